Background: an optimization exercise with open tools, aiming at small area, a short achievable clock period and few clock cycles per item. Do not read the settings as production practice. Where RTL was checked, it was by simulation tests only, not by an equivalence proof against the original. The runs stand in the order in which they began. Some may have run side by side, so a run need not build on the results above it, and the first need not be the original design. Some runs may be left out. An edit can pass the tests and still lose a function that they never use. The RTL of runs 5 to 11, 14, 16, 24 and 26 was laid out without a check of its function. Power and IR drop assume default switching activity.

==> design/flow/design.v <==
`timescale 1ns/10ps
module booth_recoder (
	input  logic                          clk,
	input  logic                          reset,
	input  logic                          in_valid,
	input  logic signed [16-1:0] multiplicand,
	input  logic signed [16-1:0] multiplier,
	output logic                          out_valid,
	output logic signed [16-1:0] out_md,
	output logic [2*16-1:0]      out_digits,
	output logic signed [32-1:0] out_acc
);
	localparam logic [1:0] BOOTH_NONE = 2'b00;  
	localparam logic [1:0] BOOTH_ADD  = 2'b01;  
	localparam logic [1:0] BOOTH_SUB  = 2'b10;  
	logic [16:0]       mpr_ext;   
	logic [2*16-1:0]   digits_next;
	assign mpr_ext = {multiplier, 1'b0};  
	always_comb begin
		for (int j = 0; j < 16; j++) begin
			case (mpr_ext[j +: 2])
				2'b01:   digits_next[2*j +: 2] = BOOTH_ADD;
				2'b10:   digits_next[2*j +: 2] = BOOTH_SUB;
				default: digits_next[2*j +: 2] = BOOTH_NONE;
			endcase
		end
	end
	always_ff @(posedge clk) begin
		if (reset) begin
			out_valid <= 1'b0;
		end else begin
			out_valid <= in_valid;
		end
		out_md     <= multiplicand;
		out_digits <= digits_next;
		out_acc    <= '0;  
	end
endmodule
`timescale 1ns/10ps
module cass_stage #(
	parameter int FIRST_ROW = 0   
) (
	input  logic                          clk,
	input  logic                          reset,
	input  logic                          in_valid,
	input  logic signed [16-1:0] in_md,
	input  logic [2*16-1:0]      in_digits,
	input  logic signed [32-1:0] in_acc,
	output logic                          out_valid,
	output logic signed [16-1:0] out_md,
	output logic [2*16-1:0]      out_digits,
	output logic signed [32-1:0] out_acc
);
	localparam logic [1:0] BOOTH_ADD = 2'b01;
	localparam logic [1:0] BOOTH_SUB = 2'b10;
	logic signed [32-1:0] md_ext;                         
	logic signed [32-1:0] row_acc [4+1];    
	assign md_ext     = 32'(in_md);
	assign row_acc[0] = in_acc;
	for (genvar r = 0; r < 4; r++) begin : g_row
		localparam int ROW = FIRST_ROW + r;
		logic signed [32-1:0] row_md;   
		logic signed [32-1:0] addend;
		logic                          cin;
		assign row_md = md_ext <<< ROW;
		always_comb begin
			case (in_digits[2*ROW +: 2])
				BOOTH_ADD: begin
					addend = row_md;
					cin    = 1'b0;
				end
				BOOTH_SUB: begin
					addend = ~row_md;  
					cin    = 1'b1;
				end
				default: begin
					addend = '0;
					cin    = 1'b0;
				end
			endcase
		end
		assign row_acc[r+1] = row_acc[r] + addend + {{(32-1){1'b0}}, cin};
	end
	always_ff @(posedge clk) begin
		if (reset) begin
			out_valid <= 1'b0;
		end else begin
			out_valid <= in_valid;
		end
		out_md     <= in_md;
		out_digits <= in_digits;  
		out_acc    <= row_acc[4];
	end
endmodule
`timescale 1ns/10ps
module product_assembler (
	input  logic                          clk,
	input  logic                          reset,
	input  logic                          in_valid,
	input  logic signed [32-1:0] in_acc,
	output logic                          out_valid,
	output logic signed [32-1:0] product
);
	localparam logic signed [32-1:0] ACC_OVF = {2'b01, {(32-2){1'b0}}};
	logic                          sign_bit;
	logic signed [32-1:0] product_next;
	assign sign_bit     = (in_acc == ACC_OVF) ? 1'b0 : in_acc[32-2];
	assign product_next = {sign_bit, in_acc[32-2:0]};
	always_ff @(posedge clk) begin
		if (reset) begin
			out_valid <= 1'b0;
		end else begin
			out_valid <= in_valid;
		end
		product <= product_next;
	end
endmodule
`timescale 1ns/10ps
module booth_mult_top (
	input  logic                          clk,
	input  logic                          reset,
	input  logic                          in_valid,
	input  logic signed [16-1:0] multiplicand,
	input  logic signed [16-1:0] multiplier,
	output logic                          out_valid,
	output logic signed [32-1:0] product
);
	logic                          c_valid  [4+1];
	logic signed [16-1:0] c_md     [4+1];
	logic [2*16-1:0]      c_digits [4+1];
	logic signed [32-1:0] c_acc    [4+1];
	booth_recoder u_decode (
		.clk          (clk),
		.reset        (reset),
		.in_valid     (in_valid),
		.multiplicand (multiplicand),
		.multiplier   (multiplier),
		.out_valid    (c_valid[0]),
		.out_md       (c_md[0]),
		.out_digits   (c_digits[0]),
		.out_acc      (c_acc[0])
	);
	for (genvar k = 0; k < 4; k++) begin : g_stage
		cass_stage #(
			.FIRST_ROW (k * 4)
		) u_exec (
			.clk        (clk),
			.reset      (reset),
			.in_valid   (c_valid[k]),
			.in_md      (c_md[k]),
			.in_digits  (c_digits[k]),
			.in_acc     (c_acc[k]),
			.out_valid  (c_valid[k+1]),
			.out_md     (c_md[k+1]),
			.out_digits (c_digits[k+1]),
			.out_acc    (c_acc[k+1])
		);
	end
	product_assembler u_result (
		.clk       (clk),
		.reset     (reset),
		.in_valid  (c_valid[4]),
		.in_acc    (c_acc[4]),
		.out_valid (out_valid),
		.product   (product)
	);
endmodule
==> design/flow/run.sh <==
#!/bin/bash
# synth_recipe.tcl (not shown) runs the flow's synth.tcl, then flattens the netlist and writes it again
# the make line also repeats each setting of config.mk as NAME=value (left out here)
make -C /OpenROAD-flow-scripts/flow DESIGN_CONFIG=/design/flow/config.mk WORK_HOME=/design/flow/orfs CLKGATE_MAP_FILE= SYNTH_SCRIPT=/design/flow/synth_recipe.tcl finish
==> design/flow/config.mk <==
export PLATFORM = sky130hd
export DESIGN_NAME = booth_mult_top
export DESIGN_NICKNAME = booth_mult_top
export VERILOG_FILES = /design/flow/design.v
export SDC_FILE = /design/flow/constraint.sdc
export NUM_CORES = 4
export LEC_CHECK = 0
export CAP_MARGIN = 20
export CORE_MARGIN = 2
export CORE_UTILIZATION = 40
export SLEW_MARGIN = 20
==> design/flow/constraint.sdc <==
create_clock -name core_clock -period 5.5 [get_ports {clk}]
set_input_delay 1.1000 -clock core_clock [delete_from_list [all_inputs] [get_ports {clk}]]
set_output_delay 1.1000 -clock core_clock [all_outputs]
set_load 0.01 [all_outputs]
==> metrics.md, run 1 <==
| Metric | Value |
|---|---|
| Setup_tns | 0 ns |
| TritonCTS Buffers | 37 |
| Grt ovf | 0 |
| Worst path bufs/invs | 3 |
| Final hold vios | 0 |
| Post-Place Setup Slack | -0.03857 ns |
| # Max-Cap Violations | 0 |
| Run status | finished clean |
| Post-route ant nets | 0 |
| Starting density of the core | between 40 and 50% |
| Part of the power in the clock network | 14.7% |
| Synthesis-to-layout area growth | 11.64% |
| Count leader, synth | inv_1 |
| Area leader, netlist | fa_1 |
| Clk latency of the worst-skew pair | approximately 0.56 ns |
| Synthesized instance count | 2710 |
| Net Sw Frac | about 44% |
| Initial antenna violation count | 0 |
| Combinational Power Share | about 66% |
| Die H | 248.8 um |
| Worst EP arrival | ~5.7 ns |
| Crit Path Max Fanout | 5 |
| CTS tree | built |
| Power Total | 17.44 mW |
| First-pass GRT wire length | roughly 74 mm |
| Buffers on Ports | 67 |
| Depth of the worst hold-timing path | 0 |
| Cell variety after synth | 61 |
| Post-DP HPWL | between 30 and 40 mm |
| Top Family by Delay on Critical Path | adder cells |
| Element type at the critical path end | flip-flop |
| Register area share after synthesis | 25.82% |
| Worst min path class | reg -> reg |
| Final min period | approximately 5.2 ns |
| Pleak | approximately 14 nW |
| Worst-path cell with the longest stage delay | fa_1 |
| Num Clock Sinks | just over 300 |
| I/O pin cnt | 68 |
| Crit-path cells | nand2b_1 > inv_1 > fa_1 > fa_1 > inv_1 > fa_1 > inv_1 > fa_1 > fa_1 > a211oi_1 > nor2_1 > o211ai_1 > nand3_1 > a31oi_4 > nand3b_1 > a31o_2 > a21oi_1 > xnor2_1 |
| Levels on crit path | 18 |
| Crit-path most repeated cell | fa_1 |
| Peak VDD IR | 0.2326 mV |
| H-tree depth | 2 |
| Drt drc | 0 |
| Final Max Tran Viols | 0 |
| Required time of the critical path | approximately 6.0 ns |
| Startpoint types | flip-flop |
| Die area | ~0.062 sq mm |
| YS warnings | 15 |
| Worst Setup Path Type | reg -> reg |
| Yosys reg bits | 309 |
| Pwr dens | approximately 650 mW/mm^2 |
| Fin nets | ~3200 |
| Pin count of the biggest net entering global routing | 31 |
| Hold buffer count at CTS | 0 |
| Die width | ~250 um |
| Synth top area share | a little over a quarter |
| Row Count | approximately 90 |
| Vias per inst | roughly 4.6 |
| Root Buffer | clkbuf_16 |
| Crit path largest cell delay | roughly 0.56 ns |
| Global Route Usage Sum | about 14% |
| Total number of vias | between 15000 and 20000 |
| Syn_area_per_cell | between 8 and 9 sq um |
| Ys async rst share | 0% |
| Reg power frac | a little under a fifth |
| Total wire length | ~42 mm |
| RSZ-0062 raised after global routing | no |
| Drt wl/cell | 11.82 um |
| Worst slew pin tran | ~0.75 ns |
| Post-synth top cells | inv_1, fa_1, dfxtp_1 |
| Clk slew on worst S/H paths | approximately 0.060 ns |
| Syn Nets | 3205 |
| Synthesized area | about 0.024 sq mm |
| N_diodes | 0 |
| Final period utilization | 94.69% |
| Setup WS post-layout | 0.2921 ns |
| Post-synth EDFFs | 0 |
| Share of cells above drive strength 1 | approximately 4.5% |
| Core ar. | 0.05913 sq mm |
| Vias in the first global route | between 15000 and 20000 |
| Largest cells by area after synthesis | fa_1, dfxtp_1, inv_1 |
| CTS max path bufs | 3 |
| Final setup fails | 0 |
| 1st-iter DRT viols | 600 |
| Slew HR | 49.80% |
| P_sw | ~7.7 mW |
| Post-CTS setup buffers | 0 |
| Worst clock skew | approximately 0.027 ns |
| Internal | around 9.7 mW |
| Reg2reg path depth | 18 |
| Fmax | 0.1920 GHz |
| Final GP Congestion | approximately 0.86 |
| Pre-antenna DRT Iters | 5 |
| Most common flop cell mapped by yosys | dfxtp_1 |
## power groups by stage
stage | sequential, mW | clock (mW) | combinational [mW]
finish | 3.35 | 2.57 | 11.5
global route | 3.44 | 2.75 | 13.3
CTS | 3.37 | 2.65 | 11.5
detailed placement | 3.42 | 0 | 11.4
global placement | 3.41 | 0 | 11.1
floorplan | 3.37 | 0 | 9.08
## cell usage in the layout, fill, tap and decap left out, types with 31 or more instances in the layout
cell type and count:
a21o_1 58, a21oi_1 232, buf_4 31, clkbuf_16 37, clkdlybuf4s50_1 67, dfxtp_1 309, fa_1 328, ha_1 132
inv_1 639, nand2_1 136, nor2_1 193, nor2b_1 74, o21ai_0 150, xnor2_1 86, xor2_1 36
## final timing paths
check | from | end | slack, ns
worst min register to register | g_stage[0].u_exec.out_digits[21] | g_stage[1].u_exec.out_digits[21] | 0.32
worst max-delay path | g_stage[2].u_exec.out_digits[28] | g_stage[3].u_exec.out_acc[24] | 0.29
worst max register to register | g_stage[2].u_exec.out_digits[28] | g_stage[3].u_exec.out_acc[24] | 0.29
worst min-delay path | g_stage[0].u_exec.out_digits[21] | g_stage[1].u_exec.out_digits[21] | 0.32
## final cells by class
class	count	area, sq um
fill	5674	32380
multi-input combinational	1645	14980
sequential	309	6186
inverter	639	2399
clock buffer	44	1002
tap	773	967.2
timing repair buffer	98	903.4
clock inverter	21	317.8
## registers in the layout, summed over array words and instances (netlist names)
register and count:
g_stage.u_exec.out_acc 128, g_stage.u_exec.out_digits 48, g_stage.u_exec.out_md 48, u_result.product 32, u_decode.out_digits 31, u_decode.out_md 16, g_stage.u_exec.out_valid 4, u_decode.out_valid 1
u_result.out_valid 1
## worst reg2reg max path: cells and delay by family, from the launching register on
kind | cells | cell delay [ns]
adder cells (fa/ha/maj) | 5 | 2.57
buffers and inverters | 3 | 0.24
AO/OA/AOI/OAI | 5 | 1.26
flip-flops | 1 | 0.30
XOR/XNOR | 1 | 0.13
AND/OR/NAND/NOR | 4 | 0.64
## kinds of logic (layout without fill, tap and decap cells)
kind of cell	after synthesis	count (layout)	share of synthesized area, %
buffers and inverters	756	802	11.84
adder cells (fa/ha/maj)	460	460	34.30
AND/OR/NAND/NOR	504	504	9.603
AO/OA/AOI/OAI	559	559	13.98
flip-flops	309	309	25.82
XOR/XNOR	122	122	4.459
## through the flow
step | instance area [sq um] | hold WS [ns] | std cells | utilization (%)
6_report | 26750 | 0.3239 | 3529 | 45.24
5_1_grt | 26750 | 0.3259 | 3529 | 45.24
4_1_cts | 26720 | 0.3249 | 3529 | 45.18
3_5_place_dp | 25390 | 0.3121 | 3464 | 42.94
3_3_place_gp | 25390 | 0.3106 | 3464 | 42.94
2_1_floorplan | 23980 | 0.3096 | 2710 | -
## what timing repair did
action,CTS,global route
pin swaps,0,1
gates resized for setup,1,6
cloned,0,0
endpoints found under the setup margin,1,5
## per-layer routing
| layer | track usage, % | wire (um) | vias up |
|---|---|---|---|
| li1 | - | - | 8390 |
| met4 | 4.277 | 817 | 0 |
| met3 | 2.038 | 1242 | 55 |
| met5 | 0 | 0 | - |
| met1 | 17.43 | 19460 | 7399 |
| met2 | 24.70 | 20190 | 220 |
Testbench counts, summed over its fixed seeds: cycles 24,040, items 24,000.
==> inputs of run 2 (changes only) <==
==> design/flow/design.v (replaced) <==
`timescale 1ns/10ps
module booth_recoder (
	input  logic [16-1:0]   multiplier,
	output logic [16/2-1:0] one,   
	output logic [16/2-1:0] two,   
	output logic [16/2-1:0] neg    
);
	logic [16:0] b;   
	assign b = {multiplier, 1'b0};
	always_comb begin
		for (int i = 0; i < 16/2; i++) begin
			one[i] = b[2*i+1] ^ b[2*i];
			two[i] = (b[2*i+2] & ~b[2*i+1] & ~b[2*i]) | (~b[2*i+2] & b[2*i+1] & b[2*i]);
			neg[i] = b[2*i+2];
		end
	end
endmodule
`timescale 1ns/10ps
module booth_mult_top (
	input  logic                          clk,
	input  logic                          reset,
	input  logic                          in_valid,
	input  logic signed [16-1:0] multiplicand,
	input  logic signed [16-1:0] multiplier,
	output logic                          out_valid,
	output logic signed [32-1:0] product
);
	logic        v0_r, v1_r;
	logic [15:0] md_r;
	logic [7:0]  one_r, two_r, neg_r;
	logic [7:0]  one_d, two_d, neg_d;
	booth_recoder u_rec (.multiplier(multiplier), .one(one_d), .two(two_d), .neg(neg_d));
	always_ff @(posedge clk) begin
		if (reset) begin
			v0_r <= 1'b0;
			v1_r <= 1'b0;
			out_valid <= 1'b0;
		end else begin
			v0_r <= in_valid;
			v1_r <= v0_r;
			out_valid <= v1_r;
		end
		md_r  <= multiplicand;
		one_r <= one_d;
		two_r <= two_d;
		neg_r <= neg_d;
	end
	logic pp_0_0;
	logic pp_0_1;
	logic pp_0_2;
	logic pp_0_3;
	logic pp_0_4;
	logic pp_0_5;
	logic pp_0_6;
	logic pp_0_7;
	logic pp_0_8;
	logic pp_0_9;
	logic pp_0_10;
	logic pp_0_11;
	logic pp_0_12;
	logic pp_0_13;
	logic pp_0_14;
	logic pp_0_15;
	logic pp_0_16;
	logic pps_0;
	logic pp_1_0;
	logic pp_1_1;
	logic pp_1_2;
	logic pp_1_3;
	logic pp_1_4;
	logic pp_1_5;
	logic pp_1_6;
	logic pp_1_7;
	logic pp_1_8;
	logic pp_1_9;
	logic pp_1_10;
	logic pp_1_11;
	logic pp_1_12;
	logic pp_1_13;
	logic pp_1_14;
	logic pp_1_15;
	logic pp_1_16;
	logic pps_1;
	logic pp_2_0;
	logic pp_2_1;
	logic pp_2_2;
	logic pp_2_3;
	logic pp_2_4;
	logic pp_2_5;
	logic pp_2_6;
	logic pp_2_7;
	logic pp_2_8;
	logic pp_2_9;
	logic pp_2_10;
	logic pp_2_11;
	logic pp_2_12;
	logic pp_2_13;
	logic pp_2_14;
	logic pp_2_15;
	logic pp_2_16;
	logic pps_2;
	logic pp_3_0;
	logic pp_3_1;
	logic pp_3_2;
	logic pp_3_3;
	logic pp_3_4;
	logic pp_3_5;
	logic pp_3_6;
	logic pp_3_7;
	logic pp_3_8;
	logic pp_3_9;
	logic pp_3_10;
	logic pp_3_11;
	logic pp_3_12;
	logic pp_3_13;
	logic pp_3_14;
	logic pp_3_15;
	logic pp_3_16;
	logic pps_3;
	logic pp_4_0;
	logic pp_4_1;
	logic pp_4_2;
	logic pp_4_3;
	logic pp_4_4;
	logic pp_4_5;
	logic pp_4_6;
	logic pp_4_7;
	logic pp_4_8;
	logic pp_4_9;
	logic pp_4_10;
	logic pp_4_11;
	logic pp_4_12;
	logic pp_4_13;
	logic pp_4_14;
	logic pp_4_15;
	logic pp_4_16;
	logic pps_4;
	logic pp_5_0;
	logic pp_5_1;
	logic pp_5_2;
	logic pp_5_3;
	logic pp_5_4;
	logic pp_5_5;
	logic pp_5_6;
	logic pp_5_7;
	logic pp_5_8;
	logic pp_5_9;
	logic pp_5_10;
	logic pp_5_11;
	logic pp_5_12;
	logic pp_5_13;
	logic pp_5_14;
	logic pp_5_15;
	logic pp_5_16;
	logic pps_5;
	logic pp_6_0;
	logic pp_6_1;
	logic pp_6_2;
	logic pp_6_3;
	logic pp_6_4;
	logic pp_6_5;
	logic pp_6_6;
	logic pp_6_7;
	logic pp_6_8;
	logic pp_6_9;
	logic pp_6_10;
	logic pp_6_11;
	logic pp_6_12;
	logic pp_6_13;
	logic pp_6_14;
	logic pp_6_15;
	logic pp_6_16;
	logic pps_6;
	logic pp_7_0;
	logic pp_7_1;
	logic pp_7_2;
	logic pp_7_3;
	logic pp_7_4;
	logic pp_7_5;
	logic pp_7_6;
	logic pp_7_7;
	logic pp_7_8;
	logic pp_7_9;
	logic pp_7_10;
	logic pp_7_11;
	logic pp_7_12;
	logic pp_7_13;
	logic pp_7_14;
	logic pp_7_15;
	logic pp_7_16;
	logic pps_7;
	logic s1;
	logic c2;
	logic s3;
	logic c4;
	logic s5;
	logic c6;
	logic s7;
	logic c8;
	logic s9;
	logic c10;
	logic s11;
	logic c12;
	logic s13;
	logic c14;
	logic s15;
	logic c16;
	logic s17;
	logic c18;
	logic s19;
	logic c20;
	logic s21;
	logic c22;
	logic s23;
	logic c24;
	logic s25;
	logic c26;
	logic s27;
	logic c28;
	logic s29;
	logic c30;
	logic s31;
	logic c32;
	logic s33;
	logic c34;
	logic s35;
	logic c36;
	logic s37;
	logic c38;
	logic s39;
	logic c40;
	logic s41;
	logic c42;
	logic s43;
	logic c44;
	logic s45;
	logic c46;
	logic s47;
	logic c48;
	logic s49;
	logic c50;
	logic s51;
	logic c52;
	logic s53;
	logic c54;
	logic s55;
	logic c56;
	logic s57;
	logic c58;
	logic s59;
	logic c60;
	logic s61;
	logic c62;
	logic s63;
	logic c64;
	logic s65;
	logic c66;
	logic s67;
	logic c68;
	logic s69;
	logic c70;
	logic s71;
	logic c72;
	logic s73;
	logic c74;
	logic s75;
	logic c76;
	logic s77;
	logic c78;
	logic s79;
	logic c80;
	logic s81;
	logic c82;
	logic s83;
	logic c84;
	logic s85;
	logic c86;
	logic s87;
	logic c88;
	logic s89;
	logic c90;
	logic s91;
	logic c92;
	logic s93;
	logic c94;
	logic s95;
	logic c96;
	logic s97;
	logic c98;
	logic s99;
	logic c100;
	logic s101;
	logic c102;
	logic s103;
	logic c104;
	logic s105;
	logic c106;
	logic s107;
	logic c108;
	logic s109;
	logic c110;
	logic s111;
	logic c112;
	logic s113;
	logic c114;
	logic s115;
	logic c116;
	logic s117;
	logic c118;
	logic s119;
	logic c120;
	logic s121;
	logic c122;
	logic s123;
	logic c124;
	logic s125;
	logic c126;
	logic s127;
	logic c128;
	logic s129;
	logic c130;
	logic s131;
	logic c132;
	logic s133;
	logic c134;
	logic s135;
	logic c136;
	logic s137;
	logic c138;
	logic s139;
	logic c140;
	logic s141;
	logic c142;
	logic s143;
	logic c144;
	logic s145;
	logic c146;
	logic s147;
	logic c148;
	logic s149;
	logic c150;
	logic s151;
	logic c152;
	logic s153;
	logic c154;
	logic s155;
	logic c156;
	logic s157;
	logic c158;
	logic s159;
	logic c160;
	logic s161;
	logic c162;
	logic s163;
	logic c164;
	logic s165;
	logic c166;
	logic s167;
	logic c168;
	logic s169;
	logic c170;
	logic s171;
	logic c172;
	logic s173;
	logic c174;
	logic s175;
	logic c176;
	logic s177;
	logic c178;
	logic s179;
	logic c180;
	logic s181;
	logic c182;
	logic s183;
	logic c184;
	logic s185;
	logic c186;
	logic s187;
	logic c188;
	logic s189;
	logic c190;
	logic s191;
	logic c192;
	logic s193;
	logic c194;
	logic s195;
	logic c196;
	logic s197;
	logic c198;
	logic s199;
	logic c200;
	logic s201;
	logic c202;
	logic s203;
	logic c204;
	logic s205;
	logic c206;
	logic s207;
	logic c208;
	logic s209;
	logic c210;
	logic s211;
	logic c212;
	logic s213;
	logic c214;
	logic s215;
	logic c216;
	logic s217;
	logic c218;
	logic s219;
	logic c220;
	logic s221;
	logic c222;
	logic s223;
	logic c224;
	logic s225;
	logic c226;
	logic t_r_0_0;
	logic t_r_0_1;
	logic t_r_1_0;
	logic t_r_2_0;
	logic t_r_2_1;
	logic t_r_2_2;
	logic t_r_3_0;
	logic t_r_3_1;
	logic t_r_4_0;
	logic t_r_4_1;
	logic t_r_4_2;
	logic t_r_5_0;
	logic t_r_5_1;
	logic t_r_5_2;
	logic t_r_6_0;
	logic t_r_6_1;
	logic t_r_6_2;
	logic t_r_7_0;
	logic t_r_7_1;
	logic t_r_7_2;
	logic t_r_8_0;
	logic t_r_8_1;
	logic t_r_8_2;
	logic t_r_9_0;
	logic t_r_9_1;
	logic t_r_9_2;
	logic t_r_10_0;
	logic t_r_10_1;
	logic t_r_10_2;
	logic t_r_11_0;
	logic t_r_11_1;
	logic t_r_11_2;
	logic t_r_12_0;
	logic t_r_12_1;
	logic t_r_12_2;
	logic t_r_13_0;
	logic t_r_13_1;
	logic t_r_13_2;
	logic t_r_14_0;
	logic t_r_14_1;
	logic t_r_14_2;
	logic t_r_15_0;
	logic t_r_15_1;
	logic t_r_15_2;
	logic t_r_16_0;
	logic t_r_16_1;
	logic t_r_16_2;
	logic t_r_17_0;
	logic t_r_17_1;
	logic t_r_17_2;
	logic t_r_18_0;
	logic t_r_18_1;
	logic t_r_18_2;
	logic t_r_19_0;
	logic t_r_19_1;
	logic t_r_19_2;
	logic t_r_20_0;
	logic t_r_20_1;
	logic t_r_20_2;
	logic t_r_21_0;
	logic t_r_21_1;
	logic t_r_21_2;
	logic t_r_22_0;
	logic t_r_22_1;
	logic t_r_22_2;
	logic t_r_23_0;
	logic t_r_23_1;
	logic t_r_23_2;
	logic t_r_24_0;
	logic t_r_24_1;
	logic t_r_24_2;
	logic t_r_25_1;
	logic t_r_25_2;
	logic t_r_26_0;
	logic t_r_26_1;
	logic t_r_26_2;
	logic t_r_27_1;
	logic t_r_27_2;
	logic t_r_28_0;
	logic t_r_28_1;
	logic t_r_28_2;
	logic t_r_29_0;
	logic t_r_30_0;
	assign pp_0_0 = (one_r[0] & md_r[0]) ^ neg_r[0];
	assign pp_0_1 = ((one_r[0] & md_r[1]) | (two_r[0] & md_r[0])) ^ neg_r[0];
	assign pp_0_2 = ((one_r[0] & md_r[2]) | (two_r[0] & md_r[1])) ^ neg_r[0];
	assign pp_0_3 = ((one_r[0] & md_r[3]) | (two_r[0] & md_r[2])) ^ neg_r[0];
	assign pp_0_4 = ((one_r[0] & md_r[4]) | (two_r[0] & md_r[3])) ^ neg_r[0];
	assign pp_0_5 = ((one_r[0] & md_r[5]) | (two_r[0] & md_r[4])) ^ neg_r[0];
	assign pp_0_6 = ((one_r[0] & md_r[6]) | (two_r[0] & md_r[5])) ^ neg_r[0];
	assign pp_0_7 = ((one_r[0] & md_r[7]) | (two_r[0] & md_r[6])) ^ neg_r[0];
	assign pp_0_8 = ((one_r[0] & md_r[8]) | (two_r[0] & md_r[7])) ^ neg_r[0];
	assign pp_0_9 = ((one_r[0] & md_r[9]) | (two_r[0] & md_r[8])) ^ neg_r[0];
	assign pp_0_10 = ((one_r[0] & md_r[10]) | (two_r[0] & md_r[9])) ^ neg_r[0];
	assign pp_0_11 = ((one_r[0] & md_r[11]) | (two_r[0] & md_r[10])) ^ neg_r[0];
	assign pp_0_12 = ((one_r[0] & md_r[12]) | (two_r[0] & md_r[11])) ^ neg_r[0];
	assign pp_0_13 = ((one_r[0] & md_r[13]) | (two_r[0] & md_r[12])) ^ neg_r[0];
	assign pp_0_14 = ((one_r[0] & md_r[14]) | (two_r[0] & md_r[13])) ^ neg_r[0];
	assign pp_0_15 = ((one_r[0] & md_r[15]) | (two_r[0] & md_r[14])) ^ neg_r[0];
	assign pp_0_16 = ((one_r[0] & md_r[15]) | (two_r[0] & md_r[15])) ^ neg_r[0];
	assign pps_0 = ~pp_0_16;
	assign pp_1_0 = (one_r[1] & md_r[0]) ^ neg_r[1];
	assign pp_1_1 = ((one_r[1] & md_r[1]) | (two_r[1] & md_r[0])) ^ neg_r[1];
	assign pp_1_2 = ((one_r[1] & md_r[2]) | (two_r[1] & md_r[1])) ^ neg_r[1];
	assign pp_1_3 = ((one_r[1] & md_r[3]) | (two_r[1] & md_r[2])) ^ neg_r[1];
	assign pp_1_4 = ((one_r[1] & md_r[4]) | (two_r[1] & md_r[3])) ^ neg_r[1];
	assign pp_1_5 = ((one_r[1] & md_r[5]) | (two_r[1] & md_r[4])) ^ neg_r[1];
	assign pp_1_6 = ((one_r[1] & md_r[6]) | (two_r[1] & md_r[5])) ^ neg_r[1];
	assign pp_1_7 = ((one_r[1] & md_r[7]) | (two_r[1] & md_r[6])) ^ neg_r[1];
	assign pp_1_8 = ((one_r[1] & md_r[8]) | (two_r[1] & md_r[7])) ^ neg_r[1];
	assign pp_1_9 = ((one_r[1] & md_r[9]) | (two_r[1] & md_r[8])) ^ neg_r[1];
	assign pp_1_10 = ((one_r[1] & md_r[10]) | (two_r[1] & md_r[9])) ^ neg_r[1];
	assign pp_1_11 = ((one_r[1] & md_r[11]) | (two_r[1] & md_r[10])) ^ neg_r[1];
	assign pp_1_12 = ((one_r[1] & md_r[12]) | (two_r[1] & md_r[11])) ^ neg_r[1];
	assign pp_1_13 = ((one_r[1] & md_r[13]) | (two_r[1] & md_r[12])) ^ neg_r[1];
	assign pp_1_14 = ((one_r[1] & md_r[14]) | (two_r[1] & md_r[13])) ^ neg_r[1];
	assign pp_1_15 = ((one_r[1] & md_r[15]) | (two_r[1] & md_r[14])) ^ neg_r[1];
	assign pp_1_16 = ((one_r[1] & md_r[15]) | (two_r[1] & md_r[15])) ^ neg_r[1];
	assign pps_1 = ~pp_1_16;
	assign pp_2_0 = (one_r[2] & md_r[0]) ^ neg_r[2];
	assign pp_2_1 = ((one_r[2] & md_r[1]) | (two_r[2] & md_r[0])) ^ neg_r[2];
	assign pp_2_2 = ((one_r[2] & md_r[2]) | (two_r[2] & md_r[1])) ^ neg_r[2];
	assign pp_2_3 = ((one_r[2] & md_r[3]) | (two_r[2] & md_r[2])) ^ neg_r[2];
	assign pp_2_4 = ((one_r[2] & md_r[4]) | (two_r[2] & md_r[3])) ^ neg_r[2];
	assign pp_2_5 = ((one_r[2] & md_r[5]) | (two_r[2] & md_r[4])) ^ neg_r[2];
	assign pp_2_6 = ((one_r[2] & md_r[6]) | (two_r[2] & md_r[5])) ^ neg_r[2];
	assign pp_2_7 = ((one_r[2] & md_r[7]) | (two_r[2] & md_r[6])) ^ neg_r[2];
	assign pp_2_8 = ((one_r[2] & md_r[8]) | (two_r[2] & md_r[7])) ^ neg_r[2];
	assign pp_2_9 = ((one_r[2] & md_r[9]) | (two_r[2] & md_r[8])) ^ neg_r[2];
	assign pp_2_10 = ((one_r[2] & md_r[10]) | (two_r[2] & md_r[9])) ^ neg_r[2];
	assign pp_2_11 = ((one_r[2] & md_r[11]) | (two_r[2] & md_r[10])) ^ neg_r[2];
	assign pp_2_12 = ((one_r[2] & md_r[12]) | (two_r[2] & md_r[11])) ^ neg_r[2];
	assign pp_2_13 = ((one_r[2] & md_r[13]) | (two_r[2] & md_r[12])) ^ neg_r[2];
	assign pp_2_14 = ((one_r[2] & md_r[14]) | (two_r[2] & md_r[13])) ^ neg_r[2];
	assign pp_2_15 = ((one_r[2] & md_r[15]) | (two_r[2] & md_r[14])) ^ neg_r[2];
	assign pp_2_16 = ((one_r[2] & md_r[15]) | (two_r[2] & md_r[15])) ^ neg_r[2];
	assign pps_2 = ~pp_2_16;
	assign pp_3_0 = (one_r[3] & md_r[0]) ^ neg_r[3];
	assign pp_3_1 = ((one_r[3] & md_r[1]) | (two_r[3] & md_r[0])) ^ neg_r[3];
	assign pp_3_2 = ((one_r[3] & md_r[2]) | (two_r[3] & md_r[1])) ^ neg_r[3];
	assign pp_3_3 = ((one_r[3] & md_r[3]) | (two_r[3] & md_r[2])) ^ neg_r[3];
	assign pp_3_4 = ((one_r[3] & md_r[4]) | (two_r[3] & md_r[3])) ^ neg_r[3];
	assign pp_3_5 = ((one_r[3] & md_r[5]) | (two_r[3] & md_r[4])) ^ neg_r[3];
	assign pp_3_6 = ((one_r[3] & md_r[6]) | (two_r[3] & md_r[5])) ^ neg_r[3];
	assign pp_3_7 = ((one_r[3] & md_r[7]) | (two_r[3] & md_r[6])) ^ neg_r[3];
	assign pp_3_8 = ((one_r[3] & md_r[8]) | (two_r[3] & md_r[7])) ^ neg_r[3];
	assign pp_3_9 = ((one_r[3] & md_r[9]) | (two_r[3] & md_r[8])) ^ neg_r[3];
	assign pp_3_10 = ((one_r[3] & md_r[10]) | (two_r[3] & md_r[9])) ^ neg_r[3];
	assign pp_3_11 = ((one_r[3] & md_r[11]) | (two_r[3] & md_r[10])) ^ neg_r[3];
	assign pp_3_12 = ((one_r[3] & md_r[12]) | (two_r[3] & md_r[11])) ^ neg_r[3];
	assign pp_3_13 = ((one_r[3] & md_r[13]) | (two_r[3] & md_r[12])) ^ neg_r[3];
	assign pp_3_14 = ((one_r[3] & md_r[14]) | (two_r[3] & md_r[13])) ^ neg_r[3];
	assign pp_3_15 = ((one_r[3] & md_r[15]) | (two_r[3] & md_r[14])) ^ neg_r[3];
	assign pp_3_16 = ((one_r[3] & md_r[15]) | (two_r[3] & md_r[15])) ^ neg_r[3];
	assign pps_3 = ~pp_3_16;
	assign pp_4_0 = (one_r[4] & md_r[0]) ^ neg_r[4];
	assign pp_4_1 = ((one_r[4] & md_r[1]) | (two_r[4] & md_r[0])) ^ neg_r[4];
	assign pp_4_2 = ((one_r[4] & md_r[2]) | (two_r[4] & md_r[1])) ^ neg_r[4];
	assign pp_4_3 = ((one_r[4] & md_r[3]) | (two_r[4] & md_r[2])) ^ neg_r[4];
	assign pp_4_4 = ((one_r[4] & md_r[4]) | (two_r[4] & md_r[3])) ^ neg_r[4];
	assign pp_4_5 = ((one_r[4] & md_r[5]) | (two_r[4] & md_r[4])) ^ neg_r[4];
	assign pp_4_6 = ((one_r[4] & md_r[6]) | (two_r[4] & md_r[5])) ^ neg_r[4];
	assign pp_4_7 = ((one_r[4] & md_r[7]) | (two_r[4] & md_r[6])) ^ neg_r[4];
	assign pp_4_8 = ((one_r[4] & md_r[8]) | (two_r[4] & md_r[7])) ^ neg_r[4];
	assign pp_4_9 = ((one_r[4] & md_r[9]) | (two_r[4] & md_r[8])) ^ neg_r[4];
	assign pp_4_10 = ((one_r[4] & md_r[10]) | (two_r[4] & md_r[9])) ^ neg_r[4];
	assign pp_4_11 = ((one_r[4] & md_r[11]) | (two_r[4] & md_r[10])) ^ neg_r[4];
	assign pp_4_12 = ((one_r[4] & md_r[12]) | (two_r[4] & md_r[11])) ^ neg_r[4];
	assign pp_4_13 = ((one_r[4] & md_r[13]) | (two_r[4] & md_r[12])) ^ neg_r[4];
	assign pp_4_14 = ((one_r[4] & md_r[14]) | (two_r[4] & md_r[13])) ^ neg_r[4];
	assign pp_4_15 = ((one_r[4] & md_r[15]) | (two_r[4] & md_r[14])) ^ neg_r[4];
	assign pp_4_16 = ((one_r[4] & md_r[15]) | (two_r[4] & md_r[15])) ^ neg_r[4];
	assign pps_4 = ~pp_4_16;
	assign pp_5_0 = (one_r[5] & md_r[0]) ^ neg_r[5];
	assign pp_5_1 = ((one_r[5] & md_r[1]) | (two_r[5] & md_r[0])) ^ neg_r[5];
	assign pp_5_2 = ((one_r[5] & md_r[2]) | (two_r[5] & md_r[1])) ^ neg_r[5];
	assign pp_5_3 = ((one_r[5] & md_r[3]) | (two_r[5] & md_r[2])) ^ neg_r[5];
	assign pp_5_4 = ((one_r[5] & md_r[4]) | (two_r[5] & md_r[3])) ^ neg_r[5];
	assign pp_5_5 = ((one_r[5] & md_r[5]) | (two_r[5] & md_r[4])) ^ neg_r[5];
	assign pp_5_6 = ((one_r[5] & md_r[6]) | (two_r[5] & md_r[5])) ^ neg_r[5];
	assign pp_5_7 = ((one_r[5] & md_r[7]) | (two_r[5] & md_r[6])) ^ neg_r[5];
	assign pp_5_8 = ((one_r[5] & md_r[8]) | (two_r[5] & md_r[7])) ^ neg_r[5];
	assign pp_5_9 = ((one_r[5] & md_r[9]) | (two_r[5] & md_r[8])) ^ neg_r[5];
	assign pp_5_10 = ((one_r[5] & md_r[10]) | (two_r[5] & md_r[9])) ^ neg_r[5];
	assign pp_5_11 = ((one_r[5] & md_r[11]) | (two_r[5] & md_r[10])) ^ neg_r[5];
	assign pp_5_12 = ((one_r[5] & md_r[12]) | (two_r[5] & md_r[11])) ^ neg_r[5];
	assign pp_5_13 = ((one_r[5] & md_r[13]) | (two_r[5] & md_r[12])) ^ neg_r[5];
	assign pp_5_14 = ((one_r[5] & md_r[14]) | (two_r[5] & md_r[13])) ^ neg_r[5];
	assign pp_5_15 = ((one_r[5] & md_r[15]) | (two_r[5] & md_r[14])) ^ neg_r[5];
	assign pp_5_16 = ((one_r[5] & md_r[15]) | (two_r[5] & md_r[15])) ^ neg_r[5];
	assign pps_5 = ~pp_5_16;
	assign pp_6_0 = (one_r[6] & md_r[0]) ^ neg_r[6];
	assign pp_6_1 = ((one_r[6] & md_r[1]) | (two_r[6] & md_r[0])) ^ neg_r[6];
	assign pp_6_2 = ((one_r[6] & md_r[2]) | (two_r[6] & md_r[1])) ^ neg_r[6];
	assign pp_6_3 = ((one_r[6] & md_r[3]) | (two_r[6] & md_r[2])) ^ neg_r[6];
	assign pp_6_4 = ((one_r[6] & md_r[4]) | (two_r[6] & md_r[3])) ^ neg_r[6];
	assign pp_6_5 = ((one_r[6] & md_r[5]) | (two_r[6] & md_r[4])) ^ neg_r[6];
	assign pp_6_6 = ((one_r[6] & md_r[6]) | (two_r[6] & md_r[5])) ^ neg_r[6];
	assign pp_6_7 = ((one_r[6] & md_r[7]) | (two_r[6] & md_r[6])) ^ neg_r[6];
	assign pp_6_8 = ((one_r[6] & md_r[8]) | (two_r[6] & md_r[7])) ^ neg_r[6];
	assign pp_6_9 = ((one_r[6] & md_r[9]) | (two_r[6] & md_r[8])) ^ neg_r[6];
	assign pp_6_10 = ((one_r[6] & md_r[10]) | (two_r[6] & md_r[9])) ^ neg_r[6];
	assign pp_6_11 = ((one_r[6] & md_r[11]) | (two_r[6] & md_r[10])) ^ neg_r[6];
	assign pp_6_12 = ((one_r[6] & md_r[12]) | (two_r[6] & md_r[11])) ^ neg_r[6];
	assign pp_6_13 = ((one_r[6] & md_r[13]) | (two_r[6] & md_r[12])) ^ neg_r[6];
	assign pp_6_14 = ((one_r[6] & md_r[14]) | (two_r[6] & md_r[13])) ^ neg_r[6];
	assign pp_6_15 = ((one_r[6] & md_r[15]) | (two_r[6] & md_r[14])) ^ neg_r[6];
	assign pp_6_16 = ((one_r[6] & md_r[15]) | (two_r[6] & md_r[15])) ^ neg_r[6];
	assign pps_6 = ~pp_6_16;
	assign pp_7_0 = (one_r[7] & md_r[0]) ^ neg_r[7];
	assign pp_7_1 = ((one_r[7] & md_r[1]) | (two_r[7] & md_r[0])) ^ neg_r[7];
	assign pp_7_2 = ((one_r[7] & md_r[2]) | (two_r[7] & md_r[1])) ^ neg_r[7];
	assign pp_7_3 = ((one_r[7] & md_r[3]) | (two_r[7] & md_r[2])) ^ neg_r[7];
	assign pp_7_4 = ((one_r[7] & md_r[4]) | (two_r[7] & md_r[3])) ^ neg_r[7];
	assign pp_7_5 = ((one_r[7] & md_r[5]) | (two_r[7] & md_r[4])) ^ neg_r[7];
	assign pp_7_6 = ((one_r[7] & md_r[6]) | (two_r[7] & md_r[5])) ^ neg_r[7];
	assign pp_7_7 = ((one_r[7] & md_r[7]) | (two_r[7] & md_r[6])) ^ neg_r[7];
	assign pp_7_8 = ((one_r[7] & md_r[8]) | (two_r[7] & md_r[7])) ^ neg_r[7];
	assign pp_7_9 = ((one_r[7] & md_r[9]) | (two_r[7] & md_r[8])) ^ neg_r[7];
	assign pp_7_10 = ((one_r[7] & md_r[10]) | (two_r[7] & md_r[9])) ^ neg_r[7];
	assign pp_7_11 = ((one_r[7] & md_r[11]) | (two_r[7] & md_r[10])) ^ neg_r[7];
	assign pp_7_12 = ((one_r[7] & md_r[12]) | (two_r[7] & md_r[11])) ^ neg_r[7];
	assign pp_7_13 = ((one_r[7] & md_r[13]) | (two_r[7] & md_r[12])) ^ neg_r[7];
	assign pp_7_14 = ((one_r[7] & md_r[14]) | (two_r[7] & md_r[13])) ^ neg_r[7];
	assign pp_7_15 = ((one_r[7] & md_r[15]) | (two_r[7] & md_r[14])) ^ neg_r[7];
	assign pp_7_16 = ((one_r[7] & md_r[15]) | (two_r[7] & md_r[15])) ^ neg_r[7];
	assign pps_7 = ~pp_7_16;
	assign s1 = pp_0_10 ^ pp_1_8;
	assign c2 = pp_0_10 & pp_1_8;
	assign s3 = pp_0_11 ^ pp_1_9;
	assign c4 = pp_0_11 & pp_1_9;
	assign s5 = pp_0_12 ^ pp_1_10 ^ pp_2_8;
	assign c6 = (pp_0_12 & pp_1_10) | (pp_0_12 & pp_2_8) | (pp_1_10 & pp_2_8);
	assign s7 = pp_3_6 ^ pp_4_4;
	assign c8 = pp_3_6 & pp_4_4;
	assign s9 = pp_0_13 ^ pp_1_11 ^ pp_2_9;
	assign c10 = (pp_0_13 & pp_1_11) | (pp_0_13 & pp_2_9) | (pp_1_11 & pp_2_9);
	assign s11 = pp_3_7 ^ pp_4_5;
	assign c12 = pp_3_7 & pp_4_5;
	assign s13 = pp_0_14 ^ pp_1_12 ^ pp_2_10;
	assign c14 = (pp_0_14 & pp_1_12) | (pp_0_14 & pp_2_10) | (pp_1_12 & pp_2_10);
	assign s15 = pp_3_8 ^ pp_4_6 ^ pp_5_4;
	assign c16 = (pp_3_8 & pp_4_6) | (pp_3_8 & pp_5_4) | (pp_4_6 & pp_5_4);
	assign s17 = pp_6_2 ^ pp_7_0;
	assign c18 = pp_6_2 & pp_7_0;
	assign s19 = pp_0_15 ^ pp_1_13 ^ pp_2_11;
	assign c20 = (pp_0_15 & pp_1_13) | (pp_0_15 & pp_2_11) | (pp_1_13 & pp_2_11);
	assign s21 = pp_3_9 ^ pp_4_7 ^ pp_5_5;
	assign c22 = (pp_3_9 & pp_4_7) | (pp_3_9 & pp_5_5) | (pp_4_7 & pp_5_5);
	assign s23 = pp_6_3 ^ pp_7_1;
	assign c24 = pp_6_3 & pp_7_1;
	assign s25 = pp_0_16 ^ pp_1_14 ^ pp_2_12;
	assign c26 = (pp_0_16 & pp_1_14) | (pp_0_16 & pp_2_12) | (pp_1_14 & pp_2_12);
	assign s27 = pp_3_10 ^ pp_4_8 ^ pp_5_6;
	assign c28 = (pp_3_10 & pp_4_8) | (pp_3_10 & pp_5_6) | (pp_4_8 & pp_5_6);
	assign s29 = pp_6_4 ^ pp_7_2;
	assign c30 = pp_6_4 & pp_7_2;
	assign s31 = pp_0_16 ^ pp_1_15 ^ pp_2_13;
	assign c32 = (pp_0_16 & pp_1_15) | (pp_0_16 & pp_2_13) | (pp_1_15 & pp_2_13);
	assign s33 = pp_3_11 ^ pp_4_9 ^ pp_5_7;
	assign c34 = (pp_3_11 & pp_4_9) | (pp_3_11 & pp_5_7) | (pp_4_9 & pp_5_7);
	assign s35 = pp_6_5 ^ pp_7_3;
	assign c36 = pp_6_5 & pp_7_3;
	assign s37 = pps_0 ^ pps_1 ^ pp_2_14;
	assign c38 = (pps_0 & pps_1) | (pps_0 & pp_2_14) | (pps_1 & pp_2_14);
	assign s39 = pp_3_12 ^ pp_4_10 ^ pp_5_8;
	assign c40 = (pp_3_12 & pp_4_10) | (pp_3_12 & pp_5_8) | (pp_4_10 & pp_5_8);
	assign s41 = pp_6_6 ^ pp_7_4;
	assign c42 = pp_6_6 & pp_7_4;
	assign s43 = pp_2_15 ^ pp_3_13 ^ pp_4_11;
	assign c44 = (pp_2_15 & pp_3_13) | (pp_2_15 & pp_4_11) | (pp_3_13 & pp_4_11);
	assign s45 = pp_5_9 ^ pp_6_7 ^ pp_7_5;
	assign c46 = (pp_5_9 & pp_6_7) | (pp_5_9 & pp_7_5) | (pp_6_7 & pp_7_5);
	assign s47 = pps_2 ^ pp_3_14 ^ pp_4_12;
	assign c48 = (pps_2 & pp_3_14) | (pps_2 & pp_4_12) | (pp_3_14 & pp_4_12);
	assign s49 = pp_3_15 ^ pp_4_13;
	assign c50 = pp_3_15 & pp_4_13;
	assign s51 = pp_0_6 ^ pp_1_4;
	assign c52 = pp_0_6 & pp_1_4;
	assign s53 = pp_0_7 ^ pp_1_5;
	assign c54 = pp_0_7 & pp_1_5;
	assign s55 = pp_0_8 ^ pp_1_6 ^ pp_2_4;
	assign c56 = (pp_0_8 & pp_1_6) | (pp_0_8 & pp_2_4) | (pp_1_6 & pp_2_4);
	assign s57 = pp_3_2 ^ pp_4_0;
	assign c58 = pp_3_2 & pp_4_0;
	assign s59 = pp_0_9 ^ pp_1_7 ^ pp_2_5;
	assign c60 = (pp_0_9 & pp_1_7) | (pp_0_9 & pp_2_5) | (pp_1_7 & pp_2_5);
	assign s61 = pp_3_3 ^ pp_4_1;
	assign c62 = pp_3_3 & pp_4_1;
	assign s63 = pp_2_6 ^ pp_3_4 ^ pp_4_2;
	assign c64 = (pp_2_6 & pp_3_4) | (pp_2_6 & pp_4_2) | (pp_3_4 & pp_4_2);
	assign s65 = pp_5_0 ^ neg_r[5] ^ s1;
	assign c66 = (pp_5_0 & neg_r[5]) | (pp_5_0 & s1) | (neg_r[5] & s1);
	assign s67 = pp_2_7 ^ pp_3_5 ^ pp_4_3;
	assign c68 = (pp_2_7 & pp_3_5) | (pp_2_7 & pp_4_3) | (pp_3_5 & pp_4_3);
	assign s69 = pp_5_1 ^ s3 ^ c2;
	assign c70 = (pp_5_1 & s3) | (pp_5_1 & c2) | (s3 & c2);
	assign s71 = pp_5_2 ^ pp_6_0 ^ neg_r[6];
	assign c72 = (pp_5_2 & pp_6_0) | (pp_5_2 & neg_r[6]) | (pp_6_0 & neg_r[6]);
	assign s73 = s5 ^ s7 ^ c4;
	assign c74 = (s5 & s7) | (s5 & c4) | (s7 & c4);
	assign s75 = pp_5_3 ^ pp_6_1 ^ s9;
	assign c76 = (pp_5_3 & pp_6_1) | (pp_5_3 & s9) | (pp_6_1 & s9);
	assign s77 = s11 ^ c6 ^ c8;
	assign c78 = (s11 & c6) | (s11 & c8) | (c6 & c8);
	assign s79 = neg_r[7] ^ s13 ^ s15;
	assign c80 = (neg_r[7] & s13) | (neg_r[7] & s15) | (s13 & s15);
	assign s81 = s17 ^ c10 ^ c12;
	assign c82 = (s17 & c10) | (s17 & c12) | (c10 & c12);
	assign s83 = s19 ^ s21 ^ s23;
	assign c84 = (s19 & s21) | (s19 & s23) | (s21 & s23);
	assign s85 = c14 ^ c16 ^ c18;
	assign c86 = (c14 & c16) | (c14 & c18) | (c16 & c18);
	assign s87 = s25 ^ s27 ^ s29;
	assign c88 = (s25 & s27) | (s25 & s29) | (s27 & s29);
	assign s89 = c20 ^ c22 ^ c24;
	assign c90 = (c20 & c22) | (c20 & c24) | (c22 & c24);
	assign s91 = s31 ^ s33 ^ s35;
	assign c92 = (s31 & s33) | (s31 & s35) | (s33 & s35);
	assign s93 = c26 ^ c28 ^ c30;
	assign c94 = (c26 & c28) | (c26 & c30) | (c28 & c30);
	assign s95 = s37 ^ s39 ^ s41;
	assign c96 = (s37 & s39) | (s37 & s41) | (s39 & s41);
	assign s97 = c32 ^ c34 ^ c36;
	assign c98 = (c32 & c34) | (c32 & c36) | (c34 & c36);
	assign s99 = s43 ^ s45 ^ c38;
	assign c100 = (s43 & s45) | (s43 & c38) | (s45 & c38);
	assign s101 = c40 ^ c42 ^ 1'b1;
	assign c102 = (c40 & c42) | (c40 & 1'b1) | (c42 & 1'b1);
	assign s103 = pp_5_10 ^ pp_6_8 ^ pp_7_6;
	assign c104 = (pp_5_10 & pp_6_8) | (pp_5_10 & pp_7_6) | (pp_6_8 & pp_7_6);
	assign s105 = s47 ^ c44 ^ c46;
	assign c106 = (s47 & c44) | (s47 & c46) | (c44 & c46);
	assign s107 = pp_5_11 ^ pp_6_9 ^ pp_7_7;
	assign c108 = (pp_5_11 & pp_6_9) | (pp_5_11 & pp_7_7) | (pp_6_9 & pp_7_7);
	assign s109 = s49 ^ c48 ^ 1'b1;
	assign c110 = (s49 & c48) | (s49 & 1'b1) | (c48 & 1'b1);
	assign s111 = pps_3 ^ pp_4_14 ^ pp_5_12;
	assign c112 = (pps_3 & pp_4_14) | (pps_3 & pp_5_12) | (pp_4_14 & pp_5_12);
	assign s113 = pp_6_10 ^ pp_7_8 ^ c50;
	assign c114 = (pp_6_10 & pp_7_8) | (pp_6_10 & c50) | (pp_7_8 & c50);
	assign s115 = pp_4_15 ^ pp_5_13 ^ pp_6_11;
	assign c116 = (pp_4_15 & pp_5_13) | (pp_4_15 & pp_6_11) | (pp_5_13 & pp_6_11);
	assign s117 = pp_7_9 ^ 1'b1;
	assign c118 = pp_7_9 & 1'b1;
	assign s119 = pps_4 ^ pp_5_14 ^ pp_6_12;
	assign c120 = (pps_4 & pp_5_14) | (pps_4 & pp_6_12) | (pp_5_14 & pp_6_12);
	assign s121 = pp_5_15 ^ pp_6_13;
	assign c122 = pp_5_15 & pp_6_13;
	assign s123 = pp_0_4 ^ pp_1_2;
	assign c124 = pp_0_4 & pp_1_2;
	assign s125 = pp_0_5 ^ pp_1_3;
	assign c126 = pp_0_5 & pp_1_3;
	assign s127 = pp_2_2 ^ pp_3_0 ^ neg_r[3];
	assign c128 = (pp_2_2 & pp_3_0) | (pp_2_2 & neg_r[3]) | (pp_3_0 & neg_r[3]);
	assign s129 = pp_2_3 ^ pp_3_1 ^ s53;
	assign c130 = (pp_2_3 & pp_3_1) | (pp_2_3 & s53) | (pp_3_1 & s53);
	assign s131 = neg_r[4] ^ s55 ^ s57;
	assign c132 = (neg_r[4] & s55) | (neg_r[4] & s57) | (s55 & s57);
	assign s133 = s59 ^ s61 ^ c56;
	assign c134 = (s59 & s61) | (s59 & c56) | (s61 & c56);
	assign s135 = s63 ^ s65 ^ c60;
	assign c136 = (s63 & s65) | (s63 & c60) | (s65 & c60);
	assign s137 = s67 ^ s69 ^ c64;
	assign c138 = (s67 & s69) | (s67 & c64) | (s69 & c64);
	assign s139 = s71 ^ s73 ^ c68;
	assign c140 = (s71 & s73) | (s71 & c68) | (s73 & c68);
	assign s141 = s75 ^ s77 ^ c72;
	assign c142 = (s75 & s77) | (s75 & c72) | (s77 & c72);
	assign s143 = s79 ^ s81 ^ c76;
	assign c144 = (s79 & s81) | (s79 & c76) | (s81 & c76);
	assign s145 = s83 ^ s85 ^ c80;
	assign c146 = (s83 & s85) | (s83 & c80) | (s85 & c80);
	assign s147 = s87 ^ s89 ^ c84;
	assign c148 = (s87 & s89) | (s87 & c84) | (s89 & c84);
	assign s149 = s91 ^ s93 ^ c88;
	assign c150 = (s91 & s93) | (s91 & c88) | (s93 & c88);
	assign s151 = s95 ^ s97 ^ c92;
	assign c152 = (s95 & s97) | (s95 & c92) | (s97 & c92);
	assign s153 = s99 ^ s101 ^ c96;
	assign c154 = (s99 & s101) | (s99 & c96) | (s101 & c96);
	assign s155 = s103 ^ s105 ^ c100;
	assign c156 = (s103 & s105) | (s103 & c100) | (s105 & c100);
	assign s157 = s107 ^ s109 ^ c104;
	assign c158 = (s107 & s109) | (s107 & c104) | (s109 & c104);
	assign s159 = s111 ^ s113 ^ c108;
	assign c160 = (s111 & s113) | (s111 & c108) | (s113 & c108);
	assign s161 = s115 ^ s117 ^ c112;
	assign c162 = (s115 & s117) | (s115 & c112) | (s117 & c112);
	assign s163 = pp_7_10 ^ s119 ^ c116;
	assign c164 = (pp_7_10 & s119) | (pp_7_10 & c116) | (s119 & c116);
	assign s165 = pp_7_11 ^ s121 ^ c120;
	assign c166 = (pp_7_11 & s121) | (pp_7_11 & c120) | (s121 & c120);
	assign s167 = pps_5 ^ pp_6_14 ^ pp_7_12;
	assign c168 = (pps_5 & pp_6_14) | (pps_5 & pp_7_12) | (pp_6_14 & pp_7_12);
	assign s169 = pp_6_15 ^ pp_7_13;
	assign c170 = pp_6_15 & pp_7_13;
	assign s171 = t_r_2_0 ^ t_r_2_1;
	assign c172 = t_r_2_0 & t_r_2_1;
	assign s173 = t_r_3_0 ^ t_r_3_1;
	assign c174 = t_r_3_0 & t_r_3_1;
	assign s175 = t_r_4_0 ^ t_r_4_1 ^ t_r_4_2;
	assign c176 = (t_r_4_0 & t_r_4_1) | (t_r_4_0 & t_r_4_2) | (t_r_4_1 & t_r_4_2);
	assign s177 = t_r_5_0 ^ t_r_5_1 ^ t_r_5_2;
	assign c178 = (t_r_5_0 & t_r_5_1) | (t_r_5_0 & t_r_5_2) | (t_r_5_1 & t_r_5_2);
	assign s179 = t_r_6_0 ^ t_r_6_1 ^ t_r_6_2;
	assign c180 = (t_r_6_0 & t_r_6_1) | (t_r_6_0 & t_r_6_2) | (t_r_6_1 & t_r_6_2);
	assign s181 = t_r_7_0 ^ t_r_7_1 ^ t_r_7_2;
	assign c182 = (t_r_7_0 & t_r_7_1) | (t_r_7_0 & t_r_7_2) | (t_r_7_1 & t_r_7_2);
	assign s183 = t_r_8_0 ^ t_r_8_1 ^ t_r_8_2;
	assign c184 = (t_r_8_0 & t_r_8_1) | (t_r_8_0 & t_r_8_2) | (t_r_8_1 & t_r_8_2);
	assign s185 = t_r_9_0 ^ t_r_9_1 ^ t_r_9_2;
	assign c186 = (t_r_9_0 & t_r_9_1) | (t_r_9_0 & t_r_9_2) | (t_r_9_1 & t_r_9_2);
	assign s187 = t_r_10_0 ^ t_r_10_1 ^ t_r_10_2;
	assign c188 = (t_r_10_0 & t_r_10_1) | (t_r_10_0 & t_r_10_2) | (t_r_10_1 & t_r_10_2);
	assign s189 = t_r_11_0 ^ t_r_11_1 ^ t_r_11_2;
	assign c190 = (t_r_11_0 & t_r_11_1) | (t_r_11_0 & t_r_11_2) | (t_r_11_1 & t_r_11_2);
	assign s191 = t_r_12_0 ^ t_r_12_1 ^ t_r_12_2;
	assign c192 = (t_r_12_0 & t_r_12_1) | (t_r_12_0 & t_r_12_2) | (t_r_12_1 & t_r_12_2);
	assign s193 = t_r_13_0 ^ t_r_13_1 ^ t_r_13_2;
	assign c194 = (t_r_13_0 & t_r_13_1) | (t_r_13_0 & t_r_13_2) | (t_r_13_1 & t_r_13_2);
	assign s195 = t_r_14_0 ^ t_r_14_1 ^ t_r_14_2;
	assign c196 = (t_r_14_0 & t_r_14_1) | (t_r_14_0 & t_r_14_2) | (t_r_14_1 & t_r_14_2);
	assign s197 = t_r_15_0 ^ t_r_15_1 ^ t_r_15_2;
	assign c198 = (t_r_15_0 & t_r_15_1) | (t_r_15_0 & t_r_15_2) | (t_r_15_1 & t_r_15_2);
	assign s199 = t_r_16_0 ^ t_r_16_1 ^ t_r_16_2;
	assign c200 = (t_r_16_0 & t_r_16_1) | (t_r_16_0 & t_r_16_2) | (t_r_16_1 & t_r_16_2);
	assign s201 = t_r_17_0 ^ t_r_17_1 ^ t_r_17_2;
	assign c202 = (t_r_17_0 & t_r_17_1) | (t_r_17_0 & t_r_17_2) | (t_r_17_1 & t_r_17_2);
	assign s203 = t_r_18_0 ^ t_r_18_1 ^ t_r_18_2;
	assign c204 = (t_r_18_0 & t_r_18_1) | (t_r_18_0 & t_r_18_2) | (t_r_18_1 & t_r_18_2);
	assign s205 = t_r_19_0 ^ t_r_19_1 ^ t_r_19_2;
	assign c206 = (t_r_19_0 & t_r_19_1) | (t_r_19_0 & t_r_19_2) | (t_r_19_1 & t_r_19_2);
	assign s207 = t_r_20_0 ^ t_r_20_1 ^ t_r_20_2;
	assign c208 = (t_r_20_0 & t_r_20_1) | (t_r_20_0 & t_r_20_2) | (t_r_20_1 & t_r_20_2);
	assign s209 = t_r_21_0 ^ t_r_21_1 ^ t_r_21_2;
	assign c210 = (t_r_21_0 & t_r_21_1) | (t_r_21_0 & t_r_21_2) | (t_r_21_1 & t_r_21_2);
	assign s211 = t_r_22_0 ^ t_r_22_1 ^ t_r_22_2;
	assign c212 = (t_r_22_0 & t_r_22_1) | (t_r_22_0 & t_r_22_2) | (t_r_22_1 & t_r_22_2);
	assign s213 = t_r_23_0 ^ t_r_23_1 ^ t_r_23_2;
	assign c214 = (t_r_23_0 & t_r_23_1) | (t_r_23_0 & t_r_23_2) | (t_r_23_1 & t_r_23_2);
	assign s215 = t_r_24_0 ^ t_r_24_1 ^ t_r_24_2;
	assign c216 = (t_r_24_0 & t_r_24_1) | (t_r_24_0 & t_r_24_2) | (t_r_24_1 & t_r_24_2);
	assign s217 = t_r_25_1 ^ t_r_25_2 ^ 1'b1;
	assign c218 = (t_r_25_1 & t_r_25_2) | (t_r_25_1 & 1'b1) | (t_r_25_2 & 1'b1);
	assign s219 = t_r_26_0 ^ t_r_26_1 ^ t_r_26_2;
	assign c220 = (t_r_26_0 & t_r_26_1) | (t_r_26_0 & t_r_26_2) | (t_r_26_1 & t_r_26_2);
	assign s221 = t_r_27_1 ^ t_r_27_2 ^ 1'b1;
	assign c222 = (t_r_27_1 & t_r_27_2) | (t_r_27_1 & 1'b1) | (t_r_27_2 & 1'b1);
	assign s223 = t_r_28_0 ^ t_r_28_1 ^ t_r_28_2;
	assign c224 = (t_r_28_0 & t_r_28_1) | (t_r_28_0 & t_r_28_2) | (t_r_28_1 & t_r_28_2);
	assign s225 = t_r_29_0 ^ 1'b1;
	assign c226 = t_r_29_0 & 1'b1;
	always_ff @(posedge clk) begin
		t_r_0_0 <= pp_0_0;
		t_r_0_1 <= neg_r[0];
		t_r_1_0 <= pp_0_1;
		t_r_2_0 <= pp_0_2;
		t_r_2_1 <= pp_1_0;
		t_r_2_2 <= neg_r[1];
		t_r_3_0 <= pp_0_3;
		t_r_3_1 <= pp_1_1;
		t_r_4_0 <= pp_2_0;
		t_r_4_1 <= neg_r[2];
		t_r_4_2 <= s123;
		t_r_5_0 <= pp_2_1;
		t_r_5_1 <= s125;
		t_r_5_2 <= c124;
		t_r_6_0 <= s51;
		t_r_6_1 <= s127;
		t_r_6_2 <= c126;
		t_r_7_0 <= c52;
		t_r_7_1 <= s129;
		t_r_7_2 <= c128;
		t_r_8_0 <= c54;
		t_r_8_1 <= s131;
		t_r_8_2 <= c130;
		t_r_9_0 <= c58;
		t_r_9_1 <= s133;
		t_r_9_2 <= c132;
		t_r_10_0 <= c62;
		t_r_10_1 <= s135;
		t_r_10_2 <= c134;
		t_r_11_0 <= c66;
		t_r_11_1 <= s137;
		t_r_11_2 <= c136;
		t_r_12_0 <= c70;
		t_r_12_1 <= s139;
		t_r_12_2 <= c138;
		t_r_13_0 <= c74;
		t_r_13_1 <= s141;
		t_r_13_2 <= c140;
		t_r_14_0 <= c78;
		t_r_14_1 <= s143;
		t_r_14_2 <= c142;
		t_r_15_0 <= c82;
		t_r_15_1 <= s145;
		t_r_15_2 <= c144;
		t_r_16_0 <= c86;
		t_r_16_1 <= s147;
		t_r_16_2 <= c146;
		t_r_17_0 <= c90;
		t_r_17_1 <= s149;
		t_r_17_2 <= c148;
		t_r_18_0 <= c94;
		t_r_18_1 <= s151;
		t_r_18_2 <= c150;
		t_r_19_0 <= c98;
		t_r_19_1 <= s153;
		t_r_19_2 <= c152;
		t_r_20_0 <= c102;
		t_r_20_1 <= s155;
		t_r_20_2 <= c154;
		t_r_21_0 <= c106;
		t_r_21_1 <= s157;
		t_r_21_2 <= c156;
		t_r_22_0 <= c110;
		t_r_22_1 <= s159;
		t_r_22_2 <= c158;
		t_r_23_0 <= c114;
		t_r_23_1 <= s161;
		t_r_23_2 <= c160;
		t_r_24_0 <= c118;
		t_r_24_1 <= s163;
		t_r_24_2 <= c162;
		t_r_25_1 <= s165;
		t_r_25_2 <= c164;
		t_r_26_0 <= c122;
		t_r_26_1 <= s167;
		t_r_26_2 <= c166;
		t_r_27_1 <= s169;
		t_r_27_2 <= c168;
		t_r_28_0 <= pps_6;
		t_r_28_1 <= pp_7_14;
		t_r_28_2 <= c170;
		t_r_29_0 <= pp_7_15;
		t_r_30_0 <= pps_7;
	end
	logic [31:0] row_a, row_b;
	assign row_a = {1'b1, t_r_30_0, s225, s223, s221, s219, s217, s215, s213, s211, s209, s207, s205, s203, s201, s199, s197, s195, s193, s191, s189, s187, s185, s183, s181, s179, s177, s175, s173, t_r_2_2, t_r_1_0, t_r_0_0};
	assign row_b = {1'b0, c226, c224, c222, c220, c218, c216, c214, c212, c210, c208, c206, c204, c202, c200, c198, c196, c194, c192, c190, c188, c186, c184, c182, c180, c178, c176, c174, c172, s171, 1'b0, t_r_0_1};
	always_ff @(posedge clk) begin
		product <= row_a + row_b;
	end
endmodule
==> run 2 against run 1 <==
  * Register-to-register slack improved by 2.0 ns
  * Clock-buffer cell count fell by 25
  * Final cell count fell by 63%
  * Critical endpoint is now t_r_16_1
  * Largest cell class unchanged
==> metrics.md, run 2 <==
| Metric | Value |
|---|---|
| Run status | finished clean |
| Max reg flops | 32 |
| Required time of the critical path | 5.80 ns |
| R2R Setup Slk | roughly 2.3 ns |
| Fin nets | approximately 1100 |
| Die H | 160.2 um |
| Share of cells above drive strength 1 | 5.797% |
| Slew HR | approximately 29% |
| Post-DP HPWL | about 16 mm |
| TritonCTS Buffers | 17 |
| CTS max path bufs | 2 |
| Most common cell after layout, fill and taps aside | dfxtp_1 |
| Root Buffer | clkbuf_16 |
| Worst EP arrival | between 3 and 4 ns |
| Post-Place Setup Slack | around 2.3 ns |
| H-tree depth | 4 |
| Grt met1 use | about a quarter |
| Final period utilization | about three fifths |
| Post-synth top cells | dfxtp_1, a22oi_1, xnor2_1 |
| Met2 Track Usage GR | 26.25% |
| Worst Setup EP | t_r_16_1 |
| Area after DPL | roughly 0.011 sq mm |
| Clk slew on worst S/H paths | ~0.060 ns |
| Synthesized area | around 0.0098 sq mm |
| Final GP Congestion | 0.8612 |
| Final Max Tran Viols | 0 |
| Pin count of the biggest net entering global routing | 19 |
| Gr busiest metal | met2 |
| Synthesis-to-layout area growth | 14.76% |
| Buffers on Ports | 67 |
| Commonest cells after routing, fill and taps aside | dfxtp_1, a22oi_1, xnor2_1, fa_1, inv_1 |
| I/O pin cnt | 68 |
| N_diodes | 0 |
| Cts repair resizes | 0 |
| Final setup fails | 0 |
| # Max-Cap Violations | 0 |
| Final Cell Area | ~0.011 sq mm |
| Core ar. | about 0.024 sq mm |
| Die area | ~0.026 sq mm |
| Crit path largest cell delay | approximately 0.95 ns |
| Fmax | between 0.3 and 0.4 GHz |
| Clk latency of the worst-skew pair | 0.42 ns |
| R2r endpoint | t_r_16_1 |
| Final Instance Count excl. Fillers | approximately 1300 |
| Register area share after synthesis | about a third |
| Post-CTS setup buffers | 0 |
| CTS tree | built |
| Element type at the critical path end | flip-flop |
| Critical Path Source | neg_r[0] |
| RSZ-0062 raised after global routing | no |
| Area leader, netlist | dfxtp_1 |
| Crit-path cells | xor2_1 > fa_1 > fa_1 > inv_1 > fa_1 |
| Vias per inst | 5.156 |
| Grt ovf | 0 |
| Pwr dens | 668.7 mW/mm^2 |
| Final min period | ~3.2 ns |
| Reg2reg start | neg_r[0] |
| Crit Path Max Fanout | 18 |
| Num Clock Sinks | roughly 160 |
| Starting density of the core | 40.49% |
| Pleak | roughly 4.6 nW |
| Synthesized instance count | 939 |
| Yosys reg bits | ~160 |
| Peak VDD IR | 0.2758 mV |
| Die width | approximately 160 um |
| Drt wl/cell | 16.95 um |
| Hold buffer count at CTS | 0 |
| Setup_tns | 0 ns |
| Initial antenna violation count | 0 |
| Setup WS post-layout | roughly 2.3 ns |
| Count leader, synth | dfxtp_1 |
| Worst Setup Path Type | reg -> reg |
| 1st-iter DRT viols | about 560 |
| Drt drc | 0 |
| Largest Register | product |
| YS warnings | 2 |
| Cell variety after synth | 58 |
| Largest cells by area after synthesis | dfxtp_1, fa_1, xnor2_1 |
| Pre-antenna DRT Iters | 5 |
| Crit-path most repeated cell | fa_1 |
| Row Count | 57 |
| Synth top area share | between 30% and 40% |
| Startpoint types | flip-flop |
| Ys async rst share | 0% |
| Worst clock skew | 0.008270 ns |
| Most common flop cell mapped by yosys | dfxtp_1 |
| Post-synth EDFFs | 0 |
| Global Route Usage Sum | around 18% |
| Post-route ant nets | 0 |
| First-pass GRT wire length | 35.93 mm |
| Syn Nets | ~1100 |
| Syn_area_per_cell | between 10 and 15 sq um |
| Met3 usage | approximately 3.7% |
| Worst slew pin tran | 1.062 ns |
| Vias in the first global route | 6596 |
| Worst-path cell with the longest stage delay | dfxtp_1 |
| Final hold vios | 0 |
| Total number of vias | between 6000 and 7000 |
| Total wire length | 21.87 mm |
| # placed instances | 1259 |
| Reg2reg path depth | 5 |
| Worst min path class | reg -> reg |
| Biggest regs | product x32, md_r x16 |
run 2: changes by cell type in the layout (fill, tap and decap cells not counted), sizes merged, moves of 68 or more:
cell / change
inv: -563
ha: -77
a22oi: +120
nor2: -175
dfxtp: -151
fa: -244
a21oi: -206
nor2b: -68
o21ai: -122
nand2: -111
run 2: routing by layer:
layer  wire [um]  vias up
met5           0        -
met4         238        0
met3        1547       16
met2        9554      237
met1       10530     3197
li1            -     3201
run 2: final cells by class:
| class | count | area, sq um |
|---|---|---|
| Fill cell | 2289 | 12910 |
| Clock inverter | 12 | 183.9 |
| Inverter | 79 | 296.5 |
| Clock buffer | 19 | 442.9 |
| Sequential cell | 158 | 3163 |
| Tap cell | 324 | 405.4 |
| Multi-Input combinational cell | 627 | 6007 |
| Timing Repair Buffer | 71 | 700.7 |
run 2: critical path, delay by kind of cell, from the launching register on:
kind	cells	cell delay (ns)
adders and majority gates	3	1.54
DFF	1	0.95
xor gates and xnor gates	1	0.57
buffers and inverters	1	0.05
run 2: power by group:
part	switching (mW)	internal [mW]
clock	0.477	0.777
sequential	0.237	1.58
combinational	2.42	2.00
total	3.13	4.36
run 2: cells by family (layout without fill, tap and decap cells):
family                   Yosys count  count (layout)  synth area share, %
AO/OA/AOI/OAI                    223             223                16.50
XOR/XNOR                         169             169                15.17
flip-flops                       158             158                32.41
buffers and inverters            154             181                6.038
adder cells (fa/ha/maj)          139             139                24.28
AND/OR/NAND/NOR                   92              92                5.154
multiplexers                       4               4               0.4487
run 2: worst min path at each step:
stage	slack, ns	endpoint	cells past startpoint	startpoint
final	0.44	out_valid	1	v1_r
after global routing	0.47	v1_r	1	v0_r
after CTS	0.45	v1_r	1	v0_r
after detailed placement	0.43	v1_r	1	v0_r
after global placement	0.42	v1_r	1	v0_r
after floorplan	0.33	t_r_0_1	0	neg_r[0]
run 2: stage by stage:
step / power, mW / hold slack [ns] / utilization (%)
2_1_floorplan: 5.126 / 0.3290 / -
3_3_place_gp: 6.183 / 0.4181 / 43.86
3_5_place_dp: 6.250 / 0.4319 / 43.86
4_1_cts: 7.542 / 0.4466 / 46.46
5_1_grt: 8.209 / 0.4654 / 46.46
6_report: 7.490 / 0.4429 / 46.46
Testbench counts for the RTL of run 2, summed over its fixed seeds: cycles 24,016, items 24,000.
==> inputs of run 3 (changes only) <==
--- a/design/flow/config.mk
+++ b/design/flow/config.mk
@@ -9,3 +9,4 @@
 export CORE_MARGIN = 2
 export CORE_UTILIZATION = 40
+export SETUP_SLACK_MARGIN = 2.5
 export SLEW_MARGIN = 20
==> run 3 against run 2 <==
  * Still clean
  * Sequential power hardly changed
  * Non-clock buffer count unchanged
  * Sequential cell count stayed put
  * Routed wire length shrank 1.5%
  * Highest routed layer unchanged
==> metrics.md, run 3 <==
| Metric | Value |
|---|---|
| Final min period | 2.943 ns |
| Most common flop cell mapped by yosys | dfxtp_1 |
| Reg2reg path depth | 6 |
| Reg power frac | roughly 25% |
| Clk slew on worst S/H paths | 0.07 ns |
| Pre-antenna DRT Iters | 5 |
| Post-Place Setup Slack | around 2.3 ns |
| Clk latency of the worst-skew pair | between 0.4 and 0.5 ns |
| Ys async rst share | 0% |
| P_sw | approximately 3.2 mW |
| I/O pin cnt | between 60 and 70 |
| Syn Nets | approximately 1100 |
| Starting density of the core | between 40 and 50% |
| Setup_tns | 0 ns |
| Hold buffer count at CTS | 0 |
| YS warnings | 2 |
| CTS tree | built |
| Critical Path Source | md_r[4] |
| CTS max path bufs | 2 |
| Post-route ant nets | 0 |
| Peak VDD IR | around 0.28 mV |
| Final GP Congestion | 0.8594 |
| Final setup fails | 0 |
| Element type at the critical path end | flip-flop |
| Footprint of the multi-input gates | between 0.006 and 0.007 sq mm |
| Net Sw Frac | between 40% and 50% |
| Vias per inst | just over 5 |
| Fill cell count | between 2000 and 2500 |
| Area leader, netlist | dfxtp_1 |
| Die area | around 0.026 sq mm |
| Worst EP arrival | about 3.2 ns |
| TritonCTS Buffers | 17 |
| Die width | about 160 um |
| Setup WS post-layout | between 2 and 3 ns |
| Part of the power in the clock network | 15.9% |
| Crit Path Max Fanout | 16 |
| Buffers on Ports | between 60 and 70 |
| Fin nets | 1128 |
| Slew HR | between 30% and 40% |
| Commonest cells after routing, fill and taps aside | dfxtp_1, a22oi_1, xnor2_1, fa_1, inv_1 |
| Worst clock skew | about 0.0087 ns |
| Pwr dens | about 660 mW/mm^2 |
| Pin count of the biggest net entering global routing | 19 |
| Run status | finished clean |
| Worst slew pin tran | 0.9165 ns |
| Row Count | 57 |
| Largest Register | product |
| N_diodes | 0 |
| Pleak | around 4.5 nW |
| Syn_area_per_cell | between 10 and 15 sq um |
| Drt drc | 0 |
| Register area share after synthesis | roughly 32% |
| Largest cells by area after synthesis | dfxtp_1, fa_1, xnor2_1 |
| 1st-iter DRT viols | between 400 and 500 |
| Worst min path class | reg -> reg |
| Final hold vios | 0 |
| Count leader, synth | dfxtp_1 |
| Post-synth top cells | dfxtp_1, a22oi_1, xnor2_1 |
| Reg2reg start | md_r[4] |
| Global Route Usage Sum | 17.25% |
| H-tree depth | 4 |
| Grt ovf | 0 |
| Required time of the critical path | between 5 and 6 ns |
| Post-synth EDFFs | 0 |
| Synthesized instance count | ~940 |
| Register area | ~0.0032 sq mm |
| Post-CTS setup buffers | 0 |
| Root Buffer | clkbuf_16 |
| Biggest regs | product x32, md_r x16 |
| Total number of vias | ~6600 |
| R2R Setup Slk | between 2 and 3 ns |
| Initial antenna violation count | 0 |
| Internal | 4.267 mW |
| Worst Setup EP | t_r_14_1 |
| Num Clock Sinks | approximately 160 |
| Die H | 160.2 um |
| Cts repair resizes | 5 |
| Startpoint types | flip-flop |
| RSZ-0062 raised after global routing | yes |
| Fmax | 0.3398 GHz |
| Share of cells above drive strength 1 | between 8 and 9% |
| # Max-Cap Violations | 0 |
| Cell variety after synth | 58 |
| Max reg flops | 32 |
| Yosys reg bits | roughly 160 |
| Post-DP HPWL | 15.61 mm |
| Vias in the first global route | between 6000 and 7000 |
| Final period utilization | between 50 and 60% |
| Final Max Tran Viols | 0 |
| First-pass GRT wire length | 35.20 mm |
| Most common cell after layout, fill and taps aside | dfxtp_1 |
| Synthesis-to-layout area growth | 15.06% |
| Power Total | 7.425 mW |
| R2r endpoint | t_r_14_1 |
| Total wire length | ~22 mm |
| Synth top area share | roughly a third |
| Worst Setup Path Type | reg -> reg |
| Core ar. | roughly 0.024 sq mm |
| Combinational Power Share | approximately three fifths |
| Drt wl/cell | ~17 um |
| Synthesized area | 0.009759 sq mm |
==> run 3: cell counts after synthesis <==
Identical to the previous run, type by type.
==> run 3: worst min path at each step <==
stage,cells past startpoint,startpoint,end,slack [ns]
floorplan,0,neg_r[0],t_r_0_1,0.33
global placement,1,v0_r,v1_r,0.42
detailed placement,1,v1_r,out_valid,0.43
CTS,1,v1_r,out_valid,0.45
global route,1,t_r_0_1,product[0],0.46
finish,1,v1_r,out_valid,0.44
==> run 3: worst max-delay path, cell delays in order (launching register included) <==
cell and delay, ns:
dfxtp_1 0.82, a22oi_1 0.22, xor2_1 0.20, fa_1 0.53, fa_1 0.51, inv_1 0.06, fa_1 0.47
==> run 3: area by class of cell <==
| class | instances | share of cell area [%] |
|---|---|---|
| tap | 324 | 3.610 |
| multi-input combinational | 627 | 53.87 |
| timing repair buffer | 71 | 6.240 |
| inverter | 79 | 2.641 |
| clock buffer | 17 | 3.788 |
| sequential | 158 | 28.43 |
| clock inverter | 15 | 1.415 |
==> run 3: per-layer routing <==
metal / routed length [um] / track usage (%)
met3: 1604 / 4.805
met4: 149 / 4.054
met2: 9181 / 25.42
met1: 10610 / 25.11
met5: 0 / 0
==> run 3: per-stage QoR <==
step | cells | area [sq um] | utilization, % | hold slack (ns)
6_report | 1291 | 11230 | 46.58 | 0.4444
2_1_floorplan | 939 | 9763 | - | 0.3290
5_1_grt | 1291 | 11230 | 46.58 | 0.4597
3_5_place_dp | 1259 | 10570 | 43.86 | 0.4324
4_1_cts | 1291 | 11170 | 46.34 | 0.4487
3_3_place_gp | 1259 | 10570 | 43.86 | 0.4175
==> run 3: kinds of logic after synthesis <==
kind of cell               count (synthesis)  synth area share (%)
adders and majority gates                139                 24.28
AOI/OAI and AO/OA                        223                 16.50
DFF                                      158                 32.41
muxes                                      4                0.4487
xor gates and xnor gates                 169                 15.17
and+or+nand+nor                           92                 5.154
buffers and inverters                    154                 6.038
==> run 3: power by group through the flow <==
stage / registers [mW] / logic, mW / clock network (mW)
floorplan: 1.79 / 3.34 / 0
global placement: 1.84 / 4.34 / 0
detailed placement: 1.84 / 4.38 / 0
CTS: 1.82 / 4.40 / 1.21
global route: 1.86 / 5.00 / 1.26
finish: 1.82 / 4.42 / 1.18
==> inputs of run 4 (changes only) <==
--- a/design/flow/config.mk
+++ b/design/flow/config.mk
@@ -9,4 +9,4 @@
 export CORE_MARGIN = 2
 export CORE_UTILIZATION = 40
-export SETUP_SLACK_MARGIN = 2.5
+export SETUP_SLACK_MARGIN = 3.3
 export SLEW_MARGIN = 20
==> run 4 against run 3 <==
  * Still clean
  * Combinational power up 43%
  * Worst setup slack better by 0.24 ns
  * First-iteration DRC count down 0.82%
  * Clock skew up 0.0098 ns
  * Sequential share of layout area down 3.4 points
  * Hold slack worse by 0.0029 ns
  * Clock power up 6%
  * Non-clock buffer count up 107
  * Power up 26%
  * Clock-buffer cell count up 5
  * Final cell count up 8.3%
  * Routed wire length up 14%
  * Critical endpoint is now product[30]
  * Highest routed layer unchanged
==> metrics.md, run 4 <==
| Metric | Value |
|---|---|
| Fin nets | between 1000 and 1500 |
| Die width | approximately 160 um |
| Share of cells above drive strength 1 | about a third |
| Die area | roughly 0.026 sq mm |
| Startpoint types | flip-flop |
| CTS max path bufs | 2 |
| Cell variety after synth | between 50 and 60 |
| Ys async rst share | 0% |
| Count leader, synth | dfxtp_1 |
| Peak VDD IR | roughly 0.38 mV |
| YS warnings | 2 |
| Setup_tns | 0 ns |
| Pleak | about 5.3 nW |
| Hold EP | out_valid |
| Largest cells by area after synthesis | dfxtp_1, fa_1, xnor2_1 |
| Num Clock Sinks | 158 |
| N_diodes | 0 |
| Vias per inst | 5.083 |
| Grt ovf | 0 |
| Area leader, netlist | dfxtp_1 |
| Initial antenna violation count | 0 |
| TritonCTS Buffers | 17 |
| Setup WS post-layout | about 2.8 ns |
| Most common cell after layout, fill and taps aside | dfxtp_1 |
| Post-route ant nets | 0 |
| RSZ-0062 raised after global routing | yes |
| Drt drc | 0 |
| Adder-Cell Fraction of Synth Area | between 20% and 30% |
| Compound-cell area share of the yosys netlist | 16.50% |
| Post-synth EDFFs | 0 |
| Clk latency of the worst-skew pair | 0.43 ns |
| Drt wl/cell | 17.56 um |
| # Max-Cap Violations | 0 |
| Register area | 0.003302 sq mm |
| First-pass GRT wire length | between 30 and 40 mm |
| Power Total | a little over 9 mW |
| Syn Nets | between 1000 and 1500 |
| Total number of vias | a little over 7000 |
| Reg2reg path depth | 9 |
| Row Count | 57 |
| Final GP Congestion | between 0.8 and 0.9 |
| Worst clock skew | ~0.018 ns |
| Post-DP HPWL | ~16 mm |
| Most common flop cell mapped by yosys | dfxtp_1 |
| Commonest cells after routing, fill and taps aside | dfxtp_1, xnor2_1, buf_4, inv_1, fa_1 |
| Crit path largest cell delay | around 0.5 ns |
| 1st-iter DRT viols | slightly below 500 |
| Vias in the first global route | about 7000 |
| Reg2reg start | t_r_15_0 |
| Pwr dens | approximately 710 mW/mm^2 |
| Worst EP arrival | between 3 and 4 ns |
| R2r endpoint | product[30] |
| Buffers on Ports | between 60 and 70 |
| Main combinational cell family by area after synthesis | adder cells |
| Clk slew on worst S/H paths | 0.07 ns |
| Final hold vios | 0 |
| Synthesized instance count | around 940 |
| Core ar. | between 0.02 and 0.025 sq mm |
| Final min period | about 2.7 ns |
| Pre-antenna DRT Iters | 5 |
| Pin count of the biggest net entering global routing | 19 |
| Post-Place Setup Slack | 2.438 ns |
| H-tree depth | 4 |
| Worst-path cell with the longest stage delay | or4_4 |
| Footprint of the multi-input gates | between 0.006 and 0.007 sq mm |
| Final period utilization | approximately 49% |
| CTS tree | built |
| Max reg flops | 32 |
| I/O pin cnt | 68 |
| Global Route Usage Sum | 19.28% |
| Crit-path cells | fa_1 > ha_1 > inv_2 > o22ai_1 > or4_4 > o21ai_4 > o21ai_4 > nor4b_2 > a211o_1 |
| Yosys reg bits | between 150 and 200 |
| HP Start | v1_r |
| Starting density of the core | 40.49% |
| Biggest regs | product x32, md_r x16 |
| Die H | 160.2 um |
| Worst Setup Path Type | reg -> reg |
| Fmax | approximately 0.37 GHz |
| Root Buffer | clkbuf_16 |
| Worst min path class | reg -> reg |
| R2R Setup Slk | between 2 and 3 ns |
| Worst slew pin tran | 0.3705 ns |
| Crit-path most repeated cell | o21ai_4 |
| Crit Path Max Fanout | 6 |
| Synth top area share | 32.41% |
| Fill cell count | 2162 |
| Final Max Tran Viols | 0 |
| XOR/XNOR Fraction of Synth Area | 15.17% |
| Post-synth top cells | dfxtp_1, a22oi_1, xnor2_1 |
| Simple-gate area share of the yosys netlist | under 10% |
| Syn_area_per_cell | around 10 sq um |
| Hold buffer count at CTS | 0 |
| Register area share after synthesis | between 30% and 40% |
| Run status | finished clean |
| Synthesized area | 0.009759 sq mm |
| Required time of the critical path | a little under 6 ns |
| Slew HR | ~75% |
| Final setup fails | 0 |
| Multiplexer share of the synthesized area | less than 1% |
| Synthesis-to-layout area growth | 35.27% |
| Largest Register | product |
| Element type at the critical path end | flip-flop |
| Total wire length | 24.55 mm |
| Depth of the worst hold-timing path | 1 |
[run 4: changes by cell type in the layout (fill, tap and decap cells not counted), moves of 33 or more]
| cell | delta |
|---|---|
| dlygate4sd2_1 | +33 |
| clkdlybuf4s50_1 | -33 |
| dfxtp_4 | +34 |
| a22oi_2 | +55 |
| buf_4 | +71 |
| a22oi_1 | -55 |
[run 4: power by group]
part / switching (mW) / internal, mW / total, mW
combinational: 3.16 / 3.15 / 6.30
sequential: 0.206 / 1.58 / 1.79
clock: 0.485 / 0.761 / 1.25
[run 4: per-stage QoR]
| stage | hold WS (ns) | cell area, sq um | utilization (%) | std cells |
|---|---|---|---|---|
| CTS | 0.4422 | 12860 | 53.35 | 1386 |
| detailed placement | 0.4254 | 10980 | 45.56 | 1259 |
| finish | 0.4415 | 13200 | 54.76 | 1398 |
| floorplan | 0.3294 | 10690 | - | 939 |
| global placement | 0.4250 | 10980 | 45.56 | 1259 |
| global route | 0.4608 | 13200 | 54.76 | 1398 |
[run 4: what timing repair did]
action,CTS,global route
pin swaps,87,62
setup endpoints to repair,95,53
setup buffers,95,12
resized for setup,194,64
gates cloned,0,0
[run 4: critical path, delay by kind of cell, from the launching register on]
family	cells	cell delay [ns]
AND/OR/NAND/NOR	2	0.73
adder cells (fa/ha/maj)	2	0.88
AO/OA/AOI/OAI	4	0.55
buffers and inverters	1	0.18
flip-flops	1	0.31
[run 4: layout make-up]
cell class,instances,share of cell area [%]
clock buffer,22,3.602
clock inverter,10,1.137
inverter,79,2.246
multi-input combinational,627,52.64
sequential,158,25.01
tap,324,3.071
timing repair buffer,178,12.29
[run 4: kinds of logic after synthesis]
| kind of cell | Yosys count |
|---|---|
| compound gates | 223 |
| xor+xnor | 169 |
| fa+ha+maj | 139 |
| buf+inv | 154 |
| flops | 158 |
| mux | 4 |
| simple gates | 92 |
[run 4: worst max-delay path by stage]
stage / from / to / slack [ns] / depth (start not counted)
2_1_floorplan: t_r_17_0 / product[30] / 2.92 / 9
3_3_place_gp: neg_r[0] / t_r_18_1 / 2.46 / 6
3_5_place_dp: neg_r[0] / t_r_18_1 / 2.44 / 6
4_1_cts: t_r_21_2 / product[30] / 2.78 / 9
5_1_grt: t_r_21_2 / product[30] / 2.67 / 9
6_report: t_r_15_0 / product[30] / 2.79 / 9
[run 4: metal layers]
layer  vias up  routed length, um  GRT usage, %
met5         -                  0             0
met1      3438              12010         27.59
met3        42               1206         4.078
li1       3423                  -             -
met4         0                599         7.371
met2       203              10740         28.59
==> run 5: too many edits to list; what changed since run 4 <==
design/flow/design.v: 962 -> 1679 lines; modules unchanged: 1
  booth_mult_top: edited, 944 -> 1661 lines, shown in part
==> module booth_mult_top, changes in run 5, first 85 of 1308 lines <==
@@ -8,19 +8,19 @@
 	output logic signed [32-1:0] product
 );
-	logic        v0_r, v1_r;
-	logic [15:0] md_r;
-	logic [7:0]  one_r, two_r, neg_r;
-	logic [7:0]  one_d, two_d, neg_d;
-	booth_recoder u_rec (.multiplier(multiplier), .one(one_d), .two(two_d), .neg(neg_d));
+	logic [2:0] vld_r;
 	always_ff @(posedge clk) begin
 		if (reset) begin
-			v0_r <= 1'b0;
-			v1_r <= 1'b0;
+			vld_r <= '0;
 			out_valid <= 1'b0;
 		end else begin
-			v0_r <= in_valid;
-			v1_r <= v0_r;
-			out_valid <= v1_r;
+			vld_r <= {vld_r[1:0], in_valid};
+			out_valid <= vld_r[2];
 		end
+	end
+	logic [15:0] md_r;
+	logic [7:0]  one_r, two_r, neg_r;
+	logic [7:0]  one_d, two_d, neg_d;
+	booth_recoder u_rec (.multiplier(multiplier), .one(one_d), .two(two_d), .neg(neg_d));
+	always_ff @(posedge clk) begin
 		md_r  <= multiplicand;
 		one_r <= one_d;
@@ -398,87 +398,169 @@
 	logic s225;
 	logic c226;
-	logic t_r_0_0;
-	logic t_r_0_1;
-	logic t_r_1_0;
-	logic t_r_2_0;
-	logic t_r_2_1;
-	logic t_r_2_2;
-	logic t_r_3_0;
-	logic t_r_3_1;
-	logic t_r_4_0;
-	logic t_r_4_1;
-	logic t_r_4_2;
-	logic t_r_5_0;
-	logic t_r_5_1;
-	logic t_r_5_2;
-	logic t_r_6_0;
-	logic t_r_6_1;
-	logic t_r_6_2;
-	logic t_r_7_0;
-	logic t_r_7_1;
-	logic t_r_7_2;
-	logic t_r_8_0;
-	logic t_r_8_1;
-	logic t_r_8_2;
-	logic t_r_9_0;
-	logic t_r_9_1;
-	logic t_r_9_2;
-	logic t_r_10_0;
-	logic t_r_10_1;
-	logic t_r_10_2;
-	logic t_r_11_0;
-	logic t_r_11_1;
-	logic t_r_11_2;
-	logic t_r_12_0;
-	logic t_r_12_1;
-	logic t_r_12_2;
-	logic t_r_13_0;
-	logic t_r_13_1;
-	logic t_r_13_2;
-	logic t_r_14_0;
-	logic t_r_14_1;
-	logic t_r_14_2;
-	logic t_r_15_0;
-	logic t_r_15_1;
-	logic t_r_15_2;
-	logic t_r_16_0;
-	logic t_r_16_1;
-	logic t_r_16_2;
-	logic t_r_17_0;
-	logic t_r_17_1;
-	logic t_r_17_2;
-	logic t_r_18_0;
-	logic t_r_18_1;
--- a/design/flow/config.mk
+++ b/design/flow/config.mk
@@ -9,4 +9,4 @@
 export CORE_MARGIN = 2
 export CORE_UTILIZATION = 40
-export SETUP_SLACK_MARGIN = 3.3
+export SETUP_SLACK_MARGIN = 3.2
 export SLEW_MARGIN = 20
==> run 5 against run 4 <==
  * Critical path type unchanged
  * Still clean
  * Maximum frequency rose by 20%
  * Sequential cell count up 83
  * Largest power group unchanged
  * Clock power rose by 46%
  * Synthesized area grew 16%
  * Via count is 0.35% lower
  * Clock-buffer cell count rose by 12
  * Power shrank 16%
  * Non-clock buffer count decreased by 104
==> metrics.md, run 5 <==
| Metric | Value |
|---|---|
| Final GP Congestion | about 0.88 |
| Max reg flops | 32 |
| Part of the power in the clock network | between 20 and 25% |
| Synthesized instance count | ~1000 |
| Syn Nets | around 1200 |
| Biggest regs | product x32, md_r x16 |
| Worst clock skew | ~0.0074 ns |
| Fmax | about 0.44 GHz |
| Pre-antenna DRT Iters | 5 |
| Hold Slack | between 0.3 and 0.4 ns |
| Global Route Usage Sum | approximately 17% |
| Util after Layout | a little under half |
| YS warnings | 2 |
| Grt ovf | 0 |
| Synthesized area | between 0.01 and 0.015 sq mm |
| Post-DP HPWL | ~17 mm |
| TritonCTS Buffers | 26 |
| H-tree depth | 1 |
| Die H | approximately 170 um |
| Post-route ant nets | 0 |
| Final min period | 2.249 ns |
| # Max-Cap Violations | 0 |
| I/O pin cnt | roughly 70 |
| Post-synth top cells | dfxtp_1, a22oi_1, xnor2_1 |
| N_diodes | 0 |
| Final Instance Count excl. Fillers | 1428 |
| First-pass GRT wire length | ~39 mm |
| Pin count of the biggest net entering global routing | 19 |
| Total number of vias | just over 7000 |
| CTS tree | built |
| Internal | approximately 5.1 mW |
| Starting density of the core | approximately two fifths |
| Share of cells above drive strength 1 | between 10% and 20% |
| Root Buffer | clkbuf_16 |
| Power Total | slightly below 8 mW |
| Buffers on Ports | 67 |
| Startpoint types | flip-flop |
| Total wire length | ~25 mm |
| Initial antenna violation count | 0 |
| Synthesis-to-layout area growth | 17.17% |
| Slew HR | around 47% |
| Crit Path Max Fanout | 6 |
| Largest cells by area after synthesis | dfxtp_1, fa_1, xnor2_1 |
| 1st-iter DRT viols | 540 |
| Fin nets | around 1200 |
| Commonest cells after routing, fill and taps aside | dfxtp_1, a22oi_1, xnor2_1, fa_1, inv_1 |
| Clk latency of the worst-skew pair | roughly 0.52 ns |
| Fill cell count | 2563 |
| Worst slew pin tran | about 0.8 ns |
| P_sw | about 2.8 mW |
| Register area share after synthesis | a little over two fifths |
| Most common cell after layout, fill and taps aside | dfxtp_1 |
| Synth top area share | 42.53% |
| Count leader, synth | dfxtp_1 |
| Drt drc | 0 |
| Vias in the first global route | between 7000 and 8000 |
| Hold buffer count at CTS | 0 |
| Num Clock Sinks | 241 |
| Largest Register | product |
| Core ar. | 0.02786 sq mm |
| Syn_area_per_cell | between 10 and 15 sq um |
| Run status | finished clean |
| Yosys reg bits | 241 |
| RSZ-0062 raised after global routing | yes |
| # placed instances | between 1000 and 1500 |
| Worst min path class | reg -> reg |
| Element type at the critical path end | flip-flop |
| Die area | around 0.030 sq mm |
| Row Count | 61 |
| CTS max path bufs | 3 |
| Final hold vios | 0 |
| Pwr dens | ~600 mW/mm^2 |
| Area leader, netlist | dfxtp_1 |
| Final setup fails | 0 |
| Worst EP arrival | roughly 2.7 ns |
| Reg power frac | a little over a third |
| Vias per inst | 4.959 |
| Most common flop cell mapped by yosys | dfxtp_1 |
| Pleak | 5.415 nW |
| Combinational Power Share | between 40% and 50% |
| Net Sw Frac | between 30% and 40% |
| Peak VDD IR | approximately 0.23 mV |
| Cell variety after synth | 50 |
| Post-synth EDFFs | 0 |
| Clk slew on worst S/H paths | about 0.06 ns |
| Ys async rst share | 0% |
| Worst Setup Path Type | reg -> reg |
| Setup_tns | 0 ns |
| Required time of the critical path | a little under 6 ns |
| Final period utilization | between 40% and 50% |
| Final Max Tran Viols | 0 |
| Drt wl/cell | approximately 17 um |
| Die width | 172.4 um |
==> run 5: cell count changes after synthesis, sizes merged, moves of 3 or more <==
cell | previous run | this run
nor4b | 3 | 0
xnor2 | 110 | 120
a21o | 12 | 15
inv | 79 | 55
nand2b | 10 | 1
o21ai | 31 | 35
nand3b | 7 | 0
buf | 2 | 5
nand2 | 25 | 40
xor2 | 59 | 51
and2 | 1 | 4
dfxtp | 158 | 241
nor3 | 5 | 1
and3 | 1 | 5
==> run 5: cell type report <==
class / count / area [sq um] / share of cell area [%]
clock buffers: 34 / 732.0 / 5.506
clock inverters: 14 / 187.7 / 1.412
inverters: 55 / 206.4 / 1.553
multi-input cells: 632 / 6143 / 46.22
flip-flops and latches: 241 / 4868 / 36.62
well taps: 378 / 473.0 / 3.558
repair buffers: 74 / 681.9 / 5.130
==> run 5: through the flow <==
step | setup WS [ns] | instance area [sq um]
finish | 3.251 | 13290
CTS | 3.128 | 13200
global route | 3.158 | 13290
global placement | 2.945 | 12200
floorplan | 3.224 | 11350
detailed placement | 2.898 | 12210
==> run 5: kinds of logic after synthesis <==
family	count (synthesis)	share of synthesized area [%]
flops	241	42.53
compound gates	233	15.10
xor+xnor	171	13.20
fa+ha+maj	140	21.07
buf+inv	132	4.456
simple gates	86	3.452
mux	2	0.1985
==> run 5: power groups by stage <==
stage	combinational, mW	clock (mW)	sequential (mW)
global placement	3.20	0	2.77
floorplan	2.34	0	2.67
CTS	3.26	1.87	2.74
global route	3.72	1.95	2.81
finish	3.30	1.83	2.75
detailed placement	3.25	0	2.78
==> run 5: worst paths after layout <==
check               start     endpoint  slack [ns]  depth (start not counted)
hold / removal     r1_1_0       r2_1_0        0.33                          0
hold reg to reg    r1_1_0       r2_1_0        0.33                          0
setup / recovery  r2_10_1  product[29]        3.25                          8
setup reg to reg  r2_10_1  product[29]        3.25                          8
==> run 5: what timing repair did <==
action / in CTS / in global routing
hold endpoints to repair: 0 / 0
pin swaps: 2 / 7
setup buffers: 2 / 3
setup endpoints to repair: 68 / 19
resized for setup: 74 / 16
==> run 5: per-layer routing <==
layer	GRT usage, %	part of all wire, %
met1	24.72	48
met4	4.713	1.8
met3	3.113	6.9
met2	25.41	43
met5	0	0
==> run 5: critical path: stages, from the launching register on <==
cell and delay (ns):
dfxtp_1 0.31, ha_2 0.41, nand4_1 0.14, or3_1 0.45
o221a_1 0.28, o311ai_4 0.13, a21oi_2 0.15, o21ai_1 0.18
xnor2_1 0.14
## Run 6: large edit since run 5, in outline
design/flow/design.v: 1679 -> 1317 lines; modules unchanged: 1
  booth_mult_top: edited, 1661 -> 1299 lines, shown in part
==> module booth_mult_top, changes in run 6, first 101 of 1234 lines <==
@@ -8,5 +8,5 @@
 	output logic signed [32-1:0] product
 );
-	logic [2:0] vld_r;
+	logic [1:0] vld_r;
 	always_ff @(posedge clk) begin
 		if (reset) begin
@@ -14,6 +14,6 @@
 			out_valid <= 1'b0;
 		end else begin
-			vld_r <= {vld_r[1:0], in_valid};
-			out_valid <= vld_r[2];
+			vld_r <= {vld_r[0:0], in_valid};
+			out_valid <= vld_r[1];
 		end
 	end
@@ -409,5 +409,4 @@
 	logic r1_4_1;
 	logic r1_4_2;
-	logic r1_4_3;
 	logic r1_5_0;
 	logic r1_5_1;
@@ -416,151 +415,70 @@
 	logic r1_6_1;
 	logic r1_6_2;
-	logic r1_6_3;
 	logic r1_7_0;
 	logic r1_7_1;
 	logic r1_7_2;
-	logic r1_7_3;
 	logic r1_8_0;
 	logic r1_8_1;
 	logic r1_8_2;
-	logic r1_8_3;
 	logic r1_9_0;
 	logic r1_9_1;
 	logic r1_9_2;
-	logic r1_9_3;
 	logic r1_10_0;
 	logic r1_10_1;
 	logic r1_10_2;
-	logic r1_10_3;
 	logic r1_11_0;
 	logic r1_11_1;
 	logic r1_11_2;
-	logic r1_11_3;
 	logic r1_12_0;
 	logic r1_12_1;
 	logic r1_12_2;
-	logic r1_12_3;
 	logic r1_13_0;
 	logic r1_13_1;
 	logic r1_13_2;
-	logic r1_13_3;
 	logic r1_14_0;
 	logic r1_14_1;
 	logic r1_14_2;
-	logic r1_14_3;
 	logic r1_15_0;
 	logic r1_15_1;
 	logic r1_15_2;
-	logic r1_15_3;
 	logic r1_16_0;
 	logic r1_16_1;
 	logic r1_16_2;
-	logic r1_16_3;
 	logic r1_17_0;
 	logic r1_17_1;
 	logic r1_17_2;
-	logic r1_17_3;
 	logic r1_18_0;
 	logic r1_18_1;
 	logic r1_18_2;
-	logic r1_18_3;
 	logic r1_19_0;
 	logic r1_19_1;
 	logic r1_19_2;
-	logic r1_19_3;
 	logic r1_20_0;
 	logic r1_20_1;
 	logic r1_20_2;
-	logic r1_20_3;
 	logic r1_21_0;
 	logic r1_21_1;
 	logic r1_21_2;
-	logic r1_21_3;
 	logic r1_22_0;
 	logic r1_22_1;
 	logic r1_22_2;
-	logic r1_22_3;
 	logic r1_23_0;
 	logic r1_23_1;
 	logic r1_23_2;
-	logic r1_23_3;
 	logic r1_24_0;
 	logic r1_24_1;
 	logic r1_24_2;
-	logic r1_24_3;
-	logic r1_25_0;
+	logic r1_25_1;
 	logic r1_25_2;
--- a/design/flow/config.mk
+++ b/design/flow/config.mk
@@ -9,4 +9,4 @@
 export CORE_MARGIN = 2
 export CORE_UTILIZATION = 40
-export SETUP_SLACK_MARGIN = 3.2
+export SETUP_SLACK_MARGIN = 2.7
 export SLEW_MARGIN = 20
==> run 6 against run 5 <==
  * Still clean
  * Power is 13% lower
  * Die area is 16% lower
  * Combinational power is 19% higher
  * Routed wire length is 19% lower
  * Critical path depth is 1 lower
  * Maximum frequency is 17% lower
  * Largest cell class unchanged
==> metrics.md, run 6 <==
| Metric | Value |
|---|---|
| Worst min path class | reg -> reg |
| Cell variety after synth | 44 |
| Ys async rst share | 0% |
| Syn_area_per_cell | around 10 sq um |
| HP Start | vld_r[1] |
| Starting density of the core | 40.54% |
| Worst Setup Path Type | reg -> reg |
| Final GP Congestion | 0.8548 |
| Peak VDD IR | just under 0.3 mV |
| Most common cell after layout, fill and taps aside | dfxtp_1 |
| Slew HR | 50.54% |
| Root Buffer | clkbuf_16 |
| Drt drc | 0 |
| Clk latency of the worst-skew pair | 0.43 ns |
| Post-synth EDFFs | 0 |
| Syn Nets | 1082 |
| Final period utilization | around half |
| H-tree depth | 4 |
| Buffers on Ports | 67 |
| Final min period | approximately 2.7 ns |
| Final Instance Count excl. Fillers | about 1300 |
| Synth top area share | about a third |
| Reg2reg start | one_r[5] |
| N_diodes | 0 |
| Pwr dens | slightly above 600 mW/mm^2 |
| Run status | finished clean |
| Count leader, synth | dfxtp_1 |
| Initial antenna violation count | 0 |
| Fill cell count | ~2200 |
| Final Max Tran Viols | 0 |
| CTS tree | built |
| Setup WS post-layout | approximately 2.8 ns |
| Fmax | about 0.37 GHz |
| Die H | approximately 160 um |
| Required time of the critical path | roughly 5.8 ns |
| Post-DP HPWL | roughly 15 mm |
| Drt wl/cell | 16.05 um |
| Row Count | 56 |
| YS warnings | 2 |
| Element type at the critical path end | flip-flop |
| Commonest cells after routing, fill and taps aside | dfxtp_1, a22oi_1, xnor2_1, inv_1, fa_1 |
| R2R Setup Slk | around 2.8 ns |
| Biggest regs | product x32, md_r x16 |
| Setup_tns | 0 ns |
| Most common flop cell mapped by yosys | dfxtp_1 |
| Vias in the first global route | roughly 6300 |
| Reg2reg path depth | 7 |
| Synthesis-to-layout area growth | 16.67% |
| Pin count of the biggest net entering global routing | 19 |
| Area leader, netlist | dfxtp_1 |
| Vias per inst | about 5.0 |
| Core ar. | 0.02333 sq mm |
| Hold EP | out_valid |
| Num Clock Sinks | about 160 |
| Synthesized area | ~0.0095 sq mm |
| Clk slew on worst S/H paths | 0.07 ns |
| Total number of vias | 6231 |
| I/O pin cnt | 68 |
| Post-synth top cells | dfxtp_1, a22oi_1, xnor2_1 |
| R2r endpoint | r1_18_1 |
| Yosys reg bits | 158 |
| Largest Register | product |
| First-pass GRT wire length | around 33 mm |
| Register area share after synthesis | 33.44% |
| Largest cells by area after synthesis | dfxtp_1, fa_1, xnor2_1 |
| Synthesized instance count | around 900 |
| Post-Place Setup Slack | 2.381 ns |
| Worst clock skew | 0.02599 ns |
| Crit Path Max Fanout | 17 |
| Share of cells above drive strength 1 | 10.66% |
| Startpoint types | flip-flop |
| Post-route ant nets | 0 |
| Final hold vios | 0 |
| Die area | about 0.025 sq mm |
| Worst EP arrival | about 3 ns |
| Depth of the worst hold-timing path | 1 |
| 1st-iter DRT viols | around 360 |
| Total wire length | approximately 20 mm |
| Max reg flops | 32 |
| RSZ-0062 raised after global routing | yes |
| CTS max path bufs | 2 |
| Final setup fails | 0 |
| # placed instances | 1222 |
| Grt ovf | 0 |
| Pleak | roughly 4.6 nW |
| Worst slew pin tran | between 0.7 and 0.8 ns |
| Global Route Usage Sum | between 15 and 20% |
| Fin nets | 1103 |
| Pre-antenna DRT Iters | 7 |
| # Max-Cap Violations | 0 |
| Die width | between 150 and 200 um |
| TritonCTS Buffers | 17 |
## run 6: per-stage QoR
| step | utilization [%] | cell area [sq um] | total power [mW] | hold WS [ns] |
|---|---|---|---|---|
| 2_1_floorplan | - | 9464 | 4.496 | 0.3290 |
| 3_3_place_gp | 44.06 | 10280 | 5.490 | 0.4200 |
| 3_5_place_dp | 44.06 | 10280 | 5.546 | 0.4327 |
| 4_1_cts | 46.65 | 10890 | 6.721 | 0.4499 |
| 5_1_grt | 47.30 | 11040 | 7.560 | 0.4576 |
| 6_report | 47.30 | 11040 | 6.873 | 0.4409 |
## run 6: worst max path at each step
stage                     slack (ns)       to     start
after floorplan                 2.69  r1_19_1  md_r[12]
after global placement          2.41  r1_16_1  neg_r[0]
after detailed placement        2.38  r1_16_1  neg_r[0]
after CTS                       2.70  r1_16_1  md_r[15]
after global routing            2.70  r1_16_1  md_r[15]
final                           2.80  r1_18_1  one_r[5]
## run 6: report_power, final
group | leakage [nW] | total (mW) | internal (mW) | switching [mW]
Sequential | 1.33 | 1.81 | 1.58 | 0.230
Combinational | 2.95 | 3.93 | 1.85 | 2.09
Clock | 0.274 | 1.13 | 0.631 | 0.498
## run 6: timing repair
action | CTS | global route
endpoints found under the setup margin | 24 | 21
pin swaps | 0 | 9
setup buffers | 0 | 3
hold buffers | 0 | 0
gates resized for setup | 34 | 25
## run 6: critical path, cell delays in order, from the launching register on
cell     delay, ns
dfxtp_2       0.59
a22oi_1       0.17
xnor2_1       0.18
fa_1          0.54
inv_1         0.05
fa_1          0.50
inv_1         0.06
fa_1          0.46
## run 6: final cells by class
cell class	count	area (sq um)	share of cell area [%]
Clock buffer	18	429.2	3.889
Clock inverter	14	132.6	1.202
Inverter	107	401.6	3.639
Multi-Input combinational cell	567	5729	51.92
Sequential cell	158	3221	29.18
Tap cell	319	399.1	3.617
Timing Repair Buffer	74	723.2	6.553
## run 6: per-layer routing
layer	wire length [um]	vias to the layer above	track usage (%)
met3	1193	13	3.778
met5	0	-	0
met2	8898	187	26.67
met4	229	0	5.238
met1	9857	3028	24.25
li1	-	3003	-
## run 6: cell families after synthesis
logic type,after synthesis,synth area share (%)
adder cells (fa/ha/maj),143,25.90
flip-flops,158,33.44
AND/OR/NAND/NOR,67,3.228
buffers and inverters,179,7.196
AO/OA/AOI/OAI,188,14.51
multiplexers,3,0.3571
XOR/XNOR,166,15.37
==> inputs of run 7 (changes only) <==
--- a/design/flow/design.v
+++ b/design/flow/design.v
@@ -26,5 +26,5 @@
 	output logic signed [32-1:0] product
 );
-	logic [1:0] vld_r;
+	logic [2:0] vld_r;
 	always_ff @(posedge clk) begin
 		if (reset) begin
@@ -32,6 +32,6 @@
 			out_valid <= 1'b0;
 		end else begin
-			vld_r <= {vld_r[0:0], in_valid};
-			out_valid <= vld_r[1];
+			vld_r <= {vld_r[1:0], in_valid};
+			out_valid <= vld_r[2];
 		end
 	end
@@ -416,87 +416,158 @@
 	logic s225;
 	logic c226;
-	logic r1_0_0;
-	logic r1_0_1;
-	logic r1_1_0;
-	logic r1_2_0;
-	logic r1_2_1;
-	logic r1_2_2;
-	logic r1_3_0;
-	logic r1_3_1;
-	logic r1_4_0;
-	logic r1_4_1;
-	logic r1_4_2;
-	logic r1_5_0;
-	logic r1_5_1;
-	logic r1_5_2;
-	logic r1_6_0;
-	logic r1_6_1;
-	logic r1_6_2;
-	logic r1_7_0;
-	logic r1_7_1;
-	logic r1_7_2;
-	logic r1_8_0;
-	logic r1_8_1;
-	logic r1_8_2;
-	logic r1_9_0;
-	logic r1_9_1;
-	logic r1_9_2;
-	logic r1_10_0;
-	logic r1_10_1;
-	logic r1_10_2;
-	logic r1_11_0;
-	logic r1_11_1;
-	logic r1_11_2;
-	logic r1_12_0;
-	logic r1_12_1;
-	logic r1_12_2;
-	logic r1_13_0;
-	logic r1_13_1;
-	logic r1_13_2;
-	logic r1_14_0;
-	logic r1_14_1;
-	logic r1_14_2;
-	logic r1_15_0;
-	logic r1_15_1;
-	logic r1_15_2;
-	logic r1_16_0;
-	logic r1_16_1;
-	logic r1_16_2;
-	logic r1_17_0;
-	logic r1_17_1;
-	logic r1_17_2;
-	logic r1_18_0;
-	logic r1_18_1;
-	logic r1_18_2;
-	logic r1_19_0;
-	logic r1_19_1;
-	logic r1_19_2;
-	logic r1_20_0;
-	logic r1_20_1;
-	logic r1_20_2;
-	logic r1_21_0;
-	logic r1_21_1;
-	logic r1_21_2;
-	logic r1_22_0;
-	logic r1_22_1;
-	logic r1_22_2;
-	logic r1_23_0;
-	logic r1_23_1;
-	logic r1_23_2;
-	logic r1_24_0;
-	logic r1_24_1;
-	logic r1_24_2;
-	logic r1_25_1;
-	logic r1_25_2;
-	logic r1_26_0;
-	logic r1_26_1;
-	logic r1_26_2;
-	logic r1_27_1;
-	logic r1_27_2;
-	logic r1_28_0;
-	logic r1_28_1;
-	logic r1_28_2;
-	logic r1_29_0;
-	logic r1_30_0;
+	logic s63_q1;
+	logic s65_q1;
+	logic c60_q1;
+	logic s67_q1;
+	logic s69_q1;
+	logic c64_q1;
+	logic s71_q1;
+	logic s73_q1;
+	logic c68_q1;
+	logic s75_q1;
+	logic s77_q1;
+	logic c72_q1;
+	logic s79_q1;
+	logic s81_q1;
+	logic c76_q1;
+	logic s83_q1;
+	logic s85_q1;
+	logic c80_q1;
+	logic s87_q1;
+	logic s89_q1;
+	logic c84_q1;
+	logic s91_q1;
+	logic s93_q1;
+	logic c88_q1;
+	logic s95_q1;
+	logic s97_q1;
+	logic c92_q1;
+	logic s99_q1;
+	logic s101_q1;
+	logic c96_q1;
+	logic s103_q1;
+	logic s105_q1;
+	logic c100_q1;
+	logic s107_q1;
+	logic s109_q1;
+	logic c104_q1;
+	logic s111_q1;
+	logic s113_q1;
+	logic c108_q1;
+	logic c52_q1;
+	logic s129_q1;
+	logic c128_q1;
+	logic c54_q1;
+	logic s131_q1;
+	logic c130_q1;
+	logic c58_q1;
+	logic s133_q1;
+	logic c132_q1;
+	logic c62_q1;
+	logic c134_q1;
+	logic c66_q1;
+	logic c70_q1;
+	logic c74_q1;
+	logic c78_q1;
+	logic c82_q1;
+	logic c86_q1;
+	logic c90_q1;
+	logic c94_q1;
+	logic c98_q1;
+	logic c102_q1;
+	logic c106_q1;
+	logic c110_q1;
+	logic c114_q1;
+	logic s161_q1;
+	logic c118_q1;
+	logic s163_q1;
+	logic c162_q1;
+	logic s165_q1;
+	logic c164_q1;
+	logic c122_q1;
+	logic s167_q1;
+	logic c166_q1;
+	logic pp_0_0_q1;
+	logic pp_0_1_q1;
+	logic neg_r_1_q1;
+	logic s173_q1;
+	logic s175_q1;
+	logic s177_q1;
+	logic s179_q1;
+	logic s221_q1;
+	logic s223_q1;
+	logic s225_q1;
+	logic pps_7_q1;
+	logic neg_r_0_q1;
+	logic s171_q1;
+	logic c172_q1;
+	logic c174_q1;
+	logic c176_q1;
+	logic c178_q1;
+	logic c180_q1;
+	logic c222_q1;
+	logic c224_q1;
+	logic c226_q1;
+	logic pp_0_0_q2;
+	logic pp_0_1_q2;
+	logic neg_r_1_q2;
+	logic s173_q2;
+	logic s175_q2;
+	logic s177_q2;
+	logic s179_q2;
+	logic s181_q2;
+	logic s183_q2;
+	logic s185_q2;
+	logic s187_q2;
+	logic s189_q2;
+	logic s191_q2;
+	logic s193_q2;
+	logic s195_q2;
+	logic s197_q2;
+	logic s199_q2;
+	logic s201_q2;
+	logic s203_q2;
+	logic s205_q2;
+	logic s207_q2;
+	logic s209_q2;
+	logic s211_q2;
+	logic s213_q2;
+	logic s215_q2;
+	logic s217_q2;
+	logic s219_q2;
+	logic s221_q2;
+	logic s223_q2;
+	logic s225_q2;
+	logic pps_7_q2;
+	logic neg_r_0_q2;
+	logic s171_q2;
+	logic c172_q2;
+	logic c174_q2;
+	logic c176_q2;
+	logic c178_q2;
+	logic c180_q2;
+	logic c182_q2;
+	logic c184_q2;
+	logic c186_q2;
+	logic c188_q2;
+	logic c190_q2;
+	logic c192_q2;
+	logic c194_q2;
+	logic c196_q2;
+	logic c198_q2;
+	logic c200_q2;
+	logic c202_q2;
+	logic c204_q2;
+	logic c206_q2;
+	logic c208_q2;
+	logic c210_q2;
+	logic c212_q2;
+	logic c214_q2;
+	logic c216_q2;
+	logic c218_q2;
+	logic c220_q2;
+	logic c222_q2;
+	logic c224_q2;
+	logic c226_q2;
 	assign pp_0_0 = (one_r[0] & md_r[0]) ^ neg_r[0];
 	assign pp_0_1 = ((one_r[0] & md_r[1]) | (two_r[0] & md_r[0])) ^ neg_r[0];
@@ -777,30 +848,30 @@
 	assign s133 = s59 ^ s61 ^ c56;
 	assign c134 = (s59 & s61) | (s59 & c56) | (s61 & c56);
-	assign s135 = s63 ^ s65 ^ c60;
-	assign c136 = (s63 & s65) | (s63 & c60) | (s65 & c60);
-	assign s137 = s67 ^ s69 ^ c64;
-	assign c138 = (s67 & s69) | (s67 & c64) | (s69 & c64);
-	assign s139 = s71 ^ s73 ^ c68;
-	assign c140 = (s71 & s73) | (s71 & c68) | (s73 & c68);
-	assign s141 = s75 ^ s77 ^ c72;
-	assign c142 = (s75 & s77) | (s75 & c72) | (s77 & c72);
-	assign s143 = s79 ^ s81 ^ c76;
-	assign c144 = (s79 & s81) | (s79 & c76) | (s81 & c76);
-	assign s145 = s83 ^ s85 ^ c80;
-	assign c146 = (s83 & s85) | (s83 & c80) | (s85 & c80);
-	assign s147 = s87 ^ s89 ^ c84;
-	assign c148 = (s87 & s89) | (s87 & c84) | (s89 & c84);
-	assign s149 = s91 ^ s93 ^ c88;
-	assign c150 = (s91 & s93) | (s91 & c88) | (s93 & c88);
-	assign s151 = s95 ^ s97 ^ c92;
-	assign c152 = (s95 & s97) | (s95 & c92) | (s97 & c92);
-	assign s153 = s99 ^ s101 ^ c96;
-	assign c154 = (s99 & s101) | (s99 & c96) | (s101 & c96);
-	assign s155 = s103 ^ s105 ^ c100;
-	assign c156 = (s103 & s105) | (s103 & c100) | (s105 & c100);
-	assign s157 = s107 ^ s109 ^ c104;
-	assign c158 = (s107 & s109) | (s107 & c104) | (s109 & c104);
-	assign s159 = s111 ^ s113 ^ c108;
-	assign c160 = (s111 & s113) | (s111 & c108) | (s113 & c108);
+	assign s135 = s63_q1 ^ s65_q1 ^ c60_q1;
+	assign c136 = (s63_q1 & s65_q1) | (s63_q1 & c60_q1) | (s65_q1 & c60_q1);
+	assign s137 = s67_q1 ^ s69_q1 ^ c64_q1;
+	assign c138 = (s67_q1 & s69_q1) | (s67_q1 & c64_q1) | (s69_q1 & c64_q1);
+	assign s139 = s71_q1 ^ s73_q1 ^ c68_q1;
+	assign c140 = (s71_q1 & s73_q1) | (s71_q1 & c68_q1) | (s73_q1 & c68_q1);
+	assign s141 = s75_q1 ^ s77_q1 ^ c72_q1;
+	assign c142 = (s75_q1 & s77_q1) | (s75_q1 & c72_q1) | (s77_q1 & c72_q1);
+	assign s143 = s79_q1 ^ s81_q1 ^ c76_q1;
+	assign c144 = (s79_q1 & s81_q1) | (s79_q1 & c76_q1) | (s81_q1 & c76_q1);
+	assign s145 = s83_q1 ^ s85_q1 ^ c80_q1;
+	assign c146 = (s83_q1 & s85_q1) | (s83_q1 & c80_q1) | (s85_q1 & c80_q1);
+	assign s147 = s87_q1 ^ s89_q1 ^ c84_q1;
+	assign c148 = (s87_q1 & s89_q1) | (s87_q1 & c84_q1) | (s89_q1 & c84_q1);
+	assign s149 = s91_q1 ^ s93_q1 ^ c88_q1;
+	assign c150 = (s91_q1 & s93_q1) | (s91_q1 & c88_q1) | (s93_q1 & c88_q1);
+	assign s151 = s95_q1 ^ s97_q1 ^ c92_q1;
+	assign c152 = (s95_q1 & s97_q1) | (s95_q1 & c92_q1) | (s97_q1 & c92_q1);
+	assign s153 = s99_q1 ^ s101_q1 ^ c96_q1;
+	assign c154 = (s99_q1 & s101_q1) | (s99_q1 & c96_q1) | (s101_q1 & c96_q1);
+	assign s155 = s103_q1 ^ s105_q1 ^ c100_q1;
+	assign c156 = (s103_q1 & s105_q1) | (s103_q1 & c100_q1) | (s105_q1 & c100_q1);
+	assign s157 = s107_q1 ^ s109_q1 ^ c104_q1;
+	assign c158 = (s107_q1 & s109_q1) | (s107_q1 & c104_q1) | (s109_q1 & c104_q1);
+	assign s159 = s111_q1 ^ s113_q1 ^ c108_q1;
+	assign c160 = (s111_q1 & s113_q1) | (s111_q1 & c108_q1) | (s113_q1 & c108_q1);
 	assign s161 = s115 ^ s117 ^ c112;
 	assign c162 = (s115 & s117) | (s115 & c112) | (s117 & c112);
@@ -813,148 +884,221 @@
 	assign s169 = pp_6_15 ^ pp_7_13;
 	assign c170 = pp_6_15 & pp_7_13;
-	assign s171 = r1_2_0 ^ r1_2_1;
-	assign c172 = r1_2_0 & r1_2_1;
-	assign s173 = r1_3_0 ^ r1_3_1;
-	assign c174 = r1_3_0 & r1_3_1;
-	assign s175 = r1_4_0 ^ r1_4_1 ^ r1_4_2;
-	assign c176 = (r1_4_0 & r1_4_1) | (r1_4_0 & r1_4_2) | (r1_4_1 & r1_4_2);
-	assign s177 = r1_5_0 ^ r1_5_1 ^ r1_5_2;
-	assign c178 = (r1_5_0 & r1_5_1) | (r1_5_0 & r1_5_2) | (r1_5_1 & r1_5_2);
-	assign s179 = r1_6_0 ^ r1_6_1 ^ r1_6_2;
-	assign c180 = (r1_6_0 & r1_6_1) | (r1_6_0 & r1_6_2) | (r1_6_1 & r1_6_2);
-	assign s181 = r1_7_0 ^ r1_7_1 ^ r1_7_2;
-	assign c182 = (r1_7_0 & r1_7_1) | (r1_7_0 & r1_7_2) | (r1_7_1 & r1_7_2);
-	assign s183 = r1_8_0 ^ r1_8_1 ^ r1_8_2;
-	assign c184 = (r1_8_0 & r1_8_1) | (r1_8_0 & r1_8_2) | (r1_8_1 & r1_8_2);
-	assign s185 = r1_9_0 ^ r1_9_1 ^ r1_9_2;
-	assign c186 = (r1_9_0 & r1_9_1) | (r1_9_0 & r1_9_2) | (r1_9_1 & r1_9_2);
-	assign s187 = r1_10_0 ^ r1_10_1 ^ r1_10_2;
-	assign c188 = (r1_10_0 & r1_10_1) | (r1_10_0 & r1_10_2) | (r1_10_1 & r1_10_2);
-	assign s189 = r1_11_0 ^ r1_11_1 ^ r1_11_2;
-	assign c190 = (r1_11_0 & r1_11_1) | (r1_11_0 & r1_11_2) | (r1_11_1 & r1_11_2);
-	assign s191 = r1_12_0 ^ r1_12_1 ^ r1_12_2;
-	assign c192 = (r1_12_0 & r1_12_1) | (r1_12_0 & r1_12_2) | (r1_12_1 & r1_12_2);
-	assign s193 = r1_13_0 ^ r1_13_1 ^ r1_13_2;
-	assign c194 = (r1_13_0 & r1_13_1) | (r1_13_0 & r1_13_2) | (r1_13_1 & r1_13_2);
-	assign s195 = r1_14_0 ^ r1_14_1 ^ r1_14_2;
-	assign c196 = (r1_14_0 & r1_14_1) | (r1_14_0 & r1_14_2) | (r1_14_1 & r1_14_2);
-	assign s197 = r1_15_0 ^ r1_15_1 ^ r1_15_2;
-	assign c198 = (r1_15_0 & r1_15_1) | (r1_15_0 & r1_15_2) | (r1_15_1 & r1_15_2);
-	assign s199 = r1_16_0 ^ r1_16_1 ^ r1_16_2;
-	assign c200 = (r1_16_0 & r1_16_1) | (r1_16_0 & r1_16_2) | (r1_16_1 & r1_16_2);
-	assign s201 = r1_17_0 ^ r1_17_1 ^ r1_17_2;
-	assign c202 = (r1_17_0 & r1_17_1) | (r1_17_0 & r1_17_2) | (r1_17_1 & r1_17_2);
-	assign s203 = r1_18_0 ^ r1_18_1 ^ r1_18_2;
-	assign c204 = (r1_18_0 & r1_18_1) | (r1_18_0 & r1_18_2) | (r1_18_1 & r1_18_2);
-	assign s205 = r1_19_0 ^ r1_19_1 ^ r1_19_2;
-	assign c206 = (r1_19_0 & r1_19_1) | (r1_19_0 & r1_19_2) | (r1_19_1 & r1_19_2);
-	assign s207 = r1_20_0 ^ r1_20_1 ^ r1_20_2;
-	assign c208 = (r1_20_0 & r1_20_1) | (r1_20_0 & r1_20_2) | (r1_20_1 & r1_20_2);
-	assign s209 = r1_21_0 ^ r1_21_1 ^ r1_21_2;
-	assign c210 = (r1_21_0 & r1_21_1) | (r1_21_0 & r1_21_2) | (r1_21_1 & r1_21_2);
-	assign s211 = r1_22_0 ^ r1_22_1 ^ r1_22_2;
-	assign c212 = (r1_22_0 & r1_22_1) | (r1_22_0 & r1_22_2) | (r1_22_1 & r1_22_2);
-	assign s213 = r1_23_0 ^ r1_23_1 ^ r1_23_2;
-	assign c214 = (r1_23_0 & r1_23_1) | (r1_23_0 & r1_23_2) | (r1_23_1 & r1_23_2);
-	assign s215 = r1_24_0 ^ r1_24_1 ^ r1_24_2;
-	assign c216 = (r1_24_0 & r1_24_1) | (r1_24_0 & r1_24_2) | (r1_24_1 & r1_24_2);
-	assign s217 = r1_25_1 ^ r1_25_2 ^ 1'b1;
-	assign c218 = (r1_25_1 & r1_25_2) | (r1_25_1 & 1'b1) | (r1_25_2 & 1'b1);
-	assign s219 = r1_26_0 ^ r1_26_1 ^ r1_26_2;
-	assign c220 = (r1_26_0 & r1_26_1) | (r1_26_0 & r1_26_2) | (r1_26_1 & r1_26_2);
-	assign s221 = r1_27_1 ^ r1_27_2 ^ 1'b1;
-	assign c222 = (r1_27_1 & r1_27_2) | (r1_27_1 & 1'b1) | (r1_27_2 & 1'b1);
-	assign s223 = r1_28_0 ^ r1_28_1 ^ r1_28_2;
-	assign c224 = (r1_28_0 & r1_28_1) | (r1_28_0 & r1_28_2) | (r1_28_1 & r1_28_2);
-	assign s225 = r1_29_0 ^ 1'b1;
-	assign c226 = r1_29_0 & 1'b1;
+	assign s171 = pp_0_2 ^ pp_1_0;
+	assign c172 = pp_0_2 & pp_1_0;
+	assign s173 = pp_0_3 ^ pp_1_1;
+	assign c174 = pp_0_3 & pp_1_1;
+	assign s175 = pp_2_0 ^ neg_r[2] ^ s123;
+	assign c176 = (pp_2_0 & neg_r[2]) | (pp_2_0 & s123) | (neg_r[2] & s123);
+	assign s177 = pp_2_1 ^ s125 ^ c124;
+	assign c178 = (pp_2_1 & s125) | (pp_2_1 & c124) | (s125 & c124);
+	assign s179 = s51 ^ s127 ^ c126;
+	assign c180 = (s51 & s127) | (s51 & c126) | (s127 & c126);
+	assign s181 = c52_q1 ^ s129_q1 ^ c128_q1;
+	assign c182 = (c52_q1 & s129_q1) | (c52_q1 & c128_q1) | (s129_q1 & c128_q1);
+	assign s183 = c54_q1 ^ s131_q1 ^ c130_q1;
+	assign c184 = (c54_q1 & s131_q1) | (c54_q1 & c130_q1) | (s131_q1 & c130_q1);
+	assign s185 = c58_q1 ^ s133_q1 ^ c132_q1;
+	assign c186 = (c58_q1 & s133_q1) | (c58_q1 & c132_q1) | (s133_q1 & c132_q1);
+	assign s187 = c62_q1 ^ s135 ^ c134_q1;
+	assign c188 = (c62_q1 & s135) | (c62_q1 & c134_q1) | (s135 & c134_q1);
+	assign s189 = c66_q1 ^ s137 ^ c136;
+	assign c190 = (c66_q1 & s137) | (c66_q1 & c136) | (s137 & c136);
+	assign s191 = c70_q1 ^ s139 ^ c138;
+	assign c192 = (c70_q1 & s139) | (c70_q1 & c138) | (s139 & c138);
+	assign s193 = c74_q1 ^ s141 ^ c140;
+	assign c194 = (c74_q1 & s141) | (c74_q1 & c140) | (s141 & c140);
+	assign s195 = c78_q1 ^ s143 ^ c142;
+	assign c196 = (c78_q1 & s143) | (c78_q1 & c142) | (s143 & c142);
+	assign s197 = c82_q1 ^ s145 ^ c144;
+	assign c198 = (c82_q1 & s145) | (c82_q1 & c144) | (s145 & c144);
+	assign s199 = c86_q1 ^ s147 ^ c146;
+	assign c200 = (c86_q1 & s147) | (c86_q1 & c146) | (s147 & c146);
+	assign s201 = c90_q1 ^ s149 ^ c148;
+	assign c202 = (c90_q1 & s149) | (c90_q1 & c148) | (s149 & c148);
+	assign s203 = c94_q1 ^ s151 ^ c150;
+	assign c204 = (c94_q1 & s151) | (c94_q1 & c150) | (s151 & c150);
+	assign s205 = c98_q1 ^ s153 ^ c152;
+	assign c206 = (c98_q1 & s153) | (c98_q1 & c152) | (s153 & c152);
+	assign s207 = c102_q1 ^ s155 ^ c154;
+	assign c208 = (c102_q1 & s155) | (c102_q1 & c154) | (s155 & c154);
+	assign s209 = c106_q1 ^ s157 ^ c156;
+	assign c210 = (c106_q1 & s157) | (c106_q1 & c156) | (s157 & c156);
+	assign s211 = c110_q1 ^ s159 ^ c158;
+	assign c212 = (c110_q1 & s159) | (c110_q1 & c158) | (s159 & c158);
+	assign s213 = c114_q1 ^ s161_q1 ^ c160;
+	assign c214 = (c114_q1 & s161_q1) | (c114_q1 & c160) | (s161_q1 & c160);
+	assign s215 = c118_q1 ^ s163_q1 ^ c162_q1;
+	assign c216 = (c118_q1 & s163_q1) | (c118_q1 & c162_q1) | (s163_q1 & c162_q1);
+	assign s217 = s165_q1 ^ c164_q1 ^ 1'b1;
+	assign c218 = (s165_q1 & c164_q1) | (s165_q1 & 1'b1) | (c164_q1 & 1'b1);
+	assign s219 = c122_q1 ^ s167_q1 ^ c166_q1;
+	assign c220 = (c122_q1 & s167_q1) | (c122_q1 & c166_q1) | (s167_q1 & c166_q1);
+	assign s221 = s169 ^ c168 ^ 1'b1;
+	assign c222 = (s169 & c168) | (s169 & 1'b1) | (c168 & 1'b1);
+	assign s223 = pps_6 ^ pp_7_14 ^ c170;
+	assign c224 = (pps_6 & pp_7_14) | (pps_6 & c170) | (pp_7_14 & c170);
+	assign s225 = pp_7_15 ^ 1'b1;
+	assign c226 = pp_7_15 & 1'b1;
 	always_ff @(posedge clk) begin
-		r1_0_0 <= pp_0_0;
-		r1_0_1 <= neg_r[0];
-		r1_1_0 <= pp_0_1;
-		r1_2_0 <= pp_0_2;
-		r1_2_1 <= pp_1_0;
-		r1_2_2 <= neg_r[1];
-		r1_3_0 <= pp_0_3;
-		r1_3_1 <= pp_1_1;
-		r1_4_0 <= pp_2_0;
-		r1_4_1 <= neg_r[2];
-		r1_4_2 <= s123;
-		r1_5_0 <= pp_2_1;
-		r1_5_1 <= s125;
-		r1_5_2 <= c124;
-		r1_6_0 <= s51;
-		r1_6_1 <= s127;
-		r1_6_2 <= c126;
-		r1_7_0 <= c52;
-		r1_7_1 <= s129;
-		r1_7_2 <= c128;
-		r1_8_0 <= c54;
-		r1_8_1 <= s131;
-		r1_8_2 <= c130;
-		r1_9_0 <= c58;
-		r1_9_1 <= s133;
-		r1_9_2 <= c132;
-		r1_10_0 <= c62;
-		r1_10_1 <= s135;
-		r1_10_2 <= c134;
-		r1_11_0 <= c66;
-		r1_11_1 <= s137;
-		r1_11_2 <= c136;
-		r1_12_0 <= c70;
-		r1_12_1 <= s139;
-		r1_12_2 <= c138;
-		r1_13_0 <= c74;
-		r1_13_1 <= s141;
-		r1_13_2 <= c140;
-		r1_14_0 <= c78;
-		r1_14_1 <= s143;
-		r1_14_2 <= c142;
-		r1_15_0 <= c82;
-		r1_15_1 <= s145;
-		r1_15_2 <= c144;
-		r1_16_0 <= c86;
-		r1_16_1 <= s147;
-		r1_16_2 <= c146;
-		r1_17_0 <= c90;
-		r1_17_1 <= s149;
-		r1_17_2 <= c148;
-		r1_18_0 <= c94;
-		r1_18_1 <= s151;
-		r1_18_2 <= c150;
-		r1_19_0 <= c98;
-		r1_19_1 <= s153;
-		r1_19_2 <= c152;
-		r1_20_0 <= c102;
-		r1_20_1 <= s155;
-		r1_20_2 <= c154;
-		r1_21_0 <= c106;
-		r1_21_1 <= s157;
-		r1_21_2 <= c156;
-		r1_22_0 <= c110;
-		r1_22_1 <= s159;
-		r1_22_2 <= c158;
-		r1_23_0 <= c114;
-		r1_23_1 <= s161;
-		r1_23_2 <= c160;
-		r1_24_0 <= c118;
-		r1_24_1 <= s163;
-		r1_24_2 <= c162;
-		r1_25_1 <= s165;
-		r1_25_2 <= c164;
-		r1_26_0 <= c122;
-		r1_26_1 <= s167;
-		r1_26_2 <= c166;
-		r1_27_1 <= s169;
-		r1_27_2 <= c168;
-		r1_28_0 <= pps_6;
-		r1_28_1 <= pp_7_14;
-		r1_28_2 <= c170;
-		r1_29_0 <= pp_7_15;
-		r1_30_0 <= pps_7;
+		s63_q1 <= s63;
+		s65_q1 <= s65;
+		c60_q1 <= c60;
+		s67_q1 <= s67;
+		s69_q1 <= s69;
+		c64_q1 <= c64;
+		s71_q1 <= s71;
+		s73_q1 <= s73;
+		c68_q1 <= c68;
+		s75_q1 <= s75;
+		s77_q1 <= s77;
+		c72_q1 <= c72;
+		s79_q1 <= s79;
+		s81_q1 <= s81;
+		c76_q1 <= c76;
+		s83_q1 <= s83;
+		s85_q1 <= s85;
+		c80_q1 <= c80;
+		s87_q1 <= s87;
+		s89_q1 <= s89;
+		c84_q1 <= c84;
+		s91_q1 <= s91;
+		s93_q1 <= s93;
+		c88_q1 <= c88;
+		s95_q1 <= s95;
+		s97_q1 <= s97;
+		c92_q1 <= c92;
+		s99_q1 <= s99;
+		s101_q1 <= s101;
+		c96_q1 <= c96;
+		s103_q1 <= s103;
+		s105_q1 <= s105;
+		c100_q1 <= c100;
+		s107_q1 <= s107;
+		s109_q1 <= s109;
+		c104_q1 <= c104;
+		s111_q1 <= s111;
+		s113_q1 <= s113;
+		c108_q1 <= c108;
+		c52_q1 <= c52;
+		s129_q1 <= s129;
+		c128_q1 <= c128;
+		c54_q1 <= c54;
+		s131_q1 <= s131;
+		c130_q1 <= c130;
+		c58_q1 <= c58;
+		s133_q1 <= s133;
+		c132_q1 <= c132;
+		c62_q1 <= c62;
+		c134_q1 <= c134;
+		c66_q1 <= c66;
+		c70_q1 <= c70;
+		c74_q1 <= c74;
+		c78_q1 <= c78;
+		c82_q1 <= c82;
+		c86_q1 <= c86;
+		c90_q1 <= c90;
+		c94_q1 <= c94;
+		c98_q1 <= c98;
+		c102_q1 <= c102;
+		c106_q1 <= c106;
+		c110_q1 <= c110;
+		c114_q1 <= c114;
+		s161_q1 <= s161;
+		c118_q1 <= c118;
+		s163_q1 <= s163;
+		c162_q1 <= c162;
+		s165_q1 <= s165;
+		c164_q1 <= c164;
+		c122_q1 <= c122;
+		s167_q1 <= s167;
+		c166_q1 <= c166;
+		pp_0_0_q1 <= pp_0_0;
+		pp_0_1_q1 <= pp_0_1;
+		neg_r_1_q1 <= neg_r[1];
+		s173_q1 <= s173;
+		s175_q1 <= s175;
+		s177_q1 <= s177;
+		s179_q1 <= s179;
+		s221_q1 <= s221;
+		s223_q1 <= s223;
+		s225_q1 <= s225;
+		pps_7_q1 <= pps_7;
+		neg_r_0_q1 <= neg_r[0];
+		s171_q1 <= s171;
+		c172_q1 <= c172;
+		c174_q1 <= c174;
+		c176_q1 <= c176;
+		c178_q1 <= c178;
+		c180_q1 <= c180;
+		c222_q1 <= c222;
+		c224_q1 <= c224;
+		c226_q1 <= c226;
+	end
+	always_ff @(posedge clk) begin
+		pp_0_0_q2 <= pp_0_0_q1;
+		pp_0_1_q2 <= pp_0_1_q1;
+		neg_r_1_q2 <= neg_r_1_q1;
+		s173_q2 <= s173_q1;
+		s175_q2 <= s175_q1;
+		s177_q2 <= s177_q1;
+		s179_q2 <= s179_q1;
+		s181_q2 <= s181;
+		s183_q2 <= s183;
+		s185_q2 <= s185;
+		s187_q2 <= s187;
+		s189_q2 <= s189;
+		s191_q2 <= s191;
+		s193_q2 <= s193;
+		s195_q2 <= s195;
+		s197_q2 <= s197;
+		s199_q2 <= s199;
+		s201_q2 <= s201;
+		s203_q2 <= s203;
+		s205_q2 <= s205;
+		s207_q2 <= s207;
+		s209_q2 <= s209;
+		s211_q2 <= s211;
+		s213_q2 <= s213;
+		s215_q2 <= s215;
+		s217_q2 <= s217;
+		s219_q2 <= s219;
+		s221_q2 <= s221_q1;
+		s223_q2 <= s223_q1;
+		s225_q2 <= s225_q1;
+		pps_7_q2 <= pps_7_q1;
+		neg_r_0_q2 <= neg_r_0_q1;
+		s171_q2 <= s171_q1;
+		c172_q2 <= c172_q1;
+		c174_q2 <= c174_q1;
+		c176_q2 <= c176_q1;
+		c178_q2 <= c178_q1;
+		c180_q2 <= c180_q1;
+		c182_q2 <= c182;
+		c184_q2 <= c184;
+		c186_q2 <= c186;
+		c188_q2 <= c188;
+		c190_q2 <= c190;
+		c192_q2 <= c192;
+		c194_q2 <= c194;
+		c196_q2 <= c196;
+		c198_q2 <= c198;
+		c200_q2 <= c200;
+		c202_q2 <= c202;
+		c204_q2 <= c204;
+		c206_q2 <= c206;
+		c208_q2 <= c208;
+		c210_q2 <= c210;
+		c212_q2 <= c212;
+		c214_q2 <= c214;
+		c216_q2 <= c216;
+		c218_q2 <= c218;
+		c220_q2 <= c220;
+		c222_q2 <= c222_q1;
+		c224_q2 <= c224_q1;
+		c226_q2 <= c226_q1;
 	end
 	logic [31:0] fa_x, fa_y, sum_w;
-	assign fa_x = {1'b1, r1_30_0, s225, s223, s221, s219, s217, s215, s213, s211, s209, s207, s205, s203, s201, s199, s197, s195, s193, s191, s189, s187, s185, s183, s181, s179, s177, s175, s173, r1_2_2, r1_1_0, r1_0_0};
-	assign fa_y = {1'b0, c226, c224, c222, c220, c218, c216, c214, c212, c210, c208, c206, c204, c202, c200, c198, c196, c194, c192, c190, c188, c186, c184, c182, c180, c178, c176, c174, c172, s171, 1'b0, r1_0_1};
+	assign fa_x = {1'b1, pps_7_q2, s225_q2, s223_q2, s221_q2, s219_q2, s217_q2, s215_q2, s213_q2, s211_q2, s209_q2, s207_q2, s205_q2, s203_q2, s201_q2, s199_q2, s197_q2, s195_q2, s193_q2, s191_q2, s189_q2, s187_q2, s185_q2, s183_q2, s181_q2, s179_q2, s177_q2, s175_q2, s173_q2, neg_r_1_q2, pp_0_1_q2, pp_0_0_q2};
+	assign fa_y = {1'b0, c226_q2, c224_q2, c222_q2, c220_q2, c218_q2, c216_q2, c214_q2, c212_q2, c210_q2, c208_q2, c206_q2, c204_q2, c202_q2, c200_q2, c198_q2, c196_q2, c194_q2, c192_q2, c190_q2, c188_q2, c186_q2, c184_q2, c182_q2, c180_q2, c178_q2, c176_q2, c174_q2, c172_q2, s171_q2, 1'b0, neg_r_0_q2};
 	logic [31:0] pg_p0, pg_g0;
 	assign pg_p0 = fa_x[31:0] ^ fa_y[31:0];
==> design/flow/flow/run.sh (new file) <==
#!/bin/bash
# Layout flow: the standard ORFS flow, with the smallest buffer (buf_1) as the port buffers
# instead of the delay buffer that buffer_ports picks by default. Each tool's output goes to
# the ORFS logs under orfs/ and to standard.log here.
set -euo pipefail
export BUFFER_PORTS_ARGS="-buffer_cell sky130_fd_sc_hd__buf_1"
bash standard.sh > standard.log 2>&1
==> design/flow/standard.sh (new file) <==
#!/bin/bash
# synth_recipe.tcl (not shown) runs the flow's synth.tcl, then flattens the netlist and writes it again
# the make line also repeats each setting of config.mk as NAME=value (left out here)
make -C /OpenROAD-flow-scripts/flow DESIGN_CONFIG=/design/flow/config.mk WORK_HOME=/design/flow/orfs CLKGATE_MAP_FILE= SYNTH_SCRIPT=/design/flow/synth_recipe.tcl "${@:-finish}"
--- a/design/flow/config.mk
+++ b/design/flow/config.mk
@@ -9,4 +9,5 @@
 export CORE_MARGIN = 2
 export CORE_UTILIZATION = 40
-export SETUP_SLACK_MARGIN = 2.7
+export CTS_BUF_LIST = sky130_fd_sc_hd__clkbuf_4 sky130_fd_sc_hd__clkbuf_8
+export SETUP_SLACK_MARGIN = 3.3
 export SLEW_MARGIN = 20
removed: design/flow/run.sh
==> run 7 against run 6 <==
  * Sequential share of layout area is 8.7 points higher
  * Routed wire length is 11% higher
  * Critical endpoint is now product[26]
  * Largest cell class unchanged
  * Hold slack lost 0.12 ns
  * Die area grew 13%
  * Non-clock buffer count is 2 higher
  * Clock power increased by 42%
  * Clock-buffer cell count increased by 34
  * Core utilization fell by 0.94 points
  * Global-route usage down 1.0 points
  * Clock skew down 0.0060 ns
==> metrics.md, run 7 <==
| Metric | Value |
|---|---|
| Core ar. | 0.02665 sq mm |
| Area after DPL | approximately 0.011 sq mm |
| Share of cells above drive strength 1 | about 15% |
| Final min period | approximately 2.3 ns |
| Final period utilization | between 40% and 50% |
| Post-synth top cells | dfxtp_1, a22oi_1, xnor2_1 |
| Syn_area_per_cell | ~11 sq um |
| Depth of the worst hold-timing path | 0 |
| Drt wl/cell | between 15 and 20 um |
| Synthesized area | around 0.011 sq mm |
| Fill cell count | between 2000 and 2500 |
| Count leader, synth | dfxtp_1 |
| Max reg flops | 32 |
| Total number of vias | roughly 6700 |
| Buffers on Ports | 67 |
| Startpoint types | flip-flop |
| Slew HR | a little over half |
| Largest Register | product |
| Cell variety after synth | 42 |
| Final Cell Area | about 0.012 sq mm |
| Peak VDD IR | approximately 0.28 mV |
| Final GP Congestion | between 0.8 and 0.9 |
| Total wire length | roughly 22 mm |
| Post-route ant nets | 0 |
| Final Max Tran Viols | 0 |
| Synthesis-to-layout area growth | 14.80% |
| Vias per inst | 4.944 |
| Drt drc | 0 |
| Reg2reg start | neg_r_0_q2 |
| Syn Nets | about 1100 |
| Root Buffer | clkbuf_8 |
| Crit Path Max Fanout | 6 |
| Worst EP arrival | between 2 and 3 ns |
| Yosys reg bits | 230 |
| Synthesized instance count | between 900 and 1000 |
| Global Route Usage Sum | approximately 16% |
| Register area share after synthesis | approximately 43% |
| Setup_tns | 0 ns |
| Starting density of the core | approximately two fifths |
| YS warnings | 2 |
| Post-DP HPWL | 15.69 mm |
| Pre-antenna DRT Iters | 5 |
| Clk slew on worst S/H paths | approximately 0.060 ns |
| Worst min path class | reg -> reg |
| Post-Place Setup Slack | 2.930 ns |
| First-pass GRT wire length | 36.76 mm |
| Worst clock skew | 0.01998 ns |
| Pin count of the biggest net entering global routing | 19 |
| Most common cell after layout, fill and taps aside | dfxtp_1 |
| Row Count | 60 |
| R2R Setup Slk | ~3.2 ns |
| RSZ-0062 raised after global routing | yes |
| CTS max path bufs | 3 |
| R2r endpoint | product[26] |
| N_diodes | 0 |
| 1st-iter DRT viols | ~420 |
| Final hold vios | 0 |
| Fin nets | approximately 1200 |
| CTS tree | built |
| Die width | ~170 um |
| Commonest cells after routing, fill and taps aside | dfxtp_1, a22oi_1, xnor2_1, fa_1, inv_1 |
| Largest cells by area after synthesis | dfxtp_1, fa_1, xnor2_1 |
| Pleak | 5.056 nW |
| Vias in the first global route | 6965 |
| # Max-Cap Violations | 0 |
| Synth top area share | between 40 and 50% |
| Critical Path Source | neg_r_0_q2 |
| Element type at the critical path end | flip-flop |
| Final Instance Count excl. Fillers | 1360 |
| Worst Setup Path Type | reg -> reg |
| # placed instances | 1288 |
| Most common flop cell mapped by yosys | dfxtp_1 |
| Reg2reg path depth | 9 |
| Num Clock Sinks | 230 |
| Post-synth EDFFs | 0 |
| Die area | 0.02823 sq mm |
| Ys async rst share | 0% |
| Setup WS post-layout | ~3.2 ns |
| Hold EP | c222_q2 |
| Biggest regs | product x32, md_r x16 |
| H-tree depth | 2 |
| Power Total | ~7 mW |
| Initial antenna violation count | 0 |
| Fmax | between 0.4 and 0.5 GHz |
| Die H | ~170 um |
| Pwr dens | approximately 570 mW/mm^2 |
| HP Start | c222_q1 |
| Run status | finished clean |
| Final setup fails | 0 |
| Clk latency of the worst-skew pair | approximately 0.53 ns |
| I/O pin cnt | 68 |
| TritonCTS Buffers | 38 |
| Grt ovf | 0 |
| Worst slew pin tran | roughly 0.68 ns |
| Required time of the critical path | between 5 and 6 ns |
| Area leader, netlist | dfxtp_1 |
run 7: cell type report:
cell class	count	area (sq um)	area share [%]
Multi-Input combinational cell	575	5824	47.14
Sequential cell	230	4674	37.84
Clock buffer	52	671.9	5.439
Tap cell	341	426.7	3.454
Timing Repair Buffer	76	326.6	2.643
Inverter	72	270.3	2.188
Clock inverter	14	160.2	1.296
run 7: kinds of logic (layout without fill, tap and decap cells):
logic type	Yosys count	count (layout)	share of synthesized area [%]
adder cells (fa/ha/maj)	142	142	22.58
buffers and inverters	143	214	4.988
AND/OR/NAND/NOR	79	79	3.383
multiplexers	4	4	0.4185
flip-flops	230	230	42.79
AO/OA/AOI/OAI	185	185	12.42
XOR/XNOR	165	165	13.43
run 7: what timing repair did:
action	CTS	global route
resized for setup	59	29
endpoints found under the setup margin	58	27
hold endpoints to repair	0	0
hold buffers	0	0
pin swaps	14	8
setup buffers	4	2
run 7: critical path, stage by stage, from the launching register on:
cell	delay (ns)
dfxtp_2	0.33
ha_4	0.16
ha_4	0.15
a211o_1	0.31
a41o_4	0.25
a31oi_4	0.19
nand2_4	0.12
a32o_2	0.30
o22a_2	0.19
xor2_1	0.14
run 7: worst max-delay path by stage:
stage	to	slack, ns	cells past startpoint
floorplan	s83_q1	3.30	7
global placement	s161_q1	2.97	4
detailed placement	s161_q1	2.93	4
CTS	product[26]	3.19	9
global route	product[29]	3.18	10
finish	product[26]	3.24	9
run 7: power breakdown:
group	switching, mW	internal [mW]	total [mW]
combinational	1.47	1.30	2.76
clock	0.670	0.939	1.61
sequential	0.339	2.33	2.67
run 7: routing by layer:
layer / wire length (um) / global-route usage [%]
met1: 10390 / 22.46
met2: 10240 / 26.09
met3: 1359 / 3.079
met4: 379 / 4.764
met5: 0 / 0
run 7: stage by stage:
stage	utilization (%)	hold slack [ns]
after floorplan	-	0.3096
after global placement	42.04	0.3096
after detailed placement	42.04	0.3121
after CTS	45.83	0.3251
after global routing	46.36	0.3131
final	46.36	0.3227
==> inputs of run 8 (changes only) <==
--- a/design/flow/design.v
+++ b/design/flow/design.v
@@ -26,5 +26,5 @@
 	output logic signed [32-1:0] product
 );
-	logic [2:0] vld_r;
+	logic [1:0] vld_r;
 	always_ff @(posedge clk) begin
 		if (reset) begin
@@ -32,6 +32,6 @@
 			out_valid <= 1'b0;
 		end else begin
-			vld_r <= {vld_r[1:0], in_valid};
-			out_valid <= vld_r[2];
+			vld_r <= {vld_r[0:0], in_valid};
+			out_valid <= vld_r[1];
 		end
 	end
@@ -416,76 +416,46 @@
 	logic s225;
 	logic c226;
-	logic s63_q1;
-	logic s65_q1;
-	logic c60_q1;
-	logic s67_q1;
-	logic s69_q1;
-	logic c64_q1;
-	logic s71_q1;
-	logic s73_q1;
-	logic c68_q1;
-	logic s75_q1;
-	logic s77_q1;
-	logic c72_q1;
-	logic s79_q1;
-	logic s81_q1;
-	logic c76_q1;
-	logic s83_q1;
-	logic s85_q1;
-	logic c80_q1;
-	logic s87_q1;
-	logic s89_q1;
-	logic c84_q1;
-	logic s91_q1;
-	logic s93_q1;
-	logic c88_q1;
-	logic s95_q1;
-	logic s97_q1;
-	logic c92_q1;
-	logic s99_q1;
-	logic s101_q1;
-	logic c96_q1;
-	logic s103_q1;
-	logic s105_q1;
-	logic c100_q1;
-	logic s107_q1;
-	logic s109_q1;
-	logic c104_q1;
-	logic s111_q1;
-	logic s113_q1;
-	logic c108_q1;
-	logic c52_q1;
-	logic s129_q1;
-	logic c128_q1;
-	logic c54_q1;
-	logic s131_q1;
-	logic c130_q1;
-	logic c58_q1;
-	logic s133_q1;
-	logic c132_q1;
 	logic c62_q1;
+	logic s135_q1;
 	logic c134_q1;
 	logic c66_q1;
+	logic s137_q1;
+	logic c136_q1;
 	logic c70_q1;
+	logic s139_q1;
+	logic c138_q1;
 	logic c74_q1;
+	logic s141_q1;
+	logic c140_q1;
 	logic c78_q1;
+	logic s143_q1;
+	logic c142_q1;
 	logic c82_q1;
+	logic s145_q1;
+	logic c144_q1;
 	logic c86_q1;
+	logic s147_q1;
+	logic c146_q1;
 	logic c90_q1;
+	logic s149_q1;
+	logic c148_q1;
 	logic c94_q1;
+	logic s151_q1;
+	logic c150_q1;
 	logic c98_q1;
+	logic s153_q1;
+	logic c152_q1;
 	logic c102_q1;
+	logic s155_q1;
+	logic c154_q1;
 	logic c106_q1;
+	logic s157_q1;
+	logic c156_q1;
 	logic c110_q1;
+	logic s159_q1;
+	logic c158_q1;
 	logic c114_q1;
 	logic s161_q1;
-	logic c118_q1;
-	logic s163_q1;
-	logic c162_q1;
-	logic s165_q1;
-	logic c164_q1;
-	logic c122_q1;
-	logic s167_q1;
-	logic c166_q1;
+	logic c160_q1;
 	logic pp_0_0_q1;
 	logic pp_0_1_q1;
@@ -495,4 +465,10 @@
 	logic s177_q1;
 	logic s179_q1;
+	logic s181_q1;
+	logic s183_q1;
+	logic s185_q1;
+	logic s215_q1;
+	logic s217_q1;
+	logic s219_q1;
 	logic s221_q1;
 	logic s223_q1;
@@ -506,68 +482,13 @@
 	logic c178_q1;
 	logic c180_q1;
+	logic c182_q1;
+	logic c184_q1;
+	logic c186_q1;
+	logic c216_q1;
+	logic c218_q1;
+	logic c220_q1;
 	logic c222_q1;
 	logic c224_q1;
 	logic c226_q1;
-	logic pp_0_0_q2;
-	logic pp_0_1_q2;
-	logic neg_r_1_q2;
-	logic s173_q2;
-	logic s175_q2;
-	logic s177_q2;
-	logic s179_q2;
-	logic s181_q2;
-	logic s183_q2;
-	logic s185_q2;
-	logic s187_q2;
-	logic s189_q2;
-	logic s191_q2;
-	logic s193_q2;
-	logic s195_q2;
-	logic s197_q2;
-	logic s199_q2;
-	logic s201_q2;
-	logic s203_q2;
-	logic s205_q2;
-	logic s207_q2;
-	logic s209_q2;
-	logic s211_q2;
-	logic s213_q2;
-	logic s215_q2;
-	logic s217_q2;
-	logic s219_q2;
-	logic s221_q2;
-	logic s223_q2;
-	logic s225_q2;
-	logic pps_7_q2;
-	logic neg_r_0_q2;
-	logic s171_q2;
-	logic c172_q2;
-	logic c174_q2;
-	logic c176_q2;
-	logic c178_q2;
-	logic c180_q2;
-	logic c182_q2;
-	logic c184_q2;
-	logic c186_q2;
-	logic c188_q2;
-	logic c190_q2;
-	logic c192_q2;
-	logic c194_q2;
-	logic c196_q2;
-	logic c198_q2;
-	logic c200_q2;
-	logic c202_q2;
-	logic c204_q2;
-	logic c206_q2;
-	logic c208_q2;
-	logic c210_q2;
-	logic c212_q2;
-	logic c214_q2;
-	logic c216_q2;
-	logic c218_q2;
-	logic c220_q2;
-	logic c222_q2;
-	logic c224_q2;
-	logic c226_q2;
 	assign pp_0_0 = (one_r[0] & md_r[0]) ^ neg_r[0];
 	assign pp_0_1 = ((one_r[0] & md_r[1]) | (two_r[0] & md_r[0])) ^ neg_r[0];
@@ -848,30 +769,30 @@
 	assign s133 = s59 ^ s61 ^ c56;
 	assign c134 = (s59 & s61) | (s59 & c56) | (s61 & c56);
-	assign s135 = s63_q1 ^ s65_q1 ^ c60_q1;
-	assign c136 = (s63_q1 & s65_q1) | (s63_q1 & c60_q1) | (s65_q1 & c60_q1);
-	assign s137 = s67_q1 ^ s69_q1 ^ c64_q1;
-	assign c138 = (s67_q1 & s69_q1) | (s67_q1 & c64_q1) | (s69_q1 & c64_q1);
-	assign s139 = s71_q1 ^ s73_q1 ^ c68_q1;
-	assign c140 = (s71_q1 & s73_q1) | (s71_q1 & c68_q1) | (s73_q1 & c68_q1);
-	assign s141 = s75_q1 ^ s77_q1 ^ c72_q1;
-	assign c142 = (s75_q1 & s77_q1) | (s75_q1 & c72_q1) | (s77_q1 & c72_q1);
-	assign s143 = s79_q1 ^ s81_q1 ^ c76_q1;
-	assign c144 = (s79_q1 & s81_q1) | (s79_q1 & c76_q1) | (s81_q1 & c76_q1);
-	assign s145 = s83_q1 ^ s85_q1 ^ c80_q1;
-	assign c146 = (s83_q1 & s85_q1) | (s83_q1 & c80_q1) | (s85_q1 & c80_q1);
-	assign s147 = s87_q1 ^ s89_q1 ^ c84_q1;
-	assign c148 = (s87_q1 & s89_q1) | (s87_q1 & c84_q1) | (s89_q1 & c84_q1);
-	assign s149 = s91_q1 ^ s93_q1 ^ c88_q1;
-	assign c150 = (s91_q1 & s93_q1) | (s91_q1 & c88_q1) | (s93_q1 & c88_q1);
-	assign s151 = s95_q1 ^ s97_q1 ^ c92_q1;
-	assign c152 = (s95_q1 & s97_q1) | (s95_q1 & c92_q1) | (s97_q1 & c92_q1);
-	assign s153 = s99_q1 ^ s101_q1 ^ c96_q1;
-	assign c154 = (s99_q1 & s101_q1) | (s99_q1 & c96_q1) | (s101_q1 & c96_q1);
-	assign s155 = s103_q1 ^ s105_q1 ^ c100_q1;
-	assign c156 = (s103_q1 & s105_q1) | (s103_q1 & c100_q1) | (s105_q1 & c100_q1);
-	assign s157 = s107_q1 ^ s109_q1 ^ c104_q1;
-	assign c158 = (s107_q1 & s109_q1) | (s107_q1 & c104_q1) | (s109_q1 & c104_q1);
-	assign s159 = s111_q1 ^ s113_q1 ^ c108_q1;
-	assign c160 = (s111_q1 & s113_q1) | (s111_q1 & c108_q1) | (s113_q1 & c108_q1);
+	assign s135 = s63 ^ s65 ^ c60;
+	assign c136 = (s63 & s65) | (s63 & c60) | (s65 & c60);
+	assign s137 = s67 ^ s69 ^ c64;
+	assign c138 = (s67 & s69) | (s67 & c64) | (s69 & c64);
+	assign s139 = s71 ^ s73 ^ c68;
+	assign c140 = (s71 & s73) | (s71 & c68) | (s73 & c68);
+	assign s141 = s75 ^ s77 ^ c72;
+	assign c142 = (s75 & s77) | (s75 & c72) | (s77 & c72);
+	assign s143 = s79 ^ s81 ^ c76;
+	assign c144 = (s79 & s81) | (s79 & c76) | (s81 & c76);
+	assign s145 = s83 ^ s85 ^ c80;
+	assign c146 = (s83 & s85) | (s83 & c80) | (s85 & c80);
+	assign s147 = s87 ^ s89 ^ c84;
+	assign c148 = (s87 & s89) | (s87 & c84) | (s89 & c84);
+	assign s149 = s91 ^ s93 ^ c88;
+	assign c150 = (s91 & s93) | (s91 & c88) | (s93 & c88);
+	assign s151 = s95 ^ s97 ^ c92;
+	assign c152 = (s95 & s97) | (s95 & c92) | (s97 & c92);
+	assign s153 = s99 ^ s101 ^ c96;
+	assign c154 = (s99 & s101) | (s99 & c96) | (s101 & c96);
+	assign s155 = s103 ^ s105 ^ c100;
+	assign c156 = (s103 & s105) | (s103 & c100) | (s105 & c100);
+	assign s157 = s107 ^ s109 ^ c104;
+	assign c158 = (s107 & s109) | (s107 & c104) | (s109 & c104);
+	assign s159 = s111 ^ s113 ^ c108;
+	assign c160 = (s111 & s113) | (s111 & c108) | (s113 & c108);
 	assign s161 = s115 ^ s117 ^ c112;
 	assign c162 = (s115 & s117) | (s115 & c112) | (s117 & c112);
@@ -894,44 +815,44 @@
 	assign s179 = s51 ^ s127 ^ c126;
 	assign c180 = (s51 & s127) | (s51 & c126) | (s127 & c126);
-	assign s181 = c52_q1 ^ s129_q1 ^ c128_q1;
-	assign c182 = (c52_q1 & s129_q1) | (c52_q1 & c128_q1) | (s129_q1 & c128_q1);
-	assign s183 = c54_q1 ^ s131_q1 ^ c130_q1;
-	assign c184 = (c54_q1 & s131_q1) | (c54_q1 & c130_q1) | (s131_q1 & c130_q1);
-	assign s185 = c58_q1 ^ s133_q1 ^ c132_q1;
-	assign c186 = (c58_q1 & s133_q1) | (c58_q1 & c132_q1) | (s133_q1 & c132_q1);
-	assign s187 = c62_q1 ^ s135 ^ c134_q1;
-	assign c188 = (c62_q1 & s135) | (c62_q1 & c134_q1) | (s135 & c134_q1);
-	assign s189 = c66_q1 ^ s137 ^ c136;
-	assign c190 = (c66_q1 & s137) | (c66_q1 & c136) | (s137 & c136);
-	assign s191 = c70_q1 ^ s139 ^ c138;
-	assign c192 = (c70_q1 & s139) | (c70_q1 & c138) | (s139 & c138);
-	assign s193 = c74_q1 ^ s141 ^ c140;
-	assign c194 = (c74_q1 & s141) | (c74_q1 & c140) | (s141 & c140);
-	assign s195 = c78_q1 ^ s143 ^ c142;
-	assign c196 = (c78_q1 & s143) | (c78_q1 & c142) | (s143 & c142);
-	assign s197 = c82_q1 ^ s145 ^ c144;
-	assign c198 = (c82_q1 & s145) | (c82_q1 & c144) | (s145 & c144);
-	assign s199 = c86_q1 ^ s147 ^ c146;
-	assign c200 = (c86_q1 & s147) | (c86_q1 & c146) | (s147 & c146);
-	assign s201 = c90_q1 ^ s149 ^ c148;
-	assign c202 = (c90_q1 & s149) | (c90_q1 & c148) | (s149 & c148);
-	assign s203 = c94_q1 ^ s151 ^ c150;
-	assign c204 = (c94_q1 & s151) | (c94_q1 & c150) | (s151 & c150);
-	assign s205 = c98_q1 ^ s153 ^ c152;
-	assign c206 = (c98_q1 & s153) | (c98_q1 & c152) | (s153 & c152);
-	assign s207 = c102_q1 ^ s155 ^ c154;
-	assign c208 = (c102_q1 & s155) | (c102_q1 & c154) | (s155 & c154);
-	assign s209 = c106_q1 ^ s157 ^ c156;
-	assign c210 = (c106_q1 & s157) | (c106_q1 & c156) | (s157 & c156);
-	assign s211 = c110_q1 ^ s159 ^ c158;
-	assign c212 = (c110_q1 & s159) | (c110_q1 & c158) | (s159 & c158);
-	assign s213 = c114_q1 ^ s161_q1 ^ c160;
-	assign c214 = (c114_q1 & s161_q1) | (c114_q1 & c160) | (s161_q1 & c160);
-	assign s215 = c118_q1 ^ s163_q1 ^ c162_q1;
-	assign c216 = (c118_q1 & s163_q1) | (c118_q1 & c162_q1) | (s163_q1 & c162_q1);
-	assign s217 = s165_q1 ^ c164_q1 ^ 1'b1;
-	assign c218 = (s165_q1 & c164_q1) | (s165_q1 & 1'b1) | (c164_q1 & 1'b1);
-	assign s219 = c122_q1 ^ s167_q1 ^ c166_q1;
-	assign c220 = (c122_q1 & s167_q1) | (c122_q1 & c166_q1) | (s167_q1 & c166_q1);
+	assign s181 = c52 ^ s129 ^ c128;
+	assign c182 = (c52 & s129) | (c52 & c128) | (s129 & c128);
+	assign s183 = c54 ^ s131 ^ c130;
+	assign c184 = (c54 & s131) | (c54 & c130) | (s131 & c130);
+	assign s185 = c58 ^ s133 ^ c132;
+	assign c186 = (c58 & s133) | (c58 & c132) | (s133 & c132);
+	assign s187 = c62_q1 ^ s135_q1 ^ c134_q1;
+	assign c188 = (c62_q1 & s135_q1) | (c62_q1 & c134_q1) | (s135_q1 & c134_q1);
+	assign s189 = c66_q1 ^ s137_q1 ^ c136_q1;
+	assign c190 = (c66_q1 & s137_q1) | (c66_q1 & c136_q1) | (s137_q1 & c136_q1);
+	assign s191 = c70_q1 ^ s139_q1 ^ c138_q1;
+	assign c192 = (c70_q1 & s139_q1) | (c70_q1 & c138_q1) | (s139_q1 & c138_q1);
+	assign s193 = c74_q1 ^ s141_q1 ^ c140_q1;
+	assign c194 = (c74_q1 & s141_q1) | (c74_q1 & c140_q1) | (s141_q1 & c140_q1);
+	assign s195 = c78_q1 ^ s143_q1 ^ c142_q1;
+	assign c196 = (c78_q1 & s143_q1) | (c78_q1 & c142_q1) | (s143_q1 & c142_q1);
+	assign s197 = c82_q1 ^ s145_q1 ^ c144_q1;
+	assign c198 = (c82_q1 & s145_q1) | (c82_q1 & c144_q1) | (s145_q1 & c144_q1);
+	assign s199 = c86_q1 ^ s147_q1 ^ c146_q1;
+	assign c200 = (c86_q1 & s147_q1) | (c86_q1 & c146_q1) | (s147_q1 & c146_q1);
+	assign s201 = c90_q1 ^ s149_q1 ^ c148_q1;
+	assign c202 = (c90_q1 & s149_q1) | (c90_q1 & c148_q1) | (s149_q1 & c148_q1);
+	assign s203 = c94_q1 ^ s151_q1 ^ c150_q1;
+	assign c204 = (c94_q1 & s151_q1) | (c94_q1 & c150_q1) | (s151_q1 & c150_q1);
+	assign s205 = c98_q1 ^ s153_q1 ^ c152_q1;
+	assign c206 = (c98_q1 & s153_q1) | (c98_q1 & c152_q1) | (s153_q1 & c152_q1);
+	assign s207 = c102_q1 ^ s155_q1 ^ c154_q1;
+	assign c208 = (c102_q1 & s155_q1) | (c102_q1 & c154_q1) | (s155_q1 & c154_q1);
+	assign s209 = c106_q1 ^ s157_q1 ^ c156_q1;
+	assign c210 = (c106_q1 & s157_q1) | (c106_q1 & c156_q1) | (s157_q1 & c156_q1);
+	assign s211 = c110_q1 ^ s159_q1 ^ c158_q1;
+	assign c212 = (c110_q1 & s159_q1) | (c110_q1 & c158_q1) | (s159_q1 & c158_q1);
+	assign s213 = c114_q1 ^ s161_q1 ^ c160_q1;
+	assign c214 = (c114_q1 & s161_q1) | (c114_q1 & c160_q1) | (s161_q1 & c160_q1);
+	assign s215 = c118 ^ s163 ^ c162;
+	assign c216 = (c118 & s163) | (c118 & c162) | (s163 & c162);
+	assign s217 = s165 ^ c164 ^ 1'b1;
+	assign c218 = (s165 & c164) | (s165 & 1'b1) | (c164 & 1'b1);
+	assign s219 = c122 ^ s167 ^ c166;
+	assign c220 = (c122 & s167) | (c122 & c166) | (s167 & c166);
 	assign s221 = s169 ^ c168 ^ 1'b1;
 	assign c222 = (s169 & c168) | (s169 & 1'b1) | (c168 & 1'b1);
@@ -941,76 +862,46 @@
 	assign c226 = pp_7_15 & 1'b1;
 	always_ff @(posedge clk) begin
-		s63_q1 <= s63;
-		s65_q1 <= s65;
-		c60_q1 <= c60;
-		s67_q1 <= s67;
-		s69_q1 <= s69;
-		c64_q1 <= c64;
-		s71_q1 <= s71;
-		s73_q1 <= s73;
-		c68_q1 <= c68;
-		s75_q1 <= s75;
-		s77_q1 <= s77;
-		c72_q1 <= c72;
-		s79_q1 <= s79;
-		s81_q1 <= s81;
-		c76_q1 <= c76;
-		s83_q1 <= s83;
-		s85_q1 <= s85;
-		c80_q1 <= c80;
-		s87_q1 <= s87;
-		s89_q1 <= s89;
-		c84_q1 <= c84;
-		s91_q1 <= s91;
-		s93_q1 <= s93;
-		c88_q1 <= c88;
-		s95_q1 <= s95;
-		s97_q1 <= s97;
-		c92_q1 <= c92;
-		s99_q1 <= s99;
-		s101_q1 <= s101;
-		c96_q1 <= c96;
-		s103_q1 <= s103;
-		s105_q1 <= s105;
-		c100_q1 <= c100;
-		s107_q1 <= s107;
-		s109_q1 <= s109;
-		c104_q1 <= c104;
-		s111_q1 <= s111;
-		s113_q1 <= s113;
-		c108_q1 <= c108;
-		c52_q1 <= c52;
-		s129_q1 <= s129;
-		c128_q1 <= c128;
-		c54_q1 <= c54;
-		s131_q1 <= s131;
-		c130_q1 <= c130;
-		c58_q1 <= c58;
-		s133_q1 <= s133;
-		c132_q1 <= c132;
 		c62_q1 <= c62;
+		s135_q1 <= s135;
 		c134_q1 <= c134;
 		c66_q1 <= c66;
+		s137_q1 <= s137;
+		c136_q1 <= c136;
 		c70_q1 <= c70;
+		s139_q1 <= s139;
+		c138_q1 <= c138;
 		c74_q1 <= c74;
+		s141_q1 <= s141;
+		c140_q1 <= c140;
 		c78_q1 <= c78;
+		s143_q1 <= s143;
+		c142_q1 <= c142;
 		c82_q1 <= c82;
+		s145_q1 <= s145;
+		c144_q1 <= c144;
 		c86_q1 <= c86;
+		s147_q1 <= s147;
+		c146_q1 <= c146;
 		c90_q1 <= c90;
+		s149_q1 <= s149;
+		c148_q1 <= c148;
 		c94_q1 <= c94;
+		s151_q1 <= s151;
+		c150_q1 <= c150;
 		c98_q1 <= c98;
+		s153_q1 <= s153;
+		c152_q1 <= c152;
 		c102_q1 <= c102;
+		s155_q1 <= s155;
+		c154_q1 <= c154;
 		c106_q1 <= c106;
+		s157_q1 <= s157;
+		c156_q1 <= c156;
 		c110_q1 <= c110;
+		s159_q1 <= s159;
+		c158_q1 <= c158;
 		c114_q1 <= c114;
 		s161_q1 <= s161;
-		c118_q1 <= c118;
-		s163_q1 <= s163;
-		c162_q1 <= c162;
-		s165_q1 <= s165;
-		c164_q1 <= c164;
-		c122_q1 <= c122;
-		s167_q1 <= s167;
-		c166_q1 <= c166;
+		c160_q1 <= c160;
 		pp_0_0_q1 <= pp_0_0;
 		pp_0_1_q1 <= pp_0_1;
@@ -1020,4 +911,10 @@
 		s177_q1 <= s177;
 		s179_q1 <= s179;
+		s181_q1 <= s181;
+		s183_q1 <= s183;
+		s185_q1 <= s185;
+		s215_q1 <= s215;
+		s217_q1 <= s217;
+		s219_q1 <= s219;
 		s221_q1 <= s221;
 		s223_q1 <= s223;
@@ -1031,74 +928,17 @@
 		c178_q1 <= c178;
 		c180_q1 <= c180;
+		c182_q1 <= c182;
+		c184_q1 <= c184;
+		c186_q1 <= c186;
+		c216_q1 <= c216;
+		c218_q1 <= c218;
+		c220_q1 <= c220;
 		c222_q1 <= c222;
 		c224_q1 <= c224;
 		c226_q1 <= c226;
 	end
-	always_ff @(posedge clk) begin
-		pp_0_0_q2 <= pp_0_0_q1;
-		pp_0_1_q2 <= pp_0_1_q1;
-		neg_r_1_q2 <= neg_r_1_q1;
-		s173_q2 <= s173_q1;
-		s175_q2 <= s175_q1;
-		s177_q2 <= s177_q1;
-		s179_q2 <= s179_q1;
-		s181_q2 <= s181;
-		s183_q2 <= s183;
-		s185_q2 <= s185;
-		s187_q2 <= s187;
-		s189_q2 <= s189;
-		s191_q2 <= s191;
-		s193_q2 <= s193;
-		s195_q2 <= s195;
-		s197_q2 <= s197;
-		s199_q2 <= s199;
-		s201_q2 <= s201;
-		s203_q2 <= s203;
-		s205_q2 <= s205;
-		s207_q2 <= s207;
-		s209_q2 <= s209;
-		s211_q2 <= s211;
-		s213_q2 <= s213;
-		s215_q2 <= s215;
-		s217_q2 <= s217;
-		s219_q2 <= s219;
-		s221_q2 <= s221_q1;
-		s223_q2 <= s223_q1;
-		s225_q2 <= s225_q1;
-		pps_7_q2 <= pps_7_q1;
-		neg_r_0_q2 <= neg_r_0_q1;
-		s171_q2 <= s171_q1;
-		c172_q2 <= c172_q1;
-		c174_q2 <= c174_q1;
-		c176_q2 <= c176_q1;
-		c178_q2 <= c178_q1;
-		c180_q2 <= c180_q1;
-		c182_q2 <= c182;
-		c184_q2 <= c184;
-		c186_q2 <= c186;
-		c188_q2 <= c188;
-		c190_q2 <= c190;
-		c192_q2 <= c192;
-		c194_q2 <= c194;
-		c196_q2 <= c196;
-		c198_q2 <= c198;
-		c200_q2 <= c200;
-		c202_q2 <= c202;
-		c204_q2 <= c204;
-		c206_q2 <= c206;
-		c208_q2 <= c208;
-		c210_q2 <= c210;
-		c212_q2 <= c212;
-		c214_q2 <= c214;
-		c216_q2 <= c216;
-		c218_q2 <= c218;
-		c220_q2 <= c220;
-		c222_q2 <= c222_q1;
-		c224_q2 <= c224_q1;
-		c226_q2 <= c226_q1;
-	end
 	logic [31:0] fa_x, fa_y, sum_w;
-	assign fa_x = {1'b1, pps_7_q2, s225_q2, s223_q2, s221_q2, s219_q2, s217_q2, s215_q2, s213_q2, s211_q2, s209_q2, s207_q2, s205_q2, s203_q2, s201_q2, s199_q2, s197_q2, s195_q2, s193_q2, s191_q2, s189_q2, s187_q2, s185_q2, s183_q2, s181_q2, s179_q2, s177_q2, s175_q2, s173_q2, neg_r_1_q2, pp_0_1_q2, pp_0_0_q2};
-	assign fa_y = {1'b0, c226_q2, c224_q2, c222_q2, c220_q2, c218_q2, c216_q2, c214_q2, c212_q2, c210_q2, c208_q2, c206_q2, c204_q2, c202_q2, c200_q2, c198_q2, c196_q2, c194_q2, c192_q2, c190_q2, c188_q2, c186_q2, c184_q2, c182_q2, c180_q2, c178_q2, c176_q2, c174_q2, c172_q2, s171_q2, 1'b0, neg_r_0_q2};
+	assign fa_x = {1'b1, pps_7_q1, s225_q1, s223_q1, s221_q1, s219_q1, s217_q1, s215_q1, s213, s211, s209, s207, s205, s203, s201, s199, s197, s195, s193, s191, s189, s187, s185_q1, s183_q1, s181_q1, s179_q1, s177_q1, s175_q1, s173_q1, neg_r_1_q1, pp_0_1_q1, pp_0_0_q1};
+	assign fa_y = {1'b0, c226_q1, c224_q1, c222_q1, c220_q1, c218_q1, c216_q1, c214, c212, c210, c208, c206, c204, c202, c200, c198, c196, c194, c192, c190, c188, c186_q1, c184_q1, c182_q1, c180_q1, c178_q1, c176_q1, c174_q1, c172_q1, s171_q1, 1'b0, neg_r_0_q1};
 	logic [31:0] pg_p0, pg_g0;
 	assign pg_p0 = fa_x[31:0] ^ fa_y[31:0];
--- a/design/flow/config.mk
+++ b/design/flow/config.mk
@@ -10,4 +10,4 @@
 export CORE_UTILIZATION = 40
 export CTS_BUF_LIST = sky130_fd_sc_hd__clkbuf_4 sky130_fd_sc_hd__clkbuf_8
-export SETUP_SLACK_MARGIN = 3.3
+export SETUP_SLACK_MARGIN = 2.8
 export SLEW_MARGIN = 20
==> run 8 against run 7 <==
  * Still clean
  * Core utilization rose by 0.91 points
  * Critical path depth increased by 6
  * Global-route usage grew 0.86 points
  * Worst setup slack lost 0.49 ns
  * Synthesized area is 14% lower
  * Synthesized cell count shrank 6.9%
  * Via count fell by 8.1%
  * First-iteration DRC count decreased by 13%
  * Largest cell class unchanged
==> metrics.md, run 8 <==
| Metric | Value |
|---|---|
| Num Clock Sinks | 150 |
| Depth of the worst hold-timing path | 1 |
| Global Route Usage Sum | 17.12% |
| Most common cell after layout, fill and taps aside | a22oi_1 |
| RSZ-0062 raised after global routing | yes |
| Internal | just under 4 mW |
| YS warnings | 2 |
| Final Max Tran Viols | 0 |
| Startpoint types | flip-flop |
| Largest cells by area after synthesis | dfxtp_1, fa_1, xnor2_1 |
| Cell variety after synth | 37 |
| Reg power frac | 26.4% |
| Commonest cells after routing, fill and taps aside | a22oi_1, xnor2_1, dfxtp_1, inv_1, fa_1 |
| Die area | between 0.02 and 0.025 sq mm |
| Run status | finished clean |
| Wl on met1 | slightly below 9 mm |
| Synthesized area | a little over 0.009 sq mm |
| Area leader, netlist | dfxtp_1 |
| Register area share after synthesis | 32.47% |
| Hold buffer count at CTS | 0 |
| Synth top area share | roughly a third |
| Fmax | 0.3635 GHz |
| Hold EP | out_valid |
| Fin nets | 1116 |
| Uppermost layer routed | met4 |
| Post-synth top cells | dfxtp_1, a22oi_1, xnor2_1 |
| Slew HR | a little under three fifths |
| Synthesis-to-layout area growth | 15.71% |
| Pwr dens | 624.9 mW/mm^2 |
| Most common flop cell mapped by yosys | dfxtp_1 |
| Ys async rst share | 0% |
| Biggest regs | product x32, md_r x16 |
| Combinational Power Share | about three fifths |
| Total number of vias | slightly above 6000 |
| Final setup fails | 0 |
| Net Sw Frac | just over 40% |
| TritonCTS Buffers | 17 |
| Pin count of the biggest net entering global routing | 19 |
| Reg2reg path depth | 15 |
| Clk latency of the worst-skew pair | around 0.46 ns |
| Pleak | 4.425 nW |
| Crit Path Max Fanout | 3 |
| Post-route ant nets | 0 |
| Starting density of the core | between 40% and 50% |
| First-pass GRT wire length | approximately 33 mm |
| Worst slew pin tran | 0.6599 ns |
| Total wire length | around 20 mm |
| Power Total | 6.687 mW |
| CTS max path bufs | 2 |
| N_diodes | 0 |
| Critical Path Source | c90_q1 |
| Post-DP HPWL | around 14 mm |
| CTS tree | built |
| Worst min path class | reg -> reg |
| Reg2reg start | c90_q1 |
| Pre-antenna DRT Iters | 5 |
| Synthesized instance count | ~880 |
| Final period utilization | 50.02% |
| Worst EP arrival | around 3.1 ns |
| Row Count | 55 |
| Buffers on Ports | between 60 and 70 |
| P_sw | between 2 and 3 mW |
| Grt ovf | 0 |
| R2r endpoint | product[23] |
| Worst clock skew | between 0.01 and 0.015 ns |
| Part of the power in the clock network | between 10% and 20% |
| Vias per inst | roughly 5 |
| Post-synth EDFFs | 0 |
| Syn_area_per_cell | around 10 sq um |
| H-tree depth | 4 |
| Die H | ~160 um |
| 1st-iter DRT viols | approximately 370 |
| Vias in the first global route | ~6300 |
| Share of cells above drive strength 1 | between 15 and 20% |
| Yosys reg bits | 150 |
| # Max-Cap Violations | 0 |
| Drt drc | 0 |
| Final GP Congestion | 0.8117 |
| Worst Setup Path Type | reg -> reg |
| I/O pin cnt | 68 |
| Met3 routed WL | roughly 760 um |
| Largest Register | product |
| Met2 Wirelength | just under 10 mm |
| Core ar. | between 0.02 and 0.025 sq mm |
| Max reg flops | 32 |
| Clk slew on worst S/H paths | 0.09 ns |
| Initial antenna violation count | 0 |
| Final min period | 2.751 ns |
| Syn Nets | approximately 1100 |
| Root Buffer | clkbuf_8 |
| Required time of the critical path | between 5 and 6 ns |
| Drt wl/cell | 15.86 um |
| Peak VDD IR | around 0.41 mV |
| Setup_tns | 0 ns |
| Die width | approximately 160 um |
| HP Start | vld_r[1] |
| Element type at the critical path end | flip-flop |
| Count leader, synth | dfxtp_1 |
| R2R Setup Slk | around 2.7 ns |
| Final hold vios | 0 |
==> run 8: cell types whose count changed after synthesis, moves of 3 or more <==
cell and change:
o21ai_0 +3, dfxtp_1 -80, inv_1 +30, nand2_1 -7
nor2_1 -4, a21boi_0 -3
==> run 8: per-layer routing <==
| metal | GRT usage, % | vias up |
|---|---|---|
| met4 | 6.073 | 0 |
| met1 | 22.05 | 3017 |
| met3 | 3.333 | 27 |
| met5 | 0 | - |
| met2 | 28.74 | 143 |
| li1 | - | 2994 |
==> run 8: critical path, stage by stage, from the launching register on <==
cell and delay [ns]:
dfxtp_2 0.33, fa_1 0.57, ha_4 0.21, a21o_1 0.19, a41oi_2 0.16, o21ai_2 0.09, o31ai_2 0.25, buf_4 0.16
buf_4 0.09, buf_4 0.09, buf_4 0.08, buf_4 0.08, buf_4 0.08, buf_4 0.09, o21ai_2 0.04, xnor2_1 0.11
==> run 8: worst max path at each step <==
stage                       end  depth (start not counted)  slack (ns)
detailed placement      s147_q1                          5        2.41
floorplan               s215_q1                         10        2.77
global route        product[29]                         11        2.64
finish              product[23]                         15        2.75
global placement        s147_q1                          5        2.46
CTS                 product[23]                         15        2.75
==> run 8: timing repair <==
item,4_1_cts,5_1_grt
cloned,0,0
endpoints found under the hold margin,0,0
gates resized for setup,54,62
pin swaps,12,20
endpoints found under the setup margin,33,34
setup buffers,13,29
==> run 8: stage by stage <==
step | util (%) | hold slack (ns) | area, sq um | setup slack, ns | std cells
detailed placement | 42.46 | 0.4288 | 9613 | 2.412 | 1163
floorplan | - | 0.3300 | 9338 | 2.772 | 883
global placement | 42.46 | 0.4274 | 9613 | 2.459 | 1163
global route | 47.27 | 0.4589 | 10700 | 2.640 | 1237
CTS | 45.21 | 0.4496 | 10230 | 2.754 | 1208
finish | 47.27 | 0.4448 | 10700 | 2.749 | 1237
==> run 8: area by class of cell <==
class / count / area [sq um]
Fill cell: 2078 / 11940
Multi-Input combinational cell: 559 / 5856
Sequential cell: 150 / 3138
Timing Repair Buffer: 109 / 566.8
Inverter: 102 / 382.9
Tap cell: 285 / 356.6
Clock buffer: 18 / 241.5
Clock inverter: 14 / 160.2
==> run 8: kinds of logic (layout without fill, tap and decap cells) <==
logic type      after synthesis  in the layout  share of synthesized area [%]
flops                       150            150                          32.47
fa+ha+maj                   142            142                          26.27
xor+xnor                    168            168                          15.91
mux                           4              4                         0.4870
simple gates                 63             63                          3.071
compound gates              182            182                          14.73
buf+inv                     174            243                          7.062
==> run 8: power groups by stage <==
stage,Sequential [mW],Combinational (mW),Clock [mW]
floorplan,1.73,2.63,0
global placement,1.79,3.30,0
detailed placement,1.79,3.34,0
CTS,1.77,3.77,0.881
global route,1.81,4.61,0.933
finish,1.77,4.07,0.850
==> inputs of run 9 (changes only) <==
==> design/flow/design.v: back to that of run 7 <==
==> design/flow/flow/run.sh (replaced) <==
#!/bin/bash
# Layout flow: the standard ORFS flow (standard.sh) with three changes:
#  - port buffers are buf_1 instead of the delay buffer that buffer_ports picks by default;
#  - clock tree: larger sink clusters of clkbuf_8 leaves and no dummy loads;
#  - power recovery after global routing (downsizes cells off the critical paths).
# Every tool's output goes to the ORFS logs under orfs/ and to standard.log here.
set -euo pipefail
export BUFFER_PORTS_ARGS="-buffer_cell sky130_fd_sc_hd__buf_1"
export CTS_ARGS="-sink_clustering_enable -repair_clock_nets -buf_list sky130_fd_sc_hd__clkbuf_8 -sink_clustering_size 24 -sink_clustering_max_diameter 60 -dont_use_dummy_load"
export RECOVER_POWER=0
bash standard.sh > standard.log 2>&1
--- a/design/flow/config.mk
+++ b/design/flow/config.mk
@@ -9,5 +9,4 @@
 export CORE_MARGIN = 2
 export CORE_UTILIZATION = 40
-export CTS_BUF_LIST = sky130_fd_sc_hd__clkbuf_4 sky130_fd_sc_hd__clkbuf_8
-export SETUP_SLACK_MARGIN = 2.8
+export SETUP_SLACK_MARGIN = 3.3
 export SLEW_MARGIN = 20
==> run 9 against run 8 <==
  * Still clean on timing, DRC and antenna
  * Sequential power up about 50%
  * Maximum frequency up 24%
  * Combinational power decreased by 31%
  * Hold slack got worse by 0.18 ns
  * Clock skew up 0.058 ns
  * Clock power fell by 2.5%
  * Die area rose by 16%
  * Synthesized area rose by 16%
  * Power down 5.9%
  * Worst setup slack better by 0.53 ns
  * Critical path type unchanged
  * Largest cell class unchanged
==> metrics.md, run 9 <==
| Metric | Value |
|---|---|
| Run status | finished clean |
| RSZ-0062 raised after global routing | yes |
| Clk slew on worst S/H paths | approximately 0.12 ns |
| Worst min path class | reg -> reg |
| 1st-iter DRT viols | approximately 540 |
| Fill cell count | about 2500 |
| Worst slew pin tran | around 0.7 ns |
| Ys async rst share | 0% |
| Most common flop cell mapped by yosys | dfxtp_1 |
| Largest Register | product |
| Most common cell after layout, fill and taps aside | dfxtp_1 |
| Num Clock Sinks | between 200 and 250 |
| Final GP Congestion | about 0.80 |
| Final hold vios | 0 |
| Util after Layout | approximately 45% |
| Pin count of the biggest net entering global routing | 25 |
| Final Max Tran Viols | 0 |
| Vias in the first global route | 6795 |
| Final setup fails | 0 |
| Slew HR | between 50% and 60% |
| Die area | between 0.02 and 0.03 sq mm |
| Element type at the critical path end | flip-flop |
| Die width | between 150 and 200 um |
| YS warnings | 2 |
| Pleak | just under 5 nW |
| Fmax | between 0.4 and 0.5 GHz |
| I/O pin cnt | 68 |
| Post-Place Setup Slack | roughly 2.9 ns |
| Worst EP arrival | approximately 2.7 ns |
| Vias per inst | between 4 and 5 |
| Synthesized area | ~0.011 sq mm |
| Share of cells above drive strength 1 | between 10% and 20% |
| Buffers on Ports | between 60 and 70 |
| Core ar. | 0.02665 sq mm |
| Row Count | 60 |
| TritonCTS Buffers | 20 |
| Post-synth top cells | dfxtp_1, a22oi_1, xnor2_1 |
| Biggest regs | product x32, md_r x16 |
| Setup_tns | 0 ns |
| Initial antenna violation count | 0 |
| Pwr dens | around 530 mW/mm^2 |
| # Max-Cap Violations | 0 |
| Syn_area_per_cell | roughly 11 sq um |
| Cell variety after synth | 42 |
| Syn Nets | roughly 1100 |
| Final period utilization | 40.43% |
| CTS tree | built |
| Count leader, synth | dfxtp_1 |
| Synthesized instance count | 948 |
| Grt ovf | 0 |
| Max reg flops | 32 |
| Root Buffer | clkbuf_8 |
| Crit Path Max Fanout | 6 |
| Starting density of the core | 40.38% |
| Drt drc | 0 |
| Synth top area share | between 40% and 50% |
| Commonest cells after routing, fill and taps aside | dfxtp_1, a22oi_1, xnor2_1, fa_1, inv_1 |
| Post-route ant nets | 0 |
| N_diodes | 0 |
| Global Route Usage Sum | 15.92% |
| Area leader, netlist | dfxtp_1 |
| Post-DP HPWL | roughly 16 mm |
| Clk latency of the worst-skew pair | 0.55 ns |
| Drt wl/cell | ~17 um |
| Yosys reg bits | 230 |
| Hold buffer count at CTS | 0 |
| Total wire length | about 22 mm |
| Peak VDD IR | roughly 0.4 mV |
| Required time of the critical path | about 5.9 ns |
| CTS max path bufs | 3 |
| First-pass GRT wire length | approximately 36 mm |
| Startpoint types | flip-flop |
| Pre-antenna DRT Iters | 5 |
| Setup WS post-layout | ~3.3 ns |
| Die H | approximately 170 um |
| Total number of vias | around 6600 |
| Worst clock skew | 0.07253 ns |
| Synthesis-to-layout area growth | 10.37% |
| Final min period | 2.223 ns |
| Register area share after synthesis | 42.79% |
| Worst Setup Path Type | reg -> reg |
| Largest cells by area after synthesis | dfxtp_1, fa_1, xnor2_1 |
| Fin nets | 1158 |
| H-tree depth | 1 |
| Post-synth EDFFs | 0 |
[run 9: stage by stage]
step                      power (mW)  hold WS, ns  cells  instance area, sq um
after floorplan                4.485       0.3096    948                 10790
after global placement         5.203       0.3096   1288                 11200
after detailed placement       5.250       0.3121   1288                 11200
after CTS                      6.215       0.2748   1312                 11670
after global routing           6.900       0.2757   1320                 11880
final                          6.291       0.2685   1320                 11880
[run 9: path summary, 6_finish.rpt]
kind / cells after the start / from / endpoint / slack (ns)
worst max register to register: 8 / s171_q2 / product[26] / 3.28
worst max-delay path: 8 / s171_q2 / product[26] / 3.28
worst min register to register: 0 / pps_7_q1 / pps_7_q2 / 0.27
worst min-delay path: 0 / pps_7_q1 / pps_7_q2 / 0.27
[run 9: layer usage]
| layer | up-vias | routed length [um] | track usage [%] |
|---|---|---|---|
| met2 | 176 | 10150 | 26.09 |
| met1 | 3195 | 10350 | 22.40 |
| met4 | 0 | 363 | 3.743 |
| met3 | 27 | 1166 | 2.257 |
| li1 | 3182 | - | - |
| met5 | - | 0 | 0 |
[run 9: logic make-up after synthesis]
family	after synthesis	share of synthesized area [%]
flip-flops	230	42.79
AND/OR/NAND/NOR	79	3.383
AO/OA/AOI/OAI	185	12.42
XOR/XNOR	165	13.43
adder cells (fa/ha/maj)	142	22.58
multiplexers	4	0.4185
buffers and inverters	143	4.988
[run 9: worst max-delay path: stages, from the launching register on]
cell and delay [ns]:
dfxtp_2 0.36, ha_4 0.24, a211o_1 0.32, a41o_4 0.25, a31oi_4 0.19, nand2_4 0.12
a32o_2 0.30, o22a_2 0.20, xor2_1 0.14
[run 9: area by class of cell]
cell class	count	area, sq um	area share, %
Clock buffer	20	275.3	2.318
Sequential cell	230	4681	39.41
Timing Repair Buffer	82	370.4	3.118
Inverter	72	270.3	2.275
Tap cell	341	426.7	3.592
Multi-Input combinational cell	575	5854	49.29
[run 9: what timing repair did]
action,CTS,global route
resized for setup,66,35
pin swaps,15,18
setup buffers,4,8
cloned,0,0
setup endpoints to repair,62,29
[run 9: where the power goes]
part / switching [mW] / internal [mW]
registers: 0.337 / 2.32
logic: 1.47 / 1.33
clock network: 0.503 / 0.326
total: 2.31 / 3.98
==> inputs of run 10 (changes only) <==
--- a/design/flow/flow/run.sh
+++ b/design/flow/flow/run.sh
@@ -7,5 +7,5 @@
 set -euo pipefail
 export BUFFER_PORTS_ARGS="-buffer_cell sky130_fd_sc_hd__buf_1"
-export CTS_ARGS="-sink_clustering_enable -repair_clock_nets -buf_list sky130_fd_sc_hd__clkbuf_8 -sink_clustering_size 24 -sink_clustering_max_diameter 60 -dont_use_dummy_load"
+export CTS_ARGS="-sink_clustering_enable -repair_clock_nets -buf_list sky130_fd_sc_hd__clkbuf_8 -sink_clustering_size 20 -sink_clustering_max_diameter 60 -dont_use_dummy_load"
 export RECOVER_POWER=0
 bash standard.sh > standard.log 2>&1
==> run 10 against run 9 <==
  * Synthesized area did not move
  * Sequential cell count unchanged
  * Global-route usage is essentially flat
  * First-iteration DRC count shrank 16%
  * Clock skew is 0.0044 ns lower
  * Register-to-register slack worse by 0.02 ns
  * Final cell count unchanged
  * Clock power shrank 0.6%
  * Worst setup slack worse by 0.016 ns
  * Clock-buffer cell count is the same
  * Via count about the same
  * Routed wire length down 0.26%
  * Critical endpoint unchanged
==> metrics.md, run 10 <==
| Metric | Value |
|---|---|
| Synthesized instance count | between 900 and 1000 |
| Most common cell after layout, fill and taps aside | dfxtp_1 |
| Area leader, netlist | dfxtp_1 |
| Post-synth top cells | dfxtp_1, a22oi_1, xnor2_1 |
| Clk latency of the worst-skew pair | approximately 0.54 ns |
| Cell variety after synth | 42 |
| Worst EP arrival | roughly 2.7 ns |
| Num Clock Sinks | 230 |
| YS warnings | 2 |
| Vias per inst | about 5.0 |
| CTS max path bufs | 3 |
| Largest cells by area after synthesis | dfxtp_1, fa_1, xnor2_1 |
| Synthesized area | between 0.01 and 0.015 sq mm |
| I/O pin cnt | just under 70 |
| Crit Path Max Fanout | 6 |
| Biggest regs | product x32, md_r x16 |
| Synth top area share | a little over two fifths |
| Register area share after synthesis | between 40% and 50% |
| Ys async rst share | 0% |
| Slew HR | between 50 and 60% |
| H-tree depth | 1 |
| Part of the power in the clock network | about an eighth |
| Power Total | ~6.3 mW |
| Root Buffer | clkbuf_8 |
| Initial antenna violation count | 0 |
| 1st-iter DRT viols | 456 |
| Vias in the first global route | ~6800 |
| Hold Slack | 0.3131 ns |
| First-pass GRT wire length | ~36 mm |
| Clk slew on worst S/H paths | roughly 0.11 ns |
| Final GP Congestion | 0.8008 |
| Die area | roughly 0.028 sq mm |
| Count leader, synth | dfxtp_1 |
| Post-route ant nets | 0 |
| Hold buffer count at CTS | 0 |
| Worst min path class | reg -> reg |
| # placed instances | 1288 |
| Final hold vios | 0 |
| Worst Setup Path Type | reg -> reg |
| TritonCTS Buffers | 20 |
| Fill cell count | 2493 |
| Reg power frac | a little over two fifths |
| Final min period | 2.239 ns |
| Drt wl/cell | roughly 17 um |
| Startpoint types | flip-flop |
| Pwr dens | 526.9 mW/mm^2 |
| Drt drc | 0 |
| Post-DP HPWL | about 16 mm |
| Row Count | 60 |
| Combinational Power Share | between 40% and 50% |
| Final setup fails | 0 |
| Total wire length | about 22 mm |
| # Max-Cap Violations | 0 |
| Die width | around 170 um |
| Synthesis-to-layout area growth | 10.59% |
| Pre-antenna DRT Iters | 5 |
| Worst clock skew | ~0.068 ns |
| RSZ-0062 raised after global routing | yes |
| Syn Nets | roughly 1100 |
| Pin count of the biggest net entering global routing | 21 |
| Worst slew pin tran | between 0.6 and 0.7 ns |
| Grt ovf | 0 |
| Final period utilization | about two fifths |
| Die H | roughly 170 um |
| Core ar. | 0.02665 sq mm |
| Syn_area_per_cell | roughly 11 sq um |
| Share of cells above drive strength 1 | 11.85% |
| Largest Register | product |
| P_sw | 2.302 mW |
| Max reg flops | 32 |
| Buffers on Ports | 67 |
| Most common flop cell mapped by yosys | dfxtp_1 |
| Global Route Usage Sum | between 15 and 20% |
| Fin nets | 1158 |
| Required time of the critical path | around 6 ns |
| Commonest cells after routing, fill and taps aside | dfxtp_1, a22oi_1, xnor2_1, fa_1, inv_1 |
| Internal | 3.969 mW |
| Yosys reg bits | 230 |
| Fmax | roughly 0.45 GHz |
| Setup_tns | 0 ns |
| Peak VDD IR | ~0.27 mV |
| Final Instance Count excl. Fillers | between 1000 and 1500 |
| Run status | finished clean |
| Pleak | 4.800 nW |
| Total number of vias | 6582 |
| Element type at the critical path end | flip-flop |
| Util after Layout | 44.66% |
| Final Max Tran Viols | 0 |
| N_diodes | 0 |
| Post-synth EDFFs | 0 |
| Starting density of the core | between 40% and 50% |
| CTS tree | built |
| Net Sw Frac | 36.71% |
-- run 10: cell counts after synthesis --
Identical to the previous run, type by type.
-- run 10: area by class of cell --
| class | count | area, sq um | area share, % |
|---|---|---|---|
| well taps | 341 | 426.7 | 3.585 |
| flip-flops and latches | 230 | 4693 | 39.43 |
| clock buffers | 20 | 275.3 | 2.313 |
| inverters | 72 | 270.3 | 2.271 |
| multi-input cells | 575 | 5864 | 49.27 |
| repair buffers | 82 | 371.6 | 3.122 |
-- run 10: kinds of logic (layout without fill, tap and decap cells) --
logic type	Yosys count	in the layout	share of synthesized area [%]
compound gates	185	185	12.42
xor+xnor	165	165	13.43
fa+ha+maj	142	142	22.58
buf+inv	143	174	4.988
flops	230	230	42.79
mux	4	4	0.4185
simple gates	79	79	3.383
-- run 10: power by group through the flow --
stage          clock network (mW)  logic [mW]  registers, mW
5_1_grt                     0.929        3.22           2.73
3_5_place_dp                    0        2.56           2.69
2_1_floorplan                   0        1.88           2.60
6_report                    0.824        2.78           2.67
3_3_place_gp                    0        2.52           2.68
4_1_cts                     0.870        2.70           2.66
-- run 10: metrics by stage --
step / setup slack [ns] / instance area, sq um
2_1_floorplan: 3.300 / 10790
3_3_place_gp: 2.970 / 11200
3_5_place_dp: 2.930 / 11200
4_1_cts: 3.193 / 11680
5_1_grt: 3.178 / 11900
6_report: 3.261 / 11900
-- run 10: what timing repair did --
| item | 4_1_cts | 5_1_grt |
|---|---|---|
| setup endpoints to repair | 59 | 27 |
| resized for setup | 64 | 36 |
| pin swaps | 16 | 18 |
| hold endpoints to repair | 0 | 0 |
| setup buffers | 4 | 8 |
-- run 10: path summary, 6_finish.rpt --
check	startpoint	to	cells past startpoint	slack, ns
setup / recovery	c176_q2	product[26]	8	3.26
setup reg to reg	c176_q2	product[26]	8	3.26
hold / removal	c178_q1	c178_q2	0	0.31
hold reg to reg	c178_q1	c178_q2	0	0.31
-- run 10: worst max-delay path: stages, from the launching register on --
cell	delay, ns
dfxtp_1	0.34
ha_4	0.26
a211o_1	0.30
a41o_4	0.27
a31oi_4	0.19
nand2_4	0.12
a32o_2	0.31
o22a_2	0.19
xor2_1	0.14
-- run 10: routing by layer --
metal / share of wire [%] / up-vias / global-route usage [%]
li1: - / 3188 / -
met1: 47 / 3198 / 22.34
met2: 46 / 175 / 26.14
met3: 5.1 / 21 / 2.139
met4: 1.6 / 0 / 3.705
met5: 0 / - / 0
==> inputs of run 11 (changes only) <==
==> design/flow/flow/run.sh (replaced) <==
#!/bin/bash
# Layout flow: the standard ORFS flow (standard.sh), unchanged synthesis, with these changes:
#  - after synthesis, polarity.py re-chooses the polarity of full adders and xor gates so that
#    fewer inverters are needed (registers and all other cells are left as they are);
#  - port buffers are buf_1 instead of the delay buffer that buffer_ports picks by default;
#  - clock tree: sink clusters of up to 20 registers under clkbuf_8 leaves, no dummy loads.
# Each tool writes its full output to a log here: synth.log, polarity.log, standard.log
# (and ORFS's own logs under orfs/).
set -euo pipefail
R=orfs/results/sky130hd/booth_mult_top/base
bash standard.sh synth > synth.log 2>&1
cp $R/1_2_yosys.v $R/1_2_yosys_std.v
python3 flow/polarity.py $R/1_2_yosys_std.v $R/1_2_yosys.v > polarity.log 2>&1
rm -f $R/1_synth.odb $R/1_synth.sdc
export BUFFER_PORTS_ARGS="-buffer_cell sky130_fd_sc_hd__buf_1"
export CTS_ARGS="-sink_clustering_enable -repair_clock_nets -buf_list sky130_fd_sc_hd__clkbuf_8 -sink_clustering_size 20 -sink_clustering_max_diameter 60 -dont_use_dummy_load"
bash standard.sh > standard.log 2>&1
==> design/flow/flow/polarity.py (new file) <==
#!/usr/bin/env python3
"""Re-choose the polarity of full adders and xor gates in a mapped sky130 netlist so that fewer
inverters are needed.

usage: polarity.py IN.v OUT.v

A full adder with all three inputs inverted gives both outputs inverted, and an xor/xnor gate
can take in or give out either polarity by trading xor for xnor. Synthesis leaves inverters
between such cells; this picks a polarity per cell that needs the fewest inverters, removes the
old inverters and adds one inverter per net whose complement is still needed. Registers and
all other cells keep their polarity.
"""
import re
import sys
from collections import defaultdict

src = open(sys.argv[1]).read()
m = re.search(r'^(.*?\n)(\s*sky130_fd_sc_hd__.*?;\n)(\s*endmodule.*)$', src, re.S)
head = src[:src.index('  sky130_fd_sc_hd__')]
tail = src[src.rindex(');') + 3:]
cells = []
for cm in re.finditer(r'^\s*(sky130_fd_sc_hd__(\w+))\s+(\S+)\s*\((.*?)\);', src, re.S | re.M):
    pins = [(p, n.strip()) for p, n in re.findall(r'\.(\w+)\(([^()]*)\)', cm.group(4))]
    cells.append({'type': cm.group(1), 'base': cm.group(2), 'name': cm.group(3), 'pins': pins})

OUTP = {'X', 'Y', 'Q', 'Q_N', 'SUM', 'COUT', 'HI', 'LO'}
ports = set()
for d in re.findall(r'^\s*(?:input|output)\s+(?:\[[^\]]*\]\s*)?(\S+);', head, re.M):
    ports.add(d)


def is_port_net(n):
    base = n.split('[')[0].strip().lstrip('\\')
    return base in ports


def kind(c):
    b = c['base']
    if re.match(r'(clk)?inv_\d+$', b):
        return 'inv'
    if re.match(r'fa_\d+$', b):
        return 'fa'
    if re.match(r'x(n)?or2_\d+$', b):
        return 'xor'
    return 'fixed'


driver = {}
for i, c in enumerate(cells):
    for p, n in c['pins']:
        if p in OUTP:
            driver[n] = (i, p)

# inverters whose output is a port stay as they are
for c in cells:
    c['kind'] = kind(c)
    if c['kind'] == 'inv' and is_port_net(dict(c['pins'])['Y']):
        c['kind'] = 'fixed'


def root(n):
    """(root net, parity) following removable inverters back"""
    par = 0
    while n in driver and cells[driver[n][0]]['kind'] == 'inv':
        n = dict(cells[driver[n][0]]['pins'])['A']
        par ^= 1
    return n, par


# loads: (cell index, pin, root, parity)
loads = []
for i, c in enumerate(cells):
    if c['kind'] == 'inv':
        continue
    for p, n in c['pins']:
        if p in OUTP:
            continue
        if n.startswith("1'b") or n == '':
            loads.append((i, p, n, 0))
            continue
        r, par = root(n)
        loads.append((i, p, r, par))
# output ports driven through inverters are kept by the fixed inverters above; ports driven
# directly keep their driver.

flip = [0] * len(cells)
flippable = [i for i, c in enumerate(cells) if c['kind'] in ('fa', 'xor')]
by_root = defaultdict(list)
for k, (i, p, r, par) in enumerate(loads):
    by_root[r].append(k)
cell_loads = defaultdict(list)   # loads on cell i's inputs
for k, (i, p, r, par) in enumerate(loads):
    cell_loads[i].append(k)
cell_roots = defaultdict(set)    # roots driven by cell i
for n, (i, p) in driver.items():
    if cells[i]['kind'] != 'inv':
        cell_roots[i].add(n)


def drv_flip(r):
    if r in driver:
        i = driver[r][0]
        return flip[i]
    return 0


def need(k):
    """1 if load k needs the complement of what its root net carries"""
    i, p, r, par = loads[k]
    if r.startswith("1'b"):
        return 0
    if cells[i]['kind'] == 'xor':
        return 0
    want = par ^ (flip[i] if cells[i]['kind'] == 'fa' else 0)
    return want ^ drv_flip(r)


def root_cost(r):
    return 1 if any(need(k) for k in by_root[r]) else 0


def cost_around(i):
    rs = set(cell_roots[i])
    for k in cell_loads[i]:
        rs.add(loads[k][2])
    return sum(root_cost(r) for r in rs if not r.startswith("1'b"))


total = sum(root_cost(r) for r in by_root if not r.startswith("1'b"))
start = sum(1 for c in cells if c['kind'] == 'inv')
# local search: single-cell flips, sideways moves allowed, annealed; keep the best found
import math
import random
rng = random.Random(1)
cur = total
best = cur
best_flip = list(flip)
iters = int(__import__("os").environ.get("POL_ITERS", "40000"))
for it in range(iters):
    temp = 0.6 * (1 - it / iters) + 0.01
    i = flippable[rng.randrange(len(flippable))]
    before = cost_around(i)
    flip[i] ^= 1
    d = cost_around(i) - before
    if d <= 0 or rng.random() < math.exp(-d / temp):
        cur += d
        if cur < best:
            best = cur
            best_flip = list(flip)
    else:
        flip[i] ^= 1
flip = best_flip
passes = iters
total = sum(root_cost(r) for r in by_root if not r.startswith("1'b"))

# ---- emit ----
inv_of = {}
new_wires = []


def complement(r):
    if r not in inv_of:
        k = len(inv_of)
        n = f'polinv_{k}_n'
        inv_of[r] = n
        new_wires.append(n)
    return inv_of[r]


out_cells = []
for i, c in enumerate(cells):
    if c['kind'] == 'inv':
        continue
    pins = []
    xor_par = 0
    for p, n in c['pins']:
        if p in OUTP:
            pins.append((p, n))
            continue
        if n.startswith("1'b") or n == '':
            pins.append((p, n))
            continue
        r, par = root(n)
        have = drv_flip(r)
        if c['kind'] == 'xor':
            xor_par ^= par ^ have
            pins.append((p, r))
        else:
            want = par ^ (flip[i] if c['kind'] == 'fa' else 0)
            pins.append((p, complement(r) if want ^ have else r))
    typ = c['type']
    if c['kind'] == 'xor':
        if xor_par ^ flip[i]:
            typ = typ.replace('__xor2', '__XX').replace('__xnor2', '__xor2').replace('__XX', '__xnor2')
            # xor2 drives X, xnor2 drives Y
            outp = 'X' if '__xor2' in typ else 'Y'
            pins = [((outp if p in ('X', 'Y') else p), n) for p, n in pins]
    out_cells.append((typ, c['name'], pins))
for r, n in inv_of.items():
    out_cells.append(('sky130_fd_sc_hd__inv_1', f'polinv_{n.split("_")[1]}', [('A', r), ('Y', n)]))

lines = [head.rstrip('\n')]
for n in new_wires:
    lines.append(f'  wire {n};')
for typ, name, pins in out_cells:
    lines.append(f'  {typ} {name} (')
    lines.append(',\n'.join(f'    .{p}({n} )' if n.startswith('\\') else f'    .{p}({n})' for p, n in pins))
    lines.append('  );')
lines.append(tail.lstrip('\n').rstrip('\n'))
open(sys.argv[2], 'w').write('\n'.join(lines) + '\n')
sys.stderr.write(f'polarity: {start} inverters before, {len(inv_of)} after, '
                 f'{sum(flip)} of {len(flippable)} cells flipped, {passes} passes\n')
==> run 11 against run 10 <==
  * Core utilization is essentially flat
  * Still clean
  * Sequential power about the same
  * Non-clock buffer count is 4 lower
  * Register-to-register slack got worse by 0.05 ns
  * First-iteration DRC count up 3.1%
  * Maximum frequency shrank 2.0%
  * Combinational power fell by 4%
  * Final area shrank 2.2%
  * Synthesized area is 1.5% lower
  * Hold slack improved by 0.0095 ns
  * Clock-buffer cell count is 1 higher
  * Clock power rose by 3.2%
==> metrics.md, run 11 <==
| Metric | Value |
|---|---|
| Synthesized instance count | around 910 |
| YS warnings | 2 |
| Worst EP arrival | roughly 2.8 ns |
| Crit-path most repeated cell | ha_4 |
| Util after Layout | between 40% and 50% |
| N_diodes | 0 |
| Fmax | about 0.44 GHz |
| Slew HR | between 50% and 60% |
| Buffers on Ports | 67 |
| Die area | 0.02782 sq mm |
| CTS max path bufs | 3 |
| Crit path largest cell delay | around 0.34 ns |
| Final hold vios | 0 |
| # Max-Cap Violations | 0 |
| Run status | finished clean |
| Global Route Usage Sum | 16.11% |
| Final GP Congestion | 0.7884 |
| Vias in the first global route | 6700 |
| TritonCTS Buffers | 21 |
| Initial antenna violation count | 0 |
| Element type at the critical path end | flip-flop |
| RSZ-0062 raised after global routing | yes |
| Total wire length | between 20 and 25 mm |
| First-pass GRT wire length | approximately 36 mm |
| Pre-antenna DRT Iters | 5 |
| Core ar. | 0.02606 sq mm |
| Fin nets | 1112 |
| Final min period | about 2.3 ns |
| Syn_area_per_cell | between 10 and 15 sq um |
| Post-route ant nets | 0 |
| Synthesized area | around 0.011 sq mm |
| Pwr dens | 533.2 mW/mm^2 |
| Grt ovf | 0 |
| Hold buffer count at CTS | 0 |
| Final setup fails | 0 |
| Crit-path cells | ha_4 > ha_4 > a211o_1 > a41o_4 > a31oi_4 > nand2_4 > a32o_2 > o22a_2 > xor2_1 |
| Worst clock skew | 0.06454 ns |
| Setup_tns | 0 ns |
| Share of cells above drive strength 1 | approximately an eighth |
| Root Buffer | clkbuf_8 |
| Starting density of the core | between 40% and 50% |
| Post-DP HPWL | ~15 mm |
| Drt wl/cell | around 18 um |
| Peak VDD IR | 0.3082 mV |
| Total number of vias | 6528 |
| 1st-iter DRT viols | 470 |
| Num Clock Sinks | 230 |
| Row Count | 59 |
| Final period utilization | roughly two fifths |
| Crit Path Max Fanout | 6 |
| Vias per inst | ~5.1 |
| Pleak | 4.562 nW |
| Startpoint types | flip-flop |
| Final Cell Area | 0.01164 sq mm |
| Max reg flops | 32 |
| Most common cell after layout, fill and taps aside | dfxtp_1 |
| Die width | 166.8 um |
| H-tree depth | 1 |
| Biggest regs | product x32, md_r x16 |
| CTS tree | built |
| Pin count of the biggest net entering global routing | 21 |
| Synthesis-to-layout area growth | 9.785% |
| Worst slew pin tran | between 0.7 and 0.8 ns |
| Clk slew on worst S/H paths | between 0.1 and 0.15 ns |
| Area after DPL | between 0.01 and 0.015 sq mm |
| Syn Nets | approximately 1100 |
| Drt drc | 0 |
| Largest Register | product |
| I/O pin cnt | 68 |
| Worst-path cell with the longest stage delay | dfxtp_2 |
| Worst min path class | reg -> reg |
| Clk latency of the worst-skew pair | between 0.5 and 0.6 ns |
| Final Max Tran Viols | 0 |
| Required time of the critical path | 5.96 ns |
| Die H | between 150 and 200 um |
| Commonest cells after routing, fill and taps aside | dfxtp_1, xnor2_1, a22oi_1, fa_1, buf_1 |
| Worst Setup Path Type | reg -> reg |
## run 11: worst max-delay path: cells and delay by family, from the launching register on
family | cells | cell delay [ns]
AOI/OAI and AO/OA | 5 | 1.31
adders and majority gates | 2 | 0.31
DFF | 1 | 0.34
and+or+nand+nor | 1 | 0.12
xor gates and xnor gates | 1 | 0.13
## run 11: path summary, 6_finish.rpt
check	from	to	slack [ns]	cells after the start
setup reg to reg	neg_r_0_q2	product[26]	3.21	9
hold reg to reg	c180_q1	c180_q2	0.32	0
setup / recovery	neg_r_0_q2	product[26]	3.21	9
hold / removal	c180_q1	c180_q2	0.32	0
## run 11: area by class of cell
class / count / area, sq um
fill: 2416 / 14420
multi-input combinational: 575 / 5782
sequential: 230 / 4686
tap: 335 / 419.2
timing repair buffer: 78 / 352.8
clock buffer: 21 / 289.0
inverter: 29 / 108.9
## run 11: through the flow
stage / instances / power (mW) / hold WS (ns) / setup slack [ns]
global route: 1268 / 6.806 / 0.3297 / 3.110
floorplan: 905 / 4.440 / 0.3096 / 3.292
finish: 1268 / 6.205 / 0.3226 / 3.214
detailed placement: 1239 / 5.221 / 0.3121 / 2.878
global placement: 1239 / 5.159 / 0.3106 / 2.947
CTS: 1264 / 6.184 / 0.3194 / 3.156
## run 11: routing by layer
layer	wire [um]	share of wire, %	vias to the layer above	global-route usage (%)
li1	-	-	3088	-
met1	9996	45	3182	22.36
met2	10070	45	215	25.30
met3	1580	7.1	43	3.422
met4	580	2.6	0	4.985
met5	0	0	-	0
## run 11: repair_timing
| action | 4_1_cts | 5_1_grt |
|---|---|---|
| gates cloned | 0 | 0 |
| pin swaps | 11 | 18 |
| resized for setup | 58 | 41 |
| hold endpoints to repair | 0 | 0 |
| setup endpoints to repair | 69 | 35 |
| setup buffers | 4 | 4 |
## run 11: where the power goes
| group | switching (mW) | internal [mW] | leakage [nW] |
|---|---|---|---|
| clock | 0.509 | 0.341 | 0.151 |
| combinational | 1.40 | 1.28 | 2.47 |
| sequential | 0.348 | 2.32 | 1.94 |
--- run 12: outline of the changes from run 11 ---
design/flow/design.v: 1461 -> 1576 lines; modules unchanged: 1
  booth_mult_top: edited, 1443 -> 1558 lines, shown in part
==> module booth_mult_top, changes in run 12, first 101 of 1166 lines <==
@@ -398,4 +398,64 @@
 	logic s225;
 	logic c226;
+	logic pg_p0_0;
+	logic pg_g0_0;
+	logic pg_p0_2;
+	logic pg_g0_2;
+	logic pg_p0_3;
+	logic pg_g0_3;
+	logic pg_p0_4;
+	logic pg_g0_4;
+	logic pg_p0_5;
+	logic pg_g0_5;
+	logic pg_p0_6;
+	logic pg_g0_6;
+	logic pg_p0_7;
+	logic pg_g0_7;
+	logic pg_p0_8;
+	logic pg_g0_8;
+	logic pg_p0_9;
+	logic pg_g0_9;
+	logic pg_p0_10;
+	logic pg_g0_10;
+	logic pg_p0_11;
+	logic pg_g0_11;
+	logic pg_p0_12;
+	logic pg_g0_12;
+	logic pg_p0_13;
+	logic pg_g0_13;
+	logic pg_p0_14;
+	logic pg_g0_14;
+	logic pg_p0_15;
+	logic pg_g0_15;
+	logic pg_p0_16;
+	logic pg_g0_16;
+	logic pg_p0_17;
+	logic pg_g0_17;
+	logic pg_p0_18;
+	logic pg_g0_18;
+	logic pg_p0_19;
+	logic pg_g0_19;
+	logic pg_p0_20;
+	logic pg_g0_20;
+	logic pg_p0_21;
+	logic pg_g0_21;
+	logic pg_p0_22;
+	logic pg_g0_22;
+	logic pg_p0_23;
+	logic pg_g0_23;
+	logic pg_p0_24;
+	logic pg_g0_24;
+	logic pg_p0_25;
+	logic pg_g0_25;
+	logic pg_p0_26;
+	logic pg_g0_26;
+	logic pg_p0_27;
+	logic pg_g0_27;
+	logic pg_p0_28;
+	logic pg_g0_28;
+	logic pg_p0_29;
+	logic pg_g0_29;
+	logic pg_p0_30;
+	logic pg_g0_30;
 	logic s63_q1;
 	logic s65_q1;
@@ -470,86 +530,86 @@
 	logic s167_q1;
 	logic c166_q1;
-	logic pp_0_0_q1;
-	logic pp_0_1_q1;
-	logic neg_r_1_q1;
-	logic s173_q1;
 	logic s175_q1;
-	logic s177_q1;
-	logic s179_q1;
-	logic s221_q1;
-	logic s223_q1;
-	logic s225_q1;
-	logic pps_7_q1;
-	logic neg_r_0_q1;
-	logic s171_q1;
-	logic c172_q1;
 	logic c174_q1;
+	logic s177_q1;
 	logic c176_q1;
+	logic s179_q1;
 	logic c178_q1;
 	logic c180_q1;
+	logic s221_q1;
+	logic s223_q1;
 	logic c222_q1;
+	logic s225_q1;
 	logic c224_q1;
-	logic c226_q1;
-	logic pp_0_0_q2;
+	logic pg_p0_0_q1;
+	logic pp_0_1_q1;
+	logic pg_p0_2_q1;
+	logic pg_p0_3_q1;
+	logic pg_p0_30_q1;
+	logic pg_g0_0_q1;
--- a/design/flow/config.mk
+++ b/design/flow/config.mk
@@ -9,4 +9,4 @@
 export CORE_MARGIN = 2
 export CORE_UTILIZATION = 40
-export SETUP_SLACK_MARGIN = 3.3
+export SETUP_SLACK_MARGIN = 3.5
 export SLEW_MARGIN = 20
==> run 12 against run 11 <==
  * Final cell count grew 5.7%
  * Core utilization grew 5.6 points
  * Maximum frequency grew 6.7%
  * Largest cell class unchanged
  * Critical endpoint is now product[30]
  * Synthesized area shrank 1.1%
  * Largest power group is now sequential cells
  * Sequential power grew 3%
  * Critical path depth grew 1
==> metrics.md, run 12 <==
| Metric | Value |
|---|---|
| Initial antenna violation count | 0 |
| Final setup fails | 0 |
| Reg2reg start | pp_0_1_q2 |
| Crit Path Max Fanout | 4 |
| Grt ovf | 0 |
| Num Clock Sinks | 230 |
| Syn Nets | roughly 1100 |
| Synthesized area | roughly 0.010 sq mm |
| Share of cells above drive strength 1 | a little under a third |
| Worst-path cell with the longest stage delay | dfxtp_2 |
| HP Start | pg_g0_30_q1 |
| Pin count of the biggest net entering global routing | 21 |
| Depth of the worst hold-timing path | 0 |
| Largest Register | product |
| Peak VDD IR | ~0.27 mV |
| Biggest regs | product x32, md_r x16 |
| Synthesis-to-layout area growth | 24.18% |
| Synthesized instance count | slightly below 900 |
| Run status | finished clean |
| Crit-path cells | ha_4 > a211oi_4 > nor3_4 > o2111ai_2 > o211ai_1 > buf_4 > a221oi_4 > buf_4 > o21ai_2 > xor2_1 |
| Util after Layout | 50.26% |
| Total number of vias | 6976 |
| Buffers on Ports | 67 |
| Worst slew pin tran | 0.3987 ns |
| Worst EP arrival | about 2.6 ns |
| RSZ-0062 raised after global routing | yes |
| CTS tree | built |
| Pleak | 5.211 nW |
| Required time of the critical path | approximately 5.9 ns |
| Starting density of the core | approximately 40% |
| Die H | between 150 and 200 um |
| R2r endpoint | product[30] |
| Syn_area_per_cell | roughly 12 sq um |
| Element type at the critical path end | flip-flop |
| Crit path largest cell delay | ~0.34 ns |
| Clk latency of the worst-skew pair | 0.56 ns |
| Critical Path Source | pp_0_1_q2 |
| Total wire length | roughly 25 mm |
| H-tree depth | 1 |
| Post-route ant nets | 0 |
| First-pass GRT wire length | approximately 37 mm |
| Hold buffer count at CTS | 0 |
| Reg2reg path depth | 10 |
| Pwr dens | roughly 470 mW/mm^2 |
| Global Route Usage Sum | approximately 16% |
| YS warnings | 2 |
| Area after DPL | approximately 0.011 sq mm |
| Slew HR | about 73% |
| 1st-iter DRT viols | about 530 |
| Final hold vios | 0 |
| Commonest cells after routing, fill and taps aside | dfxtp_1, xnor2_1, buf_4, a22oi_1, fa_1 |
| Final period utilization | between 30% and 40% |
| Fill cell count | roughly 2200 |
| Startpoint types | flip-flop |
| Die area | between 0.02 and 0.03 sq mm |
| Final GP Congestion | 0.8372 |
| Hold Slack | 0.3359 ns |
| Drt drc | 0 |
| Most common cell after layout, fill and taps aside | dfxtp_1 |
| Post-DP HPWL | 15.20 mm |
| Power Total | ~6 mW |
| Vias in the first global route | approximately 6600 |
| Max reg flops | 32 |
| Final Cell Area | roughly 0.013 sq mm |
| Root Buffer | clkbuf_8 |
| Core ar. | 0.02591 sq mm |
| Row Count | 59 |
| Fin nets | around 1200 |
| I/O pin cnt | between 60 and 70 |
| Setup_tns | 0 ns |
| Die width | ~170 um |
| Worst Setup Path Type | reg -> reg |
| Drt wl/cell | around 19 um |
| Final Max Tran Viols | 0 |
| R2R Setup Slk | 3.36 ns |
| Hold EP | pg_g0_30_q2 |
| N_diodes | 0 |
| Crit-path most repeated cell | buf_4 |
| Worst min path class | reg -> reg |
| Final min period | 2.143 ns |
| TritonCTS Buffers | 20 |
| Fmax | ~0.47 GHz |
| Vias per inst | around 5.2 |
| CTS max path bufs | 3 |
| # Max-Cap Violations | 0 |
| Clk slew on worst S/H paths | roughly 0.10 ns |
| Pre-antenna DRT Iters | 6 |
| Worst clock skew | around 0.076 ns |
[run 12: per-layer routing]
metal | vias to the layer above | track usage [%] | share of wire, %
li1 | 3228 | - | -
met1 | 3376 | 23.54 | 44
met2 | 306 | 25.64 | 45
met3 | 66 | 2.908 | 8.2
met4 | 0 | 4.008 | 3.1
met5 | - | 0 | 0
[run 12: how the worst max path moves through the flow]
stage / end / slack [ns] / depth (start not counted)
final: product[30] / 3.36 / 10
after CTS: product[30] / 3.30 / 10
after global placement: product[30] / 2.95 / 8
after global routing: product[29] / 3.25 / 10
after detailed placement: product[30] / 2.87 / 8
after floorplan: product[15] / 3.47 / 8
[run 12: final cells by class]
class | instances | area (sq um) | share of cell area (%)
clock buffers | 20 | 275.3 | 2.114
inverters | 24 | 90.09 | 0.6917
multi-input cells | 557 | 6071 | 46.61
flip-flops and latches | 230 | 4758 | 36.54
well taps | 335 | 419.2 | 3.218
repair buffers | 174 | 1410 | 10.83
[run 12: metrics by stage]
stage,cells,setup WS (ns)
floorplan,884,3.474
global placement,1219,2.949
detailed placement,1219,2.868
CTS,1255,3.304
global route,1340,3.247
finish,1340,3.357
[run 12: what timing repair did]
item | 4_1_cts | 5_1_grt
resized for setup | 141 | 136
setup buffers | 16 | 85
pin swaps | 18 | 74
endpoints found under the setup margin | 102 | 78
[run 12: where the power goes]
group	switching, mW	internal [mW]
clock network	0.514	0.325
registers	0.419	2.34
logic	1.21	1.34
[run 12: critical path: cells and delay by family, from the launching register on]
kind            cells  cell delay [ns]
compound gates      5             0.93
flops               1             0.34
buf+inv             2             0.34
fa+ha+maj           1             0.16
xor+xnor            1             0.14
simple gates        1             0.08
Testbench counts for the RTL of run 12, summed over its fixed seeds: cycles 24,024, items 24,000.
==> inputs of run 13 (changes only) <==
--- a/design/flow/config.mk
+++ b/design/flow/config.mk
@@ -9,4 +9,4 @@
 export CORE_MARGIN = 2
 export CORE_UTILIZATION = 40
-export SETUP_SLACK_MARGIN = 3.5
+export SETUP_SLACK_MARGIN = 3.3
 export SLEW_MARGIN = 20
==> run 13 against run 12 <==
  * Final cell count decreased by 7.1%
  * Worst setup slack improved by 0.0080 ns
  * Power decreased by 6.1%
  * Register-to-register slack about the same
  * First-iteration DRC count decreased by 32%
  * Final area decreased by 12%
  * Critical endpoint is now product[23]
  * Sequential cell count unchanged
  * Clock power decreased by 2%
  * Die area unchanged
  * Sequential power about the same
  * Global-route usage decreased by 0.34 points
==> metrics.md, run 13 <==
| Metric | Value |
|---|---|
| Met3 usage | 2.979% |
| Worst-path cell with the longest stage delay | or3_4 |
| Clk latency of the worst-skew pair | 0.54 ns |
| Depth of the worst hold-timing path | 0 |
| Final Cell Area | 0.01145 sq mm |
| Core ar. | around 0.026 sq mm |
| Grt met1 use | a little under a quarter |
| Biggest regs | product x32, md_r x16 |
| Startpoint types | flip-flop |
| Num Clock Sinks | 230 |
| Drt drc | 0 |
| Max reg flops | 32 |
| Commonest cells after routing, fill and taps aside | dfxtp_1, xnor2_1, a22oi_1, fa_1, buf_1 |
| RSZ-0062 raised after global routing | yes |
| Power Total | between 5 and 6 mW |
| Fin nets | between 1000 and 1500 |
| Final hold vios | 0 |
| Run status | finished clean |
| Synthesized area | 0.01049 sq mm |
| 1st-iter DRT viols | 360 |
| Worst Setup Path Type | reg -> reg |
| Area after DPL | roughly 0.011 sq mm |
| Gr busiest metal | met2 |
| Slew HR | between 50% and 60% |
| Element type at the critical path end | flip-flop |
| Post-route ant nets | 0 |
| Crit-path cells | ha_4 > a211oi_4 > nor3_4 > o211ai_1 > buf_4 > a31oi_4 > or3_4 > a31oi_4 > xnor2_1 |
| Final Max Tran Viols | 0 |
| Root Buffer | clkbuf_8 |
| Setup WS post-layout | approximately 3.4 ns |
| N_diodes | 0 |
| YS warnings | 2 |
| Die area | between 0.02 and 0.03 sq mm |
| Crit-path most repeated cell | a31oi_4 |
| Vias in the first global route | 6697 |
| Final period utilization | about two fifths |
| Clk slew on worst S/H paths | between 0.1 and 0.15 ns |
| Post-Place Setup Slack | 2.907 ns |
| Most common cell after layout, fill and taps aside | dfxtp_1 |
| Pwr dens | roughly 500 mW/mm^2 |
| Share of cells above drive strength 1 | 10.00% |
| Die width | between 150 and 200 um |
| Total number of vias | 6316 |
| Crit Path Max Fanout | 4 |
| Initial antenna violation count | 0 |
| Worst clock skew | roughly 0.085 ns |
| Largest Register | product |
| Final min period | about 2.1 ns |
| Vias per inst | 5.073 |
| Pin count of the biggest net entering global routing | 21 |
| Worst slew pin tran | just over 0.7 ns |
| CTS tree | built |
| Starting density of the core | 40.48% |
| Buffers on Ports | 67 |
| Top Family by Delay on Critical Path | compound AO/OA/AOI/OAI gates |
| Global Route Usage Sum | 16.01% |
| Row Count | 59 |
| First-pass GRT wire length | roughly 36 mm |
| Post-DP HPWL | 15.47 mm |
| Total wire length | 21.76 mm |
| Grt ovf | 0 |
| TritonCTS Buffers | 20 |
| Syn Nets | between 1000 and 1500 |
| Required time of the critical path | 5.87 ns |
| Levels on crit path | 9 |
| Final GP Congestion | 0.7810 |
| Syn_area_per_cell | between 10 and 15 sq um |
| Fmax | between 0.4 and 0.5 GHz |
| Met2 Track Usage GR | around a quarter |
| Setup_tns | 0 ns |
| Synthesis-to-layout area growth | 9.198% |
| Synthesized instance count | 884 |
| CTS max path bufs | 3 |
| Pre-antenna DRT Iters | 6 |
| Pleak | 4.422 nW |
| Worst min path class | reg -> reg |
| Hold buffer count at CTS | 0 |
| Die H | about 170 um |
| # Max-Cap Violations | 0 |
| I/O pin cnt | around 70 |
| Final setup fails | 0 |
| Worst EP arrival | approximately 2.5 ns |
| H-tree depth | 1 |
| Crit path largest cell delay | ~0.4 ns |
| Reg2reg path depth | 9 |
| Worst path bufs/invs | 1 |
| Drt wl/cell | between 15 and 20 um |
| Peak VDD IR | 0.2426 mV |
run 13: path summary, 6_finish.rpt:
kind | end | slack [ns] | startpoint
max | product[23] | 3.37 | pg_g0_0_q2
min | pg_p0_0_q2 | 0.31 | pg_p0_0_q1
max reg2reg | product[23] | 3.37 | pg_g0_0_q2
min reg2reg | pg_p0_0_q2 | 0.31 | pg_p0_0_q1
run 13: layout make-up:
class | instances | area, sq um
multi-input cells | 557 | 5640
well taps | 335 | 419.2
fillers | 2396 | 14460
inverters | 24 | 90.09
clock buffers | 20 | 275.3
repair buffers | 79 | 344.1
flip-flops and latches | 230 | 4683
run 13: power by group:
group	switching, mW	total (mW)	leakage, nW	internal, mW
registers	0.436	2.76	1.94	2.33
logic	1.10	2.19	2.34	1.09
clock network	0.500	0.825	0.144	0.325
total	2.03	5.78	4.42	3.74
run 13: metal layers:
metal	wire length (um)	vias to the layer above
met5	0	-
met4	354	0
met3	1406	26
met2	9569	193
met1	10430	3071
li1	-	3026
run 13: through the flow:
stage                     hold WS [ns]  cells  util, %
after floorplan                 0.3096    884        -
after global placement          0.3111   1218    42.17
after detailed placement        0.3121   1218    42.17
after CTS                       0.3056   1244    43.74
after global routing            0.3191   1245    44.20
final                           0.3056   1245    44.20
run 13: what timing repair did:
action | in CTS | in global routing
setup buffers | 6 | 1
gates cloned | 0 | 0
pin swaps | 9 | 7
gates resized for setup | 41 | 30
endpoints found under the setup margin | 48 | 24
==> run 14: too many edits to list; what changed since run 13 <==
design/flow/design.v: 1576 -> 1548 lines; modules unchanged: 1
  booth_mult_top: edited, 1558 -> 1530 lines, shown in part
==> module booth_mult_top, changes in run 14, first 109 of 1134 lines <==
@@ -400,8 +400,4 @@
 	logic pg_p0_0;
 	logic pg_g0_0;
-	logic pg_p0_2;
-	logic pg_g0_2;
-	logic pg_p0_3;
-	logic pg_g0_3;
 	logic pg_p0_4;
 	logic pg_g0_4;
@@ -458,101 +454,109 @@
 	logic pg_p0_30;
 	logic pg_g0_30;
+	logic s47_q1;
+	logic s49_q1;
+	logic s55_q1;
+	logic s57_q1;
 	logic s63_q1;
 	logic s65_q1;
+	logic c66_q1;
+	logic s73_q1;
+	logic c74_q1;
+	logic s81_q1;
+	logic c82_q1;
+	logic s89_q1;
+	logic s93_q1;
+	logic s95_q1;
+	logic c90_q1;
+	logic c20_q1;
+	logic s23_q1;
+	logic s29_q1;
+	logic c26_q1;
+	logic s35_q1;
+	logic c32_q1;
+	logic s43_q1;
+	logic c38_q1;
+	logic c44_q1;
+	logic s51_q1;
+	logic c46_q1;
+	logic c52_q1;
+	logic s59_q1;
 	logic c60_q1;
 	logic s67_q1;
-	logic s69_q1;
-	logic c64_q1;
-	logic s71_q1;
-	logic s73_q1;
 	logic c68_q1;
 	logic s75_q1;
-	logic s77_q1;
-	logic c72_q1;
-	logic s79_q1;
-	logic s81_q1;
 	logic c76_q1;
 	logic s83_q1;
-	logic s85_q1;
-	logic c80_q1;
-	logic s87_q1;
-	logic s89_q1;
 	logic c84_q1;
 	logic s91_q1;
-	logic s93_q1;
-	logic c88_q1;
-	logic s95_q1;
 	logic s97_q1;
 	logic c92_q1;
-	logic s99_q1;
 	logic s101_q1;
-	logic c96_q1;
+	logic c98_q1;
 	logic s103_q1;
-	logic s105_q1;
-	logic c100_q1;
 	logic s107_q1;
-	logic s109_q1;
 	logic c104_q1;
+	logic c108_q1;
 	logic s111_q1;
 	logic s113_q1;
-	logic c108_q1;
-	logic c52_q1;
-	logic s129_q1;
-	logic c128_q1;
-	logic c54_q1;
-	logic s131_q1;
-	logic c130_q1;
-	logic c58_q1;
-	logic s133_q1;
-	logic c132_q1;
-	logic c62_q1;
-	logic c134_q1;
-	logic c66_q1;
-	logic c70_q1;
-	logic c74_q1;
-	logic c78_q1;
-	logic c82_q1;
-	logic c86_q1;
-	logic c90_q1;
-	logic c94_q1;
-	logic c98_q1;
-	logic c102_q1;
-	logic c106_q1;
-	logic c110_q1;
+	logic s115_q1;
 	logic c114_q1;
-	logic s161_q1;
+	logic pp_2_0_q1;
+	logic s5_q1;
+	logic c6_q1;
+	logic s7_q1;
==> run 14 against run 13 <==
  * Hold slack better by 0.0086 ns
  * Die area is 2.4% lower
  * Final area is 2.1% lower
  * Sequential cell count is 10 lower
  * Clock-buffer cell count is 1 lower
  * Clock power is 4.2% lower
  * Routed wire length is 5.6% lower
  * Sequential share of layout area is 1.0 points lower
  * Final cell count is 1.9% lower
  * Still clean
  * Critical endpoint is now product[30]
  * Synthesized area is 2.5% lower
  * Highest routed layer unchanged
  * Critical path type unchanged
  * Critical path depth stayed put
  * First-iteration DRC count is 4.2% lower
==> metrics.md, run 14 <==
| Metric | Value |
|---|---|
| Starting density of the core | a little over 40% |
| # placed instances | roughly 1200 |
| Setup_tns | 0 ns |
| Final min period | between 2 and 2.5 ns |
| Final Max Tran Viols | 0 |
| # Max-Cap Violations | 0 |
| Post-route ant nets | 0 |
| Row Count | 58 |
| Post-DP HPWL | 14.25 mm |
| Wl on met1 | roughly 9 mm |
| First-pass GRT wire length | 33.98 mm |
| Global Route Usage Sum | between 15 and 20% |
| Die H | around 160 um |
| Largest Register | product |
| Crit Path Max Fanout | 3 |
| RSZ-0062 raised after global routing | yes |
| Fmax | ~0.44 GHz |
| Final Cell Area | 0.01121 sq mm |
| Critical Path Source | s203_q2 |
| Vias in the first global route | about 6400 |
| Slew HR | slightly below 60% |
| Peak VDD IR | about 0.33 mV |
| Uppermost layer routed | met4 |
| Final Instance Count excl. Fillers | 1221 |
| Register area | between 0.004 and 0.005 sq mm |
| Synthesized instance count | 865 |
| Reg power frac | approximately 46% |
| Clk latency of the worst-skew pair | between 0.5 and 0.6 ns |
| Depth of the worst hold-timing path | 0 |
| Syn_area_per_cell | approximately 12 sq um |
| R2r endpoint | product[30] |
| Buffers on Ports | 67 |
| Pre-antenna DRT Iters | 5 |
| N_diodes | 0 |
| Met3 routed WL | between 1 and 1.5 mm |
| Final hold vios | 0 |
| Crit-path cells | ha_4 > a21o_1 > a211o_1 > a21o_1 > nor3b_4 > a221oi_4 > o311ai_4 > a21o_1 > xor2_1 |
| Hold Slack | 0.3142 ns |
| Net Sw Frac | between 30% and 40% |
| Hold EP | s1_q2 |
| TritonCTS Buffers | 19 |
| Hold buffer count at CTS | 0 |
| Worst min path class | reg -> reg |
| Vias per inst | between 5 and 6 |
| Fin nets | 1071 |
| Crit path largest cell delay | between 0.3 and 0.4 ns |
| Grt ovf | 0 |
| Final GP Congestion | 0.8165 |
| Worst EP arrival | ~2.7 ns |
| I/O pin cnt | between 60 and 70 |
| Most common cell after layout, fill and taps aside | dfxtp_1 |
| Pwr dens | approximately 510 mW/mm^2 |
| P_sw | ~2.0 mW |
| R2R Setup Slk | 3.23 ns |
| Final setup fails | 0 |
| Worst path bufs/invs | 0 |
| Run status | finished clean |
| Total number of vias | 6160 |
| Root Buffer | clkbuf_8 |
| Syn Nets | ~1000 |
| Reg2reg path depth | 9 |
| Synthesized area | around 0.010 sq mm |
| Drt drc | 0 |
| Clk slew on worst S/H paths | approximately 0.11 ns |
| Worst-path cell with the longest stage delay | a221oi_4 |
| Part of the power in the clock network | 13.7% |
| Fill cell count | 2362 |
| Num Clock Sinks | 220 |
| Pleak | between 4 and 5 nW |
| Final period utilization | 41.21% |
| Footprint of the multi-input gates | around 0.0057 sq mm |
| Biggest regs | product x32, md_r x16 |
| Die width | 163.9 um |
| Area after DPL | approximately 0.011 sq mm |
| Met2 Wirelength | approximately 9.5 mm |
| Top Family by Delay on Critical Path | compound AO/OA/AOI/OAI gates |
| CTS tree | built |
| Worst Setup Path Type | reg -> reg |
| 1st-iter DRT viols | 345 |
| CTS max path bufs | 3 |
| Power Total | roughly 5.7 mW |
| Max reg flops | 32 |
| Commonest cells after routing, fill and taps aside | dfxtp_1, xnor2_1, a22oi_1, fa_1, buf_1 |
| Pin count of the biggest net entering global routing | 21 |
| Worst slew pin tran | around 0.61 ns |
| H-tree depth | 1 |
| Reg2reg start | s203_q2 |
| Element type at the critical path end | flip-flop |
| Combinational Power Share | 40.5% |
| Total wire length | 20.54 mm |
| YS warnings | 2 |
| Synthesis-to-layout area growth | 9.577% |
| Core ar. | roughly 0.025 sq mm |
| Crit-path most repeated cell | a21o_1 |
| HP Start | s1_q1 |
| Internal | between 3 and 4 mW |
| Worst clock skew | between 0.06 and 0.07 ns |
| Initial antenna violation count | 0 |
| Drt wl/cell | around 17 um |
| Startpoint types | flip-flop |
| Share of cells above drive strength 1 | 11.11% |
| Die area | about 0.027 sq mm |
| Required time of the critical path | a little under 6 ns |
[run 14: area by class of cell]
| class | count | area share, % |
|---|---|---|
| Clock buffer | 19 | 2.333 |
| Inverter | 16 | 0.5358 |
| Multi-Input combinational cell | 557 | 50.50 |
| Sequential cell | 220 | 39.85 |
| Tap cell | 330 | 3.683 |
| Timing Repair Buffer | 79 | 3.103 |
[run 14: power groups by stage]
stage	Sequential, mW	Combinational, mW	Clock (mW)
floorplan	2.55	1.58	0
global placement	2.64	2.15	0
detailed placement	2.64	2.19	0
CTS	2.63	2.34	0.839
global route	2.70	2.73	0.897
finish	2.63	2.33	0.790
[run 14: metal layers]
metal | global-route usage, % | vias up
met3 | 3.359 | 29
met1 | 21.17 | 2995
met4 | 4.864 | 0
met2 | 26.05 | 180
met5 | 0 | -
li1 | - | 2956
[run 14: how the worst max path moves through the flow]
stage / end / slack, ns / depth (start not counted)
3_5_place_dp: product[30] / 2.88 / 9
6_report: product[30] / 3.23 / 9
4_1_cts: product[30] / 3.15 / 9
3_3_place_gp: product[30] / 2.85 / 9
5_1_grt: product[30] / 3.13 / 9
2_1_floorplan: product[30] / 3.26 / 9
[run 14: timing repair]
item                       4_1_cts  5_1_grt
setup buffers                    5        3
hold endpoints to repair         0        0
pin swaps                       13        7
resized for setup               56       18
setup endpoints to repair       58       27
[run 14: stage by stage]
step           util (%)  setup slack (ns)
2_1_floorplan         -             3.255
3_3_place_gp      42.36             2.847
6_report          44.51             3.233
5_1_grt           44.51             3.133
3_5_place_dp      42.36             2.876
4_1_cts           44.20             3.150
==> inputs of run 15 (changes only) <==
==> design/flow/design.v: back to that of run 12 <==
--- a/design/flow/config.mk
+++ b/design/flow/config.mk
@@ -8,5 +8,5 @@
 export CAP_MARGIN = 20
 export CORE_MARGIN = 2
-export CORE_UTILIZATION = 40
+export CORE_UTILIZATION = 60
 export SETUP_SLACK_MARGIN = 3.3
 export SLEW_MARGIN = 20
==> run 15 against run 14 <==
  * Core utilization is 21 points higher
  * Final cell count is 7.3% lower
  * Via count rose by 3.0%
  * Register-to-register slack better by 0.09 ns
  * Clock skew is 0.017 ns lower
  * Synthesized cell count is 2.2% higher
  * Synthesized area grew 2.5%
  * Sequential cell count increased by 10
  * Sequential power is 5% higher
  * Global-route usage is 7.4 points higher
  * Sequential share of layout area grew 1.8 points
  * Critical path type unchanged
  * Largest cell class unchanged
==> metrics.md, run 15 <==
| Metric | Value |
|---|---|
| Synthesized instance count | between 800 and 900 |
| Power Total | approximately 5.6 mW |
| Final min period | 2.180 ns |
| Num Clock Sinks | 230 |
| Total wire length | 20.42 mm |
| Worst clock skew | 0.04326 ns |
| YS warnings | 2 |
| Global Route Usage Sum | around a quarter |
| TritonCTS Buffers | 16 |
| Post-Place Setup Slack | 2.828 ns |
| I/O pin cnt | just under 70 |
| Starting density of the core | about 61% |
| Max reg flops | 32 |
| Largest Register | product |
| RSZ-0062 raised after global routing | yes |
| Post-route ant nets | 0 |
| Final period utilization | between 30% and 40% |
| Element type at the critical path end | flip-flop |
| Fin nets | approximately 1100 |
| CTS tree | built |
| Drt drc | 0 |
| Worst min path class | reg -> reg |
| Die width | approximately 140 um |
| Fmax | between 0.4 and 0.5 GHz |
| Pleak | 4.380 nW |
| Clk latency of the worst-skew pair | about 0.51 ns |
| Synthesis-to-layout area growth | 7.027% |
| Total number of vias | between 6000 and 7000 |
| Pin count of the biggest net entering global routing | 21 |
| Clk slew on worst S/H paths | 0.10 ns |
| Share of cells above drive strength 1 | around a tenth |
| Vias in the first global route | approximately 6600 |
| 1st-iter DRT viols | slightly below 500 |
| First-pass GRT wire length | approximately 34 mm |
| Required time of the critical path | roughly 5.9 ns |
| CTS max path bufs | 3 |
| H-tree depth | 1 |
| Util after Layout | approximately 65% |
| Syn Nets | approximately 1100 |
| Fill cell count | ~1400 |
| Die area | between 0.015 and 0.02 sq mm |
| Drt wl/cell | 18.04 um |
| Final setup fails | 0 |
| Worst slew pin tran | ~0.66 ns |
| Setup WS post-layout | between 3 and 4 ns |
| Root Buffer | clkbuf_8 |
| # Max-Cap Violations | 0 |
| Pwr dens | between 400 and 500 mW/mm^2 |
| Die H | approximately 140 um |
| Hold Slack | approximately 0.29 ns |
| Hold buffer count at CTS | 0 |
| Peak VDD IR | slightly above 0.3 mV |
| Startpoint types | flip-flop |
| Buffers on Ports | between 60 and 70 |
| Grt ovf | 0 |
| Row Count | 48 |
| Vias per inst | 5.606 |
| Setup_tns | 0 ns |
| Post-DP HPWL | 14.91 mm |
| Crit Path Max Fanout | 4 |
| Most common cell after layout, fill and taps aside | dfxtp_1 |
| Final hold vios | 0 |
| Commonest cells after routing, fill and taps aside | dfxtp_1, xnor2_1, a22oi_1, fa_1, buf_1 |
| Worst Setup Path Type | reg -> reg |
| Run status | finished clean |
| Initial antenna violation count | 0 |
| Pre-antenna DRT Iters | 5 |
| N_diodes | 0 |
| Syn_area_per_cell | roughly 12 sq um |
| Core ar. | 0.01718 sq mm |
| Final GP Congestion | roughly 0.85 |
| Synthesized area | roughly 0.010 sq mm |
| Worst EP arrival | around 2.6 ns |
| Final Max Tran Viols | 0 |
| Slew HR | between 50 and 60% |
| Biggest regs | product x32, md_r x16 |
run 15: cell count changes in the layout (fill, tap and decap cells not counted), moves of 8 or more:
| cell | previous run | this run |
|---|---|---|
| dfxtp_2 | 38 | 29 |
| xnor2_1 | 130 | 141 |
| inv_1 | 16 | 24 |
| xor2_1 | 33 | 23 |
| nand2_1 | 29 | 15 |
| dfxtp_1 | 178 | 191 |
run 15: per-layer routing:
layer	part of all wire [%]	GRT usage, %	up-vias
li1	-	-	3020
met1	45	32.74	3123
met2	47	37.52	175
met3	5.8	3.766	28
met4	2.2	6.887	0
met5	0	0	-
run 15: worst max-delay path: stages, from the launching register on:
cell and delay [ns]:
dfxtp_2 0.34, ha_4 0.17, a211oi_4 0.28, nor3_4 0.10, or3_4 0.37, a21bo_1 0.22
a21o_1 0.18, a311o_1 0.27, xor2_1 0.14
run 15: final cells by class:
type | instances | area, sq um | area share, %
clock buffers | 16 | 220.2 | 1.962
inverters | 24 | 90.09 | 0.8026
multi-input cells | 557 | 5605 | 49.94
flip-flops and latches | 230 | 4678 | 41.68
well taps | 225 | 281.5 | 2.508
repair buffers | 80 | 349.1 | 3.110
run 15: where the power goes:
part           total (mW)  switching [mW]  internal (mW)
Clock               0.728           0.465          0.264
Sequential           2.75           0.417           2.33
Combinational        2.13            1.07           1.07
run 15: worst paths after layout:
check	from	endpoint	slack, ns	depth (start not counted)
max	pg_g0_0_q2	product[15]	3.32	8
min	pg_g0_3_q1	pg_g0_3_q2	0.29	0
min reg2reg	pg_g0_3_q1	pg_g0_3_q2	0.29	0
max reg2reg	pg_g0_0_q2	product[15]	3.32	8
run 15: repair_timing:
action                     4_1_cts  5_1_grt
gates resized for setup         51       13
setup buffers                    7        4
pin swaps                       12       13
setup endpoints to repair       54       21
run 15: through the flow:
stage,cells,instance area (sq um)
2_1_floorplan,884,10520
3_3_place_gp,1105,10770
3_5_place_dp,1105,10770
4_1_cts,1128,11170
5_1_grt,1132,11220
6_report,1132,11220
Testbench counts for the RTL of run 15, summed over its fixed seeds: cycles 24,024, items 24,000.
==> inputs of run 16 (changes only) <==
--- a/design/flow/design.v
+++ b/design/flow/design.v
@@ -1223,60 +1223,120 @@
 	logic pf_p1_1;
 	assign pf_p1_1 = pp_0_1_q2 & pg_p0_0_q2;
+	logic pf_g1_2;
+	assign pf_g1_2 = pg_g0_2_q2 | (pg_p0_2_q2 & 1'b0);
+	logic pf_p1_2;
+	assign pf_p1_2 = pg_p0_2_q2 & pp_0_1_q2;
 	logic pf_g1_3;
 	assign pf_g1_3 = pg_g0_3_q2 | (pg_p0_3_q2 & pg_g0_2_q2);
 	logic pf_p1_3;
 	assign pf_p1_3 = pg_p0_3_q2 & pg_p0_2_q2;
+	logic pf_g1_4;
+	assign pf_g1_4 = pg_g0_4_q2 | (pg_p0_4_q2 & pg_g0_3_q2);
+	logic pf_p1_4;
+	assign pf_p1_4 = pg_p0_4_q2 & pg_p0_3_q2;
 	logic pf_g1_5;
 	assign pf_g1_5 = pg_g0_5_q2 | (pg_p0_5_q2 & pg_g0_4_q2);
 	logic pf_p1_5;
 	assign pf_p1_5 = pg_p0_5_q2 & pg_p0_4_q2;
+	logic pf_g1_6;
+	assign pf_g1_6 = pg_g0_6_q2 | (pg_p0_6_q2 & pg_g0_5_q2);
+	logic pf_p1_6;
+	assign pf_p1_6 = pg_p0_6_q2 & pg_p0_5_q2;
 	logic pf_g1_7;
 	assign pf_g1_7 = pg_g0_7_q2 | (pg_p0_7_q2 & pg_g0_6_q2);
 	logic pf_p1_7;
 	assign pf_p1_7 = pg_p0_7_q2 & pg_p0_6_q2;
+	logic pf_g1_8;
+	assign pf_g1_8 = pg_g0_8_q2 | (pg_p0_8_q2 & pg_g0_7_q2);
+	logic pf_p1_8;
+	assign pf_p1_8 = pg_p0_8_q2 & pg_p0_7_q2;
 	logic pf_g1_9;
 	assign pf_g1_9 = pg_g0_9_q2 | (pg_p0_9_q2 & pg_g0_8_q2);
 	logic pf_p1_9;
 	assign pf_p1_9 = pg_p0_9_q2 & pg_p0_8_q2;
+	logic pf_g1_10;
+	assign pf_g1_10 = pg_g0_10_q2 | (pg_p0_10_q2 & pg_g0_9_q2);
+	logic pf_p1_10;
+	assign pf_p1_10 = pg_p0_10_q2 & pg_p0_9_q2;
 	logic pf_g1_11;
 	assign pf_g1_11 = pg_g0_11_q2 | (pg_p0_11_q2 & pg_g0_10_q2);
 	logic pf_p1_11;
 	assign pf_p1_11 = pg_p0_11_q2 & pg_p0_10_q2;
+	logic pf_g1_12;
+	assign pf_g1_12 = pg_g0_12_q2 | (pg_p0_12_q2 & pg_g0_11_q2);
+	logic pf_p1_12;
+	assign pf_p1_12 = pg_p0_12_q2 & pg_p0_11_q2;
 	logic pf_g1_13;
 	assign pf_g1_13 = pg_g0_13_q2 | (pg_p0_13_q2 & pg_g0_12_q2);
 	logic pf_p1_13;
 	assign pf_p1_13 = pg_p0_13_q2 & pg_p0_12_q2;
+	logic pf_g1_14;
+	assign pf_g1_14 = pg_g0_14_q2 | (pg_p0_14_q2 & pg_g0_13_q2);
+	logic pf_p1_14;
+	assign pf_p1_14 = pg_p0_14_q2 & pg_p0_13_q2;
 	logic pf_g1_15;
 	assign pf_g1_15 = pg_g0_15_q2 | (pg_p0_15_q2 & pg_g0_14_q2);
 	logic pf_p1_15;
 	assign pf_p1_15 = pg_p0_15_q2 & pg_p0_14_q2;
+	logic pf_g1_16;
+	assign pf_g1_16 = pg_g0_16_q2 | (pg_p0_16_q2 & pg_g0_15_q2);
+	logic pf_p1_16;
+	assign pf_p1_16 = pg_p0_16_q2 & pg_p0_15_q2;
 	logic pf_g1_17;
 	assign pf_g1_17 = pg_g0_17_q2 | (pg_p0_17_q2 & pg_g0_16_q2);
 	logic pf_p1_17;
 	assign pf_p1_17 = pg_p0_17_q2 & pg_p0_16_q2;
+	logic pf_g1_18;
+	assign pf_g1_18 = pg_g0_18_q2 | (pg_p0_18_q2 & pg_g0_17_q2);
+	logic pf_p1_18;
+	assign pf_p1_18 = pg_p0_18_q2 & pg_p0_17_q2;
 	logic pf_g1_19;
 	assign pf_g1_19 = pg_g0_19_q2 | (pg_p0_19_q2 & pg_g0_18_q2);
 	logic pf_p1_19;
 	assign pf_p1_19 = pg_p0_19_q2 & pg_p0_18_q2;
+	logic pf_g1_20;
+	assign pf_g1_20 = pg_g0_20_q2 | (pg_p0_20_q2 & pg_g0_19_q2);
+	logic pf_p1_20;
+	assign pf_p1_20 = pg_p0_20_q2 & pg_p0_19_q2;
 	logic pf_g1_21;
 	assign pf_g1_21 = pg_g0_21_q2 | (pg_p0_21_q2 & pg_g0_20_q2);
 	logic pf_p1_21;
 	assign pf_p1_21 = pg_p0_21_q2 & pg_p0_20_q2;
+	logic pf_g1_22;
+	assign pf_g1_22 = pg_g0_22_q2 | (pg_p0_22_q2 & pg_g0_21_q2);
+	logic pf_p1_22;
+	assign pf_p1_22 = pg_p0_22_q2 & pg_p0_21_q2;
 	logic pf_g1_23;
 	assign pf_g1_23 = pg_g0_23_q2 | (pg_p0_23_q2 & pg_g0_22_q2);
 	logic pf_p1_23;
 	assign pf_p1_23 = pg_p0_23_q2 & pg_p0_22_q2;
+	logic pf_g1_24;
+	assign pf_g1_24 = pg_g0_24_q2 | (pg_p0_24_q2 & pg_g0_23_q2);
+	logic pf_p1_24;
+	assign pf_p1_24 = pg_p0_24_q2 & pg_p0_23_q2;
 	logic pf_g1_25;
 	assign pf_g1_25 = pg_g0_25_q2 | (pg_p0_25_q2 & pg_g0_24_q2);
 	logic pf_p1_25;
 	assign pf_p1_25 = pg_p0_25_q2 & pg_p0_24_q2;
+	logic pf_g1_26;
+	assign pf_g1_26 = pg_g0_26_q2 | (pg_p0_26_q2 & pg_g0_25_q2);
+	logic pf_p1_26;
+	assign pf_p1_26 = pg_p0_26_q2 & pg_p0_25_q2;
 	logic pf_g1_27;
 	assign pf_g1_27 = pg_g0_27_q2 | (pg_p0_27_q2 & pg_g0_26_q2);
 	logic pf_p1_27;
 	assign pf_p1_27 = pg_p0_27_q2 & pg_p0_26_q2;
+	logic pf_g1_28;
+	assign pf_g1_28 = pg_g0_28_q2 | (pg_p0_28_q2 & pg_g0_27_q2);
+	logic pf_p1_28;
+	assign pf_p1_28 = pg_p0_28_q2 & pg_p0_27_q2;
 	logic pf_g1_29;
 	assign pf_g1_29 = pg_g0_29_q2 | (pg_p0_29_q2 & pg_g0_28_q2);
 	logic pf_p1_29;
 	assign pf_p1_29 = pg_p0_29_q2 & pg_p0_28_q2;
+	logic pf_g1_30;
+	assign pf_g1_30 = pg_g0_30_q2 | (pg_p0_30_q2 & pg_g0_29_q2);
+	logic pf_p1_30;
+	assign pf_p1_30 = pg_p0_30_q2 & pg_p0_29_q2;
 	logic pf_g1_31;
 	assign pf_g1_31 = 1'b0 | (1'b1 & pg_g0_30_q2);
@@ -1284,63 +1344,119 @@
 	assign pf_p1_31 = 1'b1 & pg_p0_30_q2;
 	logic pf_g2_2;
-	assign pf_g2_2 = pg_g0_2_q2 | (pg_p0_2_q2 & pf_g1_1);
+	assign pf_g2_2 = pf_g1_2 | (pf_p1_2 & pg_g0_0_q2);
 	logic pf_p2_2;
-	assign pf_p2_2 = pg_p0_2_q2 & pf_p1_1;
+	assign pf_p2_2 = pf_p1_2 & pg_p0_0_q2;
 	logic pf_g2_3;
 	assign pf_g2_3 = pf_g1_3 | (pf_p1_3 & pf_g1_1);
 	logic pf_p2_3;
 	assign pf_p2_3 = pf_p1_3 & pf_p1_1;
+	logic pf_g2_4;
+	assign pf_g2_4 = pf_g1_4 | (pf_p1_4 & pf_g1_2);
+	logic pf_p2_4;
+	assign pf_p2_4 = pf_p1_4 & pf_p1_2;
+	logic pf_g2_5;
+	assign pf_g2_5 = pf_g1_5 | (pf_p1_5 & pf_g1_3);
+	logic pf_p2_5;
+	assign pf_p2_5 = pf_p1_5 & pf_p1_3;
 	logic pf_g2_6;
-	assign pf_g2_6 = pg_g0_6_q2 | (pg_p0_6_q2 & pf_g1_5);
+	assign pf_g2_6 = pf_g1_6 | (pf_p1_6 & pf_g1_4);
 	logic pf_p2_6;
-	assign pf_p2_6 = pg_p0_6_q2 & pf_p1_5;
+	assign pf_p2_6 = pf_p1_6 & pf_p1_4;
 	logic pf_g2_7;
 	assign pf_g2_7 = pf_g1_7 | (pf_p1_7 & pf_g1_5);
 	logic pf_p2_7;
 	assign pf_p2_7 = pf_p1_7 & pf_p1_5;
+	logic pf_g2_8;
+	assign pf_g2_8 = pf_g1_8 | (pf_p1_8 & pf_g1_6);
+	logic pf_p2_8;
+	assign pf_p2_8 = pf_p1_8 & pf_p1_6;
+	logic pf_g2_9;
+	assign pf_g2_9 = pf_g1_9 | (pf_p1_9 & pf_g1_7);
+	logic pf_p2_9;
+	assign pf_p2_9 = pf_p1_9 & pf_p1_7;
 	logic pf_g2_10;
-	assign pf_g2_10 = pg_g0_10_q2 | (pg_p0_10_q2 & pf_g1_9);
+	assign pf_g2_10 = pf_g1_10 | (pf_p1_10 & pf_g1_8);
 	logic pf_p2_10;
-	assign pf_p2_10 = pg_p0_10_q2 & pf_p1_9;
+	assign pf_p2_10 = pf_p1_10 & pf_p1_8;
 	logic pf_g2_11;
 	assign pf_g2_11 = pf_g1_11 | (pf_p1_11 & pf_g1_9);
 	logic pf_p2_11;
 	assign pf_p2_11 = pf_p1_11 & pf_p1_9;
+	logic pf_g2_12;
+	assign pf_g2_12 = pf_g1_12 | (pf_p1_12 & pf_g1_10);
+	logic pf_p2_12;
+	assign pf_p2_12 = pf_p1_12 & pf_p1_10;
+	logic pf_g2_13;
+	assign pf_g2_13 = pf_g1_13 | (pf_p1_13 & pf_g1_11);
+	logic pf_p2_13;
+	assign pf_p2_13 = pf_p1_13 & pf_p1_11;
 	logic pf_g2_14;
-	assign pf_g2_14 = pg_g0_14_q2 | (pg_p0_14_q2 & pf_g1_13);
+	assign pf_g2_14 = pf_g1_14 | (pf_p1_14 & pf_g1_12);
 	logic pf_p2_14;
-	assign pf_p2_14 = pg_p0_14_q2 & pf_p1_13;
+	assign pf_p2_14 = pf_p1_14 & pf_p1_12;
 	logic pf_g2_15;
 	assign pf_g2_15 = pf_g1_15 | (pf_p1_15 & pf_g1_13);
 	logic pf_p2_15;
 	assign pf_p2_15 = pf_p1_15 & pf_p1_13;
+	logic pf_g2_16;
+	assign pf_g2_16 = pf_g1_16 | (pf_p1_16 & pf_g1_14);
+	logic pf_p2_16;
+	assign pf_p2_16 = pf_p1_16 & pf_p1_14;
+	logic pf_g2_17;
+	assign pf_g2_17 = pf_g1_17 | (pf_p1_17 & pf_g1_15);
+	logic pf_p2_17;
+	assign pf_p2_17 = pf_p1_17 & pf_p1_15;
 	logic pf_g2_18;
-	assign pf_g2_18 = pg_g0_18_q2 | (pg_p0_18_q2 & pf_g1_17);
+	assign pf_g2_18 = pf_g1_18 | (pf_p1_18 & pf_g1_16);
 	logic pf_p2_18;
-	assign pf_p2_18 = pg_p0_18_q2 & pf_p1_17;
+	assign pf_p2_18 = pf_p1_18 & pf_p1_16;
 	logic pf_g2_19;
 	assign pf_g2_19 = pf_g1_19 | (pf_p1_19 & pf_g1_17);
 	logic pf_p2_19;
 	assign pf_p2_19 = pf_p1_19 & pf_p1_17;
+	logic pf_g2_20;
+	assign pf_g2_20 = pf_g1_20 | (pf_p1_20 & pf_g1_18);
+	logic pf_p2_20;
+	assign pf_p2_20 = pf_p1_20 & pf_p1_18;
+	logic pf_g2_21;
+	assign pf_g2_21 = pf_g1_21 | (pf_p1_21 & pf_g1_19);
+	logic pf_p2_21;
+	assign pf_p2_21 = pf_p1_21 & pf_p1_19;
 	logic pf_g2_22;
-	assign pf_g2_22 = pg_g0_22_q2 | (pg_p0_22_q2 & pf_g1_21);
+	assign pf_g2_22 = pf_g1_22 | (pf_p1_22 & pf_g1_20);
 	logic pf_p2_22;
-	assign pf_p2_22 = pg_p0_22_q2 & pf_p1_21;
+	assign pf_p2_22 = pf_p1_22 & pf_p1_20;
 	logic pf_g2_23;
 	assign pf_g2_23 = pf_g1_23 | (pf_p1_23 & pf_g1_21);
 	logic pf_p2_23;
 	assign pf_p2_23 = pf_p1_23 & pf_p1_21;
+	logic pf_g2_24;
+	assign pf_g2_24 = pf_g1_24 | (pf_p1_24 & pf_g1_22);
+	logic pf_p2_24;
+	assign pf_p2_24 = pf_p1_24 & pf_p1_22;
+	logic pf_g2_25;
+	assign pf_g2_25 = pf_g1_25 | (pf_p1_25 & pf_g1_23);
+	logic pf_p2_25;
+	assign pf_p2_25 = pf_p1_25 & pf_p1_23;
 	logic pf_g2_26;
-	assign pf_g2_26 = pg_g0_26_q2 | (pg_p0_26_q2 & pf_g1_25);
+	assign pf_g2_26 = pf_g1_26 | (pf_p1_26 & pf_g1_24);
 	logic pf_p2_26;
-	assign pf_p2_26 = pg_p0_26_q2 & pf_p1_25;
+	assign pf_p2_26 = pf_p1_26 & pf_p1_24;
 	logic pf_g2_27;
 	assign pf_g2_27 = pf_g1_27 | (pf_p1_27 & pf_g1_25);
 	logic pf_p2_27;
 	assign pf_p2_27 = pf_p1_27 & pf_p1_25;
+	logic pf_g2_28;
+	assign pf_g2_28 = pf_g1_28 | (pf_p1_28 & pf_g1_26);
+	logic pf_p2_28;
+	assign pf_p2_28 = pf_p1_28 & pf_p1_26;
+	logic pf_g2_29;
+	assign pf_g2_29 = pf_g1_29 | (pf_p1_29 & pf_g1_27);
+	logic pf_p2_29;
+	assign pf_p2_29 = pf_p1_29 & pf_p1_27;
 	logic pf_g2_30;
-	assign pf_g2_30 = pg_g0_30_q2 | (pg_p0_30_q2 & pf_g1_29);
+	assign pf_g2_30 = pf_g1_30 | (pf_p1_30 & pf_g1_28);
 	logic pf_p2_30;
-	assign pf_p2_30 = pg_p0_30_q2 & pf_p1_29;
+	assign pf_p2_30 = pf_p1_30 & pf_p1_28;
 	logic pf_g2_31;
 	assign pf_g2_31 = pf_g1_31 | (pf_p1_31 & pf_g1_29);
@@ -1348,63 +1464,111 @@
 	assign pf_p2_31 = pf_p1_31 & pf_p1_29;
 	logic pf_g3_4;
-	assign pf_g3_4 = pg_g0_4_q2 | (pg_p0_4_q2 & pf_g2_3);
+	assign pf_g3_4 = pf_g2_4 | (pf_p2_4 & pg_g0_0_q2);
 	logic pf_p3_4;
-	assign pf_p3_4 = pg_p0_4_q2 & pf_p2_3;
+	assign pf_p3_4 = pf_p2_4 & pg_p0_0_q2;
 	logic pf_g3_5;
-	assign pf_g3_5 = pf_g1_5 | (pf_p1_5 & pf_g2_3);
+	assign pf_g3_5 = pf_g2_5 | (pf_p2_5 & pf_g1_1);
 	logic pf_p3_5;
-	assign pf_p3_5 = pf_p1_5 & pf_p2_3;
+	assign pf_p3_5 = pf_p2_5 & pf_p1_1;
 	logic pf_g3_6;
-	assign pf_g3_6 = pf_g2_6 | (pf_p2_6 & pf_g2_3);
+	assign pf_g3_6 = pf_g2_6 | (pf_p2_6 & pf_g2_2);
 	logic pf_p3_6;
-	assign pf_p3_6 = pf_p2_6 & pf_p2_3;
+	assign pf_p3_6 = pf_p2_6 & pf_p2_2;
 	logic pf_g3_7;
 	assign pf_g3_7 = pf_g2_7 | (pf_p2_7 & pf_g2_3);
 	logic pf_p3_7;
 	assign pf_p3_7 = pf_p2_7 & pf_p2_3;
+	logic pf_g3_8;
+	assign pf_g3_8 = pf_g2_8 | (pf_p2_8 & pf_g2_4);
+	logic pf_p3_8;
+	assign pf_p3_8 = pf_p2_8 & pf_p2_4;
+	logic pf_g3_9;
+	assign pf_g3_9 = pf_g2_9 | (pf_p2_9 & pf_g2_5);
+	logic pf_p3_9;
+	assign pf_p3_9 = pf_p2_9 & pf_p2_5;
+	logic pf_g3_10;
+	assign pf_g3_10 = pf_g2_10 | (pf_p2_10 & pf_g2_6);
+	logic pf_p3_10;
+	assign pf_p3_10 = pf_p2_10 & pf_p2_6;
+	logic pf_g3_11;
+	assign pf_g3_11 = pf_g2_11 | (pf_p2_11 & pf_g2_7);
+	logic pf_p3_11;
+	assign pf_p3_11 = pf_p2_11 & pf_p2_7;
 	logic pf_g3_12;
-	assign pf_g3_12 = pg_g0_12_q2 | (pg_p0_12_q2 & pf_g2_11);
+	assign pf_g3_12 = pf_g2_12 | (pf_p2_12 & pf_g2_8);
 	logic pf_p3_12;
-	assign pf_p3_12 = pg_p0_12_q2 & pf_p2_11;
+	assign pf_p3_12 = pf_p2_12 & pf_p2_8;
 	logic pf_g3_13;
-	assign pf_g3_13 = pf_g1_13 | (pf_p1_13 & pf_g2_11);
+	assign pf_g3_13 = pf_g2_13 | (pf_p2_13 & pf_g2_9);
 	logic pf_p3_13;
-	assign pf_p3_13 = pf_p1_13 & pf_p2_11;
+	assign pf_p3_13 = pf_p2_13 & pf_p2_9;
 	logic pf_g3_14;
-	assign pf_g3_14 = pf_g2_14 | (pf_p2_14 & pf_g2_11);
+	assign pf_g3_14 = pf_g2_14 | (pf_p2_14 & pf_g2_10);
 	logic pf_p3_14;
-	assign pf_p3_14 = pf_p2_14 & pf_p2_11;
+	assign pf_p3_14 = pf_p2_14 & pf_p2_10;
 	logic pf_g3_15;
 	assign pf_g3_15 = pf_g2_15 | (pf_p2_15 & pf_g2_11);
 	logic pf_p3_15;
 	assign pf_p3_15 = pf_p2_15 & pf_p2_11;
+	logic pf_g3_16;
+	assign pf_g3_16 = pf_g2_16 | (pf_p2_16 & pf_g2_12);
+	logic pf_p3_16;
+	assign pf_p3_16 = pf_p2_16 & pf_p2_12;
+	logic pf_g3_17;
+	assign pf_g3_17 = pf_g2_17 | (pf_p2_17 & pf_g2_13);
+	logic pf_p3_17;
+	assign pf_p3_17 = pf_p2_17 & pf_p2_13;
+	logic pf_g3_18;
+	assign pf_g3_18 = pf_g2_18 | (pf_p2_18 & pf_g2_14);
+	logic pf_p3_18;
+	assign pf_p3_18 = pf_p2_18 & pf_p2_14;
+	logic pf_g3_19;
+	assign pf_g3_19 = pf_g2_19 | (pf_p2_19 & pf_g2_15);
+	logic pf_p3_19;
+	assign pf_p3_19 = pf_p2_19 & pf_p2_15;
 	logic pf_g3_20;
-	assign pf_g3_20 = pg_g0_20_q2 | (pg_p0_20_q2 & pf_g2_19);
+	assign pf_g3_20 = pf_g2_20 | (pf_p2_20 & pf_g2_16);
 	logic pf_p3_20;
-	assign pf_p3_20 = pg_p0_20_q2 & pf_p2_19;
+	assign pf_p3_20 = pf_p2_20 & pf_p2_16;
 	logic pf_g3_21;
-	assign pf_g3_21 = pf_g1_21 | (pf_p1_21 & pf_g2_19);
+	assign pf_g3_21 = pf_g2_21 | (pf_p2_21 & pf_g2_17);
 	logic pf_p3_21;
-	assign pf_p3_21 = pf_p1_21 & pf_p2_19;
+	assign pf_p3_21 = pf_p2_21 & pf_p2_17;
 	logic pf_g3_22;
-	assign pf_g3_22 = pf_g2_22 | (pf_p2_22 & pf_g2_19);
+	assign pf_g3_22 = pf_g2_22 | (pf_p2_22 & pf_g2_18);
 	logic pf_p3_22;
-	assign pf_p3_22 = pf_p2_22 & pf_p2_19;
+	assign pf_p3_22 = pf_p2_22 & pf_p2_18;
 	logic pf_g3_23;
 	assign pf_g3_23 = pf_g2_23 | (pf_p2_23 & pf_g2_19);
 	logic pf_p3_23;
 	assign pf_p3_23 = pf_p2_23 & pf_p2_19;
+	logic pf_g3_24;
+	assign pf_g3_24 = pf_g2_24 | (pf_p2_24 & pf_g2_20);
+	logic pf_p3_24;
+	assign pf_p3_24 = pf_p2_24 & pf_p2_20;
+	logic pf_g3_25;
+	assign pf_g3_25 = pf_g2_25 | (pf_p2_25 & pf_g2_21);
+	logic pf_p3_25;
+	assign pf_p3_25 = pf_p2_25 & pf_p2_21;
+	logic pf_g3_26;
+	assign pf_g3_26 = pf_g2_26 | (pf_p2_26 & pf_g2_22);
+	logic pf_p3_26;
+	assign pf_p3_26 = pf_p2_26 & pf_p2_22;
+	logic pf_g3_27;
+	assign pf_g3_27 = pf_g2_27 | (pf_p2_27 & pf_g2_23);
+	logic pf_p3_27;
+	assign pf_p3_27 = pf_p2_27 & pf_p2_23;
 	logic pf_g3_28;
-	assign pf_g3_28 = pg_g0_28_q2 | (pg_p0_28_q2 & pf_g2_27);
+	assign pf_g3_28 = pf_g2_28 | (pf_p2_28 & pf_g2_24);
 	logic pf_p3_28;
-	assign pf_p3_28 = pg_p0_28_q2 & pf_p2_27;
+	assign pf_p3_28 = pf_p2_28 & pf_p2_24;
 	logic pf_g3_29;
-	assign pf_g3_29 = pf_g1_29 | (pf_p1_29 & pf_g2_27);
+	assign pf_g3_29 = pf_g2_29 | (pf_p2_29 & pf_g2_25);
 	logic pf_p3_29;
-	assign pf_p3_29 = pf_p1_29 & pf_p2_27;
+	assign pf_p3_29 = pf_p2_29 & pf_p2_25;
 	logic pf_g3_30;
-	assign pf_g3_30 = pf_g2_30 | (pf_p2_30 & pf_g2_27);
+	assign pf_g3_30 = pf_g2_30 | (pf_p2_30 & pf_g2_26);
 	logic pf_p3_30;
-	assign pf_p3_30 = pf_p2_30 & pf_p2_27;
+	assign pf_p3_30 = pf_p2_30 & pf_p2_26;
 	logic pf_g3_31;
 	assign pf_g3_31 = pf_g2_31 | (pf_p2_31 & pf_g2_27);
@@ -1412,63 +1576,95 @@
 	assign pf_p3_31 = pf_p2_31 & pf_p2_27;
 	logic pf_g4_8;
-	assign pf_g4_8 = pg_g0_8_q2 | (pg_p0_8_q2 & pf_g3_7);
+	assign pf_g4_8 = pf_g3_8 | (pf_p3_8 & pg_g0_0_q2);
 	logic pf_p4_8;
-	assign pf_p4_8 = pg_p0_8_q2 & pf_p3_7;
+	assign pf_p4_8 = pf_p3_8 & pg_p0_0_q2;
 	logic pf_g4_9;
-	assign pf_g4_9 = pf_g1_9 | (pf_p1_9 & pf_g3_7);
+	assign pf_g4_9 = pf_g3_9 | (pf_p3_9 & pf_g1_1);
 	logic pf_p4_9;
-	assign pf_p4_9 = pf_p1_9 & pf_p3_7;
+	assign pf_p4_9 = pf_p3_9 & pf_p1_1;
 	logic pf_g4_10;
-	assign pf_g4_10 = pf_g2_10 | (pf_p2_10 & pf_g3_7);
+	assign pf_g4_10 = pf_g3_10 | (pf_p3_10 & pf_g2_2);
 	logic pf_p4_10;
-	assign pf_p4_10 = pf_p2_10 & pf_p3_7;
+	assign pf_p4_10 = pf_p3_10 & pf_p2_2;
 	logic pf_g4_11;
-	assign pf_g4_11 = pf_g2_11 | (pf_p2_11 & pf_g3_7);
+	assign pf_g4_11 = pf_g3_11 | (pf_p3_11 & pf_g2_3);
 	logic pf_p4_11;
-	assign pf_p4_11 = pf_p2_11 & pf_p3_7;
+	assign pf_p4_11 = pf_p3_11 & pf_p2_3;
 	logic pf_g4_12;
-	assign pf_g4_12 = pf_g3_12 | (pf_p3_12 & pf_g3_7);
+	assign pf_g4_12 = pf_g3_12 | (pf_p3_12 & pf_g3_4);
 	logic pf_p4_12;
-	assign pf_p4_12 = pf_p3_12 & pf_p3_7;
+	assign pf_p4_12 = pf_p3_12 & pf_p3_4;
 	logic pf_g4_13;
-	assign pf_g4_13 = pf_g3_13 | (pf_p3_13 & pf_g3_7);
+	assign pf_g4_13 = pf_g3_13 | (pf_p3_13 & pf_g3_5);
 	logic pf_p4_13;
-	assign pf_p4_13 = pf_p3_13 & pf_p3_7;
+	assign pf_p4_13 = pf_p3_13 & pf_p3_5;
 	logic pf_g4_14;
-	assign pf_g4_14 = pf_g3_14 | (pf_p3_14 & pf_g3_7);
+	assign pf_g4_14 = pf_g3_14 | (pf_p3_14 & pf_g3_6);
 	logic pf_p4_14;
-	assign pf_p4_14 = pf_p3_14 & pf_p3_7;
+	assign pf_p4_14 = pf_p3_14 & pf_p3_6;
 	logic pf_g4_15;
 	assign pf_g4_15 = pf_g3_15 | (pf_p3_15 & pf_g3_7);
 	logic pf_p4_15;
 	assign pf_p4_15 = pf_p3_15 & pf_p3_7;
+	logic pf_g4_16;
+	assign pf_g4_16 = pf_g3_16 | (pf_p3_16 & pf_g3_8);
+	logic pf_p4_16;
+	assign pf_p4_16 = pf_p3_16 & pf_p3_8;
+	logic pf_g4_17;
+	assign pf_g4_17 = pf_g3_17 | (pf_p3_17 & pf_g3_9);
+	logic pf_p4_17;
+	assign pf_p4_17 = pf_p3_17 & pf_p3_9;
+	logic pf_g4_18;
+	assign pf_g4_18 = pf_g3_18 | (pf_p3_18 & pf_g3_10);
+	logic pf_p4_18;
+	assign pf_p4_18 = pf_p3_18 & pf_p3_10;
+	logic pf_g4_19;
+	assign pf_g4_19 = pf_g3_19 | (pf_p3_19 & pf_g3_11);
+	logic pf_p4_19;
+	assign pf_p4_19 = pf_p3_19 & pf_p3_11;
+	logic pf_g4_20;
+	assign pf_g4_20 = pf_g3_20 | (pf_p3_20 & pf_g3_12);
+	logic pf_p4_20;
+	assign pf_p4_20 = pf_p3_20 & pf_p3_12;
+	logic pf_g4_21;
+	assign pf_g4_21 = pf_g3_21 | (pf_p3_21 & pf_g3_13);
+	logic pf_p4_21;
+	assign pf_p4_21 = pf_p3_21 & pf_p3_13;
+	logic pf_g4_22;
+	assign pf_g4_22 = pf_g3_22 | (pf_p3_22 & pf_g3_14);
+	logic pf_p4_22;
+	assign pf_p4_22 = pf_p3_22 & pf_p3_14;
+	logic pf_g4_23;
+	assign pf_g4_23 = pf_g3_23 | (pf_p3_23 & pf_g3_15);
+	logic pf_p4_23;
+	assign pf_p4_23 = pf_p3_23 & pf_p3_15;
 	logic pf_g4_24;
-	assign pf_g4_24 = pg_g0_24_q2 | (pg_p0_24_q2 & pf_g3_23);
+	assign pf_g4_24 = pf_g3_24 | (pf_p3_24 & pf_g3_16);
 	logic pf_p4_24;
-	assign pf_p4_24 = pg_p0_24_q2 & pf_p3_23;
+	assign pf_p4_24 = pf_p3_24 & pf_p3_16;
 	logic pf_g4_25;
-	assign pf_g4_25 = pf_g1_25 | (pf_p1_25 & pf_g3_23);
+	assign pf_g4_25 = pf_g3_25 | (pf_p3_25 & pf_g3_17);
 	logic pf_p4_25;
-	assign pf_p4_25 = pf_p1_25 & pf_p3_23;
+	assign pf_p4_25 = pf_p3_25 & pf_p3_17;
 	logic pf_g4_26;
-	assign pf_g4_26 = pf_g2_26 | (pf_p2_26 & pf_g3_23);
+	assign pf_g4_26 = pf_g3_26 | (pf_p3_26 & pf_g3_18);
 	logic pf_p4_26;
-	assign pf_p4_26 = pf_p2_26 & pf_p3_23;
+	assign pf_p4_26 = pf_p3_26 & pf_p3_18;
 	logic pf_g4_27;
-	assign pf_g4_27 = pf_g2_27 | (pf_p2_27 & pf_g3_23);
+	assign pf_g4_27 = pf_g3_27 | (pf_p3_27 & pf_g3_19);
 	logic pf_p4_27;
-	assign pf_p4_27 = pf_p2_27 & pf_p3_23;
+	assign pf_p4_27 = pf_p3_27 & pf_p3_19;
 	logic pf_g4_28;
-	assign pf_g4_28 = pf_g3_28 | (pf_p3_28 & pf_g3_23);
+	assign pf_g4_28 = pf_g3_28 | (pf_p3_28 & pf_g3_20);
 	logic pf_p4_28;
-	assign pf_p4_28 = pf_p3_28 & pf_p3_23;
+	assign pf_p4_28 = pf_p3_28 & pf_p3_20;
 	logic pf_g4_29;
-	assign pf_g4_29 = pf_g3_29 | (pf_p3_29 & pf_g3_23);
+	assign pf_g4_29 = pf_g3_29 | (pf_p3_29 & pf_g3_21);
 	logic pf_p4_29;
-	assign pf_p4_29 = pf_p3_29 & pf_p3_23;
+	assign pf_p4_29 = pf_p3_29 & pf_p3_21;
 	logic pf_g4_30;
-	assign pf_g4_30 = pf_g3_30 | (pf_p3_30 & pf_g3_23);
+	assign pf_g4_30 = pf_g3_30 | (pf_p3_30 & pf_g3_22);
 	logic pf_p4_30;
-	assign pf_p4_30 = pf_p3_30 & pf_p3_23;
+	assign pf_p4_30 = pf_p3_30 & pf_p3_22;
 	logic pf_g4_31;
 	assign pf_g4_31 = pf_g3_31 | (pf_p3_31 & pf_g3_23);
@@ -1476,63 +1672,63 @@
 	assign pf_p4_31 = pf_p3_31 & pf_p3_23;
 	logic pf_g5_16;
-	assign pf_g5_16 = pg_g0_16_q2 | (pg_p0_16_q2 & pf_g4_15);
+	assign pf_g5_16 = pf_g4_16 | (pf_p4_16 & pg_g0_0_q2);
 	logic pf_p5_16;
-	assign pf_p5_16 = pg_p0_16_q2 & pf_p4_15;
+	assign pf_p5_16 = pf_p4_16 & pg_p0_0_q2;
 	logic pf_g5_17;
-	assign pf_g5_17 = pf_g1_17 | (pf_p1_17 & pf_g4_15);
+	assign pf_g5_17 = pf_g4_17 | (pf_p4_17 & pf_g1_1);
 	logic pf_p5_17;
-	assign pf_p5_17 = pf_p1_17 & pf_p4_15;
+	assign pf_p5_17 = pf_p4_17 & pf_p1_1;
 	logic pf_g5_18;
-	assign pf_g5_18 = pf_g2_18 | (pf_p2_18 & pf_g4_15);
+	assign pf_g5_18 = pf_g4_18 | (pf_p4_18 & pf_g2_2);
 	logic pf_p5_18;
-	assign pf_p5_18 = pf_p2_18 & pf_p4_15;
+	assign pf_p5_18 = pf_p4_18 & pf_p2_2;
 	logic pf_g5_19;
-	assign pf_g5_19 = pf_g2_19 | (pf_p2_19 & pf_g4_15);
+	assign pf_g5_19 = pf_g4_19 | (pf_p4_19 & pf_g2_3);
 	logic pf_p5_19;
-	assign pf_p5_19 = pf_p2_19 & pf_p4_15;
+	assign pf_p5_19 = pf_p4_19 & pf_p2_3;
 	logic pf_g5_20;
-	assign pf_g5_20 = pf_g3_20 | (pf_p3_20 & pf_g4_15);
+	assign pf_g5_20 = pf_g4_20 | (pf_p4_20 & pf_g3_4);
 	logic pf_p5_20;
-	assign pf_p5_20 = pf_p3_20 & pf_p4_15;
+	assign pf_p5_20 = pf_p4_20 & pf_p3_4;
 	logic pf_g5_21;
-	assign pf_g5_21 = pf_g3_21 | (pf_p3_21 & pf_g4_15);
+	assign pf_g5_21 = pf_g4_21 | (pf_p4_21 & pf_g3_5);
 	logic pf_p5_21;
-	assign pf_p5_21 = pf_p3_21 & pf_p4_15;
+	assign pf_p5_21 = pf_p4_21 & pf_p3_5;
 	logic pf_g5_22;
-	assign pf_g5_22 = pf_g3_22 | (pf_p3_22 & pf_g4_15);
+	assign pf_g5_22 = pf_g4_22 | (pf_p4_22 & pf_g3_6);
 	logic pf_p5_22;
-	assign pf_p5_22 = pf_p3_22 & pf_p4_15;
+	assign pf_p5_22 = pf_p4_22 & pf_p3_6;
 	logic pf_g5_23;
-	assign pf_g5_23 = pf_g3_23 | (pf_p3_23 & pf_g4_15);
+	assign pf_g5_23 = pf_g4_23 | (pf_p4_23 & pf_g3_7);
 	logic pf_p5_23;
-	assign pf_p5_23 = pf_p3_23 & pf_p4_15;
+	assign pf_p5_23 = pf_p4_23 & pf_p3_7;
 	logic pf_g5_24;
-	assign pf_g5_24 = pf_g4_24 | (pf_p4_24 & pf_g4_15);
+	assign pf_g5_24 = pf_g4_24 | (pf_p4_24 & pf_g4_8);
 	logic pf_p5_24;
-	assign pf_p5_24 = pf_p4_24 & pf_p4_15;
+	assign pf_p5_24 = pf_p4_24 & pf_p4_8;
 	logic pf_g5_25;
-	assign pf_g5_25 = pf_g4_25 | (pf_p4_25 & pf_g4_15);
+	assign pf_g5_25 = pf_g4_25 | (pf_p4_25 & pf_g4_9);
 	logic pf_p5_25;
-	assign pf_p5_25 = pf_p4_25 & pf_p4_15;
+	assign pf_p5_25 = pf_p4_25 & pf_p4_9;
 	logic pf_g5_26;
-	assign pf_g5_26 = pf_g4_26 | (pf_p4_26 & pf_g4_15);
+	assign pf_g5_26 = pf_g4_26 | (pf_p4_26 & pf_g4_10);
 	logic pf_p5_26;
-	assign pf_p5_26 = pf_p4_26 & pf_p4_15;
+	assign pf_p5_26 = pf_p4_26 & pf_p4_10;
 	logic pf_g5_27;
-	assign pf_g5_27 = pf_g4_27 | (pf_p4_27 & pf_g4_15);
+	assign pf_g5_27 = pf_g4_27 | (pf_p4_27 & pf_g4_11);
 	logic pf_p5_27;
-	assign pf_p5_27 = pf_p4_27 & pf_p4_15;
+	assign pf_p5_27 = pf_p4_27 & pf_p4_11;
 	logic pf_g5_28;
-	assign pf_g5_28 = pf_g4_28 | (pf_p4_28 & pf_g4_15);
+	assign pf_g5_28 = pf_g4_28 | (pf_p4_28 & pf_g4_12);
 	logic pf_p5_28;
-	assign pf_p5_28 = pf_p4_28 & pf_p4_15;
+	assign pf_p5_28 = pf_p4_28 & pf_p4_12;
 	logic pf_g5_29;
-	assign pf_g5_29 = pf_g4_29 | (pf_p4_29 & pf_g4_15);
+	assign pf_g5_29 = pf_g4_29 | (pf_p4_29 & pf_g4_13);
 	logic pf_p5_29;
-	assign pf_p5_29 = pf_p4_29 & pf_p4_15;
+	assign pf_p5_29 = pf_p4_29 & pf_p4_13;
 	logic pf_g5_30;
-	assign pf_g5_30 = pf_g4_30 | (pf_p4_30 & pf_g4_15);
+	assign pf_g5_30 = pf_g4_30 | (pf_p4_30 & pf_g4_14);
 	logic pf_p5_30;
-	assign pf_p5_30 = pf_p4_30 & pf_p4_15;
+	assign pf_p5_30 = pf_p4_30 & pf_p4_14;
 	logic pf_g5_31;
 	assign pf_g5_31 = pf_g4_31 | (pf_p4_31 & pf_g4_15);
--- a/design/flow/config.mk
+++ b/design/flow/config.mk
@@ -8,5 +8,5 @@
 export CAP_MARGIN = 20
 export CORE_MARGIN = 2
-export CORE_UTILIZATION = 60
-export SETUP_SLACK_MARGIN = 3.3
+export CORE_UTILIZATION = 40
+export SETUP_SLACK_MARGIN = 3.4
 export SLEW_MARGIN = 20
==> run 16 against run 15 <==
  * Routed wire length rose by 17%
  * Worst setup slack gained 0.089 ns
  * Core utilization is 21 points lower
  * Still clean
  * Sequential share of layout area shrank 2.2 points
  * Clock power up 15%
  * Die area grew 55%
  * Via count rose by 9.2%
  * Critical path depth fell by 7
  * Final cell count grew 18%
  * Sequential power up 5%
  * Clock-buffer cell count up 4
  * Register-to-register slack better by 0.16 ns
==> metrics.md, run 16 <==
| Metric | Value |
|---|---|
| First-pass GRT wire length | between 30 and 40 mm |
| 1st-iter DRT viols | 424 |
| Power Total | between 6 and 7 mW |
| Grt ovf | 0 |
| Area after DPL | between 0.01 and 0.015 sq mm |
| Final Max Tran Viols | 0 |
| CTS max path bufs | 3 |
| Worst clock skew | between 0.05 and 0.06 ns |
| Vias in the first global route | approximately 6800 |
| Required time of the critical path | about 4.4 ns |
| Hold buffer count at CTS | 0 |
| Final GP Congestion | 0.8679 |
| Worst EP arrival | between 0.9 and 1 ns |
| Global Route Usage Sum | around 17% |
| Final hold vios | 0 |
| Buffers on Ports | 67 |
| Worst slew pin tran | around 0.57 ns |
| Largest Register | product |
| Setup_tns | 0 ns |
| P_sw | roughly 2.3 mW |
| TritonCTS Buffers | 20 |
| Row Count | 60 |
| RSZ-0062 raised after global routing | yes |
| Worst-path cell with the longest stage delay | dfxtp_1 |
| Worst path bufs/invs | 1 |
| # Max-Cap Violations | 0 |
| Num Clock Sinks | 230 |
| Final Cell Area | roughly 0.012 sq mm |
| Internal | a little under 4 mW |
| Util after Layout | around 45% |
| Fmax | approximately 0.48 GHz |
| Core ar. | around 0.027 sq mm |
| Total number of vias | 6932 |
| Final setup fails | 0 |
| Startpoint types | flip-flop |
| Final period utilization | between 30% and 40% |
| N_diodes | 0 |
| Slew HR | 61.85% |
| Fin nets | approximately 1200 |
| I/O pin cnt | a little under 70 |
| Reg power frac | between 40% and 50% |
| Commonest cells after routing, fill and taps aside | dfxtp_1, xnor2_1, a22oi_1, fa_1, ha_1 |
| Syn_area_per_cell | around 11 sq um |
| Synthesized instance count | between 900 and 1000 |
| Crit Path Max Fanout | 1 |
| Combinational Power Share | 39.6% |
| Synthesis-to-layout area growth | 9.565% |
| Total wire length | 23.95 mm |
| Pre-antenna DRT Iters | 7 |
| Starting density of the core | 40.82% |
| Pwr dens | 510.6 mW/mm^2 |
| Most common cell after layout, fill and taps aside | dfxtp_1 |
| Clk slew on worst S/H paths | 0.11 ns |
| Crit path largest cell delay | 0.32 ns |
| Die width | approximately 170 um |
| Initial antenna violation count | 0 |
| Max reg flops | 32 |
| Net Sw Frac | a little under two fifths |
| H-tree depth | 1 |
| Pin count of the biggest net entering global routing | 21 |
| Crit-path cells | buf_2 |
| Vias per inst | 5.181 |
| Drt wl/cell | around 18 um |
| Drt drc | 0 |
| Final Instance Count excl. Fillers | 1338 |
| Clk latency of the worst-skew pair | 0.55 ns |
| Die H | around 170 um |
| Post-route ant nets | 0 |
| YS warnings | 2 |
| Final min period | roughly 2.1 ns |
| Pleak | between 4 and 5 nW |
| Die area | 0.02885 sq mm |
| Post-DP HPWL | 16.52 mm |
| Element type at the critical path end | primary output |
| Root Buffer | clkbuf_8 |
| Worst min path class | reg -> reg |
| Run status | finished clean |
| # placed instances | about 1300 |
| Synthesized area | 0.01100 sq mm |
| Part of the power in the clock network | ~14% |
| Worst Setup Path Type | reg -> out |
| Syn Nets | about 1200 |
| Share of cells above drive strength 1 | approximately 14% |
| Biggest regs | product x32, md_r x16 |
| Top Family by Delay on Critical Path | flip-flops |
| Fill cell count | 2478 |
| Peak VDD IR | ~0.14 mV |
| CTS tree | built |
-- run 16: cell count changes in the layout (fill, tap and decap cells not counted), moves of 13 or more --
| cell | change |
|---|---|
| buf_1 | -31 |
| buf_2 | +22 |
| dfxtp_1 | -14 |
| dfxtp_4 | +24 |
| nand2_1 | +15 |
| nand3_1 | +13 |
-- run 16: power groups by stage --
stage / Clock [mW] / Sequential, mW / Combinational [mW]
6_report: 0.835 / 2.88 / 2.44
3_5_place_dp: 0 / 2.91 / 2.35
5_1_grt: 0.948 / 2.97 / 2.87
2_1_floorplan: 0 / 2.70 / 1.80
4_1_cts: 0.878 / 2.87 / 2.43
3_3_place_gp: 0 / 2.91 / 2.28
-- run 16: metrics by stage --
| step | hold WS (ns) | worst slack (ns) |
|---|---|---|
| final | 0.2697 | 3.409 |
| after global placement | 0.3126 | 3.008 |
| after CTS | 0.2714 | 3.367 |
| after detailed placement | 0.3121 | 3.030 |
| after floorplan | 0.3096 | 3.377 |
| after global routing | 0.2713 | 3.339 |
-- run 16: path summary, 6_finish.rpt --
check / slack [ns] / cells past startpoint / start / endpoint
max reg2reg: 3.48 / 5 / two_r[0] / s91_q1
max: 3.41 / 1 / product[2] / product[2]
min reg2reg: 0.27 / 0 / pg_g0_0_q1 / pg_g0_0_q2
min: 0.27 / 0 / pg_g0_0_q1 / pg_g0_0_q2
-- run 16: area by class of cell --
type                            count  area (sq um)  area share, %
Inverter                           33         123.9          1.028
Timing Repair Buffer               80         419.2          3.477
Tap cell                          341         426.7          3.540
Multi-Input combinational cell    634          6053          50.22
Sequential cell                   230          4756          39.45
Clock buffer                       20         275.3          2.284
-- run 16: what timing repair did --
action                     CTS  global route
setup buffers                3             9
setup endpoints to repair   81            52
gates cloned                 0             0
pin swaps                    6             4
resized for setup           83            54
-- run 16: worst register-to-register path, stage by stage, from the launching register on --
cell	delay, ns
dfxtp_4	0.45
o21ai_1	0.12
xnor2_2	0.16
buf_4	0.16
fa_1	0.50
fa_1	0.49
-- run 16: per-layer routing --
metal	GRT usage [%]	part of all wire, %
met1	24.70	49
met2	25.38	44
met3	2.209	5.7
met4	4.608	1.8
met5	0	0
==> inputs of run 17 (changes only) <==
==> design/flow/design.v: back to that of run 12 <==
--- a/design/flow/flow/run.sh
+++ b/design/flow/flow/run.sh
@@ -4,5 +4,5 @@
 #    fewer inverters are needed (registers and all other cells are left as they are);
 #  - port buffers are buf_1 instead of the delay buffer that buffer_ports picks by default;
-#  - clock tree: sink clusters of up to 20 registers under clkbuf_8 leaves, no dummy loads.
+#  - clock tree: sink clusters of up to 12 registers under sky130_fd_sc_hd__clkbuf_4 leaves, no dummy loads.
 # Each tool writes its full output to a log here: synth.log, polarity.log, standard.log
 # (and ORFS's own logs under orfs/).
@@ -14,4 +14,4 @@
 rm -f $R/1_synth.odb $R/1_synth.sdc
 export BUFFER_PORTS_ARGS="-buffer_cell sky130_fd_sc_hd__buf_1"
-export CTS_ARGS="-sink_clustering_enable -repair_clock_nets -buf_list sky130_fd_sc_hd__clkbuf_8 -sink_clustering_size 20 -sink_clustering_max_diameter 60 -dont_use_dummy_load"
+export CTS_ARGS="-sink_clustering_enable -repair_clock_nets -buf_list sky130_fd_sc_hd__clkbuf_4 -sink_clustering_size 12 -sink_clustering_max_diameter 40 -dont_use_dummy_load"
 bash standard.sh > standard.log 2>&1
--- a/design/flow/config.mk
+++ b/design/flow/config.mk
@@ -9,4 +9,4 @@
 export CORE_MARGIN = 2
 export CORE_UTILIZATION = 40
-export SETUP_SLACK_MARGIN = 3.4
+export SETUP_SLACK_MARGIN = 3.3
 export SLEW_MARGIN = 20
==> run 17 against run 16 <==
  * Still clean on timing, DRC and antenna
  * Clock-buffer cell count rose by 15
  * Synthesized area is 4.7% lower
  * Final cell count shrank 5.6%
  * Clock power decreased by 3.4%
  * Largest power group unchanged
==> metrics.md, run 17 <==
| Metric | Value |
|---|---|
| Final Cell Area | between 0.01 and 0.015 sq mm |
| Core ar. | roughly 0.026 sq mm |
| Slew HR | between 50% and 60% |
| Crit Path Max Fanout | 1 |
| Levels on crit path | 1 |
| Row Count | just under 60 |
| Syn Nets | roughly 1100 |
| Element type at the critical path end | primary output |
| Final Instance Count excl. Fillers | 1263 |
| Part of the power in the clock network | around 14% |
| Critical Path Source | product[30] |
| Total wire length | 21.83 mm |
| Synthesized instance count | just under 900 |
| Global Route Usage Sum | 16.26% |
| YS warnings | 2 |
| Pre-antenna DRT Iters | 5 |
| Worst path bufs/invs | 1 |
| Run status | finished clean |
| Fill cell count | between 2000 and 2500 |
| Commonest cells after routing, fill and taps aside | dfxtp_1, xnor2_1, a22oi_1, fa_1, ha_1 |
| Worst Setup EP | product[30] |
| Final period utilization | between 30 and 40% |
| Post-Place Setup Slack | approximately 2.9 ns |
| Reg2reg start | pp_0_1_q2 |
| Final GP Congestion | 0.7810 |
| TritonCTS Buffers | 35 |
| R2r endpoint | product[15] |
| Top Family by Delay on Critical Path | flip-flops |
| Drt drc | 0 |
| Setup_tns | 0 ns |
| Pin count of the biggest net entering global routing | 19 |
| Area after DPL | 0.01093 sq mm |
| Final hold vios | 0 |
| Final min period | about 2.2 ns |
| Worst-path cell with the longest stage delay | dfxtp_2 |
| Startpoint types | flip-flop |
| Synthesized area | about 0.010 sq mm |
| Fmax | 0.4591 GHz |
| Crit-path cells | buf_6 |
| Final Max Tran Viols | 0 |
| Root Buffer | clkbuf_4 |
| R2R Setup Slk | between 3 and 4 ns |
| Worst min path class | reg -> reg |
| Synthesis-to-layout area growth | 9.676% |
| Post-route ant nets | 0 |
| Clk slew on worst S/H paths | between 0.1 and 0.15 ns |
| Largest Register | product |
| Fin nets | 1105 |
| Biggest regs | product x32, md_r x16 |
| Vias per inst | about 5 |
| Hold Slack | between 0.2 and 0.3 ns |
| Max reg flops | 32 |
| P_sw | 2.045 mW |
| Peak VDD IR | between 0.2 and 0.3 mV |
| RSZ-0062 raised after global routing | yes |
| Worst EP arrival | 1.08 ns |
| Num Clock Sinks | 230 |
| CTS tree | built |
| Pwr dens | 504.7 mW/mm^2 |
| H-tree depth | 2 |
| Initial antenna violation count | 1 |
| Die width | 165.9 um |
| Share of cells above drive strength 1 | 14.69% |
| Pleak | between 4 and 5 nW |
| Setup WS post-layout | 3.322 ns |
| Grt ovf | 0 |
| Die area | around 0.028 sq mm |
| Die H | ~170 um |
| Reg2reg path depth | 8 |
| Reg power frac | between 40 and 50% |
| CTS max path bufs | 3 |
| Crit path largest cell delay | 0.34 ns |
| First-pass GRT wire length | roughly 36 mm |
| Drt wl/cell | between 15 and 20 um |
| 1st-iter DRT viols | between 300 and 400 |
| Starting density of the core | between 40% and 50% |
| I/O pin cnt | 68 |
| Final setup fails | 0 |
| Most common cell after layout, fill and taps aside | dfxtp_1 |
| Total number of vias | ~6400 |
| # placed instances | between 1000 and 1500 |
| Worst slew pin tran | 0.7032 ns |
| Worst Setup Path Type | reg -> out |
| Post-DP HPWL | about 15 mm |
| Vias in the first global route | 6868 |
| Clk latency of the worst-skew pair | approximately 0.62 ns |
| Internal | around 3.8 mW |
| Worst clock skew | between 0.07 and 0.08 ns |
| Buffers on Ports | 67 |
| Net Sw Frac | about a third |
| Combinational Power Share | 38.4% |
| # Max-Cap Violations | 0 |
| Required time of the critical path | 4.40 ns |
| Syn_area_per_cell | ~12 sq um |
==> run 17: layout make-up <==
cell class                      count  area, sq um  share of cell area, %
Inverter                           24        90.09                 0.7832
Multi-Input combinational cell    557         5629                  48.94
Sequential cell                   230         4686                  40.74
Tap cell                          335        419.2                  3.644
Timing Repair Buffer               80        410.4                  3.568
Clock buffer                       35        262.8                  2.284
Antenna cell                        2        5.005                0.04351
==> run 17: per-stage QoR <==
| stage | util (%) | total power, mW |
|---|---|---|
| floorplan | - | 4.176 |
| global placement | 42.17 | 4.856 |
| detailed placement | 42.17 | 4.915 |
| CTS | 43.83 | 5.843 |
| global route | 44.39 | 6.400 |
| finish | 44.39 | 5.805 |
==> run 17: worst min path at each step <==
| stage | start | endpoint | slack [ns] | cells after the start |
|---|---|---|---|---|
| after floorplan | pg_g0_0_q1 | pg_g0_0_q2 | 0.31 | 0 |
| after global placement | pg_p0_30_q1 | pg_p0_30_q2 | 0.31 | 0 |
| after detailed placement | pg_p0_0_q1 | pg_p0_0_q2 | 0.31 | 0 |
| after CTS | pg_p0_0_q1 | pg_p0_0_q2 | 0.27 | 0 |
| after global routing | pg_p0_0_q1 | pg_p0_0_q2 | 0.28 | 0 |
| final | pg_p0_0_q1 | pg_p0_0_q2 | 0.27 | 0 |
==> run 17: repair_timing <==
action,CTS,global route
hold buffers,0,0
endpoints found under the hold margin,0,0
setup endpoints to repair,68,42
setup buffers,5,3
pin swaps,8,9
resized for setup,66,37
==> run 17: power groups by stage <==
stage,Combinational (mW),Sequential (mW),Clock (mW)
after detailed placement,2.12,2.80,0
after global placement,2.06,2.79,0
after floorplan,1.50,2.68,0
final,2.23,2.77,0.807
after global routing,2.63,2.85,0.922
after CTS,2.22,2.77,0.855
==> run 17: layer usage <==
| layer | up-vias | global-route usage, % | wire [um] |
|---|---|---|---|
| li1 | 3073 | - | - |
| met1 | 3127 | 22.68 | 10500 |
| met2 | 188 | 24.97 | 9386 |
| met3 | 47 | 3.599 | 1386 |
| met4 | 0 | 5.784 | 556 |
| met5 | - | 0 | 0 |
Testbench counts for the RTL of run 17, summed over its fixed seeds: cycles 24,024, items 24,000.
==> inputs of run 18 (changes only) <==
--- a/design/flow/flow/run.sh
+++ b/design/flow/flow/run.sh
@@ -4,5 +4,5 @@
 #    fewer inverters are needed (registers and all other cells are left as they are);
 #  - port buffers are buf_1 instead of the delay buffer that buffer_ports picks by default;
-#  - clock tree: sink clusters of up to 12 registers under sky130_fd_sc_hd__clkbuf_4 leaves, no dummy loads.
+#  - clock tree: sink clusters of up to 32 registers under sky130_fd_sc_hd__clkbuf_16 leaves, no dummy loads.
 # Each tool writes its full output to a log here: synth.log, polarity.log, standard.log
 # (and ORFS's own logs under orfs/).
@@ -14,4 +14,4 @@
 rm -f $R/1_synth.odb $R/1_synth.sdc
 export BUFFER_PORTS_ARGS="-buffer_cell sky130_fd_sc_hd__buf_1"
-export CTS_ARGS="-sink_clustering_enable -repair_clock_nets -buf_list sky130_fd_sc_hd__clkbuf_4 -sink_clustering_size 12 -sink_clustering_max_diameter 40 -dont_use_dummy_load"
+export CTS_ARGS="-sink_clustering_enable -repair_clock_nets -buf_list sky130_fd_sc_hd__clkbuf_16 -sink_clustering_size 32 -sink_clustering_max_diameter 80 -dont_use_dummy_load"
 bash standard.sh > standard.log 2>&1
==> run 18 against run 17 <==
  * Still clean on timing, DRC and antenna
  * Maximum frequency grew 2.2%
  * Core utilization increased by 0.10 points
  * Via count is 2.3% lower
  * Clock-buffer cell count decreased by 21
  * First-iteration DRC count is 8.5% higher
==> metrics.md, run 18 <==
| Metric | Value |
|---|---|
| Worst Setup Path Type | reg -> reg |
| Max reg flops | 32 |
| Register area | between 0.004 and 0.005 sq mm |
| Pre-antenna DRT Iters | 5 |
| Reg power frac | 46.8% |
| 1st-iter DRT viols | 423 |
| Buffers on Ports | 67 |
| Clk latency of the worst-skew pair | slightly below 0.5 ns |
| Post-route ant nets | 0 |
| Final GP Congestion | a little under 0.8 |
| Hold Slack | approximately 0.29 ns |
| Hold buffer count at CTS | 0 |
| Worst EP arrival | roughly 2.5 ns |
| HP Start | pp_0_1_q1 |
| Setup_tns | 0 ns |
| CTS max path bufs | 3 |
| Internal | 3.872 mW |
| Die width | 165.9 um |
| Hold EP | pp_0_1_q2 |
| Final period utilization | 38.74% |
| Area after DPL | between 0.01 and 0.015 sq mm |
| Worst min path class | reg -> reg |
| Post-DP HPWL | about 15 mm |
| YS warnings | 2 |
| Fin nets | 1083 |
| Starting density of the core | about two fifths |
| Die H | around 170 um |
| Row Count | 59 |
| Largest Register | product |
| Final Cell Area | around 0.012 sq mm |
| Worst slew pin tran | 0.7128 ns |
| Biggest regs | product x32, md_r x16 |
| Final setup fails | 0 |
| Startpoint types | flip-flop |
| Footprint of the multi-input gates | approximately 0.0056 sq mm |
| Syn Nets | approximately 1100 |
| Syn_area_per_cell | 11.86 sq um |
| Crit Path Max Fanout | 4 |
| Fmax | 0.4694 GHz |
| # placed instances | between 1000 and 1500 |
| Die area | between 0.02 and 0.03 sq mm |
| Combinational Power Share | a little under two fifths |
| Num Clock Sinks | 230 |
| Synthesis-to-layout area growth | 9.926% |
| Final Instance Count excl. Fillers | ~1200 |
| Reg2reg start | pg_g0_0_q2 |
| Share of cells above drive strength 1 | under 10% |
| Synthesized instance count | 884 |
| Synthesized area | about 0.010 sq mm |
| Commonest cells after routing, fill and taps aside | dfxtp_1, xnor2_1, a22oi_1, fa_1, buf_1 |
| Final Max Tran Viols | 0 |
| Net Sw Frac | around a third |
| Run status | finished clean |
| Initial antenna violation count | 0 |
| N_diodes | 0 |
| Pwr dens | 513.2 mW/mm^2 |
| Total wire length | 21.77 mm |
| Pleak | between 4 and 5 nW |
| Vias in the first global route | around 6700 |
| Fill cell count | about 2400 |
| Root Buffer | clkbuf_16 |
| CTS tree | built |
| Total number of vias | roughly 6300 |
| Worst clock skew | about 0.061 ns |
| Required time of the critical path | 5.82 ns |
| Core ar. | between 0.02 and 0.03 sq mm |
| R2R Setup Slk | ~3.4 ns |
| # Max-Cap Violations | 0 |
| TritonCTS Buffers | 14 |
| Element type at the critical path end | flip-flop |
| Slew HR | a little over half |
| Part of the power in the clock network | 16.3% |
| Vias per inst | between 5 and 6 |
| Depth of the worst hold-timing path | 0 |
| Peak VDD IR | ~0.36 mV |
| H-tree depth | 1 |
| Reg2reg path depth | 9 |
| First-pass GRT wire length | around 36 mm |
| Final hold vios | 0 |
| Most common cell after layout, fill and taps aside | dfxtp_1 |
| Drt wl/cell | 17.57 um |
| P_sw | about 2 mW |
| Grt ovf | 0 |
| Global Route Usage Sum | between 15 and 20% |
| Clk slew on worst S/H paths | about 0.10 ns |
| Drt drc | 0 |
| Final min period | about 2.1 ns |
| I/O pin cnt | between 60 and 70 |
| R2r endpoint | product[23] |
| RSZ-0062 raised after global routing | yes |
| Pin count of the biggest net entering global routing | 33 |
run 18: final cells by class:
cell class / count / share of cell area (%)
repair buffers: 79 / 2.963
multi-input cells: 557 / 48.93
flip-flops and latches: 230 / 40.66
well taps: 335 / 3.636
clock buffers: 14 / 3.039
inverters: 24 / 0.7814
run 18: what timing repair did:
item                                    in CTS  in global routing
endpoints found under the setup margin      49                 19
pin swaps                                    9                  9
setup buffers                                6                  1
resized for setup                           44                 26
run 18: critical path, stage by stage, from the launching register on:
cell	delay [ns]
dfxtp_2	0.35
ha_4	0.16
a211oi_4	0.25
nor3_4	0.08
o211ai_1	0.20
buf_4	0.17
a31oi_4	0.09
or3_4	0.40
a31oi_4	0.17
xnor2_1	0.08
run 18: power by group through the flow:
stage / Sequential (mW) / Clock [mW] / Combinational, mW
floorplan: 2.68 / 0 / 1.50
global placement: 2.79 / 0 / 2.06
detailed placement: 2.80 / 0 / 2.12
CTS: 2.77 / 1.01 / 2.20
global route: 2.84 / 1.06 / 2.59
finish: 2.77 / 0.964 / 2.19
run 18: per-layer routing:
| metal | track usage (%) | vias to the layer above | wire length, um |
|---|---|---|---|
| met2 | 24.97 | 157 | 9550 |
| met3 | 2.788 | 31 | 1262 |
| met5 | 0 | - | 0 |
| li1 | - | 3015 | - |
| met4 | 4.045 | 0 | 361 |
| met1 | 23.08 | 3081 | 10590 |
run 18: per-stage QoR:
step,utilization (%),setup slack (ns),power (mW)
floorplan,-,3.306,4.176
global placement,42.17,2.950,4.856
CTS,44.10,3.307,5.978
finish,44.49,3.370,5.917
detailed placement,42.17,2.907,4.915
global route,44.49,3.261,6.488
run 18: how the worst max path moves through the flow:
stage	endpoint	slack, ns	startpoint	cells after the start
after floorplan	s91_q1	3.31	one_r[1]	6
after global placement	product[30]	2.95	pp_0_1_q2	8
after detailed placement	product[30]	2.91	pp_0_1_q2	8
after CTS	s99_q1	3.31	two_r[7]	4
after global routing	product[23]	3.26	pg_g0_0_q2	9
final	product[23]	3.37	pg_g0_0_q2	9
==> inputs of run 19 (changes only) <==
--- a/design/flow/flow/run.sh
+++ b/design/flow/flow/run.sh
@@ -4,5 +4,5 @@
 #    fewer inverters are needed (registers and all other cells are left as they are);
 #  - port buffers are buf_1 instead of the delay buffer that buffer_ports picks by default;
-#  - clock tree: sink clusters of up to 32 registers under sky130_fd_sc_hd__clkbuf_16 leaves, no dummy loads.
+#  - clock tree: sink clusters of up to 20 registers under clkbuf_8 leaves, no dummy loads.
 # Each tool writes its full output to a log here: synth.log, polarity.log, standard.log
 # (and ORFS's own logs under orfs/).
@@ -14,4 +14,4 @@
 rm -f $R/1_synth.odb $R/1_synth.sdc
 export BUFFER_PORTS_ARGS="-buffer_cell sky130_fd_sc_hd__buf_1"
-export CTS_ARGS="-sink_clustering_enable -repair_clock_nets -buf_list sky130_fd_sc_hd__clkbuf_16 -sink_clustering_size 32 -sink_clustering_max_diameter 80 -dont_use_dummy_load"
+export CTS_ARGS="-sink_clustering_enable -repair_clock_nets -buf_list sky130_fd_sc_hd__clkbuf_8 -sink_clustering_size 20 -sink_clustering_max_diameter 60 -dont_use_dummy_load"
 bash standard.sh > standard.log 2>&1
--- a/design/flow/config.mk
+++ b/design/flow/config.mk
@@ -9,4 +9,4 @@
 export CORE_MARGIN = 2
 export CORE_UTILIZATION = 40
-export SETUP_SLACK_MARGIN = 3.3
+export SETUP_SLACK_MARGIN = 3.2
 export SLEW_MARGIN = 20
==> run 19 against run 18 <==
  * Still clean
  * Sequential cell count stayed put
  * Sequential share of layout area is 0.35 points higher
  * Clock power is 12% lower
  * First-iteration DRC count is 0.24% higher
  * Critical path depth stayed put
  * Synthesized area stayed put
  * Final area is 1.6% lower
  * Routed wire length is 0.74% lower
  * Final cell count is 0.32% higher
==> metrics.md, run 19 <==
| Metric | Value |
|---|---|
| Fmax | 0.4564 GHz |
| N_diodes | 0 |
| CTS max path bufs | 3 |
| Power Total | 5.748 mW |
| Drt drc | 0 |
| Worst clock skew | roughly 0.067 ns |
| R2R Setup Slk | 3.31 ns |
| Final hold vios | 0 |
| Syn_area_per_cell | about 12 sq um |
| Die width | about 170 um |
| Vias per inst | 5.071 |
| Worst slew pin tran | roughly 0.76 ns |
| Post-DP HPWL | approximately 15 mm |
| Post-route ant nets | 0 |
| R2r endpoint | product[30] |
| Vias in the first global route | roughly 6500 |
| Register area | approximately 0.0047 sq mm |
| Crit Path Max Fanout | 4 |
| Fin nets | around 1100 |
| Worst min path class | reg -> reg |
| Footprint of the multi-input gates | ~0.0056 sq mm |
| Die area | 0.02753 sq mm |
| Syn Nets | between 1000 and 1500 |
| Pleak | approximately 4.4 nW |
| Final setup fails | 0 |
| Share of cells above drive strength 1 | 8.260% |
| Required time of the critical path | between 5 and 6 ns |
| Depth of the worst hold-timing path | 0 |
| Largest Register | product |
| H-tree depth | 1 |
| I/O pin cnt | between 60 and 70 |
| Grt ovf | 0 |
| Max reg flops | 32 |
| Num Clock Sinks | 230 |
| Final Max Tran Viols | 0 |
| Commonest cells after routing, fill and taps aside | dfxtp_1, xnor2_1, a22oi_1, fa_1, buf_1 |
| Clk slew on worst S/H paths | between 0.1 and 0.15 ns |
| Synthesis-to-layout area growth | 8.161% |
| Pwr dens | between 500 and 600 mW/mm^2 |
| Final min period | 2.191 ns |
| Initial antenna violation count | 0 |
| Reg2reg start | pp_0_1_q2 |
| Row Count | 59 |
| 1st-iter DRT viols | about 420 |
| Core ar. | around 0.026 sq mm |
| Root Buffer | clkbuf_8 |
| Total wire length | roughly 22 mm |
| Fill cell count | 2471 |
| Buffers on Ports | 67 |
| Total number of vias | ~6300 |
| Pin count of the biggest net entering global routing | 21 |
| Worst Setup Path Type | reg -> reg |
| First-pass GRT wire length | around 35 mm |
| Hold EP | pg_p0_0_q2 |
| Most common cell after layout, fill and taps aside | dfxtp_1 |
| HP Start | pg_p0_0_q1 |
| Reg2reg path depth | 9 |
| Element type at the critical path end | flip-flop |
| Final period utilization | 39.84% |
| Drt wl/cell | 17.38 um |
| Worst EP arrival | roughly 2.6 ns |
| Setup_tns | 0 ns |
| Slew HR | between 40% and 50% |
| Starting density of the core | approximately 40% |
| Clk latency of the worst-skew pair | between 0.5 and 0.6 ns |
| Startpoint types | flip-flop |
| CTS tree | built |
| YS warnings | 2 |
| Global Route Usage Sum | between 10% and 20% |
| Synthesized area | ~0.010 sq mm |
| Pre-antenna DRT Iters | 5 |
| Peak VDD IR | about 0.23 mV |
| Run status | finished clean |
| Synthesized instance count | around 880 |
| Final GP Congestion | 0.8059 |
| RSZ-0062 raised after global routing | yes |
| Die H | about 170 um |
| Biggest regs | product x32, md_r x16 |
| TritonCTS Buffers | 21 |
| # Max-Cap Violations | 0 |
## run 19: per-layer routing
metal  vias to the layer above  share of wire [%]  track usage (%)
li1                       3017                  -                -
met1                      3060                 49            23.09
met2                       188                 44            23.76
met3                        38                5.4            3.027
met4                         0                2.4            4.650
met5                         -                  0                0
## run 19: critical path: stages (launching register included)
cell and delay (ns):
dfxtp_1 0.32, ha_2 0.21, a211oi_4 0.29, nor3_4 0.08, o2111ai_2 0.26, o211ai_1 0.12
buf_4 0.18, a221oi_4 0.27, o21ai_0 0.19, xor2_1 0.17
## run 19: stage by stage
step,worst slack [ns],instances,hold WS [ns],area (sq um),util [%]
after global placement,2.914,1218,0.3120,10920,42.15
after floorplan,3.206,884,0.3096,10500,-
after CTS,3.209,1241,0.3027,11280,43.55
after global routing,3.145,1243,0.3109,11340,43.78
final,3.309,1243,0.3157,11340,43.78
after detailed placement,2.876,1218,0.3121,10920,42.15
## run 19: how the worst max path moves through the flow
stage               start  slack, ns          end  cells after the start
2_1_floorplan    one_r[0]       3.21       s87_q1                      7
3_3_place_gp    pp_0_1_q2       2.91  product[30]                      8
3_5_place_dp    pp_0_1_q2       2.88  product[30]                      8
4_1_cts          two_r[2]       3.21       s99_q1                      4
5_1_grt        pg_g0_0_q2       3.15  product[23]                      9
6_report        pp_0_1_q2       3.31  product[30]                      9
## run 19: layout make-up
| cell class | count | share of cell area (%) |
|---|---|---|
| Multi-Input combinational cell | 557 | 49.14 |
| Timing Repair Buffer | 76 | 2.813 |
| Sequential cell | 230 | 41.01 |
| Tap cell | 335 | 3.695 |
| Inverter | 24 | 0.7942 |
| Clock buffer | 21 | 2.548 |
## run 19: power by group
group          switching [mW]  internal [mW]  leakage, nW  total, mW
logic                    1.09           1.05         2.31       2.14
registers               0.431           2.33         1.94       2.76
clock network           0.506          0.341        0.151      0.847
## run 19: what timing repair did
action | 4_1_cts | 5_1_grt
pin swaps | 6 | 5
setup endpoints to repair | 46 | 32
hold buffers | 0 | 0
gates resized for setup | 33 | 11
setup buffers | 2 | 2
==> inputs of run 20 (changes only) <==
--- a/design/flow/design.v
+++ b/design/flow/design.v
@@ -476,4 +476,31 @@
 	logic pg_p0_30;
 	logic pg_g0_30;
+	logic lo_g1_1;
+	logic lo_p1_1;
+	logic lo_g1_3;
+	logic lo_p1_3;
+	logic lo_g1_5;
+	logic lo_p1_5;
+	logic lo_g2_2;
+	logic lo_p2_2;
+	logic lo_g2_3;
+	logic lo_p2_3;
+	logic lo_g2_6;
+	logic lo_p2_6;
+	logic lo_g3_4;
+	logic lo_p3_4;
+	logic lo_g3_5;
+	logic lo_p3_5;
+	logic lo_g3_6;
+	logic lo_p3_6;
+	logic lo_sum_0;
+	logic lo_sum_1;
+	logic lo_sum_2;
+	logic lo_sum_3;
+	logic lo_sum_4;
+	logic lo_sum_5;
+	logic lo_sum_6;
+	logic lo_gk_7;
+	logic lo_sum_7;
 	logic s63_q1;
 	logic s65_q1;
@@ -564,17 +591,17 @@
 	logic pg_p0_2_q1;
 	logic pg_p0_3_q1;
-	logic pg_p0_30_q1;
 	logic pg_g0_0_q1;
 	logic pg_g0_2_q1;
 	logic pg_g0_3_q1;
+	logic pg_p0_30_q1;
 	logic pg_g0_30_q1;
-	logic pg_p0_0_q2;
-	logic pp_0_1_q2;
-	logic pg_p0_2_q2;
-	logic pg_p0_3_q2;
-	logic pg_p0_4_q2;
-	logic pg_p0_5_q2;
-	logic pg_p0_6_q2;
-	logic pg_p0_7_q2;
+	logic lo_sum_0_q2;
+	logic lo_sum_1_q2;
+	logic lo_sum_2_q2;
+	logic lo_sum_3_q2;
+	logic lo_sum_4_q2;
+	logic lo_sum_5_q2;
+	logic lo_sum_6_q2;
+	logic lo_sum_7_q2;
 	logic pg_p0_8_q2;
 	logic pg_p0_9_q2;
@@ -600,11 +627,5 @@
 	logic pg_p0_29_q2;
 	logic pg_p0_30_q2;
-	logic pg_g0_0_q2;
-	logic pg_g0_2_q2;
-	logic pg_g0_3_q2;
-	logic pg_g0_4_q2;
-	logic pg_g0_5_q2;
-	logic pg_g0_6_q2;
-	logic pg_g0_7_q2;
+	logic lo_gk_7_q2;
 	logic pg_g0_8_q2;
 	logic pg_g0_9_q2;
@@ -1060,4 +1081,31 @@
 	assign pg_p0_30 = pps_7 ^ c226;
 	assign pg_g0_30 = pps_7 & c226;
+	assign lo_g1_1 = 1'b0 | (pp_0_1_q1 & pg_g0_0_q1);
+	assign lo_p1_1 = pp_0_1_q1 & pg_p0_0_q1;
+	assign lo_g1_3 = pg_g0_3_q1 | (pg_p0_3_q1 & pg_g0_2_q1);
+	assign lo_p1_3 = pg_p0_3_q1 & pg_p0_2_q1;
+	assign lo_g1_5 = pg_g0_5 | (pg_p0_5 & pg_g0_4);
+	assign lo_p1_5 = pg_p0_5 & pg_p0_4;
+	assign lo_g2_2 = pg_g0_2_q1 | (pg_p0_2_q1 & lo_g1_1);
+	assign lo_p2_2 = pg_p0_2_q1 & lo_p1_1;
+	assign lo_g2_3 = lo_g1_3 | (lo_p1_3 & lo_g1_1);
+	assign lo_p2_3 = lo_p1_3 & lo_p1_1;
+	assign lo_g2_6 = pg_g0_6 | (pg_p0_6 & lo_g1_5);
+	assign lo_p2_6 = pg_p0_6 & lo_p1_5;
+	assign lo_g3_4 = pg_g0_4 | (pg_p0_4 & lo_g2_3);
+	assign lo_p3_4 = pg_p0_4 & lo_p2_3;
+	assign lo_g3_5 = lo_g1_5 | (lo_p1_5 & lo_g2_3);
+	assign lo_p3_5 = lo_p1_5 & lo_p2_3;
+	assign lo_g3_6 = lo_g2_6 | (lo_p2_6 & lo_g2_3);
+	assign lo_p3_6 = lo_p2_6 & lo_p2_3;
+	assign lo_sum_0 = pg_p0_0_q1 ^ 1'b0;
+	assign lo_sum_1 = pp_0_1_q1 ^ pg_g0_0_q1;
+	assign lo_sum_2 = pg_p0_2_q1 ^ lo_g1_1;
+	assign lo_sum_3 = pg_p0_3_q1 ^ lo_g2_2;
+	assign lo_sum_4 = pg_p0_4 ^ lo_g2_3;
+	assign lo_sum_5 = pg_p0_5 ^ lo_g3_4;
+	assign lo_sum_6 = pg_p0_6 ^ lo_g3_5;
+	assign lo_gk_7 = pg_g0_7 | (pg_p0_7 & lo_g3_6);
+	assign lo_sum_7 = pg_p0_7 ^ lo_g3_6;
 	always_ff @(posedge clk) begin
 		s63_q1 <= s63;
@@ -1149,19 +1197,19 @@
 		pg_p0_2_q1 <= pg_p0_2;
 		pg_p0_3_q1 <= pg_p0_3;
-		pg_p0_30_q1 <= pg_p0_30;
 		pg_g0_0_q1 <= pg_g0_0;
 		pg_g0_2_q1 <= pg_g0_2;
 		pg_g0_3_q1 <= pg_g0_3;
+		pg_p0_30_q1 <= pg_p0_30;
 		pg_g0_30_q1 <= pg_g0_30;
 	end
 	always_ff @(posedge clk) begin
-		pg_p0_0_q2 <= pg_p0_0_q1;
-		pp_0_1_q2 <= pp_0_1_q1;
-		pg_p0_2_q2 <= pg_p0_2_q1;
-		pg_p0_3_q2 <= pg_p0_3_q1;
-		pg_p0_4_q2 <= pg_p0_4;
-		pg_p0_5_q2 <= pg_p0_5;
-		pg_p0_6_q2 <= pg_p0_6;
-		pg_p0_7_q2 <= pg_p0_7;
+		lo_sum_0_q2 <= lo_sum_0;
+		lo_sum_1_q2 <= lo_sum_1;
+		lo_sum_2_q2 <= lo_sum_2;
+		lo_sum_3_q2 <= lo_sum_3;
+		lo_sum_4_q2 <= lo_sum_4;
+		lo_sum_5_q2 <= lo_sum_5;
+		lo_sum_6_q2 <= lo_sum_6;
+		lo_sum_7_q2 <= lo_sum_7;
 		pg_p0_8_q2 <= pg_p0_8;
 		pg_p0_9_q2 <= pg_p0_9;
@@ -1187,11 +1235,5 @@
 		pg_p0_29_q2 <= pg_p0_29;
 		pg_p0_30_q2 <= pg_p0_30_q1;
-		pg_g0_0_q2 <= pg_g0_0_q1;
-		pg_g0_2_q2 <= pg_g0_2_q1;
-		pg_g0_3_q2 <= pg_g0_3_q1;
-		pg_g0_4_q2 <= pg_g0_4;
-		pg_g0_5_q2 <= pg_g0_5;
-		pg_g0_6_q2 <= pg_g0_6;
-		pg_g0_7_q2 <= pg_g0_7;
+		lo_gk_7_q2 <= lo_gk_7;
 		pg_g0_8_q2 <= pg_g0_8;
 		pg_g0_9_q2 <= pg_g0_9;
@@ -1219,72 +1261,57 @@
 	end
 	logic [31:0] sum_w;
+	assign sum_w[6:0] = {lo_sum_6_q2, lo_sum_5_q2, lo_sum_4_q2, lo_sum_3_q2, lo_sum_2_q2, lo_sum_1_q2, lo_sum_0_q2};
 	logic pf_g1_1;
-	assign pf_g1_1 = 1'b0 | (pp_0_1_q2 & pg_g0_0_q2);
+	assign pf_g1_1 = pg_g0_8_q2 | (pg_p0_8_q2 & lo_gk_7_q2);
 	logic pf_p1_1;
-	assign pf_p1_1 = pp_0_1_q2 & pg_p0_0_q2;
+	assign pf_p1_1 = pg_p0_8_q2 & lo_sum_7_q2;
 	logic pf_g1_3;
-	assign pf_g1_3 = pg_g0_3_q2 | (pg_p0_3_q2 & pg_g0_2_q2);
+	assign pf_g1_3 = pg_g0_10_q2 | (pg_p0_10_q2 & pg_g0_9_q2);
 	logic pf_p1_3;
-	assign pf_p1_3 = pg_p0_3_q2 & pg_p0_2_q2;
+	assign pf_p1_3 = pg_p0_10_q2 & pg_p0_9_q2;
 	logic pf_g1_5;
-	assign pf_g1_5 = pg_g0_5_q2 | (pg_p0_5_q2 & pg_g0_4_q2);
+	assign pf_g1_5 = pg_g0_12_q2 | (pg_p0_12_q2 & pg_g0_11_q2);
 	logic pf_p1_5;
-	assign pf_p1_5 = pg_p0_5_q2 & pg_p0_4_q2;
+	assign pf_p1_5 = pg_p0_12_q2 & pg_p0_11_q2;
 	logic pf_g1_7;
-	assign pf_g1_7 = pg_g0_7_q2 | (pg_p0_7_q2 & pg_g0_6_q2);
+	assign pf_g1_7 = pg_g0_14_q2 | (pg_p0_14_q2 & pg_g0_13_q2);
 	logic pf_p1_7;
-	assign pf_p1_7 = pg_p0_7_q2 & pg_p0_6_q2;
+	assign pf_p1_7 = pg_p0_14_q2 & pg_p0_13_q2;
 	logic pf_g1_9;
-	assign pf_g1_9 = pg_g0_9_q2 | (pg_p0_9_q2 & pg_g0_8_q2);
+	assign pf_g1_9 = pg_g0_16_q2 | (pg_p0_16_q2 & pg_g0_15_q2);
 	logic pf_p1_9;
-	assign pf_p1_9 = pg_p0_9_q2 & pg_p0_8_q2;
+	assign pf_p1_9 = pg_p0_16_q2 & pg_p0_15_q2;
 	logic pf_g1_11;
-	assign pf_g1_11 = pg_g0_11_q2 | (pg_p0_11_q2 & pg_g0_10_q2);
+	assign pf_g1_11 = pg_g0_18_q2 | (pg_p0_18_q2 & pg_g0_17_q2);
 	logic pf_p1_11;
-	assign pf_p1_11 = pg_p0_11_q2 & pg_p0_10_q2;
+	assign pf_p1_11 = pg_p0_18_q2 & pg_p0_17_q2;
 	logic pf_g1_13;
-	assign pf_g1_13 = pg_g0_13_q2 | (pg_p0_13_q2 & pg_g0_12_q2);
+	assign pf_g1_13 = pg_g0_20_q2 | (pg_p0_20_q2 & pg_g0_19_q2);
 	logic pf_p1_13;
-	assign pf_p1_13 = pg_p0_13_q2 & pg_p0_12_q2;
+	assign pf_p1_13 = pg_p0_20_q2 & pg_p0_19_q2;
 	logic pf_g1_15;
-	assign pf_g1_15 = pg_g0_15_q2 | (pg_p0_15_q2 & pg_g0_14_q2);
+	assign pf_g1_15 = pg_g0_22_q2 | (pg_p0_22_q2 & pg_g0_21_q2);
 	logic pf_p1_15;
-	assign pf_p1_15 = pg_p0_15_q2 & pg_p0_14_q2;
+	assign pf_p1_15 = pg_p0_22_q2 & pg_p0_21_q2;
 	logic pf_g1_17;
-	assign pf_g1_17 = pg_g0_17_q2 | (pg_p0_17_q2 & pg_g0_16_q2);
+	assign pf_g1_17 = pg_g0_24_q2 | (pg_p0_24_q2 & pg_g0_23_q2);
 	logic pf_p1_17;
-	assign pf_p1_17 = pg_p0_17_q2 & pg_p0_16_q2;
+	assign pf_p1_17 = pg_p0_24_q2 & pg_p0_23_q2;
 	logic pf_g1_19;
-	assign pf_g1_19 = pg_g0_19_q2 | (pg_p0_19_q2 & pg_g0_18_q2);
+	assign pf_g1_19 = pg_g0_26_q2 | (pg_p0_26_q2 & pg_g0_25_q2);
 	logic pf_p1_19;
-	assign pf_p1_19 = pg_p0_19_q2 & pg_p0_18_q2;
+	assign pf_p1_19 = pg_p0_26_q2 & pg_p0_25_q2;
 	logic pf_g1_21;
-	assign pf_g1_21 = pg_g0_21_q2 | (pg_p0_21_q2 & pg_g0_20_q2);
+	assign pf_g1_21 = pg_g0_28_q2 | (pg_p0_28_q2 & pg_g0_27_q2);
 	logic pf_p1_21;
-	assign pf_p1_21 = pg_p0_21_q2 & pg_p0_20_q2;
+	assign pf_p1_21 = pg_p0_28_q2 & pg_p0_27_q2;
 	logic pf_g1_23;
-	assign pf_g1_23 = pg_g0_23_q2 | (pg_p0_23_q2 & pg_g0_22_q2);
+	assign pf_g1_23 = pg_g0_30_q2 | (pg_p0_30_q2 & pg_g0_29_q2);
 	logic pf_p1_23;
-	assign pf_p1_23 = pg_p0_23_q2 & pg_p0_22_q2;
-	logic pf_g1_25;
-	assign pf_g1_25 = pg_g0_25_q2 | (pg_p0_25_q2 & pg_g0_24_q2);
-	logic pf_p1_25;
-	assign pf_p1_25 = pg_p0_25_q2 & pg_p0_24_q2;
-	logic pf_g1_27;
-	assign pf_g1_27 = pg_g0_27_q2 | (pg_p0_27_q2 & pg_g0_26_q2);
-	logic pf_p1_27;
-	assign pf_p1_27 = pg_p0_27_q2 & pg_p0_26_q2;
-	logic pf_g1_29;
-	assign pf_g1_29 = pg_g0_29_q2 | (pg_p0_29_q2 & pg_g0_28_q2);
-	logic pf_p1_29;
-	assign pf_p1_29 = pg_p0_29_q2 & pg_p0_28_q2;
-	logic pf_g1_31;
-	assign pf_g1_31 = 1'b0 | (1'b1 & pg_g0_30_q2);
-	logic pf_p1_31;
-	assign pf_p1_31 = 1'b1 & pg_p0_30_q2;
+	assign pf_p1_23 = pg_p0_30_q2 & pg_p0_29_q2;
 	logic pf_g2_2;
-	assign pf_g2_2 = pg_g0_2_q2 | (pg_p0_2_q2 & pf_g1_1);
+	assign pf_g2_2 = pg_g0_9_q2 | (pg_p0_9_q2 & pf_g1_1);
 	logic pf_p2_2;
-	assign pf_p2_2 = pg_p0_2_q2 & pf_p1_1;
+	assign pf_p2_2 = pg_p0_9_q2 & pf_p1_1;
 	logic pf_g2_3;
 	assign pf_g2_3 = pf_g1_3 | (pf_p1_3 & pf_g1_1);
@@ -1292,7 +1319,7 @@
 	assign pf_p2_3 = pf_p1_3 & pf_p1_1;
 	logic pf_g2_6;
-	assign pf_g2_6 = pg_g0_6_q2 | (pg_p0_6_q2 & pf_g1_5);
+	assign pf_g2_6 = pg_g0_13_q2 | (pg_p0_13_q2 & pf_g1_5);
 	logic pf_p2_6;
-	assign pf_p2_6 = pg_p0_6_q2 & pf_p1_5;
+	assign pf_p2_6 = pg_p0_13_q2 & pf_p1_5;
 	logic pf_g2_7;
 	assign pf_g2_7 = pf_g1_7 | (pf_p1_7 & pf_g1_5);
@@ -1300,7 +1327,7 @@
 	assign pf_p2_7 = pf_p1_7 & pf_p1_5;
 	logic pf_g2_10;
-	assign pf_g2_10 = pg_g0_10_q2 | (pg_p0_10_q2 & pf_g1_9);
+	assign pf_g2_10 = pg_g0_17_q2 | (pg_p0_17_q2 & pf_g1_9);
 	logic pf_p2_10;
-	assign pf_p2_10 = pg_p0_10_q2 & pf_p1_9;
+	assign pf_p2_10 = pg_p0_17_q2 & pf_p1_9;
 	logic pf_g2_11;
 	assign pf_g2_11 = pf_g1_11 | (pf_p1_11 & pf_g1_9);
@@ -1308,7 +1335,7 @@
 	assign pf_p2_11 = pf_p1_11 & pf_p1_9;
 	logic pf_g2_14;
-	assign pf_g2_14 = pg_g0_14_q2 | (pg_p0_14_q2 & pf_g1_13);
+	assign pf_g2_14 = pg_g0_21_q2 | (pg_p0_21_q2 & pf_g1_13);
 	logic pf_p2_14;
-	assign pf_p2_14 = pg_p0_14_q2 & pf_p1_13;
+	assign pf_p2_14 = pg_p0_21_q2 & pf_p1_13;
 	logic pf_g2_15;
 	assign pf_g2_15 = pf_g1_15 | (pf_p1_15 & pf_g1_13);
@@ -1316,7 +1343,7 @@
 	assign pf_p2_15 = pf_p1_15 & pf_p1_13;
 	logic pf_g2_18;
-	assign pf_g2_18 = pg_g0_18_q2 | (pg_p0_18_q2 & pf_g1_17);
+	assign pf_g2_18 = pg_g0_25_q2 | (pg_p0_25_q2 & pf_g1_17);
 	logic pf_p2_18;
-	assign pf_p2_18 = pg_p0_18_q2 & pf_p1_17;
+	assign pf_p2_18 = pg_p0_25_q2 & pf_p1_17;
 	logic pf_g2_19;
 	assign pf_g2_19 = pf_g1_19 | (pf_p1_19 & pf_g1_17);
@@ -1324,31 +1351,15 @@
 	assign pf_p2_19 = pf_p1_19 & pf_p1_17;
 	logic pf_g2_22;
-	assign pf_g2_22 = pg_g0_22_q2 | (pg_p0_22_q2 & pf_g1_21);
+	assign pf_g2_22 = pg_g0_29_q2 | (pg_p0_29_q2 & pf_g1_21);
 	logic pf_p2_22;
-	assign pf_p2_22 = pg_p0_22_q2 & pf_p1_21;
+	assign pf_p2_22 = pg_p0_29_q2 & pf_p1_21;
 	logic pf_g2_23;
 	assign pf_g2_23 = pf_g1_23 | (pf_p1_23 & pf_g1_21);
 	logic pf_p2_23;
 	assign pf_p2_23 = pf_p1_23 & pf_p1_21;
-	logic pf_g2_26;
-	assign pf_g2_26 = pg_g0_26_q2 | (pg_p0_26_q2 & pf_g1_25);
-	logic pf_p2_26;
-	assign pf_p2_26 = pg_p0_26_q2 & pf_p1_25;
-	logic pf_g2_27;
-	assign pf_g2_27 = pf_g1_27 | (pf_p1_27 & pf_g1_25);
-	logic pf_p2_27;
-	assign pf_p2_27 = pf_p1_27 & pf_p1_25;
-	logic pf_g2_30;
-	assign pf_g2_30 = pg_g0_30_q2 | (pg_p0_30_q2 & pf_g1_29);
-	logic pf_p2_30;
-	assign pf_p2_30 = pg_p0_30_q2 & pf_p1_29;
-	logic pf_g2_31;
-	assign pf_g2_31 = pf_g1_31 | (pf_p1_31 & pf_g1_29);
-	logic pf_p2_31;
-	assign pf_p2_31 = pf_p1_31 & pf_p1_29;
 	logic pf_g3_4;
-	assign pf_g3_4 = pg_g0_4_q2 | (pg_p0_4_q2 & pf_g2_3);
+	assign pf_g3_4 = pg_g0_11_q2 | (pg_p0_11_q2 & pf_g2_3);
 	logic pf_p3_4;
-	assign pf_p3_4 = pg_p0_4_q2 & pf_p2_3;
+	assign pf_p3_4 = pg_p0_11_q2 & pf_p2_3;
 	logic pf_g3_5;
 	assign pf_g3_5 = pf_g1_5 | (pf_p1_5 & pf_g2_3);
@@ -1364,7 +1375,7 @@
 	assign pf_p3_7 = pf_p2_7 & pf_p2_3;
 	logic pf_g3_12;
-	assign pf_g3_12 = pg_g0_12_q2 | (pg_p0_12_q2 & pf_g2_11);
+	assign pf_g3_12 = pg_g0_19_q2 | (pg_p0_19_q2 & pf_g2_11);
 	logic pf_p3_12;
-	assign pf_p3_12 = pg_p0_12_q2 & pf_p2_11;
+	assign pf_p3_12 = pg_p0_19_q2 & pf_p2_11;
 	logic pf_g3_13;
 	assign pf_g3_13 = pf_g1_13 | (pf_p1_13 & pf_g2_11);
@@ -1380,7 +1391,7 @@
 	assign pf_p3_15 = pf_p2_15 & pf_p2_11;
 	logic pf_g3_20;
-	assign pf_g3_20 = pg_g0_20_q2 | (pg_p0_20_q2 & pf_g2_19);
+	assign pf_g3_20 = pg_g0_27_q2 | (pg_p0_27_q2 & pf_g2_19);
 	logic pf_p3_20;
-	assign pf_p3_20 = pg_p0_20_q2 & pf_p2_19;
+	assign pf_p3_20 = pg_p0_27_q2 & pf_p2_19;
 	logic pf_g3_21;
 	assign pf_g3_21 = pf_g1_21 | (pf_p1_21 & pf_g2_19);
@@ -1395,24 +1406,8 @@
 	logic pf_p3_23;
 	assign pf_p3_23 = pf_p2_23 & pf_p2_19;
-	logic pf_g3_28;
-	assign pf_g3_28 = pg_g0_28_q2 | (pg_p0_28_q2 & pf_g2_27);
-	logic pf_p3_28;
-	assign pf_p3_28 = pg_p0_28_q2 & pf_p2_27;
-	logic pf_g3_29;
-	assign pf_g3_29 = pf_g1_29 | (pf_p1_29 & pf_g2_27);
-	logic pf_p3_29;
-	assign pf_p3_29 = pf_p1_29 & pf_p2_27;
-	logic pf_g3_30;
-	assign pf_g3_30 = pf_g2_30 | (pf_p2_30 & pf_g2_27);
-	logic pf_p3_30;
-	assign pf_p3_30 = pf_p2_30 & pf_p2_27;
-	logic pf_g3_31;
-	assign pf_g3_31 = pf_g2_31 | (pf_p2_31 & pf_g2_27);
-	logic pf_p3_31;
-	assign pf_p3_31 = pf_p2_31 & pf_p2_27;
 	logic pf_g4_8;
-	assign pf_g4_8 = pg_g0_8_q2 | (pg_p0_8_q2 & pf_g3_7);
+	assign pf_g4_8 = pg_g0_15_q2 | (pg_p0_15_q2 & pf_g3_7);
 	logic pf_p4_8;
-	assign pf_p4_8 = pg_p0_8_q2 & pf_p3_7;
+	assign pf_p4_8 = pg_p0_15_q2 & pf_p3_7;
 	logic pf_g4_9;
 	assign pf_g4_9 = pf_g1_9 | (pf_p1_9 & pf_g3_7);
@@ -1444,39 +1439,11 @@
 	assign pf_p4_15 = pf_p3_15 & pf_p3_7;
 	logic pf_g4_24;
-	assign pf_g4_24 = pg_g0_24_q2 | (pg_p0_24_q2 & pf_g3_23);
+	assign pf_g4_24 = 1'b0 | (1'b1 & pf_g3_23);
 	logic pf_p4_24;
-	assign pf_p4_24 = pg_p0_24_q2 & pf_p3_23;
-	logic pf_g4_25;
-	assign pf_g4_25 = pf_g1_25 | (pf_p1_25 & pf_g3_23);
-	logic pf_p4_25;
-	assign pf_p4_25 = pf_p1_25 & pf_p3_23;
-	logic pf_g4_26;
-	assign pf_g4_26 = pf_g2_26 | (pf_p2_26 & pf_g3_23);
-	logic pf_p4_26;
-	assign pf_p4_26 = pf_p2_26 & pf_p3_23;
-	logic pf_g4_27;
-	assign pf_g4_27 = pf_g2_27 | (pf_p2_27 & pf_g3_23);
-	logic pf_p4_27;
-	assign pf_p4_27 = pf_p2_27 & pf_p3_23;
-	logic pf_g4_28;
-	assign pf_g4_28 = pf_g3_28 | (pf_p3_28 & pf_g3_23);
-	logic pf_p4_28;
-	assign pf_p4_28 = pf_p3_28 & pf_p3_23;
-	logic pf_g4_29;
-	assign pf_g4_29 = pf_g3_29 | (pf_p3_29 & pf_g3_23);
-	logic pf_p4_29;
-	assign pf_p4_29 = pf_p3_29 & pf_p3_23;
-	logic pf_g4_30;
-	assign pf_g4_30 = pf_g3_30 | (pf_p3_30 & pf_g3_23);
-	logic pf_p4_30;
-	assign pf_p4_30 = pf_p3_30 & pf_p3_23;
-	logic pf_g4_31;
-	assign pf_g4_31 = pf_g3_31 | (pf_p3_31 & pf_g3_23);
-	logic pf_p4_31;
-	assign pf_p4_31 = pf_p3_31 & pf_p3_23;
+	assign pf_p4_24 = 1'b1 & pf_p3_23;
 	logic pf_g5_16;
-	assign pf_g5_16 = pg_g0_16_q2 | (pg_p0_16_q2 & pf_g4_15);
+	assign pf_g5_16 = pg_g0_23_q2 | (pg_p0_23_q2 & pf_g4_15);
 	logic pf_p5_16;
-	assign pf_p5_16 = pg_p0_16_q2 & pf_p4_15;
+	assign pf_p5_16 = pg_p0_23_q2 & pf_p4_15;
 	logic pf_g5_17;
 	assign pf_g5_17 = pf_g1_17 | (pf_p1_17 & pf_g4_15);
@@ -1511,64 +1478,29 @@
 	logic pf_p5_24;
 	assign pf_p5_24 = pf_p4_24 & pf_p4_15;
-	logic pf_g5_25;
-	assign pf_g5_25 = pf_g4_25 | (pf_p4_25 & pf_g4_15);
-	logic pf_p5_25;
-	assign pf_p5_25 = pf_p4_25 & pf_p4_15;
-	logic pf_g5_26;
-	assign pf_g5_26 = pf_g4_26 | (pf_p4_26 & pf_g4_15);
-	logic pf_p5_26;
-	assign pf_p5_26 = pf_p4_26 & pf_p4_15;
-	logic pf_g5_27;
-	assign pf_g5_27 = pf_g4_27 | (pf_p4_27 & pf_g4_15);
-	logic pf_p5_27;
-	assign pf_p5_27 = pf_p4_27 & pf_p4_15;
-	logic pf_g5_28;
-	assign pf_g5_28 = pf_g4_28 | (pf_p4_28 & pf_g4_15);
-	logic pf_p5_28;
-	assign pf_p5_28 = pf_p4_28 & pf_p4_15;
-	logic pf_g5_29;
-	assign pf_g5_29 = pf_g4_29 | (pf_p4_29 & pf_g4_15);
-	logic pf_p5_29;
-	assign pf_p5_29 = pf_p4_29 & pf_p4_15;
-	logic pf_g5_30;
-	assign pf_g5_30 = pf_g4_30 | (pf_p4_30 & pf_g4_15);
-	logic pf_p5_30;
-	assign pf_p5_30 = pf_p4_30 & pf_p4_15;
-	logic pf_g5_31;
-	assign pf_g5_31 = pf_g4_31 | (pf_p4_31 & pf_g4_15);
-	logic pf_p5_31;
-	assign pf_p5_31 = pf_p4_31 & pf_p4_15;
-	assign sum_w[0] = pg_p0_0_q2 ^ 1'b0;
-	assign sum_w[1] = pp_0_1_q2 ^ pg_g0_0_q2;
-	assign sum_w[2] = pg_p0_2_q2 ^ pf_g1_1;
-	assign sum_w[3] = pg_p0_3_q2 ^ pf_g2_2;
-	assign sum_w[4] = pg_p0_4_q2 ^ pf_g2_3;
-	assign sum_w[5] = pg_p0_5_q2 ^ pf_g3_4;
-	assign sum_w[6] = pg_p0_6_q2 ^ pf_g3_5;
-	assign sum_w[7] = pg_p0_7_q2 ^ pf_g3_6;
-	assign sum_w[8] = pg_p0_8_q2 ^ pf_g3_7;
-	assign sum_w[9] = pg_p0_9_q2 ^ pf_g4_8;
-	assign sum_w[10] = pg_p0_10_q2 ^ pf_g4_9;
-	assign sum_w[11] = pg_p0_11_q2 ^ pf_g4_10;
-	assign sum_w[12] = pg_p0_12_q2 ^ pf_g4_11;
-	assign sum_w[13] = pg_p0_13_q2 ^ pf_g4_12;
-	assign sum_w[14] = pg_p0_14_q2 ^ pf_g4_13;
-	assign sum_w[15] = pg_p0_15_q2 ^ pf_g4_14;
-	assign sum_w[16] = pg_p0_16_q2 ^ pf_g4_15;
-	assign sum_w[17] = pg_p0_17_q2 ^ pf_g5_16;
-	assign sum_w[18] = pg_p0_18_q2 ^ pf_g5_17;
-	assign sum_w[19] = pg_p0_19_q2 ^ pf_g5_18;
-	assign sum_w[20] = pg_p0_20_q2 ^ pf_g5_19;
-	assign sum_w[21] = pg_p0_21_q2 ^ pf_g5_20;
-	assign sum_w[22] = pg_p0_22_q2 ^ pf_g5_21;
-	assign sum_w[23] = pg_p0_23_q2 ^ pf_g5_22;
-	assign sum_w[24] = pg_p0_24_q2 ^ pf_g5_23;
-	assign sum_w[25] = pg_p0_25_q2 ^ pf_g5_24;
-	assign sum_w[26] = pg_p0_26_q2 ^ pf_g5_25;
-	assign sum_w[27] = pg_p0_27_q2 ^ pf_g5_26;
-	assign sum_w[28] = pg_p0_28_q2 ^ pf_g5_27;
-	assign sum_w[29] = pg_p0_29_q2 ^ pf_g5_28;
-	assign sum_w[30] = pg_p0_30_q2 ^ pf_g5_29;
-	assign sum_w[31] = 1'b1 ^ pf_g5_30;
+	assign sum_w[7] = lo_sum_7_q2 ^ 1'b0;
+	assign sum_w[8] = pg_p0_8_q2 ^ lo_gk_7_q2;
+	assign sum_w[9] = pg_p0_9_q2 ^ pf_g1_1;
+	assign sum_w[10] = pg_p0_10_q2 ^ pf_g2_2;
+	assign sum_w[11] = pg_p0_11_q2 ^ pf_g2_3;
+	assign sum_w[12] = pg_p0_12_q2 ^ pf_g3_4;
+	assign sum_w[13] = pg_p0_13_q2 ^ pf_g3_5;
+	assign sum_w[14] = pg_p0_14_q2 ^ pf_g3_6;
+	assign sum_w[15] = pg_p0_15_q2 ^ pf_g3_7;
+	assign sum_w[16] = pg_p0_16_q2 ^ pf_g4_8;
+	assign sum_w[17] = pg_p0_17_q2 ^ pf_g4_9;
+	assign sum_w[18] = pg_p0_18_q2 ^ pf_g4_10;
+	assign sum_w[19] = pg_p0_19_q2 ^ pf_g4_11;
+	assign sum_w[20] = pg_p0_20_q2 ^ pf_g4_12;
+	assign sum_w[21] = pg_p0_21_q2 ^ pf_g4_13;
+	assign sum_w[22] = pg_p0_22_q2 ^ pf_g4_14;
+	assign sum_w[23] = pg_p0_23_q2 ^ pf_g4_15;
+	assign sum_w[24] = pg_p0_24_q2 ^ pf_g5_16;
+	assign sum_w[25] = pg_p0_25_q2 ^ pf_g5_17;
+	assign sum_w[26] = pg_p0_26_q2 ^ pf_g5_18;
+	assign sum_w[27] = pg_p0_27_q2 ^ pf_g5_19;
+	assign sum_w[28] = pg_p0_28_q2 ^ pf_g5_20;
+	assign sum_w[29] = pg_p0_29_q2 ^ pf_g5_21;
+	assign sum_w[30] = pg_p0_30_q2 ^ pf_g5_22;
+	assign sum_w[31] = 1'b1 ^ pf_g5_23;
 	always_ff @(posedge clk) begin
 		product <= sum_w;
--- a/design/flow/flow/run.sh
+++ b/design/flow/flow/run.sh
@@ -4,5 +4,5 @@
 #    fewer inverters are needed (registers and all other cells are left as they are);
 #  - port buffers are buf_1 instead of the delay buffer that buffer_ports picks by default;
-#  - clock tree: sink clusters of up to 20 registers under clkbuf_8 leaves, no dummy loads.
+#  - clock tree: sink clusters of up to 20 registers under sky130_fd_sc_hd__clkbuf_8 leaves, no dummy loads.
 # Each tool writes its full output to a log here: synth.log, polarity.log, standard.log
 # (and ORFS's own logs under orfs/).
--- a/design/flow/config.mk
+++ b/design/flow/config.mk
@@ -9,4 +9,4 @@
 export CORE_MARGIN = 2
 export CORE_UTILIZATION = 40
-export SETUP_SLACK_MARGIN = 3.2
+export SETUP_SLACK_MARGIN = 3.3
 export SLEW_MARGIN = 20
==> run 20 against run 19 <==
  * Final area down 1.9%
  * Power fell by 4.3%
  * Synthesized cell count down 2.1%
  * Register-to-register slack gained 0.06 ns
  * Critical path depth is 5 lower
  * Critical endpoint is now s79_q1
  * Largest cell class unchanged
  * Highest routed layer unchanged
==> metrics.md, run 20 <==
| Metric | Value |
|---|---|
| Final period utilization | between 30 and 40% |
| Final min period | around 2.1 ns |
| Syn_area_per_cell | 11.97 sq um |
| Fin nets | ~1100 |
| Syn Nets | around 1000 |
| Synthesized instance count | 865 |
| N_diodes | 0 |
| # placed instances | between 1000 and 1500 |
| Area after DPL | 0.01077 sq mm |
| Worst clock skew | ~0.056 ns |
| Commonest cells after routing, fill and taps aside | dfxtp_1, xnor2_1, a22oi_1, fa_1, buf_1 |
| Pleak | about 4.3 nW |
| Die area | around 0.027 sq mm |
| Vias per inst | 5.023 |
| Startpoint types | flip-flop |
| Final setup fails | 0 |
| R2R Setup Slk | between 3 and 4 ns |
| Final Max Tran Viols | 0 |
| Final Instance Count excl. Fillers | 1213 |
| Clk latency of the worst-skew pair | roughly 0.54 ns |
| Slew HR | between 50% and 60% |
| 1st-iter DRT viols | 370 |
| R2r endpoint | s79_q1 |
| First-pass GRT wire length | 33.49 mm |
| Util after Layout | 43.92% |
| Post-DP HPWL | roughly 15 mm |
| Worst Setup Path Type | reg -> reg |
| Hold buffer count at CTS | 0 |
| Setup WS post-layout | approximately 3.4 ns |
| Total number of vias | 6093 |
| Buffers on Ports | 67 |
| Reg2reg start | md_r[9] |
| Pwr dens | 494.7 mW/mm^2 |
| Drt drc | 0 |
| Element type at the critical path end | flip-flop |
| Global Route Usage Sum | approximately 16% |
| I/O pin cnt | 68 |
| Row Count | 58 |
| Synthesis-to-layout area growth | 7.406% |
| RSZ-0062 raised after global routing | yes |
| Fmax | 0.4700 GHz |
| Starting density of the core | about two fifths |
| Core ar. | 0.02533 sq mm |
| Final Cell Area | roughly 0.011 sq mm |
| Max reg flops | 32 |
| Num Clock Sinks | around 220 |
| Reg2reg path depth | 4 |
| Hold EP | product[0] |
| Biggest regs | product x32, md_r x16 |
| Final hold vios | 0 |
| Worst slew pin tran | 0.6897 ns |
| Die H | around 160 um |
| Depth of the worst hold-timing path | 0 |
| Run status | finished clean |
| H-tree depth | 1 |
| Synthesized area | 0.01036 sq mm |
| Fill cell count | 2344 |
| Clk slew on worst S/H paths | ~0.1 ns |
| Most common cell after layout, fill and taps aside | dfxtp_1 |
| Setup_tns | 0 ns |
| Critical Path Source | md_r[9] |
| # Max-Cap Violations | 0 |
| Drt wl/cell | 16.63 um |
| Worst EP arrival | roughly 2.5 ns |
| Post-Place Setup Slack | 2.999 ns |
| Power Total | roughly 5.5 mW |
| Share of cells above drive strength 1 | slightly below 9% |
| Largest Register | product |
| Hold Slack | 0.3149 ns |
| Initial antenna violation count | 0 |
| Crit Path Max Fanout | 16 |
| HP Start | lo_sum_0_q2 |
| Required time of the critical path | slightly below 6 ns |
| Final GP Congestion | approximately 0.8 |
| YS warnings | 2 |
| Pre-antenna DRT Iters | 6 |
| Grt ovf | 0 |
| Total wire length | 20.18 mm |
| Die width | around 160 um |
| CTS tree | built |
| Worst min path class | reg -> reg |
| Peak VDD IR | about 0.26 mV |
| Pin count of the biggest net entering global routing | 21 |
| TritonCTS Buffers | 20 |
| Vias in the first global route | roughly 6400 |
| Root Buffer | clkbuf_8 |
| CTS max path bufs | 3 |
| Post-route ant nets | 0 |
[run 20: worst max-delay path by stage]
stage / end / slack (ns) / cells past startpoint
2_1_floorplan: s133_q1 / 3.31 / 6
3_3_place_gp: s91_q1 / 3.02 / 4
3_5_place_dp: s87_q1 / 3.00 / 4
4_1_cts: s87_q1 / 3.28 / 5
5_1_grt: product[21] / 3.30 / 8
6_report: s79_q1 / 3.37 / 4
[run 20: report_power, final]
part	total, mW	internal, mW	switching, mW	leakage (nW)
registers	2.68	2.28	0.401	1.89
logic	2.00	0.983	1.02	2.29
clock network	0.822	0.326	0.496	0.144
total	5.50	3.58	1.92	4.33
[run 20: area by class of cell]
type | instances | area (sq um) | share of cell area [%]
Clock buffer | 20 | 275.3 | 2.475
Multi-Input combinational cell | 547 | 5532 | 49.73
Sequential cell | 224 | 4544 | 40.85
Timing Repair Buffer | 70 | 276.5 | 2.486
Inverter | 22 | 82.58 | 0.7424
Tap cell | 330 | 412.9 | 3.712
[run 20: per-layer routing]
metal / global-route usage, % / part of all wire [%] / vias up
met1: 20.97 / 46 / 2962
met2: 25.75 / 46 / 149
met5: 0 / 0 / -
met4: 6.364 / 3.4 / 0
li1: - / - / 2940
met3: 2.587 / 5.1 / 42
[run 20: worst max-delay path, cell delays in order (launching register included)]
cell     delay, ns
dfxtp_2       0.58
a22oi_1       0.18
xnor2_1       0.24
fa_1          0.51
fa_1          0.46
[run 20: timing repair]
action,in CTS,in global routing
pin swaps,0,0
resized for setup,33,14
cloned,0,0
setup endpoints to repair,39,26
setup buffers,0,0
Testbench counts for the RTL of run 20, summed over its fixed seeds: cycles 24,024, items 24,000.
==> inputs of run 21 (changes only) <==
--- a/design/flow/config.mk
+++ b/design/flow/config.mk
@@ -9,4 +9,4 @@
 export CORE_MARGIN = 2
 export CORE_UTILIZATION = 40
-export SETUP_SLACK_MARGIN = 3.3
+export SETUP_SLACK_MARGIN = 3.5
 export SLEW_MARGIN = 20
==> run 21 against run 20 <==
  * Largest cell class unchanged
  * Power up 4.6%
  * Hold slack better by 0.015 ns
  * Sequential power about the same
  * Still clean on timing, DRC and antenna
  * Worst setup slack better by 0.033 ns
  * Core utilization up 4.7 points
==> metrics.md, run 21 <==
| Metric | Value |
|---|---|
| Crit Path Max Fanout | 1 |
| Setup WS post-layout | 3.406 ns |
| Synthesized area | between 0.01 and 0.015 sq mm |
| RSZ-0062 raised after global routing | yes |
| Global Route Usage Sum | between 10% and 20% |
| Element type at the critical path end | primary output |
| Pin count of the biggest net entering global routing | 21 |
| Pre-antenna DRT Iters | 5 |
| Required time of the critical path | between 4 and 5 ns |
| YS warnings | 2 |
| Final period utilization | a little under two fifths |
| Worst-path cell with the longest stage delay | dfxtp_1 |
| H-tree depth | 1 |
| Drt drc | 0 |
| Final GP Congestion | approximately 0.81 |
| Clk slew on worst S/H paths | approximately 0.10 ns |
| Grt ovf | 0 |
| Die width | between 150 and 200 um |
| Root Buffer | clkbuf_8 |
| Largest Register | product |
| Row Count | 58 |
| Post-Place Setup Slack | approximately 3.0 ns |
| Setup_tns | 0 ns |
| Final hold vios | 0 |
| Total number of vias | about 6700 |
| 1st-iter DRT viols | 553 |
| Syn_area_per_cell | about 12 sq um |
| # Max-Cap Violations | 0 |
| First-pass GRT wire length | around 35 mm |
| I/O pin cnt | between 60 and 70 |
| Worst min path class | reg -> reg |
| Crit-path cells | buf_2 |
| Buffers on Ports | between 60 and 70 |
| Most common cell after layout, fill and taps aside | dfxtp_1 |
| Fill cell count | 2241 |
| Peak VDD IR | between 0.2 and 0.3 mV |
| Num Clock Sinks | around 220 |
| Syn Nets | 1045 |
| R2r endpoint | s83_q1 |
| Initial antenna violation count | 0 |
| Vias in the first global route | 6533 |
| Fin nets | approximately 1100 |
| Fmax | 0.4775 GHz |
| Pleak | between 4 and 5 nW |
| Pwr dens | 467.6 mW/mm^2 |
| Run status | finished clean |
| TritonCTS Buffers | 19 |
| Vias per inst | between 5 and 6 |
| Worst clock skew | around 0.060 ns |
| Core ar. | 0.02533 sq mm |
| Depth of the worst hold-timing path | 0 |
| Synthesized instance count | between 800 and 900 |
| Clk latency of the worst-skew pair | 0.53 ns |
| Synthesis-to-layout area growth | 18.82% |
| Startpoint types | flip-flop |
| Share of cells above drive strength 1 | 26.21% |
| Total wire length | 23.46 mm |
| Drt wl/cell | about 18 um |
| Final setup fails | 0 |
| # placed instances | roughly 1200 |
| Footprint of the multi-input gates | just under 0.006 sq mm |
| Post-DP HPWL | about 15 mm |
| Top Family by Delay on Critical Path | flip-flops |
| Die area | ~0.027 sq mm |
| Final Max Tran Viols | 0 |
| Die H | roughly 160 um |
| Slew HR | 70.68% |
| Worst slew pin tran | 0.4369 ns |
| Worst path bufs/invs | 1 |
| Max reg flops | 32 |
| Biggest regs | product x32, md_r x16 |
| Post-route ant nets | 0 |
| Hold buffer count at CTS | 0 |
| Reg2reg path depth | 6 |
| CTS max path bufs | 3 |
| Commonest cells after routing, fill and taps aside | dfxtp_1, xnor2_1, a22oi_1, fa_1, ha_1 |
| Crit path largest cell delay | ~0.33 ns |
| Final min period | 2.094 ns |
| CTS tree | built |
| Reg2reg start | md_r[11] |
| N_diodes | 0 |
| HP Start | lo_sum_4_q2 |
| Worst EP arrival | ~1 ns |
| Starting density of the core | approximately 41% |
| Worst Setup Path Type | reg -> out |
| Hold EP | product[4] |
| Final Instance Count excl. Fillers | between 1000 and 1500 |
| R2R Setup Slk | about 3.4 ns |
| Register area | between 0.004 and 0.005 sq mm |
[run 21: cell types whose count changed in the layout (fill, tap and decap cells not counted), sizes merged]
| cell | previous run | this run |
|---|---|---|
| clkbuf | 22 | 23 |
| buf | 68 | 138 |
[run 21: area by class of cell]
class                      instances  share of cell area (%)
clock buffer                      19                   2.125
inverter                          22                  0.6711
multi-input combinational        547                   47.52
sequential                       224                   37.66
tap                              330                   3.355
timing repair buffer             142                   8.663
[run 21: report_power, final]
part	switching, mW	internal (mW)	leakage, nW	total (mW)
logic	1.10	1.15	2.86	2.25
clock network	0.500	0.311	0.137	0.810
registers	0.407	2.28	1.90	2.69
[run 21: metal layers]
metal | part of all wire [%] | vias to the layer above | track usage (%)
li1 | - | 3085 | -
met1 | 44 | 3291 | 22.70
met2 | 46 | 279 | 27.39
met4 | 4.1 | 0 | 6.719
met5 | 0 | - | 0
met3 | 6.3 | 63 | 2.160
[run 21: worst max-delay path by stage]
stage | startpoint | end | slack, ns | cells past startpoint
final | product[0] | product[0] | 3.41 | 1
after global routing | md_r[11] | s87_q1 | 3.35 | 6
after CTS | product[0] | product[0] | 3.37 | 1
after detailed placement | neg_r[4] | s163_q1 | 3.04 | 3
after global placement | neg_r[2] | s105_q1 | 3.04 | 4
after floorplan | md_r[6] | s83_q1 | 3.49 | 6
[run 21: stage by stage]
step	hold WS [ns]	power [mW]	utilization [%]	cell area [sq um]
6_report	0.3302	5.754	48.59	12310
5_1_grt	0.3378	6.332	48.59	12310
4_1_cts	0.3326	5.679	44.89	11370
3_5_place_dp	0.3121	4.784	42.64	10800
3_3_place_gp	0.3097	4.741	42.64	10800
2_1_floorplan	0.3096	4.128	-	10550
[run 21: repair_timing]
| action | CTS | global route |
|---|---|---|
| setup endpoints to repair | 96 | 73 |
| setup buffers | 12 | 60 |
| pin swaps | 10 | 63 |
| gates resized for setup | 115 | 101 |
| gates cloned | 0 | 0 |
==> inputs of run 22 (changes only) <==
--- a/design/flow/config.mk
+++ b/design/flow/config.mk
@@ -9,4 +9,4 @@
 export CORE_MARGIN = 2
 export CORE_UTILIZATION = 40
-export SETUP_SLACK_MARGIN = 3.5
+export SETUP_SLACK_MARGIN = 3.4
 export SLEW_MARGIN = 20
==> run 22 against run 21 <==
  * Still clean
  * Synthesized area is the same
  * Global-route usage shrank 0.52 points
  * Clock power grew 2.7%
  * Critical path type unchanged
==> metrics.md, run 22 <==
| Metric | Value |
|---|---|
| Num Clock Sinks | around 220 |
| Fmax | about 0.48 GHz |
| CTS tree | built |
| Share of cells above drive strength 1 | between 10% and 20% |
| Total wire length | 21.00 mm |
| Area after DPL | 0.01077 sq mm |
| Slew HR | a little under three fifths |
| Die area | between 0.02 and 0.03 sq mm |
| Drt drc | 0 |
| Uppermost layer routed | met4 |
| Setup_tns | 0 ns |
| Met3 routed WL | about 960 um |
| Final Cell Area | about 0.011 sq mm |
| CTS max path bufs | 3 |
| Worst slew pin tran | between 0.6 and 0.7 ns |
| Run status | finished clean |
| Worst path bufs/invs | 1 |
| Final Max Tran Viols | 0 |
| Hold buffer count at CTS | 0 |
| Fin nets | around 1100 |
| Syn Nets | approximately 1000 |
| Worst clock skew | 0.07848 ns |
| Worst EP arrival | around 0.99 ns |
| Pin count of the biggest net entering global routing | 21 |
| Synthesized area | ~0.010 sq mm |
| Vias per inst | 5.117 |
| TritonCTS Buffers | 20 |
| I/O pin cnt | between 60 and 70 |
| Clk slew on worst S/H paths | approximately 0.11 ns |
| Synthesis-to-layout area growth | 9.110% |
| RSZ-0062 raised after global routing | yes |
| Initial antenna violation count | 0 |
| Element type at the critical path end | primary output |
| Row Count | between 50 and 60 |
| Core ar. | between 0.02 and 0.03 sq mm |
| Starting density of the core | between 40% and 50% |
| Crit Path Max Fanout | 1 |
| Worst Setup Path Type | reg -> out |
| First-pass GRT wire length | 34.51 mm |
| Syn_area_per_cell | about 12 sq um |
| Top Family by Delay on Critical Path | flip-flops |
| Die width | 164.9 um |
| Setup WS post-layout | ~3.4 ns |
| Vias in the first global route | roughly 6300 |
| H-tree depth | 1 |
| Post-Place Setup Slack | roughly 3.0 ns |
| Post-route ant nets | 0 |
| Worst min path class | reg -> reg |
| # placed instances | ~1200 |
| Root Buffer | clkbuf_8 |
| Startpoint types | flip-flop |
| Crit path largest cell delay | approximately 0.33 ns |
| Required time of the critical path | approximately 4.4 ns |
| YS warnings | 2 |
| Synthesized instance count | between 800 and 900 |
| Final GP Congestion | slightly above 0.8 |
| Peak VDD IR | ~0.32 mV |
| Die H | 164.9 um |
| 1st-iter DRT viols | 452 |
| Wl on met1 | a little under 10 mm |
| Pleak | about 4.5 nW |
| Clk latency of the worst-skew pair | ~0.56 ns |
| Pwr dens | 495.3 mW/mm^2 |
| Final setup fails | 0 |
| Total number of vias | 6222 |
| Crit-path cells | buf_6 |
| Largest Register | product |
| Commonest cells after routing, fill and taps aside | dfxtp_1, xnor2_1, a22oi_1, fa_1, ha_1 |
| Power Total | between 5 and 6 mW |
| N_diodes | 0 |
| Biggest regs | product x32, md_r x16 |
| Final period utilization | between 30% and 40% |
| # Max-Cap Violations | 0 |
| Post-DP HPWL | ~15 mm |
| Global Route Usage Sum | between 10% and 20% |
| Worst-path cell with the longest stage delay | dfxtp_2 |
| Drt wl/cell | approximately 17 um |
| Met2 Wirelength | 9.903 mm |
| Buffers on Ports | between 60 and 70 |
| Max reg flops | 32 |
| Final hold vios | 0 |
| Pre-antenna DRT Iters | 6 |
| Final min period | between 2 and 2.5 ns |
| Final Instance Count excl. Fillers | 1216 |
| Grt ovf | 0 |
| Most common cell after layout, fill and taps aside | dfxtp_1 |
==> run 22: per-stage QoR <==
stage,util [%],hold slack (ns)
after detailed placement,42.53,0.3121
after global routing,44.62,0.3396
final,44.62,0.3283
after CTS,44.05,0.3311
after floorplan,-,0.3096
after global placement,42.53,0.3111
==> run 22: timing repair <==
action,in CTS,in global routing
gates resized for setup,73,47
setup buffers,0,3
endpoints found under the hold margin,0,0
pin swaps,0,1
endpoints found under the setup margin,77,50
==> run 22: worst paths after layout <==
path,startpoint,to,slack (ns),cells after the start
max,product[6],product[6],3.41,1
min,lo_sum_1_q2,product[1],0.33,0
max reg2reg,md_r[7],s131_q1,3.46,4
min reg2reg,lo_sum_1_q2,product[1],0.33,0
==> run 22: layer usage <==
| layer | up-vias | global-route usage [%] |
|---|---|---|
| li1 | 2947 | - |
| met1 | 3086 | 22.42 |
| met2 | 156 | 26.87 |
| met3 | 33 | 2.260 |
| met4 | 0 | 4.545 |
| met5 | - | 0 |
==> run 22: layout make-up <==
class	count	area [sq um]
Tap cell	330	412.9
Fill cell	2372	14030
Clock buffer	20	275.3
Inverter	22	82.58
Sequential cell	224	4612
Multi-Input combinational cell	547	5532
Timing Repair Buffer	73	385.4
==> run 22: power breakdown <==
group | internal (mW) | leakage (nW) | switching, mW
Sequential | 2.28 | 1.90 | 0.418
Combinational | 1.04 | 2.41 | 1.02
Clock | 0.326 | 0.144 | 0.506
Total | 3.65 | 4.45 | 1.95
==> inputs of run 23 (changes only) <==
--- a/design/flow/config.mk
+++ b/design/flow/config.mk
@@ -8,5 +8,5 @@
 export CAP_MARGIN = 20
 export CORE_MARGIN = 2
-export CORE_UTILIZATION = 40
+export CORE_UTILIZATION = 50
 export SETUP_SLACK_MARGIN = 3.4
 export SLEW_MARGIN = 20
==> run 23 against run 22 <==
  * Still clean on timing, DRC and antenna
  * Clock-buffer cell count down 3
  * Sequential power hardly changed
  * First-iteration DRC count decreased by 38%
  * Critical path type unchanged
  * Critical endpoint is now product[23]
  * Largest power group unchanged
==> metrics.md, run 23 <==
| Metric | Value |
|---|---|
| Total wire length | 20.56 mm |
| Pin count of the biggest net entering global routing | 21 |
| H-tree depth | 1 |
| Power Total | between 5 and 6 mW |
| Pwr dens | approximately 500 mW/mm^2 |
| Peak VDD IR | about 0.3 mV |
| Syn Nets | 1045 |
| First-pass GRT wire length | approximately 34 mm |
| Largest Register | product |
| Top Family by Delay on Critical Path | flip-flops |
| Buffers on Ports | 67 |
| # Max-Cap Violations | 0 |
| Die H | between 100 and 150 um |
| Internal | roughly 3.6 mW |
| Startpoint types | flip-flop |
| Initial antenna violation count | 0 |
| Reg2reg path depth | 5 |
| Worst EP arrival | between 0.9 and 1 ns |
| Worst Setup Path Type | reg -> out |
| Element type at the critical path end | primary output |
| HP Start | lo_sum_5_q2 |
| Fmax | about 0.5 GHz |
| Combinational Power Share | about 38% |
| Synthesized instance count | around 870 |
| CTS max path bufs | 3 |
| Die width | about 150 um |
| R2R Setup Slk | around 3.5 ns |
| Final hold vios | 0 |
| Post-route ant nets | 0 |
| Clk slew on worst S/H paths | ~0.11 ns |
| Final Max Tran Viols | 0 |
| Starting density of the core | about 51% |
| Slew HR | between 70 and 80% |
| Final period utilization | 37.41% |
| Util after Layout | between 50% and 60% |
| Post-DP HPWL | approximately 15 mm |
| Fin nets | ~1100 |
| CTS tree | built |
| P_sw | 1.925 mW |
| Biggest regs | product x32, md_r x16 |
| Hold EP | product[5] |
| Post-Place Setup Slack | between 2 and 3 ns |
| Worst min path class | reg -> reg |
| Die area | between 0.02 and 0.025 sq mm |
| I/O pin cnt | 68 |
| YS warnings | 2 |
| 1st-iter DRT viols | 280 |
| Share of cells above drive strength 1 | around an eighth |
| Synthesis-to-layout area growth | 8.288% |
| Hold Slack | between 0.3 and 0.4 ns |
| Global Route Usage Sum | between 10% and 20% |
| Num Clock Sinks | 224 |
| TritonCTS Buffers | 17 |
| Vias per inst | approximately 5.4 |
| Crit path largest cell delay | 0.32 ns |
| Setup_tns | 0 ns |
| Reg power frac | 48.7% |
| Worst slew pin tran | between 0.4 and 0.5 ns |
| Core ar. | slightly above 0.02 sq mm |
| Pleak | 4.413 nW |
| Vias in the first global route | between 6000 and 7000 |
| Final min period | between 2 and 2.5 ns |
| Final GP Congestion | about 0.89 |
| Depth of the worst hold-timing path | 0 |
| RSZ-0062 raised after global routing | yes |
| Part of the power in the clock network | between 10% and 20% |
| Total number of vias | 6220 |
| Crit Path Max Fanout | 1 |
| Drt drc | 0 |
| Final setup fails | 0 |
| Grt ovf | 0 |
| R2r endpoint | s105_q1 |
| Pre-antenna DRT Iters | 5 |
| Worst path bufs/invs | 1 |
| Synthesized area | approximately 0.010 sq mm |
| N_diodes | 0 |
| Root Buffer | clkbuf_8 |
| Run status | finished clean |
| Row Count | 52 |
| Syn_area_per_cell | 11.97 sq um |
| Commonest cells after routing, fill and taps aside | dfxtp_1, xnor2_1, a22oi_1, fa_1, ha_1 |
| Drt wl/cell | between 15 and 20 um |
| Fill cell count | ~1800 |
| Net Sw Frac | a little over a third |
| Hold buffer count at CTS | 0 |
| Worst clock skew | ~0.038 ns |
| Max reg flops | 32 |
| Reg2reg start | md_r[14] |
| Setup WS post-layout | 3.442 ns |
| Most common cell after layout, fill and taps aside | dfxtp_1 |
| Crit-path cells | buf_2 |
| Clk latency of the worst-skew pair | about 0.51 ns |
| Worst-path cell with the longest stage delay | dfxtp_1 |
| Required time of the critical path | roughly 4.4 ns |
[run 23: how the worst max path moves through the flow]
stage	slack [ns]	cells past startpoint	startpoint	endpoint
floorplan	3.41	7	md_r[14]	s105_q1
global placement	3.02	4	neg_r[0]	s87_q1
detailed placement	3.00	4	neg_r[0]	s91_q1
CTS	3.33	5	md_r[14]	s105_q1
global route	3.35	5	md_r[14]	s105_q1
finish	3.44	1	product[23]	product[23]
[run 23: area by class of cell]
type / count / area (sq um) / area share, %
clock buffers: 17 / 234.0 / 2.086
inverters: 22 / 82.58 / 0.7364
multi-input cells: 547 / 5575 / 49.72
flip-flops and latches: 224 / 4626 / 41.25
well taps: 270 / 337.8 / 3.012
repair buffers: 71 / 359.1 / 3.202
[run 23: power groups by stage]
stage / sequential (mW) / clock [mW] / combinational (mW)
floorplan: 2.62 / 0 / 1.50
global placement: 2.71 / 0 / 2.00
detailed placement: 2.73 / 0 / 2.07
CTS: 2.69 / 0.795 / 2.11
global route: 2.77 / 0.848 / 2.50
finish: 2.70 / 0.750 / 2.09
[run 23: what timing repair did]
item / CTS / global route
setup buffers: 0 / 3
pin swaps: 0 / 5
cloned: 0 / 0
resized for setup: 72 / 51
endpoints found under the setup margin: 77 / 50
[run 23: per-stage QoR]
| stage | cell area, sq um | instances |
|---|---|---|
| floorplan | 10420 | 865 |
| global placement | 10680 | 1131 |
| detailed placement | 10680 | 1131 |
| CTS | 11030 | 1148 |
| global route | 11210 | 1151 |
| finish | 11210 | 1151 |
[run 23: per-layer routing]
layer  track usage [%]  share of wire (%)  up-vias
met5                 0                  0        -
met4             6.048                2.4        0
met3             2.562                5.2       36
met2             32.72                 48      171
met1             26.25                 44     3082
li1                  -                  -     2931
## Run 24: large edit since run 23, in outline
design/flow/design.v: 1508 -> 1482 lines; modules unchanged: 1
  booth_mult_top: edited, 1490 -> 1464 lines, shown in part
==> module booth_mult_top, changes in run 24, first 108 of 792 lines <==
@@ -400,8 +400,4 @@
 	logic pg_p0_0;
 	logic pg_g0_0;
-	logic pg_p0_2;
-	logic pg_g0_2;
-	logic pg_p0_3;
-	logic pg_g0_3;
 	logic pg_p0_4;
 	logic pg_g0_4;
@@ -485,83 +481,76 @@
 	logic lo_gk_7;
 	logic lo_sum_7;
-	logic s63_q1;
-	logic s65_q1;
-	logic c60_q1;
-	logic s67_q1;
-	logic s69_q1;
-	logic c64_q1;
-	logic s71_q1;
-	logic s73_q1;
-	logic c68_q1;
-	logic s75_q1;
-	logic s77_q1;
-	logic c72_q1;
-	logic s79_q1;
-	logic s81_q1;
-	logic c76_q1;
-	logic s83_q1;
-	logic s85_q1;
-	logic c80_q1;
+	logic c12_q1;
+	logic c14_q1;
 	logic s87_q1;
+	logic c16_q1;
 	logic s89_q1;
-	logic c84_q1;
+	logic c88_q1;
+	logic c20_q1;
 	logic s91_q1;
+	logic c90_q1;
 	logic s93_q1;
-	logic c88_q1;
 	logic s95_q1;
-	logic s97_q1;
 	logic c92_q1;
+	logic s97_q1;
 	logic s99_q1;
+	logic c94_q1;
 	logic s101_q1;
-	logic c96_q1;
 	logic s103_q1;
+	logic c98_q1;
 	logic s105_q1;
-	logic c100_q1;
 	logic s107_q1;
+	logic c102_q1;
 	logic s109_q1;
-	logic c104_q1;
 	logic s111_q1;
+	logic c106_q1;
 	logic s113_q1;
-	logic c108_q1;
-	logic c52_q1;
+	logic s115_q1;
+	logic c110_q1;
+	logic s117_q1;
+	logic s119_q1;
+	logic c114_q1;
+	logic s121_q1;
+	logic s123_q1;
+	logic c118_q1;
+	logic c66_q1;
+	logic s125_q1;
+	logic c122_q1;
+	logic c70_q1;
+	logic s127_q1;
+	logic c126_q1;
+	logic c72_q1;
+	logic c74_q1;
 	logic s129_q1;
-	logic c128_q1;
-	logic c54_q1;
 	logic s131_q1;
 	logic c130_q1;
-	logic c58_q1;
+	logic c6_q1;
 	logic s133_q1;
-	logic c132_q1;
-	logic c62_q1;
+	logic s135_q1;
 	logic c134_q1;
-	logic c66_q1;
-	logic c70_q1;
-	logic c74_q1;
-	logic c78_q1;
+	logic s137_q1;
+	logic c136_q1;
+	logic c138_q1;
+	logic c96_q1;
+	logic c100_q1;
+	logic c104_q1;
+	logic c108_q1;
+	logic c112_q1;
+	logic c116_q1;
+	logic c120_q1;
+	logic c124_q1;
+	logic c128_q1;
+	logic c132_q1;
==> run 24 against run 23 <==
  * Clock-buffer cell count decreased by 1
  * Non-clock buffer count up 20
  * Via count is 0.85% lower
  * Clock power shrank 3.6%
  * Critical endpoint is now s109_q1
  * Power is 1.8% lower
==> metrics.md, run 24 <==
| Metric | Value |
|---|---|
| Grt ovf | 0 |
| Syn_area_per_cell | ~12 sq um |
| Peak VDD IR | ~0.26 mV |
| Pwr dens | roughly 490 mW/mm^2 |
| Depth of the worst hold-timing path | 0 |
| I/O pin cnt | 68 |
| Share of cells above drive strength 1 | between 10% and 20% |
| Starting density of the core | roughly half |
| Slew HR | 62.60% |
| Pin count of the biggest net entering global routing | 21 |
| Vias per inst | 5.344 |
| Final Max Tran Viols | 0 |
| Die H | around 150 um |
| Hold Slack | between 0.3 and 0.4 ns |
| Synthesis-to-layout area growth | 10.27% |
| Total number of vias | 6167 |
| Global Route Usage Sum | a little under a fifth |
| # Max-Cap Violations | 0 |
| Reg2reg path depth | 4 |
| Biggest regs | product x32, md_r x16 |
| Fill cell count | ~1700 |
| Hold EP | product[3] |
| Post-route ant nets | 0 |
| R2r endpoint | s109_q1 |
| First-pass GRT wire length | 33.27 mm |
| Die width | 146.2 um |
| Synthesized area | 0.01011 sq mm |
| Worst slew pin tran | about 0.56 ns |
| Clk slew on worst S/H paths | 0.11 ns |
| Worst min path class | reg -> reg |
| Setup_tns | 0 ns |
| N_diodes | 0 |
| Row Count | 52 |
| Power Total | 5.437 mW |
| # placed instances | approximately 1100 |
| Reg2reg start | md_r[13] |
| Final GP Congestion | between 0.8 and 0.9 |
| Worst EP arrival | 2.55 ns |
| Element type at the critical path end | flip-flop |
| TritonCTS Buffers | 16 |
| Post-Place Setup Slack | around 3 ns |
| Fmax | 0.4796 GHz |
| CTS max path bufs | 3 |
| YS warnings | 2 |
| Clk latency of the worst-skew pair | 0.53 ns |
| R2R Setup Slk | approximately 3.4 ns |
| Pre-antenna DRT Iters | 6 |
| Final period utilization | between 30% and 40% |
| Worst clock skew | 0.05112 ns |
| RSZ-0062 raised after global routing | yes |
| Crit-path cells | a22oi_1 > xnor2_1 > fa_1 > fa_1 |
| Crit path largest cell delay | roughly 0.55 ns |
| Area after DPL | about 0.010 sq mm |
| Initial antenna violation count | 0 |
| Startpoint types | flip-flop |
| Root Buffer | clkbuf_8 |
| Num Clock Sinks | 215 |
| Final min period | 2.085 ns |
| Core ar. | 0.02004 sq mm |
| Fin nets | 1064 |
| Required time of the critical path | about 6 ns |
| CTS tree | built |
| Levels on crit path | 4 |
| Total wire length | 20.07 mm |
| Final Cell Area | ~0.011 sq mm |
| Synthesized instance count | about 850 |
| Final Instance Count excl. Fillers | around 1200 |
| Largest Register | product |
| Worst Setup Path Type | reg -> reg |
| Worst-path cell with the longest stage delay | dfxtp_2 |
| 1st-iter DRT viols | 360 |
| Post-DP HPWL | around 14 mm |
| Final setup fails | 0 |
| Util after Layout | a little under three fifths |
| H-tree depth | 1 |
| Max reg flops | 32 |
| Top Family by Delay on Critical Path | adder cells |
| Final hold vios | 0 |
| Commonest cells after routing, fill and taps aside | dfxtp_1, xnor2_1, a22oi_1, fa_1, ha_1 |
| Drt drc | 0 |
| HP Start | lo_sum_3_q2 |
| Buffers on Ports | 67 |
| Most common cell after layout, fill and taps aside | dfxtp_1 |
| Drt wl/cell | about 17 um |
| Die area | about 0.021 sq mm |
| Crit-path most repeated cell | fa_1 |
| Vias in the first global route | 6618 |
| Run status | finished clean |
| Setup WS post-layout | about 3.4 ns |
| Syn Nets | 1026 |
| Pleak | 4.372 nW |
| Worst path bufs/invs | 0 |
| Crit Path Max Fanout | 16 |
[run 24: cell types whose count changed in the layout (fill, tap and decap cells not counted), moves of 4 or more]
cell     previous run  this run
a21o_1             10         5
dfxtp_2            14        20
buf_4               4        23
a21oi_2             5         1
nor2_1             15        11
xor2_1             23        28
dfxtp_1           177       165
ha_1               60        56
[run 24: cell type report]
type,count,area [sq um],share of cell area [%]
Multi-Input combinational cell,538,5548,49.77
Sequential cell,215,4442,39.85
Timing Repair Buffer,91,509.2,4.568
Tap cell,270,337.8,3.031
Clock buffer,16,220.2,1.976
Inverter,24,90.09,0.8082
[run 24: report_power, final]
part | total (mW) | switching, mW | internal, mW
clock | 0.723 | 0.460 | 0.263
combinational | 2.13 | 1.05 | 1.09
sequential | 2.58 | 0.388 | 2.19
total | 5.44 | 1.89 | 3.54
[run 24: repair_timing]
action / CTS / global route
pin swaps: 10 / 13
resized for setup: 78 / 56
setup endpoints to repair: 91 / 70
hold buffers: 0 / 0
setup buffers: 2 / 22
[run 24: worst max-delay path by stage]
stage	from	slack, ns	end
after floorplan	neg_r[6]	3.40	s121_q1
after global placement	neg_r[0]	2.95	s109_q1
after detailed placement	neg_r[0]	2.92	s113_q1
after CTS	lo_gk_7_q2	3.31	product[30]
after global routing	lo_gk_7_q2	3.30	product[30]
final	md_r[13]	3.41	s109_q1
[run 24: per-layer routing]
layer	vias up	wire [um]	GRT usage, %
met5	-	0	0
met4	0	233	5.340
met1	3038	8998	25.62
met2	194	9693	32.26
met3	21	1149	3.125
li1	2914	-	-
[run 24: worst reg2reg max path, cell delays in order, from the launching register on]
cell and delay, ns:
dfxtp_2 0.55, a22oi_1 0.14, xnor2_1 0.31, fa_1 0.51, fa_1 0.54
--- run 25: outline of the changes from run 24 ---
design/flow/design.v: 1482 -> 1470 lines; modules unchanged: 1
  booth_mult_top: edited, 1464 -> 1452 lines, shown in part
==> module booth_mult_top, changes in run 25, first 106 of 710 lines <==
@@ -400,6 +400,4 @@
 	logic pg_p0_0;
 	logic pg_g0_0;
-	logic pg_p0_4;
-	logic pg_g0_4;
 	logic pg_p0_5;
 	logic pg_g0_5;
@@ -450,6 +448,4 @@
 	logic pg_p0_28;
 	logic pg_g0_28;
-	logic pg_p0_29;
-	logic pg_g0_29;
 	logic pg_p0_30;
 	logic pg_g0_30;
@@ -483,20 +479,14 @@
 	logic c12_q1;
 	logic c14_q1;
-	logic s87_q1;
-	logic c16_q1;
-	logic s89_q1;
-	logic c88_q1;
-	logic c20_q1;
-	logic s91_q1;
-	logic c90_q1;
-	logic s93_q1;
 	logic s95_q1;
-	logic c92_q1;
+	logic c16_q1;
 	logic s97_q1;
+	logic c96_q1;
+	logic c20_q1;
 	logic s99_q1;
-	logic c94_q1;
+	logic c98_q1;
 	logic s101_q1;
 	logic s103_q1;
-	logic c98_q1;
+	logic c100_q1;
 	logic s105_q1;
 	logic s107_q1;
@@ -514,24 +504,31 @@
 	logic s123_q1;
 	logic c118_q1;
-	logic c66_q1;
 	logic s125_q1;
-	logic c122_q1;
-	logic c70_q1;
 	logic s127_q1;
-	logic c126_q1;
-	logic c72_q1;
-	logic c74_q1;
+	logic c122_q1;
 	logic s129_q1;
 	logic s131_q1;
-	logic c130_q1;
-	logic c6_q1;
+	logic c126_q1;
+	logic c66_q1;
 	logic s133_q1;
+	logic c130_q1;
+	logic c70_q1;
 	logic s135_q1;
 	logic c134_q1;
+	logic c72_q1;
+	logic c74_q1;
 	logic s137_q1;
-	logic c136_q1;
+	logic s139_q1;
 	logic c138_q1;
-	logic c96_q1;
-	logic c100_q1;
+	logic neg_r_2_q1;
+	logic s3_q1;
+	logic c88_q1;
+	logic c6_q1;
+	logic s89_q1;
+	logic s91_q1;
+	logic c90_q1;
+	logic s93_q1;
+	logic c92_q1;
+	logic c94_q1;
 	logic c104_q1;
 	logic c108_q1;
@@ -542,27 +539,25 @@
 	logic c128_q1;
 	logic c132_q1;
-	logic s169_q1;
-	logic s171_q1;
-	logic c170_q1;
+	logic c136_q1;
+	logic s141_q1;
+	logic c140_q1;
+	logic s143_q1;
+	logic c142_q1;
 	logic s83_q1;
 	logic c82_q1;
-	logic c172_q1;
-	logic s175_q1;
-	logic c174_q1;
-	logic s177_q1;
-	logic c176_q1;
-	logic c178_q1;
-	logic s221_q1;
+	logic c144_q1;
+	logic pp_7_15_q1;
+	logic c146_q1;
==> run 25 against run 24 <==
  * Register-to-register slack gained 0.03 ns
  * Maximum frequency shrank 0.36%
  * Sequential power is essentially flat
  * Global-route usage grew 0.64 points
  * Still clean on timing, DRC and antenna
  * Clock skew grew 0.027 ns
  * Final cell count shrank 1.3%
  * Worst setup slack lost 0.0075 ns
  * Synthesized area shrank 0.20%
  * Die area shrank 0.19%
  * Synthesized cell count grew 0.24%
  * Sequential cell count shrank 2
  * Hold slack lost 0.027 ns
==> metrics.md, run 25 <==
| Metric | Value |
|---|---|
| Run status | finished clean |
| Synthesized area | between 0.01 and 0.015 sq mm |
| Met2 Wirelength | about 9.9 mm |
| R2r endpoint | s117_q1 |
| Grt ovf | 0 |
| CTS max path bufs | 3 |
| Synthesis-to-layout area growth | 8.756% |
| Setup WS post-layout | ~3.4 ns |
| Max reg flops | 32 |
| R2R Setup Slk | roughly 3.4 ns |
| Num Clock Sinks | ~210 |
| Die area | about 0.021 sq mm |
| Largest Register | product |
| Worst slew pin tran | around 0.56 ns |
| RSZ-0062 raised after global routing | yes |
| CTS tree | built |
| Post-DP HPWL | roughly 15 mm |
| Starting density of the core | 51.33% |
| # Max-Cap Violations | 0 |
| First-pass GRT wire length | 34.09 mm |
| TritonCTS Buffers | 16 |
| Uppermost layer routed | met4 |
| Post-Place Setup Slack | between 2 and 3 ns |
| Most common cell after layout, fill and taps aside | dfxtp_1 |
| Fin nets | 1053 |
| Total wire length | a little over 20 mm |
| Share of cells above drive strength 1 | ~14% |
| Pleak | 4.289 nW |
| Final setup fails | 0 |
| Worst min path class | reg -> reg |
| N_diodes | 0 |
| H-tree depth | 1 |
| Vias per inst | between 5 and 6 |
| Drt drc | 0 |
| Final GP Congestion | between 0.8 and 0.9 |
| Met3 routed WL | roughly 1.5 mm |
| Pwr dens | 488.1 mW/mm^2 |
| Final Max Tran Viols | 0 |
| Worst-path cell with the longest stage delay | dfxtp_2 |
| 1st-iter DRT viols | between 400 and 500 |
| Syn Nets | 1027 |
| Crit Path Max Fanout | 1 |
| Crit path largest cell delay | between 0.3 and 0.4 ns |
| Root Buffer | clkbuf_8 |
| Element type at the critical path end | primary output |
| Row Count | 51 |
| Crit-path cells | buf_6 |
| Hold buffer count at CTS | 0 |
| Initial antenna violation count | 0 |
| Syn_area_per_cell | roughly 12 sq um |
| Fmax | between 0.4 and 0.5 GHz |
| Startpoint types | flip-flop |
| Clk latency of the worst-skew pair | approximately 0.54 ns |
| Final hold vios | 0 |
| Slew HR | a little over three fifths |
| Pre-antenna DRT Iters | 8 |
| Buffers on Ports | 67 |
| Post-route ant nets | 0 |
| Final period utilization | 38.05% |
| Pin count of the biggest net entering global routing | 21 |
| Required time of the critical path | 4.40 ns |
| Total number of vias | between 6000 and 7000 |
| Worst EP arrival | 0.99 ns |
| Clk slew on worst S/H paths | between 0.1 and 0.15 ns |
| Reg2reg path depth | 4 |
| Biggest regs | product x32, md_r x16 |
| Hold EP | product[4] |
| Commonest cells after routing, fill and taps aside | dfxtp_1, xnor2_1, a22oi_1, fa_1, ha_1 |
| HP Start | lo_sum_4_q2 |
| Worst clock skew | around 0.078 ns |
| Worst path bufs/invs | 1 |
| Die H | roughly 150 um |
| Synthesized instance count | 850 |
| Peak VDD IR | approximately 0.30 mV |
| Worst Setup Path Type | reg -> out |
| Depth of the worst hold-timing path | 0 |
| Final min period | 2.093 ns |
| Wl on met1 | 8.985 mm |
| I/O pin cnt | 68 |
| Core ar. | approximately 0.020 sq mm |
| Drt wl/cell | 18.21 um |
| Vias in the first global route | approximately 6500 |
| YS warnings | 2 |
| Setup_tns | 0 ns |
| Top Family by Delay on Critical Path | flip-flops |
| Reg2reg start | two_r[1] |
| Global Route Usage Sum | 19.74% |
| Die width | roughly 150 um |
[run 25: worst reg2reg max path: stages, from the launching register on]
cell,delay [ns]
dfxtp_4,0.43
a22oi_1,0.23
xnor2_1,0.17
fa_1,0.54
fa_1,0.56
[run 25: per-stage QoR]
step	hold slack, ns	util, %	area (sq um)	total power [mW]	cells
5_1_grt	0.3066	55.83	10970	5.920	1139
2_1_floorplan	0.3096	-	10160	3.974	850
3_5_place_dp	0.3132	52.92	10400	4.652	1110
3_3_place_gp	0.3105	52.92	10400	4.549	1110
4_1_cts	0.3125	54.88	10790	5.424	1127
6_report	0.3069	55.83	10970	5.355	1139
[run 25: worst max path at each step]
stage               startpoint    endpoint  slack, ns  cells after the start
floorplan             neg_r[0]     s125_q1       3.38                      6
global placement      neg_r[4]     s139_q1       3.05                      3
detailed placement    neg_r[5]     s133_q1       2.97                      3
CTS                   neg_r[4]     s133_q1       3.36                      3
global route          md_r[13]     s121_q1       3.37                      4
finish              product[3]  product[3]       3.41                      1
[run 25: power breakdown]
part	internal (mW)	switching [mW]	leakage, nW
clock	0.263	0.464	0.115
sequential	2.17	0.387	1.81
combinational	1.04	1.03	2.37
[run 25: area by class of cell]
class	count	area, sq um
inverters	24	90.09
flip-flops and latches	213	4413
multi-input cells	541	5482
well taps	265	331.6
clock buffers	16	220.2
fillers	1722	8682
repair buffers	80	435.4
[run 25: routing by layer]
layer	track usage, %	vias to the layer above
met5	0	-
met4	4.369	0
li1	-	2908
met1	27.14	3077
met2	32.92	215
met3	3.438	36
[run 25: what timing repair did]
action / 4_1_cts / 5_1_grt
gates resized for setup: 85 / 39
endpoints found under the setup margin: 82 / 62
pin swaps: 1 / 3
setup buffers: 1 / 12
Testbench counts for the RTL of run 25, summed over its fixed seeds: cycles 24,024, items 24,000.
## Run 26: large edit since run 25, in outline
design/flow/design.v: 1470 -> 1450 lines; modules unchanged: 1
  booth_mult_top: edited, 1452 -> 1432 lines, shown in part
==> module booth_mult_top, changes in run 26, first 100 of 737 lines <==
@@ -400,6 +400,4 @@
 	logic pg_p0_0;
 	logic pg_g0_0;
-	logic pg_p0_5;
-	logic pg_g0_5;
 	logic pg_p0_6;
 	logic pg_g0_6;
@@ -444,6 +442,4 @@
 	logic pg_p0_26;
 	logic pg_g0_26;
-	logic pg_p0_27;
-	logic pg_g0_27;
 	logic pg_p0_28;
 	logic pg_g0_28;
@@ -456,4 +452,6 @@
 	logic lo_g1_5;
 	logic lo_p1_5;
+	logic lo_g1_7;
+	logic lo_p1_7;
 	logic lo_g2_2;
 	logic lo_p2_2;
@@ -462,4 +460,6 @@
 	logic lo_g2_6;
 	logic lo_p2_6;
+	logic lo_g2_7;
+	logic lo_p2_7;
 	logic lo_g3_4;
 	logic lo_p3_4;
@@ -468,4 +468,8 @@
 	logic lo_g3_6;
 	logic lo_p3_6;
+	logic lo_g3_7;
+	logic lo_p3_7;
+	logic lo_g4_8;
+	logic lo_p4_8;
 	logic lo_sum_0;
 	logic lo_sum_1;
@@ -475,6 +479,11 @@
 	logic lo_sum_5;
 	logic lo_sum_6;
-	logic lo_gk_7;
 	logic lo_sum_7;
+	logic lo_sum_8;
+	logic lo_gk_9;
+	logic lo_sum_9;
+	logic neg_r_2_q1;
+	logic s3_q1;
+	logic c88_q1;
 	logic c12_q1;
 	logic c14_q1;
@@ -521,7 +530,11 @@
 	logic s139_q1;
 	logic c138_q1;
-	logic neg_r_2_q1;
-	logic s3_q1;
-	logic c88_q1;
+	logic s83_q1;
+	logic c82_q1;
+	logic c144_q1;
+	logic pp_7_15_q1;
+	logic c146_q1;
+	logic s5_q1;
+	logic c4_q1;
 	logic c6_q1;
 	logic s89_q1;
@@ -544,14 +557,7 @@
 	logic s143_q1;
 	logic c142_q1;
-	logic s83_q1;
-	logic c82_q1;
-	logic c144_q1;
-	logic pp_7_15_q1;
-	logic c146_q1;
-	logic s179_q1;
-	logic c180_q1;
-	logic s223_q1;
+	logic s85_q1;
+	logic c84_q1;
 	logic s145_q1;
-	logic c224_q1;
 	logic pps_7_q1;
 	logic pg_p0_0_q1;
@@ -568,6 +574,6 @@
 	logic lo_sum_6_q2;
 	logic lo_sum_7_q2;
-	logic pg_p0_8_q2;
-	logic pg_p0_9_q2;
+	logic lo_sum_8_q2;
+	logic lo_sum_9_q2;
 	logic pg_p0_10_q2;
 	logic pg_p0_11_q2;
@@ -587,11 +593,9 @@
 	logic pg_p0_25_q2;
 	logic pg_p0_26_q2;
-	logic pg_p0_27_q2;
-	logic pg_p0_28_q2;
 	logic s225_q2;
+	logic pg_p0_28_q2;
+	logic s181_q2;
 	logic pg_p0_30_q2;
==> run 26 against run 25 <==
  * Clock-buffer cell count decreased by 1
  * Die area decreased by 0.79%
  * Highest routed layer unchanged
  * Sequential power decreased by 2%
  * Routed wire length decreased by 8.8%
  * Register-to-register slack got worse by 0.61 ns
  * Largest cell class unchanged
  * Sequential cell count decreased by 3
==> metrics.md, run 26 <==
| Metric | Value |
|---|---|
| CTS max path bufs | 3 |
| Clk slew on worst S/H paths | around 0.11 ns |
| # placed instances | approximately 1100 |
| Buffers on Ports | 67 |
| Commonest cells after routing, fill and taps aside | dfxtp_1, xnor2_1, a22oi_1, fa_1, ha_1 |
| Peak VDD IR | ~0.27 mV |
| Final GP Congestion | roughly 0.9 |
| Starting density of the core | 51.25% |
| Drt wl/cell | ~17 um |
| Util after Layout | 55.79% |
| Fin nets | ~1000 |
| Crit-path cells | fa_2 > fa_1 > inv_1 > and3b_1 > a21oi_2 > inv_1 > a21oi_2 > inv_1 > fa_2 > fa_1 |
| Worst Setup Path Type | reg -> reg |
| Net Sw Frac | a little over a third |
| Final Instance Count excl. Fillers | 1132 |
| Worst min path class | reg -> reg |
| Syn Nets | 1020 |
| Worst-path cell with the longest stage delay | fa_1 |
| Drt drc | 0 |
| Vias per inst | 5.352 |
| Final Max Tran Viols | 0 |
| Hold Slack | around 0.33 ns |
| Setup_tns | 0 ns |
| 1st-iter DRT viols | ~430 |
| Initial antenna violation count | 0 |
| Die H | 145.5 um |
| Pre-antenna DRT Iters | 5 |
| Final hold vios | 0 |
| Synthesis-to-layout area growth | 8.865% |
| Total number of vias | approximately 6100 |
| Critical Path Source | c88_q1 |
| Synthesized area | 0.01001 sq mm |
| Combinational Power Share | about 40% |
| Most common cell after layout, fill and taps aside | dfxtp_1 |
| Final min period | 2.670 ns |
| P_sw | about 1.9 mW |
| Grt ovf | 0 |
| Pleak | between 4 and 5 nW |
| H-tree depth | 1 |
| Root Buffer | clkbuf_8 |
| Element type at the critical path end | flip-flop |
| Run status | finished clean |
| Final setup fails | 0 |
| Post-route ant nets | 0 |
| TritonCTS Buffers | 15 |
| Row Count | 51 |
| Clk latency of the worst-skew pair | 0.50 ns |
| Required time of the critical path | around 5.9 ns |
| Num Clock Sinks | 210 |
| Internal | 3.466 mW |
| Max reg flops | 32 |
| Crit-path most repeated cell | inv_1 |
| First-pass GRT wire length | 31.38 mm |
| N_diodes | 0 |
| RSZ-0062 raised after global routing | yes |
| Total wire length | ~19 mm |
| Largest Register | product |
| # Max-Cap Violations | 0 |
| Synthesized instance count | about 850 |
| Worst clock skew | about 0.046 ns |
| Pin count of the biggest net entering global routing | 21 |
| Fmax | 0.3745 GHz |
| Global Route Usage Sum | about 18% |
| Startpoint types | flip-flop |
| Worst EP arrival | around 3.1 ns |
| Post-Place Setup Slack | 2.737 ns |
| Slew HR | 63.19% |
| Part of the power in the clock network | roughly an eighth |
| I/O pin cnt | 68 |
| Crit path largest cell delay | between 0.4 and 0.5 ns |
| Core ar. | roughly 0.020 sq mm |
| Die area | roughly 0.021 sq mm |
| Reg power frac | 47.1% |
| Vias in the first global route | about 6300 |
| Crit Path Max Fanout | 2 |
| Syn_area_per_cell | between 10 and 15 sq um |
| Biggest regs | product x32, md_r x16 |
| Post-DP HPWL | 13.74 mm |
| YS warnings | 2 |
| Die width | ~150 um |
| CTS tree | built |
| Pwr dens | approximately 490 mW/mm^2 |
| Worst slew pin tran | roughly 0.55 ns |
| Setup WS post-layout | roughly 2.8 ns |
| HP Start | lo_sum_2_q2 |
| Reg2reg start | c88_q1 |
| Final period utilization | between 40% and 50% |
| Share of cells above drive strength 1 | ~14% |
-- run 26: routing by layer --
layer / track usage [%] / part of all wire (%) / vias up
met5: 0 / 0 / -
li1: - / - / 2876
met3: 2.947 / 5.8 / 17
met2: 28.91 / 47 / 175
met1: 25.57 / 46 / 2991
met4: 3.873 / 0.89 / 0
-- run 26: final timing paths --
path	endpoint	slack (ns)	cells past startpoint
max	lo_sum_9_q2	2.83	10
min reg2reg	product[2]	0.33	0
min	product[2]	0.33	0
max reg2reg	lo_sum_9_q2	2.83	10
-- run 26: area by class of cell --
| class | instances | area (sq um) |
|---|---|---|
| Tap cell | 265 | 331.6 |
| Multi-Input combinational cell | 535 | 5505 |
| Timing Repair Buffer | 78 | 409.1 |
| Clock buffer | 15 | 206.4 |
| Sequential cell | 210 | 4333 |
| Inverter | 29 | 108.9 |
| Fill cell | 1702 | 8632 |
-- run 26: critical path, delay by kind of cell, from the launching register on --
kind	cells	cell delay, ns
buffers and inverters	3	0.18
adders and majority gates	4	1.59
AOI/OAI and AO/OA	2	0.25
and+or+nand+nor	1	0.19
DFF	1	0.34
-- run 26: stage by stage --
stage / power, mW / area, sq um
2_1_floorplan: 3.964 / 10080
3_3_place_gp: 4.528 / 10340
3_5_place_dp: 4.611 / 10340
4_1_cts: 5.359 / 10710
5_1_grt: 5.916 / 10890
6_report: 5.330 / 10890
-- run 26: what timing repair did --
item	CTS	global route
hold buffers	0	0
setup endpoints to repair	75	64
pin swaps	3	6
setup buffers	2	8
endpoints found under the hold margin	0	0
gates resized for setup	84	40
-- run 26: power groups by stage --
stage          registers (mW)  clock network [mW]  logic [mW]
3_3_place_gp             2.52                   0        2.01
6_report                 2.51               0.685        2.13
4_1_cts                  2.51               0.725        2.13
2_1_floorplan            2.46                   0        1.51
5_1_grt                  2.58               0.789        2.54
3_5_place_dp             2.55                   0        2.06
==> inputs of run 27 (changes only) <==
==> design/flow/design.v: back to that of run 25 <==
--- a/design/flow/config.mk
+++ b/design/flow/config.mk
@@ -9,4 +9,5 @@
 export CORE_MARGIN = 2
 export CORE_UTILIZATION = 50
+export PLACE_DENSITY = 0.75
 export SETUP_SLACK_MARGIN = 3.4
 export SLEW_MARGIN = 20
==> run 27 against run 26 <==
  * Core utilization up 0.30 points
  * Worst setup slack better by 0.60 ns
  * Critical path depth down 6
==> metrics.md, run 27 <==
| Metric | Value |
|---|---|
| Final Cell Area | about 0.011 sq mm |
| Final hold vios | 0 |
| Final setup fails | 0 |
| Met3 usage | 3.063% |
| Fmax | between 0.4 and 0.5 GHz |
| Initial antenna violation count | 0 |
| Slew HR | between 60% and 70% |
| Total wire length | between 15 and 20 mm |
| Most common cell after layout, fill and taps aside | dfxtp_1 |
| Die width | around 150 um |
| Fin nets | between 1000 and 1500 |
| Setup_tns | 0 ns |
| Worst Setup Path Type | reg -> reg |
| 1st-iter DRT viols | between 400 and 500 |
| Pre-antenna DRT Iters | 6 |
| Met2 Track Usage GR | about 30% |
| Vias per inst | around 5.5 |
| H-tree depth | 1 |
| Drt wl/cell | 16.89 um |
| Clk slew on worst S/H paths | ~0.11 ns |
| Grt ovf | 0 |
| First-pass GRT wire length | between 30 and 40 mm |
| I/O pin cnt | 68 |
| Startpoint types | flip-flop |
| Pin count of the biggest net entering global routing | 21 |
| Worst min path class | reg -> reg |
| Drt drc | 0 |
| Synthesized instance count | 850 |
| Buffers on Ports | 67 |
| Power Total | 5.373 mW |
| Hold buffer count at CTS | 0 |
| Util after Layout | between 50 and 60% |
| # Max-Cap Violations | 0 |
| Total number of vias | about 6300 |
| TritonCTS Buffers | 17 |
| Run status | finished clean |
| Die area | roughly 0.021 sq mm |
| Worst EP arrival | 2.41 ns |
| Root Buffer | clkbuf_8 |
| Final period utilization | 37.73% |
| Post-DP HPWL | roughly 13 mm |
| Starting density of the core | 51.33% |
| Clk latency of the worst-skew pair | 0.53 ns |
| Post-route ant nets | 0 |
| Share of cells above drive strength 1 | 15.58% |
| Worst clock skew | around 0.063 ns |
| Pleak | 4.311 nW |
| CTS tree | built |
| Final GP Congestion | roughly 0.83 |
| Syn Nets | ~1000 |
| Global Route Usage Sum | between 10% and 20% |
| Final Max Tran Viols | 0 |
| Biggest regs | product x32, md_r x16 |
| Num Clock Sinks | 213 |
| Synthesized area | a little over 0.01 sq mm |
| Max reg flops | 32 |
| Crit Path Max Fanout | 18 |
| Fill cell count | between 1500 and 2000 |
| Worst slew pin tran | around 0.57 ns |
| Syn_area_per_cell | around 12 sq um |
| Pwr dens | 487.4 mW/mm^2 |
| Synthesis-to-layout area growth | 9.277% |
| Core ar. | 0.01965 sq mm |
| Element type at the critical path end | flip-flop |
| Peak VDD IR | ~0.35 mV |
| Die H | between 100 and 150 um |
| Area after DPL | between 0.01 and 0.015 sq mm |
| Gr busiest metal | met2 |
| Row Count | a little over 50 |
| Commonest cells after routing, fill and taps aside | dfxtp_1, xnor2_1, a22oi_1, fa_1, ha_1 |
| RSZ-0062 raised after global routing | yes |
| Required time of the critical path | around 5.8 ns |
| N_diodes | 0 |
| Largest Register | product |
| CTS max path bufs | 3 |
| YS warnings | 2 |
| Grt met1 use | between 20% and 30% |
| Vias in the first global route | between 6000 and 7000 |
| Final min period | 2.075 ns |
==> run 27: where the power goes <==
part / total, mW / internal (mW) / switching (mW) / leakage [nW]
sequential: 2.57 / 2.18 / 0.393 / 1.80
clock: 0.738 / 0.279 / 0.459 / 0.122
combinational: 2.07 / 1.07 / 1.00 / 2.38
==> run 27: final cells by class <==
| type | instances | area [sq um] | area share, % |
|---|---|---|---|
| repair buffers | 78 | 440.4 | 3.995 |
| well taps | 265 | 331.6 | 3.008 |
| multi-input cells | 541 | 5515 | 50.03 |
| flip-flops and latches | 213 | 4413 | 40.03 |
| inverters | 24 | 90.09 | 0.8172 |
| clock buffers | 17 | 234.0 | 2.122 |
==> run 27: worst max-delay path, cell delays in order (launching register included) <==
cell and delay (ns):
dfxtp_4 0.56, xnor2_2 0.14, buf_4 0.16, fa_1 0.53, fa_1 0.49
==> run 27: path summary, 6_finish.rpt <==
path | startpoint | end | slack, ns | cells past startpoint
setup / recovery | neg_r[0] | s117_q1 | 3.43 | 4
hold / removal | lo_sum_3_q2 | product[3] | 0.30 | 0
setup reg to reg | neg_r[0] | s117_q1 | 3.43 | 4
hold reg to reg | lo_sum_3_q2 | product[3] | 0.30 | 0
==> run 27: layer usage <==
layer	share of wire (%)	up-vias
met1	42	3083
met4	3.2	0
met5	0	-
met3	6.8	44
met2	48	244
li1	-	2904
==> run 27: what timing repair did <==
action / 4_1_cts / 5_1_grt
endpoints found under the setup margin: 89 / 57
gates resized for setup: 83 / 57
setup buffers: 0 / 11
pin swaps: 1 / 2
endpoints found under the hold margin: 0 / 0
==> run 27: metrics by stage <==
step | hold WS (ns) | std cells | worst slack [ns]
final | 0.2993 | 1138 | 3.425
after global routing | 0.3023 | 1138 | 3.379
after CTS | 0.3030 | 1127 | 3.351
after detailed placement | 0.3121 | 1110 | 3.046
after global placement | 0.3109 | 1110 | 3.084
after floorplan | 0.3096 | 850 | 3.377
Testbench counts for the RTL of run 27, summed over its fixed seeds: cycles 24,024, items 24,000.
==> inputs of run 28 (changes only) <==
--- a/design/flow/flow/run.sh
+++ b/design/flow/flow/run.sh
@@ -4,5 +4,5 @@
 #    fewer inverters are needed (registers and all other cells are left as they are);
 #  - port buffers are buf_1 instead of the delay buffer that buffer_ports picks by default;
-#  - clock tree: sink clusters of up to 20 registers under sky130_fd_sc_hd__clkbuf_8 leaves, no dummy loads.
+#  - clock tree: sink clusters of up to 36 registers under sky130_fd_sc_hd__clkbuf_16 leaves, no dummy loads.
 # Each tool writes its full output to a log here: synth.log, polarity.log, standard.log
 # (and ORFS's own logs under orfs/).
@@ -14,4 +14,4 @@
 rm -f $R/1_synth.odb $R/1_synth.sdc
 export BUFFER_PORTS_ARGS="-buffer_cell sky130_fd_sc_hd__buf_1"
-export CTS_ARGS="-sink_clustering_enable -repair_clock_nets -buf_list sky130_fd_sc_hd__clkbuf_8 -sink_clustering_size 20 -sink_clustering_max_diameter 60 -dont_use_dummy_load"
+export CTS_ARGS="-sink_clustering_enable -repair_clock_nets -buf_list sky130_fd_sc_hd__clkbuf_16 -sink_clustering_size 36 -sink_clustering_max_diameter 100 -dont_use_dummy_load"
 bash standard.sh > standard.log 2>&1
--- a/design/flow/config.mk
+++ b/design/flow/config.mk
@@ -9,5 +9,4 @@
 export CORE_MARGIN = 2
 export CORE_UTILIZATION = 50
-export PLACE_DENSITY = 0.75
 export SETUP_SLACK_MARGIN = 3.4
 export SLEW_MARGIN = 20
==> run 28 against run 27 <==
  * Final area decreased by 0.50%
  * Clock power increased by 5.0%
  * Largest cell class unchanged
  * Largest power group unchanged
  * Core utilization down 0.28 points
  * Clock-buffer cell count is 7 lower
  * Die area is the same
  * Still clean
  * Synthesized area unchanged
  * Final cell count down 0.44%
  * Via count is 0.45% lower
  * Hold slack improved by 0.040 ns
  * Routed wire length increased by 7.7%
  * Non-clock buffer count is 2 higher
  * Sequential share of layout area barely moved
==> metrics.md, run 28 <==
| Metric | Value |
|---|---|
| Run status | finished clean |
| First-pass GRT wire length | approximately 34 mm |
| R2R Setup Slk | roughly 3.4 ns |
| H-tree depth | 1 |
| Uppermost layer routed | met4 |
| Final min period | roughly 2.1 ns |
| TritonCTS Buffers | 10 |
| Combinational Power Share | around 38% |
| Wl on met1 | just over 9 mm |
| YS warnings | 2 |
| Worst Setup Path Type | reg -> reg |
| Worst clock skew | 0.06680 ns |
| Post-Place Setup Slack | 2.971 ns |
| Hold EP | product[2] |
| Worst min path class | reg -> reg |
| Pin count of the biggest net entering global routing | 37 |
| Drt drc | 0 |
| Grt ovf | 0 |
| Die area | ~0.021 sq mm |
| Total wire length | between 20 and 25 mm |
| Initial antenna violation count | 0 |
| Final Max Tran Viols | 0 |
| Post-route ant nets | 0 |
| Hold buffer count at CTS | 0 |
| Crit Path Max Fanout | 16 |
| Worst EP arrival | 2.37 ns |
| Internal | 3.506 mW |
| Pre-antenna DRT Iters | 6 |
| Share of cells above drive strength 1 | around 11% |
| Reg power frac | about 48% |
| Element type at the critical path end | flip-flop |
| Die width | 146.0 um |
| Row Count | 51 |
| Final GP Congestion | roughly 0.9 |
| Util after Layout | a little under three fifths |
| Fin nets | about 1000 |
| Worst slew pin tran | ~0.58 ns |
| Core ar. | a little under 0.02 sq mm |
| Met2 Wirelength | 9.869 mm |
| 1st-iter DRT viols | 516 |
| Final hold vios | 0 |
| Synthesis-to-layout area growth | 8.732% |
| Syn_area_per_cell | ~12 sq um |
| Slew HR | slightly above 60% |
| Commonest cells after routing, fill and taps aside | dfxtp_1, xnor2_1, a22oi_1, fa_1, ha_1 |
| Biggest regs | product x32, md_r x16 |
| Pleak | 4.249 nW |
| Vias per inst | roughly 5.5 |
| Reg2reg path depth | 4 |
| Power Total | between 5 and 6 mW |
| HP Start | lo_sum_2_q2 |
| Root Buffer | clkbuf_16 |
| Drt wl/cell | around 18 um |
| Required time of the critical path | around 5.8 ns |
| Depth of the worst hold-timing path | 0 |
| Most common cell after layout, fill and taps aside | dfxtp_1 |
| Final period utilization | 37.76% |
| Largest Register | product |
| Final setup fails | 0 |
| Die H | roughly 150 um |
| CTS tree | built |
| Setup WS post-layout | 3.423 ns |
| Syn Nets | 1027 |
| Max reg flops | 32 |
| Part of the power in the clock network | between 10% and 20% |
| P_sw | 1.856 mW |
| Clk latency of the worst-skew pair | around 0.5 ns |
| N_diodes | 0 |
| Buffers on Ports | between 60 and 70 |
| Synthesized area | around 0.010 sq mm |
| Net Sw Frac | around a third |
| Total number of vias | around 6200 |
| Peak VDD IR | 0.2712 mV |
| Reg2reg start | two_r[5] |
| Startpoint types | flip-flop |
| Pwr dens | 488.9 mW/mm^2 |
| Setup_tns | 0 ns |
| # Max-Cap Violations | 0 |
| Vias in the first global route | 6420 |
| Clk slew on worst S/H paths | approximately 0.12 ns |
| Post-DP HPWL | between 10 and 15 mm |
| R2r endpoint | s139_q1 |
| Num Clock Sinks | 213 |
| Starting density of the core | around half |
| RSZ-0062 raised after global routing | yes |
| CTS max path bufs | 3 |
| Met3 routed WL | approximately 1.4 mm |
| Fmax | 0.4815 GHz |
| I/O pin cnt | 68 |
| Synthesized instance count | 850 |
| Global Route Usage Sum | roughly 20% |
[run 28: power groups by stage]
| stage | clock [mW] | sequential [mW] | combinational (mW) |
|---|---|---|---|
| final | 0.775 | 2.55 | 2.04 |
| after global placement | 0 | 2.58 | 1.97 |
| after global routing | 0.862 | 2.62 | 2.45 |
| after floorplan | 0 | 2.48 | 1.49 |
| after detailed placement | 0 | 2.60 | 2.05 |
| after CTS | 0.809 | 2.56 | 2.08 |
[run 28: worst max-delay path: stages (launching register included)]
cell and delay, ns:
dfxtp_2 0.58, a22oi_1 0.14, xnor2_1 0.24, fa_1 0.48, fa_1 0.46
[run 28: cell type report]
| class | count | area [sq um] |
|---|---|---|
| Clock buffer | 10 | 250.2 |
| Fill cell | 1724 | 8685 |
| Multi-Input combinational cell | 541 | 5499 |
| Tap cell | 265 | 331.6 |
| Timing Repair Buffer | 80 | 406.6 |
| Inverter | 24 | 90.09 |
| Sequential cell | 213 | 4392 |
[run 28: stage by stage]
step                      area [sq um]  cells  hold slack [ns]
after global placement           10400   1110           0.3105
after floorplan                  10160    850           0.3096
after global routing             10970   1133           0.3456
final                            10970   1133           0.3394
after detailed placement         10400   1110           0.3132
after CTS                        10780   1122           0.3417
[run 28: metal layers]
layer	up-vias	GRT usage, %
li1	2903	-
met1	3104	27.03
met2	208	32.67
met3	32	3.125
met4	0	4.320
met5	-	0
[run 28: timing repair]
item                                    in CTS  in global routing
endpoints found under the setup margin      66                 49
gates resized for setup                     58                 36
setup buffers                                2                 11
pin swaps                                    1                  7
[run 28: worst max-delay path by stage]
stage | slack (ns) | end | startpoint
floorplan | 3.38 | s125_q1 | neg_r[0]
global placement | 3.05 | s139_q1 | neg_r[4]
detailed placement | 2.97 | s133_q1 | neg_r[5]
CTS | 3.36 | s139_q1 | neg_r[4]
global route | 3.34 | s139_q1 | two_r[5]
finish | 3.42 | s139_q1 | two_r[5]
==> inputs of run 29 (changes only) <==
--- a/design/flow/design.v
+++ b/design/flow/design.v
@@ -474,4 +474,6 @@
 	logic lo_g1_5;
 	logic lo_p1_5;
+	logic lo_g1_7;
+	logic lo_p1_7;
 	logic lo_g2_2;
 	logic lo_p2_2;
@@ -480,4 +482,6 @@
 	logic lo_g2_6;
 	logic lo_p2_6;
+	logic lo_g2_7;
+	logic lo_p2_7;
 	logic lo_g3_4;
 	logic lo_p3_4;
@@ -486,4 +490,6 @@
 	logic lo_g3_6;
 	logic lo_p3_6;
+	logic lo_g3_7;
+	logic lo_p3_7;
 	logic lo_sum_0;
 	logic lo_sum_1;
@@ -493,6 +499,7 @@
 	logic lo_sum_5;
 	logic lo_sum_6;
-	logic lo_gk_7;
 	logic lo_sum_7;
+	logic lo_gk_8;
+	logic lo_sum_8;
 	logic c12_q1;
 	logic c14_q1;
@@ -586,5 +593,5 @@
 	logic lo_sum_6_q2;
 	logic lo_sum_7_q2;
-	logic pg_p0_8_q2;
+	logic lo_sum_8_q2;
 	logic pg_p0_9_q2;
 	logic pg_p0_10_q2;
@@ -609,6 +616,5 @@
 	logic s225_q2;
 	logic pg_p0_30_q2;
-	logic lo_gk_7_q2;
-	logic pg_g0_8_q2;
+	logic lo_gk_8_q2;
 	logic pg_g0_9_q2;
 	logic pg_g0_10_q2;
@@ -1060,4 +1066,6 @@
 	assign lo_g1_5 = pg_g0_5 | (pg_p0_5 & 1'b0);
 	assign lo_p1_5 = pg_p0_5 & s177;
+	assign lo_g1_7 = pg_g0_7 | (pg_p0_7 & pg_g0_6);
+	assign lo_p1_7 = pg_p0_7 & pg_p0_6;
 	assign lo_g2_2 = 1'b0 | (s1_q1 & lo_g1_1);
 	assign lo_p2_2 = s1_q1 & lo_p1_1;
@@ -1066,4 +1074,6 @@
 	assign lo_g2_6 = pg_g0_6 | (pg_p0_6 & lo_g1_5);
 	assign lo_p2_6 = pg_p0_6 & lo_p1_5;
+	assign lo_g2_7 = lo_g1_7 | (lo_p1_7 & lo_g1_5);
+	assign lo_p2_7 = lo_p1_7 & lo_p1_5;
 	assign lo_g3_4 = 1'b0 | (s177 & lo_g2_3);
 	assign lo_p3_4 = s177 & lo_p2_3;
@@ -1072,4 +1082,6 @@
 	assign lo_g3_6 = lo_g2_6 | (lo_p2_6 & lo_g2_3);
 	assign lo_p3_6 = lo_p2_6 & lo_p2_3;
+	assign lo_g3_7 = lo_g2_7 | (lo_p2_7 & lo_g2_3);
+	assign lo_p3_7 = lo_p2_7 & lo_p2_3;
 	assign lo_sum_0 = pg_p0_0_q1 ^ 1'b0;
 	assign lo_sum_1 = pp_0_1_q1 ^ pg_g0_0_q1;
@@ -1079,6 +1091,7 @@
 	assign lo_sum_5 = pg_p0_5 ^ lo_g3_4;
 	assign lo_sum_6 = pg_p0_6 ^ lo_g3_5;
-	assign lo_gk_7 = pg_g0_7 | (pg_p0_7 & lo_g3_6);
 	assign lo_sum_7 = pg_p0_7 ^ lo_g3_6;
+	assign lo_gk_8 = pg_g0_8 | (pg_p0_8 & lo_g3_7);
+	assign lo_sum_8 = pg_p0_8 ^ lo_g3_7;
 	always_ff @(posedge clk) begin
 		c12_q1 <= c12;
@@ -1175,5 +1188,5 @@
 		lo_sum_6_q2 <= lo_sum_6;
 		lo_sum_7_q2 <= lo_sum_7;
-		pg_p0_8_q2 <= pg_p0_8;
+		lo_sum_8_q2 <= lo_sum_8;
 		pg_p0_9_q2 <= pg_p0_9;
 		pg_p0_10_q2 <= pg_p0_10;
@@ -1198,6 +1211,5 @@
 		s225_q2 <= s225;
 		pg_p0_30_q2 <= pg_p0_30;
-		lo_gk_7_q2 <= lo_gk_7;
-		pg_g0_8_q2 <= pg_g0_8;
+		lo_gk_8_q2 <= lo_gk_8;
 		pg_g0_9_q2 <= pg_g0_9;
 		pg_g0_10_q2 <= pg_g0_10;
@@ -1223,57 +1235,57 @@
 	end
 	logic [31:0] sum_w;
-	assign sum_w[6:0] = {lo_sum_6_q2, lo_sum_5_q2, lo_sum_4_q2, lo_sum_3_q2, lo_sum_2_q2, lo_sum_1_q2, lo_sum_0_q2};
+	assign sum_w[7:0] = {lo_sum_7_q2, lo_sum_6_q2, lo_sum_5_q2, lo_sum_4_q2, lo_sum_3_q2, lo_sum_2_q2, lo_sum_1_q2, lo_sum_0_q2};
 	logic pf_g1_1;
-	assign pf_g1_1 = pg_g0_8_q2 | (pg_p0_8_q2 & lo_gk_7_q2);
+	assign pf_g1_1 = pg_g0_9_q2 | (pg_p0_9_q2 & lo_gk_8_q2);
 	logic pf_p1_1;
-	assign pf_p1_1 = pg_p0_8_q2 & lo_sum_7_q2;
+	assign pf_p1_1 = pg_p0_9_q2 & lo_sum_8_q2;
 	logic pf_g1_3;
-	assign pf_g1_3 = pg_g0_10_q2 | (pg_p0_10_q2 & pg_g0_9_q2);
+	assign pf_g1_3 = pg_g0_11_q2 | (pg_p0_11_q2 & pg_g0_10_q2);
 	logic pf_p1_3;
-	assign pf_p1_3 = pg_p0_10_q2 & pg_p0_9_q2;
+	assign pf_p1_3 = pg_p0_11_q2 & pg_p0_10_q2;
 	logic pf_g1_5;
-	assign pf_g1_5 = pg_g0_12_q2 | (pg_p0_12_q2 & pg_g0_11_q2);
+	assign pf_g1_5 = pg_g0_13_q2 | (pg_p0_13_q2 & pg_g0_12_q2);
 	logic pf_p1_5;
-	assign pf_p1_5 = pg_p0_12_q2 & pg_p0_11_q2;
+	assign pf_p1_5 = pg_p0_13_q2 & pg_p0_12_q2;
 	logic pf_g1_7;
-	assign pf_g1_7 = pg_g0_14_q2 | (pg_p0_14_q2 & pg_g0_13_q2);
+	assign pf_g1_7 = pg_g0_15_q2 | (pg_p0_15_q2 & pg_g0_14_q2);
 	logic pf_p1_7;
-	assign pf_p1_7 = pg_p0_14_q2 & pg_p0_13_q2;
+	assign pf_p1_7 = pg_p0_15_q2 & pg_p0_14_q2;
 	logic pf_g1_9;
-	assign pf_g1_9 = pg_g0_16_q2 | (pg_p0_16_q2 & pg_g0_15_q2);
+	assign pf_g1_9 = pg_g0_17_q2 | (pg_p0_17_q2 & pg_g0_16_q2);
 	logic pf_p1_9;
-	assign pf_p1_9 = pg_p0_16_q2 & pg_p0_15_q2;
+	assign pf_p1_9 = pg_p0_17_q2 & pg_p0_16_q2;
 	logic pf_g1_11;
-	assign pf_g1_11 = pg_g0_18_q2 | (pg_p0_18_q2 & pg_g0_17_q2);
+	assign pf_g1_11 = pg_g0_19_q2 | (pg_p0_19_q2 & pg_g0_18_q2);
 	logic pf_p1_11;
-	assign pf_p1_11 = pg_p0_18_q2 & pg_p0_17_q2;
+	assign pf_p1_11 = pg_p0_19_q2 & pg_p0_18_q2;
 	logic pf_g1_13;
-	assign pf_g1_13 = pg_g0_20_q2 | (pg_p0_20_q2 & pg_g0_19_q2);
+	assign pf_g1_13 = pg_g0_21_q2 | (pg_p0_21_q2 & pg_g0_20_q2);
 	logic pf_p1_13;
-	assign pf_p1_13 = pg_p0_20_q2 & pg_p0_19_q2;
+	assign pf_p1_13 = pg_p0_21_q2 & pg_p0_20_q2;
 	logic pf_g1_15;
-	assign pf_g1_15 = pg_g0_22_q2 | (pg_p0_22_q2 & pg_g0_21_q2);
+	assign pf_g1_15 = pg_g0_23_q2 | (pg_p0_23_q2 & pg_g0_22_q2);
 	logic pf_p1_15;
-	assign pf_p1_15 = pg_p0_22_q2 & pg_p0_21_q2;
+	assign pf_p1_15 = pg_p0_23_q2 & pg_p0_22_q2;
 	logic pf_g1_17;
-	assign pf_g1_17 = pg_g0_24_q2 | (pg_p0_24_q2 & pg_g0_23_q2);
+	assign pf_g1_17 = pg_g0_25_q2 | (pg_p0_25_q2 & pg_g0_24_q2);
 	logic pf_p1_17;
-	assign pf_p1_17 = pg_p0_24_q2 & pg_p0_23_q2;
+	assign pf_p1_17 = pg_p0_25_q2 & pg_p0_24_q2;
 	logic pf_g1_19;
-	assign pf_g1_19 = pg_g0_26_q2 | (pg_p0_26_q2 & pg_g0_25_q2);
+	assign pf_g1_19 = pg_g0_27_q2 | (pg_p0_27_q2 & pg_g0_26_q2);
 	logic pf_p1_19;
-	assign pf_p1_19 = pg_p0_26_q2 & pg_p0_25_q2;
+	assign pf_p1_19 = pg_p0_27_q2 & pg_p0_26_q2;
 	logic pf_g1_21;
-	assign pf_g1_21 = pg_g0_28_q2 | (pg_p0_28_q2 & pg_g0_27_q2);
+	assign pf_g1_21 = 1'b0 | (s225_q2 & pg_g0_28_q2);
 	logic pf_p1_21;
-	assign pf_p1_21 = pg_p0_28_q2 & pg_p0_27_q2;
+	assign pf_p1_21 = s225_q2 & pg_p0_28_q2;
 	logic pf_g1_23;
-	assign pf_g1_23 = pg_g0_30_q2 | (pg_p0_30_q2 & 1'b0);
+	assign pf_g1_23 = 1'b0 | (1'b1 & pg_g0_30_q2);
 	logic pf_p1_23;
-	assign pf_p1_23 = pg_p0_30_q2 & s225_q2;
+	assign pf_p1_23 = 1'b1 & pg_p0_30_q2;
 	logic pf_g2_2;
-	assign pf_g2_2 = pg_g0_9_q2 | (pg_p0_9_q2 & pf_g1_1);
+	assign pf_g2_2 = pg_g0_10_q2 | (pg_p0_10_q2 & pf_g1_1);
 	logic pf_p2_2;
-	assign pf_p2_2 = pg_p0_9_q2 & pf_p1_1;
+	assign pf_p2_2 = pg_p0_10_q2 & pf_p1_1;
 	logic pf_g2_3;
 	assign pf_g2_3 = pf_g1_3 | (pf_p1_3 & pf_g1_1);
@@ -1281,7 +1293,7 @@
 	assign pf_p2_3 = pf_p1_3 & pf_p1_1;
 	logic pf_g2_6;
-	assign pf_g2_6 = pg_g0_13_q2 | (pg_p0_13_q2 & pf_g1_5);
+	assign pf_g2_6 = pg_g0_14_q2 | (pg_p0_14_q2 & pf_g1_5);
 	logic pf_p2_6;
-	assign pf_p2_6 = pg_p0_13_q2 & pf_p1_5;
+	assign pf_p2_6 = pg_p0_14_q2 & pf_p1_5;
 	logic pf_g2_7;
 	assign pf_g2_7 = pf_g1_7 | (pf_p1_7 & pf_g1_5);
@@ -1289,7 +1301,7 @@
 	assign pf_p2_7 = pf_p1_7 & pf_p1_5;
 	logic pf_g2_10;
-	assign pf_g2_10 = pg_g0_17_q2 | (pg_p0_17_q2 & pf_g1_9);
+	assign pf_g2_10 = pg_g0_18_q2 | (pg_p0_18_q2 & pf_g1_9);
 	logic pf_p2_10;
-	assign pf_p2_10 = pg_p0_17_q2 & pf_p1_9;
+	assign pf_p2_10 = pg_p0_18_q2 & pf_p1_9;
 	logic pf_g2_11;
 	assign pf_g2_11 = pf_g1_11 | (pf_p1_11 & pf_g1_9);
@@ -1297,7 +1309,7 @@
 	assign pf_p2_11 = pf_p1_11 & pf_p1_9;
 	logic pf_g2_14;
-	assign pf_g2_14 = pg_g0_21_q2 | (pg_p0_21_q2 & pf_g1_13);
+	assign pf_g2_14 = pg_g0_22_q2 | (pg_p0_22_q2 & pf_g1_13);
 	logic pf_p2_14;
-	assign pf_p2_14 = pg_p0_21_q2 & pf_p1_13;
+	assign pf_p2_14 = pg_p0_22_q2 & pf_p1_13;
 	logic pf_g2_15;
 	assign pf_g2_15 = pf_g1_15 | (pf_p1_15 & pf_g1_13);
@@ -1305,7 +1317,7 @@
 	assign pf_p2_15 = pf_p1_15 & pf_p1_13;
 	logic pf_g2_18;
-	assign pf_g2_18 = pg_g0_25_q2 | (pg_p0_25_q2 & pf_g1_17);
+	assign pf_g2_18 = pg_g0_26_q2 | (pg_p0_26_q2 & pf_g1_17);
 	logic pf_p2_18;
-	assign pf_p2_18 = pg_p0_25_q2 & pf_p1_17;
+	assign pf_p2_18 = pg_p0_26_q2 & pf_p1_17;
 	logic pf_g2_19;
 	assign pf_g2_19 = pf_g1_19 | (pf_p1_19 & pf_g1_17);
@@ -1313,7 +1325,7 @@
 	assign pf_p2_19 = pf_p1_19 & pf_p1_17;
 	logic pf_g2_22;
-	assign pf_g2_22 = 1'b0 | (s225_q2 & pf_g1_21);
+	assign pf_g2_22 = pg_g0_30_q2 | (pg_p0_30_q2 & pf_g1_21);
 	logic pf_p2_22;
-	assign pf_p2_22 = s225_q2 & pf_p1_21;
+	assign pf_p2_22 = pg_p0_30_q2 & pf_p1_21;
 	logic pf_g2_23;
 	assign pf_g2_23 = pf_g1_23 | (pf_p1_23 & pf_g1_21);
@@ -1321,7 +1333,7 @@
 	assign pf_p2_23 = pf_p1_23 & pf_p1_21;
 	logic pf_g3_4;
-	assign pf_g3_4 = pg_g0_11_q2 | (pg_p0_11_q2 & pf_g2_3);
+	assign pf_g3_4 = pg_g0_12_q2 | (pg_p0_12_q2 & pf_g2_3);
 	logic pf_p3_4;
-	assign pf_p3_4 = pg_p0_11_q2 & pf_p2_3;
+	assign pf_p3_4 = pg_p0_12_q2 & pf_p2_3;
 	logic pf_g3_5;
 	assign pf_g3_5 = pf_g1_5 | (pf_p1_5 & pf_g2_3);
@@ -1337,7 +1349,7 @@
 	assign pf_p3_7 = pf_p2_7 & pf_p2_3;
 	logic pf_g3_12;
-	assign pf_g3_12 = pg_g0_19_q2 | (pg_p0_19_q2 & pf_g2_11);
+	assign pf_g3_12 = pg_g0_20_q2 | (pg_p0_20_q2 & pf_g2_11);
 	logic pf_p3_12;
-	assign pf_p3_12 = pg_p0_19_q2 & pf_p2_11;
+	assign pf_p3_12 = pg_p0_20_q2 & pf_p2_11;
 	logic pf_g3_13;
 	assign pf_g3_13 = pf_g1_13 | (pf_p1_13 & pf_g2_11);
@@ -1353,7 +1365,7 @@
 	assign pf_p3_15 = pf_p2_15 & pf_p2_11;
 	logic pf_g3_20;
-	assign pf_g3_20 = pg_g0_27_q2 | (pg_p0_27_q2 & pf_g2_19);
+	assign pf_g3_20 = pg_g0_28_q2 | (pg_p0_28_q2 & pf_g2_19);
 	logic pf_p3_20;
-	assign pf_p3_20 = pg_p0_27_q2 & pf_p2_19;
+	assign pf_p3_20 = pg_p0_28_q2 & pf_p2_19;
 	logic pf_g3_21;
 	assign pf_g3_21 = pf_g1_21 | (pf_p1_21 & pf_g2_19);
@@ -1369,7 +1381,7 @@
 	assign pf_p3_23 = pf_p2_23 & pf_p2_19;
 	logic pf_g4_8;
-	assign pf_g4_8 = pg_g0_15_q2 | (pg_p0_15_q2 & pf_g3_7);
+	assign pf_g4_8 = pg_g0_16_q2 | (pg_p0_16_q2 & pf_g3_7);
 	logic pf_p4_8;
-	assign pf_p4_8 = pg_p0_15_q2 & pf_p3_7;
+	assign pf_p4_8 = pg_p0_16_q2 & pf_p3_7;
 	logic pf_g4_9;
 	assign pf_g4_9 = pf_g1_9 | (pf_p1_9 & pf_g3_7);
@@ -1400,12 +1412,8 @@
 	logic pf_p4_15;
 	assign pf_p4_15 = pf_p3_15 & pf_p3_7;
-	logic pf_g4_24;
-	assign pf_g4_24 = 1'b0 | (1'b1 & pf_g3_23);
-	logic pf_p4_24;
-	assign pf_p4_24 = 1'b1 & pf_p3_23;
 	logic pf_g5_16;
-	assign pf_g5_16 = pg_g0_23_q2 | (pg_p0_23_q2 & pf_g4_15);
+	assign pf_g5_16 = pg_g0_24_q2 | (pg_p0_24_q2 & pf_g4_15);
 	logic pf_p5_16;
-	assign pf_p5_16 = pg_p0_23_q2 & pf_p4_15;
+	assign pf_p5_16 = pg_p0_24_q2 & pf_p4_15;
 	logic pf_g5_17;
 	assign pf_g5_17 = pf_g1_17 | (pf_p1_17 & pf_g4_15);
@@ -1436,33 +1444,28 @@
 	logic pf_p5_23;
 	assign pf_p5_23 = pf_p3_23 & pf_p4_15;
-	logic pf_g5_24;
-	assign pf_g5_24 = pf_g4_24 | (pf_p4_24 & pf_g4_15);
-	logic pf_p5_24;
-	assign pf_p5_24 = pf_p4_24 & pf_p4_15;
-	assign sum_w[7] = lo_sum_7_q2 ^ 1'b0;
-	assign sum_w[8] = pg_p0_8_q2 ^ lo_gk_7_q2;
-	assign sum_w[9] = pg_p0_9_q2 ^ pf_g1_1;
-	assign sum_w[10] = pg_p0_10_q2 ^ pf_g2_2;
-	assign sum_w[11] = pg_p0_11_q2 ^ pf_g2_3;
-	assign sum_w[12] = pg_p0_12_q2 ^ pf_g3_4;
-	assign sum_w[13] = pg_p0_13_q2 ^ pf_g3_5;
-	assign sum_w[14] = pg_p0_14_q2 ^ pf_g3_6;
-	assign sum_w[15] = pg_p0_15_q2 ^ pf_g3_7;
-	assign sum_w[16] = pg_p0_16_q2 ^ pf_g4_8;
-	assign sum_w[17] = pg_p0_17_q2 ^ pf_g4_9;
-	assign sum_w[18] = pg_p0_18_q2 ^ pf_g4_10;
-	assign sum_w[19] = pg_p0_19_q2 ^ pf_g4_11;
-	assign sum_w[20] = pg_p0_20_q2 ^ pf_g4_12;
-	assign sum_w[21] = pg_p0_21_q2 ^ pf_g4_13;
-	assign sum_w[22] = pg_p0_22_q2 ^ pf_g4_14;
-	assign sum_w[23] = pg_p0_23_q2 ^ pf_g4_15;
-	assign sum_w[24] = pg_p0_24_q2 ^ pf_g5_16;
-	assign sum_w[25] = pg_p0_25_q2 ^ pf_g5_17;
-	assign sum_w[26] = pg_p0_26_q2 ^ pf_g5_18;
-	assign sum_w[27] = pg_p0_27_q2 ^ pf_g5_19;
-	assign sum_w[28] = pg_p0_28_q2 ^ pf_g5_20;
-	assign sum_w[29] = s225_q2 ^ pf_g5_21;
-	assign sum_w[30] = pg_p0_30_q2 ^ pf_g5_22;
-	assign sum_w[31] = 1'b1 ^ pf_g5_23;
+	assign sum_w[8] = lo_sum_8_q2 ^ 1'b0;
+	assign sum_w[9] = pg_p0_9_q2 ^ lo_gk_8_q2;
+	assign sum_w[10] = pg_p0_10_q2 ^ pf_g1_1;
+	assign sum_w[11] = pg_p0_11_q2 ^ pf_g2_2;
+	assign sum_w[12] = pg_p0_12_q2 ^ pf_g2_3;
+	assign sum_w[13] = pg_p0_13_q2 ^ pf_g3_4;
+	assign sum_w[14] = pg_p0_14_q2 ^ pf_g3_5;
+	assign sum_w[15] = pg_p0_15_q2 ^ pf_g3_6;
+	assign sum_w[16] = pg_p0_16_q2 ^ pf_g3_7;
+	assign sum_w[17] = pg_p0_17_q2 ^ pf_g4_8;
+	assign sum_w[18] = pg_p0_18_q2 ^ pf_g4_9;
+	assign sum_w[19] = pg_p0_19_q2 ^ pf_g4_10;
+	assign sum_w[20] = pg_p0_20_q2 ^ pf_g4_11;
+	assign sum_w[21] = pg_p0_21_q2 ^ pf_g4_12;
+	assign sum_w[22] = pg_p0_22_q2 ^ pf_g4_13;
+	assign sum_w[23] = pg_p0_23_q2 ^ pf_g4_14;
+	assign sum_w[24] = pg_p0_24_q2 ^ pf_g4_15;
+	assign sum_w[25] = pg_p0_25_q2 ^ pf_g5_16;
+	assign sum_w[26] = pg_p0_26_q2 ^ pf_g5_17;
+	assign sum_w[27] = pg_p0_27_q2 ^ pf_g5_18;
+	assign sum_w[28] = pg_p0_28_q2 ^ pf_g5_19;
+	assign sum_w[29] = s225_q2 ^ pf_g5_20;
+	assign sum_w[30] = pg_p0_30_q2 ^ pf_g5_21;
+	assign sum_w[31] = 1'b1 ^ pf_g5_22;
 	always_ff @(posedge clk) begin
 		product <= sum_w;
--- a/design/flow/flow/run.sh
+++ b/design/flow/flow/run.sh
@@ -4,5 +4,5 @@
 #    fewer inverters are needed (registers and all other cells are left as they are);
 #  - port buffers are buf_1 instead of the delay buffer that buffer_ports picks by default;
-#  - clock tree: sink clusters of up to 36 registers under sky130_fd_sc_hd__clkbuf_16 leaves, no dummy loads.
+#  - clock tree: sink clusters of up to 20 registers under sky130_fd_sc_hd__clkbuf_8 leaves, no dummy loads.
 # Each tool writes its full output to a log here: synth.log, polarity.log, standard.log
 # (and ORFS's own logs under orfs/).
@@ -14,4 +14,4 @@
 rm -f $R/1_synth.odb $R/1_synth.sdc
 export BUFFER_PORTS_ARGS="-buffer_cell sky130_fd_sc_hd__buf_1"
-export CTS_ARGS="-sink_clustering_enable -repair_clock_nets -buf_list sky130_fd_sc_hd__clkbuf_16 -sink_clustering_size 36 -sink_clustering_max_diameter 100 -dont_use_dummy_load"
+export CTS_ARGS="-sink_clustering_enable -repair_clock_nets -buf_list sky130_fd_sc_hd__clkbuf_8 -sink_clustering_size 20 -sink_clustering_max_diameter 60 -dont_use_dummy_load"
 bash standard.sh > standard.log 2>&1
==> run 29 against run 28 <==
  * Power up 0.70%
  * Critical endpoint is now product[29]
  * Non-clock buffer count down 8
  * Routed wire length down 2.3%
  * Highest routed layer unchanged
  * Still clean on timing, DRC and antenna
  * Synthesized cell count down 0.24%
  * Die area down 0.33%
  * Worst setup slack better by 0.016 ns
==> metrics.md, run 29 <==
| Metric | Value |
|---|---|
| Starting density of the core | 51.33% |
| Syn Nets | a little over 1000 |
| Pleak | 4.245 nW |
| Worst-path cell with the longest stage delay | dfxtp_1 |
| Initial antenna violation count | 0 |
| Required time of the critical path | approximately 4.4 ns |
| Worst min path class | reg -> reg |
| CTS tree | built |
| Final min period | around 2.1 ns |
| Buffers on Ports | 67 |
| Synthesis-to-layout area growth | 9.009% |
| 1st-iter DRT viols | 360 |
| Crit path largest cell delay | ~0.33 ns |
| Die area | between 0.02 and 0.025 sq mm |
| Post-DP HPWL | 14.29 mm |
| Startpoint types | flip-flop |
| Drt drc | 0 |
| Peak VDD IR | around 0.30 mV |
| First-pass GRT wire length | 33.69 mm |
| Clk slew on worst S/H paths | roughly 0.12 ns |
| H-tree depth | 1 |
| Fill cell count | roughly 1700 |
| CTS max path bufs | 3 |
| RSZ-0062 raised after global routing | yes |
| Hold buffer count at CTS | 0 |
| Post-route ant nets | 0 |
| Pin count of the biggest net entering global routing | 21 |
| Final Max Tran Viols | 0 |
| Drt wl/cell | about 18 um |
| Top Family by Delay on Critical Path | flip-flops |
| Vias in the first global route | 6635 |
| Final hold vios | 0 |
| Commonest cells after routing, fill and taps aside | dfxtp_1, xnor2_1, a22oi_1, fa_1, ha_1 |
| Worst path bufs/invs | 1 |
| Root Buffer | clkbuf_8 |
| Synthesized instance count | approximately 850 |
| # Max-Cap Violations | 0 |
| Total wire length | 20.24 mm |
| Synthesized area | 0.01005 sq mm |
| Crit Path Max Fanout | 1 |
| Biggest regs | product x32, md_r x16 |
| Worst clock skew | 0.02276 ns |
| Total number of vias | around 6100 |
| Worst EP arrival | roughly 0.96 ns |
| Pre-antenna DRT Iters | 5 |
| Worst slew pin tran | 0.6970 ns |
| Grt ovf | 0 |
| Row Count | 51 |
| Post-Place Setup Slack | 2.962 ns |
| Num Clock Sinks | ~210 |
| Max reg flops | 32 |
| Core ar. | between 0.015 and 0.02 sq mm |
| Slew HR | ~54% |
| I/O pin cnt | between 60 and 70 |
| Largest Register | product |
| Element type at the critical path end | primary output |
| Fmax | between 0.4 and 0.5 GHz |
| Share of cells above drive strength 1 | 14.37% |
| Final GP Congestion | about 0.87 |
| Syn_area_per_cell | around 12 sq um |
| Final period utilization | about 37% |
| Pwr dens | between 400 and 500 mW/mm^2 |
| Die width | around 150 um |
| Vias per inst | about 5.4 |
| Run status | finished clean |
| YS warnings | 2 |
| Worst Setup Path Type | reg -> out |
| Global Route Usage Sum | between 10% and 20% |
| TritonCTS Buffers | 15 |
| Fin nets | around 1000 |
| N_diodes | 0 |
| Die H | approximately 150 um |
| Setup WS post-layout | 3.439 ns |
| Setup_tns | 0 ns |
| Crit-path cells | buf_2 |
| Clk latency of the worst-skew pair | 0.50 ns |
| Most common cell after layout, fill and taps aside | dfxtp_1 |
| Final setup fails | 0 |
-- run 29: changes by cell type in the layout (fill, tap and decap cells not counted), moves of 5 or more --
| cell | before | now |
|---|---|---|
| dfxtp_1 | 173 | 162 |
| a22oi_1 | 115 | 120 |
| clkbuf_8 | 0 | 15 |
| buf_1 | 54 | 40 |
| clkbuf_16 | 10 | 0 |
| dfxtp_2 | 9 | 15 |
| clkbuf_2 | 12 | 18 |
| buf_4 | 9 | 4 |
| a22oi_2 | 5 | 0 |
-- run 29: where the power goes --
| part | internal (mW) | switching (mW) | leakage (nW) |
|---|---|---|---|
| Combinational | 1.09 | 1.06 | 2.34 |
| Sequential | 2.16 | 0.395 | 1.80 |
| Clock | 0.248 | 0.446 | 0.108 |
| Total | 3.50 | 1.90 | 4.24 |
-- run 29: cell type report --
cell class	instances	area [sq um]	area share [%]
multi-input cells	541	5590	51.00
flip-flops and latches	212	4394	40.09
repair buffers	72	351.6	3.208
well taps	265	331.6	3.025
clock buffers	15	206.4	1.884
inverters	23	86.33	0.7877
-- run 29: per-layer routing --
layer | wire length, um | GRT usage [%] | vias up
li1 | - | - | 2878
met1 | 8706 | 25.62 | 3025
met2 | 9819 | 33.61 | 198
met3 | 1265 | 3.009 | 45
met4 | 444 | 5.588 | 0
met5 | 0 | 0 | -
-- run 29: repair_timing --
item                       CTS  global route
setup endpoints to repair   70            64
gates resized for setup     66            81
pin swaps                    7             9
setup buffers                4             1
-- run 29: metrics by stage --
| step | utilization (%) | hold slack, ns | power, mW | cells | cell area (sq um) |
|---|---|---|---|---|---|
| after floorplan | - | 0.3096 | 3.969 | 848 | 10130 |
| after global placement | 52.89 | 0.3100 | 4.551 | 1108 | 10360 |
| after detailed placement | 52.89 | 0.3128 | 4.646 | 1108 | 10360 |
| after CTS | 54.86 | 0.3374 | 5.408 | 1127 | 10750 |
| after global routing | 55.95 | 0.3394 | 5.968 | 1128 | 10960 |
| final | 55.95 | 0.3355 | 5.400 | 1128 | 10960 |
-- run 29: path summary, 6_finish.rpt --
path              cells past startpoint  slack, ns     endpoint         from
hold / removal                        0       0.34   product[3]  lo_sum_3_q2
setup reg to reg                      5       3.46      s125_q1     one_r[0]
hold reg to reg                       0       0.34   product[3]  lo_sum_3_q2
setup / recovery                      1       3.44  product[29]  product[29]
Testbench counts for the RTL of run 29, summed over its fixed seeds: cycles 24,024, items 24,000.
==> inputs of run 30 (changes only) <==
--- a/design/flow/config.mk
+++ b/design/flow/config.mk
@@ -9,4 +9,4 @@
 export CORE_MARGIN = 2
 export CORE_UTILIZATION = 50
-export SETUP_SLACK_MARGIN = 3.4
+export SETUP_SLACK_MARGIN = 3.45
 export SLEW_MARGIN = 20
==> run 30 against run 29 <==
  * Combinational power hardly changed
  * Sequential power hardly changed
  * Worst setup slack worse by 0.026 ns
  * Critical path type unchanged
  * Largest power group unchanged
==> metrics.md, run 30 <==
| Metric | Value |
|---|---|
| Crit path largest cell delay | 0.34 ns |
| Die H | around 150 um |
| Required time of the critical path | around 4.4 ns |
| Most common cell after layout, fill and taps aside | dfxtp_1 |
| Final period utilization | between 30 and 40% |
| Num Clock Sinks | 212 |
| Max reg flops | 32 |
| Final Max Tran Viols | 0 |
| Commonest cells after routing, fill and taps aside | dfxtp_1, xnor2_1, a22oi_1, fa_1, ha_1 |
| Slew HR | 62.27% |
| Global Route Usage Sum | between 10% and 20% |
| Pre-antenna DRT Iters | 5 |
| N_diodes | 0 |
| Final min period | 2.087 ns |
| Fin nets | between 1000 and 1500 |
| Final setup fails | 0 |
| Worst slew pin tran | between 0.5 and 0.6 ns |
| Setup_tns | 0 ns |
| Clk latency of the worst-skew pair | approximately 0.53 ns |
| Syn_area_per_cell | around 12 sq um |
| Worst-path cell with the longest stage delay | dfxtp_2 |
| Pwr dens | just under 500 mW/mm^2 |
| Crit-path cells | buf_6 |
| Row Count | between 50 and 60 |
| Starting density of the core | 51.33% |
| Vias per inst | 5.491 |
| Wl on met1 | 8.839 mm |
| Element type at the critical path end | primary output |
| Met3 routed WL | 1.445 mm |
| Final Instance Count excl. Fillers | 1136 |
| # Max-Cap Violations | 0 |
| Share of cells above drive strength 1 | 15.27% |
| Total number of vias | slightly above 6000 |
| Drt wl/cell | ~18 um |
| Syn Nets | approximately 1000 |
| Met2 Wirelength | about 10 mm |
| Die area | ~0.021 sq mm |
| Worst path bufs/invs | 1 |
| 1st-iter DRT viols | ~350 |
| Post-DP HPWL | 14.21 mm |
| Worst Setup Path Type | reg -> out |
| Vias in the first global route | 6720 |
| Uppermost layer routed | met4 |
| Fmax | about 0.48 GHz |
| Drt drc | 0 |
| Synthesized instance count | ~850 |
| Largest Register | product |
| Top Family by Delay on Critical Path | flip-flops |
| Post-route ant nets | 0 |
| Final hold vios | 0 |
| Peak VDD IR | around 0.21 mV |
| Pleak | ~4.3 nW |
| Synthesized area | between 0.01 and 0.015 sq mm |
| Power Total | 5.484 mW |
| H-tree depth | 1 |
| Worst min path class | reg -> reg |
| Grt ovf | 0 |
| Clk slew on worst S/H paths | between 0.1 and 0.15 ns |
| Die width | around 150 um |
| Startpoint types | flip-flop |
| First-pass GRT wire length | 33.68 mm |
| I/O pin cnt | between 60 and 70 |
| Total wire length | 20.54 mm |
| Pin count of the biggest net entering global routing | 21 |
| Biggest regs | product x32, md_r x16 |
| CTS max path bufs | 3 |
| Synthesis-to-layout area growth | 9.930% |
| Worst EP arrival | 0.99 ns |
| Final GP Congestion | 0.8791 |
| Core ar. | around 0.020 sq mm |
| RSZ-0062 raised after global routing | yes |
| # placed instances | ~1100 |
| CTS tree | built |
| Worst clock skew | approximately 0.055 ns |
| YS warnings | 2 |
| Buffers on Ports | 67 |
| Initial antenna violation count | 0 |
| Run status | finished clean |
| TritonCTS Buffers | 18 |
| Root Buffer | clkbuf_8 |
| Crit Path Max Fanout | 1 |
run 30: cell types whose count changed in the layout (fill, tap and decap cells not counted), sizes merged:
cell	change
buf	+22
clkbuf	-14
run 30: worst paths after layout:
path	from	depth (start not counted)	end	slack (ns)
setup / recovery	product[24]	1	product[24]	3.41
setup reg to reg	pg_p0_17_q2	8	product[25]	3.45
hold reg to reg	lo_sum_7_q2	0	product[7]	0.33
hold / removal	lo_sum_7_q2	0	product[7]	0.33
run 30: cell type report:
class	count	area, sq um
timing repair buffer	77	417.9
sequential	212	4393
tap	265	331.6
fill	1697	8537
multi-input combinational	541	5577
inverter	23	86.33
clock buffer	18	247.7
run 30: timing repair:
item                       4_1_cts  5_1_grt
setup buffers                    3        7
gates resized for setup        112       35
setup endpoints to repair       99       76
pin swaps                        8        9
cloned                           0        0
hold buffers                     0        0
run 30: routing by layer:
metal  up-vias  GRT usage [%]
met2       216          33.25
met3        25          3.950
met4         0          5.000
met5         -              0
li1       2896              -
met1      3101          25.27
run 30: metrics by stage:
stage	instance area [sq um]	hold slack (ns)	setup WS (ns)	utilization, %
final	11050	0.3288	3.413	56.42
after global routing	11050	0.3416	3.338	56.42
after CTS	10880	0.3319	3.386	55.52
after detailed placement	10360	0.3121	2.971	52.89
after global placement	10360	0.3102	3.020	52.89
after floorplan	10180	0.3096	3.433	-
run 30: report_power, final:
group,switching [mW],leakage (nW),internal [mW]
Clock,0.473,0.129,0.295
Sequential,0.393,1.80,2.16
Combinational,1.05,2.38,1.11
Total,1.92,4.30,3.56

what the ideal ports hide:
How much do the figures lean on ideal ports? The routed layouts below were timed once more, with nothing changed but the port constraints. Step 1, drivers: a clkbuf_16 drives clk and a buf_2 each remaining input, both assumed. Step 2 times the ports against the registers' clock, not the clock port: input delays grow and output delays shrink by t, the midpoint of the rising clock arrivals with the driver on. a / b / c = ideal / step 1 / step 2; a / b = the first two.
run	t, ns	setup WS [ns]	hold slack, ns	pins driven straight from the clock port
run 1	0.599	0.292 / 0.292 / 0.292	0.324 / 0.324 / 0.324	1
run 2	0.465	2.257 / 2.257 / 2.257	0.443 / 0.443 / 0.443	1
run 3	0.468	2.557 / 2.557 / 2.557	0.444 / 0.444 / 0.444	1
run 4	0.472	2.794 / 2.794 / 2.794	0.441 / 0.441 / 0.441	1
run 5	0.562	3.251 / 3.251 / 3.251	0.327 / 0.327 / 0.327	1
run 6	0.472	2.805 / 2.805 / 2.805	0.441 / 0.441 / 0.441	1
run 7	0.567	3.239 / 3.239 / 3.239	0.323 / 0.323 / 0.323	1
run 8	0.497	2.749 / 2.749 / 2.749	0.445 / 0.445 / 0.445	1
run 9	0.558	3.277 / 3.277 / 3.277	0.269 / 0.269 / 0.269	1
run 10	0.545	3.261 / 3.261 / 3.261	0.313 / 0.313 / 0.313	1
run 11	0.570	3.214 / 3.214 / 3.214	0.323 / 0.323 / 0.323	1
run 12	0.562	3.357 / 3.357 / 3.357	0.336 / 0.336 / 0.336	1
run 13	0.539	3.365 / 3.343 / 3.365	0.306 / 0.306 / 0.306	1
run 14	0.539	3.233 / 3.233 / 3.233	0.314 / 0.314 / 0.314	1
run 15	0.528	3.320 / 3.320 / 3.320	0.286 / 0.286 / 0.286	1
run 16	0.560	3.409 / 3.370 / 3.475	0.270 / 0.270 / 0.270	1
run 17	0.626	3.322 / 3.279 / 3.386	0.266 / 0.266 / 0.266	1
run 18	0.506	3.370 / 3.350 / 3.370	0.292 / 0.292 / 0.292	1
run 19	0.560	3.309 / 3.271 / 3.309	0.316 / 0.316 / 0.316	1
run 20	0.559	3.372 / 3.345 / 3.372	0.315 / 0.315 / 0.315	1
run 21	0.548	3.406 / 3.362 / 3.406	0.330 / 0.330 / 0.330	1
run 22	0.559	3.406 / 3.365 / 3.464	0.328 / 0.328 / 0.328	1
run 23	0.530	3.442 / 3.405 / 3.456	0.319 / 0.319 / 0.319	1
run 24	0.543	3.415 / 3.385 / 3.415	0.334 / 0.334 / 0.334	1
run 25	0.538	3.407 / 3.371 / 3.436	0.307 / 0.307 / 0.307	1
run 26	0.521	2.830 / 2.830 / 2.830	0.334 / 0.334 / 0.334	1
run 27	0.535	3.425 / 3.385 / 3.425	0.299 / 0.299 / 0.299	1
run 28	0.501	3.423 / 3.398 / 3.423	0.339 / 0.339 / 0.339	1
run 29	0.532	3.439 / 3.399 / 3.457	0.335 / 0.335 / 0.335	1
run 30	0.542	3.413 / 3.374 / 3.448	0.329 / 0.329 / 0.329	1
After both steps setup and hold are still met in every run listed.
